What follows belongs to an exercise in optimizing a design on an open flow for small area and few clock cycles per item; a production flow would make more cautious choices. Where RTL was checked, it was by simulation tests only, not by an equivalence proof against the original. Order is by start time. A run may have started before the one above it ended, and the first run may already hold edits. Not every run is shown, and edits may drop behaviour that the tests do not exercise. The RTL of runs 2, 4 to 6 and 8 to 10 was laid out without a check of its function. Power and IR drop assume default switching activity.

File: flow/run.sh
#!/bin/bash
# synth_recipe.tcl (not shown) runs the flow's synth.tcl, then flattens the netlist and writes it again
# the make line also repeats each setting of config.mk as NAME=value (left out here)
make -C /OpenROAD-flow-scripts/flow DESIGN_CONFIG=/design/flow/config.mk WORK_HOME=/design/flow/orfs CLKGATE_MAP_FILE= SYNTH_SCRIPT=/design/flow/synth_recipe.tcl finish
File: flow/config.mk
export PLATFORM = sky130hd
export DESIGN_NAME = rgba_color_matrix_core
export DESIGN_NICKNAME = rgba_color_matrix_core
export VERILOG_FILES = /design/flow/design.v
export SDC_FILE = /design/flow/constraint.sdc
export NUM_CORES = 4
export LEC_CHECK = 0
export CAP_MARGIN = 20
export CORE_MARGIN = 2
export CORE_UTILIZATION = 40
export SLEW_MARGIN = 20
File: flow/constraint.sdc
create_clock -name core_clock -period 8.0 [get_ports {clk}]
set_input_delay 1.6000 -clock core_clock [delete_from_list [all_inputs] [get_ports {clk}]]
set_output_delay 1.6000 -clock core_clock [all_outputs]
set_load 0.01 [all_outputs]
File: flow/design.v
package rcm_pkg;
	localparam int CHAN_W    = 8;
	localparam int ROWS      = 4;
	localparam int NUM_TERMS = 5;
	localparam int REG_W     = 60;
	localparam int CFG_DATA_W = 64;
	localparam int CFG_IDX_W  = 3;
	localparam logic [CHAN_W-1:0] BIAS_CHAN = 8'd255;
	localparam logic [CHAN_W-1:0] CHAN_MAX  = 8'd255;
	localparam logic [CFG_IDX_W-1:0] CFG_RED_ROW   = 3'd0;
	localparam logic [CFG_IDX_W-1:0] CFG_GREEN_ROW = 3'd1;
	localparam logic [CFG_IDX_W-1:0] CFG_BLUE_ROW  = 3'd2;
	localparam logic [CFG_IDX_W-1:0] CFG_ALPHA_ROW = 3'd3;
	localparam int PIX_W = 4 * CHAN_W;
endpackage
module rcm_cell #(
	parameter int COEF_WIDTH = 12,
	parameter int SUM_W      = 23,
	parameter int TERM       = 0
) (
	input  logic                                          clk,
	input  logic                                          arst_n,
	input  logic                                          up_valid,
	output logic                                          up_ready,
	input  logic [rcm_pkg::PIX_W-1:0]                     pix_up,
	input  logic [rcm_pkg::ROWS-1:0][SUM_W-1:0]           sum_up,
	input  logic [rcm_pkg::ROWS-1:0][COEF_WIDTH-1:0]      coef,
	input  logic                                          dn_ready,
	output logic                                          dn_valid,
	output logic [rcm_pkg::PIX_W-1:0]                     pix_dn,
	output logic [rcm_pkg::ROWS-1:0][SUM_W-1:0]           sum_dn
);
	localparam int PROD_W = COEF_WIDTH + rcm_pkg::CHAN_W + 1;
	logic                                valid_s1;
	logic [rcm_pkg::PIX_W-1:0]           pix_s1;
	logic [rcm_pkg::ROWS-1:0][SUM_W-1:0] sum_s1;
	logic [rcm_pkg::CHAN_W-1:0]          chan;
	logic [rcm_pkg::ROWS-1:0][SUM_W-1:0] sum_next;
	logic signed [PROD_W-1:0]            prod [rcm_pkg::ROWS];
	logic                                advance;
	assign advance  = !valid_s1 || dn_ready;
	assign up_ready = advance;
	always_comb begin
		case (TERM)
			0: chan = pix_up[31:24];
			1: chan = pix_up[23:16];
			2: chan = pix_up[15:8];
			3: chan = pix_up[7:0];
			default: chan = rcm_pkg::BIAS_CHAN;
		endcase
	end
	for (genvar r = 0; r < rcm_pkg::ROWS; r++) begin : g_row
		assign prod[r]     = PROD_W'($signed(coef[r]) * $signed({1'b0, chan}));
		assign sum_next[r] = SUM_W'($signed(sum_up[r]) + $signed(prod[r]));
	end
	always_ff @(posedge clk or negedge arst_n) begin
		if (!arst_n) begin
			valid_s1 <= 1'b0;
		end else if (advance) begin
			valid_s1 <= up_valid;
		end
	end
	always_ff @(posedge clk) begin
		if (advance && up_valid) begin
			pix_s1 <= pix_up;
			sum_s1 <= sum_next;
		end
	end
	assign dn_valid = valid_s1;
	assign pix_dn   = pix_s1;
	assign sum_dn   = sum_s1;
endmodule
module rcm_clamp #(
	parameter int SUM_W          = 23,
	parameter int COEF_FRAC_BITS = 8
) (
	input  logic                                clk,
	input  logic                                arst_n,
	input  logic                                up_valid,
	output logic                                up_ready,
	input  logic [rcm_pkg::ROWS-1:0][SUM_W-1:0] sum_up,
	input  logic                                out_ready,
	output logic                                out_valid,
	output logic [rcm_pkg::CHAN_W-1:0]          out_red,
	output logic [rcm_pkg::CHAN_W-1:0]          out_green,
	output logic [rcm_pkg::CHAN_W-1:0]          out_blue,
	output logic [rcm_pkg::CHAN_W-1:0]          out_alpha
);
	localparam int WHOLE_W = SUM_W - COEF_FRAC_BITS;
	logic                                         valid_q;
	logic [rcm_pkg::ROWS-1:0][rcm_pkg::CHAN_W-1:0] chan_q;
	logic [rcm_pkg::ROWS-1:0][rcm_pkg::CHAN_W-1:0] chan_next;
	logic signed [SUM_W-1:0]                      s [rcm_pkg::ROWS];
	logic        [WHOLE_W-1:0]                    whole [rcm_pkg::ROWS];
	logic                                         advance;
	assign advance  = !valid_q || out_ready;
	assign up_ready = advance;
	for (genvar r = 0; r < rcm_pkg::ROWS; r++) begin : g_row
		assign s[r]     = $signed(sum_up[r]);
		assign whole[r] = WHOLE_W'(s[r] >>> COEF_FRAC_BITS);
		always_comb begin
			if (s[r] <= 0) begin
				chan_next[r] = '0;
			end else if (whole[r] > WHOLE_W'(rcm_pkg::CHAN_MAX)) begin
				chan_next[r] = rcm_pkg::CHAN_MAX;
			end else begin
				chan_next[r] = whole[r][rcm_pkg::CHAN_W-1:0];
			end
		end
	end
	always_ff @(posedge clk or negedge arst_n) begin
		if (!arst_n) begin
			valid_q <= 1'b0;
		end else if (advance) begin
			valid_q <= up_valid;
		end
	end
	always_ff @(posedge clk) begin
		if (advance && up_valid) begin
			chan_q <= chan_next;
		end
	end
	assign out_valid = valid_q;
	assign out_red   = chan_q[0];
	assign out_green = chan_q[1];
	assign out_blue  = chan_q[2];
	assign out_alpha = chan_q[3];
endmodule
module rgba_color_matrix_core #(
	parameter int COEF_WIDTH     = 12,
	parameter int COEF_FRAC_BITS = 8
) (
	input  logic                            clk,
	input  logic                            arst_n,
	input  logic                            in_valid,
	output logic                            in_ready,
	input  logic [rcm_pkg::CHAN_W-1:0]      in_red,
	input  logic [rcm_pkg::CHAN_W-1:0]      in_green,
	input  logic [rcm_pkg::CHAN_W-1:0]      in_blue,
	input  logic [rcm_pkg::CHAN_W-1:0]      in_alpha,
	output logic                            out_valid,
	input  logic                            out_ready,
	output logic [rcm_pkg::CHAN_W-1:0]      out_red,
	output logic [rcm_pkg::CHAN_W-1:0]      out_green,
	output logic [rcm_pkg::CHAN_W-1:0]      out_blue,
	output logic [rcm_pkg::CHAN_W-1:0]      out_alpha,
	input  logic                            cfg_valid,
	output logic                            cfg_ready,
	input  logic [rcm_pkg::CFG_IDX_W-1:0]   cfg_index,
	input  logic [rcm_pkg::CFG_DATA_W-1:0]  cfg_data
);
	localparam int SUM_W = COEF_WIDTH + rcm_pkg::CHAN_W + 4;
	localparam int ROWS  = rcm_pkg::ROWS;
	localparam int TERMS = rcm_pkg::NUM_TERMS;
	localparam logic [COEF_WIDTH-1:0] ONE_COEF = COEF_WIDTH'(64'd1 << COEF_FRAC_BITS);
	logic [ROWS-1:0][rcm_pkg::REG_W-1:0]        row_q;
	logic [TERMS-1:0][ROWS-1:0][COEF_WIDTH-1:0] coef;
	logic [TERMS:0]                             valid_c;
	logic [TERMS:0]                             ready_c;
	logic [TERMS:0][rcm_pkg::PIX_W-1:0]        pix_c;
	logic [TERMS:0][ROWS-1:0][SUM_W-1:0]        sum_c;
	assign cfg_ready = 1'b1;
	always_ff @(posedge clk or negedge arst_n) begin
		if (!arst_n) begin
			for (int r = 0; r < ROWS; r++) begin
				row_q[r] <= rcm_pkg::REG_W'(ONE_COEF) << (COEF_WIDTH * r);
			end
		end else if (cfg_valid && cfg_ready) begin
			case (cfg_index)
				rcm_pkg::CFG_RED_ROW:   row_q[0] <= cfg_data[rcm_pkg::REG_W-1:0];
				rcm_pkg::CFG_GREEN_ROW: row_q[1] <= cfg_data[rcm_pkg::REG_W-1:0];
				rcm_pkg::CFG_BLUE_ROW:  row_q[2] <= cfg_data[rcm_pkg::REG_W-1:0];
				rcm_pkg::CFG_ALPHA_ROW: row_q[3] <= cfg_data[rcm_pkg::REG_W-1:0];
				default: ;
			endcase
		end
	end
	for (genvar k = 0; k < TERMS; k++) begin : g_tap
		for (genvar r = 0; r < ROWS; r++) begin : g_row
			assign coef[k][r] = row_q[r][COEF_WIDTH*k +: COEF_WIDTH];
		end
	end
	assign valid_c[0]     = in_valid;
	assign in_ready       = ready_c[0];
	assign pix_c[0]       = {in_red, in_green, in_blue, in_alpha};
	assign sum_c[0]       = '0;
	for (genvar k = 0; k < TERMS; k++) begin : g_cell
		rcm_cell #(
			.COEF_WIDTH(COEF_WIDTH),
			.SUM_W     (SUM_W),
			.TERM      (k)
		) u_cell (
			.clk     (clk),
			.arst_n  (arst_n),
			.up_valid(valid_c[k]),
			.up_ready(ready_c[k]),
			.pix_up  (pix_c[k]),
			.sum_up  (sum_c[k]),
			.coef    (coef[k]),
			.dn_ready(ready_c[k+1]),
			.dn_valid(valid_c[k+1]),
			.pix_dn  (pix_c[k+1]),
			.sum_dn  (sum_c[k+1])
		);
	end
	rcm_clamp #(
		.SUM_W         (SUM_W),
		.COEF_FRAC_BITS(COEF_FRAC_BITS)
	) u_clamp (
		.clk      (clk),
		.arst_n   (arst_n),
		.up_valid (valid_c[TERMS]),
		.up_ready (ready_c[TERMS]),
		.sum_up   (sum_c[TERMS]),
		.out_ready(out_ready),
		.out_valid(out_valid),
		.out_red  (out_red),
		.out_green(out_green),
		.out_blue (out_blue),
		.out_alpha(out_alpha)
	);
endmodule
==> results by group, run 1 <==
Clocking
  – Post-CTS sizing: 0
  – Htree depth: 3
  – Postcts setup bufs: 0
  – Worst-skew pair later-pin latency: ~0.77 ns
  – CTS root buf: clkbuf_16
  – CTS Buf Count: 100
  – Sink Count: roughly 790
  – TritonCTS clock tree: done
  – Hold Buf Count CTS: 0
  – Largest buffer count on any clock path: 3
  – Clock Pin Slew Worst Setup and Hold Paths: approximately 0.060 ns

Placement
  – Final estimated routing congestion in global placement: slightly below 0.9
  – Placed instance area: between 100000 and 150000 um^2
  – Quantity of I/O buffers inserted on ports: about 130
  – Post-DP HPWL: ~190 mm
  – Inst Count DP: between 10000 and 15000
  – Setup slack at placement: 0.5927 ns

Setup path
  – Kind of critical path: flop to flop
  – Worst-case reg-to-reg path depth: 20
  – Slowest cell on the critical path: edfxtp_1
  – Startpoint types: flop
  – CP Capture Type: flop
  – Worst Path Arrival: between 7 and 8 ns
  – Critical Path RT: roughly 8.5 ns
  – Crit path max fanout: 29
  – Crit path top cell by count: fa_1
  – CP Cell Sequence: buf_4 > nand2_1 > fa_1 > inv_1 > fa_1 > fa_1 > fa_1 > inv_1 > fa_1 > inv_1 > ha_1 > a21oi_1 > nand2_1 > a21oi_1 > a2bb2oi_1 > o31ai_1 > o31ai_1 > o21ai_1 > a21oi_1 > xnor2_1
  – Max stage delay on crit path: roughly 0.92 ns

Detailed routing
  – DR DRC count: 0
  – Wirelength, routed: approximately 240 mm
  – Antenna viol nets, final: 0
  – First drt pass iteration count: 5
  – Drt wl/cell: 16.53 um
  – Via count: slightly below 70000
  – DRT iter0 DRCs: between 3000 and 4000
  – Vias per inst: 4.828

Synthesis
  – Ys Warns: 14
  – Seq/Total Area, Yosys: 21.13%
  – Post-synthesis adder-cell area fraction: a little under half
  – Post-Syn Instances: ~11000
  – XOR/XNOR Fraction of Synth Area: 3.577%
  – Mux cell area share after synthesis: between 2 and 2.5%
  – Compound-Gate Fraction of Synth Area: under 10%
  – Largest family of logic cells by synthesized area: adder cells
  – Net Count, Synth: 13490
  – Asr flop ratio synth: a little under a third
  – Distinct cells, synth: 90
  – Area share of and/or/nand/nor cells after synthesis: 10.92%
  – Cell Area, Synth: 106800 um^2
  – Seq cells post-synth: ~800
  – Number of synthesized flops with an enable pin: about 550
  – Ys flop type: edfxtp_1
  – Mean Syn Cell Area: slightly above 10 um^2

Finish
  – Most frequent cells in the layout: inv_1 (2718), fa_1 (1785), ha_1 (1033)
  – Proportion of layout cells with a drive suffix above 1: between 4 and 5%
  – Non-filler instance count after layout: 14220
  – Final Cell Area: roughly 120000 um^2
  – Area growth syn-to-layout: 8.414%
  – Layout Nets: ~14000
  – Most common cell after layout, fill and taps aside: inv_1

Floorplanning
  – Rows: ~190
  – Die boundary height: between 500 and 600 um
  – Core ar.: 265300 um^2
  – IO Count: about 140
  – Die W: 520.6 um
  – Starting density of the core: approximately two fifths
  – DIE AREA: roughly 270000 um^2

Timing
  – Setup TNS: 0 ns
  – Slew @ Worst Pin: 1.044 ns
  – Final worst-path cycle share: roughly 84%
  – Max-slew violations: 0
  – Post-route clock skew: ~0.053 ns
  – RSZ-0062 raised after global routing: false
  – Final Hold Fails: 0
  – Rel. slew slack: 30.38%
  – Post-layout worst setup margin: 1.307 ns
  – Crit path time final: roughly 6.7 ns
  – Fmax: 0.1494 GHz
  – Count of final setup violators: 0

Global route
  – Final global-route overflow total: 0
  – GRT Total Usage: 17.92%
  – Initial antenna violation count: 22
  – Largest net degree at the start of global routing: between 100 and 150
  – First-pass GRT wire length: between 300 and 400 mm
  – Vias in the first global route: around 74000

Job
  – Max cap viols: 0

Worst hold path
  – Hold Path Class: flop to flop
  – Hold Path Cell Cnt: 0

Status
  – Status: complete, no violations
metrics by stage:
step,hold WS [ns],util (%)
finish,0.4076,43.62
global route,0.4198,43.61
global placement,0.4032,42.27
floorplan,0.4003,-
detailed placement,0.4045,42.29
CTS,0.4046,43.61
worst max-delay path: cells and delay by family (launching register included):
kind	cells	cell delay, ns
AOI/OAI and AO/OA	7	1.57
xor gates and xnor gates	1	0.27
adders and majority gates	6	2.81
buffers and inverters	4	0.64
DFF	1	0.92
and+or+nand+nor	2	0.18
area by class of cell:
cell class	instances	area (um^2)
sequential	792	22560
timing repair buffer	209	2019
tap	3533	4420
inverter	2718	10200
clock buffer	125	2719
multi-input combinational	6773	73010
clock inverter	65	782.0
antenna	9	22.52
fill	25210	149600
kinds of logic (layout without fill, tap and decap cells):
kind of cell             count (synthesis)  after routing
buffers and inverters                 2999           3117
adder cells (fa/ha/maj)               2820           2820
AND/OR/NAND/NOR                       2337           2337
AO/OA/AOI/OAI                          955            955
flip-flops                             792            792
XOR/XNOR                               436            436
multiplexers                           224            224
other                                    1             10
metal layers:
layer / vias up / part of all wire, % / track usage, %
met2: 1119 / 47 / 29.99
li1: 32420 / - / -
met5: - / 0.021 / 0
met4: 8 / 2.7 / 4.468
met3: 254 / 4.2 / 2.360
met1: 34880 / 46 / 24.57
registers in the layout, indices dropped and copies added (netlist names):
| register | count |
|---|---|
| g_cell.u_cell.pix_s1 | 48 |
| u_clamp.chan_q | 32 |
| u_clamp.valid_q | 1 |
| g_cell.u_cell.sum_s1 | 466 |
| row_q | 240 |
| g_cell.u_cell.valid_s1 | 5 |
final timing paths:
kind,start,to,slack (ns)
max reg2reg,g_cell[0].u_cell.pix_s1[18],g_cell[1].u_cell.sum_s1[94],1.31
min reg2reg,g_cell[1].u_cell.pix_s1[3],g_cell[2].u_cell.pix_s1[3],0.41
min in group asynchronous,arst_n,row_q[71],0.82
max,g_cell[0].u_cell.pix_s1[18],g_cell[1].u_cell.sum_s1[94],1.31
min,g_cell[1].u_cell.pix_s1[3],g_cell[2].u_cell.pix_s1[3],0.41
max in group asynchronous,arst_n,row_q[108],5.91
Yosys cell counts, drive strengths merged, types with 7 or more instances:
library cell / number / area share [%]
nand2: 903 / 3.2
a311oi: 8 / 0.066
o21ai: 174 / 0.82
and3: 42 / 0.25
o211ai: 11 / 0.077
a211oi: 40 / 0.29
edfxtp: 546 / 15
nor2: 236 / 0.83
nor2b: 48 / 0.28
or2: 26 / 0.15
a211o: 12 / 0.098
xnor2: 322 / 2.6
a21oi: 279 / 1.3
o21bai: 39 / 0.27
nand3: 70 / 0.33
a31oi: 38 / 0.22
o31a: 9 / 0.074
nor4: 28 / 0.16
nor3: 62 / 0.29
nand2b: 33 / 0.19
buf: 7 / 0.028
o22ai: 7 / 0.047
a2111oi: 10 / 0.11
xor2: 114 / 0.94
a311o: 7 / 0.066
mux2i: 13 / 0.12
fa: 1785 / 33
o41ai: 9 / 0.081
or3: 18 / 0.11
dfrtp: 242 / 5.7
a21boi: 11 / 0.081
inv: 2718 / 9.6
nand4: 21 / 0.12
o31ai: 13 / 0.091
a41oi: 11 / 0.090
clkbuf: 274 / 0.96
and2: 825 / 4.8
mux2: 211 / 2.2
a21o: 159 / 1.1
o21a: 67 / 0.47
ha: 1033 / 12
a221o: 9 / 0.084
Testbench counts, summed over its fixed seeds: cycles 8,512, items 8,192.
Power of run 1 is not shown: default switching activity piles up to over one toggle a cycle in this logic, so the estimate is an artifact.
==> run 2, diff against run 1 <==
==> flow/design.v (replaced) <==
package rcm_pkg;
	localparam int CHAN_W    = 8;
	localparam int ROWS      = 4;
	localparam int NUM_TERMS = 5;
	localparam int REG_W     = 60;
	localparam int CFG_DATA_W = 64;
	localparam int CFG_IDX_W  = 3;
	localparam logic [CHAN_W-1:0] BIAS_CHAN = 8'd255;
	localparam logic [CHAN_W-1:0] CHAN_MAX  = 8'd255;
	localparam logic [CFG_IDX_W-1:0] CFG_RED_ROW   = 3'd0;
	localparam logic [CFG_IDX_W-1:0] CFG_GREEN_ROW = 3'd1;
	localparam logic [CFG_IDX_W-1:0] CFG_BLUE_ROW  = 3'd2;
	localparam logic [CFG_IDX_W-1:0] CFG_ALPHA_ROW = 3'd3;
	localparam int PIX_W = 4 * CHAN_W;
endpackage
module rcm_cell (
	input  logic [59:0] c,
	input  logic [31:0] x,
	output logic [22:0] s
);
	logic p1;
	logic p2;
	logic p3;
	logic p4;
	logic p5;
	logic p6;
	logic p7;
	logic p8;
	logic p9;
	logic p10;
	logic p11;
	logic p12;
	logic p13;
	logic p14;
	logic p15;
	logic p16;
	logic p17;
	logic p18;
	logic p19;
	logic p20;
	logic p21;
	logic p22;
	logic p23;
	logic p24;
	logic p25;
	logic p26;
	logic p27;
	logic p28;
	logic p29;
	logic p30;
	logic p31;
	logic p32;
	logic p33;
	logic p34;
	logic p35;
	logic p36;
	logic p37;
	logic p38;
	logic p39;
	logic p40;
	logic p41;
	logic p42;
	logic p43;
	logic p44;
	logic p45;
	logic p46;
	logic p47;
	logic p48;
	logic p49;
	logic p50;
	logic p51;
	logic p52;
	logic p53;
	logic p54;
	logic p55;
	logic p56;
	logic p57;
	logic p58;
	logic p59;
	logic p60;
	logic p61;
	logic p62;
	logic p63;
	logic p64;
	logic p65;
	logic p66;
	logic p67;
	logic p68;
	logic p69;
	logic p70;
	logic p71;
	logic p72;
	logic p73;
	logic p74;
	logic p75;
	logic p76;
	logic p77;
	logic p78;
	logic p79;
	logic p80;
	logic p81;
	logic p82;
	logic p83;
	logic p84;
	logic p85;
	logic p86;
	logic p87;
	logic p88;
	logic p89;
	logic p90;
	logic p91;
	logic p92;
	logic p93;
	logic p94;
	logic p95;
	logic p96;
	logic p97;
	logic p98;
	logic p99;
	logic p100;
	logic p101;
	logic p102;
	logic p103;
	logic p104;
	logic p105;
	logic p106;
	logic p107;
	logic p108;
	logic p109;
	logic p110;
	logic p111;
	logic p112;
	logic p113;
	logic p114;
	logic p115;
	logic p116;
	logic p117;
	logic p118;
	logic p119;
	logic p120;
	logic p121;
	logic p122;
	logic p123;
	logic p124;
	logic p125;
	logic p126;
	logic p127;
	logic p128;
	logic p129;
	logic p130;
	logic p131;
	logic p132;
	logic p133;
	logic p134;
	logic p135;
	logic p136;
	logic p137;
	logic p138;
	logic p139;
	logic p140;
	logic p141;
	logic p142;
	logic p143;
	logic p144;
	logic p145;
	logic p146;
	logic p147;
	logic p148;
	logic p149;
	logic p150;
	logic p151;
	logic p152;
	logic p153;
	logic p154;
	logic p155;
	logic p156;
	logic p157;
	logic p158;
	logic p159;
	logic p160;
	logic p161;
	logic p162;
	logic p163;
	logic p164;
	logic p165;
	logic p166;
	logic p167;
	logic p168;
	logic p169;
	logic p170;
	logic p171;
	logic p172;
	logic p173;
	logic p174;
	logic p175;
	logic p176;
	logic p177;
	logic p178;
	logic p179;
	logic p180;
	logic p181;
	logic p182;
	logic p183;
	logic p184;
	logic p185;
	logic p186;
	logic p187;
	logic p188;
	logic p189;
	logic p190;
	logic p191;
	logic p192;
	logic p193;
	logic p194;
	logic p195;
	logic p196;
	logic p197;
	logic p198;
	logic p199;
	logic p200;
	logic p201;
	logic p202;
	logic p203;
	logic p204;
	logic p205;
	logic p206;
	logic p207;
	logic p208;
	logic p209;
	logic p210;
	logic p211;
	logic p212;
	logic p213;
	logic p214;
	logic p215;
	logic p216;
	logic p217;
	logic p218;
	logic p219;
	logic p220;
	logic p221;
	logic p222;
	logic p223;
	logic p224;
	logic p225;
	logic p226;
	logic p227;
	logic p228;
	logic p229;
	logic p230;
	logic p231;
	logic p232;
	logic p233;
	logic p234;
	logic p235;
	logic p236;
	logic p237;
	logic p238;
	logic p239;
	logic p240;
	logic p241;
	logic p242;
	logic p243;
	logic p244;
	logic p245;
	logic p246;
	logic p247;
	logic p248;
	logic p249;
	logic p250;
	logic p251;
	logic p252;
	logic p253;
	logic p254;
	logic p255;
	logic p256;
	logic p257;
	logic p258;
	logic p259;
	logic p260;
	logic p261;
	logic p262;
	logic p263;
	logic p264;
	logic p265;
	logic p266;
	logic p267;
	logic p268;
	logic p269;
	logic p270;
	logic p271;
	logic p272;
	logic p273;
	logic p274;
	logic p275;
	logic p276;
	logic p277;
	logic p278;
	logic p279;
	logic p280;
	logic p281;
	logic p282;
	logic p283;
	logic p284;
	logic p285;
	logic p286;
	logic p287;
	logic p288;
	logic p289;
	logic p290;
	logic p291;
	logic p292;
	logic p293;
	logic p294;
	logic p295;
	logic p296;
	logic p297;
	logic p298;
	logic p299;
	logic p300;
	logic p301;
	logic p302;
	logic p303;
	logic p304;
	logic p305;
	logic p306;
	logic p307;
	logic p308;
	logic p309;
	logic p310;
	logic p311;
	logic p312;
	logic p313;
	logic p314;
	logic p315;
	logic p316;
	logic p317;
	logic p318;
	logic p319;
	logic p320;
	logic p321;
	logic p322;
	logic p323;
	logic p324;
	logic p325;
	logic p326;
	logic p327;
	logic p328;
	logic p329;
	logic p330;
	logic p331;
	logic p332;
	logic p333;
	logic p334;
	logic p335;
	logic p336;
	logic p337;
	logic p338;
	logic p339;
	logic p340;
	logic p341;
	logic p342;
	logic p343;
	logic p344;
	logic p345;
	logic p346;
	logic p347;
	logic p348;
	logic p349;
	logic p350;
	logic p351;
	logic p352;
	logic p353;
	logic p354;
	logic p355;
	logic p356;
	logic p357;
	logic p358;
	logic p359;
	logic p360;
	logic p361;
	logic p362;
	logic p363;
	logic p364;
	logic p365;
	logic p366;
	logic p367;
	logic p368;
	logic p369;
	logic p370;
	logic p371;
	logic p372;
	logic p373;
	logic p374;
	logic p375;
	logic p376;
	logic p377;
	logic p378;
	logic p379;
	logic p380;
	logic p381;
	logic p382;
	logic p383;
	logic p384;
	logic s385;
	logic k386;
	logic s387;
	logic k388;
	logic s389;
	logic k390;
	logic s391;
	logic k392;
	logic s393;
	logic k394;
	logic s395;
	logic k396;
	logic s397;
	logic k398;
	logic s399;
	logic k400;
	logic s401;
	logic k402;
	logic s403;
	logic k404;
	logic s405;
	logic k406;
	logic s407;
	logic k408;
	logic s409;
	logic k410;
	logic s411;
	logic k412;
	logic s413;
	logic k414;
	logic s415;
	logic k416;
	logic s417;
	logic k418;
	logic s419;
	logic k420;
	logic s421;
	logic k422;
	logic s423;
	logic k424;
	logic s425;
	logic k426;
	logic s427;
	logic k428;
	logic s429;
	logic k430;
	logic s431;
	logic k432;
	logic s433;
	logic k434;
	logic s435;
	logic k436;
	logic s437;
	logic k438;
	logic s439;
	logic k440;
	logic s441;
	logic k442;
	logic s443;
	logic k444;
	logic s445;
	logic k446;
	logic s447;
	logic k448;
	logic s449;
	logic k450;
	logic s451;
	logic k452;
	logic s453;
	logic k454;
	logic s455;
	logic k456;
	logic s457;
	logic k458;
	logic s459;
	logic k460;
	logic s461;
	logic k462;
	logic s463;
	logic k464;
	logic s465;
	logic k466;
	logic s467;
	logic k468;
	logic s469;
	logic k470;
	logic s471;
	logic k472;
	logic s473;
	logic k474;
	logic s475;
	logic k476;
	logic s477;
	logic k478;
	logic s479;
	logic k480;
	logic s481;
	logic k482;
	logic s483;
	logic k484;
	logic s485;
	logic k486;
	logic s487;
	logic k488;
	logic s489;
	logic k490;
	logic s491;
	logic k492;
	logic s493;
	logic k494;
	logic s495;
	logic k496;
	logic s497;
	logic k498;
	logic s499;
	logic k500;
	logic s501;
	logic k502;
	logic s503;
	logic k504;
	logic s505;
	logic k506;
	logic s507;
	logic k508;
	logic s509;
	logic k510;
	logic s511;
	logic k512;
	logic s513;
	logic k514;
	logic s515;
	logic k516;
	logic s517;
	logic k518;
	logic s519;
	logic k520;
	logic s521;
	logic k522;
	logic s523;
	logic k524;
	logic s525;
	logic k526;
	logic s527;
	logic k528;
	logic s529;
	logic k530;
	logic s531;
	logic k532;
	logic s533;
	logic k534;
	logic s535;
	logic k536;
	logic s537;
	logic k538;
	logic s539;
	logic k540;
	logic s541;
	logic k542;
	logic s543;
	logic k544;
	logic s545;
	logic k546;
	logic s547;
	logic k548;
	logic s549;
	logic k550;
	logic s551;
	logic k552;
	logic s553;
	logic k554;
	logic s555;
	logic k556;
	logic s557;
	logic k558;
	logic s559;
	logic k560;
	logic s561;
	logic k562;
	logic s563;
	logic k564;
	logic s565;
	logic k566;
	logic s567;
	logic k568;
	logic s569;
	logic k570;
	logic s571;
	logic k572;
	logic s573;
	logic k574;
	logic s575;
	logic k576;
	logic s577;
	logic k578;
	logic s579;
	logic k580;
	logic s581;
	logic k582;
	logic s583;
	logic k584;
	logic s585;
	logic k586;
	logic s587;
	logic k588;
	logic s589;
	logic k590;
	logic s591;
	logic k592;
	logic s593;
	logic k594;
	logic s595;
	logic k596;
	logic s597;
	logic k598;
	logic s599;
	logic k600;
	logic s601;
	logic k602;
	logic s603;
	logic k604;
	logic s605;
	logic k606;
	logic s607;
	logic k608;
	logic s609;
	logic k610;
	logic s611;
	logic k612;
	logic s613;
	logic k614;
	logic s615;
	logic k616;
	logic s617;
	logic k618;
	logic s619;
	logic k620;
	logic s621;
	logic k622;
	logic s623;
	logic k624;
	logic s625;
	logic k626;
	logic s627;
	logic k628;
	logic s629;
	logic k630;
	logic s631;
	logic k632;
	logic s633;
	logic k634;
	logic s635;
	logic k636;
	logic s637;
	logic k638;
	logic s639;
	logic k640;
	logic s641;
	logic k642;
	logic s643;
	logic k644;
	logic s645;
	logic k646;
	logic s647;
	logic k648;
	logic s649;
	logic k650;
	logic s651;
	logic k652;
	logic s653;
	logic k654;
	logic s655;
	logic k656;
	logic s657;
	logic k658;
	logic s659;
	logic k660;
	logic s661;
	logic k662;
	logic s663;
	logic k664;
	logic s665;
	logic k666;
	logic s667;
	logic k668;
	logic s669;
	logic k670;
	logic s671;
	logic k672;
	logic s673;
	logic k674;
	logic s675;
	logic k676;
	logic s677;
	logic k678;
	logic s679;
	logic k680;
	logic s681;
	logic k682;
	logic s683;
	logic k684;
	logic s685;
	logic k686;
	logic s687;
	logic k688;
	logic s689;
	logic k690;
	logic s691;
	logic k692;
	logic s693;
	logic k694;
	logic s695;
	logic k696;
	logic s697;
	logic k698;
	logic s699;
	logic k700;
	logic s701;
	logic k702;
	logic s703;
	logic k704;
	logic s705;
	logic k706;
	logic s707;
	logic k708;
	logic s709;
	logic k710;
	logic s711;
	logic k712;
	logic s713;
	logic k714;
	logic s715;
	logic k716;
	logic s717;
	logic k718;
	logic s719;
	logic k720;
	logic s721;
	logic k722;
	logic s723;
	logic k724;
	logic s725;
	logic k726;
	logic s727;
	logic k728;
	logic s729;
	logic k730;
	logic s731;
	logic k732;
	logic s733;
	logic k734;
	logic s735;
	logic k736;
	logic s737;
	logic k738;
	logic s739;
	logic k740;
	logic s741;
	logic k742;
	logic s743;
	logic k744;
	logic s745;
	logic k746;
	logic s747;
	logic k748;
	logic s749;
	logic k750;
	logic s751;
	logic k752;
	logic s753;
	logic k754;
	logic s755;
	logic k756;
	logic s757;
	logic k758;
	logic s759;
	logic k760;
	logic s761;
	logic k762;
	logic s763;
	logic k764;
	logic s765;
	logic k766;
	logic s767;
	logic k768;
	logic s769;
	logic k770;
	logic s771;
	logic k772;
	logic s773;
	logic k774;
	logic s775;
	logic k776;
	logic s777;
	logic k778;
	logic s779;
	logic k780;
	logic s781;
	logic k782;
	logic s783;
	logic k784;
	logic s785;
	logic k786;
	logic s787;
	logic k788;
	logic s789;
	logic k790;
	logic s791;
	logic k792;
	logic s793;
	logic k794;
	logic s795;
	logic k796;
	logic s797;
	logic k798;
	logic s799;
	logic k800;
	logic s801;
	logic k802;
	logic s803;
	logic k804;
	logic s805;
	logic k806;
	logic s807;
	logic k808;
	logic s809;
	logic k810;
	logic s811;
	logic k812;
	logic s813;
	logic k814;
	logic s815;
	logic k816;
	logic s817;
	logic k818;
	logic s819;
	logic k820;
	logic s821;
	logic k822;
	logic s823;
	logic k824;
	logic s825;
	logic k826;
	logic s827;
	logic k828;
	logic s829;
	logic k830;
	logic s831;
	logic k832;
	logic s833;
	logic k834;
	logic s835;
	logic k836;
	logic s837;
	logic k838;
	logic s839;
	logic k840;
	logic s841;
	logic k842;
	logic s843;
	logic k844;
	logic s845;
	logic k846;
	logic s847;
	logic k848;
	logic s849;
	logic k850;
	logic s851;
	logic k852;
	logic s853;
	logic k854;
	logic s855;
	logic k856;
	logic s857;
	logic k858;
	logic s859;
	logic k860;
	logic s861;
	logic k862;
	logic s863;
	logic k864;
	logic s865;
	logic k866;
	logic s867;
	logic k868;
	logic s869;
	logic k870;
	logic s871;
	logic k872;
	logic s873;
	logic k874;
	logic s875;
	logic k876;
	logic s877;
	logic k878;
	logic s879;
	logic k880;
	logic s881;
	logic k882;
	logic s883;
	logic k884;
	logic s885;
	logic k886;
	logic s887;
	logic k888;
	logic s889;
	logic k890;
	logic s891;
	logic k892;
	logic s893;
	logic k894;
	logic s895;
	logic k896;
	logic s897;
	logic k898;
	logic s899;
	logic k900;
	logic s901;
	logic k902;
	logic s903;
	logic k904;
	logic s905;
	logic k906;
	logic s907;
	logic k908;
	logic s909;
	logic k910;
	logic s911;
	logic k912;
	logic s913;
	logic k914;
	logic s915;
	logic k916;
	logic s917;
	logic k918;
	logic s919;
	logic k920;
	logic s921;
	logic k922;
	logic s923;
	logic k924;
	logic s925;
	logic k926;
	logic s927;
	logic k928;
	logic s929;
	logic k930;
	logic s931;
	logic k932;
	logic s933;
	logic k934;
	logic s935;
	logic k936;
	logic s937;
	logic k938;
	logic s939;
	logic k940;
	logic s941;
	logic k942;
	logic s943;
	logic k944;
	logic s945;
	logic k946;
	logic s947;
	logic k948;
	logic s949;
	logic k950;
	logic s951;
	logic k952;
	logic s953;
	logic k954;
	logic s955;
	logic k956;
	logic s957;
	logic k958;
	logic s959;
	logic k960;
	logic s961;
	logic k962;
	logic s963;
	logic k964;
	logic s965;
	logic k966;
	logic s967;
	logic k968;
	logic s969;
	logic k970;
	logic s971;
	logic k972;
	logic s973;
	logic k974;
	logic s975;
	logic k976;
	logic s977;
	logic k978;
	logic s979;
	logic k980;
	logic s981;
	logic k982;
	logic s983;
	logic k984;
	logic s985;
	logic k986;
	logic s987;
	logic k988;
	logic s989;
	logic k990;
	logic s991;
	logic k992;
	logic s993;
	logic k994;
	logic s995;
	logic k996;
	logic s997;
	logic k998;
	logic s999;
	logic k1000;
	logic s1001;
	logic k1002;
	logic s1003;
	logic k1004;
	logic s1005;
	logic k1006;
	logic s1007;
	logic k1008;
	logic s1009;
	logic k1010;
	logic s1011;
	logic k1012;
	logic s1013;
	logic k1014;
	logic s1015;
	logic k1016;
	logic s1017;
	logic k1018;
	logic s1019;
	logic k1020;
	logic s1021;
	logic k1022;
	logic s1023;
	logic k1024;
	logic s1025;
	logic k1026;
	logic s1027;
	logic k1028;
	logic s1029;
	logic k1030;
	logic s1031;
	logic k1032;
	logic s1033;
	logic k1034;
	logic s1035;
	logic k1036;
	logic s1037;
	logic k1038;
	logic s1039;
	logic k1040;
	logic s1041;
	logic k1042;
	logic s1043;
	logic k1044;
	logic s1045;
	logic k1046;
	logic s1047;
	logic k1048;
	logic s1049;
	logic k1050;
	logic s1051;
	logic k1052;
	logic s1053;
	logic k1054;
	logic s1055;
	logic k1056;
	logic s1057;
	logic k1058;
	logic s1059;
	logic k1060;
	logic s1061;
	logic k1062;
	logic s1063;
	logic k1064;
	logic s1065;
	logic k1066;
	logic s1067;
	logic k1068;
	logic s1069;
	logic k1070;
	logic s1071;
	logic k1072;
	logic s1073;
	logic k1074;
	logic s1075;
	logic k1076;
	logic s1077;
	logic k1078;
	logic s1079;
	logic k1080;
	logic s1081;
	logic k1082;
	logic s1083;
	logic k1084;
	logic s1085;
	logic k1086;
	logic s1087;
	logic k1088;
	logic s1089;
	logic k1090;
	logic s1091;
	logic k1092;
	logic s1093;
	logic k1094;
	logic s1095;
	logic k1096;
	logic s1097;
	logic k1098;
	logic s1099;
	logic k1100;
	logic s1101;
	logic k1102;
	logic s1103;
	logic k1104;
	logic s1105;
	logic k1106;
	logic s1107;
	logic k1108;
	logic s1109;
	logic k1110;
	logic s1111;
	logic k1112;
	logic s1113;
	logic k1114;
	logic s1115;
	logic k1116;
	logic s1117;
	logic k1118;
	logic s1119;
	logic k1120;
	logic s1121;
	logic k1122;
	logic s1123;
	logic k1124;
	logic s1125;
	logic k1126;
	logic s1127;
	logic k1128;
	logic s1129;
	logic k1130;
	logic s1131;
	logic k1132;
	logic s1133;
	logic k1134;
	logic s1135;
	logic k1136;
	logic s1137;
	logic k1138;
	logic s1139;
	logic k1140;
	logic s1141;
	logic k1142;
	logic s1143;
	logic k1144;
	logic s1145;
	logic k1146;
	logic s1147;
	logic k1148;
	logic s1149;
	logic k1150;
	logic s1151;
	logic k1152;
	logic s1153;
	logic k1154;
	logic s1155;
	logic k1156;
	logic [22:0] ra, rb;
	assign p1 = c[0] & x[24];
	assign p2 = c[1] & x[24];
	assign p3 = c[2] & x[24];
	assign p4 = c[3] & x[24];
	assign p5 = c[4] & x[24];
	assign p6 = c[5] & x[24];
	assign p7 = c[6] & x[24];
	assign p8 = c[7] & x[24];
	assign p9 = c[8] & x[24];
	assign p10 = c[9] & x[24];
	assign p11 = c[10] & x[24];
	assign p12 = ~(c[11] & x[24]);
	assign p13 = c[0] & x[25];
	assign p14 = c[1] & x[25];
	assign p15 = c[2] & x[25];
	assign p16 = c[3] & x[25];
	assign p17 = c[4] & x[25];
	assign p18 = c[5] & x[25];
	assign p19 = c[6] & x[25];
	assign p20 = c[7] & x[25];
	assign p21 = c[8] & x[25];
	assign p22 = c[9] & x[25];
	assign p23 = c[10] & x[25];
	assign p24 = ~(c[11] & x[25]);
	assign p25 = c[0] & x[26];
	assign p26 = c[1] & x[26];
	assign p27 = c[2] & x[26];
	assign p28 = c[3] & x[26];
	assign p29 = c[4] & x[26];
	assign p30 = c[5] & x[26];
	assign p31 = c[6] & x[26];
	assign p32 = c[7] & x[26];
	assign p33 = c[8] & x[26];
	assign p34 = c[9] & x[26];
	assign p35 = c[10] & x[26];
	assign p36 = ~(c[11] & x[26]);
	assign p37 = c[0] & x[27];
	assign p38 = c[1] & x[27];
	assign p39 = c[2] & x[27];
	assign p40 = c[3] & x[27];
	assign p41 = c[4] & x[27];
	assign p42 = c[5] & x[27];
	assign p43 = c[6] & x[27];
	assign p44 = c[7] & x[27];
	assign p45 = c[8] & x[27];
	assign p46 = c[9] & x[27];
	assign p47 = c[10] & x[27];
	assign p48 = ~(c[11] & x[27]);
	assign p49 = c[0] & x[28];
	assign p50 = c[1] & x[28];
	assign p51 = c[2] & x[28];
	assign p52 = c[3] & x[28];
	assign p53 = c[4] & x[28];
	assign p54 = c[5] & x[28];
	assign p55 = c[6] & x[28];
	assign p56 = c[7] & x[28];
	assign p57 = c[8] & x[28];
	assign p58 = c[9] & x[28];
	assign p59 = c[10] & x[28];
	assign p60 = ~(c[11] & x[28]);
	assign p61 = c[0] & x[29];
	assign p62 = c[1] & x[29];
	assign p63 = c[2] & x[29];
	assign p64 = c[3] & x[29];
	assign p65 = c[4] & x[29];
	assign p66 = c[5] & x[29];
	assign p67 = c[6] & x[29];
	assign p68 = c[7] & x[29];
	assign p69 = c[8] & x[29];
	assign p70 = c[9] & x[29];
	assign p71 = c[10] & x[29];
	assign p72 = ~(c[11] & x[29]);
	assign p73 = c[0] & x[30];
	assign p74 = c[1] & x[30];
	assign p75 = c[2] & x[30];
	assign p76 = c[3] & x[30];
	assign p77 = c[4] & x[30];
	assign p78 = c[5] & x[30];
	assign p79 = c[6] & x[30];
	assign p80 = c[7] & x[30];
	assign p81 = c[8] & x[30];
	assign p82 = c[9] & x[30];
	assign p83 = c[10] & x[30];
	assign p84 = ~(c[11] & x[30]);
	assign p85 = c[0] & x[31];
	assign p86 = c[1] & x[31];
	assign p87 = c[2] & x[31];
	assign p88 = c[3] & x[31];
	assign p89 = c[4] & x[31];
	assign p90 = c[5] & x[31];
	assign p91 = c[6] & x[31];
	assign p92 = c[7] & x[31];
	assign p93 = c[8] & x[31];
	assign p94 = c[9] & x[31];
	assign p95 = c[10] & x[31];
	assign p96 = ~(c[11] & x[31]);
	assign p97 = c[12] & x[16];
	assign p98 = c[13] & x[16];
	assign p99 = c[14] & x[16];
	assign p100 = c[15] & x[16];
	assign p101 = c[16] & x[16];
	assign p102 = c[17] & x[16];
	assign p103 = c[18] & x[16];
	assign p104 = c[19] & x[16];
	assign p105 = c[20] & x[16];
	assign p106 = c[21] & x[16];
	assign p107 = c[22] & x[16];
	assign p108 = ~(c[23] & x[16]);
	assign p109 = c[12] & x[17];
	assign p110 = c[13] & x[17];
	assign p111 = c[14] & x[17];
	assign p112 = c[15] & x[17];
	assign p113 = c[16] & x[17];
	assign p114 = c[17] & x[17];
	assign p115 = c[18] & x[17];
	assign p116 = c[19] & x[17];
	assign p117 = c[20] & x[17];
	assign p118 = c[21] & x[17];
	assign p119 = c[22] & x[17];
	assign p120 = ~(c[23] & x[17]);
	assign p121 = c[12] & x[18];
	assign p122 = c[13] & x[18];
	assign p123 = c[14] & x[18];
	assign p124 = c[15] & x[18];
	assign p125 = c[16] & x[18];
	assign p126 = c[17] & x[18];
	assign p127 = c[18] & x[18];
	assign p128 = c[19] & x[18];
	assign p129 = c[20] & x[18];
	assign p130 = c[21] & x[18];
	assign p131 = c[22] & x[18];
	assign p132 = ~(c[23] & x[18]);
	assign p133 = c[12] & x[19];
	assign p134 = c[13] & x[19];
	assign p135 = c[14] & x[19];
	assign p136 = c[15] & x[19];
	assign p137 = c[16] & x[19];
	assign p138 = c[17] & x[19];
	assign p139 = c[18] & x[19];
	assign p140 = c[19] & x[19];
	assign p141 = c[20] & x[19];
	assign p142 = c[21] & x[19];
	assign p143 = c[22] & x[19];
	assign p144 = ~(c[23] & x[19]);
	assign p145 = c[12] & x[20];
	assign p146 = c[13] & x[20];
	assign p147 = c[14] & x[20];
	assign p148 = c[15] & x[20];
	assign p149 = c[16] & x[20];
	assign p150 = c[17] & x[20];
	assign p151 = c[18] & x[20];
	assign p152 = c[19] & x[20];
	assign p153 = c[20] & x[20];
	assign p154 = c[21] & x[20];
	assign p155 = c[22] & x[20];
	assign p156 = ~(c[23] & x[20]);
	assign p157 = c[12] & x[21];
	assign p158 = c[13] & x[21];
	assign p159 = c[14] & x[21];
	assign p160 = c[15] & x[21];
	assign p161 = c[16] & x[21];
	assign p162 = c[17] & x[21];
	assign p163 = c[18] & x[21];
	assign p164 = c[19] & x[21];
	assign p165 = c[20] & x[21];
	assign p166 = c[21] & x[21];
	assign p167 = c[22] & x[21];
	assign p168 = ~(c[23] & x[21]);
	assign p169 = c[12] & x[22];
	assign p170 = c[13] & x[22];
	assign p171 = c[14] & x[22];
	assign p172 = c[15] & x[22];
	assign p173 = c[16] & x[22];
	assign p174 = c[17] & x[22];
	assign p175 = c[18] & x[22];
	assign p176 = c[19] & x[22];
	assign p177 = c[20] & x[22];
	assign p178 = c[21] & x[22];
	assign p179 = c[22] & x[22];
	assign p180 = ~(c[23] & x[22]);
	assign p181 = c[12] & x[23];
	assign p182 = c[13] & x[23];
	assign p183 = c[14] & x[23];
	assign p184 = c[15] & x[23];
	assign p185 = c[16] & x[23];
	assign p186 = c[17] & x[23];
	assign p187 = c[18] & x[23];
	assign p188 = c[19] & x[23];
	assign p189 = c[20] & x[23];
	assign p190 = c[21] & x[23];
	assign p191 = c[22] & x[23];
	assign p192 = ~(c[23] & x[23]);
	assign p193 = c[24] & x[8];
	assign p194 = c[25] & x[8];
	assign p195 = c[26] & x[8];
	assign p196 = c[27] & x[8];
	assign p197 = c[28] & x[8];
	assign p198 = c[29] & x[8];
	assign p199 = c[30] & x[8];
	assign p200 = c[31] & x[8];
	assign p201 = c[32] & x[8];
	assign p202 = c[33] & x[8];
	assign p203 = c[34] & x[8];
	assign p204 = ~(c[35] & x[8]);
	assign p205 = c[24] & x[9];
	assign p206 = c[25] & x[9];
	assign p207 = c[26] & x[9];
	assign p208 = c[27] & x[9];
	assign p209 = c[28] & x[9];
	assign p210 = c[29] & x[9];
	assign p211 = c[30] & x[9];
	assign p212 = c[31] & x[9];
	assign p213 = c[32] & x[9];
	assign p214 = c[33] & x[9];
	assign p215 = c[34] & x[9];
	assign p216 = ~(c[35] & x[9]);
	assign p217 = c[24] & x[10];
	assign p218 = c[25] & x[10];
	assign p219 = c[26] & x[10];
	assign p220 = c[27] & x[10];
	assign p221 = c[28] & x[10];
	assign p222 = c[29] & x[10];
	assign p223 = c[30] & x[10];
	assign p224 = c[31] & x[10];
	assign p225 = c[32] & x[10];
	assign p226 = c[33] & x[10];
	assign p227 = c[34] & x[10];
	assign p228 = ~(c[35] & x[10]);
	assign p229 = c[24] & x[11];
	assign p230 = c[25] & x[11];
	assign p231 = c[26] & x[11];
	assign p232 = c[27] & x[11];
	assign p233 = c[28] & x[11];
	assign p234 = c[29] & x[11];
	assign p235 = c[30] & x[11];
	assign p236 = c[31] & x[11];
	assign p237 = c[32] & x[11];
	assign p238 = c[33] & x[11];
	assign p239 = c[34] & x[11];
	assign p240 = ~(c[35] & x[11]);
	assign p241 = c[24] & x[12];
	assign p242 = c[25] & x[12];
	assign p243 = c[26] & x[12];
	assign p244 = c[27] & x[12];
	assign p245 = c[28] & x[12];
	assign p246 = c[29] & x[12];
	assign p247 = c[30] & x[12];
	assign p248 = c[31] & x[12];
	assign p249 = c[32] & x[12];
	assign p250 = c[33] & x[12];
	assign p251 = c[34] & x[12];
	assign p252 = ~(c[35] & x[12]);
	assign p253 = c[24] & x[13];
	assign p254 = c[25] & x[13];
	assign p255 = c[26] & x[13];
	assign p256 = c[27] & x[13];
	assign p257 = c[28] & x[13];
	assign p258 = c[29] & x[13];
	assign p259 = c[30] & x[13];
	assign p260 = c[31] & x[13];
	assign p261 = c[32] & x[13];
	assign p262 = c[33] & x[13];
	assign p263 = c[34] & x[13];
	assign p264 = ~(c[35] & x[13]);
	assign p265 = c[24] & x[14];
	assign p266 = c[25] & x[14];
	assign p267 = c[26] & x[14];
	assign p268 = c[27] & x[14];
	assign p269 = c[28] & x[14];
	assign p270 = c[29] & x[14];
	assign p271 = c[30] & x[14];
	assign p272 = c[31] & x[14];
	assign p273 = c[32] & x[14];
	assign p274 = c[33] & x[14];
	assign p275 = c[34] & x[14];
	assign p276 = ~(c[35] & x[14]);
	assign p277 = c[24] & x[15];
	assign p278 = c[25] & x[15];
	assign p279 = c[26] & x[15];
	assign p280 = c[27] & x[15];
	assign p281 = c[28] & x[15];
	assign p282 = c[29] & x[15];
	assign p283 = c[30] & x[15];
	assign p284 = c[31] & x[15];
	assign p285 = c[32] & x[15];
	assign p286 = c[33] & x[15];
	assign p287 = c[34] & x[15];
	assign p288 = ~(c[35] & x[15]);
	assign p289 = c[36] & x[0];
	assign p290 = c[37] & x[0];
	assign p291 = c[38] & x[0];
	assign p292 = c[39] & x[0];
	assign p293 = c[40] & x[0];
	assign p294 = c[41] & x[0];
	assign p295 = c[42] & x[0];
	assign p296 = c[43] & x[0];
	assign p297 = c[44] & x[0];
	assign p298 = c[45] & x[0];
	assign p299 = c[46] & x[0];
	assign p300 = ~(c[47] & x[0]);
	assign p301 = c[36] & x[1];
	assign p302 = c[37] & x[1];
	assign p303 = c[38] & x[1];
	assign p304 = c[39] & x[1];
	assign p305 = c[40] & x[1];
	assign p306 = c[41] & x[1];
	assign p307 = c[42] & x[1];
	assign p308 = c[43] & x[1];
	assign p309 = c[44] & x[1];
	assign p310 = c[45] & x[1];
	assign p311 = c[46] & x[1];
	assign p312 = ~(c[47] & x[1]);
	assign p313 = c[36] & x[2];
	assign p314 = c[37] & x[2];
	assign p315 = c[38] & x[2];
	assign p316 = c[39] & x[2];
	assign p317 = c[40] & x[2];
	assign p318 = c[41] & x[2];
	assign p319 = c[42] & x[2];
	assign p320 = c[43] & x[2];
	assign p321 = c[44] & x[2];
	assign p322 = c[45] & x[2];
	assign p323 = c[46] & x[2];
	assign p324 = ~(c[47] & x[2]);
	assign p325 = c[36] & x[3];
	assign p326 = c[37] & x[3];
	assign p327 = c[38] & x[3];
	assign p328 = c[39] & x[3];
	assign p329 = c[40] & x[3];
	assign p330 = c[41] & x[3];
	assign p331 = c[42] & x[3];
	assign p332 = c[43] & x[3];
	assign p333 = c[44] & x[3];
	assign p334 = c[45] & x[3];
	assign p335 = c[46] & x[3];
	assign p336 = ~(c[47] & x[3]);
	assign p337 = c[36] & x[4];
	assign p338 = c[37] & x[4];
	assign p339 = c[38] & x[4];
	assign p340 = c[39] & x[4];
	assign p341 = c[40] & x[4];
	assign p342 = c[41] & x[4];
	assign p343 = c[42] & x[4];
	assign p344 = c[43] & x[4];
	assign p345 = c[44] & x[4];
	assign p346 = c[45] & x[4];
	assign p347 = c[46] & x[4];
	assign p348 = ~(c[47] & x[4]);
	assign p349 = c[36] & x[5];
	assign p350 = c[37] & x[5];
	assign p351 = c[38] & x[5];
	assign p352 = c[39] & x[5];
	assign p353 = c[40] & x[5];
	assign p354 = c[41] & x[5];
	assign p355 = c[42] & x[5];
	assign p356 = c[43] & x[5];
	assign p357 = c[44] & x[5];
	assign p358 = c[45] & x[5];
	assign p359 = c[46] & x[5];
	assign p360 = ~(c[47] & x[5]);
	assign p361 = c[36] & x[6];
	assign p362 = c[37] & x[6];
	assign p363 = c[38] & x[6];
	assign p364 = c[39] & x[6];
	assign p365 = c[40] & x[6];
	assign p366 = c[41] & x[6];
	assign p367 = c[42] & x[6];
	assign p368 = c[43] & x[6];
	assign p369 = c[44] & x[6];
	assign p370 = c[45] & x[6];
	assign p371 = c[46] & x[6];
	assign p372 = ~(c[47] & x[6]);
	assign p373 = c[36] & x[7];
	assign p374 = c[37] & x[7];
	assign p375 = c[38] & x[7];
	assign p376 = c[39] & x[7];
	assign p377 = c[40] & x[7];
	assign p378 = c[41] & x[7];
	assign p379 = c[42] & x[7];
	assign p380 = c[43] & x[7];
	assign p381 = c[44] & x[7];
	assign p382 = c[45] & x[7];
	assign p383 = c[46] & x[7];
	assign p384 = ~(c[47] & x[7]);
	assign s385 = p7 ^ p18;
	assign k386 = p7 & p18;
	assign s387 = p8 ^ p19 ^ p30;
	assign k388 = (p8 & p19) | (p8 & p30) | (p19 & p30);
	assign s389 = p41 ^ p52 ^ p63;
	assign k390 = (p41 & p52) | (p41 & p63) | (p52 & p63);
	assign s391 = p74 ^ p85 ^ p104;
	assign k392 = (p74 & p85) | (p74 & p104) | (p85 & p104);
	assign s393 = p9 ^ p20 ^ p31;
	assign k394 = (p9 & p20) | (p9 & p31) | (p20 & p31);
	assign s395 = p42 ^ p53 ^ p64;
	assign k396 = (p42 & p53) | (p42 & p64) | (p53 & p64);
	assign s397 = p75 ^ p86 ^ p105;
	assign k398 = (p75 & p86) | (p75 & p105) | (p86 & p105);
	assign s399 = p116 ^ p127 ^ p138;
	assign k400 = (p116 & p127) | (p116 & p138) | (p127 & p138);
	assign s401 = p149 ^ p160;
	assign k402 = p149 & p160;
	assign s403 = p10 ^ p21 ^ p32;
	assign k404 = (p10 & p21) | (p10 & p32) | (p21 & p32);
	assign s405 = p43 ^ p54 ^ p65;
	assign k406 = (p43 & p54) | (p43 & p65) | (p54 & p65);
	assign s407 = p76 ^ p87 ^ p106;
	assign k408 = (p76 & p87) | (p76 & p106) | (p87 & p106);
	assign s409 = p117 ^ p128 ^ p139;
	assign k410 = (p117 & p128) | (p117 & p139) | (p128 & p139);
	assign s411 = p150 ^ p161 ^ p172;
	assign k412 = (p150 & p161) | (p150 & p172) | (p161 & p172);
	assign s413 = p183 ^ p202;
	assign k414 = p183 & p202;
	assign s415 = p11 ^ p22 ^ p33;
	assign k416 = (p11 & p22) | (p11 & p33) | (p22 & p33);
	assign s417 = p44 ^ p55 ^ p66;
	assign k418 = (p44 & p55) | (p44 & p66) | (p55 & p66);
	assign s419 = p77 ^ p88 ^ p107;
	assign k420 = (p77 & p88) | (p77 & p107) | (p88 & p107);
	assign s421 = p118 ^ p129 ^ p140;
	assign k422 = (p118 & p129) | (p118 & p140) | (p129 & p140);
	assign s423 = p151 ^ p162 ^ p173;
	assign k424 = (p151 & p162) | (p151 & p173) | (p162 & p173);
	assign s425 = p184 ^ p203 ^ p214;
	assign k426 = (p184 & p203) | (p184 & p214) | (p203 & p214);
	assign s427 = p12 ^ p23 ^ p34;
	assign k428 = (p12 & p23) | (p12 & p34) | (p23 & p34);
	assign s429 = p45 ^ p56 ^ p67;
	assign k430 = (p45 & p56) | (p45 & p67) | (p56 & p67);
	assign s431 = p78 ^ p89 ^ p108;
	assign k432 = (p78 & p89) | (p78 & p108) | (p89 & p108);
	assign s433 = p119 ^ p130 ^ p141;
	assign k434 = (p119 & p130) | (p119 & p141) | (p130 & p141);
	assign s435 = p152 ^ p163 ^ p174;
	assign k436 = (p152 & p163) | (p152 & p174) | (p163 & p174);
	assign s437 = p185 ^ p204 ^ p215;
	assign k438 = (p185 & p204) | (p185 & p215) | (p204 & p215);
	assign s439 = p226 ^ p237;
	assign k440 = p226 & p237;
	assign s441 = p24 ^ p35 ^ p46;
	assign k442 = (p24 & p35) | (p24 & p46) | (p35 & p46);
	assign s443 = p57 ^ p68 ^ p79;
	assign k444 = (p57 & p68) | (p57 & p79) | (p68 & p79);
	assign s445 = p90 ^ p120 ^ p131;
	assign k446 = (p90 & p120) | (p90 & p131) | (p120 & p131);
	assign s447 = p142 ^ p153 ^ p164;
	assign k448 = (p142 & p153) | (p142 & p164) | (p153 & p164);
	assign s449 = p175 ^ p186;
	assign k450 = p175 & p186;
	assign s451 = p36 ^ p47 ^ p58;
	assign k452 = (p36 & p47) | (p36 & p58) | (p47 & p58);
	assign s453 = p5 ^ p16 ^ p27;
	assign k454 = (p5 & p16) | (p5 & p27) | (p16 & p27);
	assign s455 = p6 ^ p17 ^ p28;
	assign k456 = (p6 & p17) | (p6 & p28) | (p17 & p28);
	assign s457 = p39 ^ p50 ^ p61;
	assign k458 = (p39 & p50) | (p39 & p61) | (p50 & p61);
	assign s459 = p102 ^ p113 ^ p124;
	assign k460 = (p102 & p113) | (p102 & p124) | (p113 & p124);
	assign s461 = p135 ^ p146;
	assign k462 = p135 & p146;
	assign s463 = p29 ^ p40 ^ p51;
	assign k464 = (p29 & p40) | (p29 & p51) | (p40 & p51);
	assign s465 = p62 ^ p73 ^ p103;
	assign k466 = (p62 & p73) | (p62 & p103) | (p73 & p103);
	assign s467 = p114 ^ p125 ^ p136;
	assign k468 = (p114 & p125) | (p114 & p136) | (p125 & p136);
	assign s469 = p147 ^ p158 ^ p169;
	assign k470 = (p147 & p158) | (p147 & p169) | (p158 & p169);
	assign s471 = p199 ^ p210 ^ p221;
	assign k472 = (p199 & p210) | (p199 & p221) | (p210 & p221);
	assign s473 = p232 ^ p243 ^ p254;
	assign k474 = (p232 & p243) | (p232 & p254) | (p243 & p254);
	assign s475 = p265 ^ p295;
	assign k476 = p265 & p295;
	assign s477 = p115 ^ p126 ^ p137;
	assign k478 = (p115 & p126) | (p115 & p137) | (p126 & p137);
	assign s479 = p148 ^ p159 ^ p170;
	assign k480 = (p148 & p159) | (p148 & p170) | (p159 & p170);
	assign s481 = p181 ^ p200 ^ p211;
	assign k482 = (p181 & p200) | (p181 & p211) | (p200 & p211);
	assign s483 = p222 ^ p233 ^ p244;
	assign k484 = (p222 & p233) | (p222 & p244) | (p233 & p244);
	assign s485 = p255 ^ p266 ^ p277;
	assign k486 = (p255 & p266) | (p255 & p277) | (p266 & p277);
	assign s487 = p296 ^ p307 ^ p318;
	assign k488 = (p296 & p307) | (p296 & p318) | (p307 & p318);
	assign s489 = p329 ^ p340 ^ p351;
	assign k490 = (p329 & p340) | (p329 & p351) | (p340 & p351);
	assign s491 = p362 ^ p373 ^ ~c[55];
	assign k492 = (p362 & p373) | (p362 & ~c[55]) | (p373 & ~c[55]);
	assign s493 = p171 ^ p182 ^ p201;
	assign k494 = (p171 & p182) | (p171 & p201) | (p182 & p201);
	assign s495 = p212 ^ p223 ^ p234;
	assign k496 = (p212 & p223) | (p212 & p234) | (p223 & p234);
	assign s497 = p245 ^ p256 ^ p267;
	assign k498 = (p245 & p256) | (p245 & p267) | (p256 & p267);
	assign s499 = p278 ^ p297 ^ p308;
	assign k500 = (p278 & p297) | (p278 & p308) | (p297 & p308);
	assign s501 = p319 ^ p330 ^ p341;
	assign k502 = (p319 & p330) | (p319 & p341) | (p330 & p341);
	assign s503 = p352 ^ p363 ^ p374;
	assign k504 = (p352 & p363) | (p352 & p374) | (p363 & p374);
	assign s505 = c[48] ^ ~c[56] ^ s393;
	assign k506 = (c[48] & ~c[56]) | (c[48] & s393) | (~c[56] & s393);
	assign s507 = s395 ^ s397 ^ s399;
	assign k508 = (s395 & s397) | (s395 & s399) | (s397 & s399);
	assign s509 = s401 ^ k388;
	assign k510 = s401 & k388;
	assign s511 = p213 ^ p224 ^ p235;
	assign k512 = (p213 & p224) | (p213 & p235) | (p224 & p235);
	assign s513 = p246 ^ p257 ^ p268;
	assign k514 = (p246 & p257) | (p246 & p268) | (p257 & p268);
	assign s515 = p279 ^ p298 ^ p309;
	assign k516 = (p279 & p298) | (p279 & p309) | (p298 & p309);
	assign s517 = p320 ^ p331 ^ p342;
	assign k518 = (p320 & p331) | (p320 & p342) | (p331 & p342);
	assign s519 = p353 ^ p364 ^ p375;
	assign k520 = (p353 & p364) | (p353 & p375) | (p364 & p375);
	assign s521 = c[49] ^ ~c[57] ^ s403;
	assign k522 = (c[49] & ~c[57]) | (c[49] & s403) | (~c[57] & s403);
	assign s523 = s405 ^ s407 ^ s409;
	assign k524 = (s405 & s407) | (s405 & s409) | (s407 & s409);
	assign s525 = s411 ^ s413 ^ k394;
	assign k526 = (s411 & s413) | (s411 & k394) | (s413 & k394);
	assign s527 = k396 ^ k398 ^ k400;
	assign k528 = (k396 & k398) | (k396 & k400) | (k398 & k400);
	assign s529 = p225 ^ p236 ^ p247;
	assign k530 = (p225 & p236) | (p225 & p247) | (p236 & p247);
	assign s531 = p258 ^ p269 ^ p280;
	assign k532 = (p258 & p269) | (p258 & p280) | (p269 & p280);
	assign s533 = p299 ^ p310 ^ p321;
	assign k534 = (p299 & p310) | (p299 & p321) | (p310 & p321);
	assign s535 = p332 ^ p343 ^ p354;
	assign k536 = (p332 & p343) | (p332 & p354) | (p343 & p354);
	assign s537 = p365 ^ p376 ^ c[50];
	assign k538 = (p365 & p376) | (p365 & c[50]) | (p376 & c[50]);
	assign s539 = ~c[58] ^ s415 ^ s417;
	assign k540 = (~c[58] & s415) | (~c[58] & s417) | (s415 & s417);
	assign s541 = s419 ^ s421 ^ s423;
	assign k542 = (s419 & s421) | (s419 & s423) | (s421 & s423);
	assign s543 = s425 ^ k404 ^ k406;
	assign k544 = (s425 & k404) | (s425 & k406) | (k404 & k406);
	assign s545 = k408 ^ k410 ^ k412;
	assign k546 = (k408 & k410) | (k408 & k412) | (k410 & k412);
	assign s547 = p248 ^ p259 ^ p270;
	assign k548 = (p248 & p259) | (p248 & p270) | (p259 & p270);
	assign s549 = p281 ^ p300 ^ p311;
	assign k550 = (p281 & p300) | (p281 & p311) | (p300 & p311);
	assign s551 = p322 ^ p333 ^ p344;
	assign k552 = (p322 & p333) | (p322 & p344) | (p333 & p344);
	assign s553 = p355 ^ p366 ^ p377;
	assign k554 = (p355 & p366) | (p355 & p377) | (p366 & p377);
	assign s555 = c[51] ^ c[59] ^ 1'b1;
	assign k556 = (c[51] & c[59]) | (c[51] & 1'b1) | (c[59] & 1'b1);
	assign s557 = s427 ^ s429 ^ s431;
	assign k558 = (s427 & s429) | (s427 & s431) | (s429 & s431);
	assign s559 = s433 ^ s435 ^ s437;
	assign k560 = (s433 & s435) | (s433 & s437) | (s435 & s437);
	assign s561 = s439 ^ k416 ^ k418;
	assign k562 = (s439 & k416) | (s439 & k418) | (k416 & k418);
	assign s563 = k420 ^ k422 ^ k424;
	assign k564 = (k420 & k422) | (k420 & k424) | (k422 & k424);
	assign s565 = p216 ^ p227 ^ p238;
	assign k566 = (p216 & p227) | (p216 & p238) | (p227 & p238);
	assign s567 = p249 ^ p260 ^ p271;
	assign k568 = (p249 & p260) | (p249 & p271) | (p260 & p271);
	assign s569 = p282 ^ p312 ^ p323;
	assign k570 = (p282 & p312) | (p282 & p323) | (p312 & p323);
	assign s571 = p334 ^ p345 ^ p356;
	assign k572 = (p334 & p345) | (p334 & p356) | (p345 & p356);
	assign s573 = p367 ^ p378 ^ c[52];
	assign k574 = (p367 & p378) | (p367 & c[52]) | (p378 & c[52]);
	assign s575 = 1'b1 ^ s441 ^ s443;
	assign k576 = (1'b1 & s441) | (1'b1 & s443) | (s441 & s443);
	assign s577 = s445 ^ s447 ^ s449;
	assign k578 = (s445 & s447) | (s445 & s449) | (s447 & s449);
	assign s579 = k428 ^ k430 ^ k432;
	assign k580 = (k428 & k430) | (k428 & k432) | (k430 & k432);
	assign s581 = k434 ^ k436 ^ k438;
	assign k582 = (k434 & k436) | (k434 & k438) | (k436 & k438);
	assign s583 = p69 ^ p80 ^ p91;
	assign k584 = (p69 & p80) | (p69 & p91) | (p80 & p91);
	assign s585 = p132 ^ p143 ^ p154;
	assign k586 = (p132 & p143) | (p132 & p154) | (p143 & p154);
	assign s587 = p165 ^ p176 ^ p187;
	assign k588 = (p165 & p176) | (p165 & p187) | (p176 & p187);
	assign s589 = p228 ^ p239 ^ p250;
	assign k590 = (p228 & p239) | (p228 & p250) | (p239 & p250);
	assign s591 = p261 ^ p272 ^ p283;
	assign k592 = (p261 & p272) | (p261 & p283) | (p272 & p283);
	assign s593 = p324 ^ p335 ^ p346;
	assign k594 = (p324 & p335) | (p324 & p346) | (p335 & p346);
	assign s595 = p357 ^ p368 ^ p379;
	assign k596 = (p357 & p368) | (p357 & p379) | (p368 & p379);
	assign s597 = c[53] ^ s451 ^ k442;
	assign k598 = (c[53] & s451) | (c[53] & k442) | (s451 & k442);
	assign s599 = k444 ^ k446 ^ k448;
	assign k600 = (k444 & k446) | (k444 & k448) | (k446 & k448);
	assign s601 = p48 ^ p59 ^ p70;
	assign k602 = (p48 & p59) | (p48 & p70) | (p59 & p70);
	assign s603 = p81 ^ p92 ^ p144;
	assign k604 = (p81 & p92) | (p81 & p144) | (p92 & p144);
	assign s605 = p155 ^ p166 ^ p177;
	assign k606 = (p155 & p166) | (p155 & p177) | (p166 & p177);
	assign s607 = p188 ^ p240 ^ p251;
	assign k608 = (p188 & p240) | (p188 & p251) | (p240 & p251);
	assign s609 = p262 ^ p273 ^ p284;
	assign k610 = (p262 & p273) | (p262 & p284) | (p273 & p284);
	assign s611 = p336 ^ p347 ^ p358;
	assign k612 = (p336 & p347) | (p336 & p358) | (p347 & p358);
	assign s613 = p60 ^ p71 ^ p82;
	assign k614 = (p60 & p71) | (p60 & p82) | (p71 & p82);
	assign s615 = p93 ^ p156 ^ p167;
	assign k616 = (p93 & p156) | (p93 & p167) | (p156 & p167);
	assign s617 = p4 ^ p15 ^ p26;
	assign k618 = (p4 & p15) | (p4 & p26) | (p15 & p26);
	assign s619 = p37 ^ p100 ^ p111;
	assign k620 = (p37 & p100) | (p37 & p111) | (p100 & p111);
	assign s621 = p38 ^ p49 ^ p101;
	assign k622 = (p38 & p49) | (p38 & p101) | (p49 & p101);
	assign s623 = p112 ^ p123 ^ p134;
	assign k624 = (p112 & p123) | (p112 & p134) | (p123 & p134);
	assign s625 = p145 ^ p197 ^ p208;
	assign k626 = (p145 & p197) | (p145 & p208) | (p197 & p208);
	assign s627 = p219 ^ p230 ^ p241;
	assign k628 = (p219 & p230) | (p219 & p241) | (p230 & p241);
	assign s629 = p157 ^ p198 ^ p209;
	assign k630 = (p157 & p198) | (p157 & p209) | (p198 & p209);
	assign s631 = p220 ^ p231 ^ p242;
	assign k632 = (p220 & p231) | (p220 & p242) | (p231 & p242);
	assign s633 = p253 ^ p294 ^ p305;
	assign k634 = (p253 & p294) | (p253 & p305) | (p294 & p305);
	assign s635 = p316 ^ p327 ^ p338;
	assign k636 = (p316 & p327) | (p316 & p338) | (p327 & p338);
	assign s637 = p349 ^ ~c[53] ^ s455;
	assign k638 = (p349 & ~c[53]) | (p349 & s455) | (~c[53] & s455);
	assign s639 = p306 ^ p317 ^ p328;
	assign k640 = (p306 & p317) | (p306 & p328) | (p317 & p328);
	assign s641 = p339 ^ p350 ^ p361;
	assign k642 = (p339 & p350) | (p339 & p361) | (p350 & p361);
	assign s643 = ~c[54] ^ s385 ^ s463;
	assign k644 = (~c[54] & s385) | (~c[54] & s463) | (s385 & s463);
	assign s645 = s465 ^ s467 ^ s469;
	assign k646 = (s465 & s467) | (s465 & s469) | (s467 & s469);
	assign s647 = s471 ^ s473 ^ s475;
	assign k648 = (s471 & s473) | (s471 & s475) | (s473 & s475);
	assign s649 = k456 ^ k458;
	assign k650 = k456 & k458;
	assign s651 = s387 ^ s389 ^ s391;
	assign k652 = (s387 & s389) | (s387 & s391) | (s389 & s391);
	assign s653 = k386 ^ s477 ^ s479;
	assign k654 = (k386 & s477) | (k386 & s479) | (s477 & s479);
	assign s655 = s481 ^ s483 ^ s485;
	assign k656 = (s481 & s483) | (s481 & s485) | (s483 & s485);
	assign s657 = s487 ^ s489 ^ s491;
	assign k658 = (s487 & s489) | (s487 & s491) | (s489 & s491);
	assign s659 = k464 ^ k466 ^ k468;
	assign k660 = (k464 & k466) | (k464 & k468) | (k466 & k468);
	assign s661 = k470 ^ k472 ^ k474;
	assign k662 = (k470 & k472) | (k470 & k474) | (k472 & k474);
	assign s663 = k390 ^ k392 ^ s493;
	assign k664 = (k390 & k392) | (k390 & s493) | (k392 & s493);
	assign s665 = s495 ^ s497 ^ s499;
	assign k666 = (s495 & s497) | (s495 & s499) | (s497 & s499);
	assign s667 = s501 ^ s503 ^ k478;
	assign k668 = (s501 & s503) | (s501 & k478) | (s503 & k478);
	assign s669 = k480 ^ k482 ^ k484;
	assign k670 = (k480 & k482) | (k480 & k484) | (k482 & k484);
	assign s671 = k486 ^ k488 ^ k490;
	assign k672 = (k486 & k488) | (k486 & k490) | (k488 & k490);
	assign s673 = k492 ^ s505 ^ s507;
	assign k674 = (k492 & s505) | (k492 & s507) | (s505 & s507);
	assign s675 = k402 ^ s511 ^ s513;
	assign k676 = (k402 & s511) | (k402 & s513) | (s511 & s513);
	assign s677 = s515 ^ s517 ^ s519;
	assign k678 = (s515 & s517) | (s515 & s519) | (s517 & s519);
	assign s679 = k494 ^ k496 ^ k498;
	assign k680 = (k494 & k496) | (k494 & k498) | (k496 & k498);
	assign s681 = k500 ^ k502 ^ k504;
	assign k682 = (k500 & k502) | (k500 & k504) | (k502 & k504);
	assign s683 = s521 ^ s523 ^ s525;
	assign k684 = (s521 & s523) | (s521 & s525) | (s523 & s525);
	assign s685 = s527 ^ k506 ^ k508;
	assign k686 = (s527 & k506) | (s527 & k508) | (k506 & k508);
	assign s687 = k414 ^ s529 ^ s531;
	assign k688 = (k414 & s529) | (k414 & s531) | (s529 & s531);
	assign s689 = s533 ^ s535 ^ s537;
	assign k690 = (s533 & s535) | (s533 & s537) | (s535 & s537);
	assign s691 = k512 ^ k514 ^ k516;
	assign k692 = (k512 & k514) | (k512 & k516) | (k514 & k516);
	assign s693 = k518 ^ k520 ^ s539;
	assign k694 = (k518 & k520) | (k518 & s539) | (k520 & s539);
	assign s695 = s541 ^ s543 ^ s545;
	assign k696 = (s541 & s543) | (s541 & s545) | (s543 & s545);
	assign s697 = k522 ^ k524 ^ k526;
	assign k698 = (k522 & k524) | (k522 & k526) | (k524 & k526);
	assign s699 = k426 ^ s547 ^ s549;
	assign k700 = (k426 & s547) | (k426 & s549) | (s547 & s549);
	assign s701 = s551 ^ s553 ^ s555;
	assign k702 = (s551 & s553) | (s551 & s555) | (s553 & s555);
	assign s703 = k530 ^ k532 ^ k534;
	assign k704 = (k530 & k532) | (k530 & k534) | (k532 & k534);
	assign s705 = k536 ^ k538 ^ s557;
	assign k706 = (k536 & k538) | (k536 & s557) | (k538 & s557);
	assign s707 = s559 ^ s561 ^ s563;
	assign k708 = (s559 & s561) | (s559 & s563) | (s561 & s563);
	assign s709 = k540 ^ k542 ^ k544;
	assign k710 = (k540 & k542) | (k540 & k544) | (k542 & k544);
	assign s711 = k440 ^ s565 ^ s567;
	assign k712 = (k440 & s565) | (k440 & s567) | (s565 & s567);
	assign s713 = s569 ^ s571 ^ s573;
	assign k714 = (s569 & s571) | (s569 & s573) | (s571 & s573);
	assign s715 = k548 ^ k550 ^ k552;
	assign k716 = (k548 & k550) | (k548 & k552) | (k550 & k552);
	assign s717 = k554 ^ k556 ^ s575;
	assign k718 = (k554 & k556) | (k554 & s575) | (k556 & s575);
	assign s719 = s577 ^ s579 ^ s581;
	assign k720 = (s577 & s579) | (s577 & s581) | (s579 & s581);
	assign s721 = k558 ^ k560 ^ k562;
	assign k722 = (k558 & k560) | (k558 & k562) | (k560 & k562);
	assign s723 = k450 ^ s583 ^ s585;
	assign k724 = (k450 & s583) | (k450 & s585) | (s583 & s585);
	assign s725 = s587 ^ s589 ^ s591;
	assign k726 = (s587 & s589) | (s587 & s591) | (s589 & s591);
	assign s727 = s593 ^ s595 ^ k566;
	assign k728 = (s593 & s595) | (s593 & k566) | (s595 & k566);
	assign s729 = k568 ^ k570 ^ k572;
	assign k730 = (k568 & k570) | (k568 & k572) | (k570 & k572);
	assign s731 = k574 ^ s597 ^ s599;
	assign k732 = (k574 & s597) | (k574 & s599) | (s597 & s599);
	assign s733 = k576 ^ k578 ^ k580;
	assign k734 = (k576 & k578) | (k576 & k580) | (k578 & k580);
	assign s735 = p369 ^ p380 ^ c[54];
	assign k736 = (p369 & p380) | (p369 & c[54]) | (p380 & c[54]);
	assign s737 = k452 ^ s601 ^ s603;
	assign k738 = (k452 & s601) | (k452 & s603) | (s601 & s603);
	assign s739 = s605 ^ s607 ^ s609;
	assign k740 = (s605 & s607) | (s605 & s609) | (s607 & s609);
	assign s741 = s611 ^ k584 ^ k586;
	assign k742 = (s611 & k584) | (s611 & k586) | (k584 & k586);
	assign s743 = k588 ^ k590 ^ k592;
	assign k744 = (k588 & k590) | (k588 & k592) | (k590 & k592);
	assign s745 = k594 ^ k596 ^ k598;
	assign k746 = (k594 & k596) | (k594 & k598) | (k596 & k598);
	assign s747 = p178 ^ p189 ^ p252;
	assign k748 = (p178 & p189) | (p178 & p252) | (p189 & p252);
	assign s749 = p263 ^ p274 ^ p285;
	assign k750 = (p263 & p274) | (p263 & p285) | (p274 & p285);
	assign s751 = p348 ^ p359 ^ p370;
	assign k752 = (p348 & p359) | (p348 & p370) | (p359 & p370);
	assign s753 = p381 ^ c[55] ^ s613;
	assign k754 = (p381 & c[55]) | (p381 & s613) | (c[55] & s613);
	assign s755 = s615 ^ k602 ^ k604;
	assign k756 = (s615 & k602) | (s615 & k604) | (k602 & k604);
	assign s757 = k606 ^ k608 ^ k610;
	assign k758 = (k606 & k608) | (k606 & k610) | (k608 & k610);
	assign s759 = p72 ^ p83 ^ p94;
	assign k760 = (p72 & p83) | (p72 & p94) | (p83 & p94);
	assign s761 = p168 ^ p179 ^ p190;
	assign k762 = (p168 & p179) | (p168 & p190) | (p179 & p190);
	assign s763 = p264 ^ p275 ^ p286;
	assign k764 = (p264 & p275) | (p264 & p286) | (p275 & p286);
	assign s765 = p360 ^ p371 ^ p382;
	assign k766 = (p360 & p371) | (p360 & p382) | (p371 & p382);
	assign s767 = p3 ^ p14 ^ p25;
	assign k768 = (p3 & p14) | (p3 & p25) | (p14 & p25);
	assign s769 = p99 ^ p110 ^ p121;
	assign k770 = (p99 & p110) | (p99 & p121) | (p110 & p121);
	assign s771 = p122 ^ p133 ^ p196;
	assign k772 = (p122 & p133) | (p122 & p196) | (p133 & p196);
	assign s773 = p207 ^ p218 ^ p229;
	assign k774 = (p207 & p218) | (p207 & p229) | (p218 & p229);
	assign s775 = p292 ^ p303 ^ p314;
	assign k776 = (p292 & p303) | (p292 & p314) | (p303 & p314);
	assign s777 = p293 ^ p304 ^ p315;
	assign k778 = (p293 & p304) | (p293 & p315) | (p304 & p315);
	assign s779 = p326 ^ p337 ^ ~c[52];
	assign k780 = (p326 & p337) | (p326 & ~c[52]) | (p337 & ~c[52]);
	assign s781 = s453 ^ s621 ^ s623;
	assign k782 = (s453 & s621) | (s453 & s623) | (s621 & s623);
	assign s783 = s625 ^ s627;
	assign k784 = s625 & s627;
	assign s785 = s457 ^ s459 ^ s461;
	assign k786 = (s457 & s459) | (s457 & s461) | (s459 & s461);
	assign s787 = k454 ^ s629 ^ s631;
	assign k788 = (k454 & s629) | (k454 & s631) | (s629 & s631);
	assign s789 = s633 ^ s635 ^ k622;
	assign k790 = (s633 & s635) | (s633 & k622) | (s635 & k622);
	assign s791 = k624 ^ k626 ^ k628;
	assign k792 = (k624 & k626) | (k624 & k628) | (k626 & k628);
	assign s793 = k460 ^ k462 ^ s639;
	assign k794 = (k460 & k462) | (k460 & s639) | (k462 & s639);
	assign s795 = s641 ^ k630 ^ k632;
	assign k796 = (s641 & k630) | (s641 & k632) | (k630 & k632);
	assign s797 = k634 ^ k636 ^ s643;
	assign k798 = (k634 & k636) | (k634 & s643) | (k636 & s643);
	assign s799 = s645 ^ s647 ^ s649;
	assign k800 = (s645 & s647) | (s645 & s649) | (s647 & s649);
	assign s801 = k476 ^ k640 ^ k642;
	assign k802 = (k476 & k640) | (k476 & k642) | (k640 & k642);
	assign s803 = s651 ^ s653 ^ s655;
	assign k804 = (s651 & s653) | (s651 & s655) | (s653 & s655);
	assign s805 = s657 ^ s659 ^ s661;
	assign k806 = (s657 & s659) | (s657 & s661) | (s659 & s661);
	assign s807 = k644 ^ k646 ^ k648;
	assign k808 = (k644 & k646) | (k644 & k648) | (k646 & k648);
	assign s809 = s509 ^ s663 ^ s665;
	assign k810 = (s509 & s663) | (s509 & s665) | (s663 & s665);
	assign s811 = s667 ^ s669 ^ s671;
	assign k812 = (s667 & s669) | (s667 & s671) | (s669 & s671);
	assign s813 = k652 ^ k654 ^ k656;
	assign k814 = (k652 & k654) | (k652 & k656) | (k654 & k656);
	assign s815 = k658 ^ k660 ^ k662;
	assign k816 = (k658 & k660) | (k658 & k662) | (k660 & k662);
	assign s817 = k510 ^ s675 ^ s677;
	assign k818 = (k510 & s675) | (k510 & s677) | (s675 & s677);
	assign s819 = s679 ^ s681 ^ k664;
	assign k820 = (s679 & s681) | (s679 & k664) | (s681 & k664);
	assign s821 = k666 ^ k668 ^ k670;
	assign k822 = (k666 & k668) | (k666 & k670) | (k668 & k670);
	assign s823 = k672 ^ s683 ^ s685;
	assign k824 = (k672 & s683) | (k672 & s685) | (s683 & s685);
	assign s825 = k528 ^ s687 ^ s689;
	assign k826 = (k528 & s687) | (k528 & s689) | (s687 & s689);
	assign s827 = s691 ^ k676 ^ k678;
	assign k828 = (s691 & k676) | (s691 & k678) | (k676 & k678);
	assign s829 = k680 ^ k682 ^ s693;
	assign k830 = (k680 & k682) | (k680 & s693) | (k682 & s693);
	assign s831 = s695 ^ s697 ^ k684;
	assign k832 = (s695 & s697) | (s695 & k684) | (s697 & k684);
	assign s833 = k546 ^ s699 ^ s701;
	assign k834 = (k546 & s699) | (k546 & s701) | (s699 & s701);
	assign s835 = s703 ^ k688 ^ k690;
	assign k836 = (s703 & k688) | (s703 & k690) | (k688 & k690);
	assign s837 = k692 ^ s705 ^ s707;
	assign k838 = (k692 & s705) | (k692 & s707) | (s705 & s707);
	assign s839 = s709 ^ k694 ^ k696;
	assign k840 = (s709 & k694) | (s709 & k696) | (k694 & k696);
	assign s841 = k564 ^ s711 ^ s713;
	assign k842 = (k564 & s711) | (k564 & s713) | (s711 & s713);
	assign s843 = s715 ^ k700 ^ k702;
	assign k844 = (s715 & k700) | (s715 & k702) | (k700 & k702);
	assign s845 = k704 ^ s717 ^ s719;
	assign k846 = (k704 & s717) | (k704 & s719) | (s717 & s719);
	assign s847 = s721 ^ k706 ^ k708;
	assign k848 = (s721 & k706) | (s721 & k708) | (k706 & k708);
	assign s849 = k582 ^ s723 ^ s725;
	assign k850 = (k582 & s723) | (k582 & s725) | (s723 & s725);
	assign s851 = s727 ^ s729 ^ k712;
	assign k852 = (s727 & s729) | (s727 & k712) | (s729 & k712);
	assign s853 = k714 ^ k716 ^ s731;
	assign k854 = (k714 & k716) | (k714 & s731) | (k716 & s731);
	assign s855 = s733 ^ k718 ^ k720;
	assign k856 = (s733 & k718) | (s733 & k720) | (k718 & k720);
	assign s857 = s735 ^ k600 ^ s737;
	assign k858 = (s735 & k600) | (s735 & s737) | (k600 & s737);
	assign s859 = s739 ^ s741 ^ s743;
	assign k860 = (s739 & s741) | (s739 & s743) | (s741 & s743);
	assign s861 = k724 ^ k726 ^ k728;
	assign k862 = (k724 & k726) | (k724 & k728) | (k726 & k728);
	assign s863 = k730 ^ s745 ^ k732;
	assign k864 = (k730 & s745) | (k730 & k732) | (s745 & k732);
	assign s865 = k612 ^ s747 ^ s749;
	assign k866 = (k612 & s747) | (k612 & s749) | (s747 & s749);
	assign s867 = s751 ^ k736 ^ s753;
	assign k868 = (s751 & k736) | (s751 & s753) | (k736 & s753);
	assign s869 = s755 ^ s757 ^ k738;
	assign k870 = (s755 & s757) | (s755 & k738) | (s757 & k738);
	assign s871 = k740 ^ k742 ^ k744;
	assign k872 = (k740 & k742) | (k740 & k744) | (k742 & k744);
	assign s873 = c[56] ^ k614 ^ k616;
	assign k874 = (c[56] & k614) | (c[56] & k616) | (k614 & k616);
	assign s875 = s759 ^ s761 ^ s763;
	assign k876 = (s759 & s761) | (s759 & s763) | (s761 & s763);
	assign s877 = s765 ^ k748 ^ k750;
	assign k878 = (s765 & k748) | (s765 & k750) | (k748 & k750);
	assign s879 = k752 ^ k754 ^ k756;
	assign k880 = (k752 & k754) | (k752 & k756) | (k754 & k756);
	assign s881 = p84 ^ p95 ^ p180;
	assign k882 = (p84 & p95) | (p84 & p180) | (p95 & p180);
	assign s883 = p191 ^ p276 ^ p287;
	assign k884 = (p191 & p276) | (p191 & p287) | (p276 & p287);
	assign s885 = p372 ^ p383 ^ c[57];
	assign k886 = (p372 & p383) | (p372 & c[57]) | (p383 & c[57]);
	assign s887 = k760 ^ k762 ^ k764;
	assign k888 = (k760 & k762) | (k760 & k764) | (k762 & k764);
	assign s889 = p2 ^ p13 ^ p98;
	assign k890 = (p2 & p13) | (p2 & p98) | (p13 & p98);
	assign s891 = p109 ^ p194;
	assign k892 = p109 & p194;
	assign s893 = p195 ^ p206 ^ p217;
	assign k894 = (p195 & p206) | (p195 & p217) | (p206 & p217);
	assign s895 = p291 ^ p302 ^ p313;
	assign k896 = (p291 & p302) | (p291 & p313) | (p302 & p313);
	assign s897 = ~c[50] ^ s767;
	assign k898 = ~c[50] & s767;
	assign s899 = p325 ^ ~c[51] ^ s617;
	assign k900 = (p325 & ~c[51]) | (p325 & s617) | (~c[51] & s617);
	assign s901 = s619 ^ s771 ^ s773;
	assign k902 = (s619 & s771) | (s619 & s773) | (s771 & s773);
	assign s903 = s775 ^ k768 ^ k770;
	assign k904 = (s775 & k768) | (s775 & k770) | (k768 & k770);
	assign s905 = k618 ^ k620 ^ s777;
	assign k906 = (k618 & k620) | (k618 & s777) | (k620 & s777);
	assign s907 = s779 ^ k772 ^ k774;
	assign k908 = (s779 & k772) | (s779 & k774) | (k772 & k774);
	assign s909 = k776 ^ s781 ^ s783;
	assign k910 = (k776 & s781) | (k776 & s783) | (s781 & s783);
	assign s911 = k778 ^ k780 ^ s637;
	assign k912 = (k778 & k780) | (k778 & s637) | (k780 & s637);
	assign s913 = s785 ^ s787 ^ s789;
	assign k914 = (s785 & s787) | (s785 & s789) | (s787 & s789);
	assign s915 = s791 ^ k782 ^ k784;
	assign k916 = (s791 & k782) | (s791 & k784) | (k782 & k784);
	assign s917 = k638 ^ s793 ^ s795;
	assign k918 = (k638 & s793) | (k638 & s795) | (s793 & s795);
	assign s919 = k786 ^ k788 ^ k790;
	assign k920 = (k786 & k788) | (k786 & k790) | (k788 & k790);
	assign s921 = k792 ^ s797 ^ s799;
	assign k922 = (k792 & s797) | (k792 & s799) | (s797 & s799);
	assign s923 = k650 ^ s801 ^ k794;
	assign k924 = (k650 & s801) | (k650 & k794) | (s801 & k794);
	assign s925 = k796 ^ s803 ^ s805;
	assign k926 = (k796 & s803) | (k796 & s805) | (s803 & s805);
	assign s927 = s807 ^ k798 ^ k800;
	assign k928 = (s807 & k798) | (s807 & k800) | (k798 & k800);
	assign s929 = k802 ^ s673 ^ s809;
	assign k930 = (k802 & s673) | (k802 & s809) | (s673 & s809);
	assign s931 = s811 ^ s813 ^ s815;
	assign k932 = (s811 & s813) | (s811 & s815) | (s813 & s815);
	assign s933 = k804 ^ k806 ^ k808;
	assign k934 = (k804 & k806) | (k804 & k808) | (k806 & k808);
	assign s935 = k674 ^ s817 ^ s819;
	assign k936 = (k674 & s817) | (k674 & s819) | (s817 & s819);
	assign s937 = s821 ^ k810 ^ k812;
	assign k938 = (s821 & k810) | (s821 & k812) | (k810 & k812);
	assign s939 = k814 ^ k816 ^ s823;
	assign k940 = (k814 & k816) | (k814 & s823) | (k816 & s823);
	assign s941 = k686 ^ s825 ^ s827;
	assign k942 = (k686 & s825) | (k686 & s827) | (s825 & s827);
	assign s943 = k818 ^ k820 ^ k822;
	assign k944 = (k818 & k820) | (k818 & k822) | (k820 & k822);
	assign s945 = s829 ^ s831 ^ k824;
	assign k946 = (s829 & s831) | (s829 & k824) | (s831 & k824);
	assign s947 = k698 ^ s833 ^ s835;
	assign k948 = (k698 & s833) | (k698 & s835) | (s833 & s835);
	assign s949 = k826 ^ k828 ^ s837;
	assign k950 = (k826 & k828) | (k826 & s837) | (k828 & s837);
	assign s951 = s839 ^ k830 ^ k832;
	assign k952 = (s839 & k830) | (s839 & k832) | (k830 & k832);
	assign s953 = k710 ^ s841 ^ s843;
	assign k954 = (k710 & s841) | (k710 & s843) | (s841 & s843);
	assign s955 = k834 ^ k836 ^ s845;
	assign k956 = (k834 & k836) | (k834 & s845) | (k836 & s845);
	assign s957 = s847 ^ k838 ^ k840;
	assign k958 = (s847 & k838) | (s847 & k840) | (k838 & k840);
	assign s959 = k722 ^ s849 ^ s851;
	assign k960 = (k722 & s849) | (k722 & s851) | (s849 & s851);
	assign s961 = k842 ^ k844 ^ s853;
	assign k962 = (k842 & k844) | (k842 & s853) | (k844 & s853);
	assign s963 = s855 ^ k846 ^ k848;
	assign k964 = (s855 & k846) | (s855 & k848) | (k846 & k848);
	assign s965 = k734 ^ s857 ^ s859;
	assign k966 = (k734 & s857) | (k734 & s859) | (s857 & s859);
	assign s967 = s861 ^ k850 ^ k852;
	assign k968 = (s861 & k850) | (s861 & k852) | (k850 & k852);
	assign s969 = s863 ^ k854 ^ k856;
	assign k970 = (s863 & k854) | (s863 & k856) | (k854 & k856);
	assign s971 = s865 ^ k746 ^ s867;
	assign k972 = (s865 & k746) | (s865 & s867) | (k746 & s867);
	assign s973 = s869 ^ s871 ^ k858;
	assign k974 = (s869 & s871) | (s869 & k858) | (s871 & k858);
	assign s975 = k860 ^ k862 ^ k864;
	assign k976 = (k860 & k862) | (k860 & k864) | (k862 & k864);
	assign s977 = k758 ^ s873 ^ s875;
	assign k978 = (k758 & s873) | (k758 & s875) | (s873 & s875);
	assign s979 = s877 ^ k866 ^ s879;
	assign k980 = (s877 & k866) | (s877 & s879) | (k866 & s879);
	assign s981 = k868 ^ k870 ^ k872;
	assign k982 = (k868 & k870) | (k868 & k872) | (k870 & k872);
	assign s983 = k766 ^ s881 ^ s883;
	assign k984 = (k766 & s881) | (k766 & s883) | (s881 & s883);
	assign s985 = s885 ^ s887 ^ k874;
	assign k986 = (s885 & s887) | (s885 & k874) | (s887 & k874);
	assign s987 = k876 ^ k878 ^ k880;
	assign k988 = (k876 & k878) | (k876 & k880) | (k878 & k880);
	assign s989 = p96 ^ p192 ^ p288;
	assign k990 = (p96 & p192) | (p96 & p288) | (p192 & p288);
	assign s991 = p384 ^ c[58] ^ k882;
	assign k992 = (p384 & c[58]) | (p384 & k882) | (c[58] & k882);
	assign s993 = k884 ^ k886 ^ k888;
	assign k994 = (k884 & k886) | (k884 & k888) | (k886 & k888);
	assign s995 = p1 ^ p97 ^ p193;
	assign k996 = (p1 & p97) | (p1 & p193) | (p97 & p193);
	assign s997 = p205 ^ p290 ^ p301;
	assign k998 = (p205 & p290) | (p205 & p301) | (p290 & p301);
	assign s999 = ~c[49] ^ s889;
	assign k1000 = ~c[49] & s889;
	assign s1001 = s769 ^ s893 ^ s895;
	assign k1002 = (s769 & s893) | (s769 & s895) | (s893 & s895);
	assign s1003 = k890 ^ k892 ^ s897;
	assign k1004 = (k890 & k892) | (k890 & s897) | (k892 & s897);
	assign s1005 = k894 ^ k896 ^ s899;
	assign k1006 = (k894 & k896) | (k894 & s899) | (k896 & s899);
	assign s1007 = s901 ^ s903 ^ k898;
	assign k1008 = (s901 & s903) | (s901 & k898) | (s903 & k898);
	assign s1009 = s905 ^ s907 ^ k900;
	assign k1010 = (s905 & s907) | (s905 & k900) | (s907 & k900);
	assign s1011 = k902 ^ k904 ^ s909;
	assign k1012 = (k902 & k904) | (k902 & s909) | (k904 & s909);
	assign s1013 = k906 ^ k908 ^ s911;
	assign k1014 = (k906 & k908) | (k906 & s911) | (k908 & s911);
	assign s1015 = s913 ^ s915 ^ k910;
	assign k1016 = (s913 & s915) | (s913 & k910) | (s915 & k910);
	assign s1017 = s917 ^ s919 ^ k912;
	assign k1018 = (s917 & s919) | (s917 & k912) | (s919 & k912);
	assign s1019 = k914 ^ k916 ^ s921;
	assign k1020 = (k914 & k916) | (k914 & s921) | (k916 & s921);
	assign s1021 = s923 ^ k918 ^ k920;
	assign k1022 = (s923 & k918) | (s923 & k920) | (k918 & k920);
	assign s1023 = s925 ^ s927 ^ k922;
	assign k1024 = (s925 & s927) | (s925 & k922) | (s927 & k922);
	assign s1025 = k924 ^ s929 ^ s931;
	assign k1026 = (k924 & s929) | (k924 & s931) | (s929 & s931);
	assign s1027 = s933 ^ k926 ^ k928;
	assign k1028 = (s933 & k926) | (s933 & k928) | (k926 & k928);
	assign s1029 = s935 ^ s937 ^ k930;
	assign k1030 = (s935 & s937) | (s935 & k930) | (s937 & k930);
	assign s1031 = k932 ^ k934 ^ s939;
	assign k1032 = (k932 & k934) | (k932 & s939) | (k934 & s939);
	assign s1033 = s941 ^ s943 ^ k936;
	assign k1034 = (s941 & s943) | (s941 & k936) | (s943 & k936);
	assign s1035 = k938 ^ s945 ^ k940;
	assign k1036 = (k938 & s945) | (k938 & k940) | (s945 & k940);
	assign s1037 = s947 ^ k942 ^ k944;
	assign k1038 = (s947 & k942) | (s947 & k944) | (k942 & k944);
	assign s1039 = s949 ^ s951 ^ k946;
	assign k1040 = (s949 & s951) | (s949 & k946) | (s951 & k946);
	assign s1041 = s953 ^ k948 ^ s955;
	assign k1042 = (s953 & k948) | (s953 & s955) | (k948 & s955);
	assign s1043 = s957 ^ k950 ^ k952;
	assign k1044 = (s957 & k950) | (s957 & k952) | (k950 & k952);
	assign s1045 = s959 ^ k954 ^ s961;
	assign k1046 = (s959 & k954) | (s959 & s961) | (k954 & s961);
	assign s1047 = s963 ^ k956 ^ k958;
	assign k1048 = (s963 & k956) | (s963 & k958) | (k956 & k958);
	assign s1049 = s965 ^ s967 ^ k960;
	assign k1050 = (s965 & s967) | (s965 & k960) | (s967 & k960);
	assign s1051 = s969 ^ k962 ^ k964;
	assign k1052 = (s969 & k962) | (s969 & k964) | (k962 & k964);
	assign s1053 = s971 ^ s973 ^ k966;
	assign k1054 = (s971 & s973) | (s971 & k966) | (s973 & k966);
	assign s1055 = k968 ^ s975 ^ k970;
	assign k1056 = (k968 & s975) | (k968 & k970) | (s975 & k970);
	assign s1057 = s977 ^ s979 ^ s981;
	assign k1058 = (s977 & s979) | (s977 & s981) | (s979 & s981);
	assign s1059 = k972 ^ k974 ^ k976;
	assign k1060 = (k972 & k974) | (k972 & k976) | (k974 & k976);
	assign s1061 = s983 ^ s985 ^ k978;
	assign k1062 = (s983 & s985) | (s983 & k978) | (s985 & k978);
	assign s1063 = s987 ^ k980 ^ k982;
	assign k1064 = (s987 & k980) | (s987 & k982) | (k980 & k982);
	assign s1065 = s989 ^ s991 ^ k984;
	assign k1066 = (s989 & s991) | (s989 & k984) | (s991 & k984);
	assign s1067 = s993 ^ k986 ^ k988;
	assign k1068 = (s993 & k986) | (s993 & k988) | (k986 & k988);
	assign s1069 = ~c[59] ^ 1'b1 ^ k990;
	assign k1070 = (~c[59] & 1'b1) | (~c[59] & k990) | (1'b1 & k990);
	assign s1071 = k992 ^ k994;
	assign k1072 = k992 & k994;
	assign s1073 = p289 ^ ~c[48];
	assign k1074 = p289 & ~c[48];
	assign s1075 = s891 ^ s997 ^ k996;
	assign k1076 = (s891 & s997) | (s891 & k996) | (s997 & k996);
	assign s1077 = k998 ^ s1001 ^ k1000;
	assign k1078 = (k998 & s1001) | (k998 & k1000) | (s1001 & k1000);
	assign s1079 = k1002 ^ s1005 ^ s1007;
	assign k1080 = (k1002 & s1005) | (k1002 & s1007) | (s1005 & s1007);
	assign s1081 = s1009 ^ k1006 ^ k1008;
	assign k1082 = (s1009 & k1006) | (s1009 & k1008) | (k1006 & k1008);
	assign s1083 = k1010 ^ s1013 ^ s1015;
	assign k1084 = (k1010 & s1013) | (k1010 & s1015) | (s1013 & s1015);
	assign s1085 = s1017 ^ k1014 ^ k1016;
	assign k1086 = (s1017 & k1014) | (s1017 & k1016) | (k1014 & k1016);
	assign s1087 = s1021 ^ k1018 ^ s1023;
	assign k1088 = (s1021 & k1018) | (s1021 & s1023) | (k1018 & s1023);
	assign s1089 = k1022 ^ s1025 ^ s1027;
	assign k1090 = (k1022 & s1025) | (k1022 & s1027) | (s1025 & s1027);
	assign s1091 = s1029 ^ k1026 ^ k1028;
	assign k1092 = (s1029 & k1026) | (s1029 & k1028) | (k1026 & k1028);
	assign s1093 = s1033 ^ k1030 ^ s1035;
	assign k1094 = (s1033 & k1030) | (s1033 & s1035) | (k1030 & s1035);
	assign s1095 = s1037 ^ k1034 ^ s1039;
	assign k1096 = (s1037 & k1034) | (s1037 & s1039) | (k1034 & s1039);
	assign s1097 = k1038 ^ s1041 ^ s1043;
	assign k1098 = (k1038 & s1041) | (k1038 & s1043) | (s1041 & s1043);
	assign s1099 = s1045 ^ s1047 ^ k1042;
	assign k1100 = (s1045 & s1047) | (s1045 & k1042) | (s1047 & k1042);
	assign s1101 = s1049 ^ s1051 ^ k1046;
	assign k1102 = (s1049 & s1051) | (s1049 & k1046) | (s1051 & k1046);
	assign s1103 = s1053 ^ k1050 ^ s1055;
	assign k1104 = (s1053 & k1050) | (s1053 & s1055) | (k1050 & s1055);
	assign s1105 = s1057 ^ k1054 ^ s1059;
	assign k1106 = (s1057 & k1054) | (s1057 & s1059) | (k1054 & s1059);
	assign s1107 = s1061 ^ s1063 ^ k1058;
	assign k1108 = (s1061 & s1063) | (s1061 & k1058) | (s1063 & k1058);
	assign s1109 = s1065 ^ k1062 ^ s1067;
	assign k1110 = (s1065 & k1062) | (s1065 & s1067) | (k1062 & s1067);
	assign s1111 = s1069 ^ k1066 ^ s1071;
	assign k1112 = (s1069 & k1066) | (s1069 & s1071) | (k1066 & s1071);
	assign s1113 = 1'b1 ^ k1070;
	assign k1114 = 1'b1 & k1070;
	assign s1115 = 1'b1 ^ s995;
	assign k1116 = 1'b1 & s995;
	assign s1117 = k1074 ^ s999 ^ s1075;
	assign k1118 = (k1074 & s999) | (k1074 & s1075) | (s999 & s1075);
	assign s1119 = k1076 ^ s1003 ^ s1077;
	assign k1120 = (k1076 & s1003) | (k1076 & s1077) | (s1003 & s1077);
	assign s1121 = k1004 ^ k1078 ^ s1079;
	assign k1122 = (k1004 & k1078) | (k1004 & s1079) | (k1078 & s1079);
	assign s1123 = s1011 ^ s1081 ^ k1080;
	assign k1124 = (s1011 & s1081) | (s1011 & k1080) | (s1081 & k1080);
	assign s1125 = k1012 ^ k1082 ^ s1083;
	assign k1126 = (k1012 & k1082) | (k1012 & s1083) | (k1082 & s1083);
	assign s1127 = s1019 ^ s1085 ^ k1084;
	assign k1128 = (s1019 & s1085) | (s1019 & k1084) | (s1085 & k1084);
	assign s1129 = k1020 ^ k1086 ^ s1087;
	assign k1130 = (k1020 & k1086) | (k1020 & s1087) | (k1086 & s1087);
	assign s1131 = k1024 ^ s1089 ^ k1088;
	assign k1132 = (k1024 & s1089) | (k1024 & k1088) | (s1089 & k1088);
	assign s1133 = s1031 ^ s1091 ^ k1090;
	assign k1134 = (s1031 & s1091) | (s1031 & k1090) | (s1091 & k1090);
	assign s1135 = k1032 ^ k1092 ^ s1093;
	assign k1136 = (k1032 & k1092) | (k1032 & s1093) | (k1092 & s1093);
	assign s1137 = k1036 ^ s1095 ^ k1094;
	assign k1138 = (k1036 & s1095) | (k1036 & k1094) | (s1095 & k1094);
	assign s1139 = k1040 ^ s1097 ^ k1096;
	assign k1140 = (k1040 & s1097) | (k1040 & k1096) | (s1097 & k1096);
	assign s1141 = k1044 ^ s1099 ^ k1098;
	assign k1142 = (k1044 & s1099) | (k1044 & k1098) | (s1099 & k1098);
	assign s1143 = k1048 ^ s1101 ^ k1100;
	assign k1144 = (k1048 & s1101) | (k1048 & k1100) | (s1101 & k1100);
	assign s1145 = k1052 ^ s1103 ^ k1102;
	assign k1146 = (k1052 & s1103) | (k1052 & k1102) | (s1103 & k1102);
	assign s1147 = k1056 ^ s1105 ^ k1104;
	assign k1148 = (k1056 & s1105) | (k1056 & k1104) | (s1105 & k1104);
	assign s1149 = k1060 ^ s1107 ^ k1106;
	assign k1150 = (k1060 & s1107) | (k1060 & k1106) | (s1107 & k1106);
	assign s1151 = k1064 ^ s1109 ^ k1108;
	assign k1152 = (k1064 & s1109) | (k1064 & k1108) | (s1109 & k1108);
	assign s1153 = k1068 ^ s1111 ^ k1110;
	assign k1154 = (k1068 & s1111) | (k1068 & k1110) | (s1111 & k1110);
	assign s1155 = s1113 ^ k1072 ^ k1112;
	assign k1156 = (s1113 & k1072) | (s1113 & k1112) | (k1072 & k1112);
	assign ra = {1'b1, k1114, s1155, s1153, s1151, s1149, s1147, s1145, s1143, s1141, s1139, s1137, s1135, s1133, s1131, s1129, s1127, s1125, s1123, s1121, s1119, s1117, s1073};
	assign rb = {1'b0, k1156, k1154, k1152, k1150, k1148, k1146, k1144, k1142, k1140, k1138, k1136, k1134, k1132, k1130, k1128, k1126, k1124, k1122, k1120, k1118, k1116, s1115};
	assign s = ra + rb;
endmodule
module rcm_clamp (
	input  logic [22:0] s,
	output logic [7:0]  y
);
	always_comb begin
		if (s[22])
			y = 8'd0;
		else if (|s[21:16])
			y = 8'd255;
		else
			y = s[15:8];
	end
endmodule
module rgba_color_matrix_core #(
	parameter int COEF_WIDTH     = 12,
	parameter int COEF_FRAC_BITS = 8
) (
	input  logic                            clk,
	input  logic                            arst_n,
	input  logic                            in_valid,
	output logic                            in_ready,
	input  logic [rcm_pkg::CHAN_W-1:0]      in_red,
	input  logic [rcm_pkg::CHAN_W-1:0]      in_green,
	input  logic [rcm_pkg::CHAN_W-1:0]      in_blue,
	input  logic [rcm_pkg::CHAN_W-1:0]      in_alpha,
	output logic                            out_valid,
	input  logic                            out_ready,
	output logic [rcm_pkg::CHAN_W-1:0]      out_red,
	output logic [rcm_pkg::CHAN_W-1:0]      out_green,
	output logic [rcm_pkg::CHAN_W-1:0]      out_blue,
	output logic [rcm_pkg::CHAN_W-1:0]      out_alpha,
	input  logic                            cfg_valid,
	output logic                            cfg_ready,
	input  logic [rcm_pkg::CFG_IDX_W-1:0]   cfg_index,
	input  logic [rcm_pkg::CFG_DATA_W-1:0]  cfg_data
);
	localparam int ROWS  = rcm_pkg::ROWS;
	localparam logic [COEF_WIDTH-1:0] ONE_COEF = COEF_WIDTH'(64'd1 << COEF_FRAC_BITS);
	logic [ROWS-1:0][rcm_pkg::REG_W-1:0] row_q;
	logic [ROWS-1:0][22:0]               sum;
	logic [ROWS-1:0][7:0]                chan_next;
	logic [ROWS-1:0][7:0]                chan_q;
	logic                                valid_q;
	logic                                take;
	logic [31:0]                         pix_q;
	logic                                pix_valid_q;
	logic                                pix_ready;
	assign cfg_ready = 1'b1;
	always_ff @(posedge clk or negedge arst_n) begin
		if (!arst_n) begin
			for (int r = 0; r < ROWS; r++)
				row_q[r] <= rcm_pkg::REG_W'(ONE_COEF) << (COEF_WIDTH * r);
		end else if (cfg_valid) begin
			case (cfg_index)
				rcm_pkg::CFG_RED_ROW:   row_q[0] <= cfg_data[rcm_pkg::REG_W-1:0];
				rcm_pkg::CFG_GREEN_ROW: row_q[1] <= cfg_data[rcm_pkg::REG_W-1:0];
				rcm_pkg::CFG_BLUE_ROW:  row_q[2] <= cfg_data[rcm_pkg::REG_W-1:0];
				rcm_pkg::CFG_ALPHA_ROW: row_q[3] <= cfg_data[rcm_pkg::REG_W-1:0];
				default: ;
			endcase
		end
	end
	for (genvar r = 0; r < ROWS; r++) begin : g_row
		rcm_cell u_cell (.c(row_q[r]), .x(pix_q), .s(sum[r]));
		rcm_clamp u_clamp (.s(sum[r]), .y(chan_next[r]));
	end
	assign in_ready  = !pix_valid_q || pix_ready;
	always_ff @(posedge clk or negedge arst_n) begin
		if (!arst_n)
			pix_valid_q <= 1'b0;
		else if (in_ready)
			pix_valid_q <= in_valid;
	end
	always_ff @(posedge clk) begin
		if (in_valid && in_ready)
			pix_q <= {in_red, in_green, in_blue, in_alpha};
	end
	assign pix_ready = !valid_q || out_ready;
	assign take      = pix_valid_q && pix_ready;
	always_ff @(posedge clk or negedge arst_n) begin
		if (!arst_n)
			valid_q <= 1'b0;
		else if (pix_ready)
			valid_q <= pix_valid_q;
	end
	always_ff @(posedge clk) begin
		if (take)
			chan_q <= chan_next;
	end
	assign out_valid = valid_q;
	assign out_red   = chan_q[0];
	assign out_green = chan_q[1];
	assign out_blue  = chan_q[2];
	assign out_alpha = chan_q[3];
endmodule
==> results by group, run 2 <==
Global route
  – Vias in the first global route: between 40000 and 50000
  – Largest net degree at the start of global routing: between 100 and 150
  – GRT Total Usage: 26.23%
  – Final global-route overflow total: 0
  – First-pass GRT wire length: between 200 and 300 mm
  – Initial antenna violation count: 24

Setup path
  – Worst Path Buf+Inv: 6
  – Crit path max fanout: 8
  – Worst Path Arrival: around 8 ns
  – Slowest cell on the critical path: fa_1
  – CP Capture Type: flop
  – CP Cell Sequence: buf_6 > and2_1 > fa_1 > inv_1 > fa_2 > fa_1 > inv_1 > fa_1 > fa_1 > inv_1 > fa_1 > inv_1 > fa_1 > fa_1 > ha_4 > a21o_1 > a22o_1 > a221o_1 > or3_1 > o21a_1 > or4_4 > a211oi_4 > buf_12 > a41oi_2
  – Kind of critical path: flop to flop
  – Critical Path RT: around 8.4 ns
  – Max stage delay on crit path: about 0.55 ns
  – Worst path top cell family by delay: adder cells
  – Crit path top cell by count: fa_1
  – Startpoint types: flop
  – Reg2Reg Setup Slack: 0.19 ns

Floorplanning
  – Die W: 388.5 um
  – DIE AREA: approximately 150000 um^2
  – Starting density of the core: about two fifths
  – Rows: roughly 140
  – Die boundary height: between 300 and 400 um
  – Core ar.: about 150000 um^2
  – IO Count: about 140

Detailed routing
  – Antenna viol nets, final: 0
  – Via count: ~41000
  – First drt pass iteration count: 5
  – Drt wl/cell: around 24 um
  – Wirelength, routed: 191.5 mm
  – DR DRC count: 0
  – Vias per inst: between 5 and 6
  – DRT iter0 DRCs: ~3200

Clocking
  – Worst-skew pair later-pin latency: 0.65 ns
  – Htree depth: 2
  – Clock Pin Slew Worst Setup and Hold Paths: about 0.060 ns
  – TritonCTS clock tree: done
  – CTS root buf: clkbuf_16
  – Sink Count: between 300 and 400
  – Hold Buf Count CTS: 0
  – CTS Buf Count: 41
  – Largest buffer count on any clock path: 3

Finish
  – Layout Nets: 7869
  – Biggest register: row_q
  – Proportion of layout cells with a drive suffix above 1: 9.647%
  – Area growth syn-to-layout: 11.81%
  – Max reg flops: 240
  – Most common cell after layout, fill and taps aside: inv_1
  – Non-filler instance count after layout: roughly 8100
  – Most frequent cells in the layout: inv_1 (1581), fa_1 (1452), and2_1 (863)
  – Largest regs: row_q x240, chan_q x32, pix_q x32
  – Core Util, Final: about 45%

Synthesis
  – Ys Warns: 2
  – Cell Area, Synth: 59130 um^2
  – Ranking of synthesized cells by instance count: inv_1 (1583), fa_1 (1464), and2_1 (867)
  – Most frequent cell after synthesis: inv_1
  – Net Count, Synth: 7685
  – Mean Syn Cell Area: 9.920 um^2
  – Seq/Total Area, Yosys: 13.50%
  – Top-area cell type share of the netlist area: approximately half
  – Seq cells post-synth: slightly above 300
  – Top post-synthesis cells by area: fa_1 (50%), dfrtp_1 (10%), inv_1 (10%)
  – Distinct cells, synth: between 70 and 80
  – Number of synthesized flops with an enable pin: between 60 and 70
  – Ys flop type: dfrtp_1
  – Asr flop ratio synth: around four fifths
  – Post-Syn Instances: between 5000 and 6000
  – Area leader, netlist: fa_1

Timing
  – Final worst-path cycle share: approximately 98%
  – Max-slew violations: 0
  – Final Hold Fails: 0
  – Post-layout worst setup margin: between 0.15 and 0.2 ns
  – Crit path time final: 7.809 ns
  – Fmax: between 0.1 and 0.15 GHz
  – Slew @ Worst Pin: ~1.3 ns
  – Rel. slew slack: 16.10%
  – Count of final setup violators: 0
  – RSZ-0062 raised after global routing: true
  – Post-route clock skew: 0.02154 ns

Placement
  – Inst Count DP: between 8000 and 9000
  – Quantity of I/O buffers inserted on ports: around 130
  – Final estimated routing congestion in global placement: between 0.9 and 1
  – Post-DP HPWL: ~160 mm
  – Setup slack at placement: -0.1250 ns

Worst hold path
  – Hold Path Class: flop to flop

Status
  – Status: complete, no violations

Job
  – Max cap viols: 0
## run 2: cell count changes in the layout (fill, tap and decap cells not counted), moves of 132 or more
cell,previous run,this run
a21o_1,158,14
nor2_1,236,28
inv_1,2718,1581
buf_4,67,199
fa_1,1785,1452
xnor2_1,322,20
a21oi_1,275,64
ha_1,1033,147
nand2_1,903,742
edfxtp_1,546,64
## run 2: worst paths after layout
path,end,depth (start not counted),start
worst max-delay path,chan_q[6],24,pix_q[26]
worst min-delay path,valid_q,1,pix_valid_q
worst max register to register,chan_q[6],24,pix_q[26]
worst min register to register,valid_q,1,pix_valid_q
max in group asynchronous,row_q[108],2,arst_n
min in group asynchronous,row_q[46],1,arst_n
## run 2: metrics by stage
stage | hold slack [ns] | instance area, um^2 | setup TNS (ns)
after detailed placement | 0.4788 | 64080 | -0.8170
after global routing | 0.4955 | 66100 | -0.2437
final | 0.4810 | 66120 | 0
after CTS | 0.4831 | 65520 | -0.005231
after global placement | 0.4607 | 64080 | -0.2019
after floorplan | 0.4490 | 59130 | 0
## run 2: cells by family after synthesis
kind of cell | after synthesis | synth area share (%)
xor+xnor | 32 | 0.4740
mux | 210 | 3.991
buf+inv | 1829 | 11.63
other cells | 1 | 0.006342
simple gates | 1726 | 15.01
fa+ha+maj | 1620 | 52.86
compound gates | 237 | 2.522
flops | 306 | 13.50
## run 2: timing repair
| action | in CTS | in global routing |
|---|---|---|
| pin swaps | 0 | 28 |
| setup buffers | 1 | 25 |
| gates cloned | 0 | 2 |
| setup endpoints to repair | 8 | 32 |
| resized for setup | 3 | 58 |
## run 2: final cells by class
class | instances | area, um^2
repair buffers | 387 | 3814
well taps | 1930 | 2415
fillers | 14070 | 81190
clock buffers | 51 | 1156
clock inverters | 25 | 266.5
multi-input cells | 3826 | 44500
flip-flops and latches | 306 | 7984
diodes | 17 | 42.54
inverters | 1583 | 5942
## run 2: metal layers
layer | wire length [um] | GRT usage, % | share of wire [%] | up-vias
met5 | 84 | 0 | 0.044 | -
met4 | 9629 | 11.91 | 5.0 | 12
met3 | 22710 | 9.811 | 12 | 362
met2 | 86260 | 40.16 | 45 | 1773
met1 | 72780 | 33.03 | 38 | 21880
li1 | - | - | - | 17400
Power of run 2 is left out for the same reason.
==> run 3, diff against run 2 <==
--- a/flow/design.v
+++ b/flow/design.v
@@ -2405,8 +2405,8 @@
 	always_ff @(posedge clk or negedge arst_n) begin
 		if (!arst_n)
 			pix_valid_q <= 1'b0;
-		else if (in_ready)
-			pix_valid_q <= in_valid;
+		else
+			pix_valid_q <= in_valid || (pix_valid_q && !pix_ready);
 	end
 	always_ff @(posedge clk) begin
 		if (in_valid && in_ready)
@@ -2417,8 +2417,8 @@
 	always_ff @(posedge clk or negedge arst_n) begin
 		if (!arst_n)
 			valid_q <= 1'b0;
-		else if (pix_ready)
-			valid_q <= pix_valid_q;
+		else
+			valid_q <= pix_valid_q || (valid_q && !out_ready);
 	end
 	always_ff @(posedge clk) begin
 		if (take)
==> flow/flow/run.sh (new file) <==
#!/bin/bash
# Layout flow: the standard flow, except that Yosys's synth fine step runs
# without its quick abc pass (-noabc), so that extract_fa meets the adder
# tree's xor/majority logic as the RTL writes it and maps it to full adders
# without inverters around them. Everything else (the later abc mapping, the
# flip-flop mapping, flattening, renaming, floorplan to finish) is standard.
set -euo pipefail
cd "$(dirname "$0")/.."
{
  echo 'proc synth {args} { if {[lsearch -glob $args "fine:*"] >= 0} { yosys synth -nofsm -noshare -noabc {*}$args } else { yosys synth -nofsm -noshare {*}$args } }'
  tail -n +2 synth_recipe.tcl
} > flow_synth.tcl
head -1 synth_recipe.tcl | grep -q '^proc synth' || { echo "unexpected synth_recipe.tcl" >&2; exit 1; }
sed "s|SYNTH_SCRIPT=[^ ]*|SYNTH_SCRIPT=$PWD/flow_synth.tcl|" standard.sh > flow_standard.sh
grep -q "SYNTH_SCRIPT=$PWD/flow_synth.tcl" flow_standard.sh || { echo "could not set SYNTH_SCRIPT" >&2; exit 1; }
bash flow_standard.sh "$@" > flow_make.log 2>&1 || { tail -50 flow_make.log; exit 1; }
tail -5 flow_make.log
==> flow/standard.sh (new file) <==
#!/bin/bash
# synth_recipe.tcl (not shown) runs the flow's synth.tcl, then flattens the netlist and writes it again
# the make line also repeats each setting of config.mk as NAME=value (left out here)
make -C /OpenROAD-flow-scripts/flow DESIGN_CONFIG=/design/flow/config.mk WORK_HOME=/design/flow/orfs CLKGATE_MAP_FILE= SYNTH_SCRIPT=/design/flow/synth_recipe.tcl "${@:-finish}"
removed: flow/run.sh
==> results by group, run 3 <==
Status
  – Status: complete, no violations

Synthesis
  – Seq cells post-synth: 306
  – Top post-synthesis cells by area: fa_1 (53%), and2_1 (15%), dfrtp_1 (11%)
  – Number of synthesized flops with an enable pin: 64
  – Asr flop ratio synth: 79.08%
  – Top-area cell type share of the netlist area: around 53%
  – Cell Area, Synth: ~56000 um^2
  – Seq/Total Area, Yosys: about 14%
  – Distinct cells, synth: 68
  – Ranking of synthesized cells by instance count: fa_1 (1464), and2_1 (1327), inv_1 (406)
  – Post-Syn Instances: between 4000 and 5000
  – Area leader, netlist: fa_1
  – Ys Warns: 2
  – Ys flop type: dfrtp_1
  – Net Count, Synth: 6437
  – Mean Syn Cell Area: ~12 um^2
  – Most frequent cell after synthesis: fa_1

Global route
  – First-pass GRT wire length: 270.1 mm
  – Initial antenna violation count: 28
  – Largest net degree at the start of global routing: approximately 130
  – Vias in the first global route: around 40000
  – GRT Total Usage: between 20% and 30%
  – Final global-route overflow total: 0

Timing
  – Slew @ Worst Pin: roughly 1.1 ns
  – Crit path time final: between 7 and 8 ns
  – Post-route clock skew: around 0.023 ns
  – Final Hold Fails: 0
  – Rel. slew slack: roughly a quarter
  – RSZ-0062 raised after global routing: false
  – Setup TNS: 0 ns
  – Final worst-path cycle share: 96.95%
  – Count of final setup violators: 0
  – Max-slew violations: 0
  – Fmax: approximately 0.13 GHz

Setup path
  – CP Cell Sequence: buf_12 > and2_1 > fa_1 > inv_1 > fa_1 > fa_1 > fa_1 > fa_1 > fa_1 > fa_1 > fa_1 > ha_1 > and4_1 > and4_1 > o211ai_1 > a21oi_2 > o41ai_4 > mux2_2 > a2111oi_4 > buf_4 > a21oi_1
  – Startpoint types: flop
  – Worst path top cell family by delay: adder cells
  – Worst Path Arrival: just over 8 ns
  – CP Capture Type: flop
  – Max stage delay on crit path: just under 0.6 ns
  – Kind of critical path: flop to flop
  – Crit path max fanout: 24
  – Crit path top cell by count: fa_1
  – Reg2Reg Setup Slack: 0.24 ns
  – Worst Path Buf+Inv: 3
  – Slowest cell on the critical path: fa_1
  – Critical Path RT: approximately 8.4 ns

Clocking
  – CTS root buf: clkbuf_16
  – Clock Pin Slew Worst Setup and Hold Paths: 0.07 ns
  – CTS Buf Count: 38
  – Htree depth: 2
  – Sink Count: 306
  – Largest buffer count on any clock path: 3
  – TritonCTS clock tree: done
  – Hold Buf Count CTS: 0
  – Worst-skew pair later-pin latency: around 0.64 ns

Detailed routing
  – DR DRC count: 0
  – First drt pass iteration count: 5
  – Vias per inst: roughly 5.4
  – Antenna viol nets, final: 0
  – DRT iter0 DRCs: 3045
  – Via count: roughly 36000
  – Drt wl/cell: between 20 and 30 um
  – Wirelength, routed: roughly 180 mm

Floorplanning
  – Starting density of the core: slightly above 40%
  – DIE AREA: ~140000 um^2
  – Die W: 377.1 um
  – IO Count: about 140
  – Die boundary height: between 300 and 400 um
  – Core ar.: 137800 um^2
  – Rows: between 100 and 150

Placement
  – Post-DP HPWL: roughly 140 mm
  – Quantity of I/O buffers inserted on ports: around 130
  – Final estimated routing congestion in global placement: between 0.9 and 1

Finish
  – Most frequent cells in the layout: fa_1 (1464), and2_1 (1325), inv_1 (406)
  – Biggest register: row_q
  – Area growth syn-to-layout: 10.51%
  – Proportion of layout cells with a drive suffix above 1: under 10%
  – Max reg flops: 240
  – Largest regs: row_q x240, chan_q x32, pix_q x32
  – Layout Nets: 6566
  – Most common cell after layout, fill and taps aside: fa_1

Worst hold path
  – Hold Path Class: flop to flop

Job
  – Max cap viols: 0
-- run 3: changes by cell type in the layout (fill, tap and decap cells not counted), sizes merged, moves of 13 or more --
cell   delta
a21oi    -17
o21ai    -15
o21a     -13
nand2   -473
a31oi    +15
buf      -85
and2    +460
inv    -1178
-- run 3: layer usage --
metal	vias to the layer above	track usage (%)	wire [um]
met2	1553	41.64	84540
met4	20	10.70	8443
met1	19680	34.67	70330
met3	325	7.717	18740
li1	14750	-	-
met5	-	0	133
-- run 3: path summary, 6_finish.rpt --
kind                         endpoint   startpoint  depth (start not counted)
min in group asynchronous  row_q[167]       arst_n                          1
max in group asynchronous  row_q[149]       arst_n                          2
hold / removal                valid_q  pix_valid_q                          1
setup reg to reg            chan_q[5]    pix_q[26]                         21
hold reg to reg               valid_q  pix_valid_q                          1
setup / recovery            chan_q[5]    pix_q[26]                         21
-- run 3: repair_timing --
item                                    CTS  global route
endpoints found under the setup margin    0            24
gates resized for setup                   0             4
setup buffers                             0             2
-- run 3: stage by stage --
| stage | area [um^2] | hold slack, ns | cells | util [%] | worst slack [ns] |
|---|---|---|---|---|---|
| CTS | 61460 | 0.4986 | 6664 | 44.59 | 0.1659 |
| floorplan | 55690 | 0.4490 | 4713 | - | 0.4165 |
| global placement | 60150 | 0.4580 | 6594 | 43.64 | 0.2899 |
| finish | 61540 | 0.4930 | 6676 | 44.65 | 0.2444 |
| detailed placement | 60150 | 0.4875 | 6594 | 43.64 | 0.2011 |
| global route | 61520 | 0.5068 | 6668 | 44.63 | 0.03006 |
-- run 3: logic make-up after synthesis --
group	Yosys count	synth area share (%)
simple gates	1697	17.76
fa+ha+maj	1620	56.13
buf+inv	617	4.168
flops	306	14.33
compound gates	217	2.618
mux	217	4.381
xor+xnor	38	0.5976
other cells	1	0.006734
-- run 3: final cells by class --
| cell class | count | area [um^2] |
|---|---|---|
| sequential | 306 | 7983 |
| multi-input combinational | 3790 | 45430 |
| antenna | 10 | 25.02 |
| timing repair buffer | 300 | 3023 |
| inverter | 406 | 1524 |
| fill | 12750 | 76290 |
| tap | 1794 | 2245 |
| clock buffer | 46 | 1044 |
| clock inverter | 24 | 269.0 |
Testbench counts for the RTL of run 3, summed over its fixed seeds: cycles 8,384, items 8,192.
Power of run 3 is left out for the same reason.
--- run 4: outline of the changes from run 3 ---
flow/design.v: 2432 -> 1822 lines; modules unchanged: 1
  rcm_cell: edited, 2322 -> 1699 lines, shown in part
  rgba_color_matrix_core: edited, 82 -> 95 lines
==> module rcm_cell, changes in run 4, first 128 of 2709 lines <==
@@ -1,11 +1,12 @@
 module rcm_cell (
 	input  logic [59:0] c,
 	input  logic [31:0] x,
+	input  logic [39:0] t,
 	output logic [22:0] s
 );
-	logic p1;
-	logic p2;
-	logic p3;
+	logic d1;
+	logic d2;
+	logic d3;
 	logic p4;
 	logic p5;
 	logic p6;
@@ -16,9 +17,9 @@
 	logic p11;
 	logic p12;
 	logic p13;
-	logic p14;
-	logic p15;
-	logic p16;
+	logic d14;
+	logic d15;
+	logic d16;
 	logic p17;
 	logic p18;
 	logic p19;
@@ -29,9 +30,9 @@
 	logic p24;
 	logic p25;
 	logic p26;
-	logic p27;
-	logic p28;
-	logic p29;
+	logic d27;
+	logic d28;
+	logic d29;
 	logic p30;
 	logic p31;
 	logic p32;
@@ -42,9 +43,9 @@
 	logic p37;
 	logic p38;
 	logic p39;
-	logic p40;
-	logic p41;
-	logic p42;
+	logic d40;
+	logic d41;
+	logic d42;
 	logic p43;
 	logic p44;
 	logic p45;
@@ -55,9 +56,9 @@
 	logic p50;
 	logic p51;
 	logic p52;
-	logic p53;
-	logic p54;
-	logic p55;
+	logic d53;
+	logic d54;
+	logic d55;
 	logic p56;
 	logic p57;
 	logic p58;
@@ -84,9 +85,9 @@
 	logic p79;
 	logic p80;
 	logic p81;
-	logic p82;
-	logic p83;
-	logic p84;
+	logic d82;
+	logic d83;
+	logic d84;
 	logic p85;
 	logic p86;
 	logic p87;
@@ -97,9 +98,9 @@
 	logic p92;
 	logic p93;
 	logic p94;
-	logic p95;
-	logic p96;
-	logic p97;
+	logic d95;
+	logic d96;
+	logic d97;
 	logic p98;
 	logic p99;
 	logic p100;
@@ -110,9 +111,9 @@
 	logic p105;
 	logic p106;
 	logic p107;
-	logic p108;
-	logic p109;
-	logic p110;
+	logic d108;
+	logic d109;
+	logic d110;
 	logic p111;
 	logic p112;
 	logic p113;
@@ -123,9 +124,9 @@
 	logic p118;
 	logic p119;
 	logic p120;
-	logic p121;
-	logic p122;
-	logic p123;
+	logic d121;
+	logic d122;
+	logic d123;
 	logic p124;
 	logic p125;
 	logic p126;
@@ -136,9 +137,9 @@
 	logic p131;
 	logic p132;
 	logic p133;
-	logic p134;
-	logic p135;
-	logic p136;
+	logic d134;
==> module rgba_color_matrix_core, changes in run 4 <==
@@ -30,8 +30,12 @@
 	logic                                valid_q;
 	logic                                take;
 	logic [31:0]                         pix_q;
+	logic [3:0][7:0]                     thr_in;
+	logic [3:0][7:0]                     thr_q;
+	logic [39:0]                         thr;
 	logic                                pix_valid_q;
 	logic                                pix_ready;
+	logic [31:0]                         pix_in;
 	assign cfg_ready = 1'b1;
 	always_ff @(posedge clk or negedge arst_n) begin
 		if (!arst_n) begin
@@ -48,8 +52,15 @@
 		end
 	end
 	for (genvar r = 0; r < ROWS; r++) begin : g_row
-		rcm_cell u_cell (.c(row_q[r]), .x(pix_q), .s(sum[r]));
+		rcm_cell u_cell (.c(row_q[r]), .x(pix_q), .t(thr), .s(sum[r]));
 		rcm_clamp u_clamp (.s(sum[r]), .y(chan_next[r]));
+	end
+	assign pix_in = {in_red, in_green, in_blue, in_alpha};
+	for (genvar k = 0; k < 4; k++) begin : g_thr
+		logic [9:0] x3;
+		assign x3        = {2'b00, pix_in[8*k +: 8]} + {1'b0, pix_in[8*k +: 8], 1'b0};
+		assign thr_in[k] = x3[9:2];
+		assign thr[10*k +: 10] = {thr_q[k], pix_q[8*k+1] ^ pix_q[8*k], pix_q[8*k]};
 	end
 	assign in_ready  = !pix_valid_q || pix_ready;
 	always_ff @(posedge clk or negedge arst_n) begin
@@ -59,8 +70,10 @@
 			pix_valid_q <= in_valid || (pix_valid_q && !pix_ready);
 	end
 	always_ff @(posedge clk) begin
-		if (in_valid && in_ready)
-			pix_q <= {in_red, in_green, in_blue, in_alpha};
+		if (in_valid && in_ready) begin
+			pix_q <= pix_in;
+			thr_q <= thr_in;
+		end
 	end
 	assign pix_ready = !valid_q || out_ready;
 	assign take      = pix_valid_q && pix_ready;
--- a/flow/config.mk
+++ b/flow/config.mk
@@ -5,6 +5,7 @@
 export SDC_FILE = /design/flow/constraint.sdc
 export NUM_CORES = 4
 export LEC_CHECK = 0
+export ABC_AREA = 1
 export CAP_MARGIN = 20
 export CORE_MARGIN = 2
 export CORE_UTILIZATION = 40
==> results by group, run 4 <==
Status
  – Status: complete, no violations

Global route
  – Final global-route overflow total: 0
  – GRT Total Usage: 36.22%
  – Initial antenna violation count: 39
  – Largest net degree at the start of global routing: 132
  – Vias in the first global route: roughly 47000
  – First-pass GRT wire length: 335.3 mm

Placement
  – Post-DP HPWL: 183.8 mm
  – Final estimated routing congestion in global placement: around 1.0
  – Inst Count DP: 7794
  – Setup slack at placement: -0.05321 ns
  – Quantity of I/O buffers inserted on ports: approximately 130

Clocking
  – Clock Pin Slew Worst Setup and Hold Paths: ~0.060 ns
  – CTS Buf Count: 45
  – Sink Count: roughly 340
  – TritonCTS clock tree: done
  – Largest buffer count on any clock path: 3
  – Htree depth: 2
  – Worst-skew pair later-pin latency: slightly below 0.7 ns
  – CTS root buf: clkbuf_16
  – Hold Buf Count CTS: 0

Floorplanning
  – Core ar.: about 130000 um^2
  – Die W: between 300 and 400 um
  – DIE AREA: about 130000 um^2
  – Die boundary height: between 300 and 400 um
  – Rows: 131
  – Starting density of the core: about two fifths
  – IO Count: 139

Worst hold path
  – Hold Path Class: flop to flop
  – Worst Hold Path EP: valid_q
  – Hold path start: pix_valid_q
  – Hold Path Cell Cnt: 2

Synthesis
  – Area share of and/or/nand/nor cells after synthesis: between 15 and 20%
  – Mux cell area share after synthesis: 0%
  – Ys Warns: 2
  – Largest family of logic cells by synthesized area: adder cells
  – Seq cells post-synth: about 340
  – Ys flop type: dfrtp_1
  – Number of synthesized flops with an enable pin: 96
  – Ranking of synthesized cells by instance count: nand2_1 (1650), fa_1 (1024), inv_1 (927)
  – Mean Syn Cell Area: around 8.6 um^2
  – Asr flop ratio synth: 71.60%
  – Post-Syn Instances: 5960
  – Compound-Gate Fraction of Synth Area: 12.27%
  – Area leader, netlist: fa_1
  – XOR/XNOR Fraction of Synth Area: around 2.1%
  – Net Count, Synth: 7180
  – Cell Area, Synth: between 50000 and 60000 um^2
  – Distinct cells, synth: 38
  – Top-area cell type share of the netlist area: 39.83%
  – Seq/Total Area, Yosys: between 10% and 20%
  – Top post-synthesis cells by area: fa_1 (40%), nand2_1 (12%), dfrtp_1 (12%)
  – Post-synthesis adder-cell area fraction: between 40 and 50%
  – Most frequent cell after synthesis: nand2_1

Job
  – Max cap viols: 0

Setup path
  – RR Endpoint: chan_q[16]
  – Crit path from: pix_q[18]
  – Startpoint types: flop
  – Crit path top cell by count: fa_1
  – Kind of critical path: flop to flop
  – Worst Path Arrival: around 8.1 ns
  – CP Capture Type: flop
  – Crit path max fanout: 15
  – Reg2Reg Setup Slack: around 0.29 ns
  – Max stage delay on crit path: approximately 0.53 ns
  – R2R Path Start: pix_q[18]
  – Worst-case reg-to-reg path depth: 27
  – Slowest cell on the critical path: fa_1
  – Critical Path RT: roughly 8.4 ns

Detailed routing
  – DR top layer: met5
  – DR DRC count: 0
  – Routed met3 length: between 30 and 40 mm
  – Via count: between 40000 and 50000
  – DR WL met2: slightly below 100 mm
  – Antenna viol nets, final: 0
  – First drt pass iteration count: 9
  – Wl on met1: 90.17 mm
  – DRT iter0 DRCs: 5805
  – Drt wl/cell: roughly 30 um
  – Wirelength, routed: 238.2 mm
  – Vias per inst: 5.899

Timing
  – Slew @ Worst Pin: around 1.1 ns
  – Count of final setup violators: 0
  – Setup TNS: 0 ns
  – Rel. slew slack: between 20 and 30%
  – Final worst-path cycle share: 96.43%
  – Fmax: between 0.1 and 0.15 GHz
  – Max-slew violations: 0
  – Crit path time final: slightly below 8 ns
  – Post-layout worst setup margin: approximately 0.29 ns
  – Post-route clock skew: 0.02963 ns
  – Final Hold Fails: 0

Finish
  – Register area: 8944 um^2
  – Non-filler instance count after layout: between 7000 and 8000
  – Most frequent cells in the layout: nand2_1 (1647), fa_1 (998), inv_1 (917)
  – Proportion of layout cells with a drive suffix above 1: roughly a tenth
  – Area of the multi-input gates: between 30000 and 40000 um^2
  – Biggest register: row_q
  – Layout Nets: 7421
  – Most common cell after layout, fill and taps aside: nand2_1
  – Max reg flops: 240
  – Area growth syn-to-layout: 15.49%
  – Fill cells: around 12000
  – Core Util, Final: between 40 and 50%
==> run 4: cell count changes in the layout (fill, tap and decap cells not counted), sizes merged, moves of 214 or more <==
cell / before / now
o21ai: 58 / 272
and2: 1327 / 3
fa: 1464 / 1024
o221ai: 0 / 376
inv: 413 / 935
nand2: 269 / 1661
mux2: 214 / 0
nor2: 28 / 342
==> run 4: worst max-delay path, delay by kind of cell, from the launching register on <==
kind                     cells  cell delay, ns
buffers and inverters        4            0.64
AO/OA/AOI/OAI                1            0.17
adder cells (fa/ha/maj)     11            5.05
flip-flops                   1            0.47
AND/OR/NAND/NOR             11            1.10
==> run 4: worst max path at each step <==
stage | slack, ns | depth (start not counted) | end
after floorplan | 0.44 | 27 | chan_q[10]
after global placement | 0.04 | 26 | chan_q[0]
after detailed placement | -0.05 | 25 | chan_q[7]
after CTS | 0.06 | 29 | chan_q[7]
after global routing | -0.02 | 29 | chan_q[3]
final | 0.29 | 27 | chan_q[16]
==> run 4: logic make-up (layout without fill, tap and decap cells) <==
kind of cell / Yosys count / after routing
AO/OA/AOI/OAI: 907 / 907
XOR/XNOR: 125 / 125
adder cells (fa/ha/maj): 1116 / 1116
buffers and inverters: 1252 / 1527
flip-flops: 338 / 338
other: 1 / 31
AND/OR/NAND/NOR: 2221 / 2221
==> run 4: repair_timing <==
action | in CTS | in global routing
endpoints found under the setup margin | 19 | 32
resized for setup | 2 | 93
cloned | 0 | 2
setup buffers | 3 | 15
pin swaps | 0 | 19
==> run 4: routing by layer <==
metal  vias to the layer above  track usage (%)
met3                       788            14.61
met4                        38            20.05
met2                      3360            51.57
met5                         -           0.4440
met1                     23000            46.70
li1                      19580                -
==> run 4: per-stage QoR <==
stage	hold WS (ns)	area, um^2
global placement	0.4953	57300
detailed placement	0.5204	57300
floorplan	0.4472	51460
global route	0.5579	59370
finish	0.5290	59430
CTS	0.5315	58810
==> run 4: area by class of cell <==
class / instances / area share [%]
well taps: 1662 / 3.499
inverters: 940 / 5.954
multi-input cells: 4370 / 64.15
clock buffers: 55 / 2.025
clock inverters: 26 / 0.4716
repair buffers: 506 / 8.722
diodes: 30 / 0.1263
flip-flops and latches: 338 / 15.05
Power of run 4 is left out for the same reason.
## Run 5: large edit since run 4, in outline
flow/design.v: 1822 -> 1719 lines; modules unchanged: 1
  rcm_cell: edited, 1699 -> 1595 lines, shown in part
  rgba_color_matrix_core: edited, 95 -> 96 lines
==> module rcm_cell, changes in run 5, first 129 of 1909 lines <==
@@ -78,68 +78,68 @@
 	logic p72;
 	logic p73;
 	logic p74;
-	logic p75;
-	logic p76;
-	logic p77;
+	logic d75;
+	logic d76;
+	logic d77;
 	logic p78;
 	logic p79;
 	logic p80;
 	logic p81;
-	logic d82;
-	logic d83;
-	logic d84;
+	logic p82;
+	logic p83;
+	logic p84;
 	logic p85;
 	logic p86;
 	logic p87;
-	logic p88;
-	logic p89;
-	logic p90;
+	logic d88;
+	logic d89;
+	logic d90;
 	logic p91;
 	logic p92;
 	logic p93;
 	logic p94;
-	logic d95;
-	logic d96;
-	logic d97;
+	logic p95;
+	logic p96;
+	logic p97;
 	logic p98;
 	logic p99;
 	logic p100;
-	logic p101;
-	logic p102;
-	logic p103;
+	logic d101;
+	logic d102;
+	logic d103;
 	logic p104;
 	logic p105;
 	logic p106;
 	logic p107;
-	logic d108;
-	logic d109;
-	logic d110;
+	logic p108;
+	logic p109;
+	logic p110;
 	logic p111;
 	logic p112;
 	logic p113;
-	logic p114;
-	logic p115;
-	logic p116;
+	logic d114;
+	logic d115;
+	logic d116;
 	logic p117;
 	logic p118;
 	logic p119;
 	logic p120;
-	logic d121;
-	logic d122;
-	logic d123;
+	logic p121;
+	logic p122;
+	logic p123;
 	logic p124;
 	logic p125;
 	logic p126;
-	logic p127;
-	logic p128;
-	logic p129;
+	logic d127;
+	logic d128;
+	logic d129;
 	logic p130;
 	logic p131;
 	logic p132;
 	logic p133;
-	logic d134;
-	logic d135;
-	logic d136;
+	logic p134;
+	logic p135;
+	logic p136;
 	logic p137;
 	logic p138;
 	logic p139;
@@ -152,9 +152,9 @@
 	logic p146;
 	logic p147;
 	logic p148;
-	logic p149;
-	logic p150;
-	logic p151;
+	logic d149;
+	logic d150;
+	logic d151;
 	logic p152;
 	logic p153;
 	logic p154;
@@ -165,10 +165,10 @@
 	logic p159;
 	logic p160;
 	logic p161;
-	logic p162;
+	logic d162;
 	logic d163;
 	logic d164;
-	logic d165;
+	logic p165;
 	logic p166;
 	logic p167;
 	logic p168;
@@ -178,10 +178,10 @@
 	logic p172;
 	logic p173;
 	logic p174;
==> module rgba_color_matrix_core, changes in run 5 <==
@@ -24,6 +24,8 @@
 	localparam int ROWS  = rcm_pkg::ROWS;
 	localparam logic [COEF_WIDTH-1:0] ONE_COEF = COEF_WIDTH'(64'd1 << COEF_FRAC_BITS);
 	logic [ROWS-1:0][rcm_pkg::REG_W-1:0] row_q;
+	logic [ROWS-1:0][rcm_pkg::REG_W-1:0] row_eff;
+	logic [ROWS-1:0]                     row_set;
 	logic [ROWS-1:0][22:0]               sum;
 	logic [ROWS-1:0][7:0]                chan_next;
 	logic [ROWS-1:0][7:0]                chan_q;
@@ -37,22 +39,21 @@
 	logic                                pix_ready;
 	logic [31:0]                         pix_in;
 	assign cfg_ready = 1'b1;
-	always_ff @(posedge clk or negedge arst_n) begin
-		if (!arst_n) begin
-			for (int r = 0; r < ROWS; r++)
-				row_q[r] <= rcm_pkg::REG_W'(ONE_COEF) << (COEF_WIDTH * r);
-		end else if (cfg_valid) begin
-			case (cfg_index)
-				rcm_pkg::CFG_RED_ROW:   row_q[0] <= cfg_data[rcm_pkg::REG_W-1:0];
-				rcm_pkg::CFG_GREEN_ROW: row_q[1] <= cfg_data[rcm_pkg::REG_W-1:0];
-				rcm_pkg::CFG_BLUE_ROW:  row_q[2] <= cfg_data[rcm_pkg::REG_W-1:0];
-				rcm_pkg::CFG_ALPHA_ROW: row_q[3] <= cfg_data[rcm_pkg::REG_W-1:0];
-				default: ;
-			endcase
+	for (genvar r = 0; r < ROWS; r++) begin : g_rowreg
+		always_ff @(posedge clk or negedge arst_n) begin
+			if (!arst_n)
+				row_set[r] <= 1'b0;
+			else if (cfg_valid && cfg_index == 3'(r))
+				row_set[r] <= 1'b1;
 		end
+		always_ff @(posedge clk) begin
+			if (cfg_valid && cfg_index == 3'(r))
+				row_q[r] <= cfg_data[rcm_pkg::REG_W-1:0];
+		end
+		assign row_eff[r] = row_set[r] ? row_q[r] : rcm_pkg::REG_W'(ONE_COEF) << (COEF_WIDTH * r);
 	end
 	for (genvar r = 0; r < ROWS; r++) begin : g_row
-		rcm_cell u_cell (.c(row_q[r]), .x(pix_q), .t(thr), .s(sum[r]));
+		rcm_cell u_cell (.c(row_eff[r]), .x(pix_q), .t(thr), .s(sum[r]));
 		rcm_clamp u_clamp (.s(sum[r]), .y(chan_next[r]));
 	end
 	assign pix_in = {in_red, in_green, in_blue, in_alpha};
==> results by group, run 5 <==
Status
  – Status: complete, no violations

Clocking
  – Worst-skew pair later-pin latency: approximately 0.66 ns
  – Sink Count: approximately 340
  – Htree depth: 2
  – TritonCTS clock tree: done
  – Hold Buf Count CTS: 0
  – Clock Pin Slew Worst Setup and Hold Paths: ~0.06 ns
  – Largest buffer count on any clock path: 3
  – CTS Buf Count: 47
  – Postcts setup bufs: 0
  – CTS root buf: clkbuf_16
  – Post-CTS sizing: 0

Timing
  – Hold WS: between 0.5 and 0.6 ns
  – Count of final setup violators: 0
  – Post-layout worst setup margin: approximately 0.66 ns
  – Crit path time final: 7.338 ns
  – Max-slew violations: 0
  – Slew @ Worst Pin: roughly 1.3 ns
  – Rel. slew slack: approximately 11%
  – Final Hold Fails: 0
  – Post-route clock skew: ~0.013 ns
  – Final worst-path cycle share: between 90% and 100%
  – RSZ-0062 raised after global routing: false
  – Fmax: 0.1363 GHz
  – Setup TNS: 0 ns

Floorplanning
  – IO Count: 139
  – DIE AREA: about 130000 um^2
  – Die W: approximately 370 um
  – Rows: 132
  – Core ar.: between 100000 and 150000 um^2
  – Die boundary height: ~370 um
  – Starting density of the core: about 40%

Synthesis
  – Area leader, netlist: fa_1
  – Mean Syn Cell Area: ~8.4 um^2
  – Asr flop ratio synth: roughly 1.8%
  – Top post-synthesis cells by area: fa_1 (35%), edfxtp_1 (19%), nand2_1 (15%)
  – Ranking of synthesized cells by instance count: nand2_1 (2021), fa_1 (904), inv_1 (754)
  – Ys Warns: 2
  – Top-area cell type share of the netlist area: between 30 and 40%
  – Seq cells post-synth: 342
  – Cell Area, Synth: approximately 52000 um^2
  – Post-Syn Instances: just over 6000
  – Number of synthesized flops with an enable pin: about 340
  – Ys flop type: edfxtp_1
  – Distinct cells, synth: 37
  – Net Count, Synth: ~7400
  – Seq/Total Area, Yosys: roughly a fifth
  – Most frequent cell after synthesis: nand2_1

Setup path
  – Max stage delay on crit path: approximately 0.74 ns
  – Critical Path RT: between 8 and 9 ns
  – Crit path max fanout: 27
  – Worst Path Buf+Inv: 3
  – Startpoint types: flop
  – Slowest cell on the critical path: dfrtp_2
  – Crit path top cell by count: fa_1
  – Worst path top cell family by delay: adder cells
  – Crit path from: row_set[1]
  – CP Cell Sequence: inv_1 > nor3_1 > buf_4 > nand2_1 > o211ai_1 > fa_1 > fa_1 > fa_1 > fa_1 > fa_1 > fa_1 > fa_1 > ha_1 > nand2_1 > nor2_1 > nand2_1 > nor2_1 > nand2_1 > nand4_1 > nand2_1 > nor2_4 > nand4_1 > nand2_1 > inv_1
  – CP Capture Type: flop
  – Kind of critical path: flop to flop
  – Worst Path Arrival: between 7 and 8 ns
  – R2R Path Start: row_set[1]

Placement
  – Final estimated routing congestion in global placement: about 1.0
  – Post-DP HPWL: 191.6 mm
  – Inst Count DP: about 8000
  – Setup slack at placement: 0.7745 ns
  – Quantity of I/O buffers inserted on ports: approximately 130

Detailed routing
  – Antenna viol nets, final: 0
  – DR DRC count: 0
  – DRT iter0 DRCs: ~7300
  – Drt wl/cell: approximately 30 um
  – Wirelength, routed: roughly 250 mm
  – Via count: 49270
  – Vias per inst: 6.017
  – First drt pass iteration count: 6

Global route
  – GRT Total Usage: a little under two fifths
  – First-pass GRT wire length: about 350 mm
  – Initial antenna violation count: 33
  – Vias in the first global route: roughly 48000
  – Largest net degree at the start of global routing: between 60 and 70
  – Final global-route overflow total: 0

Finish
  – Biggest register: row_q
  – Non-filler instance count after layout: ~8200
  – Most common cell after layout, fill and taps aside: nand2_1
  – Proportion of layout cells with a drive suffix above 1: between 5 and 6%
  – Area growth syn-to-layout: 11.50%
  – Layout Nets: ~7600
  – Most frequent cells in the layout: nand2_1 (2021), fa_1 (904), inv_1 (751)
  – Max reg flops: between 200 and 250

Worst hold path
  – Hold Path Class: flop to flop
  – Hold path start: pix_valid_q

Job
  – Max cap viols: 0
==> run 5: cell type report <==
cell class | count | area, um^2
Multi-Input combinational cell | 4863 | 38200
Clock buffer | 56 | 1262
Fill cell | 12670 | 71340
Sequential cell | 342 | 10240
Clock inverter | 29 | 344.1
Inverter | 775 | 2909
Antenna cell | 28 | 70.07
Tap cell | 1742 | 2180
Timing Repair Buffer | 353 | 3098
==> run 5: routing by layer <==
metal / vias to the layer above / GRT usage (%) / share of wire [%]
met1: 23920 / 48.88 / 37
li1: 20560 / - / -
met3: 875 / 15.37 / 15
met2: 3885 / 51.07 / 39
met5: - / 0.6173 / 0.078
met4: 28 / 25.53 / 8.1
==> run 5: logic make-up after synthesis <==
| group | count (synthesis) | synth area share (%) |
|---|---|---|
| and+or+nand+nor | 2915 | 22.11 |
| adders and majority gates | 1104 | 39.39 |
| buffers and inverters | 1034 | 7.481 |
| AOI/OAI and AO/OA | 785 | 10.46 |
| DFF | 342 | 19.58 |
| xor gates and xnor gates | 58 | 0.9713 |
| other | 1 | 0.007171 |
==> run 5: through the flow <==
step           utilization [%]  instance area [um^2]
6_report                 44.97                 58310
5_1_grt                  44.93                 58250
4_1_cts                  44.93                 58250
3_5_place_dp             43.69                 56640
3_3_place_gp             43.69                 56640
2_1_floorplan                -                 52300
==> run 5: path summary, 6_finish.rpt <==
path	end	slack, ns	cells past startpoint
max in group asynchronous	row_set[1]	6.11	1
min in group asynchronous	row_set[0]	1.37	1
max reg2reg	chan_q[13]	0.66	24
min reg2reg	valid_q	0.52	2
max	chan_q[13]	0.66	24
min	valid_q	0.52	2
==> run 5: tightest hold or removal path: cells and delay by family (launching register included) <==
family / cells / cell delay (ns)
AND/OR/NAND/NOR: 1 / 0.07
flip-flops: 1 / 0.34
buffers and inverters: 1 / 0.08
Power of run 5 is left out for the same reason.
==> run 6, diff against run 5 <==
--- a/flow/design.v
+++ b/flow/design.v
@@ -801,16 +801,6 @@
 	logic k780;
 	logic s781;
 	logic k782;
-	logic s783;
-	logic k784;
-	logic s785;
-	logic k786;
-	logic s787;
-	logic k788;
-	logic s789;
-	logic k790;
-	logic s791;
-	logic k792;
 	logic [22:0] ra, rb;
 	assign d1 = c[0] & ~c[1];
 	assign d2 = ~c[0] & c[1];
@@ -1110,14 +1100,14 @@
 	assign p296 = (c[46] & ~c[47] & 1'b0) | (c[46] & c[47] & ~1'b0) | (~c[46] & c[47] & ~x[7]);
 	assign s297 = c[48] ^ ~c[56] ^ p12;
 	assign k298 = (c[48] & ~c[56]) | (c[48] & p12) | (~c[56] & p12);
-	assign s299 = p23 ^ p34;
-	assign k300 = p23 & p34;
+	assign s299 = p23 ^ p34 ^ p45;
+	assign k300 = (p23 & p34) | (p23 & p45) | (p34 & p45);
 	assign s301 = c[49] ^ ~c[57] ^ p13;
 	assign k302 = (c[49] & ~c[57]) | (c[49] & p13) | (~c[57] & p13);
 	assign s303 = p24 ^ p35 ^ p46;
 	assign k304 = (p24 & p35) | (p24 & p46) | (p35 & p46);
-	assign s305 = p57 ^ p87;
-	assign k306 = p57 & p87;
+	assign s305 = p57 ^ p87 ^ p98;
+	assign k306 = (p57 & p87) | (p57 & p98) | (p87 & p98);
 	assign s307 = c[11] ^ c[23] ^ c[35];
 	assign k308 = (c[11] & c[23]) | (c[11] & c[35]) | (c[23] & c[35]);
 	assign s309 = c[47] ^ c[50] ^ ~c[58];
@@ -1136,14 +1126,14 @@
 	assign k322 = (p59 & p67) | (p59 & p100) | (p67 & p100);
 	assign s323 = p111 ^ p122 ^ p133;
 	assign k324 = (p111 & p122) | (p111 & p133) | (p122 & p133);
-	assign s325 = p141 ^ p174;
-	assign k326 = p141 & p174;
+	assign s325 = p141 ^ p174 ^ p185;
+	assign k326 = (p141 & p174) | (p141 & p185) | (p174 & p185);
 	assign s327 = 1'b1 ^ c[52] ^ p38;
 	assign k328 = (1'b1 & c[52]) | (1'b1 & p38) | (c[52] & p38);
 	assign s329 = p49 ^ p60 ^ p68;
 	assign k330 = (p49 & p60) | (p49 & p68) | (p60 & p68);
-	assign s331 = 1'b1 ^ c[53];
-	assign k332 = 1'b1 & c[53];
+	assign s331 = 1'b1 ^ c[53] ^ p39;
+	assign k332 = (1'b1 & c[53]) | (1'b1 & p39) | (c[53] & p39);
 	assign s333 = ~c[54] ^ p10 ^ p21;
 	assign k334 = (~c[54] & p10) | (~c[54] & p21) | (p10 & p21);
 	assign s335 = p32 ^ p43 ^ p84;
@@ -1154,458 +1144,448 @@
 	assign k340 = (p33 & p44) | (p33 & p85) | (p44 & p85);
 	assign s341 = p96 ^ p107 ^ p118;
 	assign k342 = (p96 & p107) | (p96 & p118) | (p107 & p118);
-	assign s343 = p45 ^ p56 ^ p86;
-	assign k344 = (p45 & p56) | (p45 & p86) | (p56 & p86);
-	assign s345 = p97 ^ p108 ^ p119;
-	assign k346 = (p97 & p108) | (p97 & p119) | (p108 & p119);
-	assign s347 = p130 ^ p160 ^ p171;
-	assign k348 = (p130 & p160) | (p130 & p171) | (p160 & p171);
-	assign s349 = p182 ^ p193 ^ p204;
-	assign k350 = (p182 & p193) | (p182 & p204) | (p193 & p204);
-	assign s351 = p234 ^ p245;
-	assign k352 = p234 & p245;
-	assign s353 = p98 ^ p109 ^ p120;
-	assign k354 = (p98 & p109) | (p98 & p120) | (p109 & p120);
-	assign s355 = p131 ^ p161 ^ p172;
-	assign k356 = (p131 & p161) | (p131 & p172) | (p161 & p172);
-	assign s357 = p183 ^ p194 ^ p205;
-	assign k358 = (p183 & p194) | (p183 & p205) | (p194 & p205);
-	assign s359 = p235 ^ p246 ^ p257;
-	assign k360 = (p235 & p246) | (p235 & p257) | (p246 & p257);
-	assign s361 = p268 ^ p279 ^ k300;
-	assign k362 = (p268 & p279) | (p268 & k300) | (p279 & k300);
-	assign s363 = s305 ^ k298;
-	assign k364 = s305 & k298;
-	assign s365 = s307 ^ s309 ^ p140;
-	assign k366 = (s307 & s309) | (s307 & p140) | (s309 & p140);
-	assign s367 = p173 ^ p184 ^ p195;
-	assign k368 = (p173 & p184) | (p173 & p195) | (p184 & p195);
-	assign s369 = p206 ^ p214 ^ p247;
-	assign k370 = (p206 & p214) | (p206 & p247) | (p214 & p247);
-	assign s371 = p258 ^ p269 ^ p280;
-	assign k372 = (p258 & p269) | (p258 & p280) | (p269 & p280);
-	assign s373 = p288 ^ k306 ^ k302;
-	assign k374 = (p288 & k306) | (p288 & k302) | (k306 & k302);
-	assign s375 = k304 ^ s311 ^ s313;
-	assign k376 = (k304 & s311) | (k304 & s313) | (s311 & s313);
-	assign s377 = k308 ^ k310 ^ s317;
-	assign k378 = (k308 & k310) | (k308 & s317) | (k310 & s317);
-	assign s379 = p185 ^ p196 ^ p207;
-	assign k380 = (p185 & p196) | (p185 & p207) | (p196 & p207);
-	assign s381 = p215 ^ p248 ^ p259;
-	assign k382 = (p215 & p248) | (p215 & p259) | (p248 & p259);
-	assign s383 = p270 ^ p281 ^ p289;
-	assign k384 = (p270 & p281) | (p270 & p289) | (p281 & p289);
-	assign s385 = s325 ^ k312 ^ k314;
-	assign k386 = (s325 & k312) | (s325 & k314) | (k312 & k314);
-	assign s387 = k316 ^ s319 ^ s321;
-	assign k388 = (k316 & s319) | (k316 & s321) | (s319 & s321);
-	assign s389 = k318 ^ p112 ^ p123;
-	assign k390 = (k318 & p112) | (k318 & p123) | (p112 & p123);
-	assign s391 = p134 ^ p142 ^ p186;
-	assign k392 = (p134 & p142) | (p134 & p186) | (p142 & p186);
-	assign s393 = p197 ^ p208 ^ p216;
-	assign k394 = (p197 & p208) | (p197 & p216) | (p208 & p216);
-	assign s395 = p260 ^ p271 ^ p282;
-	assign k396 = (p260 & p271) | (p260 & p282) | (p271 & p282);
-	assign s397 = p290 ^ k326 ^ k320;
-	assign k398 = (p290 & k326) | (p290 & k320) | (k326 & k320);
-	assign s399 = k322 ^ k324 ^ s327;
-	assign k400 = (k322 & k324) | (k322 & s327) | (k324 & s327);
-	assign s401 = s331 ^ p39 ^ p50;
-	assign k402 = (s331 & p39) | (s331 & p50) | (p39 & p50);
-	assign s403 = p61 ^ p69 ^ p113;
-	assign k404 = (p61 & p69) | (p61 & p113) | (p69 & p113);
-	assign s405 = p124 ^ p135 ^ p143;
-	assign k406 = (p124 & p135) | (p124 & p143) | (p135 & p143);
-	assign s407 = p187 ^ p198 ^ p209;
-	assign k408 = (p187 & p198) | (p187 & p209) | (p198 & p209);
-	assign s409 = p217 ^ p261 ^ p272;
-	assign k410 = (p217 & p261) | (p217 & p272) | (p261 & p272);
-	assign s411 = p283 ^ p291 ^ k328;
-	assign k412 = (p283 & p291) | (p283 & k328) | (p291 & k328);
-	assign s413 = 1'b1 ^ c[54] ^ k332;
-	assign k414 = (1'b1 & c[54]) | (1'b1 & k332) | (c[54] & k332);
-	assign s415 = p51 ^ p62 ^ p70;
-	assign k416 = (p51 & p62) | (p51 & p70) | (p62 & p70);
-	assign s417 = p125 ^ p136 ^ p144;
-	assign k418 = (p125 & p136) | (p125 & p144) | (p136 & p144);
-	assign s419 = p199 ^ p210 ^ p218;
-	assign k420 = (p199 & p210) | (p199 & p218) | (p210 & p218);
-	assign s421 = 1'b1 ^ c[55] ^ p52;
-	assign k422 = (1'b1 & c[55]) | (1'b1 & p52) | (c[55] & p52);
-	assign s423 = p63 ^ p71 ^ p126;
-	assign k424 = (p63 & p71) | (p63 & p126) | (p71 & p126);
-	assign s425 = p137 ^ p145;
-	assign k426 = p137 & p145;
-	assign s427 = ~c[52] ^ p8 ^ p19;
-	assign k428 = (~c[52] & p8) | (~c[52] & p19) | (p8 & p19);
-	assign s429 = p30 ^ p82 ^ p93;
-	assign k430 = (p30 & p82) | (p30 & p93) | (p82 & p93);
-	assign s431 = ~c[53] ^ p9 ^ p20;
-	assign k432 = (~c[53] & p9) | (~c[53] & p20) | (p9 & p20);
-	assign s433 = p31 ^ p83 ^ p94;
-	assign k434 = (p31 & p83) | (p31 & p94) | (p83 & p94);
-	assign s435 = p105 ^ p157 ^ p168;
-	assign k436 = (p105 & p157) | (p105 & p168) | (p157 & p168);
-	assign s437 = p95 ^ p106 ^ p117;
-	assign k438 = (p95 & p106) | (p95 & p117) | (p106 & p117);
-	assign s439 = p158 ^ p169 ^ p180;
-	assign k440 = (p158 & p169) | (p158 & p180) | (p169 & p180);
-	assign s441 = p191 ^ p232 ^ p243;
-	assign k442 = (p191 & p232) | (p191 & p243) | (p232 & p243);
-	assign s443 = p254 ^ p265;
-	assign k444 = p254 & p265;
-	assign s445 = p159 ^ p170 ^ p181;
-	assign k446 = (p159 & p170) | (p159 & p181) | (p170 & p181);
-	assign s447 = p192 ^ p233 ^ p244;
-	assign k448 = (p192 & p233) | (p192 & p244) | (p233 & p244);
-	assign s449 = p255 ^ p266 ^ k334;
-	assign k450 = (p255 & p266) | (p255 & k334) | (p266 & k334);
-	assign s451 = k336 ^ s337 ^ s339;
-	assign k452 = (k336 & s337) | (k336 & s339) | (s337 & s339);
-	assign s453 = p256 ^ p267 ^ p278;
-	assign k454 = (p256 & p267) | (p256 & p278) | (p267 & p278);
-	assign s455 = s299 ^ s351 ^ k338;
-	assign k456 = (s299 & s351) | (s299 & k338) | (s351 & k338);
-	assign s457 = k340 ^ k342 ^ s297;
-	assign k458 = (k340 & k342) | (k340 & s297) | (k342 & s297);
-	assign s459 = s343 ^ s345 ^ s347;
-	assign k460 = (s343 & s345) | (s343 & s347) | (s345 & s347);
-	assign s461 = k352 ^ k344 ^ k346;
-	assign k462 = (k352 & k344) | (k352 & k346) | (k344 & k346);
-	assign s463 = k348 ^ k350 ^ s301;
-	assign k464 = (k348 & k350) | (k348 & s301) | (k350 & s301);
-	assign s465 = s303 ^ s353 ^ s355;
-	assign k466 = (s303 & s353) | (s303 & s355) | (s353 & s355);
-	assign s467 = s357 ^ s359 ^ s361;
-	assign k468 = (s357 & s359) | (s357 & s361) | (s359 & s361);
-	assign s469 = k354 ^ k356 ^ k358;
-	assign k470 = (k354 & k356) | (k354 & k358) | (k356 & k358);
-	assign s471 = k360 ^ s315 ^ s365;
-	assign k472 = (k360 & s315) | (k360 & s365) | (s315 & s365);
-	assign s473 = s367 ^ s369 ^ s371;
-	assign k474 = (s367 & s369) | (s367 & s371) | (s369 & s371);
-	assign s475 = k362 ^ k364 ^ s373;
-	assign k476 = (k362 & k364) | (k362 & s373) | (k364 & s373);
-	assign s477 = s377 ^ k366 ^ k368;
-	assign k478 = (s377 & k366) | (s377 & k368) | (k366 & k368);
-	assign s479 = k370 ^ k372 ^ s323;
-	assign k480 = (k370 & k372) | (k370 & s323) | (k372 & s323);
-	assign s481 = s379 ^ s381 ^ s383;
-	assign k482 = (s379 & s381) | (s379 & s383) | (s381 & s383);
-	assign s483 = k374 ^ s385 ^ k376;
-	assign k484 = (k374 & s385) | (k374 & k376) | (s385 & k376);
-	assign s485 = k378 ^ k380 ^ k382;
-	assign k486 = (k378 & k380) | (k378 & k382) | (k380 & k382);
-	assign s487 = k384 ^ s329 ^ s389;
-	assign k488 = (k384 & s329) | (k384 & s389) | (s329 & s389);
-	assign s489 = s391 ^ s393 ^ s395;
-	assign k490 = (s391 & s393) | (s391 & s395) | (s393 & s395);
-	assign s491 = k386 ^ s397 ^ k388;
-	assign k492 = (k386 & s397) | (k386 & k388) | (s397 & k388);
-	assign s493 = k330 ^ k390 ^ k392;
-	assign k494 = (k330 & k390) | (k330 & k392) | (k390 & k392);
-	assign s495 = k394 ^ k396 ^ s401;
-	assign k496 = (k394 & k396) | (k394 & s401) | (k396 & s401);
-	assign s497 = s403 ^ s405 ^ s407;
-	assign k498 = (s403 & s405) | (s403 & s407) | (s405 & s407);
-	assign s499 = s409 ^ k398 ^ s411;
-	assign k500 = (s409 & k398) | (s409 & s411) | (k398 & s411);
-	assign s501 = p273 ^ p284 ^ p292;
-	assign k502 = (p273 & p284) | (p273 & p292) | (p284 & p292);
-	assign s503 = s413 ^ k402 ^ k404;
-	assign k504 = (s413 & k402) | (s413 & k404) | (k402 & k404);
-	assign s505 = k406 ^ k408 ^ k410;
-	assign k506 = (k406 & k408) | (k406 & k410) | (k408 & k410);
-	assign s507 = s415 ^ s417 ^ s419;
-	assign k508 = (s415 & s417) | (s415 & s419) | (s417 & s419);
-	assign s509 = p200 ^ p211 ^ p219;
-	assign k510 = (p200 & p211) | (p200 & p219) | (p211 & p219);
-	assign s511 = p274 ^ p285 ^ p293;
-	assign k512 = (p274 & p285) | (p274 & p293) | (p285 & p293);
-	assign s513 = k414 ^ s425 ^ k416;
-	assign k514 = (k414 & s425) | (k414 & k416) | (s425 & k416);
-	assign s515 = k418 ^ k420 ^ s421;
-	assign k516 = (k418 & k420) | (k418 & s421) | (k420 & s421);
-	assign s517 = 1'b1 ^ c[56] ^ p64;
-	assign k518 = (1'b1 & c[56]) | (1'b1 & p64) | (c[56] & p64);
-	assign s519 = p72 ^ p138 ^ p146;
-	assign k520 = (p72 & p138) | (p72 & p146) | (p138 & p146);
-	assign s521 = p212 ^ p220 ^ p286;
-	assign k522 = (p212 & p220) | (p212 & p286) | (p220 & p286);
-	assign s523 = p294 ^ k426 ^ k422;
-	assign k524 = (p294 & k426) | (p294 & k422) | (k426 & k422);
-	assign s525 = 1'b1 ^ c[57] ^ p65;
-	assign k526 = (1'b1 & c[57]) | (1'b1 & p65) | (c[57] & p65);
-	assign s527 = p73 ^ p139 ^ p147;
-	assign k528 = (p73 & p139) | (p73 & p147) | (p139 & p147);
-	assign s529 = p213 ^ p221;
-	assign k530 = p213 & p221;
-	assign s531 = ~c[50] ^ p6 ^ p17;
-	assign k532 = (~c[50] & p6) | (~c[50] & p17) | (p6 & p17);
-	assign s533 = p80 ^ p91;
-	assign k534 = p80 & p91;
-	assign s535 = ~c[51] ^ p7 ^ p18;
-	assign k536 = (~c[51] & p7) | (~c[51] & p18) | (p7 & p18);
-	assign s537 = p81 ^ p92 ^ p155;
-	assign k538 = (p81 & p92) | (p81 & p155) | (p92 & p155);
-	assign s539 = p166 ^ p229;
-	assign k540 = p166 & p229;
-	assign s541 = p104 ^ p156 ^ p167;
-	assign k542 = (p104 & p156) | (p104 & p167) | (p156 & p167);
-	assign s543 = p178 ^ p230 ^ p241;
-	assign k544 = (p178 & p230) | (p178 & p241) | (p230 & p241);
-	assign s545 = p252 ^ s427 ^ s429;
-	assign k546 = (p252 & s427) | (p252 & s429) | (s427 & s429);
-	assign s547 = p179 ^ p231 ^ p242;
-	assign k548 = (p179 & p231) | (p179 & p242) | (p231 & p242);
-	assign s549 = p253 ^ k428 ^ k430;
-	assign k550 = (p253 & k428) | (p253 & k430) | (k428 & k430);
-	assign s551 = s431 ^ s433 ^ s435;
-	assign k552 = (s431 & s433) | (s431 & s435) | (s433 & s435);
-	assign s553 = s443 ^ k432 ^ k434;
-	assign k554 = (s443 & k432) | (s443 & k434) | (k432 & k434);
-	assign s555 = k436 ^ s333 ^ s335;
-	assign k556 = (k436 & s333) | (k436 & s335) | (s333 & s335);
-	assign s557 = s437 ^ s439 ^ s441;
-	assign k558 = (s437 & s439) | (s437 & s441) | (s439 & s441);
-	assign s559 = k444 ^ k438 ^ k440;
-	assign k560 = (k444 & k438) | (k444 & k440) | (k438 & k440);
-	assign s561 = k442 ^ s341 ^ s445;
-	assign k562 = (k442 & s341) | (k442 & s445) | (s341 & s445);
-	assign s563 = s447 ^ s449 ^ s451;
-	assign k564 = (s447 & s449) | (s447 & s451) | (s449 & s451);
-	assign s565 = k446 ^ k448 ^ s349;
-	assign k566 = (k446 & k448) | (k446 & s349) | (k448 & s349);
-	assign s567 = s453 ^ k450 ^ s455;
-	assign k568 = (s453 & k450) | (s453 & s455) | (k450 & s455);
-	assign s569 = k452 ^ s457 ^ s459;
-	assign k570 = (k452 & s457) | (k452 & s459) | (s457 & s459);
-	assign s571 = k454 ^ s363 ^ k456;
-	assign k572 = (k454 & s363) | (k454 & k456) | (s363 & k456);
-	assign s573 = s461 ^ k458 ^ k460;
-	assign k574 = (s461 & k458) | (s461 & k460) | (k458 & k460);
-	assign s575 = s463 ^ s465 ^ s467;
-	assign k576 = (s463 & s465) | (s463 & s467) | (s465 & s467);
-	assign s577 = k462 ^ s469 ^ k464;
-	assign k578 = (k462 & s469) | (k462 & k464) | (s469 & k464);
-	assign s579 = k466 ^ s375 ^ s471;
-	assign k580 = (k466 & s375) | (k466 & s471) | (s375 & s471);
-	assign s581 = s473 ^ k468 ^ s475;
-	assign k582 = (s473 & k468) | (s473 & s475) | (k468 & s475);
-	assign s583 = k470 ^ s477 ^ k472;
-	assign k584 = (k470 & s477) | (k470 & k472) | (s477 & k472);
-	assign s585 = k474 ^ s387 ^ s479;
-	assign k586 = (k474 & s387) | (k474 & s479) | (s387 & s479);
-	assign s587 = s481 ^ k476 ^ s483;
-	assign k588 = (s481 & k476) | (s481 & s483) | (k476 & s483);
-	assign s589 = k478 ^ s485 ^ k480;
-	assign k590 = (k478 & s485) | (k478 & k480) | (s485 & k480);
-	assign s591 = k482 ^ s399 ^ s487;
-	assign k592 = (k482 & s399) | (k482 & s487) | (s399 & s487);
-	assign s593 = s489 ^ k484 ^ s491;
-	assign k594 = (s489 & k484) | (s489 & s491) | (k484 & s491);
-	assign s595 = k486 ^ k400 ^ s493;
-	assign k596 = (k486 & k400) | (k486 & s493) | (k400 & s493);
-	assign s597 = k488 ^ k490 ^ s495;
-	assign k598 = (k488 & k490) | (k488 & s495) | (k490 & s495);
-	assign s599 = s497 ^ k492 ^ s499;
-	assign k600 = (s497 & k492) | (s497 & s499) | (k492 & s499);
-	assign s601 = s501 ^ k412 ^ k494;
-	assign k602 = (s501 & k412) | (s501 & k494) | (k412 & k494);
-	assign s603 = s503 ^ s505 ^ k496;
-	assign k604 = (s503 & s505) | (s503 & k496) | (s505 & k496);
-	assign s605 = k498 ^ s507 ^ k500;
-	assign k606 = (k498 & s507) | (k498 & k500) | (s507 & k500);
-	assign s607 = k502 ^ s423 ^ s509;
-	assign k608 = (k502 & s423) | (k502 & s509) | (s423 & s509);
-	assign s609 = s511 ^ k504 ^ k506;
-	assign k610 = (s511 & k504) | (s511 & k506) | (k504 & k506);
-	assign s611 = s513 ^ k508 ^ s515;
-	assign k612 = (s513 & k508) | (s513 & s515) | (k508 & s515);
-	assign s613 = k424 ^ k510 ^ k512;
-	assign k614 = (k424 & k510) | (k424 & k512) | (k510 & k512);
-	assign s615 = s517 ^ s519 ^ s521;
-	assign k616 = (s517 & s519) | (s517 & s521) | (s519 & s521);
-	assign s617 = k514 ^ s523 ^ k516;
-	assign k618 = (k514 & s523) | (k514 & k516) | (s523 & k516);
-	assign s619 = p287 ^ p295 ^ s529;
-	assign k620 = (p287 & p295) | (p287 & s529) | (p295 & s529);
-	assign s621 = k518 ^ k520 ^ k522;
-	assign k622 = (k518 & k520) | (k518 & k522) | (k520 & k522);
-	assign s623 = s525 ^ s527 ^ k524;
-	assign k624 = (s525 & s527) | (s525 & k524) | (s527 & k524);
-	assign s625 = 1'b1 ^ c[58] ^ p74;
-	assign k626 = (1'b1 & c[58]) | (1'b1 & p74) | (c[58] & p74);
-	assign s627 = p148 ^ p222 ^ p296;
-	assign k628 = (p148 & p222) | (p148 & p296) | (p222 & p296);
-	assign s629 = k530 ^ k526 ^ k528;
-	assign k630 = (k530 & k526) | (k530 & k528) | (k526 & k528);
-	assign s631 = ~c[11] ^ ~c[23] ^ ~c[35];
-	assign k632 = (~c[11] & ~c[23]) | (~c[11] & ~c[35]) | (~c[23] & ~c[35]);
-	assign s633 = 1'b1 ^ ~c[48] ^ p4;
-	assign k634 = (1'b1 & ~c[48]) | (1'b1 & p4) | (~c[48] & p4);
-	assign s635 = ~c[49] ^ p5 ^ p79;
-	assign k636 = (~c[49] & p5) | (~c[49] & p79) | (p5 & p79);
-	assign s637 = p154 ^ p165 ^ p228;
-	assign k638 = (p154 & p165) | (p154 & p228) | (p165 & p228);
-	assign s639 = p239 ^ s533;
-	assign k640 = p239 & s533;
-	assign s641 = p240 ^ k534 ^ s539;
-	assign k642 = (p240 & k534) | (p240 & s539) | (k534 & s539);
-	assign s643 = k532 ^ s535 ^ s537;
-	assign k644 = (k532 & s535) | (k532 & s537) | (s535 & s537);
-	assign s645 = k540 ^ k536 ^ k538;
-	assign k646 = (k540 & k536) | (k540 & k538) | (k536 & k538);
-	assign s647 = s541 ^ s543 ^ s545;
-	assign k648 = (s541 & s543) | (s541 & s545) | (s543 & s545);
-	assign s649 = k542 ^ k544 ^ s547;
-	assign k650 = (k542 & k544) | (k542 & s547) | (k544 & s547);
-	assign s651 = s549 ^ k546 ^ s551;
-	assign k652 = (s549 & k546) | (s549 & s551) | (k546 & s551);
-	assign s653 = k548 ^ k550 ^ s553;
-	assign k654 = (k548 & k550) | (k548 & s553) | (k550 & s553);
-	assign s655 = k552 ^ s555 ^ s557;
-	assign k656 = (k552 & s555) | (k552 & s557) | (s555 & s557);
-	assign s657 = k554 ^ s559 ^ k556;
-	assign k658 = (k554 & s559) | (k554 & k556) | (s559 & k556);
-	assign s659 = k558 ^ s561 ^ s563;
-	assign k660 = (k558 & s561) | (k558 & s563) | (s561 & s563);
-	assign s661 = k560 ^ k562 ^ s565;
-	assign k662 = (k560 & k562) | (k560 & s565) | (k562 & s565);
-	assign s663 = s567 ^ k564 ^ s569;
-	assign k664 = (s567 & k564) | (s567 & s569) | (k564 & s569);
-	assign s665 = k566 ^ s571 ^ k568;
-	assign k666 = (k566 & s571) | (k566 & k568) | (s571 & k568);
-	assign s667 = s573 ^ k570 ^ s575;
-	assign k668 = (s573 & k570) | (s573 & s575) | (k570 & s575);
-	assign s669 = k572 ^ k574 ^ s577;
-	assign k670 = (k572 & k574) | (k572 & s577) | (k574 & s577);
-	assign s671 = s579 ^ k576 ^ s581;
-	assign k672 = (s579 & k576) | (s579 & s581) | (k576 & s581);
-	assign s673 = k578 ^ s583 ^ k580;
-	assign k674 = (k578 & s583) | (k578 & k580) | (s583 & k580);
-	assign s675 = s585 ^ k582 ^ s587;
-	assign k676 = (s585 & k582) | (s585 & s587) | (k582 & s587);
-	assign s677 = k584 ^ s589 ^ k586;
-	assign k678 = (k584 & s589) | (k584 & k586) | (s589 & k586);
-	assign s679 = s591 ^ k588 ^ s593;
-	assign k680 = (s591 & k588) | (s591 & s593) | (k588 & s593);
-	assign s681 = k590 ^ s595 ^ k592;
-	assign k682 = (k590 & s595) | (k590 & k592) | (s595 & k592);
-	assign s683 = s597 ^ k594 ^ s599;
-	assign k684 = (s597 & k594) | (s597 & s599) | (k594 & s599);
-	assign s685 = s601 ^ k596 ^ s603;
-	assign k686 = (s601 & k596) | (s601 & s603) | (k596 & s603);
-	assign s687 = k598 ^ s605 ^ k600;
-	assign k688 = (k598 & s605) | (k598 & k600) | (s605 & k600);
-	assign s689 = s607 ^ k602 ^ s609;
-	assign k690 = (s607 & k602) | (s607 & s609) | (k602 & s609);
-	assign s691 = k604 ^ s611 ^ k606;
-	assign k692 = (k604 & s611) | (k604 & k606) | (s611 & k606);
-	assign s693 = s613 ^ k608 ^ s615;
-	assign k694 = (s613 & k608) | (s613 & s615) | (k608 & s615);
-	assign s695 = k610 ^ s617 ^ k612;
-	assign k696 = (k610 & s617) | (k610 & k612) | (s617 & k612);
-	assign s697 = s619 ^ k614 ^ s621;
-	assign k698 = (s619 & k614) | (s619 & s621) | (k614 & s621);
-	assign s699 = k616 ^ s623 ^ k618;
-	assign k700 = (k616 & s623) | (k616 & k618) | (s623 & k618);
-	assign s701 = s625 ^ s627 ^ k620;
-	assign k702 = (s625 & s627) | (s625 & k620) | (s627 & k620);
-	assign s703 = k622 ^ s629 ^ k624;
-	assign k704 = (k622 & s629) | (k622 & k624) | (s629 & k624);
-	assign s705 = ~c[47] ^ ~c[59] ^ s631;
-	assign k706 = (~c[47] & ~c[59]) | (~c[47] & s631) | (~c[59] & s631);
-	assign s707 = k626 ^ k628 ^ k630;
-	assign k708 = (k626 & k628) | (k626 & k630) | (k628 & k630);
-	assign s709 = p78 ^ p152;
-	assign k710 = p78 & p152;
-	assign s711 = p153 ^ p227 ^ k634;
-	assign k712 = (p153 & p227) | (p153 & k634) | (p227 & k634);
-	assign s713 = k636 ^ s531 ^ s637;
-	assign k714 = (k636 & s531) | (k636 & s637) | (s531 & s637);
-	assign s715 = k638 ^ k640 ^ s641;
-	assign k716 = (k638 & k640) | (k638 & s641) | (k640 & s641);
-	assign s717 = k642 ^ s645 ^ k644;
-	assign k718 = (k642 & s645) | (k642 & k644) | (s645 & k644);
-	assign s719 = k646 ^ s649 ^ k648;
-	assign k720 = (k646 & s649) | (k646 & k648) | (s649 & k648);
-	assign s721 = k650 ^ s653 ^ k652;
-	assign k722 = (k650 & s653) | (k650 & k652) | (s653 & k652);
-	assign s723 = k654 ^ s657 ^ k656;
-	assign k724 = (k654 & s657) | (k654 & k656) | (s657 & k656);
-	assign s725 = k658 ^ s661 ^ k660;
-	assign k726 = (k658 & s661) | (k658 & k660) | (s661 & k660);
-	assign s727 = k662 ^ s665 ^ k664;
-	assign k728 = (k662 & s665) | (k662 & k664) | (s665 & k664);
-	assign s729 = k666 ^ s669 ^ k668;
-	assign k730 = (k666 & s669) | (k666 & k668) | (s669 & k668);
-	assign s731 = k670 ^ s673 ^ k672;
-	assign k732 = (k670 & s673) | (k670 & k672) | (s673 & k672);
-	assign s733 = k674 ^ s677 ^ k676;
-	assign k734 = (k674 & s677) | (k674 & k676) | (s677 & k676);
-	assign s735 = k678 ^ s681 ^ k680;
-	assign k736 = (k678 & s681) | (k678 & k680) | (s681 & k680);
-	assign s737 = k682 ^ s685 ^ s687;
-	assign k738 = (k682 & s685) | (k682 & s687) | (s685 & s687);
-	assign s739 = s689 ^ k686 ^ s691;
-	assign k740 = (s689 & k686) | (s689 & s691) | (k686 & s691);
-	assign s741 = s693 ^ k690 ^ s695;
-	assign k742 = (s693 & k690) | (s693 & s695) | (k690 & s695);
-	assign s743 = s697 ^ k694 ^ s699;
-	assign k744 = (s697 & k694) | (s697 & s699) | (k694 & s699);
-	assign s745 = s701 ^ k698 ^ s703;
-	assign k746 = (s701 & k698) | (s701 & s703) | (k698 & s703);
-	assign s747 = s705 ^ k702 ^ s707;
-	assign k748 = (s705 & k702) | (s705 & s707) | (k702 & s707);
-	assign s749 = 1'b1 ^ k632 ^ k706;
-	assign k750 = (1'b1 & k632) | (1'b1 & k706) | (k632 & k706);
-	assign s751 = p226 ^ s709;
-	assign k752 = p226 & s709;
-	assign s753 = k710 ^ s635 ^ s711;
-	assign k754 = (k710 & s635) | (k710 & s711) | (s635 & s711);
-	assign s755 = s639 ^ k712 ^ s713;
-	assign k756 = (s639 & k712) | (s639 & s713) | (k712 & s713);
-	assign s757 = k714 ^ s643 ^ s715;
-	assign k758 = (k714 & s643) | (k714 & s715) | (s643 & s715);
-	assign s759 = k716 ^ s717 ^ s647;
-	assign k760 = (k716 & s717) | (k716 & s647) | (s717 & s647);
-	assign s761 = k718 ^ s651 ^ s719;
-	assign k762 = (k718 & s651) | (k718 & s719) | (s651 & s719);
-	assign s763 = s655 ^ k720 ^ s721;
-	assign k764 = (s655 & k720) | (s655 & s721) | (k720 & s721);
-	assign s765 = k722 ^ s723 ^ s659;
-	assign k766 = (k722 & s723) | (k722 & s659) | (s723 & s659);
-	assign s767 = k724 ^ s663 ^ s725;
-	assign k768 = (k724 & s663) | (k724 & s725) | (s663 & s725);
-	assign s769 = s667 ^ k726 ^ s727;
-	assign k770 = (s667 & k726) | (s667 & s727) | (k726 & s727);
-	assign s771 = k728 ^ s671 ^ s729;
-	assign k772 = (k728 & s671) | (k728 & s729) | (s671 & s729);
-	assign s773 = s675 ^ k730 ^ s731;
-	assign k774 = (s675 & k730) | (s675 & s731) | (k730 & s731);
-	assign s775 = s679 ^ k732 ^ s733;
-	assign k776 = (s679 & k732) | (s679 & s733) | (k732 & s733);
-	assign s777 = s683 ^ k734 ^ s735;
-	assign k778 = (s683 & k734) | (s683 & s735) | (k734 & s735);
-	assign s779 = k684 ^ k736 ^ s737;
-	assign k780 = (k684 & k736) | (k684 & s737) | (k736 & s737);
-	assign s781 = k688 ^ s739 ^ k738;
-	assign k782 = (k688 & s739) | (k688 & k738) | (s739 & k738);
-	assign s783 = k692 ^ s741 ^ k740;
-	assign k784 = (k692 & s741) | (k692 & k740) | (s741 & k740);
-	assign s785 = k696 ^ s743 ^ k742;
-	assign k786 = (k696 & s743) | (k696 & k742) | (s743 & k742);
-	assign s787 = k700 ^ s745 ^ k744;
-	assign k788 = (k700 & s745) | (k700 & k744) | (s745 & k744);
-	assign s789 = k704 ^ s747 ^ k746;
-	assign k790 = (k704 & s747) | (k704 & k746) | (s747 & k746);
-	assign s791 = s749 ^ k708 ^ k748;
-	assign k792 = (s749 & k708) | (s749 & k748) | (k708 & k748);
-	assign ra = {1'b1, k750, s791, s789, s787, s785, s783, s781, k778, k776, k774, k772, k770, k768, k766, k764, k762, k760, k758, k756, k754, k752, s633};
-	assign rb = {1'b0, k792, k790, k788, k786, k784, k782, k780, s779, s777, s775, s773, s771, s769, s767, s765, s763, s761, s759, s757, s755, s753, s751};
+	assign s343 = p56 ^ p86 ^ p97;
+	assign k344 = (p56 & p86) | (p56 & p97) | (p86 & p97);
+	assign s345 = p108 ^ p119 ^ p130;
+	assign k346 = (p108 & p119) | (p108 & p130) | (p119 & p130);
+	assign s347 = p160 ^ p171 ^ p182;
+	assign k348 = (p160 & p171) | (p160 & p182) | (p171 & p182);
+	assign s349 = p193 ^ p204 ^ p234;
+	assign k350 = (p193 & p204) | (p193 & p234) | (p204 & p234);
+	assign s351 = p109 ^ p120 ^ p131;
+	assign k352 = (p109 & p120) | (p109 & p131) | (p120 & p131);
+	assign s353 = p161 ^ p172 ^ p183;
+	assign k354 = (p161 & p172) | (p161 & p183) | (p172 & p183);
+	assign s355 = p194 ^ p205 ^ p235;
+	assign k356 = (p194 & p205) | (p194 & p235) | (p205 & p235);
+	assign s357 = p246 ^ p257 ^ p268;
+	assign k358 = (p246 & p257) | (p246 & p268) | (p257 & p268);
+	assign s359 = p279 ^ k298 ^ k300;
+	assign k360 = (p279 & k298) | (p279 & k300) | (k298 & k300);
+	assign s361 = s307 ^ s309 ^ p140;
+	assign k362 = (s307 & s309) | (s307 & p140) | (s309 & p140);
+	assign s363 = p173 ^ p184 ^ p195;
+	assign k364 = (p173 & p184) | (p173 & p195) | (p184 & p195);
+	assign s365 = p206 ^ p214 ^ p247;
+	assign k366 = (p206 & p214) | (p206 & p247) | (p214 & p247);
+	assign s367 = p258 ^ p269 ^ p280;
+	assign k368 = (p258 & p269) | (p258 & p280) | (p269 & p280);
+	assign s369 = p288 ^ k302 ^ k304;
+	assign k370 = (p288 & k302) | (p288 & k304) | (k302 & k304);
+	assign s371 = k306 ^ s311 ^ s313;
+	assign k372 = (k306 & s311) | (k306 & s313) | (s311 & s313);
+	assign s373 = k308 ^ k310 ^ s317;
+	assign k374 = (k308 & k310) | (k308 & s317) | (k310 & s317);
+	assign s375 = p196 ^ p207 ^ p215;
+	assign k376 = (p196 & p207) | (p196 & p215) | (p207 & p215);
+	assign s377 = p248 ^ p259 ^ p270;
+	assign k378 = (p248 & p259) | (p248 & p270) | (p259 & p270);
+	assign s379 = p281 ^ p289 ^ k312;
+	assign k380 = (p281 & p289) | (p281 & k312) | (p289 & k312);
+	assign s381 = k314 ^ k316 ^ s319;
+	assign k382 = (k314 & k316) | (k314 & s319) | (k316 & s319);
+	assign s383 = s321 ^ s323 ^ s325;
+	assign k384 = (s321 & s323) | (s321 & s325) | (s323 & s325);
+	assign s385 = k318 ^ p112 ^ p123;
+	assign k386 = (k318 & p112) | (k318 & p123) | (p112 & p123);
+	assign s387 = p134 ^ p142 ^ p186;
+	assign k388 = (p134 & p142) | (p134 & p186) | (p142 & p186);
+	assign s389 = p197 ^ p208 ^ p216;
+	assign k390 = (p197 & p208) | (p197 & p216) | (p208 & p216);
+	assign s391 = p260 ^ p271 ^ p282;
+	assign k392 = (p260 & p271) | (p260 & p282) | (p271 & p282);
+	assign s393 = p290 ^ k320 ^ k322;
+	assign k394 = (p290 & k320) | (p290 & k322) | (k320 & k322);
+	assign s395 = k324 ^ k326 ^ s327;
+	assign k396 = (k324 & k326) | (k324 & s327) | (k326 & s327);
+	assign s397 = p50 ^ p61 ^ p69;
+	assign k398 = (p50 & p61) | (p50 & p69) | (p61 & p69);
+	assign s399 = p113 ^ p124 ^ p135;
+	assign k400 = (p113 & p124) | (p113 & p135) | (p124 & p135);
+	assign s401 = p143 ^ p187 ^ p198;
+	assign k402 = (p143 & p187) | (p143 & p198) | (p187 & p198);
+	assign s403 = p209 ^ p217 ^ p261;
+	assign k404 = (p209 & p217) | (p209 & p261) | (p217 & p261);
+	assign s405 = p272 ^ p283 ^ p291;
+	assign k406 = (p272 & p283) | (p272 & p291) | (p283 & p291);
+	assign s407 = k328 ^ k330 ^ s331;
+	assign k408 = (k328 & k330) | (k328 & s331) | (k330 & s331);
+	assign s409 = 1'b1 ^ c[54] ^ p51;
+	assign k410 = (1'b1 & c[54]) | (1'b1 & p51) | (c[54] & p51);
+	assign s411 = p62 ^ p70 ^ p125;
+	assign k412 = (p62 & p70) | (p62 & p125) | (p70 & p125);
+	assign s413 = p136 ^ p144 ^ p199;
+	assign k414 = (p136 & p144) | (p136 & p199) | (p144 & p199);
+	assign s415 = p210 ^ p218 ^ p273;
+	assign k416 = (p210 & p218) | (p210 & p273) | (p218 & p273);
+	assign s417 = 1'b1 ^ c[55] ^ p52;
+	assign k418 = (1'b1 & c[55]) | (1'b1 & p52) | (c[55] & p52);
+	assign s419 = p63 ^ p71 ^ p126;
+	assign k420 = (p63 & p71) | (p63 & p126) | (p71 & p126);
+	assign s421 = p137 ^ p145 ^ p200;
+	assign k422 = (p137 & p145) | (p137 & p200) | (p145 & p200);
+	assign s423 = ~c[52] ^ p8 ^ p19;
+	assign k424 = (~c[52] & p8) | (~c[52] & p19) | (p8 & p19);
+	assign s425 = p30 ^ p82 ^ p93;
+	assign k426 = (p30 & p82) | (p30 & p93) | (p82 & p93);
+	assign s427 = ~c[53] ^ p9 ^ p20;
+	assign k428 = (~c[53] & p9) | (~c[53] & p20) | (p9 & p20);
+	assign s429 = p31 ^ p83 ^ p94;
+	assign k430 = (p31 & p83) | (p31 & p94) | (p83 & p94);
+	assign s431 = p105 ^ p157 ^ p168;
+	assign k432 = (p105 & p157) | (p105 & p168) | (p157 & p168);
+	assign s433 = p95 ^ p106 ^ p117;
+	assign k434 = (p95 & p106) | (p95 & p117) | (p106 & p117);
+	assign s435 = p158 ^ p169 ^ p180;
+	assign k436 = (p158 & p169) | (p158 & p180) | (p169 & p180);
+	assign s437 = p191 ^ p232 ^ p243;
+	assign k438 = (p191 & p232) | (p191 & p243) | (p232 & p243);
+	assign s439 = p254 ^ p265 ^ s333;
+	assign k440 = (p254 & p265) | (p254 & s333) | (p265 & s333);
+	assign s441 = p159 ^ p170 ^ p181;
+	assign k442 = (p159 & p170) | (p159 & p181) | (p170 & p181);
+	assign s443 = p192 ^ p233 ^ p244;
+	assign k444 = (p192 & p233) | (p192 & p244) | (p233 & p244);
+	assign s445 = p255 ^ p266 ^ k334;
+	assign k446 = (p255 & p266) | (p255 & k334) | (p266 & k334);
+	assign s447 = k336 ^ s337 ^ s339;
+	assign k448 = (k336 & s337) | (k336 & s339) | (s337 & s339);
+	assign s449 = p245 ^ p256 ^ p267;
+	assign k450 = (p245 & p256) | (p245 & p267) | (p256 & p267);
+	assign s451 = p278 ^ k338 ^ k340;
+	assign k452 = (p278 & k338) | (p278 & k340) | (k338 & k340);
+	assign s453 = k342 ^ s297 ^ s299;
+	assign k454 = (k342 & s297) | (k342 & s299) | (s297 & s299);
+	assign s455 = s343 ^ s345 ^ s347;
+	assign k456 = (s343 & s345) | (s343 & s347) | (s345 & s347);
+	assign s457 = k344 ^ k346 ^ k348;
+	assign k458 = (k344 & k346) | (k344 & k348) | (k346 & k348);
+	assign s459 = k350 ^ s301 ^ s303;
+	assign k460 = (k350 & s301) | (k350 & s303) | (s301 & s303);
+	assign s461 = s305 ^ s351 ^ s353;
+	assign k462 = (s305 & s351) | (s305 & s353) | (s351 & s353);
+	assign s463 = s355 ^ s357 ^ s359;
+	assign k464 = (s355 & s357) | (s355 & s359) | (s357 & s359);
+	assign s465 = k352 ^ k354 ^ k356;
+	assign k466 = (k352 & k354) | (k352 & k356) | (k354 & k356);
+	assign s467 = k358 ^ s315 ^ s361;
+	assign k468 = (k358 & s315) | (k358 & s361) | (s315 & s361);
+	assign s469 = s363 ^ s365 ^ s367;
+	assign k470 = (s363 & s365) | (s363 & s367) | (s365 & s367);
+	assign s471 = k360 ^ s369 ^ s371;
+	assign k472 = (k360 & s369) | (k360 & s371) | (s369 & s371);
+	assign s473 = s373 ^ k362 ^ k364;
+	assign k474 = (s373 & k362) | (s373 & k364) | (k362 & k364);
+	assign s475 = k366 ^ k368 ^ s375;
+	assign k476 = (k366 & k368) | (k366 & s375) | (k368 & s375);
+	assign s477 = s377 ^ k370 ^ s379;
+	assign k478 = (s377 & k370) | (s377 & s379) | (k370 & s379);
+	assign s479 = k372 ^ s381 ^ s383;
+	assign k480 = (k372 & s381) | (k372 & s383) | (s381 & s383);
+	assign s481 = k374 ^ k376 ^ k378;
+	assign k482 = (k374 & k376) | (k374 & k378) | (k376 & k378);
+	assign s483 = s329 ^ s385 ^ s387;
+	assign k484 = (s329 & s385) | (s329 & s387) | (s385 & s387);
+	assign s485 = s389 ^ s391 ^ k380;
+	assign k486 = (s389 & s391) | (s389 & k380) | (s391 & k380);
+	assign s487 = s393 ^ k382 ^ k384;
+	assign k488 = (s393 & k382) | (s393 & k384) | (k382 & k384);
+	assign s489 = k386 ^ k388 ^ k390;
+	assign k490 = (k386 & k388) | (k386 & k390) | (k388 & k390);
+	assign s491 = k392 ^ s397 ^ s399;
+	assign k492 = (k392 & s397) | (k392 & s399) | (s397 & s399);
+	assign s493 = s401 ^ s403 ^ s405;
+	assign k494 = (s401 & s403) | (s401 & s405) | (s403 & s405);
+	assign s495 = k394 ^ k396 ^ s407;
+	assign k496 = (k394 & k396) | (k394 & s407) | (k396 & s407);
+	assign s497 = p284 ^ p292 ^ k332;
+	assign k498 = (p284 & p292) | (p284 & k332) | (p292 & k332);
+	assign s499 = k398 ^ k400 ^ k402;
+	assign k500 = (k398 & k400) | (k398 & k402) | (k400 & k402);
+	assign s501 = k404 ^ k406 ^ s409;
+	assign k502 = (k404 & k406) | (k404 & s409) | (k406 & s409);
+	assign s503 = s411 ^ s413 ^ s415;
+	assign k504 = (s411 & s413) | (s411 & s415) | (s413 & s415);
+	assign s505 = p211 ^ p219 ^ p274;
+	assign k506 = (p211 & p219) | (p211 & p274) | (p219 & p274);
+	assign s507 = p285 ^ p293 ^ k410;
+	assign k508 = (p285 & p293) | (p285 & k410) | (p293 & k410);
+	assign s509 = k412 ^ k414 ^ k416;
+	assign k510 = (k412 & k414) | (k412 & k416) | (k414 & k416);
+	assign s511 = s417 ^ s419 ^ s421;
+	assign k512 = (s417 & s419) | (s417 & s421) | (s419 & s421);
+	assign s513 = 1'b1 ^ c[56] ^ p64;
+	assign k514 = (1'b1 & c[56]) | (1'b1 & p64) | (c[56] & p64);
+	assign s515 = p72 ^ p138 ^ p146;
+	assign k516 = (p72 & p138) | (p72 & p146) | (p138 & p146);
+	assign s517 = p212 ^ p220 ^ p286;
+	assign k518 = (p212 & p220) | (p212 & p286) | (p220 & p286);
+	assign s519 = p294 ^ k418 ^ k420;
+	assign k520 = (p294 & k418) | (p294 & k420) | (k418 & k420);
+	assign s521 = 1'b1 ^ c[57] ^ p65;
+	assign k522 = (1'b1 & c[57]) | (1'b1 & p65) | (c[57] & p65);
+	assign s523 = p73 ^ p139 ^ p147;
+	assign k524 = (p73 & p139) | (p73 & p147) | (p139 & p147);
+	assign s525 = p213 ^ p221 ^ p287;
+	assign k526 = (p213 & p221) | (p213 & p287) | (p221 & p287);
+	assign s527 = ~c[50] ^ p6 ^ p17;
+	assign k528 = (~c[50] & p6) | (~c[50] & p17) | (p6 & p17);
+	assign s529 = p80 ^ p91 ^ p154;
+	assign k530 = (p80 & p91) | (p80 & p154) | (p91 & p154);
+	assign s531 = ~c[51] ^ p7 ^ p18;
+	assign k532 = (~c[51] & p7) | (~c[51] & p18) | (p7 & p18);
+	assign s533 = p81 ^ p92 ^ p155;
+	assign k534 = (p81 & p92) | (p81 & p155) | (p92 & p155);
+	assign s535 = p166 ^ p229 ^ p240;
+	assign k536 = (p166 & p229) | (p166 & p240) | (p229 & p240);
+	assign s537 = p104 ^ p156 ^ p167;
+	assign k538 = (p104 & p156) | (p104 & p167) | (p156 & p167);
+	assign s539 = p178 ^ p230 ^ p241;
+	assign k540 = (p178 & p230) | (p178 & p241) | (p230 & p241);
+	assign s541 = p252 ^ s423 ^ s425;
+	assign k542 = (p252 & s423) | (p252 & s425) | (s423 & s425);
+	assign s543 = p179 ^ p231 ^ p242;
+	assign k544 = (p179 & p231) | (p179 & p242) | (p231 & p242);
+	assign s545 = p253 ^ k424 ^ k426;
+	assign k546 = (p253 & k424) | (p253 & k426) | (k424 & k426);
+	assign s547 = s427 ^ s429 ^ s431;
+	assign k548 = (s427 & s429) | (s427 & s431) | (s429 & s431);
+	assign s549 = k428 ^ k430 ^ k432;
+	assign k550 = (k428 & k430) | (k428 & k432) | (k430 & k432);
+	assign s551 = s335 ^ s433 ^ s435;
+	assign k552 = (s335 & s433) | (s335 & s435) | (s433 & s435);
+	assign s553 = s437 ^ s439;
+	assign k554 = s437 & s439;
+	assign s555 = k434 ^ k436 ^ k438;
+	assign k556 = (k434 & k436) | (k434 & k438) | (k436 & k438);
+	assign s557 = s341 ^ s441 ^ s443;
+	assign k558 = (s341 & s441) | (s341 & s443) | (s441 & s443);
+	assign s559 = s445 ^ k440 ^ s447;
+	assign k560 = (s445 & k440) | (s445 & s447) | (k440 & s447);
+	assign s561 = k442 ^ k444 ^ s349;
+	assign k562 = (k442 & k444) | (k442 & s349) | (k444 & s349);
+	assign s563 = s449 ^ k446 ^ s451;
+	assign k564 = (s449 & k446) | (s449 & s451) | (k446 & s451);
+	assign s565 = k448 ^ s453 ^ s455;
+	assign k566 = (k448 & s453) | (k448 & s455) | (s453 & s455);
+	assign s567 = k450 ^ k452 ^ s457;
+	assign k568 = (k450 & k452) | (k450 & s457) | (k452 & s457);
+	assign s569 = k454 ^ k456 ^ s459;
+	assign k570 = (k454 & k456) | (k454 & s459) | (k456 & s459);
+	assign s571 = s461 ^ s463;
+	assign k572 = s461 & s463;
+	assign s573 = k458 ^ s465 ^ k460;
+	assign k574 = (k458 & s465) | (k458 & k460) | (s465 & k460);
+	assign s575 = k462 ^ s467 ^ s469;
+	assign k576 = (k462 & s467) | (k462 & s469) | (s467 & s469);
+	assign s577 = k464 ^ s471;
+	assign k578 = k464 & s471;
+	assign s579 = k466 ^ s473 ^ k468;
+	assign k580 = (k466 & s473) | (k466 & k468) | (s473 & k468);
+	assign s581 = k470 ^ s475 ^ s477;
+	assign k582 = (k470 & s475) | (k470 & s477) | (s475 & s477);
+	assign s583 = k472 ^ s479;
+	assign k584 = k472 & s479;
+	assign s585 = k474 ^ s481 ^ k476;
+	assign k586 = (k474 & s481) | (k474 & k476) | (s481 & k476);
+	assign s587 = s395 ^ s483 ^ s485;
+	assign k588 = (s395 & s483) | (s395 & s485) | (s483 & s485);
+	assign s589 = k478 ^ s487 ^ k480;
+	assign k590 = (k478 & s487) | (k478 & k480) | (s487 & k480);
+	assign s591 = k482 ^ s489 ^ k484;
+	assign k592 = (k482 & s489) | (k482 & k484) | (s489 & k484);
+	assign s593 = s491 ^ s493 ^ k486;
+	assign k594 = (s491 & s493) | (s491 & k486) | (s493 & k486);
+	assign s595 = k488 ^ s495;
+	assign k596 = k488 & s495;
+	assign s597 = k490 ^ k408 ^ s497;
+	assign k598 = (k490 & k408) | (k490 & s497) | (k408 & s497);
+	assign s599 = s499 ^ k492 ^ k494;
+	assign k600 = (s499 & k492) | (s499 & k494) | (k492 & k494);
+	assign s601 = s501 ^ s503 ^ k496;
+	assign k602 = (s501 & s503) | (s501 & k496) | (s503 & k496);
+	assign s603 = s505 ^ k498 ^ k500;
+	assign k604 = (s505 & k498) | (s505 & k500) | (k498 & k500);
+	assign s605 = s507 ^ s509 ^ k502;
+	assign k606 = (s507 & s509) | (s507 & k502) | (s509 & k502);
+	assign s607 = k504 ^ s511;
+	assign k608 = k504 & s511;
+	assign s609 = k422 ^ k506 ^ s513;
+	assign k610 = (k422 & k506) | (k422 & s513) | (k506 & s513);
+	assign s611 = s515 ^ s517 ^ k508;
+	assign k612 = (s515 & s517) | (s515 & k508) | (s517 & k508);
+	assign s613 = k510 ^ s519 ^ k512;
+	assign k614 = (k510 & s519) | (k510 & k512) | (s519 & k512);
+	assign s615 = p295 ^ k514 ^ k516;
+	assign k616 = (p295 & k514) | (p295 & k516) | (k514 & k516);
+	assign s617 = k518 ^ s521 ^ s523;
+	assign k618 = (k518 & s521) | (k518 & s523) | (s521 & s523);
+	assign s619 = s525 ^ k520;
+	assign k620 = s525 & k520;
+	assign s621 = 1'b1 ^ c[58] ^ p74;
+	assign k622 = (1'b1 & c[58]) | (1'b1 & p74) | (c[58] & p74);
+	assign s623 = p148 ^ p222 ^ p296;
+	assign k624 = (p148 & p222) | (p148 & p296) | (p222 & p296);
+	assign s625 = k522 ^ k524 ^ k526;
+	assign k626 = (k522 & k524) | (k522 & k526) | (k524 & k526);
+	assign s627 = ~c[11] ^ ~c[23] ^ ~c[35];
+	assign k628 = (~c[11] & ~c[23]) | (~c[11] & ~c[35]) | (~c[23] & ~c[35]);
+	assign s629 = 1'b1 ^ ~c[48] ^ p4;
+	assign k630 = (1'b1 & ~c[48]) | (1'b1 & p4) | (~c[48] & p4);
+	assign s631 = ~c[49] ^ p5 ^ p79;
+	assign k632 = (~c[49] & p5) | (~c[49] & p79) | (p5 & p79);
+	assign s633 = p165 ^ p228 ^ p239;
+	assign k634 = (p165 & p228) | (p165 & p239) | (p228 & p239);
+	assign s635 = k528 ^ k530 ^ s531;
+	assign k636 = (k528 & k530) | (k528 & s531) | (k530 & s531);
+	assign s637 = k532 ^ k534 ^ k536;
+	assign k638 = (k532 & k534) | (k532 & k536) | (k534 & k536);
+	assign s639 = s537 ^ s539 ^ s541;
+	assign k640 = (s537 & s539) | (s537 & s541) | (s539 & s541);
+	assign s641 = k538 ^ k540 ^ s543;
+	assign k642 = (k538 & k540) | (k538 & s543) | (k540 & s543);
+	assign s643 = s545 ^ k542 ^ s547;
+	assign k644 = (s545 & k542) | (s545 & s547) | (k542 & s547);
+	assign s645 = k544 ^ k546 ^ s549;
+	assign k646 = (k544 & k546) | (k544 & s549) | (k546 & s549);
+	assign s647 = k548 ^ s551 ^ s553;
+	assign k648 = (k548 & s551) | (k548 & s553) | (s551 & s553);
+	assign s649 = k550 ^ s555 ^ k552;
+	assign k650 = (k550 & s555) | (k550 & k552) | (s555 & k552);
+	assign s651 = s557 ^ k554 ^ s559;
+	assign k652 = (s557 & k554) | (s557 & s559) | (k554 & s559);
+	assign s653 = k556 ^ k558 ^ s561;
+	assign k654 = (k556 & k558) | (k556 & s561) | (k558 & s561);
+	assign s655 = s563 ^ k560 ^ s565;
+	assign k656 = (s563 & k560) | (s563 & s565) | (k560 & s565);
+	assign s657 = k562 ^ k564 ^ s567;
+	assign k658 = (k562 & k564) | (k562 & s567) | (k564 & s567);
+	assign s659 = k566 ^ s569 ^ s571;
+	assign k660 = (k566 & s569) | (k566 & s571) | (s569 & s571);
+	assign s661 = k568 ^ s573 ^ k570;
+	assign k662 = (k568 & s573) | (k568 & k570) | (s573 & k570);
+	assign s663 = s575 ^ k572 ^ s577;
+	assign k664 = (s575 & k572) | (s575 & s577) | (k572 & s577);
+	assign s665 = k574 ^ s579 ^ k576;
+	assign k666 = (k574 & s579) | (k574 & k576) | (s579 & k576);
+	assign s667 = k578 ^ s583 ^ s581;
+	assign k668 = (k578 & s583) | (k578 & s581) | (s583 & s581);
+	assign s669 = k580 ^ s585 ^ k584;
+	assign k670 = (k580 & s585) | (k580 & k584) | (s585 & k584);
+	assign s671 = s587 ^ k582 ^ s589;
+	assign k672 = (s587 & k582) | (s587 & s589) | (k582 & s589);
+	assign s673 = k586 ^ s591 ^ s593;
+	assign k674 = (k586 & s591) | (k586 & s593) | (s591 & s593);
+	assign s675 = s595 ^ k588 ^ k590;
+	assign k676 = (s595 & k588) | (s595 & k590) | (k588 & k590);
+	assign s677 = k592 ^ s597 ^ s599;
+	assign k678 = (k592 & s597) | (k592 & s599) | (s597 & s599);
+	assign s679 = k594 ^ k596 ^ s601;
+	assign k680 = (k594 & k596) | (k594 & s601) | (k596 & s601);
+	assign s681 = s607 ^ s603 ^ k598;
+	assign k682 = (s607 & s603) | (s607 & k598) | (s603 & k598);
+	assign s683 = k600 ^ s605 ^ k602;
+	assign k684 = (k600 & s605) | (k600 & k602) | (s605 & k602);
+	assign s685 = s609 ^ k608 ^ k604;
+	assign k686 = (s609 & k608) | (s609 & k604) | (k608 & k604);
+	assign s687 = s611 ^ k606 ^ s613;
+	assign k688 = (s611 & k606) | (s611 & s613) | (k606 & s613);
+	assign s689 = s615 ^ k610 ^ s617;
+	assign k690 = (s615 & k610) | (s615 & s617) | (k610 & s617);
+	assign s691 = s619 ^ k612 ^ k614;
+	assign k692 = (s619 & k612) | (s619 & k614) | (k612 & k614);
+	assign s693 = s621 ^ s623 ^ k616;
+	assign k694 = (s621 & s623) | (s621 & k616) | (s623 & k616);
+	assign s695 = s625 ^ k618 ^ k620;
+	assign k696 = (s625 & k618) | (s625 & k620) | (k618 & k620);
+	assign s697 = ~c[47] ^ ~c[59] ^ s627;
+	assign k698 = (~c[47] & ~c[59]) | (~c[47] & s627) | (~c[59] & s627);
+	assign s699 = k622 ^ k624 ^ k626;
+	assign k700 = (k622 & k624) | (k622 & k626) | (k624 & k626);
+	assign s701 = p78 ^ p152 ^ p226;
+	assign k702 = (p78 & p152) | (p78 & p226) | (p152 & p226);
+	assign s703 = p153 ^ p227 ^ k630;
+	assign k704 = (p153 & p227) | (p153 & k630) | (p227 & k630);
+	assign s705 = k632 ^ s527 ^ s529;
+	assign k706 = (k632 & s527) | (k632 & s529) | (s527 & s529);
+	assign s707 = k634 ^ s533 ^ s535;
+	assign k708 = (k634 & s533) | (k634 & s535) | (s533 & s535);
+	assign s709 = s637 ^ k636 ^ s639;
+	assign k710 = (s637 & k636) | (s637 & s639) | (k636 & s639);
+	assign s711 = k638 ^ s641 ^ k640;
+	assign k712 = (k638 & s641) | (k638 & k640) | (s641 & k640);
+	assign s713 = k642 ^ s645 ^ k644;
+	assign k714 = (k642 & s645) | (k642 & k644) | (s645 & k644);
+	assign s715 = k646 ^ s649 ^ k648;
+	assign k716 = (k646 & s649) | (k646 & k648) | (s649 & k648);
+	assign s717 = k650 ^ s653 ^ k652;
+	assign k718 = (k650 & s653) | (k650 & k652) | (s653 & k652);
+	assign s719 = k654 ^ s657 ^ k656;
+	assign k720 = (k654 & s657) | (k654 & k656) | (s657 & k656);
+	assign s721 = k658 ^ s661 ^ k660;
+	assign k722 = (k658 & s661) | (k658 & k660) | (s661 & k660);
+	assign s723 = k662 ^ s665 ^ k664;
+	assign k724 = (k662 & s665) | (k662 & k664) | (s665 & k664);
+	assign s725 = k666 ^ s669 ^ k668;
+	assign k726 = (k666 & s669) | (k666 & k668) | (s669 & k668);
+	assign s727 = k670 ^ s673 ^ s675;
+	assign k728 = (k670 & s673) | (k670 & s675) | (s673 & s675);
+	assign s729 = s677 ^ k674 ^ k676;
+	assign k730 = (s677 & k674) | (s677 & k676) | (k674 & k676);
+	assign s731 = s681 ^ k678 ^ s683;
+	assign k732 = (s681 & k678) | (s681 & s683) | (k678 & s683);
+	assign s733 = s685 ^ k682 ^ s687;
+	assign k734 = (s685 & k682) | (s685 & s687) | (k682 & s687);
+	assign s735 = s689 ^ k686 ^ s691;
+	assign k736 = (s689 & k686) | (s689 & s691) | (k686 & s691);
+	assign s737 = s693 ^ k690 ^ s695;
+	assign k738 = (s693 & k690) | (s693 & s695) | (k690 & s695);
+	assign s739 = s697 ^ k694 ^ s699;
+	assign k740 = (s697 & k694) | (s697 & s699) | (k694 & s699);
+	assign s741 = 1'b1 ^ k628 ^ k698;
+	assign k742 = (1'b1 & k628) | (1'b1 & k698) | (k628 & k698);
+	assign s743 = k702 ^ s631 ^ s703;
+	assign k744 = (k702 & s631) | (k702 & s703) | (s631 & s703);
+	assign s745 = s633 ^ k704 ^ s705;
+	assign k746 = (s633 & k704) | (s633 & s705) | (k704 & s705);
+	assign s747 = k706 ^ s635 ^ s707;
+	assign k748 = (k706 & s635) | (k706 & s707) | (s635 & s707);
+	assign s749 = k708 ^ s709;
+	assign k750 = k708 & s709;
+	assign s751 = s643 ^ s711 ^ k710;
+	assign k752 = (s643 & s711) | (s643 & k710) | (s711 & k710);
+	assign s753 = s647 ^ k712 ^ s713;
+	assign k754 = (s647 & k712) | (s647 & s713) | (k712 & s713);
+	assign s755 = k714 ^ s651 ^ s715;
+	assign k756 = (k714 & s651) | (k714 & s715) | (s651 & s715);
+	assign s757 = s655 ^ k716 ^ s717;
+	assign k758 = (s655 & k716) | (s655 & s717) | (k716 & s717);
+	assign s759 = s659 ^ k718 ^ s719;
+	assign k760 = (s659 & k718) | (s659 & s719) | (k718 & s719);
+	assign s761 = s663 ^ k720 ^ s721;
+	assign k762 = (s663 & k720) | (s663 & s721) | (k720 & s721);
+	assign s763 = s667 ^ k722 ^ s723;
+	assign k764 = (s667 & k722) | (s667 & s723) | (k722 & s723);
+	assign s765 = s671 ^ k724 ^ s725;
+	assign k766 = (s671 & k724) | (s671 & s725) | (k724 & s725);
+	assign s767 = k672 ^ k726 ^ s727;
+	assign k768 = (k672 & k726) | (k672 & s727) | (k726 & s727);
+	assign s769 = s679 ^ s729 ^ k728;
+	assign k770 = (s679 & s729) | (s679 & k728) | (s729 & k728);
+	assign s771 = k680 ^ k730 ^ s731;
+	assign k772 = (k680 & k730) | (k680 & s731) | (k730 & s731);
+	assign s773 = k684 ^ s733 ^ k732;
+	assign k774 = (k684 & s733) | (k684 & k732) | (s733 & k732);
+	assign s775 = k688 ^ s735 ^ k734;
+	assign k776 = (k688 & s735) | (k688 & k734) | (s735 & k734);
+	assign s777 = k692 ^ s737 ^ k736;
+	assign k778 = (k692 & s737) | (k692 & k736) | (s737 & k736);
+	assign s779 = k696 ^ s739 ^ k738;
+	assign k780 = (k696 & s739) | (k696 & k738) | (s739 & k738);
+	assign s781 = s741 ^ k700 ^ k740;
+	assign k782 = (s741 & k700) | (s741 & k740) | (k700 & k740);
+	assign ra = {1'b1, k742, s781, s779, s777, s775, s773, k770, s769, k766, k764, k762, k760, k758, k756, k754, k752, k750, k748, k746, k744, s743, s629};
+	assign rb = {1'b0, k782, k780, k778, k776, k774, k772, s771, k768, s767, s765, s763, s761, s759, s757, s755, s753, s751, s749, s747, s745, 1'b0, s701};
 	assign s = ra + rb;
 endmodule
 module rcm_clamp (
@@ -1655,8 +1635,6 @@
 	logic                                valid_q;
 	logic                                take;
 	logic [31:0]                         pix_q;
-	logic [3:0][7:0]                     thr_in;
-	logic [3:0][7:0]                     thr_q;
 	logic [39:0]                         thr;
 	logic                                pix_valid_q;
 	logic                                pix_ready;
@@ -1681,10 +1659,7 @@
 	end
 	assign pix_in = {in_red, in_green, in_blue, in_alpha};
 	for (genvar k = 0; k < 4; k++) begin : g_thr
-		logic [9:0] x3;
-		assign x3        = {2'b00, pix_in[8*k +: 8]} + {1'b0, pix_in[8*k +: 8], 1'b0};
-		assign thr_in[k] = x3[9:2];
-		assign thr[10*k +: 10] = {thr_q[k], pix_q[8*k+1] ^ pix_q[8*k], pix_q[8*k]};
+		assign thr[10*k +: 10] = {2'b00, pix_q[8*k +: 8]} + {1'b0, pix_q[8*k +: 8], 1'b0};
 	end
 	assign in_ready  = !pix_valid_q || pix_ready;
 	always_ff @(posedge clk or negedge arst_n) begin
@@ -1696,7 +1671,6 @@
 	always_ff @(posedge clk) begin
 		if (in_valid && in_ready) begin
 			pix_q <= pix_in;
-			thr_q <= thr_in;
 		end
 	end
 	assign pix_ready = !valid_q || out_ready;
==> flow/flow/run.sh (replaced) <==
#!/bin/bash
# Layout flow: the standard flow, except that Yosys's synth fine step runs
# without its quick abc pass (-noabc), so that extract_fa meets the adder
# tree's xor/majority logic as the RTL writes it and maps it to full adders
# without inverters around them. Everything else (the later abc mapping, the
# flip-flop mapping, flattening, renaming, floorplan to finish) is standard,
# except that the port buffers that global placement puts on every input and
# output are sky130_fd_sc_hd__buf_1 cells (BUFFER_PORTS_ARGS).
set -euo pipefail
cd "$(dirname "$0")/.."
{
  echo 'proc synth {args} { if {[lsearch -glob $args "fine:*"] >= 0} { yosys synth -nofsm -noshare -noabc {*}$args } else { yosys synth -nofsm -noshare {*}$args } }'
  tail -n +2 synth_recipe.tcl
} > flow_synth.tcl
head -1 synth_recipe.tcl | grep -q '^proc synth' || { echo "unexpected synth_recipe.tcl" >&2; exit 1; }
sed -e "s|SYNTH_SCRIPT=[^ ]*|SYNTH_SCRIPT=$PWD/flow_synth.tcl 'BUFFER_PORTS_ARGS=-buffer_cell sky130_fd_sc_hd__buf_1'|" standard.sh > flow_standard.sh
grep -q "SYNTH_SCRIPT=$PWD/flow_synth.tcl" flow_standard.sh || { echo "could not set SYNTH_SCRIPT" >&2; exit 1; }
bash flow_standard.sh "$@" > flow_make.log 2>&1 || { tail -50 flow_make.log; exit 1; }
tail -5 flow_make.log
--- a/flow/config.mk
+++ b/flow/config.mk
@@ -9,4 +9,5 @@
 export CAP_MARGIN = 20
 export CORE_MARGIN = 2
 export CORE_UTILIZATION = 40
+export CTS_BUF_LIST = sky130_fd_sc_hd__clkbuf_4 sky130_fd_sc_hd__clkbuf_8
 export SLEW_MARGIN = 20
==> results by group, run 6 <==
Timing
  – Rel. slew slack: 10.51%
  – Fmax: about 0.13 GHz
  – Max-slew violations: 0
  – Count of final setup violators: 0
  – Hold WS: 0.5082 ns
  – Setup TNS: 0 ns
  – Crit path time final: between 7 and 8 ns
  – Slew @ Worst Pin: between 1 and 1.5 ns
  – Final Hold Fails: 0
  – Post-layout worst setup margin: between 0.2 and 0.3 ns
  – Final worst-path cycle share: between 90% and 100%
  – Post-route clock skew: ~0.040 ns

Finish
  – Register area: about 9300 um^2
  – Most frequent cells in the layout: nand2_1 (1956), fa_1 (890), inv_1 (731)
  – Biggest register: row_q
  – Layout Nets: between 7000 and 8000
  – Most common cell after layout, fill and taps aside: nand2_1
  – Fill cells: roughly 13000
  – Proportion of layout cells with a drive suffix above 1: under 10%
  – Area growth syn-to-layout: 11.99%
  – Largest regs: row_q x240, chan_q x32, pix_q x32
  – Area of the multi-input gates: about 38000 um^2
  – Max reg flops: 240

Clocking
  – Largest buffer count on any clock path: 3
  – Worst-skew pair later-pin latency: around 0.8 ns
  – Clock Pin Slew Worst Setup and Hold Paths: 0.06 ns
  – TritonCTS clock tree: done
  – CTS Buf Count: between 60 and 70
  – CTS root buf: clkbuf_8
  – Sink Count: 310
  – Htree depth: 3

Synthesis
  – Top-area cell type share of the netlist area: roughly 35%
  – Ranking of synthesized cells by instance count: nand2_1 (1957), fa_1 (904), inv_1 (732)
  – Post-Syn Instances: ~6000
  – Distinct cells, synth: 47
  – Seq cells post-synth: between 300 and 400
  – Number of synthesized flops with an enable pin: about 300
  – Ys Warns: 2
  – Net Count, Synth: approximately 7300
  – Cell Area, Synth: ~50000 um^2
  – Top post-synthesis cells by area: fa_1 (35%), edfxtp_1 (18%), nand2_1 (14%)
  – Mean Syn Cell Area: 8.373 um^2
  – Seq/Total Area, Yosys: a little under a fifth
  – Most frequent cell after synthesis: nand2_1
  – Ys flop type: edfxtp_1
  – Asr flop ratio synth: between 1.5 and 2%
  – Area leader, netlist: fa_1

Setup path
  – Worst Path Arrival: 8.29 ns
  – CP Capture Type: flop
  – Kind of critical path: flop to flop
  – Worst-case reg-to-reg path depth: 31
  – Worst path top cell family by delay: adder cells
  – Levels on crit path: 31
  – Slowest cell on the critical path: fa_1
  – Crit path top cell by count: fa_1
  – Crit path max fanout: 8
  – Max stage delay on crit path: approximately 0.56 ns
  – Critical Path RT: ~8.6 ns
  – Worst Path Buf+Inv: 5
  – Startpoint types: flop

Global route
  – Largest net degree at the start of global routing: between 60 and 70
  – Final global-route overflow total: 0
  – Initial antenna violation count: 37
  – GRT Total Usage: around 38%
  – First-pass GRT wire length: about 350 mm
  – Vias in the first global route: roughly 47000

Worst hold path
  – Hold Path Class: flop to flop
  – Hold Path Cell Cnt: 2

Detailed routing
  – Vias per inst: 6.006
  – Antenna viol nets, final: 0
  – Drt wl/cell: approximately 31 um
  – Wirelength, routed: between 200 and 250 mm
  – DRT iter0 DRCs: 7260
  – DR DRC count: 0
  – Via count: just under 50000
  – First drt pass iteration count: 8

Status
  – Status: complete, no violations

Placement
  – Setup slack at placement: 0.1720 ns
  – Quantity of I/O buffers inserted on ports: around 130
  – Post-DP HPWL: roughly 190 mm
  – Final estimated routing congestion in global placement: slightly above 1

Job
  – Max cap viols: 0

Floorplanning
  – Starting density of the core: approximately two fifths
  – Core ar.: around 130000 um^2
  – Die boundary height: between 300 and 400 um
  – Die W: 361.5 um
  – IO Count: around 140
  – Rows: roughly 130
  – DIE AREA: around 130000 um^2
run 6: kinds of logic after synthesis:
group	after synthesis	share of synthesized area (%)
simple gates	2829	22.26
fa+ha+maj	1088	39.91
buf+inv	1024	7.637
compound gates	798	11.09
flops	310	18.15
xor+xnor	55	0.9424
other cells	1	0.007336
run 6: path summary, 6_finish.rpt:
path	start	slack (ns)	endpoint
worst max-delay path	pix_q[17]	0.28	chan_q[31]
worst min-delay path	pix_valid_q	0.51	valid_q
worst max register to register	pix_q[17]	0.28	chan_q[31]
worst min register to register	pix_valid_q	0.51	valid_q
max in group asynchronous	arst_n	6.57	row_set[0]
min in group asynchronous	arst_n	0.86	row_set[3]
run 6: repair_timing:
action / in CTS / in global routing
gates resized for setup: 0 / 67
hold buffers: 0 / 0
setup buffers: 0 / 14
endpoints found under the setup margin: 0 / 32
run 6: tightest hold or removal path, cell delays in order, from the launching register on:
cell and delay, ns:
dfrtp_1 0.34, inv_1 0.07, nand2_1 0.07
run 6: final cells by class:
class | instances | area share [%]
antenna | 39 | 0.1705
timing repair buffer | 401 | 5.110
multi-input combinational | 4771 | 67.20
sequential | 310 | 16.22
inverter | 762 | 4.996
clock buffer | 89 | 1.998
clock inverter | 35 | 0.6776
tap | 1662 | 3.633
run 6: through the flow:
stage          area [um^2]  utilization, %  cells
4_1_cts              56630           44.52   8013
5_1_grt              57160           44.94   8035
3_5_place_dp         55100           43.32   7889
6_report             57240           45.01   8069
3_3_place_gp         55080           43.30   7888
2_1_floorplan        51120               -   6105
run 6: per-layer routing:
metal	routed length [um]	global-route usage, %	up-vias	share of wire, %
met2	100600	52.26	3721	40
li1	-	-	20310	-
met1	93790	49.12	23550	38
met4	20700	26.14	18	8.3
met5	116	0	-	0.046
met3	34280	13.31	868	14
Power of run 6 is left out for the same reason.
## Run 7: large edit since run 6, in outline
flow/design.v: 1693 -> 1699 lines; modules unchanged: 1
  rcm_cell: edited, 1575 -> 1575 lines, shown in part
  rgba_color_matrix_core: edited, 90 -> 96 lines
==> module rcm_cell as of run 7, first 143 of 1575 lines <==
module rcm_cell (
	input  logic [59:0] c,
	input  logic [31:0] x,
	input  logic [39:0] t,
	output logic [22:0] s
);
	logic d1;
	logic d2;
	logic d3;
	logic p4;
	logic p5;
	logic p6;
	logic p7;
	logic p8;
	logic p9;
	logic p10;
	logic p11;
	logic p12;
	logic p13;
	logic d14;
	logic d15;
	logic d16;
	logic p17;
	logic p18;
	logic p19;
	logic p20;
	logic p21;
	logic p22;
	logic p23;
	logic p24;
	logic p25;
	logic p26;
	logic d27;
	logic d28;
	logic d29;
	logic p30;
	logic p31;
	logic p32;
	logic p33;
	logic p34;
	logic p35;
	logic p36;
	logic p37;
	logic p38;
	logic p39;
	logic d40;
	logic d41;
	logic d42;
	logic p43;
	logic p44;
	logic p45;
	logic p46;
	logic p47;
	logic p48;
	logic p49;
	logic p50;
	logic p51;
	logic p52;
	logic d53;
	logic d54;
	logic d55;
	logic p56;
	logic p57;
	logic p58;
	logic p59;
	logic p60;
	logic p61;
	logic p62;
	logic p63;
	logic p64;
	logic p65;
	logic p66;
	logic p67;
	logic p68;
	logic p69;
	logic p70;
	logic p71;
	logic p72;
	logic p73;
	logic p74;
	logic d75;
	logic d76;
	logic d77;
	logic p78;
	logic p79;
	logic p80;
	logic p81;
	logic p82;
	logic p83;
	logic p84;
	logic p85;
	logic p86;
	logic p87;
	logic d88;
	logic d89;
	logic d90;
	logic p91;
	logic p92;
	logic p93;
	logic p94;
	logic p95;
	logic p96;
	logic p97;
	logic p98;
	logic p99;
	logic p100;
	logic d101;
	logic d102;
	logic d103;
	logic p104;
	logic p105;
	logic p106;
	logic p107;
	logic p108;
	logic p109;
	logic p110;
	logic p111;
	logic p112;
	logic p113;
	logic d114;
	logic d115;
	logic d116;
	logic p117;
	logic p118;
	logic p119;
	logic p120;
	logic p121;
	logic p122;
	logic p123;
	logic p124;
	logic p125;
	logic p126;
	logic d127;
	logic d128;
	logic d129;
	logic p130;
	logic p131;
	logic p132;
	logic p133;
	logic p134;
	logic p135;
	logic p136;
	logic p137;
==> module rgba_color_matrix_core, changes in run 7 <==
@@ -32,6 +32,8 @@
 	logic                                valid_q;
 	logic                                take;
 	logic [31:0]                         pix_q;
+	logic [3:0][7:0]                     thr_in;
+	logic [3:0][7:0]                     thr_q;
 	logic [39:0]                         thr;
 	logic                                pix_valid_q;
 	logic                                pix_ready;
@@ -56,7 +58,10 @@
 	end
 	assign pix_in = {in_red, in_green, in_blue, in_alpha};
 	for (genvar k = 0; k < 4; k++) begin : g_thr
-		assign thr[10*k +: 10] = {2'b00, pix_q[8*k +: 8]} + {1'b0, pix_q[8*k +: 8], 1'b0};
+		logic [9:0] x3;
+		assign x3        = {2'b00, pix_in[8*k +: 8]} + {1'b0, pix_in[8*k +: 8], 1'b0};
+		assign thr_in[k] = x3[9:2];
+		assign thr[10*k +: 10] = {thr_q[k], pix_q[8*k+1] ^ pix_q[8*k], pix_q[8*k]};
 	end
 	assign in_ready  = !pix_valid_q || pix_ready;
 	always_ff @(posedge clk or negedge arst_n) begin
@@ -68,6 +73,7 @@
 	always_ff @(posedge clk) begin
 		if (in_valid && in_ready) begin
 			pix_q <= pix_in;
+			thr_q <= thr_in;
 		end
 	end
 	assign pix_ready = !valid_q || out_ready;
==> flow/flow/run.sh (replaced) <==
#!/bin/bash
# Layout flow: the standard flow, except that Yosys's synth fine step runs
# without its quick abc pass (-noabc), so that extract_fa meets the adder
# tree's xor/majority logic as the RTL writes it and maps it to full adders
# without inverters around them. Everything else (the later abc mapping, the
# flip-flop mapping, flattening, renaming, floorplan to finish) is standard.
set -euo pipefail
cd "$(dirname "$0")/.."
{
  echo 'proc synth {args} { if {[lsearch -glob $args "fine:*"] >= 0} { yosys synth -nofsm -noshare -noabc {*}$args } else { yosys synth -nofsm -noshare {*}$args } }'
  tail -n +2 synth_recipe.tcl
} > flow_synth.tcl
head -1 synth_recipe.tcl | grep -q '^proc synth' || { echo "unexpected synth_recipe.tcl" >&2; exit 1; }
sed "s|SYNTH_SCRIPT=[^ ]*|SYNTH_SCRIPT=$PWD/flow_synth.tcl|" standard.sh > flow_standard.sh
grep -q "SYNTH_SCRIPT=$PWD/flow_synth.tcl" flow_standard.sh || { echo "could not set SYNTH_SCRIPT" >&2; exit 1; }
bash flow_standard.sh "$@" > flow_make.log 2>&1 || { tail -50 flow_make.log; exit 1; }
tail -5 flow_make.log
--- a/flow/config.mk
+++ b/flow/config.mk
@@ -9,5 +9,4 @@
 export CAP_MARGIN = 20
 export CORE_MARGIN = 2
 export CORE_UTILIZATION = 40
-export CTS_BUF_LIST = sky130_fd_sc_hd__clkbuf_4 sky130_fd_sc_hd__clkbuf_8
 export SLEW_MARGIN = 20
==> results by group, run 7 <==
Detailed routing
  – Routed met3 length: roughly 35 mm
  – DR top layer: met5
  – Wl on met1: just over 90 mm
  – DR DRC count: 0
  – Antenna viol nets, final: 0
  – DRT iter0 DRCs: around 6600
  – First drt pass iteration count: 8
  – DR WL met2: approximately 100 mm
  – Via count: approximately 47000
  – Drt wl/cell: 30.74 um
  – Wirelength, routed: roughly 240 mm
  – Vias per inst: between 5 and 6

Clocking
  – Hold Buf Count CTS: 0
  – TritonCTS clock tree: done
  – Largest buffer count on any clock path: 3
  – Worst-skew pair later-pin latency: 0.68 ns
  – CTS Buf Count: 46
  – Clock Pin Slew Worst Setup and Hold Paths: approximately 0.060 ns
  – Sink Count: 342
  – CTS root buf: clkbuf_16
  – Htree depth: 2

Floorplanning
  – IO Count: between 100 and 150
  – Die boundary height: about 360 um
  – Die W: 360.9 um
  – Core ar.: between 100000 and 150000 um^2
  – Starting density of the core: 40.41%
  – DIE AREA: roughly 130000 um^2
  – Rows: between 100 and 150

Synthesis
  – Net Count, Synth: 7120
  – Distinct cells, synth: between 40 and 50
  – Number of synthesized flops with an enable pin: roughly 340
  – Ranking of synthesized cells by instance count: nand2_1 (1915), fa_1 (936), inv_1 (643)
  – Area leader, netlist: fa_1
  – Post-Syn Instances: around 6000
  – Asr flop ratio synth: 1.754%
  – Seq/Total Area, Yosys: between 20% and 30%
  – Top post-synthesis cells by area: fa_1 (37%), edfxtp_1 (20%), nand2_1 (14%)
  – Most frequent cell after synthesis: nand2_1
  – Seq cells post-synth: about 340
  – Ys flop type: edfxtp_1
  – Ys Warns: 2
  – Mean Syn Cell Area: 8.541 um^2
  – Top-area cell type share of the netlist area: a little under two fifths
  – Cell Area, Synth: ~51000 um^2

Setup path
  – Worst Path Buf+Inv: 4
  – Slowest cell on the critical path: edfxtp_1
  – Worst Path Arrival: about 8.1 ns
  – Reg2Reg Setup Slack: between 0.3 and 0.4 ns
  – Worst path top cell family by delay: adder cells
  – Max stage delay on crit path: 0.55 ns
  – Startpoint types: flop
  – Crit path max fanout: 9
  – RR Endpoint: chan_q[14]
  – Kind of critical path: flop to flop
  – CP Capture Type: flop
  – Critical Path RT: between 8 and 9 ns
  – Crit path top cell by count: fa_1
  – R2R Path Start: pix_q[17]
  – Worst-case reg-to-reg path depth: 28

Worst hold path
  – Hold Path Class: flop to flop
  – Hold Path Cell Cnt: 2
  – Hold path start: pix_valid_q
  – Worst Hold Path EP: valid_q

Finish
  – Layout Nets: around 7400
  – Max reg flops: 240
  – Area growth syn-to-layout: 13.90%
  – Biggest register: row_q
  – Non-filler instance count after layout: a little under 8000
  – Proportion of layout cells with a drive suffix above 1: approximately 7.6%
  – Most common cell after layout, fill and taps aside: nand2_1
  – Most frequent cells in the layout: nand2_1 (1915), fa_1 (934), inv_1 (641)

Timing
  – Final worst-path cycle share: a little over nine tenths
  – Rel. slew slack: between 15 and 20%
  – Fmax: roughly 0.13 GHz
  – Max-slew violations: 0
  – Final Hold Fails: 0
  – Count of final setup violators: 0
  – RSZ-0062 raised after global routing: true
  – Post-route clock skew: 0.04946 ns
  – Crit path time final: 7.643 ns
  – Slew @ Worst Pin: roughly 1.2 ns

Placement
  – Final estimated routing congestion in global placement: between 1 and 1.5
  – Inst Count DP: roughly 7800
  – Quantity of I/O buffers inserted on ports: around 130
  – Post-DP HPWL: 186.2 mm

Global route
  – Initial antenna violation count: 25
  – Vias in the first global route: approximately 46000
  – First-pass GRT wire length: 339.4 mm
  – Final global-route overflow total: 0
  – Largest net degree at the start of global routing: 65
  – GRT Total Usage: ~37%

Job
  – Max cap viols: 0

Status
  – Status: complete, no violations
==> run 7: worst min-delay path, stage by stage (launching register included) <==
cell and delay (ns):
dfrtp_1 0.35, inv_1 0.08, nand2_1 0.06
==> run 7: cells by family after synthesis <==
kind of cell | after synthesis | synth area share (%)
simple gates | 2855 | 22.30
other cells | 1 | 0.007362
compound gates | 730 | 10.11
fa+ha+maj | 1052 | 39.63
flops | 342 | 20.10
xor+xnor | 54 | 0.9284
buf+inv | 930 | 6.919
==> run 7: per-stage QoR <==
| stage | instance area (um^2) | TNS (ns) | util, % | hold slack (ns) | setup slack [ns] |
|---|---|---|---|---|---|
| after floorplan | 50940 | 0 | - | 0.4472 | 0.6957 |
| after global placement | 56130 | 0 | 44.53 | 0.4908 | 0.02437 |
| after detailed placement | 56130 | 0 | 44.53 | 0.5075 | 0.02725 |
| after CTS | 57770 | 0 | 45.83 | 0.5220 | 0.02223 |
| after global routing | 57950 | -0.02166 | 45.97 | 0.5696 | -0.01148 |
| final | 58020 | 0 | 46.03 | 0.5238 | 0.3567 |
==> run 7: what timing repair did <==
action,CTS,global route
setup buffers,0,11
setup endpoints to repair,0,32
resized for setup,0,17
==> run 7: area by class of cell <==
| class | count | area, um^2 |
|---|---|---|
| multi-input cells | 4692 | 37290 |
| inverters | 660 | 2486 |
| fillers | 12170 | 68040 |
| clock buffers | 50 | 1187 |
| well taps | 1650 | 2064 |
| clock inverters | 34 | 452.9 |
| flip-flops and latches | 342 | 10250 |
| repair buffers | 454 | 4217 |
| diodes | 29 | 72.57 |
==> run 7: worst max-delay path by stage <==
stage | startpoint | to | slack (ns) | cells after the start
4_1_cts | pix_q[16] | chan_q[25] | 0.02 | 26
5_1_grt | row_set[0] | chan_q[5] | -0.01 | 26
3_3_place_gp | pix_q[16] | chan_q[25] | 0.02 | 26
6_report | pix_q[17] | chan_q[14] | 0.36 | 28
3_5_place_dp | pix_q[16] | chan_q[25] | 0.03 | 26
2_1_floorplan | row_set[2] | chan_q[16] | 0.70 | 27
==> run 7: per-layer routing <==
layer	global-route usage, %	vias to the layer above
met5	0.4440	-
met4	20.68	22
met3	14.15	669
met2	52.58	3509
met1	48.81	23080
li1	-	19890
Testbench counts for the RTL of run 7, summed over its fixed seeds: cycles 8,384, items 8,192.
Power of run 7 is left out for the same reason.
==> run 8, diff against run 7 <==
--- a/flow/design.v
+++ b/flow/design.v
@@ -1098,494 +1098,494 @@
 	assign p294 = (c[46] & ~c[47] & x[6]) | (c[46] & c[47] & ~x[6]) | (~c[46] & c[47] & ~x[5]);
 	assign p295 = (c[46] & ~c[47] & x[7]) | (c[46] & c[47] & ~x[7]) | (~c[46] & c[47] & ~x[6]);
 	assign p296 = (c[46] & ~c[47] & 1'b0) | (c[46] & c[47] & ~1'b0) | (~c[46] & c[47] & ~x[7]);
-	assign s297 = 1'b1 ^ ~c[48] ^ p4;
-	assign k298 = (1'b1 & ~c[48]) | (1'b1 & p4) | (~c[48] & p4);
-	assign s299 = p78 ^ p152 ^ p226;
-	assign k300 = (p78 & p152) | (p78 & p226) | (p152 & p226);
-	assign s301 = ~c[49] ^ p5 ^ p79;
-	assign k302 = (~c[49] & p5) | (~c[49] & p79) | (p5 & p79);
-	assign s303 = p153 ^ p227 ^ k298;
-	assign k304 = (p153 & p227) | (p153 & k298) | (p227 & k298);
-	assign s305 = k300 ^ s301 ^ s303;
-	assign k306 = (k300 & s301) | (k300 & s303) | (s301 & s303);
-	assign s307 = ~c[50] ^ p6 ^ p17;
-	assign k308 = (~c[50] & p6) | (~c[50] & p17) | (p6 & p17);
-	assign s309 = p80 ^ p91 ^ p154;
-	assign k310 = (p80 & p91) | (p80 & p154) | (p91 & p154);
-	assign s311 = p165 ^ p228 ^ p239;
-	assign k312 = (p165 & p228) | (p165 & p239) | (p228 & p239);
-	assign s313 = k302 ^ s307 ^ s309;
-	assign k314 = (k302 & s307) | (k302 & s309) | (s307 & s309);
-	assign s315 = s311 ^ k304 ^ s313;
-	assign k316 = (s311 & k304) | (s311 & s313) | (k304 & s313);
-	assign s317 = ~c[51] ^ p7 ^ p18;
-	assign k318 = (~c[51] & p7) | (~c[51] & p18) | (p7 & p18);
-	assign s319 = p81 ^ p92 ^ p155;
-	assign k320 = (p81 & p92) | (p81 & p155) | (p92 & p155);
-	assign s321 = p166 ^ p229 ^ p240;
-	assign k322 = (p166 & p229) | (p166 & p240) | (p229 & p240);
-	assign s323 = k308 ^ k310 ^ k312;
-	assign k324 = (k308 & k310) | (k308 & k312) | (k310 & k312);
-	assign s325 = s317 ^ s319 ^ s321;
-	assign k326 = (s317 & s319) | (s317 & s321) | (s319 & s321);
-	assign s327 = k314 ^ s323 ^ s325;
-	assign k328 = (k314 & s323) | (k314 & s325) | (s323 & s325);
-	assign s329 = ~c[52] ^ p8 ^ p19;
-	assign k330 = (~c[52] & p8) | (~c[52] & p19) | (p8 & p19);
-	assign s331 = p30 ^ p82 ^ p93;
-	assign k332 = (p30 & p82) | (p30 & p93) | (p82 & p93);
-	assign s333 = p104 ^ p156 ^ p167;
-	assign k334 = (p104 & p156) | (p104 & p167) | (p156 & p167);
-	assign s335 = p178 ^ p230 ^ p241;
-	assign k336 = (p178 & p230) | (p178 & p241) | (p230 & p241);
-	assign s337 = p252 ^ k318 ^ k320;
-	assign k338 = (p252 & k318) | (p252 & k320) | (k318 & k320);
-	assign s339 = k322 ^ s329 ^ s331;
-	assign k340 = (k322 & s329) | (k322 & s331) | (s329 & s331);
-	assign s341 = s333 ^ s335 ^ k324;
-	assign k342 = (s333 & s335) | (s333 & k324) | (s335 & k324);
-	assign s343 = k326 ^ s337 ^ s339;
-	assign k344 = (k326 & s337) | (k326 & s339) | (s337 & s339);
-	assign s345 = s341 ^ k328 ^ s343;
-	assign k346 = (s341 & k328) | (s341 & s343) | (k328 & s343);
-	assign s347 = ~c[53] ^ p9 ^ p20;
-	assign k348 = (~c[53] & p9) | (~c[53] & p20) | (p9 & p20);
-	assign s349 = p31 ^ p83 ^ p94;
-	assign k350 = (p31 & p83) | (p31 & p94) | (p83 & p94);
-	assign s351 = p105 ^ p157 ^ p168;
-	assign k352 = (p105 & p157) | (p105 & p168) | (p157 & p168);
-	assign s353 = p179 ^ p231 ^ p242;
-	assign k354 = (p179 & p231) | (p179 & p242) | (p231 & p242);
-	assign s355 = p253 ^ k330 ^ k332;
-	assign k356 = (p253 & k330) | (p253 & k332) | (k330 & k332);
-	assign s357 = k334 ^ k336 ^ s347;
-	assign k358 = (k334 & k336) | (k334 & s347) | (k336 & s347);
-	assign s359 = s349 ^ s351 ^ s353;
-	assign k360 = (s349 & s351) | (s349 & s353) | (s351 & s353);
-	assign s361 = k338 ^ k340 ^ s355;
-	assign k362 = (k338 & k340) | (k338 & s355) | (k340 & s355);
-	assign s363 = s357 ^ s359 ^ k342;
-	assign k364 = (s357 & s359) | (s357 & k342) | (s359 & k342);
-	assign s365 = s361 ^ k344 ^ s363;
-	assign k366 = (s361 & k344) | (s361 & s363) | (k344 & s363);
-	assign s367 = ~c[54] ^ p10 ^ p21;
-	assign k368 = (~c[54] & p10) | (~c[54] & p21) | (p10 & p21);
-	assign s369 = p32 ^ p43 ^ p84;
-	assign k370 = (p32 & p43) | (p32 & p84) | (p43 & p84);
-	assign s371 = p95 ^ p106 ^ p117;
-	assign k372 = (p95 & p106) | (p95 & p117) | (p106 & p117);
-	assign s373 = p158 ^ p169 ^ p180;
-	assign k374 = (p158 & p169) | (p158 & p180) | (p169 & p180);
-	assign s375 = p191 ^ p232 ^ p243;
-	assign k376 = (p191 & p232) | (p191 & p243) | (p232 & p243);
-	assign s377 = p254 ^ p265 ^ k348;
-	assign k378 = (p254 & p265) | (p254 & k348) | (p265 & k348);
-	assign s379 = k350 ^ k352 ^ k354;
-	assign k380 = (k350 & k352) | (k350 & k354) | (k352 & k354);
-	assign s381 = s367 ^ s369 ^ s371;
-	assign k382 = (s367 & s369) | (s367 & s371) | (s369 & s371);
-	assign s383 = s373 ^ s375 ^ k356;
-	assign k384 = (s373 & s375) | (s373 & k356) | (s375 & k356);
-	assign s385 = k358 ^ k360 ^ s377;
-	assign k386 = (k358 & k360) | (k358 & s377) | (k360 & s377);
-	assign s387 = s379 ^ s381 ^ k362;
-	assign k388 = (s379 & s381) | (s379 & k362) | (s381 & k362);
-	assign s389 = s383 ^ s385 ^ k364;
-	assign k390 = (s383 & s385) | (s383 & k364) | (s385 & k364);
-	assign s391 = s387 ^ s389 ^ k366;
-	assign k392 = (s387 & s389) | (s387 & k366) | (s389 & k366);
-	assign s393 = ~c[55] ^ p11 ^ p22;
-	assign k394 = (~c[55] & p11) | (~c[55] & p22) | (p11 & p22);
-	assign s395 = p33 ^ p44 ^ p85;
-	assign k396 = (p33 & p44) | (p33 & p85) | (p44 & p85);
-	assign s397 = p96 ^ p107 ^ p118;
-	assign k398 = (p96 & p107) | (p96 & p118) | (p107 & p118);
-	assign s399 = p159 ^ p170 ^ p181;
-	assign k400 = (p159 & p170) | (p159 & p181) | (p170 & p181);
-	assign s401 = p192 ^ p233 ^ p244;
-	assign k402 = (p192 & p233) | (p192 & p244) | (p233 & p244);
-	assign s403 = p255 ^ p266 ^ k368;
-	assign k404 = (p255 & p266) | (p255 & k368) | (p266 & k368);
-	assign s405 = k370 ^ k372 ^ k374;
-	assign k406 = (k370 & k372) | (k370 & k374) | (k372 & k374);
-	assign s407 = k376 ^ s393 ^ s395;
-	assign k408 = (k376 & s393) | (k376 & s395) | (s393 & s395);
-	assign s409 = s397 ^ s399 ^ s401;
-	assign k410 = (s397 & s399) | (s397 & s401) | (s399 & s401);
-	assign s411 = k378 ^ k380 ^ k382;
-	assign k412 = (k378 & k380) | (k378 & k382) | (k380 & k382);
-	assign s413 = s403 ^ s405 ^ s407;
-	assign k414 = (s403 & s405) | (s403 & s407) | (s405 & s407);
-	assign s415 = s409 ^ k384 ^ k386;
-	assign k416 = (s409 & k384) | (s409 & k386) | (k384 & k386);
-	assign s417 = s411 ^ s413 ^ k388;
-	assign k418 = (s411 & s413) | (s411 & k388) | (s413 & k388);
-	assign s419 = s415 ^ k390 ^ s417;
-	assign k420 = (s415 & k390) | (s415 & s417) | (k390 & s417);
-	assign s421 = c[48] ^ ~c[56] ^ p12;
-	assign k422 = (c[48] & ~c[56]) | (c[48] & p12) | (~c[56] & p12);
-	assign s423 = p23 ^ p34 ^ p45;
-	assign k424 = (p23 & p34) | (p23 & p45) | (p34 & p45);
-	assign s425 = p56 ^ p86 ^ p97;
-	assign k426 = (p56 & p86) | (p56 & p97) | (p86 & p97);
-	assign s427 = p108 ^ p119 ^ p130;
-	assign k428 = (p108 & p119) | (p108 & p130) | (p119 & p130);
-	assign s429 = p160 ^ p171 ^ p182;
-	assign k430 = (p160 & p171) | (p160 & p182) | (p171 & p182);
-	assign s431 = p193 ^ p204 ^ p234;
-	assign k432 = (p193 & p204) | (p193 & p234) | (p204 & p234);
-	assign s433 = p245 ^ p256 ^ p267;
-	assign k434 = (p245 & p256) | (p245 & p267) | (p256 & p267);
-	assign s435 = p278 ^ k394 ^ k396;
-	assign k436 = (p278 & k394) | (p278 & k396) | (k394 & k396);
-	assign s437 = k398 ^ k400 ^ k402;
-	assign k438 = (k398 & k400) | (k398 & k402) | (k400 & k402);
-	assign s439 = s421 ^ s423 ^ s425;
-	assign k440 = (s421 & s423) | (s421 & s425) | (s423 & s425);
-	assign s441 = s427 ^ s429 ^ s431;
-	assign k442 = (s427 & s429) | (s427 & s431) | (s429 & s431);
-	assign s443 = s433 ^ k404 ^ k406;
-	assign k444 = (s433 & k404) | (s433 & k406) | (k404 & k406);
-	assign s445 = k408 ^ k410 ^ s435;
-	assign k446 = (k408 & k410) | (k408 & s435) | (k410 & s435);
-	assign s447 = s437 ^ s439 ^ s441;
-	assign k448 = (s437 & s439) | (s437 & s441) | (s439 & s441);
-	assign s449 = k412 ^ s443 ^ s445;
-	assign k450 = (k412 & s443) | (k412 & s445) | (s443 & s445);
-	assign s451 = k414 ^ s447 ^ k416;
-	assign k452 = (k414 & s447) | (k414 & k416) | (s447 & k416);
-	assign s453 = s449 ^ k418 ^ s451;
-	assign k454 = (s449 & k418) | (s449 & s451) | (k418 & s451);
-	assign s455 = c[49] ^ ~c[57] ^ p13;
-	assign k456 = (c[49] & ~c[57]) | (c[49] & p13) | (~c[57] & p13);
-	assign s457 = p24 ^ p35 ^ p46;
-	assign k458 = (p24 & p35) | (p24 & p46) | (p35 & p46);
-	assign s459 = p57 ^ p87 ^ p98;
-	assign k460 = (p57 & p87) | (p57 & p98) | (p87 & p98);
-	assign s461 = p109 ^ p120 ^ p131;
-	assign k462 = (p109 & p120) | (p109 & p131) | (p120 & p131);
-	assign s463 = p161 ^ p172 ^ p183;
-	assign k464 = (p161 & p172) | (p161 & p183) | (p172 & p183);
-	assign s465 = p194 ^ p205 ^ p235;
-	assign k466 = (p194 & p205) | (p194 & p235) | (p205 & p235);
-	assign s467 = p246 ^ p257 ^ p268;
-	assign k468 = (p246 & p257) | (p246 & p268) | (p257 & p268);
-	assign s469 = p279 ^ k422 ^ k424;
-	assign k470 = (p279 & k422) | (p279 & k424) | (k422 & k424);
-	assign s471 = k426 ^ k428 ^ k430;
-	assign k472 = (k426 & k428) | (k426 & k430) | (k428 & k430);
-	assign s473 = k432 ^ k434 ^ s455;
-	assign k474 = (k432 & k434) | (k432 & s455) | (k434 & s455);
-	assign s475 = s457 ^ s459 ^ s461;
-	assign k476 = (s457 & s459) | (s457 & s461) | (s459 & s461);
-	assign s477 = s463 ^ s465 ^ s467;
-	assign k478 = (s463 & s465) | (s463 & s467) | (s465 & s467);
-	assign s479 = k436 ^ k438 ^ k440;
-	assign k480 = (k436 & k438) | (k436 & k440) | (k438 & k440);
-	assign s481 = k442 ^ s469 ^ s471;
-	assign k482 = (k442 & s469) | (k442 & s471) | (s469 & s471);
-	assign s483 = s473 ^ s475 ^ s477;
-	assign k484 = (s473 & s475) | (s473 & s477) | (s475 & s477);
-	assign s485 = k444 ^ k446 ^ s479;
-	assign k486 = (k444 & k446) | (k444 & s479) | (k446 & s479);
-	assign s487 = s481 ^ k448 ^ s483;
-	assign k488 = (s481 & k448) | (s481 & s483) | (k448 & s483);
-	assign s489 = k450 ^ s485 ^ s487;
-	assign k490 = (k450 & s485) | (k450 & s487) | (s485 & s487);
-	assign s491 = k452 ^ s489 ^ k454;
-	assign k492 = (k452 & s489) | (k452 & k454) | (s489 & k454);
-	assign s493 = c[11] ^ c[23] ^ c[35];
-	assign k494 = (c[11] & c[23]) | (c[11] & c[35]) | (c[23] & c[35]);
-	assign s495 = c[47] ^ c[50] ^ ~c[58];
-	assign k496 = (c[47] & c[50]) | (c[47] & ~c[58]) | (c[50] & ~c[58]);
-	assign s497 = s493 ^ s495 ^ p25;
-	assign k498 = (s493 & s495) | (s493 & p25) | (s495 & p25);
-	assign s499 = p36 ^ p47 ^ p58;
-	assign k500 = (p36 & p47) | (p36 & p58) | (p47 & p58);
-	assign s501 = p66 ^ p99 ^ p110;
-	assign k502 = (p66 & p99) | (p66 & p110) | (p99 & p110);
-	assign s503 = p121 ^ p132 ^ p140;
-	assign k504 = (p121 & p132) | (p121 & p140) | (p132 & p140);
-	assign s505 = p173 ^ p184 ^ p195;
-	assign k506 = (p173 & p184) | (p173 & p195) | (p184 & p195);
-	assign s507 = p206 ^ p214 ^ p247;
-	assign k508 = (p206 & p214) | (p206 & p247) | (p214 & p247);
-	assign s509 = p258 ^ p269 ^ p280;
-	assign k510 = (p258 & p269) | (p258 & p280) | (p269 & p280);
-	assign s511 = p288 ^ k456 ^ k458;
-	assign k512 = (p288 & k456) | (p288 & k458) | (k456 & k458);
-	assign s513 = k460 ^ k462 ^ k464;
-	assign k514 = (k460 & k462) | (k460 & k464) | (k462 & k464);
-	assign s515 = k466 ^ k468 ^ s497;
-	assign k516 = (k466 & k468) | (k466 & s497) | (k468 & s497);
-	assign s517 = s499 ^ s501 ^ s503;
-	assign k518 = (s499 & s501) | (s499 & s503) | (s501 & s503);
-	assign s519 = s505 ^ s507 ^ s509;
-	assign k520 = (s505 & s507) | (s505 & s509) | (s507 & s509);
-	assign s521 = k470 ^ k472 ^ k474;
-	assign k522 = (k470 & k472) | (k470 & k474) | (k472 & k474);
-	assign s523 = k476 ^ k478 ^ s511;
-	assign k524 = (k476 & k478) | (k476 & s511) | (k478 & s511);
-	assign s525 = s513 ^ s515 ^ s517;
-	assign k526 = (s513 & s515) | (s513 & s517) | (s515 & s517);
-	assign s527 = s519 ^ k480 ^ k482;
-	assign k528 = (s519 & k480) | (s519 & k482) | (k480 & k482);
-	assign s529 = s521 ^ s523 ^ k484;
-	assign k530 = (s521 & s523) | (s521 & k484) | (s523 & k484);
-	assign s531 = s525 ^ k486 ^ s527;
-	assign k532 = (s525 & k486) | (s525 & s527) | (k486 & s527);
-	assign s533 = k488 ^ s529 ^ s531;
-	assign k534 = (k488 & s529) | (k488 & s531) | (s529 & s531);
-	assign s535 = k490 ^ s533 ^ k492;
-	assign k536 = (k490 & s533) | (k490 & k492) | (s533 & k492);
-	assign s537 = 1'b1 ^ c[51] ^ c[59];
-	assign k538 = (1'b1 & c[51]) | (1'b1 & c[59]) | (c[51] & c[59]);
-	assign s539 = k494 ^ k496 ^ s537;
-	assign k540 = (k494 & k496) | (k494 & s537) | (k496 & s537);
-	assign s541 = p26 ^ p37 ^ p48;
-	assign k542 = (p26 & p37) | (p26 & p48) | (p37 & p48);
-	assign s543 = p59 ^ p67 ^ p100;
-	assign k544 = (p59 & p67) | (p59 & p100) | (p67 & p100);
-	assign s545 = p111 ^ p122 ^ p133;
-	assign k546 = (p111 & p122) | (p111 & p133) | (p122 & p133);
-	assign s547 = p141 ^ p174 ^ p185;
-	assign k548 = (p141 & p174) | (p141 & p185) | (p174 & p185);
-	assign s549 = p196 ^ p207 ^ p215;
-	assign k550 = (p196 & p207) | (p196 & p215) | (p207 & p215);
-	assign s551 = p248 ^ p259 ^ p270;
-	assign k552 = (p248 & p259) | (p248 & p270) | (p259 & p270);
-	assign s553 = p281 ^ p289 ^ s539;
-	assign k554 = (p281 & p289) | (p281 & s539) | (p289 & s539);
-	assign s555 = k498 ^ k500 ^ k502;
-	assign k556 = (k498 & k500) | (k498 & k502) | (k500 & k502);
-	assign s557 = k504 ^ k506 ^ k508;
-	assign k558 = (k504 & k506) | (k504 & k508) | (k506 & k508);
-	assign s559 = k510 ^ s541 ^ s543;
-	assign k560 = (k510 & s541) | (k510 & s543) | (s541 & s543);
-	assign s561 = s545 ^ s547 ^ s549;
-	assign k562 = (s545 & s547) | (s545 & s549) | (s547 & s549);
-	assign s563 = s551 ^ k512 ^ k514;
-	assign k564 = (s551 & k512) | (s551 & k514) | (k512 & k514);
-	assign s565 = s553 ^ k516 ^ k518;
-	assign k566 = (s553 & k516) | (s553 & k518) | (k516 & k518);
-	assign s567 = k520 ^ s555 ^ s557;
-	assign k568 = (k520 & s555) | (k520 & s557) | (s555 & s557);
-	assign s569 = s559 ^ s561 ^ k522;
-	assign k570 = (s559 & s561) | (s559 & k522) | (s561 & k522);
-	assign s571 = k524 ^ s563 ^ s565;
-	assign k572 = (k524 & s563) | (k524 & s565) | (s563 & s565);
-	assign s573 = s567 ^ k526 ^ k528;
-	assign k574 = (s567 & k526) | (s567 & k528) | (k526 & k528);
-	assign s575 = s569 ^ k530 ^ s571;
-	assign k576 = (s569 & k530) | (s569 & s571) | (k530 & s571);
-	assign s577 = k532 ^ s573 ^ s575;
-	assign k578 = (k532 & s573) | (k532 & s575) | (s573 & s575);
-	assign s579 = k534 ^ s577 ^ k536;
-	assign k580 = (k534 & s577) | (k534 & k536) | (s577 & k536);
-	assign s581 = 1'b1 ^ c[52] ^ k538;
-	assign k582 = (1'b1 & c[52]) | (1'b1 & k538) | (c[52] & k538);
-	assign s583 = p38 ^ p49 ^ p60;
-	assign k584 = (p38 & p49) | (p38 & p60) | (p49 & p60);
-	assign s585 = p68 ^ p112 ^ p123;
-	assign k586 = (p68 & p112) | (p68 & p123) | (p112 & p123);
-	assign s587 = p134 ^ p142 ^ p186;
-	assign k588 = (p134 & p142) | (p134 & p186) | (p142 & p186);
-	assign s589 = p197 ^ p208 ^ p216;
-	assign k590 = (p197 & p208) | (p197 & p216) | (p208 & p216);
-	assign s591 = p260 ^ p271 ^ p282;
-	assign k592 = (p260 & p271) | (p260 & p282) | (p271 & p282);
-	assign s593 = p290 ^ k540 ^ s581;
-	assign k594 = (p290 & k540) | (p290 & s581) | (k540 & s581);
-	assign s595 = k542 ^ k544 ^ k546;
-	assign k596 = (k542 & k544) | (k542 & k546) | (k544 & k546);
-	assign s597 = k548 ^ k550 ^ k552;
-	assign k598 = (k548 & k550) | (k548 & k552) | (k550 & k552);
-	assign s599 = s583 ^ s585 ^ s587;
-	assign k600 = (s583 & s585) | (s583 & s587) | (s585 & s587);
-	assign s601 = s589 ^ s591 ^ k554;
-	assign k602 = (s589 & s591) | (s589 & k554) | (s591 & k554);
-	assign s603 = s593 ^ k556 ^ k558;
-	assign k604 = (s593 & k556) | (s593 & k558) | (k556 & k558);
-	assign s605 = k560 ^ k562 ^ s595;
-	assign k606 = (k560 & k562) | (k560 & s595) | (k562 & s595);
-	assign s607 = s597 ^ s599 ^ k564;
-	assign k608 = (s597 & s599) | (s597 & k564) | (s599 & k564);
-	assign s609 = s601 ^ k566 ^ k568;
-	assign k610 = (s601 & k566) | (s601 & k568) | (k566 & k568);
-	assign s611 = s603 ^ s605 ^ k570;
-	assign k612 = (s603 & s605) | (s603 & k570) | (s605 & k570);
-	assign s613 = s607 ^ k572 ^ s609;
-	assign k614 = (s607 & k572) | (s607 & s609) | (k572 & s609);
-	assign s615 = k574 ^ s611 ^ k576;
-	assign k616 = (k574 & s611) | (k574 & k576) | (s611 & k576);
-	assign s617 = s613 ^ k578 ^ s615;
-	assign k618 = (s613 & k578) | (s613 & s615) | (k578 & s615);
-	assign s619 = 1'b1 ^ c[53] ^ p39;
-	assign k620 = (1'b1 & c[53]) | (1'b1 & p39) | (c[53] & p39);
-	assign s621 = p50 ^ p61 ^ p69;
-	assign k622 = (p50 & p61) | (p50 & p69) | (p61 & p69);
-	assign s623 = p113 ^ p124 ^ p135;
-	assign k624 = (p113 & p124) | (p113 & p135) | (p124 & p135);
-	assign s625 = p143 ^ p187 ^ p198;
-	assign k626 = (p143 & p187) | (p143 & p198) | (p187 & p198);
-	assign s627 = p209 ^ p217 ^ p261;
-	assign k628 = (p209 & p217) | (p209 & p261) | (p217 & p261);
-	assign s629 = p272 ^ p283 ^ p291;
-	assign k630 = (p272 & p283) | (p272 & p291) | (p283 & p291);
-	assign s631 = k582 ^ k584 ^ k586;
-	assign k632 = (k582 & k584) | (k582 & k586) | (k584 & k586);
-	assign s633 = k588 ^ k590 ^ k592;
-	assign k634 = (k588 & k590) | (k588 & k592) | (k590 & k592);
-	assign s635 = s619 ^ s621 ^ s623;
-	assign k636 = (s619 & s621) | (s619 & s623) | (s621 & s623);
-	assign s637 = s625 ^ s627 ^ s629;
-	assign k638 = (s625 & s627) | (s625 & s629) | (s627 & s629);
-	assign s639 = k594 ^ k596 ^ k598;
-	assign k640 = (k594 & k596) | (k594 & k598) | (k596 & k598);
-	assign s641 = k600 ^ s631 ^ s633;
-	assign k642 = (k600 & s631) | (k600 & s633) | (s631 & s633);
-	assign s643 = s635 ^ s637 ^ k602;
-	assign k644 = (s635 & s637) | (s635 & k602) | (s637 & k602);
-	assign s645 = k604 ^ k606 ^ s639;
-	assign k646 = (k604 & k606) | (k604 & s639) | (k606 & s639);
-	assign s647 = s641 ^ k608 ^ s643;
-	assign k648 = (s641 & k608) | (s641 & s643) | (k608 & s643);
-	assign s649 = k610 ^ s645 ^ s647;
-	assign k650 = (k610 & s645) | (k610 & s647) | (s645 & s647);
-	assign s651 = k612 ^ k614 ^ s649;
-	assign k652 = (k612 & k614) | (k612 & s649) | (k614 & s649);
-	assign s653 = k616 ^ s651 ^ k618;
-	assign k654 = (k616 & s651) | (k616 & k618) | (s651 & k618);
-	assign s655 = 1'b1 ^ c[54] ^ p51;
-	assign k656 = (1'b1 & c[54]) | (1'b1 & p51) | (c[54] & p51);
-	assign s657 = p62 ^ p70 ^ p125;
-	assign k658 = (p62 & p70) | (p62 & p125) | (p70 & p125);
-	assign s659 = p136 ^ p144 ^ p199;
-	assign k660 = (p136 & p144) | (p136 & p199) | (p144 & p199);
-	assign s661 = p210 ^ p218 ^ p273;
-	assign k662 = (p210 & p218) | (p210 & p273) | (p218 & p273);
-	assign s663 = p284 ^ p292 ^ k620;
-	assign k664 = (p284 & p292) | (p284 & k620) | (p292 & k620);
-	assign s665 = k622 ^ k624 ^ k626;
-	assign k666 = (k622 & k624) | (k622 & k626) | (k624 & k626);
-	assign s667 = k628 ^ k630 ^ s655;
-	assign k668 = (k628 & k630) | (k628 & s655) | (k630 & s655);
-	assign s669 = s657 ^ s659 ^ s661;
-	assign k670 = (s657 & s659) | (s657 & s661) | (s659 & s661);
-	assign s671 = k632 ^ k634 ^ k636;
-	assign k672 = (k632 & k634) | (k632 & k636) | (k634 & k636);
-	assign s673 = k638 ^ s663 ^ s665;
-	assign k674 = (k638 & s663) | (k638 & s665) | (s663 & s665);
-	assign s675 = s667 ^ s669 ^ k640;
-	assign k676 = (s667 & s669) | (s667 & k640) | (s669 & k640);
-	assign s677 = k642 ^ s671 ^ s673;
-	assign k678 = (k642 & s671) | (k642 & s673) | (s671 & s673);
-	assign s679 = k644 ^ k646 ^ s675;
-	assign k680 = (k644 & k646) | (k644 & s675) | (k646 & s675);
-	assign s681 = s677 ^ k648 ^ s679;
-	assign k682 = (s677 & k648) | (s677 & s679) | (k648 & s679);
-	assign s683 = k650 ^ s681 ^ k652;
-	assign k684 = (k650 & s681) | (k650 & k652) | (s681 & k652);
-	assign s685 = 1'b1 ^ c[55] ^ p52;
-	assign k686 = (1'b1 & c[55]) | (1'b1 & p52) | (c[55] & p52);
-	assign s687 = p63 ^ p71 ^ p126;
-	assign k688 = (p63 & p71) | (p63 & p126) | (p71 & p126);
-	assign s689 = p137 ^ p145 ^ p200;
-	assign k690 = (p137 & p145) | (p137 & p200) | (p145 & p200);
-	assign s691 = p211 ^ p219 ^ p274;
-	assign k692 = (p211 & p219) | (p211 & p274) | (p219 & p274);
-	assign s693 = p285 ^ p293 ^ k656;
-	assign k694 = (p285 & p293) | (p285 & k656) | (p293 & k656);
-	assign s695 = k658 ^ k660 ^ k662;
-	assign k696 = (k658 & k660) | (k658 & k662) | (k660 & k662);
-	assign s697 = s685 ^ s687 ^ s689;
-	assign k698 = (s685 & s687) | (s685 & s689) | (s687 & s689);
-	assign s699 = s691 ^ k664 ^ k666;
-	assign k700 = (s691 & k664) | (s691 & k666) | (k664 & k666);
-	assign s701 = k668 ^ k670 ^ s693;
-	assign k702 = (k668 & k670) | (k668 & s693) | (k670 & s693);
-	assign s703 = s695 ^ s697 ^ k672;
-	assign k704 = (s695 & s697) | (s695 & k672) | (s697 & k672);
-	assign s705 = k674 ^ s699 ^ s701;
-	assign k706 = (k674 & s699) | (k674 & s701) | (s699 & s701);
-	assign s707 = k676 ^ k678 ^ s703;
-	assign k708 = (k676 & k678) | (k676 & s703) | (k678 & s703);
-	assign s709 = s705 ^ k680 ^ s707;
-	assign k710 = (s705 & k680) | (s705 & s707) | (k680 & s707);
-	assign s711 = k682 ^ s709 ^ k684;
-	assign k712 = (k682 & s709) | (k682 & k684) | (s709 & k684);
-	assign s713 = 1'b1 ^ c[56] ^ p64;
-	assign k714 = (1'b1 & c[56]) | (1'b1 & p64) | (c[56] & p64);
-	assign s715 = p72 ^ p138 ^ p146;
-	assign k716 = (p72 & p138) | (p72 & p146) | (p138 & p146);
-	assign s717 = p212 ^ p220 ^ p286;
-	assign k718 = (p212 & p220) | (p212 & p286) | (p220 & p286);
-	assign s719 = p294 ^ k686 ^ k688;
-	assign k720 = (p294 & k686) | (p294 & k688) | (k686 & k688);
-	assign s721 = k690 ^ k692 ^ s713;
-	assign k722 = (k690 & k692) | (k690 & s713) | (k692 & s713);
-	assign s723 = s715 ^ s717 ^ k694;
-	assign k724 = (s715 & s717) | (s715 & k694) | (s717 & k694);
-	assign s725 = k696 ^ k698 ^ s719;
-	assign k726 = (k696 & k698) | (k696 & s719) | (k698 & s719);
-	assign s727 = s721 ^ k700 ^ k702;
-	assign k728 = (s721 & k700) | (s721 & k702) | (k700 & k702);
-	assign s729 = s723 ^ s725 ^ k704;
-	assign k730 = (s723 & s725) | (s723 & k704) | (s725 & k704);
-	assign s731 = k706 ^ s727 ^ k708;
-	assign k732 = (k706 & s727) | (k706 & k708) | (s727 & k708);
-	assign s733 = s729 ^ k710 ^ s731;
-	assign k734 = (s729 & k710) | (s729 & s731) | (k710 & s731);
-	assign s735 = 1'b1 ^ c[57] ^ p65;
-	assign k736 = (1'b1 & c[57]) | (1'b1 & p65) | (c[57] & p65);
-	assign s737 = p73 ^ p139 ^ p147;
-	assign k738 = (p73 & p139) | (p73 & p147) | (p139 & p147);
-	assign s739 = p213 ^ p221 ^ p287;
-	assign k740 = (p213 & p221) | (p213 & p287) | (p221 & p287);
-	assign s741 = p295 ^ k714 ^ k716;
-	assign k742 = (p295 & k714) | (p295 & k716) | (k714 & k716);
-	assign s743 = k718 ^ s735 ^ s737;
-	assign k744 = (k718 & s735) | (k718 & s737) | (s735 & s737);
-	assign s745 = s739 ^ k720 ^ k722;
-	assign k746 = (s739 & k720) | (s739 & k722) | (k720 & k722);
-	assign s747 = s741 ^ s743 ^ k724;
-	assign k748 = (s741 & s743) | (s741 & k724) | (s743 & k724);
-	assign s749 = k726 ^ s745 ^ k728;
-	assign k750 = (k726 & s745) | (k726 & k728) | (s745 & k728);
-	assign s751 = s747 ^ k730 ^ s749;
-	assign k752 = (s747 & k730) | (s747 & s749) | (k730 & s749);
-	assign s753 = k732 ^ s751 ^ k734;
-	assign k754 = (k732 & s751) | (k732 & k734) | (s751 & k734);
-	assign s755 = 1'b1 ^ c[58] ^ p74;
-	assign k756 = (1'b1 & c[58]) | (1'b1 & p74) | (c[58] & p74);
-	assign s757 = p148 ^ p222 ^ p296;
-	assign k758 = (p148 & p222) | (p148 & p296) | (p222 & p296);
-	assign s759 = k736 ^ k738 ^ k740;
-	assign k760 = (k736 & k738) | (k736 & k740) | (k738 & k740);
-	assign s761 = s755 ^ s757 ^ k742;
-	assign k762 = (s755 & s757) | (s755 & k742) | (s757 & k742);
-	assign s763 = k744 ^ s759 ^ k746;
-	assign k764 = (k744 & s759) | (k744 & k746) | (s759 & k746);
-	assign s765 = s761 ^ k748 ^ s763;
-	assign k766 = (s761 & k748) | (s761 & s763) | (k748 & s763);
-	assign s767 = k750 ^ s765 ^ k752;
-	assign k768 = (k750 & s765) | (k750 & k752) | (s765 & k752);
-	assign s769 = ~c[11] ^ ~c[23] ^ ~c[35];
-	assign k770 = (~c[11] & ~c[23]) | (~c[11] & ~c[35]) | (~c[23] & ~c[35]);
-	assign s771 = ~c[47] ^ ~c[59] ^ s769;
-	assign k772 = (~c[47] & ~c[59]) | (~c[47] & s769) | (~c[59] & s769);
-	assign s773 = s771 ^ k756 ^ k758;
-	assign k774 = (s771 & k756) | (s771 & k758) | (k756 & k758);
-	assign s775 = k760 ^ s773 ^ k762;
-	assign k776 = (k760 & s773) | (k760 & k762) | (s773 & k762);
-	assign s777 = k764 ^ s775 ^ k766;
-	assign k778 = (k764 & s775) | (k764 & k766) | (s775 & k766);
-	assign s779 = 1'b1 ^ k770 ^ k772;
-	assign k780 = (1'b1 & k770) | (1'b1 & k772) | (k770 & k772);
-	assign s781 = s779 ^ k774 ^ k776;
-	assign k782 = (s779 & k774) | (s779 & k776) | (k774 & k776);
-	assign ra = {1'b1, k780, s781, s777, s767, s753, s733, s711, s683, s653, s617, s579, s535, s491, k420, k392, s391, k346, s345, k316, k306, s305, s297};
-	assign rb = {1'b0, k782, k778, k768, k754, 1'b0, k712, 1'b0, k654, 1'b0, k580, 1'b0, 1'b0, 1'b0, s453, s419, 1'b0, s365, 1'b0, s327, s315, 1'b0, s299};
+	assign s297 = c[48] ^ ~c[56] ^ p12;
+	assign k298 = (c[48] & ~c[56]) | (c[48] & p12) | (~c[56] & p12);
+	assign s299 = p23 ^ p34 ^ p45;
+	assign k300 = (p23 & p34) | (p23 & p45) | (p34 & p45);
+	assign s301 = c[49] ^ ~c[57] ^ p13;
+	assign k302 = (c[49] & ~c[57]) | (c[49] & p13) | (~c[57] & p13);
+	assign s303 = p24 ^ p35 ^ p46;
+	assign k304 = (p24 & p35) | (p24 & p46) | (p35 & p46);
+	assign s305 = p57 ^ p87 ^ p98;
+	assign k306 = (p57 & p87) | (p57 & p98) | (p87 & p98);
+	assign s307 = c[11] ^ c[23] ^ c[35];
+	assign k308 = (c[11] & c[23]) | (c[11] & c[35]) | (c[23] & c[35]);
+	assign s309 = c[47] ^ c[50] ^ ~c[58];
+	assign k310 = (c[47] & c[50]) | (c[47] & ~c[58]) | (c[50] & ~c[58]);
+	assign s311 = p25 ^ p36 ^ p47;
+	assign k312 = (p25 & p36) | (p25 & p47) | (p36 & p47);
+	assign s313 = p58 ^ p66 ^ p99;
+	assign k314 = (p58 & p66) | (p58 & p99) | (p66 & p99);
+	assign s315 = p110 ^ p121 ^ p132;
+	assign k316 = (p110 & p121) | (p110 & p132) | (p121 & p132);
+	assign s317 = 1'b1 ^ c[51] ^ c[59];
+	assign k318 = (1'b1 & c[51]) | (1'b1 & c[59]) | (c[51] & c[59]);
+	assign s319 = p26 ^ p37 ^ p48;
+	assign k320 = (p26 & p37) | (p26 & p48) | (p37 & p48);
+	assign s321 = p59 ^ p67 ^ p100;
+	assign k322 = (p59 & p67) | (p59 & p100) | (p67 & p100);
+	assign s323 = p111 ^ p122 ^ p133;
+	assign k324 = (p111 & p122) | (p111 & p133) | (p122 & p133);
+	assign s325 = p141 ^ p174 ^ p185;
+	assign k326 = (p141 & p174) | (p141 & p185) | (p174 & p185);
+	assign s327 = 1'b1 ^ c[52] ^ p38;
+	assign k328 = (1'b1 & c[52]) | (1'b1 & p38) | (c[52] & p38);
+	assign s329 = p49 ^ p60 ^ p68;
+	assign k330 = (p49 & p60) | (p49 & p68) | (p60 & p68);
+	assign s331 = 1'b1 ^ c[53] ^ p39;
+	assign k332 = (1'b1 & c[53]) | (1'b1 & p39) | (c[53] & p39);
+	assign s333 = ~c[54] ^ p10 ^ p21;
+	assign k334 = (~c[54] & p10) | (~c[54] & p21) | (p10 & p21);
+	assign s335 = p32 ^ p43 ^ p84;
+	assign k336 = (p32 & p43) | (p32 & p84) | (p43 & p84);
+	assign s337 = ~c[55] ^ p11 ^ p22;
+	assign k338 = (~c[55] & p11) | (~c[55] & p22) | (p11 & p22);
+	assign s339 = p33 ^ p44 ^ p85;
+	assign k340 = (p33 & p44) | (p33 & p85) | (p44 & p85);
+	assign s341 = p96 ^ p107 ^ p118;
+	assign k342 = (p96 & p107) | (p96 & p118) | (p107 & p118);
+	assign s343 = p56 ^ p86 ^ p97;
+	assign k344 = (p56 & p86) | (p56 & p97) | (p86 & p97);
+	assign s345 = p108 ^ p119 ^ p130;
+	assign k346 = (p108 & p119) | (p108 & p130) | (p119 & p130);
+	assign s347 = p160 ^ p171 ^ p182;
+	assign k348 = (p160 & p171) | (p160 & p182) | (p171 & p182);
+	assign s349 = p193 ^ p204 ^ p234;
+	assign k350 = (p193 & p204) | (p193 & p234) | (p204 & p234);
+	assign s351 = p109 ^ p120 ^ p131;
+	assign k352 = (p109 & p120) | (p109 & p131) | (p120 & p131);
+	assign s353 = p161 ^ p172 ^ p183;
+	assign k354 = (p161 & p172) | (p161 & p183) | (p172 & p183);
+	assign s355 = p194 ^ p205 ^ p235;
+	assign k356 = (p194 & p205) | (p194 & p235) | (p205 & p235);
+	assign s357 = p246 ^ p257 ^ p268;
+	assign k358 = (p246 & p257) | (p246 & p268) | (p257 & p268);
+	assign s359 = p279 ^ k298 ^ k300;
+	assign k360 = (p279 & k298) | (p279 & k300) | (k298 & k300);
+	assign s361 = s307 ^ s309 ^ p140;
+	assign k362 = (s307 & s309) | (s307 & p140) | (s309 & p140);
+	assign s363 = p173 ^ p184 ^ p195;
+	assign k364 = (p173 & p184) | (p173 & p195) | (p184 & p195);
+	assign s365 = p206 ^ p214 ^ p247;
+	assign k366 = (p206 & p214) | (p206 & p247) | (p214 & p247);
+	assign s367 = p258 ^ p269 ^ p280;
+	assign k368 = (p258 & p269) | (p258 & p280) | (p269 & p280);
+	assign s369 = p288 ^ k302 ^ k304;
+	assign k370 = (p288 & k302) | (p288 & k304) | (k302 & k304);
+	assign s371 = k306 ^ s311 ^ s313;
+	assign k372 = (k306 & s311) | (k306 & s313) | (s311 & s313);
+	assign s373 = k308 ^ k310 ^ s317;
+	assign k374 = (k308 & k310) | (k308 & s317) | (k310 & s317);
+	assign s375 = p196 ^ p207 ^ p215;
+	assign k376 = (p196 & p207) | (p196 & p215) | (p207 & p215);
+	assign s377 = p248 ^ p259 ^ p270;
+	assign k378 = (p248 & p259) | (p248 & p270) | (p259 & p270);
+	assign s379 = p281 ^ p289 ^ k312;
+	assign k380 = (p281 & p289) | (p281 & k312) | (p289 & k312);
+	assign s381 = k314 ^ k316 ^ s319;
+	assign k382 = (k314 & k316) | (k314 & s319) | (k316 & s319);
+	assign s383 = s321 ^ s323 ^ s325;
+	assign k384 = (s321 & s323) | (s321 & s325) | (s323 & s325);
+	assign s385 = k318 ^ p112 ^ p123;
+	assign k386 = (k318 & p112) | (k318 & p123) | (p112 & p123);
+	assign s387 = p134 ^ p142 ^ p186;
+	assign k388 = (p134 & p142) | (p134 & p186) | (p142 & p186);
+	assign s389 = p197 ^ p208 ^ p216;
+	assign k390 = (p197 & p208) | (p197 & p216) | (p208 & p216);
+	assign s391 = p260 ^ p271 ^ p282;
+	assign k392 = (p260 & p271) | (p260 & p282) | (p271 & p282);
+	assign s393 = p290 ^ k320 ^ k322;
+	assign k394 = (p290 & k320) | (p290 & k322) | (k320 & k322);
+	assign s395 = k324 ^ k326 ^ s327;
+	assign k396 = (k324 & k326) | (k324 & s327) | (k326 & s327);
+	assign s397 = p50 ^ p61 ^ p69;
+	assign k398 = (p50 & p61) | (p50 & p69) | (p61 & p69);
+	assign s399 = p113 ^ p124 ^ p135;
+	assign k400 = (p113 & p124) | (p113 & p135) | (p124 & p135);
+	assign s401 = p143 ^ p187 ^ p198;
+	assign k402 = (p143 & p187) | (p143 & p198) | (p187 & p198);
+	assign s403 = p209 ^ p217 ^ p261;
+	assign k404 = (p209 & p217) | (p209 & p261) | (p217 & p261);
+	assign s405 = p272 ^ p283 ^ p291;
+	assign k406 = (p272 & p283) | (p272 & p291) | (p283 & p291);
+	assign s407 = k328 ^ k330 ^ s331;
+	assign k408 = (k328 & k330) | (k328 & s331) | (k330 & s331);
+	assign s409 = 1'b1 ^ c[54] ^ p51;
+	assign k410 = (1'b1 & c[54]) | (1'b1 & p51) | (c[54] & p51);
+	assign s411 = p62 ^ p70 ^ p125;
+	assign k412 = (p62 & p70) | (p62 & p125) | (p70 & p125);
+	assign s413 = p136 ^ p144 ^ p199;
+	assign k414 = (p136 & p144) | (p136 & p199) | (p144 & p199);
+	assign s415 = p210 ^ p218 ^ p273;
+	assign k416 = (p210 & p218) | (p210 & p273) | (p218 & p273);
+	assign s417 = 1'b1 ^ c[55] ^ p52;
+	assign k418 = (1'b1 & c[55]) | (1'b1 & p52) | (c[55] & p52);
+	assign s419 = p63 ^ p71 ^ p126;
+	assign k420 = (p63 & p71) | (p63 & p126) | (p71 & p126);
+	assign s421 = p137 ^ p145 ^ p200;
+	assign k422 = (p137 & p145) | (p137 & p200) | (p145 & p200);
+	assign s423 = ~c[52] ^ p8 ^ p19;
+	assign k424 = (~c[52] & p8) | (~c[52] & p19) | (p8 & p19);
+	assign s425 = p30 ^ p82 ^ p93;
+	assign k426 = (p30 & p82) | (p30 & p93) | (p82 & p93);
+	assign s427 = ~c[53] ^ p9 ^ p20;
+	assign k428 = (~c[53] & p9) | (~c[53] & p20) | (p9 & p20);
+	assign s429 = p31 ^ p83 ^ p94;
+	assign k430 = (p31 & p83) | (p31 & p94) | (p83 & p94);
+	assign s431 = p105 ^ p157 ^ p168;
+	assign k432 = (p105 & p157) | (p105 & p168) | (p157 & p168);
+	assign s433 = p95 ^ p106 ^ p117;
+	assign k434 = (p95 & p106) | (p95 & p117) | (p106 & p117);
+	assign s435 = p158 ^ p169 ^ p180;
+	assign k436 = (p158 & p169) | (p158 & p180) | (p169 & p180);
+	assign s437 = p191 ^ p232 ^ p243;
+	assign k438 = (p191 & p232) | (p191 & p243) | (p232 & p243);
+	assign s439 = p254 ^ p265 ^ s333;
+	assign k440 = (p254 & p265) | (p254 & s333) | (p265 & s333);
+	assign s441 = p159 ^ p170 ^ p181;
+	assign k442 = (p159 & p170) | (p159 & p181) | (p170 & p181);
+	assign s443 = p192 ^ p233 ^ p244;
+	assign k444 = (p192 & p233) | (p192 & p244) | (p233 & p244);
+	assign s445 = p255 ^ p266 ^ k334;
+	assign k446 = (p255 & p266) | (p255 & k334) | (p266 & k334);
+	assign s447 = k336 ^ s337 ^ s339;
+	assign k448 = (k336 & s337) | (k336 & s339) | (s337 & s339);
+	assign s449 = p245 ^ p256 ^ p267;
+	assign k450 = (p245 & p256) | (p245 & p267) | (p256 & p267);
+	assign s451 = p278 ^ k338 ^ k340;
+	assign k452 = (p278 & k338) | (p278 & k340) | (k338 & k340);
+	assign s453 = k342 ^ s297 ^ s299;
+	assign k454 = (k342 & s297) | (k342 & s299) | (s297 & s299);
+	assign s455 = s343 ^ s345 ^ s347;
+	assign k456 = (s343 & s345) | (s343 & s347) | (s345 & s347);
+	assign s457 = k344 ^ k346 ^ k348;
+	assign k458 = (k344 & k346) | (k344 & k348) | (k346 & k348);
+	assign s459 = k350 ^ s301 ^ s303;
+	assign k460 = (k350 & s301) | (k350 & s303) | (s301 & s303);
+	assign s461 = s305 ^ s351 ^ s353;
+	assign k462 = (s305 & s351) | (s305 & s353) | (s351 & s353);
+	assign s463 = s355 ^ s357 ^ s359;
+	assign k464 = (s355 & s357) | (s355 & s359) | (s357 & s359);
+	assign s465 = k352 ^ k354 ^ k356;
+	assign k466 = (k352 & k354) | (k352 & k356) | (k354 & k356);
+	assign s467 = k358 ^ s315 ^ s361;
+	assign k468 = (k358 & s315) | (k358 & s361) | (s315 & s361);
+	assign s469 = s363 ^ s365 ^ s367;
+	assign k470 = (s363 & s365) | (s363 & s367) | (s365 & s367);
+	assign s471 = k360 ^ s369 ^ s371;
+	assign k472 = (k360 & s369) | (k360 & s371) | (s369 & s371);
+	assign s473 = s373 ^ k362 ^ k364;
+	assign k474 = (s373 & k362) | (s373 & k364) | (k362 & k364);
+	assign s475 = k366 ^ k368 ^ s375;
+	assign k476 = (k366 & k368) | (k366 & s375) | (k368 & s375);
+	assign s477 = s377 ^ k370 ^ s379;
+	assign k478 = (s377 & k370) | (s377 & s379) | (k370 & s379);
+	assign s479 = k372 ^ s381 ^ s383;
+	assign k480 = (k372 & s381) | (k372 & s383) | (s381 & s383);
+	assign s481 = k374 ^ k376 ^ k378;
+	assign k482 = (k374 & k376) | (k374 & k378) | (k376 & k378);
+	assign s483 = s329 ^ s385 ^ s387;
+	assign k484 = (s329 & s385) | (s329 & s387) | (s385 & s387);
+	assign s485 = s389 ^ s391 ^ k380;
+	assign k486 = (s389 & s391) | (s389 & k380) | (s391 & k380);
+	assign s487 = s393 ^ k382 ^ k384;
+	assign k488 = (s393 & k382) | (s393 & k384) | (k382 & k384);
+	assign s489 = k386 ^ k388 ^ k390;
+	assign k490 = (k386 & k388) | (k386 & k390) | (k388 & k390);
+	assign s491 = k392 ^ s397 ^ s399;
+	assign k492 = (k392 & s397) | (k392 & s399) | (s397 & s399);
+	assign s493 = s401 ^ s403 ^ s405;
+	assign k494 = (s401 & s403) | (s401 & s405) | (s403 & s405);
+	assign s495 = k394 ^ k396 ^ s407;
+	assign k496 = (k394 & k396) | (k394 & s407) | (k396 & s407);
+	assign s497 = p284 ^ p292 ^ k332;
+	assign k498 = (p284 & p292) | (p284 & k332) | (p292 & k332);
+	assign s499 = k398 ^ k400 ^ k402;
+	assign k500 = (k398 & k400) | (k398 & k402) | (k400 & k402);
+	assign s501 = k404 ^ k406 ^ s409;
+	assign k502 = (k404 & k406) | (k404 & s409) | (k406 & s409);
+	assign s503 = s411 ^ s413 ^ s415;
+	assign k504 = (s411 & s413) | (s411 & s415) | (s413 & s415);
+	assign s505 = p211 ^ p219 ^ p274;
+	assign k506 = (p211 & p219) | (p211 & p274) | (p219 & p274);
+	assign s507 = p285 ^ p293 ^ k410;
+	assign k508 = (p285 & p293) | (p285 & k410) | (p293 & k410);
+	assign s509 = k412 ^ k414 ^ k416;
+	assign k510 = (k412 & k414) | (k412 & k416) | (k414 & k416);
+	assign s511 = s417 ^ s419 ^ s421;
+	assign k512 = (s417 & s419) | (s417 & s421) | (s419 & s421);
+	assign s513 = 1'b1 ^ c[56] ^ p64;
+	assign k514 = (1'b1 & c[56]) | (1'b1 & p64) | (c[56] & p64);
+	assign s515 = p72 ^ p138 ^ p146;
+	assign k516 = (p72 & p138) | (p72 & p146) | (p138 & p146);
+	assign s517 = p212 ^ p220 ^ p286;
+	assign k518 = (p212 & p220) | (p212 & p286) | (p220 & p286);
+	assign s519 = p294 ^ k418 ^ k420;
+	assign k520 = (p294 & k418) | (p294 & k420) | (k418 & k420);
+	assign s521 = 1'b1 ^ c[57] ^ p65;
+	assign k522 = (1'b1 & c[57]) | (1'b1 & p65) | (c[57] & p65);
+	assign s523 = p73 ^ p139 ^ p147;
+	assign k524 = (p73 & p139) | (p73 & p147) | (p139 & p147);
+	assign s525 = p213 ^ p221 ^ p287;
+	assign k526 = (p213 & p221) | (p213 & p287) | (p221 & p287);
+	assign s527 = ~c[50] ^ p6 ^ p17;
+	assign k528 = (~c[50] & p6) | (~c[50] & p17) | (p6 & p17);
+	assign s529 = p80 ^ p91 ^ p154;
+	assign k530 = (p80 & p91) | (p80 & p154) | (p91 & p154);
+	assign s531 = ~c[51] ^ p7 ^ p18;
+	assign k532 = (~c[51] & p7) | (~c[51] & p18) | (p7 & p18);
+	assign s533 = p81 ^ p92 ^ p155;
+	assign k534 = (p81 & p92) | (p81 & p155) | (p92 & p155);
+	assign s535 = p166 ^ p229 ^ p240;
+	assign k536 = (p166 & p229) | (p166 & p240) | (p229 & p240);
+	assign s537 = p104 ^ p156 ^ p167;
+	assign k538 = (p104 & p156) | (p104 & p167) | (p156 & p167);
+	assign s539 = p178 ^ p230 ^ p241;
+	assign k540 = (p178 & p230) | (p178 & p241) | (p230 & p241);
+	assign s541 = p252 ^ s423 ^ s425;
+	assign k542 = (p252 & s423) | (p252 & s425) | (s423 & s425);
+	assign s543 = p179 ^ p231 ^ p242;
+	assign k544 = (p179 & p231) | (p179 & p242) | (p231 & p242);
+	assign s545 = p253 ^ k424 ^ k426;
+	assign k546 = (p253 & k424) | (p253 & k426) | (k424 & k426);
+	assign s547 = s427 ^ s429 ^ s431;
+	assign k548 = (s427 & s429) | (s427 & s431) | (s429 & s431);
+	assign s549 = k428 ^ k430 ^ k432;
+	assign k550 = (k428 & k430) | (k428 & k432) | (k430 & k432);
+	assign s551 = s335 ^ s433 ^ s435;
+	assign k552 = (s335 & s433) | (s335 & s435) | (s433 & s435);
+	assign s553 = s437 ^ s439;
+	assign k554 = s437 & s439;
+	assign s555 = k434 ^ k436 ^ k438;
+	assign k556 = (k434 & k436) | (k434 & k438) | (k436 & k438);
+	assign s557 = s341 ^ s441 ^ s443;
+	assign k558 = (s341 & s441) | (s341 & s443) | (s441 & s443);
+	assign s559 = s445 ^ k440 ^ s447;
+	assign k560 = (s445 & k440) | (s445 & s447) | (k440 & s447);
+	assign s561 = k442 ^ k444 ^ s349;
+	assign k562 = (k442 & k444) | (k442 & s349) | (k444 & s349);
+	assign s563 = s449 ^ k446 ^ s451;
+	assign k564 = (s449 & k446) | (s449 & s451) | (k446 & s451);
+	assign s565 = k448 ^ s453 ^ s455;
+	assign k566 = (k448 & s453) | (k448 & s455) | (s453 & s455);
+	assign s567 = k450 ^ k452 ^ s457;
+	assign k568 = (k450 & k452) | (k450 & s457) | (k452 & s457);
+	assign s569 = k454 ^ k456 ^ s459;
+	assign k570 = (k454 & k456) | (k454 & s459) | (k456 & s459);
+	assign s571 = s461 ^ s463;
+	assign k572 = s461 & s463;
+	assign s573 = k458 ^ s465 ^ k460;
+	assign k574 = (k458 & s465) | (k458 & k460) | (s465 & k460);
+	assign s575 = k462 ^ s467 ^ s469;
+	assign k576 = (k462 & s467) | (k462 & s469) | (s467 & s469);
+	assign s577 = k464 ^ s471;
+	assign k578 = k464 & s471;
+	assign s579 = k466 ^ s473 ^ k468;
+	assign k580 = (k466 & s473) | (k466 & k468) | (s473 & k468);
+	assign s581 = k470 ^ s475 ^ s477;
+	assign k582 = (k470 & s475) | (k470 & s477) | (s475 & s477);
+	assign s583 = k472 ^ s479;
+	assign k584 = k472 & s479;
+	assign s585 = k474 ^ s481 ^ k476;
+	assign k586 = (k474 & s481) | (k474 & k476) | (s481 & k476);
+	assign s587 = s395 ^ s483 ^ s485;
+	assign k588 = (s395 & s483) | (s395 & s485) | (s483 & s485);
+	assign s589 = k478 ^ s487 ^ k480;
+	assign k590 = (k478 & s487) | (k478 & k480) | (s487 & k480);
+	assign s591 = k482 ^ s489 ^ k484;
+	assign k592 = (k482 & s489) | (k482 & k484) | (s489 & k484);
+	assign s593 = s491 ^ s493 ^ k486;
+	assign k594 = (s491 & s493) | (s491 & k486) | (s493 & k486);
+	assign s595 = k488 ^ s495;
+	assign k596 = k488 & s495;
+	assign s597 = k490 ^ k408 ^ s497;
+	assign k598 = (k490 & k408) | (k490 & s497) | (k408 & s497);
+	assign s599 = s499 ^ k492 ^ k494;
+	assign k600 = (s499 & k492) | (s499 & k494) | (k492 & k494);
+	assign s601 = s501 ^ s503 ^ k496;
+	assign k602 = (s501 & s503) | (s501 & k496) | (s503 & k496);
+	assign s603 = s505 ^ k498 ^ k500;
+	assign k604 = (s505 & k498) | (s505 & k500) | (k498 & k500);
+	assign s605 = s507 ^ s509 ^ k502;
+	assign k606 = (s507 & s509) | (s507 & k502) | (s509 & k502);
+	assign s607 = k504 ^ s511;
+	assign k608 = k504 & s511;
+	assign s609 = k422 ^ k506 ^ s513;
+	assign k610 = (k422 & k506) | (k422 & s513) | (k506 & s513);
+	assign s611 = s515 ^ s517 ^ k508;
+	assign k612 = (s515 & s517) | (s515 & k508) | (s517 & k508);
+	assign s613 = k510 ^ s519 ^ k512;
+	assign k614 = (k510 & s519) | (k510 & k512) | (s519 & k512);
+	assign s615 = p295 ^ k514 ^ k516;
+	assign k616 = (p295 & k514) | (p295 & k516) | (k514 & k516);
+	assign s617 = k518 ^ s521 ^ s523;
+	assign k618 = (k518 & s521) | (k518 & s523) | (s521 & s523);
+	assign s619 = s525 ^ k520;
+	assign k620 = s525 & k520;
+	assign s621 = 1'b1 ^ c[58] ^ p74;
+	assign k622 = (1'b1 & c[58]) | (1'b1 & p74) | (c[58] & p74);
+	assign s623 = p148 ^ p222 ^ p296;
+	assign k624 = (p148 & p222) | (p148 & p296) | (p222 & p296);
+	assign s625 = k522 ^ k524 ^ k526;
+	assign k626 = (k522 & k524) | (k522 & k526) | (k524 & k526);
+	assign s627 = ~c[11] ^ ~c[23] ^ ~c[35];
+	assign k628 = (~c[11] & ~c[23]) | (~c[11] & ~c[35]) | (~c[23] & ~c[35]);
+	assign s629 = 1'b1 ^ ~c[48] ^ p4;
+	assign k630 = (1'b1 & ~c[48]) | (1'b1 & p4) | (~c[48] & p4);
+	assign s631 = ~c[49] ^ p5 ^ p79;
+	assign k632 = (~c[49] & p5) | (~c[49] & p79) | (p5 & p79);
+	assign s633 = p165 ^ p228 ^ p239;
+	assign k634 = (p165 & p228) | (p165 & p239) | (p228 & p239);
+	assign s635 = k528 ^ k530 ^ s531;
+	assign k636 = (k528 & k530) | (k528 & s531) | (k530 & s531);
+	assign s637 = k532 ^ k534 ^ k536;
+	assign k638 = (k532 & k534) | (k532 & k536) | (k534 & k536);
+	assign s639 = s537 ^ s539 ^ s541;
+	assign k640 = (s537 & s539) | (s537 & s541) | (s539 & s541);
+	assign s641 = k538 ^ k540 ^ s543;
+	assign k642 = (k538 & k540) | (k538 & s543) | (k540 & s543);
+	assign s643 = s545 ^ k542 ^ s547;
+	assign k644 = (s545 & k542) | (s545 & s547) | (k542 & s547);
+	assign s645 = k544 ^ k546 ^ s549;
+	assign k646 = (k544 & k546) | (k544 & s549) | (k546 & s549);
+	assign s647 = k548 ^ s551 ^ s553;
+	assign k648 = (k548 & s551) | (k548 & s553) | (s551 & s553);
+	assign s649 = k550 ^ s555 ^ k552;
+	assign k650 = (k550 & s555) | (k550 & k552) | (s555 & k552);
+	assign s651 = s557 ^ k554 ^ s559;
+	assign k652 = (s557 & k554) | (s557 & s559) | (k554 & s559);
+	assign s653 = k556 ^ k558 ^ s561;
+	assign k654 = (k556 & k558) | (k556 & s561) | (k558 & s561);
+	assign s655 = s563 ^ k560 ^ s565;
+	assign k656 = (s563 & k560) | (s563 & s565) | (k560 & s565);
+	assign s657 = k562 ^ k564 ^ s567;
+	assign k658 = (k562 & k564) | (k562 & s567) | (k564 & s567);
+	assign s659 = k566 ^ s569 ^ s571;
+	assign k660 = (k566 & s569) | (k566 & s571) | (s569 & s571);
+	assign s661 = k568 ^ s573 ^ k570;
+	assign k662 = (k568 & s573) | (k568 & k570) | (s573 & k570);
+	assign s663 = s575 ^ k572 ^ s577;
+	assign k664 = (s575 & k572) | (s575 & s577) | (k572 & s577);
+	assign s665 = k574 ^ s579 ^ k576;
+	assign k666 = (k574 & s579) | (k574 & k576) | (s579 & k576);
+	assign s667 = k578 ^ s583 ^ s581;
+	assign k668 = (k578 & s583) | (k578 & s581) | (s583 & s581);
+	assign s669 = k580 ^ s585 ^ k584;
+	assign k670 = (k580 & s585) | (k580 & k584) | (s585 & k584);
+	assign s671 = s587 ^ k582 ^ s589;
+	assign k672 = (s587 & k582) | (s587 & s589) | (k582 & s589);
+	assign s673 = k586 ^ s591 ^ s593;
+	assign k674 = (k586 & s591) | (k586 & s593) | (s591 & s593);
+	assign s675 = s595 ^ k588 ^ k590;
+	assign k676 = (s595 & k588) | (s595 & k590) | (k588 & k590);
+	assign s677 = k592 ^ s597 ^ s599;
+	assign k678 = (k592 & s597) | (k592 & s599) | (s597 & s599);
+	assign s679 = k594 ^ k596 ^ s601;
+	assign k680 = (k594 & k596) | (k594 & s601) | (k596 & s601);
+	assign s681 = s607 ^ s603 ^ k598;
+	assign k682 = (s607 & s603) | (s607 & k598) | (s603 & k598);
+	assign s683 = k600 ^ s605 ^ k602;
+	assign k684 = (k600 & s605) | (k600 & k602) | (s605 & k602);
+	assign s685 = s609 ^ k608 ^ k604;
+	assign k686 = (s609 & k608) | (s609 & k604) | (k608 & k604);
+	assign s687 = s611 ^ k606 ^ s613;
+	assign k688 = (s611 & k606) | (s611 & s613) | (k606 & s613);
+	assign s689 = s615 ^ k610 ^ s617;
+	assign k690 = (s615 & k610) | (s615 & s617) | (k610 & s617);
+	assign s691 = s619 ^ k612 ^ k614;
+	assign k692 = (s619 & k612) | (s619 & k614) | (k612 & k614);
+	assign s693 = s621 ^ s623 ^ k616;
+	assign k694 = (s621 & s623) | (s621 & k616) | (s623 & k616);
+	assign s695 = s625 ^ k618 ^ k620;
+	assign k696 = (s625 & k618) | (s625 & k620) | (k618 & k620);
+	assign s697 = ~c[47] ^ ~c[59] ^ s627;
+	assign k698 = (~c[47] & ~c[59]) | (~c[47] & s627) | (~c[59] & s627);
+	assign s699 = k622 ^ k624 ^ k626;
+	assign k700 = (k622 & k624) | (k622 & k626) | (k624 & k626);
+	assign s701 = p78 ^ p152 ^ p226;
+	assign k702 = (p78 & p152) | (p78 & p226) | (p152 & p226);
+	assign s703 = p153 ^ p227 ^ k630;
+	assign k704 = (p153 & p227) | (p153 & k630) | (p227 & k630);
+	assign s705 = k632 ^ s527 ^ s529;
+	assign k706 = (k632 & s527) | (k632 & s529) | (s527 & s529);
+	assign s707 = k634 ^ s533 ^ s535;
+	assign k708 = (k634 & s533) | (k634 & s535) | (s533 & s535);
+	assign s709 = s637 ^ k636 ^ s639;
+	assign k710 = (s637 & k636) | (s637 & s639) | (k636 & s639);
+	assign s711 = k638 ^ s641 ^ k640;
+	assign k712 = (k638 & s641) | (k638 & k640) | (s641 & k640);
+	assign s713 = k642 ^ s645 ^ k644;
+	assign k714 = (k642 & s645) | (k642 & k644) | (s645 & k644);
+	assign s715 = k646 ^ s649 ^ k648;
+	assign k716 = (k646 & s649) | (k646 & k648) | (s649 & k648);
+	assign s717 = k650 ^ s653 ^ k652;
+	assign k718 = (k650 & s653) | (k650 & k652) | (s653 & k652);
+	assign s719 = k654 ^ s657 ^ k656;
+	assign k720 = (k654 & s657) | (k654 & k656) | (s657 & k656);
+	assign s721 = k658 ^ s661 ^ k660;
+	assign k722 = (k658 & s661) | (k658 & k660) | (s661 & k660);
+	assign s723 = k662 ^ s665 ^ k664;
+	assign k724 = (k662 & s665) | (k662 & k664) | (s665 & k664);
+	assign s725 = k666 ^ s669 ^ k668;
+	assign k726 = (k666 & s669) | (k666 & k668) | (s669 & k668);
+	assign s727 = k670 ^ s673 ^ s675;
+	assign k728 = (k670 & s673) | (k670 & s675) | (s673 & s675);
+	assign s729 = s677 ^ k674 ^ k676;
+	assign k730 = (s677 & k674) | (s677 & k676) | (k674 & k676);
+	assign s731 = s681 ^ k678 ^ s683;
+	assign k732 = (s681 & k678) | (s681 & s683) | (k678 & s683);
+	assign s733 = s685 ^ k682 ^ s687;
+	assign k734 = (s685 & k682) | (s685 & s687) | (k682 & s687);
+	assign s735 = s689 ^ k686 ^ s691;
+	assign k736 = (s689 & k686) | (s689 & s691) | (k686 & s691);
+	assign s737 = s693 ^ k690 ^ s695;
+	assign k738 = (s693 & k690) | (s693 & s695) | (k690 & s695);
+	assign s739 = s697 ^ k694 ^ s699;
+	assign k740 = (s697 & k694) | (s697 & s699) | (k694 & s699);
+	assign s741 = 1'b1 ^ k628 ^ k698;
+	assign k742 = (1'b1 & k628) | (1'b1 & k698) | (k628 & k698);
+	assign s743 = k702 ^ s631 ^ s703;
+	assign k744 = (k702 & s631) | (k702 & s703) | (s631 & s703);
+	assign s745 = s633 ^ k704 ^ s705;
+	assign k746 = (s633 & k704) | (s633 & s705) | (k704 & s705);
+	assign s747 = k706 ^ s635 ^ s707;
+	assign k748 = (k706 & s635) | (k706 & s707) | (s635 & s707);
+	assign s749 = k708 ^ s709;
+	assign k750 = k708 & s709;
+	assign s751 = s643 ^ s711 ^ k710;
+	assign k752 = (s643 & s711) | (s643 & k710) | (s711 & k710);
+	assign s753 = s647 ^ k712 ^ s713;
+	assign k754 = (s647 & k712) | (s647 & s713) | (k712 & s713);
+	assign s755 = k714 ^ s651 ^ s715;
+	assign k756 = (k714 & s651) | (k714 & s715) | (s651 & s715);
+	assign s757 = s655 ^ k716 ^ s717;
+	assign k758 = (s655 & k716) | (s655 & s717) | (k716 & s717);
+	assign s759 = s659 ^ k718 ^ s719;
+	assign k760 = (s659 & k718) | (s659 & s719) | (k718 & s719);
+	assign s761 = s663 ^ k720 ^ s721;
+	assign k762 = (s663 & k720) | (s663 & s721) | (k720 & s721);
+	assign s763 = s667 ^ k722 ^ s723;
+	assign k764 = (s667 & k722) | (s667 & s723) | (k722 & s723);
+	assign s765 = s671 ^ k724 ^ s725;
+	assign k766 = (s671 & k724) | (s671 & s725) | (k724 & s725);
+	assign s767 = k672 ^ k726 ^ s727;
+	assign k768 = (k672 & k726) | (k672 & s727) | (k726 & s727);
+	assign s769 = s679 ^ s729 ^ k728;
+	assign k770 = (s679 & s729) | (s679 & k728) | (s729 & k728);
+	assign s771 = k680 ^ k730 ^ s731;
+	assign k772 = (k680 & k730) | (k680 & s731) | (k730 & s731);
+	assign s773 = k684 ^ s733 ^ k732;
+	assign k774 = (k684 & s733) | (k684 & k732) | (s733 & k732);
+	assign s775 = k688 ^ s735 ^ k734;
+	assign k776 = (k688 & s735) | (k688 & k734) | (s735 & k734);
+	assign s777 = k692 ^ s737 ^ k736;
+	assign k778 = (k692 & s737) | (k692 & k736) | (s737 & k736);
+	assign s779 = k696 ^ s739 ^ k738;
+	assign k780 = (k696 & s739) | (k696 & k738) | (s739 & k738);
+	assign s781 = s741 ^ k700 ^ k740;
+	assign k782 = (s741 & k700) | (s741 & k740) | (k700 & k740);
+	assign ra = {1'b1, k742, s781, s779, s777, s775, s773, k770, s769, k766, k764, k762, k760, k758, k756, k754, k752, k750, k748, k746, k744, s743, s629};
+	assign rb = {1'b0, k782, k780, k778, k776, k774, k772, s771, k768, s767, s765, s763, s761, s759, s757, s755, s753, s751, s749, s747, s745, 1'b0, s701};
 	assign s = ra + rb;
 endmodule
 module rcm_clamp (
==> flow/flow/run.sh (replaced) <==
#!/bin/bash
# Layout flow: the standard flow, except that Yosys's synth fine step runs
# without its quick abc pass (-noabc), so that extract_fa meets the adder
# tree's xor/majority logic as the RTL writes it and maps it to full adders
# without inverters around them. Everything else (the later abc mapping, the
# flip-flop mapping, flattening, renaming, floorplan to finish) is standard,
# except that the port buffers that global placement puts on every input and
# output are sky130_fd_sc_hd__buf_1 cells (BUFFER_PORTS_ARGS), and that Yosys
# maps carry chains with its own Brent-Kung look-ahead instead of ORFS's
# Kogge-Stone extra map (SYNTH_OPERATIONS_ARGS set, to a flag synth already
# gets, so that ORFS does not add the Kogge-Stone map).
set -euo pipefail
cd "$(dirname "$0")/.."
{
  echo 'proc synth {args} { if {[lsearch -glob $args "fine:*"] >= 0} { yosys synth -nofsm -noshare -noabc {*}$args } else { yosys synth -nofsm -noshare {*}$args } }'
  tail -n +2 synth_recipe.tcl
} > flow_synth.tcl
head -1 synth_recipe.tcl | grep -q '^proc synth' || { echo "unexpected synth_recipe.tcl" >&2; exit 1; }
sed -e "s|SYNTH_SCRIPT=[^ ]*|SYNTH_SCRIPT=$PWD/flow_synth.tcl 'BUFFER_PORTS_ARGS=-buffer_cell sky130_fd_sc_hd__buf_1' SYNTH_OPERATIONS_ARGS=-nofsm|" standard.sh > flow_standard.sh
grep -q "SYNTH_SCRIPT=$PWD/flow_synth.tcl" flow_standard.sh || { echo "could not set SYNTH_SCRIPT" >&2; exit 1; }
bash flow_standard.sh "$@" > flow_make.log 2>&1 || { tail -50 flow_make.log; exit 1; }
tail -5 flow_make.log
--- a/flow/config.mk
+++ b/flow/config.mk
@@ -9,4 +9,5 @@
 export CAP_MARGIN = 20
 export CORE_MARGIN = 2
 export CORE_UTILIZATION = 40
+export CTS_BUF_LIST = sky130_fd_sc_hd__clkbuf_4 sky130_fd_sc_hd__clkbuf_8
 export SLEW_MARGIN = 20
==> results by group, run 8 <==
Status
  – Status: complete, no violations

Clocking
  – Clock Pin Slew Worst Setup and Hold Paths: 0.06 ns
  – Postcts setup bufs: 0
  – CTS Buf Count: a little over 70
  – Largest buffer count on any clock path: 3
  – Htree depth: 3
  – Worst-skew pair later-pin latency: roughly 0.85 ns
  – TritonCTS clock tree: done
  – Sink Count: between 300 and 400
  – CTS root buf: clkbuf_8

Global route
  – First-pass GRT wire length: 337.2 mm
  – Vias in the first global route: between 40000 and 50000
  – Initial antenna violation count: 17
  – GRT Total Usage: between 30 and 40%
  – Largest net degree at the start of global routing: 65
  – Final global-route overflow total: 0

Timing
  – Crit path time final: a little under 8 ns
  – Post-route clock skew: around 0.088 ns
  – Count of final setup violators: 0
  – Max-slew violations: 0
  – Final Hold Fails: 0
  – Fmax: about 0.13 GHz
  – Rel. slew slack: between 10% and 20%
  – Slew @ Worst Pin: 1.234 ns
  – RSZ-0062 raised after global routing: false
  – Final worst-path cycle share: 96.47%
  – Setup TNS: 0 ns

Floorplanning
  – Rows: approximately 130
  – DIE AREA: approximately 130000 um^2
  – Die boundary height: around 360 um
  – Core ar.: 123800 um^2
  – IO Count: around 140
  – Starting density of the core: 40.31%
  – Die W: 357.2 um

Synthesis
  – Cell Area, Synth: ~50000 um^2
  – Mean Syn Cell Area: 9.021 um^2
  – Ranking of synthesized cells by instance count: nand2_1 (1745), fa_1 (944), inv_1 (504)
  – Top-area cell type share of the netlist area: between 30% and 40%
  – Most frequent cell after synthesis: nand2_1
  – Seq/Total Area, Yosys: between 20% and 30%
  – Post-Syn Instances: approximately 5500
  – Ys flop type: edfxtp_1
  – Top post-synthesis cells by area: fa_1 (38%), edfxtp_1 (20%), nand2_1 (13%)
  – Area leader, netlist: fa_1
  – Number of synthesized flops with an enable pin: ~340
  – Asr flop ratio synth: ~1.8%
  – Net Count, Synth: a little under 7000
  – Seq cells post-synth: about 340
  – Distinct cells, synth: 40
  – Ys Warns: 2

Finish
  – Most frequent cells in the layout: nand2_1 (1745), fa_1 (944), inv_1 (503)
  – Proportion of layout cells with a drive suffix above 1: around a tenth
  – Area growth syn-to-layout: 12.03%
  – Max reg flops: 240
  – Layout Nets: ~7000
  – Most common cell after layout, fill and taps aside: nand2_1
  – Core Util, Final: 45.16%
  – Non-filler instance count after layout: 7513
  – Biggest register: row_q

Detailed routing
  – First drt pass iteration count: 23
  – Drt wl/cell: roughly 33 um
  – Vias per inst: 5.987
  – DRT iter0 DRCs: 7145
  – DR DRC count: 0
  – Antenna viol nets, final: 0
  – Wirelength, routed: approximately 240 mm
  – Via count: between 40000 and 50000

Job
  – Max cap viols: 0

Setup path
  – Critical path destination: chan_q[16]
  – Crit path top cell by count: fa_1
  – Crit path max fanout: 26
  – RR Endpoint: chan_q[16]
  – Worst Path Arrival: between 8 and 9 ns
  – R2R Path Start: row_set[2]
  – Reg2Reg Setup Slack: 0.28 ns
  – Crit path from: row_set[2]
  – Max stage delay on crit path: about 0.70 ns
  – Slowest cell on the critical path: dfrtp_2
  – Worst path top cell family by delay: adder cells
  – Levels on crit path: 26
  – Kind of critical path: flop to flop
  – Worst-case reg-to-reg path depth: 26
  – Startpoint types: flop
  – Worst Path Buf+Inv: 3
  – CP Capture Type: flop
  – Critical Path RT: 8.48 ns

Placement
  – Post-DP HPWL: 193.4 mm
  – Final estimated routing congestion in global placement: 1.052
  – Quantity of I/O buffers inserted on ports: 133
  – Inst Count DP: between 7000 and 8000

Worst hold path
  – Hold path start: pix_valid_q
  – Hold Path Class: flop to flop
## run 8: changes by cell type in the layout (fill, tap and decap cells not counted), sizes merged, moves of 60 or more
cell	before	now
buf	324	460
clkdlybuf4s50	130	0
inv	651	522
nor2	561	454
o211ai	280	207
ha	116	176
nand2	1925	1765
## run 8: what timing repair did
item / 4_1_cts / 5_1_grt
hold buffers: 0 / 0
resized for setup: 0 / 1
endpoints found under the setup margin: 0 / 1
## run 8: routing by layer
metal	wire length (um)	part of all wire, %	GRT usage, %
met5	137	0.056	0
met1	96870	40	53.73
met3	39700	16	16.87
met4	12400	5.1	17.05
met2	95760	39	51.53
## run 8: worst min-delay path: stages, from the launching register on
cell     delay [ns]
dfrtp_1        0.34
inv_1          0.08
nand2_1        0.07
## run 8: area by class of cell
| type | instances | area, um^2 |
|---|---|---|
| fillers | 12000 | 67890 |
| multi-input cells | 4400 | 36660 |
| flip-flops and latches | 342 | 10240 |
| repair buffers | 460 | 3391 |
| well taps | 1637 | 2048 |
| inverters | 529 | 1987 |
| clock buffers | 84 | 1081 |
| clock inverters | 46 | 460.4 |
| diodes | 15 | 37.54 |
## run 8: worst min path at each step
stage / to / depth (start not counted)
final: valid_q / 2
after floorplan: valid_q / 2
after CTS: valid_q / 2
after global placement: valid_q / 2
after detailed placement: valid_q / 2
after global routing: valid_q / 2
## run 8: kinds of logic after synthesis
logic type | Yosys count | synth area share, %
xor gates and xnor gates | 41 | 0.7346
and+or+nand+nor | 2570 | 21.01
DFF | 342 | 20.52
AOI/OAI and AO/OA | 668 | 9.241
adders and majority gates | 1120 | 42.28
buffers and inverters | 790 | 6.203
other | 1 | 0.007514
## run 8: metrics by stage
step           hold WS [ns]  setup WS, ns  instance area, um^2
3_5_place_dp         0.5158        0.3889                54290
4_1_cts              0.5431        0.3873                55830
2_1_floorplan        0.4472         1.168                49930
3_3_place_gp         0.4881        0.4232                54290
5_1_grt              0.5872     0.0005516                55880
6_report             0.5346        0.2820                55910
Power of run 8 is not shown: the default activity estimate is doubtful for this run.
==> run 9, diff against run 8 <==
==> flow/flow/run.sh (replaced) <==
#!/bin/bash
# Layout flow: the standard flow with these changes to synthesis:
#  - Yosys's synth fine step runs without its quick abc pass (-noabc), so
#    extract_fa meets the adder tree's xor/majority logic as the RTL writes it
#    and maps it to full adders without inverters around them;
#  - the final abc technology mapping uses flow/abc_map.script, ORFS's area
#    script without its buffering and sizing (OpenROAD's repair does those),
#  - Yosys maps carry chains with its own Brent-Kung look-ahead instead of
#    ORFS's Kogge-Stone extra map (SYNTH_OPERATIONS_ARGS set to a flag synth
#    already gets, so that ORFS does not add the Kogge-Stone map).
# Global placement's port buffers are sky130_fd_sc_hd__buf_1 cells
# (BUFFER_PORTS_ARGS). Flip-flop mapping, flattening, renaming and the layout
# steps are standard.
set -euo pipefail
cd "$(dirname "$0")/.."
W=$PWD
head -1 synth_recipe.tcl | grep -q '^proc synth' || { echo "unexpected synth_recipe.tcl line 1" >&2; exit 1; }
sed -n 2p synth_recipe.tcl | grep -q 'source \$::env(SCRIPTS_DIR)/synth.tcl' || { echo "unexpected synth_recipe.tcl line 2" >&2; exit 1; }
grep -q '^  log_cmd abc {\*}\$abc_args$' "$FLOW_HOME/scripts/synth.tcl" || { echo "unexpected synth.tcl" >&2; exit 1; }
sed 's|^  log_cmd abc {\*}\$abc_args$|  log_cmd abc {*}[lreplace $abc_args 1 1 '"$W"'/flow/abc_map.script]|' "$FLOW_HOME/scripts/synth.tcl" > flow_synth_orfs.tcl
{
  echo 'proc synth {args} { if {[lsearch -glob $args "fine:*"] >= 0} { yosys synth -nofsm -noshare -noabc {*}$args } else { yosys synth -nofsm -noshare {*}$args } }'
  echo "source $W/flow_synth_orfs.tcl"
  tail -n +3 synth_recipe.tcl
} > flow_synth.tcl
sed "s|SYNTH_SCRIPT=[^ ]*|SYNTH_SCRIPT=$W/flow_synth.tcl 'BUFFER_PORTS_ARGS=-buffer_cell sky130_fd_sc_hd__buf_1' SYNTH_OPERATIONS_ARGS=-nofsm|" standard.sh > flow_standard.sh
grep -q "SYNTH_SCRIPT=$W/flow_synth.tcl" flow_standard.sh || { echo "could not set SYNTH_SCRIPT" >&2; exit 1; }
bash flow_standard.sh "$@" > flow_make.log 2>&1 || { tail -50 flow_make.log; exit 1; }
tail -5 flow_make.log
==> flow/flow/abc_map.script (new file) <==
strash
dch
map -B 0.9
topo
--- a/flow/config.mk
+++ b/flow/config.mk
@@ -5,7 +5,6 @@
 export SDC_FILE = /design/flow/constraint.sdc
 export NUM_CORES = 4
 export LEC_CHECK = 0
-export ABC_AREA = 1
 export CAP_MARGIN = 20
 export CORE_MARGIN = 2
 export CORE_UTILIZATION = 40
==> results by group, run 9 <==
Synthesis
  – Ys Warns: 2
  – Top-area cell type share of the netlist area: 39.03%
  – Seq/Total Area, Yosys: about a fifth
  – Cell Area, Synth: a little under 50000 um^2
  – Area leader, netlist: fa_1
  – Distinct cells, synth: 27
  – Net Count, Synth: 6496
  – Ys flop type: edfxtp_1
  – Mean Syn Cell Area: 9.185 um^2
  – Post-Syn Instances: roughly 5300
  – Number of synthesized flops with an enable pin: 336
  – Seq cells post-synth: between 300 and 400
  – Ranking of synthesized cells by instance count: nand2_1 (1765), fa_1 (944), clkinv_1 (529)
  – Asr flop ratio synth: around 1.8%
  – Top post-synthesis cells by area: fa_1 (39%), edfxtp_1 (21%), nand2_1 (14%)
  – Most frequent cell after synthesis: nand2_1

Timing
  – Final worst-path cycle share: 96.74%
  – RSZ-0062 raised after global routing: false
  – Rel. slew slack: between 10% and 20%
  – Fmax: roughly 0.13 GHz
  – Final Hold Fails: 0
  – Crit path time final: just under 8 ns
  – Count of final setup violators: 0
  – Setup TNS: 0 ns
  – Slew @ Worst Pin: between 1 and 1.5 ns
  – Post-route clock skew: around 0.074 ns
  – Max-slew violations: 0

Floorplanning
  – IO Count: 139
  – DIE AREA: roughly 120000 um^2
  – Core ar.: around 120000 um^2
  – Rows: 127
  – Die boundary height: ~350 um
  – Die W: 351.9 um
  – Starting density of the core: approximately two fifths

Global route
  – Final global-route overflow total: 0
  – GRT Total Usage: 37.30%
  – Vias in the first global route: 44360
  – First-pass GRT wire length: about 320 mm
  – Largest net degree at the start of global routing: between 60 and 70
  – Initial antenna violation count: 32

Finish
  – Most common cell after layout, fill and taps aside: nand2_1
  – Biggest register: row_q
  – Proportion of layout cells with a drive suffix above 1: 8.781%
  – Fill cells: between 10000 and 15000
  – Most frequent cells in the layout: nand2_1 (1765), fa_1 (944), clkinv_1 (535)
  – Max reg flops: 240
  – Register area: 10240 um^2
  – Layout Nets: roughly 7100
  – Area growth syn-to-layout: 14.75%
  – Area of the multi-input gates: between 30000 and 40000 um^2

Setup path
  – Worst path top cell family by delay: adder cells
  – CP Capture Type: flop
  – Startpoint types: flop
  – Worst Path Arrival: about 8.3 ns
  – Worst Path Buf+Inv: 4
  – CP Cell Sequence: clkinv_1 > buf_4 > o22ai_1 > fa_1 > fa_1 > fa_1 > fa_1 > fa_1 > fa_1 > ha_1 > a21o_2 > nand2_1 > nand2_1 > a21oi_1 > nand2_1 > buf_4 > fa_1 > nor3_1 > o2111ai_1 > buf_4 > nor2_1 > a21oi_1
  – Crit path from: pix_q[7]
  – Worst-case reg-to-reg path depth: 22
  – Slowest cell on the critical path: clkinv_1
  – Levels on crit path: 22
  – R2R Path Start: pix_q[7]
  – Kind of critical path: flop to flop
  – Crit path max fanout: 12
  – Critical Path RT: 8.52 ns
  – Reg2Reg Setup Slack: approximately 0.26 ns
  – Max stage delay on crit path: between 1 and 1.5 ns
  – Crit path top cell by count: fa_1
  – Critical path destination: chan_q[9]
  – RR Endpoint: chan_q[9]

Detailed routing
  – Drt wl/cell: ~31 um
  – Vias per inst: just under 6
  – First drt pass iteration count: 7
  – Antenna viol nets, final: 0
  – DR DRC count: 0
  – DRT iter0 DRCs: 6097
  – Via count: about 45000
  – Wirelength, routed: about 230 mm

Clocking
  – Hold Buf Count CTS: 0
  – Worst-skew pair later-pin latency: between 0.8 and 0.9 ns
  – CTS root buf: clkbuf_8
  – CTS Buf Count: 73
  – TritonCTS clock tree: done
  – Clock Pin Slew Worst Setup and Hold Paths: 0.06 ns
  – Largest buffer count on any clock path: 3
  – Sink Count: between 300 and 400
  – Htree depth: 3

Status
  – Status: complete, no violations

Placement
  – Final estimated routing congestion in global placement: approximately 1.0
  – Post-DP HPWL: about 180 mm
  – Quantity of I/O buffers inserted on ports: around 130

Worst hold path
  – Hold Path Cell Cnt: 2
  – Hold Path Class: flop to flop

Job
  – Max cap viols: 0
-- run 9: logic make-up (layout without fill, tap and decap cells) --
family / after synthesis / after routing / synth area share [%]
adders and majority gates: 1120 / 1120 / 43.57
xor gates and xnor gates: 41 / 41 / 0.7416
AOI/OAI and AO/OA: 668 / 668 / 9.555
buffers and inverters: 530 / 1146 / 4.116
other: 1 / 29 / 0.007744
DFF: 342 / 342 / 21.15
and+or+nand+nor: 2570 / 2570 / 20.86
-- run 9: routing by layer --
| layer | part of all wire [%] | GRT usage, % | vias to the layer above | wire, um |
|---|---|---|---|---|
| li1 | - | - | 18760 | - |
| met1 | 37 | 47.91 | 22050 | 86830 |
| met2 | 41 | 52.52 | 3309 | 96100 |
| met3 | 14 | 14.52 | 691 | 32830 |
| met4 | 7.2 | 23.48 | 18 | 16640 |
| met5 | 0.049 | 0 | - | 115 |
-- run 9: worst register-to-register path, delay by kind of cell, from the launching register on --
kind / cells / cell delay [ns]
compound gates: 5 / 0.85
fa+ha+maj: 8 / 3.80
buf+inv: 4 / 1.98
flops: 1 / 0.35
simple gates: 5 / 0.53
-- run 9: worst min-delay path by stage --
stage / startpoint / to / slack, ns
after global placement: pix_valid_q / valid_q / 0.54
after CTS: pix_valid_q / valid_q / 0.56
after floorplan: pix_valid_q / valid_q / 0.48
after detailed placement: pix_valid_q / valid_q / 0.55
final: pix_valid_q / valid_q / 0.56
after global routing: row_set[2] / row_set[2] / 0.58
-- run 9: repair_timing --
action	CTS	global route
setup endpoints to repair	0	24
resized for setup	0	9
setup buffers	0	7
endpoints found under the hold margin	0	0
-- run 9: area by class of cell --
class / count / share of cell area, %
Clock buffer: 91 / 2.108
Antenna cell: 28 / 0.1261
Sequential cell: 342 / 18.44
Multi-Input combinational cell: 4400 / 65.34
Timing Repair Buffer: 485 / 6.213
Tap cell: 1612 / 3.630
Inverter: 529 / 3.589
Clock inverter: 41 / 0.5584
-- run 9: through the flow --
| stage | worst slack [ns] | cell area [um^2] | hold slack (ns) | util (%) | cells |
|---|---|---|---|---|---|
| 4_1_cts | 0.1401 | 55390 | 0.5612 | 46.17 | 7492 |
| 2_1_floorplan | 0.01427 | 48450 | 0.4819 | - | 5272 |
| 6_report | 0.2605 | 55570 | 0.5586 | 46.32 | 7528 |
| 5_1_grt | 0.009940 | 55500 | 0.5839 | 46.26 | 7502 |
| 3_3_place_gp | 0.2651 | 53880 | 0.5435 | 44.91 | 7358 |
| 3_5_place_dp | 0.2146 | 53910 | 0.5524 | 44.94 | 7360 |
Power of run 9 is not shown: the default activity estimate is doubtful for this run.
==> run 10, diff against run 9 <==
==> flow/flow/run.sh (replaced) <==
#!/bin/bash
# Layout flow: the standard flow, except that Yosys's synth fine step runs
# without its quick abc pass (-noabc), so that extract_fa meets the adder
# tree's xor/majority logic as the RTL writes it and maps it to full adders
# without inverters around them. Everything else (the later abc mapping, the
# flip-flop mapping, flattening, renaming, floorplan to finish) is standard,
# except that the port buffers that global placement puts on every input and
# output are sky130_fd_sc_hd__buf_1 cells (BUFFER_PORTS_ARGS), and that Yosys
# maps carry chains with its own Brent-Kung look-ahead instead of ORFS's
# Kogge-Stone extra map (SYNTH_OPERATIONS_ARGS set, to a flag synth already
# gets, so that ORFS does not add the Kogge-Stone map).
set -euo pipefail
cd "$(dirname "$0")/.."
{
  echo 'proc synth {args} { if {[lsearch -glob $args "fine:*"] >= 0} { yosys synth -nofsm -noshare -noabc {*}$args } else { yosys synth -nofsm -noshare {*}$args } }'
  tail -n +2 synth_recipe.tcl
} > flow_synth.tcl
head -1 synth_recipe.tcl | grep -q '^proc synth' || { echo "unexpected synth_recipe.tcl" >&2; exit 1; }
sed -e "s|SYNTH_SCRIPT=[^ ]*|SYNTH_SCRIPT=$PWD/flow_synth.tcl 'BUFFER_PORTS_ARGS=-buffer_cell sky130_fd_sc_hd__buf_1' SYNTH_OPERATIONS_ARGS=-nofsm|" standard.sh > flow_standard.sh
grep -q "SYNTH_SCRIPT=$PWD/flow_synth.tcl" flow_standard.sh || { echo "could not set SYNTH_SCRIPT" >&2; exit 1; }
bash flow_standard.sh "$@" > flow_make.log 2>&1 || { tail -50 flow_make.log; exit 1; }
tail -5 flow_make.log
--- a/flow/config.mk
+++ b/flow/config.mk
@@ -5,8 +5,9 @@
 export SDC_FILE = /design/flow/constraint.sdc
 export NUM_CORES = 4
 export LEC_CHECK = 0
+export ABC_AREA = 1
 export CAP_MARGIN = 20
 export CORE_MARGIN = 2
-export CORE_UTILIZATION = 40
+export CORE_UTILIZATION = 55
 export CTS_BUF_LIST = sky130_fd_sc_hd__clkbuf_4 sky130_fd_sc_hd__clkbuf_8
 export SLEW_MARGIN = 20
removed: flow/flow/abc_map.script
==> results by group, run 10 <==
Setup path
  – Reg2Reg Setup Slack: 0.25 ns
  – CP Capture Type: flop
  – Crit path max fanout: 9
  – Worst Path Arrival: between 8 and 9 ns
  – Kind of critical path: flop to flop
  – Critical Path RT: between 8 and 9 ns
  – RR Endpoint: chan_q[10]
  – Startpoint types: flop
  – Worst-case reg-to-reg path depth: 24
  – R2R Path Start: pix_q[19]

Floorplanning
  – DIE AREA: just over 90000 um^2
  – Rows: between 100 and 150
  – Die boundary height: around 310 um
  – IO Count: 139
  – Core ar.: about 90000 um^2
  – Starting density of the core: a little under three fifths
  – Die W: 305.2 um

Clocking
  – Post-CTS sizing: 0
  – Worst-skew pair later-pin latency: roughly 0.75 ns
  – Postcts setup bufs: 0
  – Sink Count: around 340
  – Largest buffer count on any clock path: 3
  – CTS Buf Count: between 60 and 70
  – Clock Pin Slew Worst Setup and Hold Paths: ~0.060 ns
  – TritonCTS clock tree: done
  – Hold Buf Count CTS: 0
  – CTS root buf: clkbuf_8
  – Htree depth: 3

Finish
  – Area growth syn-to-layout: 9.638%
  – Most frequent cells in the layout: nand2_1 (1745), fa_1 (944), inv_1 (503)
  – Register area: 10250 um^2
  – Biggest register: row_q
  – Fill cells: 7861
  – Max reg flops: 240
  – Layout Nets: around 7000
  – Proportion of layout cells with a drive suffix above 1: 9.533%
  – Most common cell after layout, fill and taps aside: nand2_1
  – Area of the multi-input gates: ~37000 um^2

Placement
  – Post-DP HPWL: ~170 mm
  – Quantity of I/O buffers inserted on ports: between 100 and 150
  – Final estimated routing congestion in global placement: around 1.1

Timing
  – Fmax: ~0.13 GHz
  – Slew @ Worst Pin: around 1.4 ns
  – Max-slew violations: 0
  – Final worst-path cycle share: 96.84%
  – Count of final setup violators: 0
  – RSZ-0062 raised after global routing: false
  – Final Hold Fails: 0
  – Post-route clock skew: about 0.037 ns
  – Rel. slew slack: between 5 and 6%
  – Setup TNS: 0 ns
  – Crit path time final: slightly below 8 ns

Detailed routing
  – Wl on met1: a little under 80 mm
  – DR WL met2: around 91 mm
  – First drt pass iteration count: 9
  – Drt wl/cell: ~32 um
  – Via count: around 45000
  – DRT iter0 DRCs: a little under 7000
  – Routed met3 length: 34.60 mm
  – DR top layer: met5
  – DR DRC count: 0
  – Vias per inst: ~6.5
  – Antenna viol nets, final: 0
  – Wirelength, routed: between 200 and 250 mm

Synthesis
  – Post-Syn Instances: 5532
  – Top post-synthesis cells by area: fa_1 (38%), edfxtp_1 (20%), nand2_1 (13%)
  – Seq/Total Area, Yosys: just over 20%
  – Net Count, Synth: 6756
  – Ranking of synthesized cells by instance count: nand2_1 (1745), fa_1 (944), inv_1 (504)
  – Distinct cells, synth: 40
  – Mean Syn Cell Area: 9.021 um^2
  – Asr flop ratio synth: under 10%
  – Cell Area, Synth: approximately 50000 um^2
  – Area leader, netlist: fa_1
  – Ys Warns: 2
  – Most frequent cell after synthesis: nand2_1
  – Number of synthesized flops with an enable pin: around 340
  – Top-area cell type share of the netlist area: 37.87%
  – Ys flop type: edfxtp_1
  – Seq cells post-synth: ~340

Job
  – Max cap viols: 0

Status
  – Status: complete, no violations

Worst hold path
  – Hold Path Cell Cnt: 2
  – Hold Path Class: flop to flop
  – Hold path start: pix_valid_q
  – Worst Hold Path EP: valid_q

Global route
  – Initial antenna violation count: 34
  – Final global-route overflow total: 0
  – First-pass GRT wire length: between 300 and 400 mm
  – GRT Total Usage: between 40% and 50%
  – Largest net degree at the start of global routing: 65
  – Vias in the first global route: 44000
-- run 10: area by class of cell --
class | count | share of cell area, %
sequential | 342 | 18.74
inverter | 529 | 3.629
clock buffer | 87 | 1.983
timing repair buffer | 406 | 5.202
antenna | 29 | 0.1326
clock inverter | 37 | 0.5511
tap | 1176 | 2.689
multi-input combinational | 4400 | 67.08
-- run 10: cells by family (layout without fill, tap and decap cells) --
group,count (synthesis),in the layout,share of synthesized area (%)
compound gates,668,668,9.241
simple gates,2570,2570,21.01
xor+xnor,41,41,0.7346
buf+inv,790,1059,6.203
fa+ha+maj,1120,1120,42.28
flops,342,342,20.52
other cells,1,30,0.007514
-- run 10: worst max path at each step --
| stage | depth (start not counted) | startpoint | endpoint | slack, ns |
|---|---|---|---|---|
| 2_1_floorplan | 26 | row_set[3] | chan_q[24] | 1.17 |
| 3_3_place_gp | 27 | row_set[1] | chan_q[14] | 0.35 |
| 3_5_place_dp | 27 | row_set[1] | chan_q[10] | 0.25 |
| 4_1_cts | 27 | row_set[1] | chan_q[10] | 0.28 |
| 5_1_grt | 25 | row_set[0] | chan_q[0] | 0.02 |
| 6_report | 24 | pix_q[19] | chan_q[10] | 0.25 |
-- run 10: metal layers --
layer | vias to the layer above | GRT usage [%]
li1 | 18540 | -
met1 | 21720 | 61.82
met2 | 3962 | 67.35
met3 | 975 | 18.61
met4 | 30 | 33.84
met5 | - | 0.1034
-- run 10: critical path, cell delays in order, from the launching register on --
cell       delay (ns)
edfxtp_1         0.38
clkinv_1         0.75
buf_4            0.43
buf_4            0.18
o211ai_1         0.35
fa_1             0.51
fa_1             0.47
fa_1             0.56
fa_1             0.45
fa_1             0.51
fa_1             0.53
ha_1             0.36
a21o_1           0.18
nand2_1          0.05
nand2_1          0.04
a21oi_1          0.14
nand2_2          0.12
nand3_1          0.08
nand2_1          0.06
fa_1             0.44
nor3_1           0.17
o2111ai_1        0.26
buf_4            0.25
nor2_1           0.09
a21oi_1          0.06
-- run 10: metrics by stage --
| step | area (um^2) | cells | utilization, % | worst slack (ns) | hold slack, ns |
|---|---|---|---|---|---|
| after floorplan | 49930 | 5532 | - | 1.168 | 0.4472 |
| after detailed placement | 53170 | 6852 | 59.07 | 0.2527 | 0.5041 |
| after CTS | 54560 | 6976 | 60.61 | 0.2772 | 0.5233 |
| after global routing | 54650 | 6980 | 60.71 | 0.02389 | 0.5754 |
| final | 54720 | 7006 | 60.79 | 0.2531 | 0.5276 |
| after global placement | 53140 | 6851 | 59.04 | 0.3468 | 0.4994 |
Power of run 10 is not shown: the default activity estimate is doubtful for this run.
==> run 11, diff against run 10 <==
--- a/flow/design.v
+++ b/flow/design.v
@@ -1643,17 +1643,21 @@
 	logic [31:0]                         pix_in;
 	assign cfg_ready = 1'b1;
 	for (genvar r = 0; r < ROWS; r++) begin : g_rowreg
+		logic row_we;
+		assign row_we = cfg_valid && cfg_index == 3'(r);
 		always_ff @(posedge clk or negedge arst_n) begin
 			if (!arst_n)
 				row_set[r] <= 1'b0;
-			else if (cfg_valid && cfg_index == 3'(r))
+			else if (row_we)
 				row_set[r] <= 1'b1;
 		end
 		always_ff @(posedge clk) begin
-			if (cfg_valid && cfg_index == 3'(r))
+			if (row_we)
 				row_q[r] <= cfg_data[rcm_pkg::REG_W-1:0];
+			else if (!row_set[r])
+				row_q[r] <= rcm_pkg::REG_W'(ONE_COEF) << (COEF_WIDTH * r);
 		end
-		assign row_eff[r] = row_set[r] ? row_q[r] : rcm_pkg::REG_W'(ONE_COEF) << (COEF_WIDTH * r);
+		assign row_eff[r] = row_q[r];
 	end
 	for (genvar r = 0; r < ROWS; r++) begin : g_row
 		rcm_cell u_cell (.c(row_eff[r]), .x(pix_q), .t(thr), .s(sum[r]));
==> flow/flow/run.sh (replaced) <==
#!/bin/bash
# Layout flow: the standard flow with these changes to synthesis:
#  - Yosys's synth fine step runs without its quick abc pass (-noabc), so
#    extract_fa meets the adder tree's xor/majority logic as the RTL writes it
#    and maps it to full adders without inverters around them;
#  - the final abc technology mapping uses flow/abc_map.script, ORFS's area
#    script without its buffering and sizing (OpenROAD's repair does those),
#  - Yosys maps carry chains with its own Brent-Kung look-ahead instead of
#    ORFS's Kogge-Stone extra map (SYNTH_OPERATIONS_ARGS set to a flag synth
#    already gets, so that ORFS does not add the Kogge-Stone map).
# Global placement's port buffers are sky130_fd_sc_hd__buf_1 cells
# (BUFFER_PORTS_ARGS). Flip-flop mapping, flattening, renaming and the layout
# steps are standard.
set -euo pipefail
cd "$(dirname "$0")/.."
W=$PWD
head -1 synth_recipe.tcl | grep -q '^proc synth' || { echo "unexpected synth_recipe.tcl line 1" >&2; exit 1; }
sed -n 2p synth_recipe.tcl | grep -q 'source \$::env(SCRIPTS_DIR)/synth.tcl' || { echo "unexpected synth_recipe.tcl line 2" >&2; exit 1; }
grep -q '^  log_cmd abc {\*}\$abc_args$' "$FLOW_HOME/scripts/synth.tcl" || { echo "unexpected synth.tcl" >&2; exit 1; }
sed 's|^  log_cmd abc {\*}\$abc_args$|  log_cmd abc {*}[lreplace $abc_args 1 1 '"$W"'/flow/abc_map.script]|' "$FLOW_HOME/scripts/synth.tcl" > flow_synth_orfs.tcl
{
  echo 'proc synth {args} { if {[lsearch -glob $args "fine:*"] >= 0} { yosys synth -nofsm -noshare -noabc {*}$args } else { yosys synth -nofsm -noshare {*}$args } }'
  echo "source $W/flow_synth_orfs.tcl"
  tail -n +3 synth_recipe.tcl
} > flow_synth.tcl
sed "s|SYNTH_SCRIPT=[^ ]*|SYNTH_SCRIPT=$W/flow_synth.tcl 'BUFFER_PORTS_ARGS=-buffer_cell sky130_fd_sc_hd__buf_1' SYNTH_OPERATIONS_ARGS=-nofsm|" standard.sh > flow_standard.sh
grep -q "SYNTH_SCRIPT=$W/flow_synth.tcl" flow_standard.sh || { echo "could not set SYNTH_SCRIPT" >&2; exit 1; }
bash flow_standard.sh "$@" > flow_make.log 2>&1 || { tail -50 flow_make.log; exit 1; }
tail -5 flow_make.log
==> flow/flow/abc_map.script (new file) <==
strash
dch
map -B 0.9
topo
--- a/flow/config.mk
+++ b/flow/config.mk
@@ -5,7 +5,6 @@
 export SDC_FILE = /design/flow/constraint.sdc
 export NUM_CORES = 4
 export LEC_CHECK = 0
-export ABC_AREA = 1
 export CAP_MARGIN = 20
 export CORE_MARGIN = 2
 export CORE_UTILIZATION = 55
==> results by group, run 11 <==
Status
  – Status: complete, no violations

Finish
  – Most common cell after layout, fill and taps aside: nand2_1
  – Max reg flops: 240
  – Fill cells: 7495
  – Core Util, Final: between 60% and 70%
  – Layout Nets: 6647
  – Proportion of layout cells with a drive suffix above 1: approximately 5.6%
  – Most frequent cells in the layout: nand2_1 (1420), fa_1 (944), clkinv_1 (701)
  – Biggest register: row_q
  – Area growth syn-to-layout: 10.31%

Detailed routing
  – Wirelength, routed: roughly 210 mm
  – Drt wl/cell: around 32 um
  – Wl on met1: 73.23 mm
  – Vias per inst: roughly 6.5
  – DRT iter0 DRCs: a little over 6000
  – DR DRC count: 0
  – Via count: 43340
  – DR top layer: met5
  – Antenna viol nets, final: 0
  – DR WL met2: around 85 mm
  – Routed met3 length: 33.95 mm
  – First drt pass iteration count: 9

Setup path
  – Crit path max fanout: 9
  – Startpoint types: flop
  – Crit path top cell by count: fa_1
  – CP Cell Sequence: clkinv_1 > buf_4 > o221ai_1 > fa_1 > fa_1 > fa_1 > ha_1 > fa_1 > fa_1 > fa_1 > ha_1 > nand4_1 > nor3_1 > nand2_1 > nand2_1 > nand3_1 > nand2_1 > fa_1 > nor3_1 > nand4_1 > nor2_1 > a21oi_1
  – CP Capture Type: flop
  – Kind of critical path: flop to flop
  – Max stage delay on crit path: 0.57 ns
  – Worst path top cell family by delay: adder cells
  – Slowest cell on the critical path: fa_1
  – Critical Path RT: about 8.4 ns
  – Worst Path Buf+Inv: 2
  – Worst Path Arrival: roughly 8.1 ns

Synthesis
  – Net Count, Synth: 6282
  – Cell Area, Synth: 48400 um^2
  – Post-Syn Instances: ~5100
  – Asr flop ratio synth: around 1.8%
  – Mean Syn Cell Area: around 9.6 um^2
  – Most frequent cell after synthesis: nand2_1
  – Seq cells post-synth: around 340
  – Distinct cells, synth: 26
  – Top post-synthesis cells by area: fa_1 (39%), edfxtp_1 (21%), nand2_1 (11%)
  – Top-area cell type share of the netlist area: between 30 and 40%
  – Ranking of synthesized cells by instance count: nand2_1 (1424), fa_1 (944), clkinv_1 (702)
  – Ys flop type: edfxtp_1
  – Seq/Total Area, Yosys: around a fifth
  – Number of synthesized flops with an enable pin: about 340
  – Ys Warns: 2
  – Area leader, netlist: fa_1

Global route
  – Vias in the first global route: 42680
  – Largest net degree at the start of global routing: 65
  – Initial antenna violation count: 21
  – First-pass GRT wire length: 296.6 mm
  – GRT Total Usage: 47.38%
  – Final global-route overflow total: 0

Clocking
  – Htree depth: 3
  – Hold Buf Count CTS: 0
  – Largest buffer count on any clock path: 3
  – Worst-skew pair later-pin latency: between 0.7 and 0.8 ns
  – CTS Buf Count: between 60 and 70
  – Clock Pin Slew Worst Setup and Hold Paths: 0.06 ns
  – Sink Count: ~340
  – TritonCTS clock tree: done
  – CTS root buf: clkbuf_8

Floorplanning
  – Die W: 300.6 um
  – Rows: about 110
  – DIE AREA: approximately 90000 um^2
  – Die boundary height: around 300 um
  – Starting density of the core: ~56%
  – Core ar.: approximately 87000 um^2
  – IO Count: roughly 140

Timing
  – Slew @ Worst Pin: around 1.2 ns
  – Fmax: 0.1298 GHz
  – RSZ-0062 raised after global routing: false
  – Final worst-path cycle share: a little over nine tenths
  – Crit path time final: 7.706 ns
  – Post-route clock skew: 0.05102 ns
  – Setup TNS: 0 ns
  – Max-slew violations: 0
  – Final Hold Fails: 0
  – Rel. slew slack: around a fifth
  – Count of final setup violators: 0

Placement
  – Final estimated routing congestion in global placement: 1.049
  – Post-DP HPWL: ~160 mm
  – Quantity of I/O buffers inserted on ports: 133

Job
  – Max cap viols: 0

Worst hold path
  – Hold Path Class: flop to flop
[run 11: cell count changes after synthesis, sizes merged, moves of 64 or more]
cell    change
clkbuf    -178
o211ai     -98
inv       -516
o221ai    +230
nand2     -341
clkinv    +689
xor2       +64
nand3     -186
buf        -82
[run 11: cells by family after synthesis]
kind of cell	after synthesis	share of synthesized area [%]
compound gates	749	11.56
xor+xnor	118	2.135
fa+ha+maj	1120	43.60
buf+inv	703	5.460
flops	342	21.16
other cells	1	0.007748
simple gates	2025	16.08
[run 11: what timing repair did]
action                     CTS  global route
gates resized for setup      0             6
hold endpoints to repair     0             0
setup endpoints to repair    0            32
setup buffers                0             2
[run 11: cell type report]
class	count	area, um^2	share of cell area, %
clock inverter	42	361.6	0.6773
tap	1155	1445	2.707
inverter	702	2658	4.978
timing repair buffer	297	2026	3.794
clock buffer	80	1045	1.957
sequential	342	10240	19.18
multi-input combinational	4013	35540	66.57
antenna	28	70.07	0.1312
[run 11: final timing paths]
path / startpoint / to / slack (ns) / depth (start not counted)
max: pix_q[25] / chan_q[4] / 0.29 / 22
min: row_set[3] / row_set[3] / 0.50 / 2
max reg2reg: pix_q[25] / chan_q[4] / 0.29 / 22
max in group asynchronous: arst_n / pix_valid_q / 6.63 / 1
min reg2reg: row_set[3] / row_set[3] / 0.50 / 2
min in group asynchronous: arst_n / row_set[1] / 0.88 / 1
[run 11: stage by stage]
stage                     std cells  instance area (um^2)  worst slack (ns)  hold slack, ns
after floorplan                5058                 48400            0.7033          0.4819
after global placement         6506                 51840            0.3170          0.4758
after detailed placement       6507                 51850            0.2332          0.4799
after CTS                      6629                 53260            0.1919          0.4935
after global routing           6636                 53330           0.03940          0.5040
final                          6659                 53390            0.2939          0.4959
[run 11: layer usage]
metal  global-route usage [%]  vias up
li1                         -    17800
met1                    60.18    21030
met2                    64.80     3664
met3                    20.48      827
met4                    33.49       28
met5                   0.8466        -
[run 11: worst register-to-register path, delay by kind of cell, from the launching register on]
family	cells	cell delay [ns]
AO/OA/AOI/OAI	2	0.35
flip-flops	1	0.47
AND/OR/NAND/NOR	9	1.57
adder cells (fa/ha/maj)	9	4.19
buffers and inverters	2	0.84
Testbench counts for the RTL of run 11, summed over its fixed seeds: cycles 8,384, items 8,192.
Power of run 11 is not shown: default switching activity piles up to over one toggle a cycle in this logic, so the estimate is an artifact.
==> run 12, diff against run 11 <==
--- a/flow/config.mk
+++ b/flow/config.mk
@@ -7,6 +7,6 @@
 export LEC_CHECK = 0
 export CAP_MARGIN = 20
 export CORE_MARGIN = 2
-export CORE_UTILIZATION = 55
+export CORE_UTILIZATION = 40
 export CTS_BUF_LIST = sky130_fd_sc_hd__clkbuf_4 sky130_fd_sc_hd__clkbuf_8
 export SLEW_MARGIN = 20
==> results by group, run 12 <==
Status
  – Status: complete, no violations

Detailed routing
  – First drt pass iteration count: 8
  – Via count: about 43000
  – DR DRC count: 0
  – Drt wl/cell: between 30 and 40 um
  – Wirelength, routed: between 200 and 250 mm
  – DRT iter0 DRCs: ~6200
  – Antenna viol nets, final: 0
  – Vias per inst: roughly 6

Finish
  – Most common cell after layout, fill and taps aside: nand2_1
  – Biggest register: row_q
  – Layout Nets: about 6700
  – Proportion of layout cells with a drive suffix above 1: under 10%
  – Register area: 10240 um^2
  – Most frequent cells in the layout: nand2_1 (1420), fa_1 (944), clkinv_1 (700)
  – Area of the multi-input gates: roughly 36000 um^2
  – Area growth syn-to-layout: 12.12%
  – Max reg flops: between 200 and 250
  – Fill cells: approximately 12000

Floorplanning
  – Core ar.: 120000 um^2
  – Die boundary height: 351.8 um
  – Die W: around 350 um
  – IO Count: 139
  – DIE AREA: about 120000 um^2
  – Starting density of the core: 40.34%
  – Rows: 127

Timing
  – Rel. slew slack: between 15 and 20%
  – Slew @ Worst Pin: around 1.3 ns
  – Fmax: approximately 0.13 GHz
  – Final worst-path cycle share: 94.72%
  – Count of final setup violators: 0
  – Setup TNS: 0 ns
  – Max-slew violations: 0
  – Crit path time final: between 7 and 8 ns
  – Post-route clock skew: 0.05978 ns
  – RSZ-0062 raised after global routing: false
  – Final Hold Fails: 0

Setup path
  – CP Capture Type: flop
  – Worst Path Arrival: approximately 8 ns
  – Kind of critical path: flop to flop
  – Startpoint types: flop
  – Critical Path RT: roughly 8.5 ns
  – Crit path max fanout: 12

Placement
  – Final estimated routing congestion in global placement: slightly above 1
  – Quantity of I/O buffers inserted on ports: around 130
  – Post-DP HPWL: 169.2 mm

Global route
  – GRT Total Usage: a little over a third
  – Initial antenna violation count: 23
  – Vias in the first global route: about 42000
  – Largest net degree at the start of global routing: 65
  – Final global-route overflow total: 0
  – First-pass GRT wire length: between 300 and 400 mm

Clocking
  – Hold Buf Count CTS: 0
  – Clock Pin Slew Worst Setup and Hold Paths: approximately 0.060 ns
  – Largest buffer count on any clock path: 3
  – CTS root buf: clkbuf_8
  – CTS Buf Count: 70
  – Htree depth: 3
  – Worst-skew pair later-pin latency: about 0.78 ns
  – Sink Count: approximately 340
  – TritonCTS clock tree: done

Synthesis
  – Seq/Total Area, Yosys: a little over a fifth
  – Cell Area, Synth: between 40000 and 50000 um^2
  – Mean Syn Cell Area: approximately 9.6 um^2
  – Post-Syn Instances: 5058
  – Ranking of synthesized cells by instance count: nand2_1 (1424), fa_1 (944), clkinv_1 (702)
  – Seq cells post-synth: between 300 and 400
  – Ys flop type: edfxtp_1
  – Area leader, netlist: fa_1
  – Distinct cells, synth: 26
  – Asr flop ratio synth: 1.754%
  – Top-area cell type share of the netlist area: approximately two fifths
  – Number of synthesized flops with an enable pin: 336
  – Ys Warns: 2
  – Top post-synthesis cells by area: fa_1 (39%), edfxtp_1 (21%), nand2_1 (11%)
  – Most frequent cell after synthesis: nand2_1
  – Net Count, Synth: about 6300

Job
  – Max cap viols: 0

Worst hold path
  – Hold Path Class: flop to flop
[run 12: cell count changes in the layout (fill, tap and decap cells not counted), moves of 4 or more]
cell      delta
clkbuf_4    +11
buf_12       +4
clkinv_2    -12
buf_4       +15
clkbuf_8     +7
diode_2     -14
[run 12: metrics by stage]
stage               std cells  utilization, %  worst slack (ns)  cell area (um^2)  hold slack, ns
floorplan                5058               -            0.7033             48400          0.4819
global placement         6978           43.81            0.1422             52560          0.5332
detailed placement       6979           43.82            0.1313             52580          0.5572
CTS                      7108           45.10            0.1028             54110          0.5667
global route             7116           45.20           0.07155             54230          0.5940
finish                   7129           45.23            0.4223             54260          0.5592
[run 12: final timing paths]
check / end / slack, ns / from / depth (start not counted)
max: chan_q[28] / 0.42 / pix_q[31] / 25
max in group asynchronous: row_set[2] / 6.68 / arst_n / 1
min in group asynchronous: pix_valid_q / 0.86 / arst_n / 1
min: valid_q / 0.56 / pix_valid_q / 2
max reg2reg: chan_q[28] / 0.42 / pix_q[31] / 25
min reg2reg: valid_q / 0.56 / pix_valid_q / 2
[run 12: cell families after synthesis]
kind of cell,count (synthesis),share of synthesized area (%)
AO/OA/AOI/OAI,749,11.56
XOR/XNOR,118,2.135
adder cells (fa/ha/maj),1120,43.60
buffers and inverters,703,5.460
flip-flops,342,21.16
other,1,0.007748
AND/OR/NAND/NOR,2025,16.08
[run 12: cell type report]
class | count | share of cell area (%)
antenna | 14 | 0.06456
clock buffer | 98 | 2.255
clock inverter | 31 | 0.5695
inverter | 702 | 4.918
multi-input combinational | 4013 | 65.49
sequential | 342 | 18.87
tap | 1612 | 3.717
timing repair buffer | 317 | 4.116
[run 12: what timing repair did]
action,CTS,global route
setup endpoints to repair,0,32
resized for setup,0,9
setup buffers,0,6
[run 12: worst max-delay path, cell delays in order, from the launching register on]
cell and delay (ns):
edfxtp_1 0.74, clkinv_1 0.21, buf_4 0.26, o221ai_1 0.28, fa_1 0.52, fa_1 0.48
fa_1 0.52, fa_1 0.47, fa_1 0.49, fa_1 0.51, fa_1 0.49, ha_1 0.35
nand2_1 0.07, nand2_1 0.05, clkinv_1 0.04, o21ai_0 0.07, a21oi_1 0.13, nand2_1 0.19
nand2_1 0.11, nand2_1 0.09, fa_1 0.48, nor3_1 0.19, o2111ai_1 0.18, buf_4 0.20
nor2_1 0.08, a21oi_1 0.05
[run 12: layer usage]
| metal | part of all wire [%] | vias up | track usage [%] |
|---|---|---|---|
| met3 | 15 | 683 | 14.24 |
| met5 | 0.099 | - | 0 |
| met1 | 37 | 21200 | 47.22 |
| li1 | - | 17830 | - |
| met2 | 40 | 3312 | 49.09 |
| met4 | 7.5 | 32 | 22.56 |
Power of run 12 is left out for the same reason.
==> run 13, diff against run 12 <==
--- a/flow/design.v
+++ b/flow/design.v
@@ -1642,7 +1642,10 @@
 	logic                                pix_ready;
 	logic [31:0]                         pix_in;
 	assign cfg_ready = 1'b1;
+	logic [rcm_pkg::REG_W-1:0] cfg_row;
+	assign cfg_row = cfg_valid ? cfg_data[rcm_pkg::REG_W-1:0] : '0;
 	for (genvar r = 0; r < ROWS; r++) begin : g_rowreg
+		localparam logic [rcm_pkg::REG_W-1:0] ID_ROW = rcm_pkg::REG_W'(ONE_COEF) << (COEF_WIDTH * r);
 		logic row_we;
 		assign row_we = cfg_valid && cfg_index == 3'(r);
 		always_ff @(posedge clk or negedge arst_n) begin
@@ -1652,10 +1655,8 @@
 				row_set[r] <= 1'b1;
 		end
 		always_ff @(posedge clk) begin
-			if (row_we)
-				row_q[r] <= cfg_data[rcm_pkg::REG_W-1:0];
-			else if (!row_set[r])
-				row_q[r] <= rcm_pkg::REG_W'(ONE_COEF) << (COEF_WIDTH * r);
+			if (row_we || (!row_set[r] && !cfg_valid))
+				row_q[r] <= cfg_row | (cfg_valid ? '0 : ID_ROW);
 		end
 		assign row_eff[r] = row_q[r];
 	end
--- a/flow/config.mk
+++ b/flow/config.mk
@@ -7,6 +7,6 @@
 export LEC_CHECK = 0
 export CAP_MARGIN = 20
 export CORE_MARGIN = 2
-export CORE_UTILIZATION = 40
+export CORE_UTILIZATION = 55
 export CTS_BUF_LIST = sky130_fd_sc_hd__clkbuf_4 sky130_fd_sc_hd__clkbuf_8
 export SLEW_MARGIN = 20
==> results by group, run 13 <==
Status
  – Status: complete, no violations

Global route
  – Met2 usage: 63.25%
  – M3 GR Usage: between 20% and 30%
  – Initial antenna violation count: 31
  – Final global-route overflow total: 0
  – GRT Total Usage: 47.26%
  – Met1 usage: a little under two thirds
  – First-pass GRT wire length: approximately 290 mm
  – Largest net degree at the start of global routing: 73
  – Global route hottest layer: met1
  – Vias in the first global route: 41180

Synthesis
  – Cell Area, Synth: between 40000 and 50000 um^2
  – Top post-synthesis cells by area: fa_1 (40%), edfxtp_1 (21%), nand2_1 (10%)
  – Ys Warns: 2
  – Asr flop ratio synth: under 10%
  – Net Count, Synth: roughly 5900
  – Mean Syn Cell Area: approximately 10 um^2
  – Most frequent cell after synthesis: nand2_1
  – Seq/Total Area, Yosys: between 20% and 30%
  – Top-area cell type share of the netlist area: approximately 40%
  – Ys flop type: edfxtp_1
  – Number of synthesized flops with an enable pin: 336
  – Area leader, netlist: fa_1
  – Seq cells post-synth: between 300 and 400
  – Distinct cells, synth: 26
  – Post-Syn Instances: 4714
  – Ranking of synthesized cells by instance count: nand2_1 (1314), fa_1 (944), clkinv_1 (653)

Clocking
  – CTS root buf: clkbuf_8
  – Clock Pin Slew Worst Setup and Hold Paths: roughly 0.06 ns
  – Sink Count: roughly 340
  – CTS Buf Count: 71
  – Htree depth: 3
  – Largest buffer count on any clock path: 3
  – Worst-skew pair later-pin latency: ~0.75 ns
  – TritonCTS clock tree: done

Detailed routing
  – Wirelength, routed: 207.4 mm
  – Antenna viol nets, final: 0
  – Drt wl/cell: around 33 um
  – Via count: ~42000
  – DR DRC count: 0
  – DRT iter0 DRCs: about 7000
  – First drt pass iteration count: 6
  – Vias per inst: approximately 6.6

Pwr
  – Maximum VDD drop: slightly above 0.9 mV
  – Comb pwr share: ~82%
  – Cell Int Power: 11.41 mW
  – PD cells: about 460 nW/um^2
  – Flop pwr share: about a tenth
  – Clock share of power: under 10%
  – Sw Ratio: 52.50%
  – Sw Pwr: ~13 mW
  – Leakage Power: ~20 nW

Floorplanning
  – Die W: approximately 300 um
  – Die boundary height: approximately 300 um
  – DIE AREA: 88620 um^2
  – Core ar.: approximately 85000 um^2
  – Starting density of the core: roughly 56%
  – IO Count: roughly 140
  – Rows: 107

Setup path
  – Startpoint types: flop
  – R2R Path Start: pix_q[31]
  – RR Endpoint: chan_q[19]
  – Crit path max fanout: 17
  – Worst Path Arrival: 8.18 ns
  – Critical Path RT: ~8.5 ns
  – Worst-case reg-to-reg path depth: 24
  – Kind of critical path: flop to flop
  – Reg2Reg Setup Slack: around 0.27 ns
  – CP Capture Type: flop

Timing
  – Post-route clock skew: 0.05493 ns
  – Hold WS: 0.5382 ns
  – Slew @ Worst Pin: approximately 1.2 ns
  – Fmax: 0.1294 GHz
  – Crit path time final: around 7.7 ns
  – RSZ-0062 raised after global routing: false
  – Rel. slew slack: approximately a fifth
  – Final Hold Fails: 0
  – Max-slew violations: 0
  – Setup TNS: 0 ns
  – Final worst-path cycle share: between 90% and 100%
  – Count of final setup violators: 0

Finish
  – Most common cell after layout, fill and taps aside: nand2_1
  – Biggest register: row_q
  – Max reg flops: between 200 and 250
  – Non-filler instance count after layout: about 6300
  – Area growth syn-to-layout: 10.70%
  – Proportion of layout cells with a drive suffix above 1: just under 6%
  – Most frequent cells in the layout: nand2_1 (1314), fa_1 (944), clkinv_1 (665)
  – Layout Nets: roughly 6300

Worst hold path
  – Hold path start: row_set[3]
  – Worst Hold Path EP: row_set[3]
  – Hold Path Cell Cnt: 2
  – Hold Path Class: flop to flop

Placement
  – Final estimated routing congestion in global placement: 1.066
  – Post-DP HPWL: between 150 and 200 mm
  – Inst Count DP: around 6100
  – Quantity of I/O buffers inserted on ports: 133

Job
  – Max cap viols: 0
run 13: cell types whose count changed in the layout (fill, tap and decap cells not counted), sizes merged, moves of 27 or more:
| cell | previous run | this run |
|---|---|---|
| nand3 | 118 | 86 |
| nor2 | 465 | 227 |
| nand2 | 1424 | 1314 |
| buf | 317 | 290 |
| o211ai | 109 | 145 |
| clkinv | 706 | 669 |
| o221ai | 362 | 403 |
run 13: logic make-up after synthesis:
logic type,Yosys count,synth area share (%)
other,1,0.007905
AND/OR/NAND/NOR,1646,13.33
XOR/XNOR,117,2.160
flip-flops,342,21.59
buffers and inverters,654,5.183
AO/OA/AOI/OAI,834,13.25
adder cells (fa/ha/maj),1120,44.48
run 13: worst max-delay path by stage:
stage / start / end / slack [ns] / depth (start not counted)
2_1_floorplan: pix_q[28] / chan_q[24] / 0.66 / 22
3_3_place_gp: thr_q[28] / chan_q[16] / 0.36 / 22
3_5_place_dp: thr_q[28] / chan_q[19] / 0.33 / 22
4_1_cts: thr_q[28] / chan_q[19] / 0.32 / 22
5_1_grt: pix_q[29] / chan_q[0] / 0.04 / 23
6_report: pix_q[31] / chan_q[19] / 0.27 / 24
run 13: per-layer routing:
metal	wire [um]	share of wire, %
met3	34170	16
met2	82990	40
met1	74970	36
met4	15050	7.3
met5	190	0.092
run 13: critical path: stages (launching register included):
cell       delay, ns
edfxtp_1        0.35
clkinv_1        0.43
buf_12          0.36
o22ai_1         0.19
clkinv_1        0.20
fa_1            0.45
clkinv_1        0.07
fa_1            0.48
fa_1            0.50
ha_1            0.33
fa_1            0.49
fa_1            0.52
fa_1            0.57
ha_1            0.35
nand4_1         0.15
nor3_1          0.17
nand2_1         0.08
nand2_1         0.20
nand3_1         0.11
nand2_1         0.09
fa_1            0.41
nor3_1          0.18
o2111ai_1       0.42
nor2_1          0.27
a21oi_1         0.07
run 13: power groups by stage:
stage | combinational (mW) | sequential, mW | clock (mW)
after CTS | 19.4 | 2.29 | 2.13
after detailed placement | 19.2 | 2.32 | 0
final | 19.6 | 2.28 | 2.12
after global routing | 22.0 | 2.30 | 2.19
after floorplan | 13.5 | 2.41 | 0
after global placement | 18.8 | 2.32 | 0
run 13: cell type report:
cell class | instances | area (um^2)
fill | 7320 | 32770
clock buffer | 92 | 1160
multi-input combinational | 3718 | 34800
tap | 1144 | 1431
sequential | 342 | 10240
clock inverter | 34 | 320.3
antenna | 40 | 100.1
timing repair buffer | 291 | 1997
inverter | 653 | 2470
run 13: per-stage QoR:
step                      power, mW  utilization, %  cell area (um^2)  setup WS [ns]
after global placement        21.16           59.63             50850         0.3582
final                         24.01           61.58             52510         0.2695
after floorplan               15.91               -             47440         0.6597
after CTS                     23.79           61.37             52330         0.3193
after detailed placement      21.51           59.63             50850         0.3304
after global routing          26.51           61.47             52420        0.03865
run 13: what timing repair did:
item / CTS / global route
endpoints found under the hold margin: 0 / 0
setup endpoints to repair: 0 / 19
resized for setup: 0 / 5
hold buffers: 0 / 0
setup buffers: 0 / 3
Testbench counts for the RTL of run 13, summed over its fixed seeds: cycles 8,384, items 8,192.
==> run 14, diff against run 13 <==
--- a/flow/config.mk
+++ b/flow/config.mk
@@ -8,5 +8,7 @@
 export CAP_MARGIN = 20
 export CORE_MARGIN = 2
 export CORE_UTILIZATION = 55
-export CTS_BUF_LIST = sky130_fd_sc_hd__clkbuf_4 sky130_fd_sc_hd__clkbuf_8
+export CTS_BUF_LIST = sky130_fd_sc_hd__clkbuf_8 sky130_fd_sc_hd__clkbuf_16
+export CTS_CLUSTER_DIAMETER = 60
+export CTS_CLUSTER_SIZE = 20
 export SLEW_MARGIN = 20
==> results by group, run 14 <==
Status
  – Status: complete, no violations

Clocking
  – Sink Count: around 340
  – CTS root buf: clkbuf_16
  – Largest buffer count on any clock path: 3
  – Worst-skew pair later-pin latency: ~0.7 ns
  – Hold Buf Count CTS: 0
  – Clock Pin Slew Worst Setup and Hold Paths: 0.08 ns
  – Htree depth: 2
  – CTS Buf Count: between 40 and 50
  – TritonCTS clock tree: done

Setup path
  – Critical Path RT: ~8.4 ns
  – CP Capture Type: flop
  – Worst Path Arrival: between 8 and 9 ns
  – R2R Path Start: pix_q[16]
  – Crit path max fanout: 10
  – Reg2Reg Setup Slack: approximately 0.25 ns
  – Startpoint types: flop
  – Worst-case reg-to-reg path depth: 22
  – Kind of critical path: flop to flop
  – RR Endpoint: chan_q[31]

Timing
  – Rel. slew slack: between 10 and 15%
  – Setup TNS: 0 ns
  – Count of final setup violators: 0
  – RSZ-0062 raised after global routing: false
  – Final worst-path cycle share: ~97%
  – Hold WS: approximately 0.54 ns
  – Max-slew violations: 0
  – Fmax: 0.1290 GHz
  – Post-route clock skew: slightly above 0.05 ns
  – Post-layout worst setup margin: approximately 0.25 ns
  – Slew @ Worst Pin: between 1 and 1.5 ns
  – Final Hold Fails: 0
  – Crit path time final: roughly 7.8 ns

Floorplanning
  – IO Count: between 100 and 150
  – Die W: roughly 300 um
  – Rows: 107
  – DIE AREA: 88620 um^2
  – Core ar.: 85280 um^2
  – Starting density of the core: 55.63%
  – Die boundary height: 297.7 um

Worst hold path
  – Hold path start: row_set[3]
  – Worst Hold Path EP: row_set[3]
  – Hold Path Class: flop to flop
  – Hold Path Cell Cnt: 2

Detailed routing
  – First drt pass iteration count: 6
  – Via count: 41540
  – DRT iter0 DRCs: ~6800
  – Vias per inst: 6.632
  – Drt wl/cell: between 30 and 40 um
  – Antenna viol nets, final: 0
  – DR DRC count: 0
  – Wirelength, routed: just over 200 mm

Finish
  – Final Cell Area: around 53000 um^2
  – Most common cell after layout, fill and taps aside: nand2_1
  – Non-filler instance count after layout: between 6000 and 7000
  – Max reg flops: 240
  – Fill cells: ~7300
  – Layout Nets: between 6000 and 7000
  – Biggest register: row_q
  – Core Util, Final: 61.81%
  – Most frequent cells in the layout: nand2_1 (1314), fa_1 (944), clkinv_1 (651)
  – Proportion of layout cells with a drive suffix above 1: about 5.3%
  – Area growth syn-to-layout: 11.12%

Synthesis
  – Number of synthesized flops with an enable pin: 336
  – Ranking of synthesized cells by instance count: nand2_1 (1314), fa_1 (944), clkinv_1 (653)
  – Mean Syn Cell Area: ~10 um^2
  – Top post-synthesis cells by area: fa_1 (40%), edfxtp_1 (21%), nand2_1 (10%)
  – Most frequent cell after synthesis: nand2_1
  – Post-Syn Instances: 4714
  – Net Count, Synth: between 5000 and 6000
  – Area leader, netlist: fa_1
  – Ys flop type: edfxtp_1
  – Asr flop ratio synth: roughly 1.8%
  – Seq/Total Area, Yosys: a little over a fifth
  – Ys Warns: 2
  – Distinct cells, synth: 26
  – Cell Area, Synth: around 47000 um^2
  – Top-area cell type share of the netlist area: 39.84%
  – Seq cells post-synth: 342

Pwr
  – Maximum VDD drop: 0.9160 mV
  – PD cells: 460.9 nW/um^2
  – Total chip power: 24.29 mW
  – Leakage Power: just over 20 nW

Placement
  – Quantity of I/O buffers inserted on ports: about 130
  – Setup slack at placement: between 0.3 and 0.4 ns
  – Final estimated routing congestion in global placement: approximately 1.1
  – Inst Count DP: 6144
  – Placed instance area: 50850 um^2
  – Post-DP HPWL: around 160 mm

Global route
  – GRT Total Usage: between 40 and 50%
  – Vias in the first global route: between 40000 and 50000
  – Final global-route overflow total: 0
  – Largest net degree at the start of global routing: 73
  – Initial antenna violation count: 28
  – First-pass GRT wire length: a little under 300 mm

Job
  – Max cap viols: 0
-- run 14: cell count changes in the layout (fill, tap and decap cells not counted), sizes merged --
cell / delta
clkbuf: -43
inv: +20
diode: -14
clkinv: -7
bufinv: -5
buf: -1
clkinvlp: -1
-- run 14: critical path, cell delays in order, from the launching register on --
cell	delay [ns]
edfxtp_1	0.99
o221ai_1	0.34
fa_1	0.55
fa_1	0.48
fa_1	0.56
fa_1	0.48
fa_1	0.51
fa_1	0.52
fa_1	0.50
ha_1	0.35
a21o_2	0.21
nand2_1	0.05
nand2_1	0.06
a21oi_1	0.11
nand2_1	0.21
nand2_1	0.11
nand2_1	0.09
fa_1	0.50
nor3_1	0.19
o2111ai_1	0.22
buf_4	0.24
nor2_1	0.10
a21oi_1	0.04
-- run 14: cell type report --
| cell class | instances | area [um^2] | share of cell area, % |
|---|---|---|---|
| diodes | 26 | 65.06 | 0.1234 |
| clock buffers | 49 | 1226 | 2.326 |
| clock inverters | 41 | 501.7 | 0.9518 |
| inverters | 653 | 2470 | 4.686 |
| multi-input cells | 3718 | 34800 | 66.01 |
| flip-flops and latches | 342 | 10240 | 19.43 |
| well taps | 1144 | 1431 | 2.715 |
| repair buffers | 290 | 1982 | 3.760 |
-- run 14: worst max-delay path by stage --
stage	startpoint	end	slack, ns	cells after the start
after detailed placement	thr_q[28]	chan_q[19]	0.33	22
after global placement	thr_q[28]	chan_q[16]	0.36	22
after global routing	thr_q[26]	chan_q[31]	0.01	23
after floorplan	pix_q[28]	chan_q[24]	0.66	22
final	pix_q[16]	chan_q[31]	0.25	22
after CTS	thr_q[10]	chan_q[31]	0.33	23
-- run 14: kinds of logic (layout without fill, tap and decap cells) --
logic type | after synthesis | count (layout) | synth area share [%]
buffers and inverters | 654 | 1033 | 5.183
XOR/XNOR | 117 | 117 | 2.160
other | 1 | 27 | 0.007905
AND/OR/NAND/NOR | 1646 | 1646 | 13.33
flip-flops | 342 | 342 | 21.59
adder cells (fa/ha/maj) | 1120 | 1120 | 44.48
AO/OA/AOI/OAI | 834 | 834 | 13.25
-- run 14: power breakdown --
| group | internal (mW) | switching, mW | total (mW) |
|---|---|---|---|
| Sequential | 2.19 | 0.0895 | 2.28 |
| Clock | 1.24 | 1.14 | 2.38 |
| Combinational | 8.08 | 11.5 | 19.6 |
-- run 14: per-layer routing --
| metal | track usage, % | up-vias | wire, um |
|---|---|---|---|
| met1 | 63.07 | 20320 | 73780 |
| met4 | 27.36 | 22 | 14600 |
| met3 | 20.51 | 709 | 34630 |
| met5 | 1.136 | - | 285 |
| li1 | - | 16940 | - |
| met2 | 63.26 | 3548 | 82990 |
-- run 14: what timing repair did --
action,CTS,global route
gates resized for setup,0,5
endpoints found under the setup margin,0,19
setup buffers,0,3
==> run 15, diff against run 14 <==
==> flow/config.mk (replaced) <==
export PLATFORM = sky130hd
export DESIGN_NAME = rgba_color_matrix_core
export DESIGN_NICKNAME = rgba_color_matrix_core
export VERILOG_FILES = /design/flow/design.v
export SDC_FILE = /design/flow/constraint.sdc
export NUM_CORES = 4
export LEC_CHECK = 0
export CAP_MARGIN = 20
export CORE_MARGIN = 2
export CORE_UTILIZATION = 52
export CTS_BUF_LIST = sky130_fd_sc_hd__clkbuf_4 sky130_fd_sc_hd__clkbuf_8
export SLEW_MARGIN = 20
==> results by group, run 15 <==
Setup path
  – Worst-case reg-to-reg path depth: 20
  – Critical Path RT: 8.44 ns
  – Startpoint types: flop
  – Crit path max fanout: 15
  – Worst Path Arrival: about 8 ns
  – CP Capture Type: flop
  – Kind of critical path: flop to flop

Synthesis
  – Seq cells post-synth: approximately 340
  – Mean Syn Cell Area: a little over 10 um^2
  – Net Count, Synth: a little under 6000
  – Cell Area, Synth: approximately 47000 um^2
  – Post-Syn Instances: 4714
  – Distinct cells, synth: 26
  – Ys Warns: 2
  – Area leader, netlist: fa_1
  – Ranking of synthesized cells by instance count: nand2_1 (1314), fa_1 (944), clkinv_1 (653)
  – Seq/Total Area, Yosys: 21.59%
  – Top post-synthesis cells by area: fa_1 (40%), edfxtp_1 (21%), nand2_1 (10%)
  – Top-area cell type share of the netlist area: between 30% and 40%
  – Number of synthesized flops with an enable pin: approximately 340
  – Ys flop type: edfxtp_1
  – Most frequent cell after synthesis: nand2_1
  – Asr flop ratio synth: 1.754%

Timing
  – Post-route clock skew: 0.03219 ns
  – Max-slew violations: 0
  – Fmax: 0.1287 GHz
  – Rel. slew slack: 24.60%
  – Hold WS: roughly 0.54 ns
  – Final worst-path cycle share: between 90% and 100%
  – Slew @ Worst Pin: between 1 and 1.5 ns
  – RSZ-0062 raised after global routing: false
  – Crit path time final: slightly below 8 ns
  – Count of final setup violators: 0
  – Final Hold Fails: 0
  – Setup TNS: 0 ns

Pwr
  – PD cells: 453.0 nW/um^2
  – Total chip power: roughly 24 mW
  – Maximum VDD drop: around 1 mV
  – Leakage Power: between 20 and 25 nW

Finish
  – Most frequent cells in the layout: nand2_1 (1314), fa_1 (944), clkinv_1 (667)
  – Most common cell after layout, fill and taps aside: nand2_1
  – Layout Nets: between 6000 and 7000
  – Final Cell Area: 52600 um^2
  – Max reg flops: 240
  – Proportion of layout cells with a drive suffix above 1: 5.951%
  – Area growth syn-to-layout: 10.89%
  – Biggest register: row_q

Detailed routing
  – Drt wl/cell: around 33 um
  – First drt pass iteration count: 6
  – DRT iter0 DRCs: between 6000 and 7000
  – Via count: approximately 42000
  – Vias per inst: ~6.5
  – DR DRC count: 0
  – Wirelength, routed: around 210 mm
  – Antenna viol nets, final: 0

Placement
  – Final estimated routing congestion in global placement: around 1.0
  – Placed instance area: approximately 51000 um^2
  – Quantity of I/O buffers inserted on ports: ~130
  – Post-DP HPWL: roughly 160 mm

Clocking
  – Sink Count: around 340
  – CTS Buf Count: 72
  – Htree depth: 3
  – Clock Pin Slew Worst Setup and Hold Paths: approximately 0.060 ns
  – TritonCTS clock tree: done
  – Largest buffer count on any clock path: 3
  – CTS root buf: clkbuf_8
  – Hold Buf Count CTS: 0
  – Worst-skew pair later-pin latency: about 0.75 ns

Global route
  – Initial antenna violation count: 26
  – First-pass GRT wire length: 294.6 mm
  – Met2 usage: 61.57%
  – Vias in the first global route: just over 40000
  – Final global-route overflow total: 0
  – GRT Total Usage: between 40% and 50%
  – Largest net degree at the start of global routing: between 60 and 70
  – Global route hottest layer: met2
  – M3 GR Usage: 20.49%
  – Met1 usage: 59.51%

Status
  – Status: complete, no violations

Job
  – Max cap viols: 0

Floorplanning
  – Core ar.: 90150 um^2
  – Rows: 110
  – DIE AREA: roughly 94000 um^2
  – IO Count: around 140
  – Die boundary height: 306.0 um
  – Die W: slightly above 300 um
  – Starting density of the core: 52.62%

Worst hold path
  – Hold Path Cell Cnt: 2
  – Hold Path Class: flop to flop
==> run 15: per-layer routing <==
layer  share of wire, %  routed length [um]
met5               0.11                 241
met4                7.3               15270
met3                 16               34110
met2                 40               84180
met1                 36               76580
==> run 15: path summary, 6_finish.rpt <==
kind,start,endpoint,slack [ns]
worst max-delay path,pix_q[10],chan_q[9],0.23
worst min-delay path,row_set[0],row_set[0],0.54
worst max register to register,pix_q[10],chan_q[9],0.23
worst min register to register,row_set[0],row_set[0],0.54
max in group asynchronous,arst_n,row_set[2],6.95
min in group asynchronous,arst_n,row_set[0],0.77
==> run 15: cell families after synthesis <==
logic type / Yosys count / share of synthesized area, %
flip-flops: 342 / 21.59
buffers and inverters: 654 / 5.183
AO/OA/AOI/OAI: 834 / 13.25
other: 1 / 0.007905
adder cells (fa/ha/maj): 1120 / 44.48
XOR/XNOR: 117 / 2.160
AND/OR/NAND/NOR: 1646 / 13.33
==> run 15: metrics by stage <==
step / util, % / setup WS (ns) / cells
finish: 58.35 / 0.2327 / 6353
global route: 58.29 / 0.01560 / 6330
CTS: 58.21 / 0.2555 / 6316
detailed placement: 56.56 / 0.2862 / 6186
global placement: 56.56 / 0.3770 / 6186
floorplan: - / 0.6597 / 4714
==> run 15: worst max-delay path, stage by stage (launching register included) <==
cell and delay, ns:
edfxtp_1 0.37, clkinv_1 0.86, o221ai_1 0.91, fa_1 0.36
fa_1 0.44, fa_1 0.50, fa_1 0.51, fa_1 0.51
fa_1 0.54, ha_1 0.32, nand4_1 0.17, nor3_1 0.17
nand2_1 0.07, nand2_1 0.16, nand3_1 0.09, nand2_1 0.08
fa_1 0.41, nor3_1 0.19, o2111ai_1 0.46, nor2_1 0.25
a21oi_1 0.06
==> run 15: what timing repair did <==
item | in CTS | in global routing
setup buffers | 0 | 2
resized for setup | 0 | 3
setup endpoints to repair | 0 | 8
==> run 15: final cells by class <==
type	count	area, um^2
Tap cell	1176	1471
Antenna cell	35	87.58
Timing Repair Buffer	299	2059
Multi-Input combinational cell	3718	34800
Inverter	653	2462
Fill cell	7973	37550
Clock buffer	83	1086
Sequential cell	342	10240
Clock inverter	47	399.1
==> run 15: where the power goes <==
group	switching (mW)	leakage, nW	internal, mW
Clock	0.978	0.762	1.11
Combinational	11.4	16.2	8.03
Sequential	0.0890	3.20	2.20
==> run 16, diff against run 15 <==
--- a/flow/config.mk
+++ b/flow/config.mk
@@ -7,6 +7,6 @@
 export LEC_CHECK = 0
 export CAP_MARGIN = 20
 export CORE_MARGIN = 2
-export CORE_UTILIZATION = 52
-export CTS_BUF_LIST = sky130_fd_sc_hd__clkbuf_4 sky130_fd_sc_hd__clkbuf_8
+export CORE_UTILIZATION = 55
+export CTS_BUF_LIST = sky130_fd_sc_hd__clkbuf_2 sky130_fd_sc_hd__clkbuf_4
 export SLEW_MARGIN = 20
==> results by group, run 16 <==
Detailed routing
  – DRT iter0 DRCs: 7027
  – Via count: between 40000 and 50000
  – Vias per inst: between 6 and 7
  – Antenna viol nets, final: 0
  – First drt pass iteration count: 7
  – DR DRC count: 0
  – Drt wl/cell: 32.61 um
  – Wirelength, routed: between 200 and 250 mm

Setup path
  – R2R Path Start: pix_q[16]
  – Worst Path Buf+Inv: 0
  – Crit path top cell by count: fa_1
  – Critical Path RT: a little under 9 ns
  – Kind of critical path: flop to flop
  – Worst path top cell family by delay: adder cells
  – Startpoint types: flop
  – RR Endpoint: chan_q[17]
  – Crit path max fanout: 10
  – CP Capture Type: flop
  – CP Cell Sequence: o221ai_1 > fa_1 > fa_1 > fa_1 > fa_1 > fa_1 > fa_1 > fa_1 > ha_1 > a21o_2 > nand2_1 > nand2_1 > a21oi_1 > nand2_1 > nand3_1 > nand2_1 > fa_1 > nor3_1 > o2111ai_1 > nor2_1 > a21oi_1
  – Worst-case reg-to-reg path depth: 21
  – Slowest cell on the critical path: edfxtp_1
  – Worst Path Arrival: 8.44 ns
  – Max stage delay on crit path: roughly 1 ns
  – Reg2Reg Setup Slack: ~0.22 ns

Timing
  – Max-slew violations: 0
  – Setup TNS: 0 ns
  – Fmax: between 0.1 and 0.15 GHz
  – Crit path time final: 7.777 ns
  – Hold WS: roughly 0.50 ns
  – Count of final setup violators: 0
  – RSZ-0062 raised after global routing: false
  – Final worst-path cycle share: a little under 100%
  – Post-route clock skew: between 0.1 and 0.15 ns
  – Rel. slew slack: 15.42%
  – Final Hold Fails: 0
  – Slew @ Worst Pin: 1.269 ns

Pwr
  – Maximum VDD drop: between 0.9 and 1 mV
  – Leakage Power: 20.09 nW
  – PD cells: 456.0 nW/um^2
  – Clock share of power: ~8.0%
  – Cell Int Power: between 10 and 15 mW
  – Flop pwr share: 9.6%
  – Comb pwr share: 82.4%
  – Sw Pwr: around 13 mW
  – Sw Ratio: a little over half

Floorplanning
  – Die W: just under 300 um
  – IO Count: approximately 140
  – Core ar.: about 85000 um^2
  – DIE AREA: roughly 89000 um^2
  – Rows: 107
  – Die boundary height: 297.7 um
  – Starting density of the core: between 50 and 60%

Synthesis
  – Asr flop ratio synth: roughly 1.8%
  – Post-Syn Instances: ~4700
  – Mean Syn Cell Area: between 10 and 15 um^2
  – Seq/Total Area, Yosys: a little over a fifth
  – Most frequent cell after synthesis: nand2_1
  – Net Count, Synth: 5938
  – Top post-synthesis cells by area: fa_1 (40%), edfxtp_1 (21%), nand2_1 (10%)
  – Top-area cell type share of the netlist area: about two fifths
  – Cell Area, Synth: 47440 um^2
  – Ys flop type: edfxtp_1
  – Ranking of synthesized cells by instance count: nand2_1 (1314), fa_1 (944), clkinv_1 (653)
  – Ys Warns: 2
  – Area leader, netlist: fa_1
  – Seq cells post-synth: roughly 340
  – Number of synthesized flops with an enable pin: between 300 and 400
  – Distinct cells, synth: 26

Clocking
  – Largest buffer count on any clock path: 3
  – Sink Count: approximately 340
  – Htree depth: 3
  – CTS root buf: clkbuf_4
  – CTS Buf Count: 104
  – Worst-skew pair later-pin latency: 1.08 ns
  – Clock Pin Slew Worst Setup and Hold Paths: 0.07 ns
  – TritonCTS clock tree: done
  – Hold Buf Count CTS: 0

Finish
  – Final Cell Area: roughly 52000 um^2
  – Register area: 10240 um^2
  – Core Util, Final: around 61%
  – Layout Nets: between 6000 and 7000
  – Area of the multi-input gates: between 30000 and 40000 um^2
  – Biggest register: row_q
  – Most common cell after layout, fill and taps aside: nand2_1
  – Proportion of layout cells with a drive suffix above 1: 6.511%
  – Fill cells: ~7400
  – Max reg flops: 240
  – Most frequent cells in the layout: nand2_1 (1314), fa_1 (944), clkinv_1 (684)
  – Area growth syn-to-layout: 10.24%

Placement
  – Post-DP HPWL: 157.2 mm
  – Final estimated routing congestion in global placement: 1.066
  – Quantity of I/O buffers inserted on ports: 133
  – Placed instance area: 50850 um^2

Global route
  – First-pass GRT wire length: between 200 and 300 mm
  – Vias in the first global route: around 41000
  – Initial antenna violation count: 35
  – Final global-route overflow total: 0
  – Largest net degree at the start of global routing: 73
  – GRT Total Usage: 47.31%

Worst hold path
  – Hold Path Class: primary input to asynchronous set/reset pin

Status
  – Status: complete, no violations

Job
  – Max cap viols: 0
==> run 16: kinds of logic (layout without fill, tap and decap cells) <==
group | count (synthesis) | count (layout) | share of synthesized area (%)
buffers and inverters | 654 | 1131 | 5.183
adder cells (fa/ha/maj) | 1120 | 1120 | 44.48
other | 1 | 27 | 0.007905
XOR/XNOR | 117 | 117 | 2.160
AO/OA/AOI/OAI | 834 | 834 | 13.25
AND/OR/NAND/NOR | 1646 | 1646 | 13.33
flip-flops | 342 | 342 | 21.59
==> run 16: how the worst max path moves through the flow <==
stage	slack, ns	depth (start not counted)	start	end
finish	0.22	21	pix_q[16]	chan_q[17]
global placement	0.36	22	thr_q[28]	chan_q[16]
detailed placement	0.33	22	thr_q[28]	chan_q[19]
floorplan	0.66	22	pix_q[28]	chan_q[24]
CTS	0.23	22	thr_q[28]	chan_q[17]
global route	0.003	23	thr_q[14]	chan_q[31]
==> run 16: power by group through the flow <==
stage                     clock network [mW]  registers [mW]  logic [mW]
final                                   1.91            2.29        19.6
after global routing                    2.00            2.30        22.0
after global placement                     0            2.32        18.8
after detailed placement                   0            2.32        19.2
after CTS                               1.91            2.28        19.4
after floorplan                            0            2.41        13.5
==> run 16: cell type report <==
cell class / count / share of cell area [%]
Tap cell: 1144 / 2.737
Antenna cell: 26 / 0.1244
Clock buffer: 132 / 1.895
Multi-Input combinational cell: 3718 / 66.54
Timing Repair Buffer: 288 / 3.728
Sequential cell: 342 / 19.58
Inverter: 653 / 4.709
Clock inverter: 58 / 0.6867
==> run 16: stage by stage <==
stage / cells / setup slack, ns / power (mW)
finish: 6361 / 0.2226 / 23.84
global route: 6343 / 0.002736 / 26.33
CTS: 6334 / 0.2326 / 23.60
detailed placement: 6144 / 0.3304 / 21.51
global placement: 6144 / 0.3582 / 21.16
floorplan: 4714 / 0.6597 / 15.91
==> run 16: repair_timing <==
item | CTS | global route
gates resized for setup | 0 | 3
endpoints found under the setup margin | 0 | 22
hold endpoints to repair | 0 | 0
setup buffers | 0 | 0
==> run 16: per-layer routing <==
layer,wire (um),track usage (%),vias up
li1,-,-,17090
met1,74300,63.07,20380
met2,82810,63.55,3725
met3,34530,20.50,799
met4,15520,28.51,18
met5,301,1.353,-

afterwards: timing with drivers on the ports:
The flow's constraints put no driver on any port. The routed layouts listed below were extracted and timed again, unchanged, in two steps.
Step 1, drivers: a clkbuf_16 drives clk and a buf_2 each remaining input, both assumed.
Step 2 moves the port delays by t, midway between the first and last clock arrival at a register: inputs arrive t later, outputs are due t later. That takes back most of the time a late clock gives input paths.
Three values: ideal, step 1, step 2; two values: the first two.
run | t (ns) | setup slack, ns | worst setup path after step 2 | worst data-port slew with drivers (ns) | pins driven straight from the clock port
run 1 | 0.839 | 1.307 / 1.307 / 0.556 | input to register | 0.20 | 1
run 2 | 0.722 | 0.191 / 0.191 / 0.191 | register to register | 0.09 | 1
run 3 | 0.706 | 0.244 / 0.244 / 0.244 | register to register | 0.09 | 1
run 4 | 0.736 | 0.285 / 0.285 / 0.285 | register to register | 0.05 | 1
run 5 | 0.726 | 0.662 / 0.662 / 0.662 | register to register | 0.05 | 1
run 6 | 0.867 | 0.275 / 0.275 / 0.275 | register to register | 0.05 | 1
run 7 | 0.724 | 0.357 / 0.357 / 0.357 | register to register | 0.04 | 1
run 8 | 0.876 | 0.282 / 0.282 / 0.282 | register to register | 0.07 | 1
run 9 | 0.852 | 0.260 / 0.260 / 0.260 | register to register | 0.07 | 1
run 10 | 0.803 | 0.253 / 0.253 / 0.253 | register to register | 0.06 | 1
run 11 | 0.811 | 0.294 / 0.294 / 0.294 | register to register | 0.15 | 1
run 12 | 0.820 | 0.422 / 0.422 / 0.422 | register to register | 0.09 | 1
run 13 | 0.797 | 0.270 / 0.270 / 0.270 | register to register | 0.13 | 1
run 14 | 0.743 | 0.246 / 0.246 / 0.246 | register to register | 0.14 | 1
run 15 | 0.807 | 0.233 / 0.233 / 0.233 | register to register | 0.12 | 1
run 16 | 1.072 | 0.223 / 0.223 / 0.223 | register to register | 0.14 | 1
After both steps setup and hold are still met in every run listed. For run 1, which loses most, drivers alone change the setup slack by 0.000 ns; drivers and shift together by -0.751 ns.
